This design comes from an exercise in tuning for small area, a short achievable clock period and few clock cycles per item on the open sky130 flow, not from production work.
RTL that was checked went through simulation tests only; none was proved equivalent to the original.
Order is by start time. A run may have started before the one above it ended, and the first run may already hold edits.
Not every run is shown, and edits may drop behaviour that the tests do not exercise.
Only the layout flow was run in runs 7 to 16 and 20 to 30; the RTL was not checked for function there.

## flow/design.v

```verilog
module ethernet_ipv4_header_classifier (
  input  logic         clk,
  input  logic         rst_n,
  input  logic         in_tvalid,
  output logic         in_tready,
  input  logic [7:0]   in_tdata,    
  input  logic         in_tlast,    
  output logic         out_tvalid,
  input  logic         out_tready,
  output logic [127:0] out_tdata
);
  localparam int unsigned MAX_FRAME_BYTES = 65536;
  localparam int unsigned POS_W           = 17;
  localparam logic [POS_W-1:0] OFS_ETYPE_HI = POS_W'(12);
  localparam logic [POS_W-1:0] OFS_ETYPE_LO = POS_W'(13);
  localparam logic [POS_W-1:0] OFS_VER_IHL  = POS_W'(14);
  localparam logic [POS_W-1:0] OFS_TTL      = POS_W'(22);
  localparam logic [POS_W-1:0] OFS_PROTO    = POS_W'(23);
  localparam logic [POS_W-1:0] OFS_SRC_LO   = POS_W'(26);
  localparam logic [POS_W-1:0] OFS_SRC_HI   = POS_W'(29);
  localparam logic [POS_W-1:0] OFS_DST_LO   = POS_W'(30);
  localparam logic [POS_W-1:0] OFS_DST_HI   = POS_W'(33);
  localparam logic [POS_W-1:0] ETH_HDR_LEN  = POS_W'(14);
  localparam logic [POS_W-1:0] MAX_LEN      = POS_W'(MAX_FRAME_BYTES);
  localparam logic [POS_W-1:0] IP_MIN_HDR   = POS_W'(20);
  localparam logic [POS_W-1:0] TCP_MIN_HDR  = POS_W'(20);
  localparam logic [POS_W-1:0] UDP_MIN_HDR  = POS_W'(8);
  localparam logic [3:0]       IP_VERSION4  = 4'd4;
  localparam logic [15:0] ETYPE_IPV4 = 16'h0800;
  localparam logic [15:0] ETYPE_ARP  = 16'h0806;
  localparam logic [15:0] ETYPE_IPV6 = 16'h86DD;
  localparam logic [7:0]  PROTO_ICMP = 8'd1;
  localparam logic [7:0]  PROTO_TCP  = 8'd6;
  localparam logic [7:0]  PROTO_UDP  = 8'd17;
  localparam logic [2:0] CLS_REJECT  = 3'd0;
  localparam logic [2:0] CLS_TCP     = 3'd1;
  localparam logic [2:0] CLS_UDP     = 3'd2;
  localparam logic [2:0] CLS_ICMP    = 3'd3;
  localparam logic [2:0] CLS_IPV4    = 3'd4;
  localparam logic [2:0] CLS_ARP     = 3'd5;
  localparam logic [2:0] CLS_IPV6    = 3'd6;
  localparam logic [2:0] CLS_OTHER   = 3'd7;
  typedef struct packed {
    logic [POS_W-1:0] frame_length;
    logic [15:0]      destination_port;
    logic [15:0]      source_port;
    logic             ports_valid;
    logic [7:0]       time_to_live;
    logic [31:0]      destination_address;
    logic [31:0]      source_address;
    logic             addresses_valid;
    logic             decoded;
    logic [2:0]       frame_class;
    logic             accepted;
  } result_t;
  logic [POS_W-1:0] pos_r, pos_nxt, cap_pos;
  logic [15:0]      etype_r, etype_nxt, cap_etype;
  logic [7:0]       vihl_r, vihl_nxt, cap_vihl;
  logic [7:0]       proto_r, proto_nxt, cap_proto;
  logic [7:0]       ttl_r, ttl_nxt, cap_ttl;
  logic [31:0]      src_r, src_nxt, cap_src;
  logic [31:0]      dst_r, dst_nxt, cap_dst;
  logic [7:0]       tcpofs_r, tcpofs_nxt, cap_tcpofs;
  logic [15:0]      sport_r, sport_nxt, cap_sport;
  logic [15:0]      dport_r, dport_nxt, cap_dport;
  result_t out_r, skid_r, res;
  logic    out_valid_r, skid_valid_r;
  logic             in_fire, res_fire, out_free;
  logic [5:0]       ip_len_cur;
  logic [POS_W-1:0] tport;
  logic [POS_W-1:0] pay, hl, tl, th;
  logic             ipv4_ok;
  assign in_tready = !skid_valid_r;
  assign in_fire   = in_tvalid && in_tready;
  assign res_fire  = in_fire && in_tlast;
  assign out_free  = !out_valid_r || out_tready;
  assign ip_len_cur = {vihl_r[3:0], 2'b00};
  assign tport      = ETH_HDR_LEN + POS_W'(ip_len_cur);
  always_comb begin
    cap_pos    = pos_r;
    cap_etype  = etype_r;
    cap_vihl   = vihl_r;
    cap_proto  = proto_r;
    cap_ttl    = ttl_r;
    cap_src    = src_r;
    cap_dst    = dst_r;
    cap_tcpofs = tcpofs_r;
    cap_sport  = sport_r;
    cap_dport  = dport_r;
    if (pos_r < MAX_LEN) begin
      cap_pos = pos_r + POS_W'(1);
      if (pos_r == OFS_ETYPE_HI) begin
        cap_etype = {in_tdata, etype_r[7:0]};
      end else if (pos_r == OFS_ETYPE_LO) begin
        cap_etype = {etype_r[15:8], in_tdata};
      end else if (pos_r == OFS_VER_IHL) begin
        cap_vihl = in_tdata;
      end else if (pos_r == OFS_TTL) begin
        cap_ttl = in_tdata;
      end else if (pos_r == OFS_PROTO) begin
        cap_proto = in_tdata;
      end else if (pos_r >= OFS_SRC_LO && pos_r <= OFS_SRC_HI) begin
        cap_src = {src_r[23:0], in_tdata};
      end else if (pos_r >= OFS_DST_LO && pos_r <= OFS_DST_HI) begin
        cap_dst = {dst_r[23:0], in_tdata};
      end
      if (pos_r > OFS_VER_IHL && POS_W'(ip_len_cur) >= IP_MIN_HDR) begin
        if (pos_r == tport) begin
          cap_sport = {in_tdata, sport_r[7:0]};
        end else if (pos_r == tport + POS_W'(1)) begin
          cap_sport = {sport_r[15:8], in_tdata};
        end else if (pos_r == tport + POS_W'(2)) begin
          cap_dport = {in_tdata, dport_r[7:0]};
        end else if (pos_r == tport + POS_W'(3)) begin
          cap_dport = {dport_r[15:8], in_tdata};
        end else if (pos_r == tport + POS_W'(12)) begin
          cap_tcpofs = in_tdata;
        end
      end
    end
  end
  assign pay = cap_pos - ETH_HDR_LEN;
  assign hl  = POS_W'({cap_vihl[3:0], 2'b00});
  assign tl  = pay - hl;
  assign th  = POS_W'({cap_tcpofs[7:4], 2'b00});
  assign ipv4_ok = pay >= IP_MIN_HDR && cap_vihl[7:4] == IP_VERSION4 &&
                   hl >= IP_MIN_HDR && hl <= pay;
  always_comb begin
    res              = '0;
    res.frame_length = cap_pos;
    if (cap_pos >= ETH_HDR_LEN) begin
      if (cap_etype == ETYPE_IPV4) begin
        if (ipv4_ok) begin
          res.decoded             = 1'b1;
          res.addresses_valid     = 1'b1;
          res.source_address      = cap_src;
          res.destination_address = cap_dst;
          res.time_to_live        = cap_ttl;
          if (cap_proto == PROTO_TCP) begin
            res.frame_class = CLS_TCP;
            res.ports_valid = tl >= TCP_MIN_HDR && th >= TCP_MIN_HDR && th <= tl;
          end else if (cap_proto == PROTO_UDP) begin
            res.frame_class = CLS_UDP;
            res.ports_valid = tl >= UDP_MIN_HDR;
          end else if (cap_proto == PROTO_ICMP) begin
            res.frame_class = CLS_ICMP;
          end else begin
            res.frame_class = CLS_IPV4;
          end
          if (res.ports_valid) begin
            res.source_port      = cap_sport;
            res.destination_port = cap_dport;
          end
        end else begin
          res.frame_class = CLS_REJECT;
        end
      end else if (cap_etype == ETYPE_ARP) begin
        res.frame_class = CLS_ARP;
        res.decoded     = 1'b1;
      end else if (cap_etype == ETYPE_IPV6) begin
        res.frame_class = CLS_IPV6;
      end else begin
        res.frame_class = CLS_OTHER;
      end
    end
    res.accepted = res.frame_class != CLS_REJECT;
  end
  always_comb begin
    pos_nxt    = pos_r;
    etype_nxt  = etype_r;
    vihl_nxt   = vihl_r;
    proto_nxt  = proto_r;
    ttl_nxt    = ttl_r;
    src_nxt    = src_r;
    dst_nxt    = dst_r;
    tcpofs_nxt = tcpofs_r;
    sport_nxt  = sport_r;
    dport_nxt  = dport_r;
    if (res_fire) begin
      pos_nxt    = '0;
      etype_nxt  = '0;
      vihl_nxt   = '0;
      proto_nxt  = '0;
      ttl_nxt    = '0;
      src_nxt    = '0;
      dst_nxt    = '0;
      tcpofs_nxt = '0;
      sport_nxt  = '0;
      dport_nxt  = '0;
    end else if (in_fire) begin
      pos_nxt    = cap_pos;
      etype_nxt  = cap_etype;
      vihl_nxt   = cap_vihl;
      proto_nxt  = cap_proto;
      ttl_nxt    = cap_ttl;
      src_nxt    = cap_src;
      dst_nxt    = cap_dst;
      tcpofs_nxt = cap_tcpofs;
      sport_nxt  = cap_sport;
      dport_nxt  = cap_dport;
    end
  end
  always_ff @(posedge clk) begin
    if (!rst_n) begin
      pos_r    <= '0;
      etype_r  <= '0;
      vihl_r   <= '0;
      proto_r  <= '0;
      ttl_r    <= '0;
      src_r    <= '0;
      dst_r    <= '0;
      tcpofs_r <= '0;
      sport_r  <= '0;
      dport_r  <= '0;
    end else begin
      pos_r    <= pos_nxt;
      etype_r  <= etype_nxt;
      vihl_r   <= vihl_nxt;
      proto_r  <= proto_nxt;
      ttl_r    <= ttl_nxt;
      src_r    <= src_nxt;
      dst_r    <= dst_nxt;
      tcpofs_r <= tcpofs_nxt;
      sport_r  <= sport_nxt;
      dport_r  <= dport_nxt;
    end
  end
  always_ff @(posedge clk) begin
    if (!rst_n) begin
      out_valid_r  <= 1'b0;
      skid_valid_r <= 1'b0;
    end else if (out_free) begin
      if (skid_valid_r) begin
        out_valid_r  <= 1'b1;
        skid_valid_r <= 1'b0;
      end else begin
        out_valid_r <= res_fire;
      end
    end else if (res_fire) begin
      skid_valid_r <= 1'b1;
    end
  end
  always_ff @(posedge clk) begin
    if (out_free) begin
      if (skid_valid_r) begin
        out_r <= skid_r;
      end else if (res_fire) begin
        out_r <= res;
      end
    end else if (res_fire) begin
      skid_r <= res;
    end
  end
  assign out_tvalid = out_valid_r;
  assign out_tdata  = out_r;
endmodule
```

## flow/run.sh

```bash
#!/bin/bash
# synth_recipe.tcl (not shown) runs the flow's synth.tcl, then flattens the netlist and writes it again
# the make line also repeats each setting of config.mk as NAME=value (left out here)
make -C /OpenROAD-flow-scripts/flow DESIGN_CONFIG=/design/flow/config.mk WORK_HOME=/design/flow/orfs CLKGATE_MAP_FILE= SYNTH_SCRIPT=/design/flow/synth_recipe.tcl finish
```

## flow/config.mk

```make
export PLATFORM = sky130hd
export DESIGN_NAME = ethernet_ipv4_header_classifier
export DESIGN_NICKNAME = ethernet_ipv4_header_classifier
export VERILOG_FILES = /design/flow/design.v
export SDC_FILE = /design/flow/constraint.sdc
export NUM_CORES = 4
export LEC_CHECK = 0
export CAP_MARGIN = 20
export CORE_MARGIN = 2
export CORE_UTILIZATION = 40
export SLEW_MARGIN = 20
```

## flow/constraint.sdc

```tcl
create_clock -name core_clock -period 5.5 [get_ports {clk}]
set_input_delay 1.1000 -clock core_clock [delete_from_list [all_inputs] [get_ports {clk}]]
set_output_delay 1.1000 -clock core_clock [all_outputs]
set_load 0.01 [all_outputs]
```

==> results of run 1 <==
[worst paths after layout]
check / start / to / cells after the start
worst max-delay path: pos_r[11]$_SDFFE_PP0P_ / out_r[80]$_DFFE_PP_ / 18
worst min-delay path: dst_r[24]$_SDFFE_PP0P_ / dst_r[24]$_SDFFE_PP0P_ / 2
worst max register to register: pos_r[11]$_SDFFE_PP0P_ / out_r[80]$_DFFE_PP_ / 18
worst min register to register: dst_r[24]$_SDFFE_PP0P_ / dst_r[24]$_SDFFE_PP0P_ / 2
[layout by cell type, fill, tap and decap left out, drive strengths merged, types with 10 or more instances in the layout]
cell type	netlist	layout
a21oi	123	123
and3	10	10
buf	57	43
clkbuf	81	70
clkdlybuf4s50	0	142
dfxtp	159	159
edfxtp	256	256
ha	18	18
inv	28	30
mux2	24	24
mux2i	145	145
nand2	358	358
nand3	21	21
nand4	14	14
nor2	207	207
nor2b	15	15
nor3	28	28
nor4	16	16
o21ai	62	62
o31ai	76	76
or3	16	16
xnor2	30	30
xor2	13	13
[through the flow]
stage                util  cells  cell area, µm²
floorplan               -   1881           19900
global placement    0.447   2592           21900
detailed placement  0.448   2592           22000
CTS                 0.478   2676           23400
global route        0.478   2676           23400
finish              0.478   2676           23400
[registers in the layout (all words and copies together), names as in the netlist, 16 cells and up]
register  flops
dport_r      16
dst_r        32
etype_r      16
out_r       128
pos_r        17
skid_r      128
sport_r      16
src_r        32
[worst max-delay path, delay by kind of cell (launching register included)]
family                     cells  cell delay (ps)
and+or+nand+nor                5             1360
AOI/OAI and AO/OA              7             1540
muxes                          1              290
DFF                            1              450
xor gates and xnor gates       1              150
adders and majority gates      2              600
buffers and inverters          2              480
[layout make-up]
type	instances	area, µm²	share of cell area
Sequential cell	415	10900	0.464
Multi-Input combinational cell	1299	8310	0.355
Timing Repair Buffer	185	1830	0.0781
Clock buffer	70	1330	0.0567
Tap cell	664	831	0.0354
Clock inverter	14	155	0.00662
Inverter	29	109	0.00464
[repair_timing]
| action | 4_1_cts | 5_1_grt |
|---|---|---|
| gates resized for setup | 0 | 2 |
| endpoints found under the setup margin | 0 | 14 |
| hold buffers | 0 | 0 |
[cells by family (layout without fill, tap and decap cells)]
kind of cell | after synthesis | after routing
AND/OR/NAND/NOR | 737 | 737
flip-flops | 415 | 415
AO/OA/AOI/OAI | 330 | 330
multiplexers | 169 | 169
buffers and inverters | 167 | 298
XOR/XNOR | 44 | 44
adder cells (fa/ha/maj) | 19 | 19
[layer usage]
layer	global-route usage	up-vias	wire (µm)
met5	0	-	0
met3	0.0359	81	2600
met2	0.305	344	22700
met1	0.258	6631	22100
met4	0.0495	0	1090
li1	-	6888	-
==> results.txt, run 1 <==
Finish
The layout cell share with drive strength beyond 1 is 0.134. The number of antenna cells inserted is 0. The area growth from synthesis to layout is 17.8%.

The net count of the finished layout is 2007. Fill cells in the final layout number 4589.

Routing
The number of remaining DRC errors is 0. The pre-antenna-repair detailed-routing pass consisted of 5 iterations. The first routing iteration left 1077 violations. The count of vias placed by the detailed router is 13944. The wire length per cell is 18.1 µm. The count of nets left with antenna violations once routing finished came out at 0. Using the TritonRoute via totals, the vias-per-cell ratio works out to 5.21. The routed design has 48.5 mm of wire.

Yosys
Of the total synthesized cell area, the portion taken by XOR and XNOR cells is 0.0208. The share of synthesized area in the top cell type comes to 0.386. The most instantiated library cell after synthesis is sky130_fd_sc_hd__nand2_1.

By area the synthesized netlist is led by sky130_fd_sc_hd__edfxtp_1, sky130_fd_sc_hd__dfxtp_1, sky130_fd_sc_hd__mux2i_1, sky130_fd_sc_hd__nand2_1, sky130_fd_sc_hd__o31ai_2. Of the total synthesized cell area, the portion taken by full adders, half adders and majority gates is 0.0123. The number of nets in the synthesized netlist is 1913. The number of different library cells in the post-synthesis netlist is 89. sky130_fd_sc_hd__edfxtp_1 takes more of the synthesized area than any other cell. The share of the Yosys chip area taken by registers is 0.546.

The dominant combinational cell family by area after synthesis is simple AND/OR/NAND/NOR gates. Of the total synthesized cell area, the portion taken by AND, OR, NAND and NOR gates is 0.166. Among all flip-flop cells after synthesis, the most frequent one is sky130_fd_sc_hd__edfxtp_1. The post-synthesis mux area share is 0.0867. Counting instances in the post-synthesis netlist gives the leading cell types as sky130_fd_sc_hd__nand2_1, sky130_fd_sc_hd__edfxtp_1, sky130_fd_sc_hd__nor2_1, sky130_fd_sc_hd__dfxtp_1, sky130_fd_sc_hd__mux2i_1. The number of enable-type register cells in the synthesized netlist is 256.

After synthesis, the share of flip-flops with an asynchronous set or reset is 0. Counting flops and latches in the post-synthesis netlist gives 415. The cell area after technology mapping is 19900 µm². The compound-gate portion of the synthesized area was 0.128. Averaged over all synthesized cells, the footprint is 10.6 µm². The cell count after synthesis is 1881. The synthesis warning total is 1.

Timing
The final sum of negative setup slack is 0 ps. Across all hold checks on the routed design, the worst slack comes to 451 ps. The hold violation total from the final report is 0.

The setup-violating endpoint count in the final report is 0. The worst pin sits at a relative slew slack of 0.250. The slew of the pin with the lowest slew margin is 1120 ps. For the finished layout, the period the worst path requires is 5160 ps. Between clock sinks in the finished design, the worst skew comes to 16.2 ps. The max-slew violation total from the final report is 0.

Setup repair after global routing left no endpoint under its margin. The achievable clock frequency is 0.194 GHz. Of the available clock period, the critical path in the final layout requires 0.939. In the post-route analysis, the smallest setup slack over all paths is 336 ps.

Setup path
The biggest cell delay along the critical path is 620 ps. STA puts the critical path data required time at 5810 ps. Among all stages on the critical path, the largest delay is contributed by sky130_fd_sc_hd__or4_4.

Along the worst path, the maximum fanout reaches 32. Traced cell by cell, the critical path runs through or4_4, or3_4, nor3_1, buf_4, mux2i_2, ha_1, a21o_1, a21oi_1, xnor2_1, ha_1, nand2_1, a21oi_1, nand2_1, o211a_1, o311a_2, o2111ai_4, buf_12, o21ai_0. STA classifies the critical path endpoint as a register.

The reg2reg setup slack is 340 ps. Data arrives at the worst endpoint at 5480 ps. The critical path is of the register to register type. The critical path launch point type is a register.

CTS
The number of clock sinks is 415. The clock latency reported for the late side of the worst-skew pair is 580 ps. TritonCTS built the clock tree. TritonCTS created 45 clock buffers. The count of buffers added by post-CTS timing repair for setup is 0. The H-tree depth is 2. The tree is rooted in a sky130_fd_sc_hd__clkbuf_16.

Clock-pin slew was measured on the worst setup and hold paths at 60 ps. The maximum number of buffers from clock root to sink is 3.

Global routing
The largest net degree at the start of global routing is 89. Across every metal layer, demand over resource in global routing totals 0.188. The wire length of the first global-routing pass is 76.1 mm.

The number of global-route vias before repair is 13530. For this run the aggregate overflow at the end of global routing stands at 0. The number of antenna violations at the first check in global routing is 0.

Die
After floorplanning, the core was sized to cover 49100 µm². 143 I/O pins were placed. The die boundary height is 227 µm. The die is 227 µm wide.

In this run the core area contains 81 standard-cell rows. The initial utilization of the core area, before any placement, comes to 0.406. The floorplan step defined a die boundary enclosing 51600 µm².

Hold path
The path class of the tightest hold or removal check is register to register.

Job
Across the run, the number of max-cap violations was 0.

Placement
The HPWL reported at the end of detailed placement is 31.8 mm. Buffers placed on the I/O ports in this run total 142. The weighted congestion at the end of routability-driven global placement is 0.888. The worst setup slack before clock tree synthesis is 356 ps.

Run status
The flow ran to the end and the layout has no timing, DRC or antenna violations.
Testbench counts, summed over its fixed seeds: cycles 308,694, bytes 308,670.
Power of run 1 is not shown: the default activity estimate is doubtful for this run.
==> run 2, diff against run 1 <==
==> flow/design.v (replaced) <==
module ethernet_ipv4_header_classifier (
  input  logic         clk,
  input  logic         rst_n,
  input  logic         in_tvalid,
  output logic         in_tready,
  input  logic [7:0]   in_tdata,
  input  logic         in_tlast,
  output logic         out_tvalid,
  input  logic         out_tready,
  output logic [127:0] out_tdata
);
  localparam logic [1:0] ET_OTHER = 2'd0;
  localparam logic [1:0] ET_IPV4  = 2'd1;
  localparam logic [1:0] ET_ARP   = 2'd2;
  localparam logic [1:0] ET_IPV6  = 2'd3;
  localparam logic [1:0] PR_OTHER = 2'd0;
  localparam logic [1:0] PR_TCP   = 2'd1;
  localparam logic [1:0] PR_UDP   = 2'd2;
  localparam logic [1:0] PR_ICMP  = 2'd3;
  logic [16:0] lc_r;         
  logic        ge22_r;       
  logic        hi08_r, hi86_r;
  logic [1:0]  et_r;
  logic        ver4_r, ihl_ok_r;
  logic [1:0]  pr_r;
  logic [3:0]  doff_r;
  logic [6:0]  q_r;          
  logic [31:0] src_r, dst_r;
  logic [7:0]  ttl_r;
  logic [15:0] sport_r, dport_r;
  logic [16:0] len_o;
  logic        acc_o, dec_o, aok_o, pok_o;
  logic [2:0]  cls_o;
  logic        ov_r, skv_r, itr_r;
  logic [1:0]  sk_et;        
  logic [4:0]  sk_len;
  logic fire, res_now, out_free, to_out, sk_move;
  logic [7:0] d;
  assign d    = in_tdata;
  assign fire = in_tvalid && itr_r;
  assign res_now  = fire && in_tlast;
  assign out_free = !ov_r || out_tready;
  assign to_out   = res_now && out_free;
  assign sk_move  = skv_r && out_tready;
  logic p12, p13, p14, p21, p22, p23, psrc, pdst, pge13;
  assign p12  = lc_r == 17'd13;
  assign p13  = lc_r == 17'd14;
  assign p14  = lc_r == 17'd15;
  assign p21  = lc_r == 17'd22;
  assign p22  = lc_r == 17'd23;
  assign p23  = lc_r == 17'd24;
  assign psrc = lc_r >= 17'd27 && lc_r <= 17'd30;
  assign pdst = lc_r >= 17'd31 && lc_r <= 17'd34;
  assign pge13 = lc_r >= 17'd14;
  logic t1, t2, t3, t4, t13;
  assign t1  = ihl_ok_r && q_r == 7'd1;
  assign t2  = ihl_ok_r && q_r == 7'd2;
  assign t3  = ihl_ok_r && q_r == 7'd3;
  assign t4  = ihl_ok_r && q_r == 7'd4;
  assign t13 = ihl_ok_r && q_r == 7'd13;
  logic [1:0] et13, et_now;
  always_comb begin
    et13 = ET_OTHER;
    if (hi08_r && d == 8'h00) et13 = ET_IPV4;
    else if (hi08_r && d == 8'h06) et13 = ET_ARP;
    else if (hi86_r && d == 8'hDD) et13 = ET_IPV6;
  end
  assign et_now = p13 ? et13 : et_r;
  logic r_aok, r_pok, r_dec, r_acc;
  logic [2:0] r_cls;
  assign r_aok = !p13 && et_r == ET_IPV4 && ver4_r && ihl_ok_r && !q_r[6];
  always_comb begin
    r_pok = 1'b0;
    if (r_aok) begin
      if (pr_r == PR_TCP)
        r_pok = doff_r >= 4'd5 && q_r[5:2] >= doff_r;
      else if (pr_r == PR_UDP)
        r_pok = q_r[5:3] != 3'd0;
    end
  end
  always_comb begin
    r_cls = 3'd0;
    if (pge13) begin
      case (et_now)
        ET_IPV4: if (r_aok) r_cls = {1'b0, pr_r} + ((pr_r == PR_OTHER) ? 3'd4 : 3'd0);
        ET_ARP:  r_cls = 3'd5;
        ET_IPV6: r_cls = 3'd6;
        default: r_cls = 3'd7;
      endcase
    end
  end
  assign r_dec = r_aok || (pge13 && et_now == ET_ARP);
  assign r_acc = r_cls != 3'd0;
  always_ff @(posedge clk) begin
    if (!rst_n) begin
      lc_r     <= 17'd1;
      ge22_r   <= 1'b0;
      ihl_ok_r <= 1'b0;
      q_r      <= 7'h40;
    end else if (fire) begin
      if (in_tlast) begin
        lc_r     <= 17'd1;
        ge22_r   <= 1'b0;
        ihl_ok_r <= 1'b0;
        q_r      <= 7'h40;
      end else begin
        if (!lc_r[16]) lc_r <= lc_r + 17'd1;
        if (p21) ge22_r <= 1'b1;
        if (p14) begin
          ihl_ok_r <= d[3:0] >= 4'd5;
          q_r      <= 7'd2 - {1'b0, d[3:0], 2'b00};
        end else if (q_r != 7'd63) begin
          q_r <= q_r + 7'd1;
        end
      end
    end
  end
  always_ff @(posedge clk) begin
    if (fire) begin
      if (p12) begin
        hi08_r <= d == 8'h08;
        hi86_r <= d == 8'h86;
      end
      if (p13) et_r <= et13;
      if (p14) ver4_r <= d[7:4] == 4'd4;
      if (p23) begin
        if (d == 8'd6)       pr_r <= PR_TCP;
        else if (d == 8'd17) pr_r <= PR_UDP;
        else if (d == 8'd1)  pr_r <= PR_ICMP;
        else                 pr_r <= PR_OTHER;
      end
      if (t13) doff_r <= d[7:4];
    end
  end
  always_ff @(posedge clk) begin
    if (sk_move || (to_out && !r_aok)) begin
      src_r <= '0;
      dst_r <= '0;
      ttl_r <= '0;
    end else if (fire) begin
      if (p22)  ttl_r <= d;
      if (psrc) src_r <= {src_r[23:0], d};
      if (pdst) dst_r <= {dst_r[23:0], d};
    end
    if (sk_move || (to_out && !r_pok)) begin
      sport_r <= '0;
      dport_r <= '0;
    end else if (fire) begin
      if (t1) sport_r[15:8] <= d;
      if (t2) sport_r[7:0]  <= d;
      if (t3) dport_r[15:8] <= d;
      if (t4) dport_r[7:0]  <= d;
    end
  end
  always_ff @(posedge clk) begin
    if (sk_move) begin
      len_o <= {12'd0, sk_len};
      cls_o <= (sk_et == ET_ARP) ? 3'd5 : (sk_et == ET_IPV6) ? 3'd6 :
               (sk_et == ET_OTHER) ? 3'd7 : 3'd0;
      acc_o <= sk_et != ET_IPV4;
      dec_o <= sk_et == ET_ARP;
      aok_o <= 1'b0;
      pok_o <= 1'b0;
    end else if (to_out) begin
      len_o <= lc_r;
      cls_o <= r_cls;
      acc_o <= r_acc;
      dec_o <= r_dec;
      aok_o <= r_aok;
      pok_o <= r_pok;
    end
    if (res_now && !out_free) begin
      sk_len <= lc_r[4:0];
      sk_et  <= pge13 ? et_now : ET_IPV4;
    end
  end
  logic ov_nxt, skv_nxt, ge22_nxt;
  always_comb begin
    if (ov_r && !out_tready) ov_nxt = 1'b1;
    else                     ov_nxt = skv_r || res_now;
    if (skv_r) skv_nxt = !out_tready;
    else       skv_nxt = res_now && ov_r && !out_tready;
    if (fire) ge22_nxt = !in_tlast && (ge22_r || p21);
    else      ge22_nxt = ge22_r;
  end
  always_ff @(posedge clk) begin
    if (!rst_n) begin
      ov_r  <= 1'b0;
      skv_r <= 1'b0;
      itr_r <= 1'b1;
    end else begin
      ov_r  <= ov_nxt;
      skv_r <= skv_nxt;
      itr_r <= !skv_nxt && !(ov_nxt && ge22_nxt);
    end
  end
  assign in_tready  = itr_r;
  assign out_tvalid = ov_r;
  assign out_tdata  = {len_o, dport_r, sport_r, pok_o, ttl_r, dst_r, src_r,
                       aok_o, dec_o, cls_o, acc_o};
endmodule
==> results.txt, run 2 <==
Die
The core footprint is 19300 µm² (-61%). The die boundary height is 144 µm (-37%). The x dimension of the die is 144 µm (-37%). The die outline area came to 20600 µm² (-60%). The number of top-level pins is 143 (unchanged). The starting density of the core is 0.405 (-0.00134). The number of core rows was 51 (-37%).

Placement
The number of buffers inserted by port buffering is 142 (unchanged). The weighted congestion at the end of routability-driven global placement was 0.841 (-5.3%). The HPWL reported at the end of detailed placement came to 13.5 mm (-58%).

Timing
The max-slew violation total from the final report is 0 (unchanged). The clock period minus worst slack is 3780 ps (-1380 ps). The final sum of negative setup slack is 0 ps (unchanged). Setup repair after global routing left no endpoint under its margin. The achievable clock frequency is 0.264 GHz (+36%). The slew of the pin with the lowest slew margin is 1050 ps (-73.4 ps). The smallest hold slack is 456 ps (+4.85 ps).

The setup-violating endpoint count in the final report is 0 (unchanged). The remaining max-slew budget at the tightest pin came to 0.299 (+0.0489). The final period utilization is 0.688 (-0.251). The hold violation total from the final report was 0 (unchanged). The worst-case clock skew is 15.8 ps (-0.422 ps).

CTS
The number of clock sinks was 175 (-58%). The root buffer cell chosen for the clock tree is sky130_fd_sc_hd__clkbuf_16. The post-cts resize count is 0 (unchanged). The number of buffers inserted by hold repair at cts is 0 (unchanged).

TritonCTS built the clock tree. The H-tree depth is 4 (+2). The clock slew seen by the registers of the worst setup and hold paths was 70 ps (about the same). The count of buffers added by post-CTS timing repair for setup is 0 (unchanged). The maximum number of buffers from clock root to sink was 2 (-1). The clock latency reported for the late side of the worst-skew pair is 440 ps (-140 ps).

The total clock buffers created by CTS is 17 (-62%).

Yosys
The proportion of synthesized chip area in sequential cells is 0.485 (-0.0607). The adder-cell area share of the yosys netlist is 0.0289 (+0.0166). The proportion of netlist area held by the largest area contributor was 0.377 (-0.00863).

The number of nets produced by synthesis is 823 (-57%). The post-synthesis mux area share was 0.139 (+0.0523). The most instantiated library cell after synthesis is sky130_fd_sc_hd__dfxtp_1. The flop and latch count out of synthesis is 175 (-58%). The cell area after technology mapping came to 7800 µm² (-61%). The number of enable-type register cells in the synthesized netlist was 28 (-89%).

The cell count after synthesis is 792 (-58%). The biggest area contributor in the post-synthesis netlist is sky130_fd_sc_hd__dfxtp_1. Yosys attributes the largest share of cell area to sky130_fd_sc_hd__dfxtp_1, sky130_fd_sc_hd__mux2i_1, sky130_fd_sc_hd__edfxtp_1, sky130_fd_sc_hd__nor2_1, sky130_fd_sc_hd__nor4_1.

The most instantiated flip-flop cell in the synthesis netlist is sky130_fd_sc_hd__dfxtp_1. The commonest cells after synthesis are sky130_fd_sc_hd__dfxtp_1, sky130_fd_sc_hd__mux2i_1, sky130_fd_sc_hd__nor2_1, sky130_fd_sc_hd__nand2_1, sky130_fd_sc_hd__nor4_1. The post-synthesis share of cell area spent on xor and xnor gates is 0.0112 (-0.00957). The proportion of synthesized flip-flops having asynchronous set or reset was 0 (unchanged). The compound-gate portion of the synthesized area is 0.0749 (-0.0533). The average cell area after synthesis was 9.84 µm² (-7.0%). The dominant combinational cell family by area after synthesis is simple AND/OR/NAND/NOR gates. The synthesis warning total was 1 (unchanged). The post-synthesis simple-gate area fraction is 0.207 (+0.0411). The number of different library cells in the post-synthesis netlist is 73 (-18%).

Setup path
The arrival time at the worst endpoint came to 4080 ps (-1400 ps). The worst path required time came to 5800 ps (about the same). The biggest fanout along the worst timing path was 73 (+130%).

The worst setup path is of the input port to register kind. The source of the worst register-to-register timing path is itr_r$_SDFF_PN1_. The critical path launch point type is an input port. The endpoint class of the critical path is a register. The reg2reg setup slack was 2480 ps (+2140 ps). The startpoint of the most critical setup path is in_tvalid.

The number of cells traversed by the worst register-to-register path was 6 (-12). The endpoint identified for the worst register-to-register timing path is dst_r[1]$_SDFFE_PP0P_. The critical path ends at dst_r[1]$_SDFFE_PP0P_.

Finish
The layout cell share with drive strength beyond 1 is 0.0691 (-0.0646). The library cells used most frequently in the layout, excluding fill and tap cells, are sky130_fd_sc_hd__dfxtp_1, sky130_fd_sc_hd__clkdlybuf4s50_1, sky130_fd_sc_hd__mux2i_1, sky130_fd_sc_hd__nor2_1, sky130_fd_sc_hd__nand2_1. Leaving out fill and tap cells, the most frequent cell in the layout is sky130_fd_sc_hd__dfxtp_1. The area growth from synthesis to layout is 26.8%. The largest registers in the layout are dst_r x32, src_r x32. The net count reported at finish is 930 (-54%).

The number of antenna cells inserted is 0 (unchanged).

Routing
The number of search-and-repair iterations in the first detailed-routing pass came to 4 (-1). The routed wire length came to 20.1 mm (-59%). The count of vias placed by the detailed router is 6182 (-56%). The ratio of routed vias to standard cells is 5.25 (+0.80%).

The count of routing violations after the opening detailed-route iteration is 421 (-61%). The number of remaining DRC errors was 0 (unchanged). The number of nets with antenna violations after routing is 0 (unchanged).

The wire length per cell came to 17.1 µm (-5.7%).

Hold path
The kind of path behind the tightest hold check is register to register.

Job
The max capacitance violation total is 0 (unchanged).

Global routing
The residual overflow from global routing was 0 (unchanged). The wire length of the first global-routing pass is 32.0 mm (-58%). The largest net degree at the start of global routing came to 74 (-17%).

The number of global-route vias before repair is 5909 (-56%). The global-route total usage across every layer is 0.199 (+0.0110). The number of antenna violations at the first check in global routing was 0 (unchanged).

Run status
The flow ran to the end and the layout has no timing, DRC or antenna violations.
==> run 2: cell count changes in the layout (fill, tap and decap cells not counted), moves of 38 or more <==
cell and delta:
sky130_fd_sc_hd__edfxtp_1 -228, sky130_fd_sc_hd__nor2_1 -98, sky130_fd_sc_hd__o31ai_2 -65, sky130_fd_sc_hd__nand2_1 -291, sky130_fd_sc_hd__a21oi_1 -97, sky130_fd_sc_hd__mux2i_1 -38
==> run 2: worst min-delay path by stage <==
stage                          start               endpoint  slack [ps]  depth (start not counted)
2_1_floorplan    ge22_r$_SDFFE_PN0P_    ge22_r$_SDFFE_PN0P_         430                          2
3_3_place_gp   len_o[7]$_SDFFE_PP0P_  len_o[7]$_SDFFE_PP0P_         450                          2
3_5_place_dp   len_o[9]$_SDFFE_PP0P_  len_o[9]$_SDFFE_PP0P_         450                          2
4_1_cts        len_o[9]$_SDFFE_PP0P_  len_o[9]$_SDFFE_PP0P_         460                          2
5_1_grt        len_o[7]$_SDFFE_PP0P_  len_o[7]$_SDFFE_PP0P_         480                          2
6_report       len_o[9]$_SDFFE_PP0P_  len_o[9]$_SDFFE_PP0P_         460                          2
==> run 2: layout make-up <==
type / instances / area [µm²]
Fill cell: 1815 / 9390
Sequential cell: 175 / 3780
Multi-Input combinational cell: 535 / 3600
Timing Repair Buffer: 148 / 1470
Clock buffer: 17 / 425
Tap cell: 265 / 332
Clock inverter: 15 / 188
Inverter: 22 / 82.6
==> run 2: cells by family (layout without fill, tap and decap cells) <==
| logic type | count (synthesis) | in the layout |
|---|---|---|
| AND/OR/NAND/NOR | 313 | 313 |
| flip-flops | 175 | 175 |
| multiplexers | 108 | 108 |
| AO/OA/AOI/OAI | 86 | 86 |
| buffers and inverters | 82 | 202 |
| adder cells (fa/ha/maj) | 18 | 18 |
| XOR/XNOR | 10 | 10 |
==> run 2: routing by layer <==
metal	GRT usage	share of wire
met1	0.269	0.47
met2	0.306	0.45
met3	0.0600	0.066
met4	0.0614	0.012
met5	0	0
==> run 2: per-stage QoR <==
stage,instances,utilization,setup slack (ps),area (µm²)
after floorplan,792,-,2340,7800
after global placement,1145,0.481,1340,9270
after detailed placement,1145,0.481,1220,9270
after CTS,1177,0.513,1700,9880
after global routing,1177,0.513,1380,9880
final,1177,0.513,1720,9880
==> run 2: worst max-delay path, stage by stage <==
cell                              delay [ps]
sky130_fd_sc_hd__clkdlybuf4s50_1         470
sky130_fd_sc_hd__nand2_1                 260
sky130_fd_sc_hd__clkinv_1                450
sky130_fd_sc_hd__nand3_1                 670
sky130_fd_sc_hd__o21ai_4                 330
sky130_fd_sc_hd__buf_4                   630
sky130_fd_sc_hd__nor2_1                  110
Testbench counts for the RTL of run 2, summed over its fixed seeds: cycles 308,813, bytes 308,670.
Power of run 2 is not shown: the default activity estimate is doubtful for this run.
==> run 3, diff against run 2 <==
--- a/flow/config.mk
+++ b/flow/config.mk
@@ -6,6 +6,8 @@
 export NUM_CORES = 4
 export LEC_CHECK = 0
+export ABC_CLOCK_PERIOD_IN_PS = 1800
 export CAP_MARGIN = 20
 export CORE_MARGIN = 2
-export CORE_UTILIZATION = 40
+export CORE_UTILIZATION = 60
+export SETUP_SLACK_MARGIN = 3.6
 export SLEW_MARGIN = 20
==> results.txt, run 3 <==
Timing
The type of pin the worst path ends at is a sequential cell input. The worst endpoint after global-route timing repair is sk_et[0]$_SDFFCE_PN1P_/D.

CTS
The number of buffers inserted by hold repair at cts is 0 (unchanged). The number of clock sinks is 175 (unchanged). The total clock buffers created by CTS came to 17 (unchanged). The maximum number of buffers from clock root to sink is 2 (unchanged). The H-tree depth is 4 (unchanged). CTS placed an instance of sky130_fd_sc_hd__clkbuf_16 at the clock tree root.

Yosys
The number of different library cells in the post-synthesis netlist is 73 (unchanged). The proportion of netlist area held by the largest area contributor is 0.377 (unchanged). The cell count after synthesis was 792 (unchanged).

The number of nets produced by synthesis came to 823 (unchanged). The commonest cells after synthesis are sky130_fd_sc_hd__dfxtp_1, sky130_fd_sc_hd__mux2i_1, sky130_fd_sc_hd__nor2_1, sky130_fd_sc_hd__nand2_1, sky130_fd_sc_hd__nor4_1. The number of enable-type register cells in the synthesized netlist is 28 (unchanged). The flop and latch count out of synthesis came to 175 (unchanged). The most instantiated library cell after synthesis is sky130_fd_sc_hd__dfxtp_1.

The synthesis warning total is 1 (unchanged). The proportion of synthesized flip-flops having asynchronous set or reset was 0 (unchanged). After synthesis, the cell types taking the most area are sky130_fd_sc_hd__dfxtp_1, sky130_fd_sc_hd__mux2i_1, sky130_fd_sc_hd__edfxtp_1, sky130_fd_sc_hd__nor2_1, sky130_fd_sc_hd__nor4_1.

For this run, the leading register cell type out of synthesis is sky130_fd_sc_hd__dfxtp_1. The leading area contributor after synthesis is sky130_fd_sc_hd__dfxtp_1. The proportion of synthesized chip area in sequential cells came to 0.485 (unchanged). The cell area after technology mapping is 7800 µm² (unchanged).

The average cell area after synthesis came to 9.84 µm² (unchanged).

Placement
The HPWL reported at the end of detailed placement was 13.7 mm (+2.0%). The number of buffers inserted by port buffering is 142 (unchanged). The weighted congestion at the end of routability-driven global placement came to 0.903 (+7.3%).

Run status
The terminating stage of the flow is global routing. The tool reported: "[ERROR DPL-0038] Utilization greater than 100%, impossible to legalize". The run stopped with a tool error.

Die
The starting density of the core is 0.615 (+0.211). The x dimension of the die is 118 µm (-18%). The die boundary height is 118 µm (-18%).

The number of core rows was 41 (-20%). The number of top-level pins came to 143 (unchanged).

Global routing
Entering global routing, the biggest net connects 34 pins.
-- run 3: kinds of logic after synthesis --
group,synth area share
and+or+nand+nor,0.207
DFF,0.485
muxes,0.139
AOI/OAI and AO/OA,0.0749
buffers and inverters,0.0539
adders and majority gates,0.0289
xor gates and xnor gates,0.0112
-- run 3: timing repair --
item                                    4_1_cts
setup buffers                               113
hold endpoints to repair                      0
endpoints found under the setup margin      322
gates resized for setup                     950
cloned                                       21
pin swaps                                    25
-- run 3: worst min-delay path by stage --
stage | start | endpoint | slack (ps) | cells after the start
4_1_cts | len_o[6]$_SDFFE_PP0P_ | len_o[6]$_SDFFE_PP0P_ | 460 | 2
3_5_place_dp | len_o[6]$_SDFFE_PP0P_ | len_o[6]$_SDFFE_PP0P_ | 450 | 2
3_3_place_gp | len_o[7]$_SDFFE_PP0P_ | len_o[7]$_SDFFE_PP0P_ | 440 | 2
2_1_floorplan | ge22_r$_SDFFE_PN0P_ | ge22_r$_SDFFE_PN0P_ | 440 | 2
-- run 3: per-stage QoR --
stage | setup slack [ps] | area (µm²) | instances | utilization
4_1_cts | 3040 | 12100 | 1218 | 0.958
2_1_floorplan | 2680 | 8350 | 792 | -
3_5_place_dp | 1790 | 9510 | 1052 | 0.750
3_3_place_gp | 1870 | 9510 | 1052 | 0.750
==> run 4, diff against run 3 <==
--- a/flow/config.mk
+++ b/flow/config.mk
@@ -6,8 +6,7 @@
 export NUM_CORES = 4
 export LEC_CHECK = 0
-export ABC_CLOCK_PERIOD_IN_PS = 1800
 export CAP_MARGIN = 20
 export CORE_MARGIN = 2
-export CORE_UTILIZATION = 60
-export SETUP_SLACK_MARGIN = 3.6
+export CORE_UTILIZATION = 40
+export SETUP_SLACK_MARGIN = 3.0
 export SLEW_MARGIN = 20
==> results.txt, run 4 <==
Run status
The run finished with no timing, DRC or antenna violations.

Die
The starting density of the core is 0.405 (-0.211). The x dimension of the die is 144 µm (+22%). The die boundary height is 144 µm (+22%). The number of core rows came to 51 (+24%).

The die covers 20600 µm². The total area inside the core boundary comes to 19300 µm². The number of top-level pins came to 143 (unchanged).

CTS
After clock tree synthesis, the clock-pin slew on the worst setup and hold paths is 70 ps. The number of clock sinks was 175 (unchanged). The clock tree from TritonCTS is built. The total clock buffers created by CTS came to 17 (unchanged). The clock latency reported for the late side of the worst-skew pair is 440 ps.

The H-tree depth is 4 (unchanged). The maximum number of buffers from clock root to sink is 2 (unchanged). The cell chosen for the clock root is sky130_fd_sc_hd__clkbuf_16.

Timing
For the pin with the worst max-slew slack, the measured transition is 920 ps. The setup-violating endpoint count in the final report is 0. Once routing completed, OpenROAD measured the worst setup slack at 2980 ps. The worst-case clock skew is 12.9 ps. The achievable clock frequency is 0.397 GHz.

The hold violation total from the final report is 0. The max-slew violation total from the final report is 0. The clock period minus worst slack is 2520 ps. The remaining max-slew budget at the tightest pin is 0.385. In the finished design, the share of the clock period the worst path needs comes to 0.458. For the final routed database, the setup TNS stands at 0 ps. Setup repair after global routing could not meet its margin everywhere.

Yosys
The synthesized design spends more area on one cell type than any other, namely sky130_fd_sc_hd__dfxtp_1. The cell area after technology mapping is 7800 µm² (unchanged). The proportion of synthesized flip-flops having asynchronous set or reset is 0 (unchanged). The number of nets produced by synthesis is 823 (unchanged). Sorting the synthesized cells by area gives the leading types as sky130_fd_sc_hd__dfxtp_1, sky130_fd_sc_hd__mux2i_1, sky130_fd_sc_hd__edfxtp_1, sky130_fd_sc_hd__nor2_1, sky130_fd_sc_hd__nor4_1. The synthesis warning total is 1 (unchanged). The flop and latch count out of synthesis came to 175 (unchanged). The most instantiated flip-flop cell in the synthesis netlist is sky130_fd_sc_hd__dfxtp_1.

sky130_fd_sc_hd__dfxtp_1 is the most common cell in the netlist. By count the netlist is led by sky130_fd_sc_hd__dfxtp_1, sky130_fd_sc_hd__mux2i_1, sky130_fd_sc_hd__nor2_1, sky130_fd_sc_hd__nand2_1, sky130_fd_sc_hd__nor4_1. The cell count after synthesis is 792 (unchanged). The proportion of synthesized chip area in sequential cells is 0.485 (unchanged). The average cell area after synthesis is 9.84 µm² (unchanged). The number of enable-type register cells in the synthesized netlist is 28 (unchanged).

The number of different library cells in the post-synthesis netlist is 73 (unchanged). The proportion of netlist area held by the largest area contributor is 0.377 (unchanged).

Finish
The final core area utilization is 0.544. The finished layout holds 1198 standard cells, fillers aside. The area growth from synthesis to layout is 34.4%. In the layout the commonest cells are sky130_fd_sc_hd__dfxtp_1, sky130_fd_sc_hd__mux2i_1, sky130_fd_sc_hd__nor2_1, sky130_fd_sc_hd__clkdlybuf4s50_1, sky130_fd_sc_hd__nand2_1.

The largest registers in the layout are dst_r x32, src_r x32. The number of antenna cells inserted is 0. In the final design database the tool counted 951 nets. Of the cells placed in the final design, the portion with a size suffix greater than 1 is 0.125. After filler insertion, the fill cell instance count of the layout stands at 1755.

The most common cell after layout, fill and taps aside is sky130_fd_sc_hd__dfxtp_1.

Setup path
Along the worst path, the maximum fanout reaches 3. The arrival time at the worst endpoint is 2710 ps. The critical path launch point type is an input port. The endpoint class of the critical path is a register. The critical path in this run is classified as input port to register. STA puts the critical path data required time at 5690 ps.

Global routing
The number of antenna violations at the first check in global routing is 0. For met3 alone, demand over resource in global routing was 0.0626. Entering global routing, the biggest net connects 74 pins. The first global-routing pass estimated 33.2 mm of wire. The routing usage on met1 is 0.281. The residual overflow from global routing is 0. The global-route total usage across every layer is 0.208. In the global route stage, met2 resource usage came out at 0.323.

The number of global-route vias before repair is 5935. The global routing stage identified its most utilized layer as met2.

Routing
The routed wire length is 21.7 mm. The count of routing violations after the opening detailed-route iteration is 394. The count of vias placed by the detailed router is 6338. The ratio of routed vias to standard cells is 5.29.

The number of remaining DRC errors is 0. The number of nets with antenna violations after routing is 0. The number of search-and-repair iterations in the first detailed-routing pass is 5. Dividing the detail-routed wire length by the instance count gives 18.1 µm.

Placement
The number of placed instances, taps included is 1146 (+8.9%). The worst setup slack before clock tree synthesis was 1660 ps (-124 ps). The HPWL reported at the end of detailed placement is 13.3 mm (-3.2%). The number of buffers inserted by port buffering was 142 (unchanged). The weighted congestion at the end of routability-driven global placement is 0.858 (-4.9%).

Hold path
The tightest min-delay check is of the register to register type.

Job
The max capacitance violation total is 0.
==> run 4: cell counts after synthesis <==
No cell type changed its count.
==> run 4: cell families (layout without fill, tap and decap cells) <==
kind of cell               after synthesis  count (layout)  share of synthesized area
buffers and inverters                   82             220                     0.0539
adders and majority gates               18              18                     0.0289
AOI/OAI and AO/OA                       86              89                     0.0749
and+or+nand+nor                        313             313                      0.207
xor gates and xnor gates                10              10                     0.0112
DFF                                    175             175                      0.485
muxes                                  108             108                      0.139
==> run 4: worst paths after layout <==
check	endpoint	slack [ps]	depth (start not counted)	start
hold / removal	len_o[7]$_SDFFE_PP0P_	460	2	len_o[7]$_SDFFE_PP0P_
hold reg to reg	len_o[7]$_SDFFE_PP0P_	460	2	len_o[7]$_SDFFE_PP0P_
setup / recovery	cls_o[0]$_DFFE_PP_	2980	9	in_tdata[1]
setup reg to reg	q_r[4]$_SDFFE_PN0P_	3100	7	lc_r[1]$_SDFFE_PN0P_
==> run 4: critical path, stage by stage <==
cell and delay (ps):
sky130_fd_sc_hd__buf_6 90, sky130_fd_sc_hd__buf_6 120, sky130_fd_sc_hd__inv_6 50, sky130_fd_sc_hd__ha_4 120
sky130_fd_sc_hd__nand4_1 90, sky130_fd_sc_hd__or4b_4 530, sky130_fd_sc_hd__a2111oi_4 330, sky130_fd_sc_hd__a2bb2oi_1 190
sky130_fd_sc_hd__o21ai_1 80
==> run 4: repair_timing <==
item	in CTS	in global routing
setup endpoints to repair	183	153
resized for setup	91	48
pin swaps	10	5
hold buffers	0	0
gates cloned	3	3
setup buffers	9	5
hold endpoints to repair	0	0
==> run 4: layout make-up <==
class                      count  area, µm²  area share
clock buffer                  17        425      0.0406
clock inverter                15        189      0.0180
timing repair buffer         166       1820       0.174
tap                          265        332      0.0316
sequential                   175       3790       0.361
multi-input combinational    538       3830       0.366
inverter                      22       92.6     0.00884
==> run 4: per-layer routing <==
metal  up-vias  part of all wire  wire length (µm)
met4         0             0.018               385
met1      3045              0.46             10000
met5         -                 0                 0
met2       178              0.46              9860
met3        28             0.063              1360
li1       3087                 -                 -
==> run 4: per-stage QoR <==
stage          instance area [µm²]  hold slack [ps]
2_1_floorplan                 7870              428
6_report                     10500              459
3_3_place_gp                  9330              449
5_1_grt                      10500              486
3_5_place_dp                  9330              453
4_1_cts                      10200              463
Power of run 4 is not shown: the default activity estimate is doubtful for this run.
==> run 5, diff against run 4 <==
--- a/flow/config.mk
+++ b/flow/config.mk
@@ -9,4 +9,4 @@
 export CORE_MARGIN = 2
 export CORE_UTILIZATION = 40
-export SETUP_SLACK_MARGIN = 3.0
+export SETUP_SLACK_MARGIN = 3.3
 export SLEW_MARGIN = 20
==> results.txt, run 5 <==
Die
The die boundary height was 144 µm (unchanged). The starting density of the core came to 0.405 (unchanged). The x dimension of the die is 144 µm (unchanged).

The die outline area is 20600 µm² (unchanged). The core footprint came to 19300 µm² (unchanged). The number of top-level pins is 143 (unchanged). The number of core rows is 51 (unchanged).

Timing
The worst-case clock skew is 12.1 ps (-0.723 ps). Setup repair after global routing could not meet its margin everywhere. The slew of the pin with the lowest slew margin was 855 ps (-65.4 ps).

The smallest setup slack after layout is 3060 ps (+75.3 ps). The max-slew violation total from the final report is 0 (unchanged). The setup-violating endpoint count in the final report is 0 (unchanged). The final period utilization came to 0.444 (-0.0137).

The final sum of negative setup slack came to 0 ps (unchanged). The remaining max-slew budget at the tightest pin is 0.426 (+0.0402). The clock period minus worst slack is 2440 ps (-75.3 ps).

The hold violation total from the final report is 0 (unchanged). The achievable clock frequency is 0.410 GHz (+3.1%).

CTS
The number of clock sinks is 175 (unchanged). The H-tree depth was 4 (unchanged). The cell chosen for the clock root is sky130_fd_sc_hd__clkbuf_16. The number of buffers inserted by hold repair at cts is 0 (unchanged). TritonCTS built the clock tree. The clock slew seen by the registers of the worst setup and hold paths is 70 ps (about the same). The clock latency reported for the late side of the worst-skew pair is 440 ps (about the same). The total clock buffers created by CTS is 17 (unchanged). The maximum number of buffers from clock root to sink is 2 (unchanged).

Yosys
The post-synthesis mux area share is 0.139 (unchanged). The number of enable-type register cells in the synthesized netlist is 28 (unchanged). The post-synthesis share of cell area spent on xor and xnor gates is 0.0112 (unchanged). The synthesis warning total came to 1 (unchanged). The post-synthesis simple-gate area fraction is 0.207 (unchanged). The most instantiated flip-flop cell in the synthesis netlist is sky130_fd_sc_hd__dfxtp_1. The most instantiated library cell after synthesis is sky130_fd_sc_hd__dfxtp_1. The proportion of synthesized flip-flops having asynchronous set or reset is 0 (unchanged).

The dominant combinational cell family by area after synthesis is simple AND/OR/NAND/NOR gates. The commonest cells after synthesis are sky130_fd_sc_hd__dfxtp_1, sky130_fd_sc_hd__mux2i_1, sky130_fd_sc_hd__nor2_1, sky130_fd_sc_hd__nand2_1, sky130_fd_sc_hd__nor4_1. The leading area contributor after synthesis is sky130_fd_sc_hd__dfxtp_1.

The proportion of netlist area held by the largest area contributor is 0.377 (unchanged). The cell count after synthesis is 792 (unchanged). The proportion of synthesized chip area in sequential cells was 0.485 (unchanged). The number of nets produced by synthesis is 823 (unchanged).

The compound-gate portion of the synthesized area is 0.0749 (unchanged). The cell area after technology mapping is 7800 µm² (unchanged). The adder-cell area share of the yosys netlist is 0.0289 (unchanged). Ranked by total cell area, the synthesized netlist is headed by sky130_fd_sc_hd__dfxtp_1, sky130_fd_sc_hd__mux2i_1, sky130_fd_sc_hd__edfxtp_1, sky130_fd_sc_hd__nor2_1, sky130_fd_sc_hd__nor4_1. The flop and latch count out of synthesis is 175 (unchanged). The number of different library cells in the post-synthesis netlist is 73 (unchanged).

The average cell area after synthesis came to 9.84 µm² (unchanged).

Global routing
The largest net degree at the start of global routing was 55 (-26%). The residual overflow from global routing was 0 (unchanged). The number of global-route vias before repair came to 6147 (+3.6%). The global-route total usage across every layer was 0.221 (+0.0123). The number of antenna violations at the first check in global routing came to 0 (unchanged). The wire length of the first global-routing pass was 35.0 mm (+5.5%).

Routing
The count of vias placed by the detailed router is 6539 (+3.2%). The routed wire length is 22.7 mm (+5.0%). The count of routing violations after the opening detailed-route iteration is 450 (+14%). The number of search-and-repair iterations in the first detailed-routing pass is 5 (unchanged). The wire length per cell is 18.7 µm (+3.2%).

The number of nets with antenna violations after routing is 0 (unchanged). The ratio of routed vias to standard cells is 5.36 (+1.4%). The number of remaining DRC errors is 0 (unchanged).

Setup path
STA classifies the critical path startpoint as an input port. STA classifies the critical path endpoint as a register. The biggest fanout along the worst timing path came to 3 (unchanged). The biggest cell delay along the critical path came to 520 ps (about the same). The worst path required time was 5800 ps (+110 ps).

The arrival time at the worst endpoint is 2740 ps (+30 ps). The worst-path cell with the longest stage delay is sky130_fd_sc_hd__or4b_4. The startpoint-to-endpoint class of the critical path is input port to register. Traced cell by cell, the critical path runs through buf_12, clkinv_8, ha_4, nand4_1, or4b_4, a2111oi_4, buf_4, or2_4, nand2b_4.

Finish
Leaving out fill and tap cells, the most frequent cells in the layout are sky130_fd_sc_hd__dfxtp_1, sky130_fd_sc_hd__mux2i_1, sky130_fd_sc_hd__nor2_1, sky130_fd_sc_hd__nand2_1, sky130_fd_sc_hd__clkdlybuf4s15_1. The final core area utilization was 0.554 (+0.0103). The number of antenna cells inserted is 0 (unchanged).

The area growth from synthesis to layout is 37.0%. The area of all placed cells without fillers is 10700 µm² (+1.9%). The net count reported at finish is 972 (+2.2%).

Leaving out fill and tap cells, the most frequent cell in the layout is sky130_fd_sc_hd__dfxtp_1. The largest registers in the layout are dst_r x32, src_r x32. The layout cell share with drive strength beyond 1 is 0.235 (+0.109).

Placement
The worst setup slack before clock tree synthesis is 1810 ps (+146 ps). The number of buffers inserted by port buffering is 142 (unchanged). The weighted congestion at the end of routability-driven global placement is 0.842 (-1.9%).

The post-detailed-placement cell area came to 9410 µm² (+0.88%). The HPWL reported at the end of detailed placement is 13.5 mm (+1.6%).

Hold path
In this run the worst hold path is classified as register to register.

Run status
The flow ran to the end and the layout has no timing, DRC or antenna violations.

Job
The max capacitance violation total is 0 (unchanged).
## run 5: cell count changes in the layout (fill, tap and decap cells not counted), sizes merged
cell / before / now
clkdlybuf4s15: 0 / 58
o221a: 6 / 7
dlygate4sd2: 9 / 40
inv: 28 / 26
clkbuf: 20 / 50
buf: 28 / 53
bufbuf: 0 / 2
clkdlybuf4s50: 87 / 0
clkinv: 7 / 9
dlymetal6s2s: 39 / 0
## run 5: cells by family after synthesis
kind of cell	count (synthesis)
buffers and inverters	82
and+or+nand+nor	313
DFF	175
xor gates and xnor gates	10
muxes	108
adders and majority gates	18
AOI/OAI and AO/OA	86
## run 5: path summary, 6_finish.rpt
| path | startpoint | end | slack (ps) | cells after the start |
|---|---|---|---|---|
| max reg2reg | lc_r[5]$_SDFFE_PN0P_ | cls_o[1]$_DFFE_PP_ | 3230 | 7 |
| max | in_tdata[1] | sk_et[0]$_SDFFCE_PN1P_ | 3060 | 9 |
| min | len_o[9]$_SDFFE_PP0P_ | len_o[9]$_SDFFE_PP0P_ | 450 | 2 |
| min reg2reg | len_o[9]$_SDFFE_PP0P_ | len_o[9]$_SDFFE_PP0P_ | 450 | 2 |
## run 5: cell type report
class | count | area, µm²
timing repair buffer | 186 | 1780
fill | 1736 | 8590
clock inverter | 15 | 196
inverter | 22 | 113
sequential | 175 | 3810
clock buffer | 17 | 425
multi-input combinational | 539 | 4020
tap | 265 | 332
## run 5: metrics by stage
| step | cells | hold WS [ps] |
|---|---|---|
| after global routing | 1219 | 480 |
| after CTS | 1204 | 455 |
| after detailed placement | 1143 | 448 |
| after global placement | 1143 | 446 |
| final | 1219 | 454 |
| after floorplan | 792 | 428 |
## run 5: repair_timing
item | 4_1_cts | 5_1_grt
setup endpoints to repair | 311 | 199
gates cloned | 7 | 3
pin swaps | 22 | 14
resized for setup | 307 | 119
setup buffers | 22 | 12
## run 5: worst max-delay path: cells and delay by family
family                   cells  cell delay, ps
AND/OR/NAND/NOR              4             840
buffers and inverters        3             320
adder cells (fa/ha/maj)      1             120
AO/OA/AOI/OAI                1             350
## run 5: per-layer routing
metal  wire (µm)  vias up  track usage
met3        1550       32       0.0593
met4         500        0       0.0826
met1       10600     3159        0.308
met5           0        -            0
li1            -     3137            -
met2       10100      211        0.327
Power of run 5 is not shown: the default activity estimate is doubtful for this run.
==> run 6, diff against run 5 <==
==> flow/flow/run.sh (new file) <==
#!/bin/bash
# Standard synthesis, then the standard layout with plain buffers on the ports and
# without the delay cells as buffers.
set -uo pipefail
bash standard.sh synth > synth.log 2>&1 || exit 1
export BUFFER_PORTS_ARGS="-buffer_cell sky130_fd_sc_hd__buf_2"
export DONT_USE_CELLS="sky130_fd_sc_hd__clkdlybuf4s15_1 sky130_fd_sc_hd__clkdlybuf4s15_2 sky130_fd_sc_hd__clkdlybuf4s18_1 sky130_fd_sc_hd__clkdlybuf4s18_2 sky130_fd_sc_hd__clkdlybuf4s25_1 sky130_fd_sc_hd__clkdlybuf4s25_2 sky130_fd_sc_hd__clkdlybuf4s50_1 sky130_fd_sc_hd__clkdlybuf4s50_2 sky130_fd_sc_hd__dlygate4sd1_1 sky130_fd_sc_hd__dlygate4sd2_1 sky130_fd_sc_hd__dlygate4sd3_1 sky130_fd_sc_hd__dlymetal6s2s_1 sky130_fd_sc_hd__dlymetal6s4s_1 sky130_fd_sc_hd__dlymetal6s6s_1"
bash standard.sh > layout.log 2>&1
==> flow/standard.sh (new file) <==
#!/bin/bash
# synth_recipe.tcl (not shown) runs the flow's synth.tcl, then flattens the netlist and writes it again
# the make line also repeats each setting of config.mk as NAME=value (left out here)
make -C /OpenROAD-flow-scripts/flow DESIGN_CONFIG=/design/flow/config.mk WORK_HOME=/design/flow/orfs CLKGATE_MAP_FILE= SYNTH_SCRIPT=/design/flow/synth_recipe.tcl "${@:-finish}"
removed: flow/run.sh
==> results.txt, run 6 <==
Run status
The run finished with no timing, DRC or antenna violations.

Yosys
The average cell area after synthesis is 9.84 µm² (unchanged). The proportion of synthesized flip-flops having asynchronous set or reset is 0 (unchanged). The proportion of netlist area held by the largest area contributor is 0.377 (unchanged). In the synthesized netlist the dominant register cell turns out to be sky130_fd_sc_hd__dfxtp_1.

The flop and latch count out of synthesis came to 175 (unchanged). After synthesis, the cell types taking the most area are sky130_fd_sc_hd__dfxtp_1, sky130_fd_sc_hd__mux2i_1, sky130_fd_sc_hd__edfxtp_1, sky130_fd_sc_hd__nor2_1, sky130_fd_sc_hd__nor4_1. The cell count after synthesis came to 792 (unchanged). The number of nets produced by synthesis came to 823 (unchanged). The number of different library cells in the post-synthesis netlist came to 73 (unchanged). The proportion of synthesized chip area in sequential cells is 0.485 (unchanged).

By count the netlist is led by sky130_fd_sc_hd__dfxtp_1, sky130_fd_sc_hd__mux2i_1, sky130_fd_sc_hd__nor2_1, sky130_fd_sc_hd__nand2_1, sky130_fd_sc_hd__nor4_1. The number of enable-type register cells in the synthesized netlist is 28 (unchanged). The most instantiated library cell after synthesis is sky130_fd_sc_hd__dfxtp_1. The cell area after technology mapping is 7800 µm² (unchanged). The largest total area in the synthesized netlist belongs to sky130_fd_sc_hd__dfxtp_1. The synthesis warning total is 1 (unchanged).

Timing
The final period utilization is 0.439 (-0.00504). The achievable clock frequency is 0.414 GHz (+1.1%). The smallest hold slack is 453 ps (-0.974 ps). Setup repair after global routing could not meet its margin everywhere. The hold violation total from the final report came to 0 (unchanged).

The max-slew violation total from the final report is 0 (unchanged). The slew of the pin with the lowest slew margin is 858 ps (+3.18 ps). The setup-violating endpoint count in the final report is 0 (unchanged). The remaining max-slew budget at the tightest pin is 0.422 (-0.00378). The worst-case clock skew came to 9.37 ps (-2.76 ps). The clock period minus worst slack is 2410 ps (-27.7 ps). The final sum of negative setup slack was 0 ps (unchanged).

Die
The number of core rows is 51 (unchanged). The starting density of the core is 0.405 (unchanged). The x dimension of the die was 144 µm (unchanged). The die outline area came to 20600 µm² (unchanged). The number of top-level pins came to 143 (unchanged). The core footprint is 19300 µm² (unchanged). The die boundary height is 144 µm (unchanged).

Global routing
The wire length of the first global-routing pass is 33.1 mm (-5.4%). The number of antenna violations at the first check in global routing is 0 (unchanged). The global-route total usage across every layer was 0.205 (-0.0157). The largest net degree at the start of global routing is 55 (unchanged). The number of global-route vias before repair is 6025 (-2.0%). The residual overflow from global routing is 0 (unchanged).

Placement
The HPWL reported at the end of detailed placement was 13.3 mm (-1.2%). The weighted congestion at the end of routability-driven global placement was 0.816 (-3.1%). The number of buffers inserted by port buffering came to 142 (unchanged). The post-detailed-placement cell area was 8700 µm² (-7.5%).

CTS
The cell chosen for the clock root is sky130_fd_sc_hd__clkbuf_16. The clock slew seen by the registers of the worst setup and hold paths is 70 ps (about the same). The number of buffers inserted by hold repair at cts is 0 (unchanged).

The total clock buffers created by CTS came to 17 (unchanged). The maximum number of buffers from clock root to sink is 2 (unchanged). The number of clock sinks is 175 (unchanged). The clock tree from TritonCTS is built.

The H-tree depth is 4 (unchanged). The clock latency reported for the late side of the worst-skew pair came to 430 ps (about the same).

Setup path
The startpoint-to-endpoint class of the critical path is input port to register. STA classifies the critical path startpoint as an input port. The biggest fanout along the worst timing path was 3 (unchanged). The worst path required time came to 5640 ps (-160 ps). The arrival time at the worst endpoint is 2550 ps (-190 ps). STA classifies the critical path endpoint as a register.

Finish
The layout cell share with drive strength beyond 1 is 0.301 (+0.0657). The number of antenna cells inserted came to 0 (unchanged). The area growth from synthesis to layout is 28.0%. The area of all placed cells without fillers is 9980 µm² (-6.6%). Leaving out fill and tap cells, the most frequent cell in the layout is sky130_fd_sc_hd__dfxtp_1. The count of filler cells inserted in the layout is 1817 (+4.7%). The top cell types in the final layout, fill and taps aside, are sky130_fd_sc_hd__dfxtp_1, sky130_fd_sc_hd__buf_2, sky130_fd_sc_hd__mux2i_1, sky130_fd_sc_hd__nor2_1, sky130_fd_sc_hd__nand2_1.

In the final layout, the registers with the most flip-flops are dst_r x32, src_r x32. The net count reported at finish was 963 (-0.93%).

Routing
The wire length per cell is 17.6 µm (-5.6%). The number of search-and-repair iterations in the first detailed-routing pass is 5 (unchanged). The count of vias placed by the detailed router is 6436 (-1.6%).

The count of routing violations after the opening detailed-route iteration came to 368 (-18%). The ratio of routed vias to standard cells came to 5.32 (-0.84%). The number of nets with antenna violations after routing is 0 (unchanged). The routed wire length came to 21.3 mm (-6.3%). The number of remaining DRC errors came to 0 (unchanged).

Hold path
The min-delay analysis places its worst path in the category register to register.

Job
The max capacitance violation total is 0 (unchanged).
[run 6: cell counts after synthesis]
No cell type changed its count.
[run 6: kinds of logic after synthesis]
family | after synthesis | share of synthesized area
xor gates and xnor gates | 10 | 0.0112
buffers and inverters | 82 | 0.0539
muxes | 108 | 0.139
AOI/OAI and AO/OA | 86 | 0.0749
adders and majority gates | 18 | 0.0289
and+or+nand+nor | 313 | 0.207
DFF | 175 | 0.485
[run 6: metal layers]
layer  global-route usage  share of wire  routed length, µm
met3               0.0506          0.067               1430
met1                0.282           0.45               9680
met5                    0              0                  0
met4               0.0655          0.014                294
met2                0.317           0.46               9900
[run 6: what timing repair did]
item,CTS,global route
endpoints found under the setup margin,127,132
gates cloned,4,2
pin swaps,13,18
gates resized for setup,40,41
setup buffers,13,15
[run 6: metrics by stage]
step / instances / util / setup WS [ps]
after floorplan: 792 / - / 2680
after global placement: 1144 / 0.452 / 2030
after detailed placement: 1144 / 0.452 / 2020
after CTS: 1193 / 0.500 / 3060
after global routing: 1210 / 0.518 / 3040
final: 1210 / 0.518 / 3090
[run 6: final timing paths]
path	depth (start not counted)	to	slack (ps)	start
max	9	cls_o[1]$_DFFE_PP_	3090	in_tdata[1]
min	2	len_o[7]$_SDFFE_PP0P_	450	len_o[7]$_SDFFE_PP0P_
max reg2reg	6	q_r[4]$_SDFFE_PN0P_	3260	lc_r[2]$_SDFFE_PN0P_
min reg2reg	2	len_o[7]$_SDFFE_PP0P_	450	len_o[7]$_SDFFE_PP0P_
[run 6: area by class of cell]
class	count	area, µm²	share of cell area
multi-input cells	539	3980	0.399
flip-flops and latches	175	3800	0.381
repair buffers	177	1150	0.115
clock buffers	18	439	0.0440
well taps	265	332	0.0332
clock inverters	14	164	0.0164
inverters	22	108	0.0108
[run 6: critical path, cell delays in order]
cell and delay (ps):
sky130_fd_sc_hd__buf_12 110, sky130_fd_sc_hd__clkinv_8 40, sky130_fd_sc_hd__buf_6 80, sky130_fd_sc_hd__ha_4 120, sky130_fd_sc_hd__nor3b_4 200, sky130_fd_sc_hd__nand3_2 110
sky130_fd_sc_hd__or4_4 560, sky130_fd_sc_hd__nand3_4 120, sky130_fd_sc_hd__o32ai_2 110
Power of run 6 is not shown: the default activity estimate is doubtful for this run.
==> run 7, diff against run 6 <==
==> flow/design.v (replaced) <==
module ethernet_ipv4_header_classifier (
  input  logic         clk,
  input  logic         rst_n,
  input  logic         in_tvalid,
  output logic         in_tready,
  input  logic [7:0]   in_tdata,
  input  logic         in_tlast,
  output logic         out_tvalid,
  input  logic         out_tready,
  output logic [127:0] out_tdata
);
  logic [16:0] lc_r;         
  logic        lo_r;         
  logic        hi08_r, hi86_r;             
  logic        et4_r, eta_r, et6_r;        
  logic        a4_r;         
  logic        ihl_ok_r;     
  logic        tcp_r, udp_r, icmp_r;
  logic [3:0]  doff_r;
  logic [6:0]  q_r;          
  logic [31:0] src_r, dst_r;
  logic [7:0]  ttl_r;
  logic [15:0] sport_r, dport_r;
  logic [16:0] len_o;
  logic        acc_o, dec_o, aok_o, pok_o;
  logic [2:0]  cls_o;
  logic        ov_r, skv_r, itr_r;
  logic [2:0]  sk_cls;       
  logic [4:0]  sk_len;
  logic [7:0] d;
  logic fire, res_now, out_free, to_out, sk_move;
  assign d        = in_tdata;
  assign fire     = in_tvalid && itr_r;
  assign res_now  = fire && in_tlast;
  assign out_free = !ov_r || out_tready;
  assign to_out   = res_now && out_free;
  assign sk_move  = skv_r && out_tready;
  logic [5:0] lc6;
  logic p12, p13, p14, p22, p23, psrc, pdst, pge13, pge21, pge22;
  assign lc6   = lc_r[5:0];
  assign p12   = lo_r && lc6 == 6'd13;
  assign p13   = lo_r && lc6 == 6'd14;
  assign p14   = lo_r && lc6 == 6'd15;
  assign p22   = lo_r && lc6 == 6'd23;
  assign p23   = lo_r && lc6 == 6'd24;
  assign psrc  = lo_r && lc6 >= 6'd27 && lc6 <= 6'd30;
  assign pdst  = lo_r && lc6 >= 6'd31 && lc6 <= 6'd34;
  assign pge13 = !lo_r || lc6 >= 6'd14;
  assign pge21 = !lo_r || lc6 >= 6'd22;
  assign pge22 = !lo_r || lc6 >= 6'd23;
  logic t1, t2, t3, t4, t13;
  assign t1  = ihl_ok_r && q_r == 7'd1;
  assign t2  = ihl_ok_r && q_r == 7'd2;
  assign t3  = ihl_ok_r && q_r == 7'd3;
  assign t4  = ihl_ok_r && q_r == 7'd4;
  assign t13 = ihl_ok_r && q_r == 7'd13;
  logic e4_13, ea_13, e6_13, e4, ea, e6;
  assign e4_13 = hi08_r && d == 8'h00;
  assign ea_13 = hi08_r && d == 8'h06;
  assign e6_13 = hi86_r && d == 8'hDD;
  assign e4 = p13 ? e4_13 : et4_r;
  assign ea = p13 ? ea_13 : eta_r;
  assign e6 = p13 ? e6_13 : et6_r;
  logic r_aok, r_pok, r_acc, r_dec, th_ok;
  logic [2:0] r_cls;
  assign r_aok = a4_r && !q_r[6];
  assign th_ok = doff_r >= 4'd5 && q_r[5:2] >= {1'b0, doff_r};
  assign r_pok = r_aok && (tcp_r && th_ok || udp_r && q_r[5:3] != 3'd0);
  assign r_cls[2] = pge13 && !e4 || r_aok && !tcp_r && !udp_r && !icmp_r;
  assign r_cls[1] = pge13 && !e4 && !ea || r_aok && (udp_r || icmp_r);
  assign r_cls[0] = pge13 && !e4 && !e6 || r_aok && (tcp_r || icmp_r);
  assign r_acc = pge13 && !e4 || r_aok;
  assign r_dec = pge13 && ea || r_aok;
  always_ff @(posedge clk) begin
    if (!rst_n) begin
      lc_r     <= 17'd1;
      lo_r     <= 1'b1;
      ihl_ok_r <= 1'b0;
      a4_r     <= 1'b0;
      q_r      <= 7'h40;
    end else if (fire) begin
      if (in_tlast) begin
        lc_r     <= 17'd1;
        lo_r     <= 1'b1;
        ihl_ok_r <= 1'b0;
        a4_r     <= 1'b0;
        q_r      <= 7'h40;
      end else begin
        if (!lc_r[16]) lc_r <= lc_r + 17'd1;
        if (lc6 == 6'd63) lo_r <= 1'b0;
        if (p14) begin
          ihl_ok_r <= d[3:0] >= 4'd5;
          a4_r     <= et4_r && d[7:4] == 4'd4 && d[3:0] >= 4'd5;
          q_r      <= 7'd2 - {1'b0, d[3:0], 2'b00};
        end else if (q_r != 7'd63) begin
          q_r <= q_r + 7'd1;
        end
      end
    end
  end
  always_ff @(posedge clk) begin
    if (fire) begin
      if (p12) begin
        hi08_r <= d == 8'h08;
        hi86_r <= d == 8'h86;
      end
      if (p13) begin
        et4_r <= e4_13;
        eta_r <= ea_13;
        et6_r <= e6_13;
      end
      if (p23) begin
        tcp_r  <= d == 8'd6;
        udp_r  <= d == 8'd17;
        icmp_r <= d == 8'd1;
      end
      if (t13) doff_r <= d[7:4];
    end
  end
  always_ff @(posedge clk) begin
    if (sk_move || (to_out && !r_aok)) begin
      src_r <= '0;
      dst_r <= '0;
      ttl_r <= '0;
    end else if (fire) begin
      if (p22)  ttl_r <= d;
      if (psrc) src_r <= {src_r[23:0], d};
      if (pdst) dst_r <= {dst_r[23:0], d};
    end
    if (sk_move || (to_out && !r_pok)) begin
      sport_r <= '0;
      dport_r <= '0;
    end else if (fire) begin
      if (t1) sport_r[15:8] <= d;
      if (t2) sport_r[7:0]  <= d;
      if (t3) dport_r[15:8] <= d;
      if (t4) dport_r[7:0]  <= d;
    end
  end
  always_ff @(posedge clk) begin
    if (sk_move) begin
      len_o <= {12'd0, sk_len};
      cls_o <= sk_cls;
      acc_o <= sk_cls[2];
      dec_o <= sk_cls[2] && !sk_cls[1];
      aok_o <= 1'b0;
      pok_o <= 1'b0;
    end else if (to_out) begin
      len_o <= lc_r;
      cls_o <= r_cls;
      acc_o <= r_acc;
      dec_o <= r_dec;
      aok_o <= r_aok;
      pok_o <= r_pok;
    end
    if (res_now && !out_free) begin
      sk_len <= lc_r[4:0];
      sk_cls <= r_cls;
    end
  end
  logic ov_nxt, skv_nxt, ge22_nxt;
  always_comb begin
    if (ov_r && !out_tready) ov_nxt = 1'b1;
    else                     ov_nxt = skv_r || res_now;
    if (skv_r) skv_nxt = !out_tready;
    else       skv_nxt = res_now && ov_r && !out_tready;
    if (fire) ge22_nxt = !in_tlast && pge21;
    else      ge22_nxt = pge22;
  end
  always_ff @(posedge clk) begin
    if (!rst_n) begin
      ov_r  <= 1'b0;
      skv_r <= 1'b0;
      itr_r <= 1'b1;
    end else begin
      ov_r  <= ov_nxt;
      skv_r <= skv_nxt;
      itr_r <= !skv_nxt && !(ov_nxt && ge22_nxt);
    end
  end
  assign in_tready  = itr_r;
  assign out_tvalid = ov_r;
  assign out_tdata  = {len_o, dport_r, sport_r, pok_o, ttl_r, dst_r, src_r,
                       aok_o, dec_o, cls_o, acc_o};
endmodule
==> results.txt, run 7 <==
Global routing
The number of global-route vias before repair is 5598 (-7.1%). The global-route total usage across every layer is 0.195 (-0.00967). The largest net degree at the start of global routing is 42 (-24%). The residual overflow from global routing is 0 (unchanged). After global routing, the most crowded layer is met2. The wire length of the first global-routing pass was 30.5 mm (-8.0%). The number of antenna violations at the first check in global routing is 0 (unchanged). The met3 usage in global routing is 0.0544 (+0.00371).

The routing usage on met1 is 0.264 (-0.0176). The met2 usage is 0.303 (-0.0139).

Timing
The smallest hold slack is 451 ps (-2.09 ps). The achievable clock frequency is 0.389 GHz (-6.1%). The hold violation total from the final report is 0 (unchanged). The worst-case clock skew is 12.4 ps (+3.07 ps). The clock period minus worst slack is 2570 ps (+158 ps). Setup repair after global routing could not meet its margin everywhere.

The max-slew violation total from the final report is 0 (unchanged). The final period utilization came to 0.468 (+0.0287). The setup-violating endpoint count in the final report was 0 (unchanged). The final sum of negative setup slack is 0 ps (unchanged). The remaining max-slew budget at the tightest pin is 0.508 (+0.0857). The slew of the pin with the lowest slew margin came to 739 ps (-120 ps).

Die
The number of top-level pins was 143 (unchanged). The core footprint is 18100 µm² (-6.1%). The die boundary height is 140 µm (-2.5%).

The x dimension of the die was 140 µm (-2.5%). The number of core rows was 49 (-3.9%). The starting density of the core is 0.409 (+0.00471).

The die outline area is 19600 µm² (-4.9%).

Setup path
The worst flop-to-flop path endpoint is cls_o[0]$_DFFE_PP_. The number of cells traversed by the worst register-to-register path is 5 (-1). The worst path required time is 5680 ps (+40 ps). The reg2reg setup slack came to 3340 ps (+80 ps).

The source of the worst register-to-register timing path is lc_r[4]$_SDFFE_PN0P_. The endpoint class of the critical path is a register. The biggest fanout along the worst timing path is 4 (+1). The critical path launch point type is an input port. The worst setup path is of the input port to register kind. The arrival time at the worst endpoint is 2750 ps (+200 ps).

CTS
The number of clock sinks is 178 (+1.7%). TritonCTS built the clock tree. The total clock buffers created by CTS was 17 (unchanged). The number of buffers inserted by hold repair at cts is 0 (unchanged).

The clock slew seen by the registers of the worst setup and hold paths came to 70 ps (about the same). The H-tree depth is 4 (unchanged). The maximum number of buffers from clock root to sink is 2 (unchanged).

The clock latency reported for the late side of the worst-skew pair is 430 ps (about the same). The root buffer cell chosen for the clock tree is sky130_fd_sc_hd__clkbuf_16.

Job
The max capacitance violation total is 0 (unchanged).

Yosys
The proportion of netlist area held by the largest area contributor is 0.400 (+0.0228). The leading area contributor after synthesis is sky130_fd_sc_hd__dfxtp_1. The post-synthesis mux area share is 0.0847 (-0.0543). The compound-gate portion of the synthesized area is 0.106 (+0.0307).

By count the netlist is led by sky130_fd_sc_hd__dfxtp_1, sky130_fd_sc_hd__nand2_1, sky130_fd_sc_hd__nor2_1, sky130_fd_sc_hd__a21oi_1, sky130_fd_sc_hd__mux2i_1. The cell count after synthesis is 812 (+2.5%). The flop and latch count out of synthesis is 178 (+1.7%). The number of enable-type register cells in the synthesized netlist came to 30 (+7.1%). The post-synthesis share of cell area spent on xor and xnor gates is 0.0118 (+0.000598).

The proportion of synthesized flip-flops having asynchronous set or reset is 0 (unchanged). The adder-cell area share of the yosys netlist was 0.0254 (-0.00353). The number of nets produced by synthesis is 840 (+2.1%). The most instantiated flip-flop cell in the synthesis netlist is sky130_fd_sc_hd__dfxtp_1. The synthesis warning total is 1 (unchanged). The dominant combinational cell family by area after synthesis is simple AND/OR/NAND/NOR gates. The cell area after technology mapping came to 7400 µm² (-5.1%). Yosys instantiated no cell more often than sky130_fd_sc_hd__dfxtp_1. The post-synthesis simple-gate area fraction is 0.208 (+0.00171). By area the synthesized netlist is led by sky130_fd_sc_hd__dfxtp_1, sky130_fd_sc_hd__edfxtp_1, sky130_fd_sc_hd__mux2i_1, sky130_fd_sc_hd__nand2_1, sky130_fd_sc_hd__a21oi_1. The number of different library cells in the post-synthesis netlist is 59 (-19%). The proportion of synthesized chip area in sequential cells came to 0.522 (+0.0367).

The average cell area after synthesis was 9.12 µm² (-7.4%).

Finish
The net count reported at finish is 970 (+0.73%). The layout cell share with drive strength beyond 1 was 0.250 (-0.0503). Leaving out fill and tap cells, the most frequent cells in the layout are sky130_fd_sc_hd__dfxtp_1, sky130_fd_sc_hd__nand2_1, sky130_fd_sc_hd__buf_2, sky130_fd_sc_hd__nor2_1, sky130_fd_sc_hd__a21oi_1.

The number of standard cells in the final layout excluding fillers is 1184 (-2.1%). The area growth from synthesis to layout is 24.2%. The largest registers in the layout are dst_r x32, src_r x32. The most common cell after layout, fill and taps aside is sky130_fd_sc_hd__dfxtp_1. The number of antenna cells inserted is 0 (unchanged).

Routing
The count of vias placed by the detailed router is 6107 (-5.1%). The ratio of routed vias to standard cells is 5.16 (-3.0%). The number of remaining DRC errors is 0 (unchanged).

The count of routing violations after the opening detailed-route iteration is 358 (-2.7%). The wire length per cell is 16.1 µm (-8.7%). The number of nets with antenna violations after routing is 0 (unchanged).

The routed wire length is 19.0 mm (-11%). The number of search-and-repair iterations in the first detailed-routing pass is 7 (+2).

Hold path
The worst hold path terminates at src_r[24]$_SDFFE_PP0P_. The startpoint of the lowest-slack hold path is src_r[24]$_SDFFE_PP0P_. The kind of path behind the tightest hold check is register to register. The number of instances on the worst hold path is 2 (unchanged).

Run status
The flow ran to the end and the layout has no timing, DRC or antenna violations.

Placement
The weighted congestion at the end of routability-driven global placement was 0.797 (-2.3%). The number of buffers inserted by port buffering was 142 (unchanged). The HPWL reported at the end of detailed placement was 12.2 mm (-8.4%).

The number of placed instances, taps included is 1131 (-1.1%).
## run 7: cell count changes after synthesis, sizes merged, moves of 8 or more
cell    previous run  this run
buf               26        15
a21oi             27        83
mux2i            106        57
nand3             17        30
nand2             65       147
nor2             103        90
clkbuf            33        41
nor4              46         4
## run 7: cells by family (layout without fill, tap and decap cells)
group | count (synthesis) | in the layout
buffers and inverters | 75 | 215
adders and majority gates | 15 | 15
and+or+nand+nor | 339 | 339
DFF | 178 | 178
xor gates and xnor gates | 10 | 10
muxes | 62 | 62
AOI/OAI and AO/OA | 133 | 136
## run 7: cell type report
cell class / instances / area, µm²
fillers: 1749 / 8890
repair buffers: 164 / 958
clock buffers: 18 / 439
flip-flops and latches: 178 / 3870
clock inverters: 14 / 138
inverters: 19 / 76.3
multi-input cells: 562 / 3430
well taps: 229 / 287
## run 7: critical path: stages
cell,delay [ps]
sky130_fd_sc_hd__buf_12,100
sky130_fd_sc_hd__or4_4,530
sky130_fd_sc_hd__or4_4,460
sky130_fd_sc_hd__a21oi_4,210
sky130_fd_sc_hd__o21ai_2,90
sky130_fd_sc_hd__mux2_4,260
## run 7: per-layer routing
metal,share of wire,vias to the layer above
met2,0.46,154
li1,-,3079
met3,0.059,22
met5,0,-
met4,0.014,0
met1,0.47,2852
## run 7: through the flow
stage / util / setup WS [ps] / cell area, µm²
after floorplan: - / 2570 / 7490
after global placement: 0.456 / 1730 / 8250
after detailed placement: 0.457 / 1670 / 8270
after CTS: 0.505 / 2950 / 9140
after global routing: 0.508 / 2930 / 9190
final: 0.508 / 2930 / 9190
## run 7: worst max path at each step
| stage | from | endpoint | slack [ps] |
|---|---|---|---|
| after global routing | in_tdata[0] | cls_o[0]$_DFFE_PP_ | 2930 |
| after floorplan | in_tdata[4] | cls_o[0]$_DFFE_PP_ | 2570 |
| after CTS | in_tdata[7] | cls_o[0]$_DFFE_PP_ | 2950 |
| final | in_tdata[7] | cls_o[0]$_DFFE_PP_ | 2930 |
| after detailed placement | in_tlast | dport_r[3]$_SDFFE_PP0P_ | 1670 |
| after global placement | in_tlast | sport_r[10]$_SDFFE_PP0P_ | 1730 |
## run 7: timing repair
item | 4_1_cts | 5_1_grt
gates cloned | 3 | 0
resized for setup | 37 | 10
endpoints found under the setup margin | 152 | 67
pin swaps | 9 | 3
setup buffers | 17 | 1
Power of run 7 is not shown: the default activity estimate is doubtful for this run.
==> run 8, diff against run 7 <==
--- a/flow/design.v
+++ b/flow/design.v
@@ -19,4 +19,6 @@
   logic [3:0]  doff_r;
   logic [6:0]  q_r;          
+  logic        pk_r;         
+  logic        p13_r;        
   logic [31:0] src_r, dst_r;
   logic [7:0]  ttl_r;
@@ -29,13 +31,15 @@
   logic [4:0]  sk_len;
   logic [7:0] d;
-  logic fire, res_now, out_free, to_out, sk_move;
+  logic fire, last13, res_now, ev, out_free, to_out, sk_move;
   assign d        = in_tdata;
   assign fire     = in_tvalid && itr_r;
-  assign res_now  = fire && in_tlast;
+  assign last13   = fire && in_tlast && p13;
+  assign res_now  = fire && in_tlast && !p13;
+  assign ev       = res_now || p13_r;
   assign out_free = !ov_r || out_tready;
-  assign to_out   = res_now && out_free;
+  assign to_out   = ev && out_free;
   assign sk_move  = skv_r && out_tready;
   logic [5:0] lc6;
-  logic p12, p13, p14, p22, p23, psrc, pdst, pge13, pge21, pge22;
+  logic p12, p13, p14, p22, p23, psrc, pdst, pge14, pge21, pge22;
   assign lc6   = lc_r[5:0];
   assign p12   = lo_r && lc6 == 6'd13;
@@ -46,5 +50,5 @@
   assign psrc  = lo_r && lc6 >= 6'd27 && lc6 <= 6'd30;
   assign pdst  = lo_r && lc6 >= 6'd31 && lc6 <= 6'd34;
-  assign pge13 = !lo_r || lc6 >= 6'd14;
+  assign pge14 = !lo_r || lc6 >= 6'd15;
   assign pge21 = !lo_r || lc6 >= 6'd22;
   assign pge22 = !lo_r || lc6 >= 6'd23;
@@ -55,21 +59,25 @@
   assign t4  = ihl_ok_r && q_r == 7'd4;
   assign t13 = ihl_ok_r && q_r == 7'd13;
-  logic e4_13, ea_13, e6_13, e4, ea, e6;
+  logic e4_13, ea_13, e6_13;
   assign e4_13 = hi08_r && d == 8'h00;
   assign ea_13 = hi08_r && d == 8'h06;
   assign e6_13 = hi86_r && d == 8'hDD;
-  assign e4 = p13 ? e4_13 : et4_r;
-  assign ea = p13 ? ea_13 : eta_r;
-  assign e6 = p13 ? e6_13 : et6_r;
-  logic r_aok, r_pok, r_acc, r_dec, th_ok;
+  logic ge, r_aok, r_acc, r_dec;
   logic [2:0] r_cls;
+  logic [16:0] r_len;
+  assign ge    = pge14 || p13_r;
   assign r_aok = a4_r && !q_r[6];
-  assign th_ok = doff_r >= 4'd5 && q_r[5:2] >= {1'b0, doff_r};
-  assign r_pok = r_aok && (tcp_r && th_ok || udp_r && q_r[5:3] != 3'd0);
-  assign r_cls[2] = pge13 && !e4 || r_aok && !tcp_r && !udp_r && !icmp_r;
-  assign r_cls[1] = pge13 && !e4 && !ea || r_aok && (udp_r || icmp_r);
-  assign r_cls[0] = pge13 && !e4 && !e6 || r_aok && (tcp_r || icmp_r);
-  assign r_acc = pge13 && !e4 || r_aok;
-  assign r_dec = pge13 && ea || r_aok;
+  assign r_cls[2] = ge && !et4_r || r_aok && !tcp_r && !udp_r && !icmp_r;
+  assign r_cls[1] = ge && !et4_r && !eta_r || r_aok && (udp_r || icmp_r);
+  assign r_cls[0] = ge && !et4_r && !et6_r || r_aok && (tcp_r || icmp_r);
+  assign r_acc = ge && !et4_r || r_aok;
+  assign r_dec = ge && eta_r || r_aok;
+  assign r_len = p13_r ? 17'd14 : lc_r;
+  logic [6:0] q1;
+  logic pk_nxt;
+  assign q1 = (q_r == 7'd63) ? q_r : q_r + 7'd1;
+  assign pk_nxt = a4_r && !q1[6] &&
+                  (tcp_r && doff_r >= 4'd5 && q1[5:0] >= {doff_r, 2'b00} ||
+                   udp_r && q1[5:3] != 3'd0);
   always_ff @(posedge clk) begin
     if (!rst_n) begin
@@ -79,5 +87,7 @@
       a4_r     <= 1'b0;
       q_r      <= 7'h40;
+      pk_r     <= 1'b0;
     end else if (fire) begin
+      pk_r <= !in_tlast && pk_nxt;
       if (in_tlast) begin
         lc_r     <= 17'd1;
@@ -128,5 +138,5 @@
       if (pdst) dst_r <= {dst_r[23:0], d};
     end
-    if (sk_move || (to_out && !r_pok)) begin
+    if (sk_move || (to_out && !pk_r)) begin
       sport_r <= '0;
       dport_r <= '0;
@@ -147,13 +157,13 @@
       pok_o <= 1'b0;
     end else if (to_out) begin
-      len_o <= lc_r;
+      len_o <= r_len;
       cls_o <= r_cls;
       acc_o <= r_acc;
       dec_o <= r_dec;
       aok_o <= r_aok;
-      pok_o <= r_pok;
+      pok_o <= pk_r;
     end
-    if (res_now && !out_free) begin
-      sk_len <= lc_r[4:0];
+    if (ev && !out_free) begin
+      sk_len <= r_len[4:0];
       sk_cls <= r_cls;
     end
@@ -162,7 +172,7 @@
   always_comb begin
     if (ov_r && !out_tready) ov_nxt = 1'b1;
-    else                     ov_nxt = skv_r || res_now;
+    else                     ov_nxt = skv_r || ev;
     if (skv_r) skv_nxt = !out_tready;
-    else       skv_nxt = res_now && ov_r && !out_tready;
+    else       skv_nxt = ev && ov_r && !out_tready;
     if (fire) ge22_nxt = !in_tlast && pge21;
     else      ge22_nxt = pge22;
@@ -173,8 +183,10 @@
       skv_r <= 1'b0;
       itr_r <= 1'b1;
+      p13_r <= 1'b0;
     end else begin
+      p13_r <= last13;
       ov_r  <= ov_nxt;
       skv_r <= skv_nxt;
-      itr_r <= !skv_nxt && !(ov_nxt && ge22_nxt);
+      itr_r <= !skv_nxt && !(ov_nxt && ge22_nxt) && !last13;
     end
   end
==> results.txt, run 8 <==
CTS
The H-tree depth is 4 (unchanged). The maximum number of buffers from clock root to sink was 2 (unchanged). The number of buffers inserted by hold repair at cts came to 0 (unchanged). The number of clock sinks was 180 (+1.1%). The cell sitting at the root of the clock tree is a sky130_fd_sc_hd__clkbuf_16.

The clock slew seen by the registers of the worst setup and hold paths came to 80 ps (about the same). The total clock buffers created by CTS is 17 (unchanged). TritonCTS built the clock tree. The clock latency reported for the late side of the worst-skew pair is 440 ps (about the same).

Routing
The ratio of routed vias to standard cells was 5.23 (+1.4%). The number of nets with antenna violations after routing is 0 (unchanged). The number of remaining DRC errors is 0 (unchanged). The wire length on met3 came to 1.34 mm (+19%). The count of vias placed by the detailed router is 6228 (+2.0%). The count of routing violations after the opening detailed-route iteration is 358 (unchanged).

The wire length per cell came to 17.0 µm (+5.6%). The wire length on met1 is 9.38 mm (+4.6%). The routed wire length is 20.2 mm (+6.2%).

The uppermost signal routing layer after detailed routing is met4. The number of search-and-repair iterations in the first detailed-routing pass is 5 (-2). The routed wire length on met2 was 9.28 mm (+7.0%).

Yosys
The proportion of synthesized chip area in sequential cells is 0.510 (-0.0123). The most instantiated library cell after synthesis is sky130_fd_sc_hd__dfxtp_1. The number of enable-type register cells in the synthesized netlist is 30 (unchanged). The cell area after technology mapping is 7660 µm² (+3.5%). The leading area contributor after synthesis is sky130_fd_sc_hd__dfxtp_1. The most instantiated flip-flop cell in the synthesis netlist is sky130_fd_sc_hd__dfxtp_1.

The synthesis warning total is 1 (unchanged). The number of nets produced by synthesis was 830 (-1.2%). After synthesis, the cell types taking the most area are sky130_fd_sc_hd__dfxtp_1, sky130_fd_sc_hd__edfxtp_1, sky130_fd_sc_hd__mux2i_1, sky130_fd_sc_hd__nand2_1, sky130_fd_sc_hd__a21oi_1. The flop and latch count out of synthesis is 180 (+1.1%). In the synthesized netlist, the cells that appear most often are sky130_fd_sc_hd__dfxtp_1, sky130_fd_sc_hd__nand2_1, sky130_fd_sc_hd__nor2_1, sky130_fd_sc_hd__a21oi_1, sky130_fd_sc_hd__mux2i_1. The number of different library cells in the post-synthesis netlist is 62 (+5.1%). The average cell area after synthesis came to 9.56 µm² (+4.9%). The proportion of synthesized flip-flops having asynchronous set or reset came to 0 (unchanged). The proportion of netlist area held by the largest area contributor is 0.392 (-0.00824).

The cell count after synthesis was 801 (-1.4%).

Timing
The final sum of negative setup slack is 0 ps (unchanged). The setup-violating endpoint count in the final report is 0 (unchanged). The hold violation total from the final report is 0 (unchanged). Setup repair after global routing could not meet its margin everywhere. The achievable clock frequency came to 0.458 GHz (+18%). The worst-case clock skew is 14.6 ps (+2.16 ps). The clock period minus worst slack is 2190 ps (-387 ps). The remaining max-slew budget at the tightest pin was 0.530 (+0.0223). The max-slew violation total from the final report is 0 (unchanged). The slew of the pin with the lowest slew margin came to 704 ps (-34.8 ps). The final period utilization is 0.397 (-0.0704).

Setup path
The critical path is of the register to register type. The reg2reg setup slack came to 3310 ps (-30 ps). The worst path required time came to 5810 ps (+130 ps). The worst flop-to-flop path endpoint is pk_r$_SDFFE_PN0P_. The biggest fanout along the worst timing path is 7 (+3). The arrival time at the worst endpoint is 2490 ps (-260 ps). On the critical path, the stage with the largest delay is an instance of sky130_fd_sc_hd__dfxtp_4. The number of cells traversed by the worst register-to-register path is 9 (+4).

The signal on the critical path passes through ha_4, buf_4, a31oi_2, nor2_2, ha_1, and3_4, a221o_1, a21boi_1, a32oi_1. The startpoint identified for the worst register-to-register timing path is q_r[1]$_SDFFE_PN0P_. STA classifies the critical path startpoint as a register. The count of buffer and inverter cells on the critical path came to 1 (unchanged). STA classifies the critical path endpoint as a register. The biggest cell delay along the critical path is 380 ps (-150 ps). On the critical path the largest part of the delay comes from compound AO/OA/AOI/OAI gates.

Placement
The HPWL reported at the end of detailed placement is 12.6 mm (+3.2%). The weighted congestion at the end of routability-driven global placement is 0.865 (+8.6%). The number of buffers inserted by port buffering was 142 (unchanged). The number of placed instances, taps included is 1124 (-0.62%).

Die
The x dimension of the die is 142 µm (+1.7%). The core footprint was 18800 µm² (+3.8%). The die boundary height is 142 µm (+1.7%).

The number of top-level pins came to 143 (unchanged). The starting density of the core came to 0.408 (-0.00114). The die outline area is 20300 µm² (+3.4%).

The number of core rows is 50 (+2.0%).

Global routing
The global-route total usage across every layer is 0.196 (+0.00108). The wire length of the first global-routing pass was 31.2 mm (+2.4%). The residual overflow from global routing is 0 (unchanged). The number of global-route vias before repair came to 5746 (+2.6%). The largest net degree at the start of global routing was 41 (-2.4%).

The number of antenna violations at the first check in global routing was 0 (unchanged).

Job
The max capacitance violation total is 0 (unchanged).

Finish
The library cells used most frequently in the layout, excluding fill and tap cells, are sky130_fd_sc_hd__buf_2, sky130_fd_sc_hd__dfxtp_1, sky130_fd_sc_hd__nand2_1, sky130_fd_sc_hd__nor2_1, sky130_fd_sc_hd__a21oi_1. The layout cell share with drive strength beyond 1 is 0.301 (+0.0510). The number of standard cells in the final layout excluding fillers came to 1191 (+0.59%). The most common cell after layout, fill and taps aside is sky130_fd_sc_hd__buf_2. The area growth from synthesis to layout is 26.4%. In the final layout, the registers with the most flip-flops are dst_r x32, src_r x32.

The net count reported at finish is 972 (+0.21%).

Hold path
The startpoint of the lowest-slack hold path is src_r[31]$_SDFFE_PP0P_. The kind of path behind the tightest hold check is register to register. The worst hold path endpoint is src_r[31]$_SDFFE_PP0P_. The number of instances on the worst hold path is 2 (unchanged).

Run status
The run finished with no timing, DRC or antenna violations.
[run 8: cell count changes in the layout (fill, tap and decap cells not counted), moves of 7 or more]
cell | before | now
sky130_fd_sc_hd__a21boi_0 | 1 | 10
sky130_fd_sc_hd__a21oi_1 | 82 | 60
sky130_fd_sc_hd__a22o_1 | 0 | 12
sky130_fd_sc_hd__mux2_2 | 2 | 9
sky130_fd_sc_hd__nand2_1 | 142 | 96
sky130_fd_sc_hd__nor2_1 | 86 | 71
sky130_fd_sc_hd__nor2_2 | 1 | 9
sky130_fd_sc_hd__o21ai_0 | 16 | 24
[run 8: per-layer routing]
layer	vias to the layer above	track usage
li1	3096	-
met2	170	0.306
met1	2946	0.267
met4	0	0.0542
met5	-	0
met3	16	0.0582
[run 8: cell families (layout without fill, tap and decap cells)]
group | Yosys count | after routing | synth area share
compound gates | 145 | 146 | 0.119
flops | 180 | 180 | 0.510
simple gates | 306 | 307 | 0.199
other cells | 0 | 1 | 0
fa+ha+maj | 16 | 16 | 0.0261
xor+xnor | 11 | 11 | 0.0126
mux | 67 | 67 | 0.0890
buf+inv | 76 | 229 | 0.0448
[run 8: what timing repair did]
action / in CTS / in global routing
setup buffers: 18 / 11
resized for setup: 40 / 25
setup endpoints to repair: 154 / 92
endpoints found under the hold margin: 0 / 0
pin swaps: 9 / 5
gates cloned: 2 / 3
[run 8: layout make-up]
type	count	area [µm²]
diodes	1	2.50
clock inverters	15	163
inverters	19	75.1
repair buffers	178	1120
fillers	1770	9090
well taps	234	293
clock buffers	17	425
multi-input cells	547	3660
flip-flops and latches	180	3930
[run 8: worst max path at each step]
stage | start | endpoint | slack (ps) | cells past startpoint
6_report | q_r[1]$_SDFFE_PN0P_ | pk_r$_SDFFE_PN0P_ | 3310 | 9
4_1_cts | q_r[3]$_SDFFE_PN0P_ | pk_r$_SDFFE_PN0P_ | 3310 | 9
2_1_floorplan | in_tvalid | src_r[12]$_SDFFE_PP0P_ | 3160 | 6
5_1_grt | q_r[1]$_SDFFE_PN0P_ | pk_r$_SDFFE_PN0P_ | 3280 | 9
3_5_place_dp | in_tlast | ttl_r[6]$_SDFFE_PP0P_ | 1980 | 7
3_3_place_gp | in_tlast | dst_r[28]$_SDFFE_PP0P_ | 2040 | 7
[run 8: worst reg2reg max path, delay by kind of cell, from the launching register on]
kind            cells  cell delay [ps]
simple gates        2              240
buf+inv             1              140
compound gates      4              830
flops               1              380
fa+ha+maj           2              470
[run 8: through the flow]
step	util	instance area (µm²)	worst slack (ps)	hold slack [ps]
floorplan	-	7770	3160	426
global placement	0.454	8510	2040	440
detailed placement	0.454	8510	1980	440
CTS	0.503	9440	3310	452
global route	0.516	9680	3280	463
finish	0.516	9680	3310	452
Power of run 8 is not shown: the default activity estimate is doubtful for this run.
==> run 9, diff against run 8 <==
--- a/flow/config.mk
+++ b/flow/config.mk
@@ -9,4 +9,4 @@
 export CORE_MARGIN = 2
 export CORE_UTILIZATION = 40
-export SETUP_SLACK_MARGIN = 3.3
+export SETUP_SLACK_MARGIN = 3.45
 export SLEW_MARGIN = 20
==> results.txt, run 9 <==
Global routing
The residual overflow from global routing is 0 (unchanged). The wire length of the first global-routing pass was 32.7 mm (+4.7%). The number of antenna violations at the first check in global routing is 0 (unchanged). The global-route total usage across every layer was 0.206 (+0.00915). The largest net degree at the start of global routing is 33 (-20%). The number of global-route vias before repair came to 5920 (+3.0%).

Finish
Relative to the synthesized area, the layout overhead comes to 39.7%. The final core area utilization was 0.570 (+0.0543). The number of antenna cells inserted came to 0 (-1). The area used by sequential logic in the layout is 4020 µm² (+2.3%). The most common cell after layout, fill and taps aside is sky130_fd_sc_hd__buf_2.

The top cell types in the final layout, fill and taps aside, are sky130_fd_sc_hd__buf_2, sky130_fd_sc_hd__nand2_1, sky130_fd_sc_hd__dfxtp_1, sky130_fd_sc_hd__dfxtp_2, sky130_fd_sc_hd__a21oi_1. The largest registers in the layout are dst_r x32, src_r x32. The net count reported at finish is 1011 (+4.0%). The layout cell share with drive strength beyond 1 is 0.440 (+0.139). The count of filler cells inserted in the layout was 1654 (-6.6%). The multi-input gate area in the final layout is 3980 µm² (+8.5%).

Timing
The smallest hold slack came to 451 ps (-1.39 ps). Setup repair after global routing could not meet its margin everywhere. The hold violation total from the final report is 0 (unchanged). The achievable clock frequency was 0.470 GHz (+2.7%). The smallest setup slack after layout was 3370 ps (+56.5 ps). The clock period minus worst slack was 2130 ps (-56.5 ps). The worst-case clock skew is 11.9 ps (-2.70 ps). The setup-violating endpoint count in the final report is 0 (unchanged). The max-slew violation total from the final report was 0 (unchanged). The remaining max-slew budget at the tightest pin is 0.535 (+0.00503). The slew of the pin with the lowest slew margin came to 690 ps (-13.4 ps). The final period utilization came to 0.387 (-0.0103). The final sum of negative setup slack came to 0 ps (unchanged).

Setup path
The startpoint-to-endpoint class of the critical path is input port to register. The reg2reg setup slack is 3410 ps (+100 ps). The startpoint of the most critical setup path is in_tvalid. The arrival time at the worst endpoint came to 2490 ps (about the same). The number of cells traversed by the worst register-to-register path is 9 (unchanged).

The worst path required time is 5860 ps (+50 ps). The biggest fanout along the worst timing path is 8 (+1). The startpoint identified for the worst register-to-register timing path is q_r[2]$_SDFFE_PN0P_. The worst setup path is captured at a register. The critical path launch point type is an input port.

The worst register-to-register path ends at pk_r$_SDFFE_PN0P_.

Yosys
The post-synthesis mux area share is 0.0890 (unchanged). sky130_fd_sc_hd__dfxtp_1 takes more of the synthesized area than any other cell. The post-synthesis share of cell area spent on xor and xnor gates is 0.0126 (unchanged). The post-synthesis simple-gate area fraction is 0.199 (unchanged). The average cell area after synthesis is 9.56 µm² (unchanged). The proportion of synthesized flip-flops having asynchronous set or reset is 0 (unchanged). Sorting the synthesized cells by how often they occur yields sky130_fd_sc_hd__dfxtp_1, sky130_fd_sc_hd__nand2_1, sky130_fd_sc_hd__nor2_1, sky130_fd_sc_hd__a21oi_1, sky130_fd_sc_hd__mux2i_1. The adder-cell area share of the yosys netlist is 0.0261 (unchanged). The compound-gate portion of the synthesized area is 0.119 (unchanged). The proportion of synthesized chip area in sequential cells is 0.510 (unchanged).

The cell area after technology mapping was 7660 µm² (unchanged). By area the synthesized netlist is led by sky130_fd_sc_hd__dfxtp_1, sky130_fd_sc_hd__edfxtp_1, sky130_fd_sc_hd__mux2i_1, sky130_fd_sc_hd__nand2_1, sky130_fd_sc_hd__a21oi_1. The dominant combinational cell family by area after synthesis is simple AND/OR/NAND/NOR gates. The proportion of netlist area held by the largest area contributor is 0.392 (unchanged).

Among all cell types in the netlist, the one instantiated most often is sky130_fd_sc_hd__dfxtp_1. The synthesis warning total was 1 (unchanged). The number of nets produced by synthesis is 830 (unchanged). The flop and latch count out of synthesis came to 180 (unchanged). The most instantiated flip-flop cell in the synthesis netlist is sky130_fd_sc_hd__dfxtp_1. The number of enable-type register cells in the synthesized netlist is 30 (unchanged).

The number of different library cells in the post-synthesis netlist came to 62 (unchanged). The cell count after synthesis came to 801 (unchanged).

CTS
The clock slew seen by the registers of the worst setup and hold paths is 70 ps (about the same). The total clock buffers created by CTS came to 17 (unchanged). The cell sitting at the root of the clock tree is a sky130_fd_sc_hd__clkbuf_16. The maximum number of buffers from clock root to sink is 2 (unchanged).

The number of clock sinks is 180 (unchanged). The H-tree depth is 4 (unchanged). The number of buffers inserted by hold repair at cts was 0 (unchanged). TritonCTS built the clock tree. The clock latency reported for the late side of the worst-skew pair came to 440 ps (about the same).

Placement
The HPWL reported at the end of detailed placement is 12.6 mm (-0.11%). The worst setup slack before clock tree synthesis is 2160 ps (+187 ps). The weighted congestion at the end of routability-driven global placement came to 0.857 (-0.95%). The number of buffers inserted by port buffering is 142 (unchanged).

Die
The x dimension of the die is 142 µm (unchanged). The starting density of the core is 0.408 (unchanged). The die outline area is 20300 µm² (unchanged).

The core footprint is 18800 µm² (unchanged). The die boundary height came to 142 µm (unchanged). The number of core rows came to 50 (unchanged). The number of top-level pins is 143 (unchanged).

Routing
The ratio of routed vias to standard cells is 5.32 (+1.8%). The count of vias placed by the detailed router was 6541 (+5.0%). The number of nets with antenna violations after routing is 0 (unchanged).

The count of routing violations after the opening detailed-route iteration is 433 (+21%). The wire length per cell came to 17.8 µm (+4.8%). The number of remaining DRC errors was 0 (unchanged). The routed wire length came to 21.9 mm (+8.2%).

The number of search-and-repair iterations in the first detailed-routing pass is 5 (unchanged).

Job
The max capacitance violation total is 0 (unchanged).

Run status
The flow ran to the end and the layout has no timing, DRC or antenna violations.

Hold path
The worst hold path endpoint is aok_o$_SDFFE_PP0P_. The kind of path behind the tightest hold check is register to register. The worst hold path begins at aok_o$_SDFFE_PP0P_. The number of instances on the worst hold path is 2 (unchanged).
-- run 9: cell types whose count changed in the layout (fill, tap and decap cells not counted), moves of 6 or more --
cell / delta
sky130_fd_sc_hd__buf_2: -16
sky130_fd_sc_hd__buf_6: +15
sky130_fd_sc_hd__dfxtp_2: +60
sky130_fd_sc_hd__buf_4: +24
sky130_fd_sc_hd__dfxtp_1: -64
sky130_fd_sc_hd__buf_16: +6
sky130_fd_sc_hd__nor2_1: -32
sky130_fd_sc_hd__nor2_4: +26
sky130_fd_sc_hd__nor2_2: +6
-- run 9: area by class of cell --
class | count | share of cell area
clock buffer | 17 | 0.0398
clock inverter | 15 | 0.0153
inverter | 19 | 0.00725
multi-input combinational | 547 | 0.372
sequential | 180 | 0.376
tap | 234 | 0.0274
timing repair buffer | 216 | 0.162
timing repair inverter | 1 | 0.000702
-- run 9: worst max path at each step --
stage / endpoint / cells after the start
2_1_floorplan: sport_r[14]$_SDFFE_PP0P_ / 6
3_3_place_gp: dst_r[30]$_SDFFE_PP0P_ / 7
3_5_place_dp: dst_r[11]$_SDFFE_PP0P_ / 7
4_1_cts: src_r[3]$_SDFFE_PP0P_ / 8
5_1_grt: src_r[0]$_SDFFE_PP0P_ / 9
6_report: src_r[6]$_SDFFE_PP0P_ / 9
-- run 9: layer usage --
layer  track usage  vias up  share of wire
li1              -     3179              -
met1         0.283     3138           0.45
met2         0.319      206           0.47
met3        0.0545       18          0.067
met4        0.0584        0          0.012
met5             0        -              0
-- run 9: metrics by stage --
| step | cells | area [µm²] |
|---|---|---|
| 3_3_place_gp | 1123 | 8600 |
| 5_1_grt | 1229 | 10700 |
| 4_1_cts | 1205 | 9970 |
| 2_1_floorplan | 801 | 7920 |
| 6_report | 1229 | 10700 |
| 3_5_place_dp | 1123 | 8600 |
-- run 9: logic make-up (layout without fill, tap and decap cells) --
group,count (synthesis),count (layout)
simple gates,306,307
xor+xnor,11,11
flops,180,180
fa+ha+maj,16,16
buf+inv,76,268
compound gates,145,146
mux,67,67
-- run 9: what timing repair did --
action                     4_1_cts  5_1_grt
setup endpoints to repair      196      174
pin swaps                       19       45
resized for setup               90      139
hold endpoints to repair         0        0
cloned                           8        4
setup buffers                   42       20
-- run 9: critical path, cell delays in order --
cell	delay, ps
sky130_fd_sc_hd__buf_12	100
sky130_fd_sc_hd__nand3_4	70
sky130_fd_sc_hd__or3_4	370
sky130_fd_sc_hd__a311oi_4	230
sky130_fd_sc_hd__buf_4	160
sky130_fd_sc_hd__buf_6	120
sky130_fd_sc_hd__buf_12	120
sky130_fd_sc_hd__nand2_1	80
sky130_fd_sc_hd__a21oi_2	140
Power of run 9 is not shown: the default activity estimate is doubtful for this run.
==> run 10, diff against run 9 <==
--- a/flow/config.mk
+++ b/flow/config.mk
@@ -9,4 +9,4 @@
 export CORE_MARGIN = 2
 export CORE_UTILIZATION = 40
-export SETUP_SLACK_MARGIN = 3.45
+export SETUP_SLACK_MARGIN = 3.6
 export SLEW_MARGIN = 20
==> results.txt, run 10 <==
Run status
The run finished with no timing, DRC or antenna violations.

Timing
The final sum of negative setup slack is 0 ps (unchanged). The smallest setup slack after layout is 3350 ps (-20.3 ps). The max-slew violation total from the final report is 0 (unchanged). The remaining max-slew budget at the tightest pin is 0.592 (+0.0567). Setup repair after global routing could not meet its margin everywhere.

The final period utilization came to 0.391 (+0.00369). The setup-violating endpoint count in the final report was 0 (unchanged). The clock period minus worst slack is 2150 ps (+20.3 ps). The hold violation total from the final report is 0 (unchanged). The achievable clock frequency was 0.465 GHz (-0.95%). The slew of the pin with the lowest slew margin is 611 ps (-79.1 ps). The worst-case clock skew is 11.4 ps (-0.519 ps).

CTS
TritonCTS built the clock tree. The H-tree depth is 4 (unchanged). The clock slew seen by the registers of the worst setup and hold paths is 70 ps (about the same).

The cell chosen for the clock root is sky130_fd_sc_hd__clkbuf_16. The total clock buffers created by CTS is 17 (unchanged). The clock latency reported for the late side of the worst-skew pair is 430 ps (about the same). The number of clock sinks came to 180 (unchanged). The maximum number of buffers from clock root to sink is 2 (unchanged).

Global routing
The number of global-route vias before repair is 6646 (+12%). The number of antenna violations at the first check in global routing came to 0 (unchanged). The largest net degree at the start of global routing came to 33 (unchanged).

The global-route total usage across every layer was 0.220 (+0.0145). The residual overflow from global routing is 0 (unchanged). The wire length of the first global-routing pass is 35.2 mm (+7.6%).

Yosys
The most instantiated library cell after synthesis is sky130_fd_sc_hd__dfxtp_1. The proportion of synthesized flip-flops having asynchronous set or reset came to 0 (unchanged). The flop and latch count out of synthesis came to 180 (unchanged). Counting instances in the post-synthesis netlist gives the leading cell types as sky130_fd_sc_hd__dfxtp_1, sky130_fd_sc_hd__nand2_1, sky130_fd_sc_hd__nor2_1, sky130_fd_sc_hd__a21oi_1, sky130_fd_sc_hd__mux2i_1. In the post-synthesis netlist, the biggest area contributors are sky130_fd_sc_hd__dfxtp_1, sky130_fd_sc_hd__edfxtp_1, sky130_fd_sc_hd__mux2i_1, sky130_fd_sc_hd__nand2_1, sky130_fd_sc_hd__a21oi_1.

The proportion of synthesized chip area in sequential cells is 0.510 (unchanged). The cell count after synthesis is 801 (unchanged). The cell area after technology mapping is 7660 µm² (unchanged). The number of enable-type register cells in the synthesized netlist was 30 (unchanged).

The leading area contributor after synthesis is sky130_fd_sc_hd__dfxtp_1. The proportion of netlist area held by the largest area contributor is 0.392 (unchanged). The synthesis warning total is 1 (unchanged). The number of different library cells in the post-synthesis netlist came to 62 (unchanged). The average cell area after synthesis is 9.56 µm² (unchanged).

The number of nets produced by synthesis was 830 (unchanged). The most instantiated flip-flop cell in the synthesis netlist is sky130_fd_sc_hd__dfxtp_1.

Die
The number of core rows is 50 (unchanged). The die boundary height came to 142 µm (unchanged). The die outline area is 20300 µm² (unchanged). The core footprint is 18800 µm² (unchanged). The x dimension of the die is 142 µm (unchanged). The number of top-level pins is 143 (unchanged). The starting density of the core was 0.408 (unchanged).

Hold path
The startpoint identified for the worst hold timing path is pok_o$_SDFFE_PP0P_. The kind of path behind the tightest hold check is register to register. The number of instances on the worst hold path was 2 (unchanged).

Setup path
STA classifies the critical path startpoint as an input port. The worst register-to-register path begins at q_r[2]$_SDFFE_PN0P_. The startpoint-to-endpoint class of the critical path is input port to register. The worst path required time came to 5860 ps (about the same). The arrival time at the worst endpoint is 2510 ps (+20 ps). The biggest fanout along the worst timing path is 8 (unchanged). The number of cells traversed by the worst register-to-register path is 9 (unchanged).

The endpoint class of the critical path is a register. The critical path starts at in_tvalid.

Routing
The count of vias placed by the detailed router came to 6824 (+4.3%). The number of nets with antenna violations after routing was 0 (unchanged). The number of search-and-repair iterations in the first detailed-routing pass is 5 (unchanged). The count of routing violations after the opening detailed-route iteration is 391 (-9.7%). The number of remaining DRC errors was 0 (unchanged). The routed wire length is 23.3 mm (+6.6%). The ratio of routed vias to standard cells is 5.26 (-1.1%).

The wire length per cell is 18.0 µm (+1.1%).

Finish
In the final layout, the registers with the most flip-flops are dst_r x32, src_r x32. The library cells used most frequently in the layout, excluding fill and tap cells, are sky130_fd_sc_hd__buf_6, sky130_fd_sc_hd__dfxtp_2, sky130_fd_sc_hd__buf_4, sky130_fd_sc_hd__nand2_1, sky130_fd_sc_hd__nor2_1. The number of antenna cells inserted is 0 (unchanged).

The area growth from synthesis to layout is 55.8%. The layout cell share with drive strength beyond 1 is 0.530 (+0.0894). The library cell used most frequently in the layout, excluding fill and tap cells, is sky130_fd_sc_hd__buf_6. The net count reported at finish came to 1079 (+6.7%).

Placement
The number of buffers inserted by port buffering is 142 (unchanged). The worst setup slack before clock tree synthesis is 2050 ps (-113 ps). The weighted congestion at the end of routability-driven global placement is 0.837 (-2.3%). The HPWL reported at the end of detailed placement came to 12.5 mm (-0.50%).

Job
The max capacitance violation total is 0 (unchanged).
## run 10: metrics by stage
stage,hold slack [ps],instances,util,area (µm²)
floorplan,425,801,-,8010
global placement,439,1124,0.461,8660
detailed placement,436,1125,0.462,8680
CTS,454,1257,0.600,11300
global route,472,1297,0.636,11900
finish,453,1297,0.636,11900
## run 10: worst paths after layout
| path | endpoint | slack [ps] |
|---|---|---|
| worst min register to register | pok_o$_SDFFE_PP0P_ | 450 |
| worst min-delay path | pok_o$_SDFFE_PP0P_ | 450 |
| worst max register to register | pk_r$_SDFFE_PN0P_ | 3410 |
| worst max-delay path | src_r[15]$_SDFFE_PP0P_ | 3350 |
## run 10: layout make-up
cell class,count,area [µm²]
multi-input combinational,547,3980
inverter,19,90.1
timing repair inverter,1,7.51
tap,234,293
clock buffer,17,425
fill,1455,6830
clock inverter,15,148
timing repair buffer,284,2900
sequential,180,4090
## run 10: worst max-delay path, cell delays in order
cell and delay, ps:
sky130_fd_sc_hd__buf_12 90, sky130_fd_sc_hd__nand3_4 70, sky130_fd_sc_hd__or3_4 420, sky130_fd_sc_hd__a311oi_4 250, sky130_fd_sc_hd__buf_6 170, sky130_fd_sc_hd__buf_12 100
sky130_fd_sc_hd__buf_16 130, sky130_fd_sc_hd__nand2_4 50, sky130_fd_sc_hd__a21oi_2 140
## run 10: kinds of logic (layout without fill, tap and decap cells)
| family | Yosys count | count (layout) | synth area share |
|---|---|---|---|
| DFF | 180 | 180 | 0.510 |
| AOI/OAI and AO/OA | 145 | 147 | 0.119 |
| muxes | 67 | 67 | 0.0890 |
| xor gates and xnor gates | 11 | 11 | 0.0126 |
| and+or+nand+nor | 306 | 306 | 0.199 |
| adders and majority gates | 16 | 16 | 0.0261 |
| buffers and inverters | 76 | 336 | 0.0448 |
## run 10: layer usage
layer,up-vias,wire length [µm],global-route usage
met2,199,11600,0.361
met1,3300,9960,0.283
li1,3304,-,-
met4,0,242,0.0526
met3,21,1560,0.0707
met5,-,0,0
## run 10: repair_timing
action,CTS,global route
endpoints found under the setup margin,307,292
setup buffers,94,35
gates cloned,6,5
pin swaps,20,35
resized for setup,300,75
hold buffers,0,0
hold endpoints to repair,0,0
Power of run 10 is not shown: the default activity estimate is doubtful for this run.
==> run 11, diff against run 10 <==
==> flow/design.v (replaced) <==
module ethernet_ipv4_header_classifier (
  input  logic         clk,
  input  logic         rst_n,
  input  logic         in_tvalid,
  output logic         in_tready,
  input  logic [7:0]   in_tdata,
  input  logic         in_tlast,
  output logic         out_tvalid,
  input  logic         out_tready,
  output logic [127:0] out_tdata
);
  logic [16:0] lc_r;         
  logic        lo_r;         
  logic [4:0]  c5_r;         
  logic [1:0]  et_r;         
  logic        a4_r;         
  logic [1:0]  pr_r;         
  logic [3:0]  doff_r;
  logic [6:0]  q_r;          
  logic        pk_r;         
  logic        p13_r;        
  logic [31:0] src_r, dst_r;
  logic [7:0]  ttl_r;
  logic [15:0] sport_r, dport_r;
  logic        acc_o, dec_o, aok_o, pok_o;
  logic [2:0]  cls_o;
  logic        ov_r, skv_r, itr_r;
  logic [2:0]  sk_cls;       
  logic [7:0] d;
  logic fire, mid, last13, res_now, ev, out_free, to_out, sk_move;
  assign d        = in_tdata;
  assign fire     = in_tvalid && itr_r;
  assign mid      = fire && !in_tlast;
  assign last13   = fire && in_tlast && p13;
  assign res_now  = fire && in_tlast && !p13;
  assign ev       = res_now || p13_r;
  assign out_free = !ov_r || out_tready;
  assign to_out   = ev && out_free;
  assign sk_move  = skv_r && out_tready;
  logic [5:0] cnt;
  logic       clo;
  logic p12, p13, p14, p22, p23, psrc, pdst, pge14;
  assign cnt   = ov_r ? {1'b0, c5_r} : lc_r[5:0];
  assign clo   = ov_r || lo_r;
  assign p12   = clo && cnt == 6'd13;
  assign p13   = clo && cnt == 6'd14;
  assign p14   = clo && cnt == 6'd15;
  assign p22   = clo && cnt == 6'd23;
  assign p23   = clo && cnt == 6'd24;
  assign psrc  = clo && cnt >= 6'd27 && cnt <= 6'd30;
  assign pdst  = clo && cnt >= 6'd31 && cnt <= 6'd34;
  assign pge14 = !clo || cnt >= 6'd15;
  logic t1, t2, t3, t4, t13;
  assign t1  = q_r == 7'd1;
  assign t2  = q_r == 7'd2;
  assign t3  = q_r == 7'd3;
  assign t4  = q_r == 7'd4;
  assign t13 = q_r == 7'd13;
  logic ge, e4, ea, e6, r_aok, r_acc, r_dec;
  logic [2:0] r_cls;
  assign e4    = et_r == 2'b01;
  assign ea    = et_r == 2'b10;
  assign e6    = et_r == 2'b11;
  assign ge    = pge14 || p13_r;
  assign r_aok = a4_r && !q_r[6];
  assign r_cls[2] = ge && !e4 || r_aok && pr_r == 2'b00;
  assign r_cls[1] = ge && !e4 && !ea || r_aok && pr_r[1];
  assign r_cls[0] = ge && !e4 && !e6 || r_aok && pr_r[0];
  assign r_acc = ge && !e4 || r_aok;
  assign r_dec = ge && ea || r_aok;
  logic [6:0] q1;
  logic pk_nxt;
  assign q1 = (q_r == 7'd63) ? q_r : q_r + 7'd1;
  assign pk_nxt = a4_r && !q1[6] &&
                  (pr_r == 2'b01 && doff_r >= 4'd5 && q1[5:0] >= {doff_r, 2'b00} ||
                   pr_r == 2'b10 && q1[5:3] != 3'd0);
  always_ff @(posedge clk) begin
    if (!rst_n) begin
      a4_r <= 1'b0;
      q_r  <= 7'h40;
      pk_r <= 1'b0;
    end else if (fire) begin
      pk_r <= !in_tlast && pk_nxt;
      if (in_tlast) begin
        a4_r <= 1'b0;
        q_r  <= 7'h40;
      end else if (p14 && d[3:0] >= 4'd5) begin
        a4_r <= e4 && d[7:4] == 4'd4;
        q_r  <= 7'd2 - {1'b0, d[3:0], 2'b00};
      end else if (q_r != 7'd63) begin
        q_r <= q_r + 7'd1;
      end
    end
  end
  always_ff @(posedge clk) begin
    if (!rst_n) begin
      lc_r <= 17'd1;
      lo_r <= 1'b1;
      c5_r <= 5'd1;
    end else begin
      if (!ov_r) begin
        if (mid) begin
          if (!lc_r[16]) lc_r <= lc_r + 17'd1;
          if (lc_r[5:0] == 6'd63) lo_r <= 1'b0;
        end
      end else if (out_tready) begin
        lc_r <= {12'd0, c5_r + {4'd0, mid}};
        lo_r <= 1'b1;
      end
      if (ov_r && !out_tready) begin
        if (mid) c5_r <= c5_r + 5'd1;
      end else begin
        c5_r <= 5'd1;
      end
    end
  end
  always_ff @(posedge clk) begin
    if (fire) begin
      if (p12) et_r <= {d == 8'h86, d == 8'h08};
      if (p13) et_r <= (e4 && d == 8'h00) ? 2'b01 :
                       (e4 && d == 8'h06) ? 2'b10 :
                       (ea && d == 8'hDD) ? 2'b11 : 2'b00;
      if (p23) pr_r <= (d == 8'd6)  ? 2'b01 :
                       (d == 8'd17) ? 2'b10 :
                       (d == 8'd1)  ? 2'b11 : 2'b00;
      if (t13) doff_r <= d[7:4];
    end
  end
  always_ff @(posedge clk) begin
    if (sk_move || (to_out && !r_aok)) begin
      src_r <= '0;
      dst_r <= '0;
      ttl_r <= '0;
    end else if (fire) begin
      if (p22)  ttl_r <= d;
      if (psrc) src_r <= {src_r[23:0], d};
      if (pdst) dst_r <= {dst_r[23:0], d};
    end
    if (sk_move || (to_out && !pk_r)) begin
      sport_r <= '0;
      dport_r <= '0;
    end else if (fire) begin
      if (t1) sport_r[15:8] <= d;
      if (t2) sport_r[7:0]  <= d;
      if (t3) dport_r[15:8] <= d;
      if (t4) dport_r[7:0]  <= d;
    end
  end
  always_ff @(posedge clk) begin
    if (sk_move) begin
      cls_o <= sk_cls;
      acc_o <= sk_cls[2];
      dec_o <= sk_cls[2] && !sk_cls[1];
      aok_o <= 1'b0;
      pok_o <= 1'b0;
    end else if (to_out) begin
      cls_o <= r_cls;
      acc_o <= r_acc;
      dec_o <= r_dec;
      aok_o <= r_aok;
      pok_o <= pk_r;
    end
    if (ev && !out_free) sk_cls <= r_cls;
  end
  logic ov_nxt, skv_nxt, blk_nxt;
  assign ov_nxt  = ov_r && !out_tready || skv_r || ev;
  assign skv_nxt = skv_r ? !out_tready : ev && ov_r && !out_tready;
  assign blk_nxt = ov_r && !out_tready && (mid ? c5_r >= 5'd22 : c5_r >= 5'd23);
  always_ff @(posedge clk) begin
    if (!rst_n) begin
      ov_r  <= 1'b0;
      skv_r <= 1'b0;
      itr_r <= 1'b1;
      p13_r <= 1'b0;
    end else begin
      ov_r  <= ov_nxt;
      skv_r <= skv_nxt;
      itr_r <= !skv_nxt && !blk_nxt && !last13;
      p13_r <= last13;
    end
  end
  assign in_tready  = itr_r;
  assign out_tvalid = ov_r;
  assign out_tdata  = {lc_r, dport_r, sport_r, pok_o, ttl_r, dst_r, src_r,
                       aok_o, dec_o, cls_o, acc_o};
endmodule
--- a/flow/config.mk
+++ b/flow/config.mk
@@ -9,4 +9,4 @@
 export CORE_MARGIN = 2
 export CORE_UTILIZATION = 40
-export SETUP_SLACK_MARGIN = 3.6
+export SETUP_SLACK_MARGIN = 3.3
 export SLEW_MARGIN = 20
==> results.txt, run 11 <==
Run status
The run finished with no timing, DRC or antenna violations.

Setup path
The worst setup path is launched from a register. The arrival time at the worst endpoint was 1170 ps (-1340 ps). The worst path required time is 4400 ps (-1460 ps). The startpoint-to-endpoint class of the critical path is register to primary output. The worst setup path is captured at a primary output.

In this run the critical register-to-register path is launched from ov_r$_SDFF_PN0_. The number of cells traversed by the worst register-to-register path is 9 (unchanged). The endpoint identified for the worst register-to-register timing path is dst_r[4]$_SDFFE_PP0P_. The biggest fanout along the worst timing path came to 7 (-1).

The reg2reg setup slack is 3240 ps (-170 ps).

Routing
The wire length per cell is 17.9 µm (-0.40%). The ratio of routed vias to standard cells was 5.31 (+0.91%). The routed wire length came to 21.1 mm (-9.3%). The count of vias placed by the detailed router came to 6270 (-8.1%). The count of routing violations after the opening detailed-route iteration is 393 (+0.51%). The number of remaining DRC errors is 0 (unchanged). The number of search-and-repair iterations in the first detailed-routing pass came to 5 (unchanged). The number of nets with antenna violations after routing was 0 (unchanged).

Yosys
The cell area after technology mapping was 7380 µm² (-3.6%). The most instantiated library cell after synthesis is sky130_fd_sc_hd__dfxtp_1. The proportion of netlist area held by the largest area contributor came to 0.385 (-0.00701). The proportion of synthesized chip area in sequential cells is 0.450 (-0.0595). The proportion of synthesized flip-flops having asynchronous set or reset was 0 (unchanged). The number of nets produced by synthesis is 805 (-3.0%).

The leading area contributor after synthesis is sky130_fd_sc_hd__dfxtp_1. By area the synthesized netlist is led by sky130_fd_sc_hd__dfxtp_1, sky130_fd_sc_hd__mux2i_1, sky130_fd_sc_hd__edfxtp_1, sky130_fd_sc_hd__nor2_1, sky130_fd_sc_hd__ha_1. The most used flip-flop cell after synthesis is sky130_fd_sc_hd__dfxtp_1. The number of different library cells in the post-synthesis netlist came to 69 (+11%). The average cell area after synthesis is 9.53 µm² (-0.38%).

The cell count after synthesis came to 775 (-3.2%). The number of enable-type register cells in the synthesized netlist was 16 (-47%). The synthesis warning total is 1 (unchanged). Ranked by instance count, the synthesized netlist is headed by sky130_fd_sc_hd__dfxtp_1, sky130_fd_sc_hd__nor2_1, sky130_fd_sc_hd__mux2i_1, sky130_fd_sc_hd__nand2_1, sky130_fd_sc_hd__nor2_2. The flop and latch count out of synthesis is 158 (-12%).

CTS
The clock latency reported for the late side of the worst-skew pair is 430 ps (about the same). Clock tree synthesis selected as its root buffer the cell sky130_fd_sc_hd__clkbuf_16. The clock slew seen by the registers of the worst setup and hold paths was 70 ps (about the same). The number of clock sinks is 158 (-12%).

The clock tree from TritonCTS is built. The total clock buffers created by CTS came to 17 (unchanged). The H-tree depth is 4 (unchanged). The maximum number of buffers from clock root to sink is 2 (unchanged).

Global routing
The number of global-route vias before repair is 5914 (-11%). The number of antenna violations at the first check in global routing is 0 (unchanged). The wire length of the first global-routing pass was 32.9 mm (-6.6%). The global-route total usage across every layer came to 0.211 (-0.00888).

The largest net degree at the start of global routing is 33 (unchanged). The residual overflow from global routing is 0 (unchanged).

Hold path
The worst hold path endpoint is src_r[29]$_SDFFE_PP0P_. In this run the most critical hold path is launched from src_r[29]$_SDFFE_PP0P_. The number of instances on the worst hold path came to 2 (unchanged). The path class of the tightest hold or removal check is register to register.

Job
The max capacitance violation total came to 0 (unchanged).

Timing
The max-slew violation total from the final report is 0 (unchanged). The final sum of negative setup slack is 0 ps (unchanged). The achievable clock frequency is 0.441 GHz (-5.2%). Setup repair after global routing could not meet its margin everywhere.

The remaining max-slew budget at the tightest pin was 0.437 (-0.155). The hold violation total from the final report is 0 (unchanged). The clock period minus worst slack is 2270 ps (+117 ps). The final period utilization is 0.412 (+0.0213).

The slew of the pin with the lowest slew margin is 837 ps (+226 ps). The setup-violating endpoint count in the final report is 0 (unchanged). The worst-case clock skew is 9.06 ps (-2.33 ps).

Finish
The library cell used most frequently in the layout, excluding fill and tap cells, is sky130_fd_sc_hd__buf_2. In the final layout, the registers with the most flip-flops are dst_r x32, src_r x32, lc_r x17. The top cell types in the final layout, fill and taps aside, are sky130_fd_sc_hd__buf_2, sky130_fd_sc_hd__dfxtp_1, sky130_fd_sc_hd__mux2i_1, sky130_fd_sc_hd__nor2_1, sky130_fd_sc_hd__nand2_1. The layout cell share with drive strength beyond 1 is 0.380 (-0.149). The net count reported at finish is 969 (-10%). The number of antenna cells inserted is 0 (unchanged). The area of all placed cells without fillers is 10000 µm² (-16%). From synthesis to final layout, the design area changed by 36.0%.

Placement
The HPWL reported at the end of detailed placement was 12.7 mm (+1.6%). The post-detailed-placement cell area is 8220 µm² (-5.3%). The number of buffers inserted by port buffering is 142 (unchanged). The weighted congestion at the end of routability-driven global placement came to 0.867 (+3.5%).

Die
The number of core rows is 49 (-2.0%). The x dimension of the die is 140 µm (-1.8%). The starting density of the core is 0.410 (+0.00149). The die boundary height is 140 µm (-1.8%). The number of top-level pins was 143 (unchanged).

The die outline area is 19600 µm² (-3.5%). The core footprint was 18000 µm² (-4.0%).
-- run 11: changes by cell type after synthesis, sizes merged, moves of 8 or more --
cell / delta
a21boi: -10
nand3: -12
nor2: +65
nand2: -55
edfxtp: -14
dfxtp: -8
a21oi: -47
mux2i: +56
a22o: -8
-- run 11: layout make-up --
cell class | count | area, µm²
Clock buffer | 18 | 439
Fill cell | 1636 | 7990
Clock inverter | 14 | 204
Inverter | 21 | 92.6
Sequential cell | 158 | 3360
Tap cell | 229 | 287
Timing Repair Buffer | 200 | 1570
Multi-Input combinational cell | 541 | 4090
-- run 11: cells by family after synthesis --
family / share of synthesized area
AO/OA/AOI/OAI: 0.0844
XOR/XNOR: 0.0202
adder cells (fa/ha/maj): 0.0288
buffers and inverters: 0.0542
flip-flops: 0.450
multiplexers: 0.164
AND/OR/NAND/NOR: 0.199
-- run 11: worst max-delay path by stage --
stage                          startpoint                     to
after floorplan                  in_tlast   lc_r[4]$_SDFFE_PN0P_
after global placement           in_tlast   lc_r[2]$_SDFFE_PN0P_
after detailed placement         in_tlast   lc_r[2]$_SDFFE_PN0P_
after CTS                 ov_r$_SDFF_PN0_  dst_r[7]$_SDFFE_PP0P_
after global routing      ov_r$_SDFF_PN0_  src_r[3]$_SDFFE_PP0P_
final                     ov_r$_SDFF_PN0_             out_tvalid
-- run 11: metrics by stage --
step | hold slack [ps] | std cells | utilization | setup slack, ps
final | 485 | 1181 | 0.557 | 3230
after global routing | 519 | 1181 | 0.557 | 3110
after detailed placement | 471 | 1098 | 0.456 | 2350
after floorplan | 447 | 775 | - | 2970
after CTS | 485 | 1163 | 0.528 | 3180
after global placement | 469 | 1098 | 0.456 | 2420
-- run 11: worst max-delay path, cell delays in order (launching register included) --
cell	delay (ps)
sky130_fd_sc_hd__dfxtp_4	350
sky130_fd_sc_hd__buf_12	130
sky130_fd_sc_hd__buf_4	130
sky130_fd_sc_hd__buf_2	130
-- run 11: what timing repair did --
item | in CTS | in global routing
resized for setup | 61 | 85
gates cloned | 11 | 4
hold buffers | 0 | 0
setup buffers | 22 | 14
pin swaps | 20 | 28
endpoints found under the setup margin | 143 | 131
-- run 11: per-layer routing --
| layer | share of wire | GRT usage | up-vias |
|---|---|---|---|
| met5 | 0 | 0 | - |
| met4 | 0.014 | 0.0584 | 0 |
| met3 | 0.056 | 0.0568 | 26 |
| met2 | 0.47 | 0.340 | 178 |
| met1 | 0.46 | 0.281 | 3027 |
| li1 | - | - | 3039 |
Power of run 11 is not shown: the default activity estimate is doubtful for this run.
==> run 12, diff against run 11 <==
--- a/flow/config.mk
+++ b/flow/config.mk
@@ -9,4 +9,4 @@
 export CORE_MARGIN = 2
 export CORE_UTILIZATION = 40
-export SETUP_SLACK_MARGIN = 3.3
+export SETUP_SLACK_MARGIN = 3.15
 export SLEW_MARGIN = 20
==> results.txt, run 12 <==
Timing
The setup-violating endpoint count in the final report is 0 (unchanged). The achievable clock frequency is 0.426 GHz (-3.5%). The hold violation total from the final report is 0 (unchanged). The remaining max-slew budget at the tightest pin is 0.368 (-0.0685). The clock period minus worst slack is 2350 ps (+81.6 ps). The final sum of negative setup slack is 0 ps (unchanged). The slew of the pin with the lowest slew margin came to 946 ps (+109 ps).

Setup repair after global routing could not meet its margin everywhere. The max-slew violation total from the final report was 0 (unchanged). The worst-case clock skew is 11.2 ps (+2.10 ps).

The final period utilization is 0.427 (+0.0148).

Yosys
In the synthesized netlist, the cells that appear most often are sky130_fd_sc_hd__dfxtp_1, sky130_fd_sc_hd__nor2_1, sky130_fd_sc_hd__mux2i_1, sky130_fd_sc_hd__nand2_1, sky130_fd_sc_hd__nor2_2. The number of different library cells in the post-synthesis netlist is 69 (unchanged). The proportion of synthesized chip area in sequential cells was 0.450 (unchanged). The synthesis warning total is 1 (unchanged). The number of nets produced by synthesis is 805 (unchanged). The cell count after synthesis is 775 (unchanged). The cell area after technology mapping is 7380 µm² (unchanged). Yosys attributes the largest share of cell area to sky130_fd_sc_hd__dfxtp_1, sky130_fd_sc_hd__mux2i_1, sky130_fd_sc_hd__edfxtp_1, sky130_fd_sc_hd__nor2_1, sky130_fd_sc_hd__ha_1. The average cell area after synthesis is 9.53 µm² (unchanged). The proportion of netlist area held by the largest area contributor was 0.385 (unchanged).

The number of enable-type register cells in the synthesized netlist was 16 (unchanged). The flop and latch count out of synthesis came to 158 (unchanged). In the post-synthesis netlist, the cell with the most instances is sky130_fd_sc_hd__dfxtp_1. The most instantiated flip-flop cell in the synthesis netlist is sky130_fd_sc_hd__dfxtp_1. The proportion of synthesized flip-flops having asynchronous set or reset is 0 (unchanged).

The leading area contributor after synthesis is sky130_fd_sc_hd__dfxtp_1.

CTS
The number of clock sinks was 158 (unchanged). The clock latency reported for the late side of the worst-skew pair is 430 ps (about the same). The maximum number of buffers from clock root to sink is 2 (unchanged). TritonCTS built the clock tree.

The cell chosen for the clock root is sky130_fd_sc_hd__clkbuf_16. The clock slew seen by the registers of the worst setup and hold paths is 70 ps (about the same). The H-tree depth came to 4 (unchanged). The total clock buffers created by CTS is 17 (unchanged).

Die
The number of core rows is 49 (unchanged). The core footprint came to 18000 µm² (unchanged). The x dimension of the die is 140 µm (unchanged). The die outline area was 19600 µm² (unchanged). The starting density of the core is 0.410 (unchanged). The die boundary height is 140 µm (unchanged). The number of top-level pins is 143 (unchanged).

Routing
The count of routing violations after the opening detailed-route iteration was 404 (+2.8%). The count of vias placed by the detailed router is 6226 (-0.70%). The ratio of routed vias to standard cells is 5.30 (-0.11%). The routed wire length is 20.7 mm (-1.9%).

The number of nets with antenna violations after routing is 0 (unchanged). The number of search-and-repair iterations in the first detailed-routing pass is 6 (+1). The number of remaining DRC errors is 0 (unchanged). The wire length per cell is 17.7 µm (-1.3%).

Setup path
In this run the critical register-to-register path is captured at ttl_r[6]$_SDFFE_PP0P_. The arrival time at the worst endpoint is 2640 ps (+1470 ps). The setup path with the least slack is of type input port to register. In this run the worst setup path begins at in_tvalid.

The worst path required time came to 5790 ps (+1390 ps). The number of cells traversed by the worst register-to-register path is 7 (-2). The reg2reg setup slack is 3170 ps (-70 ps). The biggest fanout along the worst timing path is 4 (-3). The critical path launch point type is an input port. The source of the worst register-to-register timing path is ov_r$_SDFF_PN0_. The endpoint class of the critical path is a register.

In this run the worst setup path terminates at lc_r[2]$_SDFFE_PN0P_.

Job
The max capacitance violation total is 0 (unchanged).

Global routing
The number of antenna violations at the first check in global routing was 0 (unchanged). The number of global-route vias before repair is 5728 (-3.1%). The wire length of the first global-routing pass is 31.4 mm (-4.5%).

The residual overflow from global routing is 0 (unchanged). The global-route total usage across every layer is 0.200 (-0.0114). The largest net degree at the start of global routing was 33 (unchanged).

Finish
The count of filler cells inserted in the layout was 1678 (+2.6%). The layout cell share with drive strength beyond 1 is 0.345 (-0.0353). The area used by sequential logic in the layout is 3350 µm² (-0.45%). The area growth from synthesis to layout is 29.7%. The multi-input gate area in the final layout is 3950 µm² (-3.3%).

The net count reported at finish is 962 (-0.72%). Leaving out fill and tap cells, the most frequent cell in the layout is sky130_fd_sc_hd__buf_2. The number of antenna cells inserted is 0 (unchanged).

In the layout the commonest cells are sky130_fd_sc_hd__buf_2, sky130_fd_sc_hd__dfxtp_1, sky130_fd_sc_hd__mux2i_1, sky130_fd_sc_hd__nor2_1, sky130_fd_sc_hd__nand2_1. The largest registers in the layout are dst_r x32, src_r x32, lc_r x17.

Placement
The number of buffers inserted by port buffering is 142 (unchanged). The weighted congestion at the end of routability-driven global placement is 0.851 (-1.8%). The HPWL reported at the end of detailed placement is 12.8 mm (+0.47%).

Hold path
The kind of path behind the tightest hold check is register to register.

Run status
The run finished with no timing, DRC or antenna violations.
-- run 12: cell counts after synthesis --
No cell type changed its count.
-- run 12: layout make-up --
cell class / instances / area share
sequential: 158 / 0.349
tap: 229 / 0.0299
timing repair buffer: 191 / 0.138
clock inverter: 14 / 0.0153
multi-input combinational: 543 / 0.413
clock buffer: 18 / 0.0459
inverter: 21 / 0.00928
-- run 12: worst max-delay path: stages --
cell and delay [ps]:
sky130_fd_sc_hd__buf_2 130, sky130_fd_sc_hd__nand3b_1 230, sky130_fd_sc_hd__clkinv_4 120, sky130_fd_sc_hd__buf_12 140, sky130_fd_sc_hd__ha_4 160, sky130_fd_sc_hd__ha_4 160
sky130_fd_sc_hd__buf_4 130, sky130_fd_sc_hd__xnor2_1 150, sky130_fd_sc_hd__o32ai_1 110, sky130_fd_sc_hd__a22oi_1 150, sky130_fd_sc_hd__nor2_1 50
-- run 12: worst min-delay path by stage --
stage	start	end	slack [ps]	depth (start not counted)
global placement	dst_r[31]$_SDFFE_PP0P_	dst_r[31]$_SDFFE_PP0P_	470	2
global route	dport_r[0]$_SDFFE_PP0P_	dport_r[0]$_SDFFE_PP0P_	510	2
finish	sport_r[14]$_SDFFE_PP0P_	sport_r[14]$_SDFFE_PP0P_	490	2
detailed placement	dport_r[3]$_SDFFE_PP0P_	dport_r[3]$_SDFFE_PP0P_	470	2
CTS	dport_r[3]$_SDFFE_PP0P_	dport_r[3]$_SDFFE_PP0P_	490	2
floorplan	skv_r$_SDFF_PN0_	aok_o$_SDFFE_PP0N_	450	1
-- run 12: metal layers --
layer	wire length, µm	track usage	up-vias
li1	-	-	3029
met1	9750	0.279	2999
met2	9500	0.305	180
met3	1280	0.0564	18
met4	215	0.0516	0
met5	0	0	-
-- run 12: cell families (layout without fill, tap and decap cells) --
group,after synthesis,after routing,synth area share
AOI/OAI and AO/OA,88,90,0.0844
and+or+nand+nor,299,299,0.199
DFF,158,158,0.450
xor gates and xnor gates,17,17,0.0202
adders and majority gates,17,17,0.0288
muxes,120,120,0.164
buffers and inverters,76,244,0.0542
-- run 12: metrics by stage --
step / hold WS [ps] / setup WS (ps) / utilization / instance area [µm²] / cells
2_1_floorplan: 447 / 2970 / - / 7540 / 775
3_3_place_gp: 469 / 2000 / 0.456 / 8210 / 1099
3_5_place_dp: 475 / 1960 / 0.456 / 8210 / 1099
4_1_cts: 494 / 3150 / 0.498 / 8980 / 1143
5_1_grt: 515 / 3090 / 0.531 / 9580 / 1174
6_report: 490 / 3150 / 0.531 / 9580 / 1174
-- run 12: timing repair --
item                       CTS  global route
pin swaps                    4            13
setup buffers                9            21
cloned                       3            10
setup endpoints to repair  127           132
gates resized for setup     17            73
hold buffers                 0             0
Power of run 12 is not shown: the default activity estimate is doubtful for this run.
==> run 13, diff against run 12 <==
--- a/flow/design.v
+++ b/flow/design.v
@@ -11,6 +11,5 @@
 );
   logic [16:0] lc_r;         
-  logic        lo_r;         
-  logic [4:0]  c5_r;         
+  logic [5:0]  sp_r;         
   logic [1:0]  et_r;         
   logic        a4_r;         
@@ -38,17 +37,13 @@
   assign to_out   = ev && out_free;
   assign sk_move  = skv_r && out_tready;
-  logic [5:0] cnt;
-  logic       clo;
   logic p12, p13, p14, p22, p23, psrc, pdst, pge14;
-  assign cnt   = ov_r ? {1'b0, c5_r} : lc_r[5:0];
-  assign clo   = ov_r || lo_r;
-  assign p12   = clo && cnt == 6'd13;
-  assign p13   = clo && cnt == 6'd14;
-  assign p14   = clo && cnt == 6'd15;
-  assign p22   = clo && cnt == 6'd23;
-  assign p23   = clo && cnt == 6'd24;
-  assign psrc  = clo && cnt >= 6'd27 && cnt <= 6'd30;
-  assign pdst  = clo && cnt >= 6'd31 && cnt <= 6'd34;
-  assign pge14 = !clo || cnt >= 6'd15;
+  assign p12   = sp_r == 6'd12;
+  assign p13   = sp_r == 6'd13;
+  assign p14   = sp_r == 6'd14;
+  assign p22   = sp_r == 6'd22;
+  assign p23   = sp_r == 6'd23;
+  assign psrc  = sp_r >= 6'd26 && sp_r <= 6'd29;
+  assign pdst  = sp_r >= 6'd30 && sp_r <= 6'd33;
+  assign pge14 = sp_r >= 6'd14;
   logic t1, t2, t3, t4, t13;
   assign t1  = q_r == 7'd1;
@@ -96,20 +91,15 @@
     if (!rst_n) begin
       lc_r <= 17'd1;
-      lo_r <= 1'b1;
-      c5_r <= 5'd1;
+      sp_r <= 6'd0;
     end else begin
       if (!ov_r) begin
-        if (mid) begin
-          if (!lc_r[16]) lc_r <= lc_r + 17'd1;
-          if (lc_r[5:0] == 6'd63) lo_r <= 1'b0;
-        end
+        if (mid && !lc_r[16]) lc_r <= lc_r + 17'd1;
       end else if (out_tready) begin
-        lc_r <= {12'd0, c5_r + {4'd0, mid}};
-        lo_r <= 1'b1;
+        lc_r <= {11'd0, sp_r + {5'd0, mid} + 6'd1};
       end
-      if (ov_r && !out_tready) begin
-        if (mid) c5_r <= c5_r + 5'd1;
-      end else begin
-        c5_r <= 5'd1;
+      if (sk_move || to_out) begin
+        sp_r <= 6'd0;
+      end else if (mid && sp_r != 6'd63) begin
+        sp_r <= sp_r + 6'd1;
       end
     end
@@ -166,5 +156,5 @@
   assign ov_nxt  = ov_r && !out_tready || skv_r || ev;
   assign skv_nxt = skv_r ? !out_tready : ev && ov_r && !out_tready;
-  assign blk_nxt = ov_r && !out_tready && (mid ? c5_r >= 5'd22 : c5_r >= 5'd23);
+  assign blk_nxt = ov_r && !out_tready && (mid ? sp_r >= 6'd21 : sp_r >= 6'd22);
   always_ff @(posedge clk) begin
     if (!rst_n) begin
--- a/flow/config.mk
+++ b/flow/config.mk
@@ -9,4 +9,4 @@
 export CORE_MARGIN = 2
 export CORE_UTILIZATION = 40
-export SETUP_SLACK_MARGIN = 3.15
+export SETUP_SLACK_MARGIN = 3.3
 export SLEW_MARGIN = 20
==> results.txt, run 13 <==
Run status
The run finished with no timing, DRC or antenna violations.

Yosys
The number of nets produced by synthesis was 759 (-5.7%). Ranked by total cell area, the synthesized netlist is headed by sky130_fd_sc_hd__dfxtp_1, sky130_fd_sc_hd__mux2i_1, sky130_fd_sc_hd__nor2_1, sky130_fd_sc_hd__edfxtp_1, sky130_fd_sc_hd__ha_1. The most instantiated flip-flop cell in the synthesis netlist is sky130_fd_sc_hd__dfxtp_1. The cell area after technology mapping came to 7110 µm² (-3.7%). The proportion of netlist area held by the largest area contributor is 0.400 (+0.0148).

Ranked by instance count, the synthesized netlist is headed by sky130_fd_sc_hd__dfxtp_1, sky130_fd_sc_hd__nor2_1, sky130_fd_sc_hd__mux2i_1, sky130_fd_sc_hd__nand2_1, sky130_fd_sc_hd__buf_2. The proportion of synthesized chip area in sequential cells is 0.467 (+0.0173). The synthesis warning total is 1 (unchanged). The flop and latch count out of synthesis is 158 (unchanged). The number of enable-type register cells in the synthesized netlist is 16 (unchanged). sky130_fd_sc_hd__dfxtp_1 takes more of the synthesized area than any other cell. The cell count after synthesis is 727 (-6.2%).

The most instantiated library cell after synthesis is sky130_fd_sc_hd__dfxtp_1. The number of different library cells in the post-synthesis netlist is 64 (-7.2%). The proportion of synthesized flip-flops having asynchronous set or reset is 0 (unchanged).

The average cell area after synthesis was 9.78 µm² (+2.7%).

Routing
The count of vias placed by the detailed router was 5698 (-8.5%). The wire length per cell was 16.6 µm (-5.9%). The number of nets with antenna violations after routing was 0 (unchanged).

The count of routing violations after the opening detailed-route iteration is 246 (-39%). The number of search-and-repair iterations in the first detailed-routing pass is 5 (-1). The number of remaining DRC errors is 0 (unchanged). The routed wire length is 18.4 mm (-11%). The ratio of routed vias to standard cells is 5.15 (-2.9%).

Placement
The HPWL reported at the end of detailed placement is 11.7 mm (-8.4%). The number of placed instances, taps included is 1048 (-4.6%). The number of buffers inserted by port buffering came to 142 (unchanged).

The weighted congestion at the end of routability-driven global placement is 0.824 (-3.2%).

Die
The core footprint is 17400 µm² (-3.7%). The x dimension of the die is 137 µm (-1.8%). The die outline area came to 18900 µm² (-3.6%). The number of top-level pins was 143 (unchanged). The number of core rows is 48 (-2.0%). The starting density of the core is 0.410 (about the same). The die boundary height came to 137 µm (-1.8%).

CTS
The clock latency reported for the late side of the worst-skew pair is 430 ps (about the same). The cell chosen for the clock root is sky130_fd_sc_hd__clkbuf_16. The number of clock sinks is 158 (unchanged).

TritonCTS built the clock tree. The clock slew seen by the registers of the worst setup and hold paths is 60 ps (about the same). The total clock buffers created by CTS is 17 (unchanged).

The maximum number of buffers from clock root to sink is 2 (unchanged). The H-tree depth was 4 (unchanged).

Setup path
The arrival time at the worst endpoint came to 2560 ps (-80 ps). The startpoint-to-endpoint class of the critical path is register to register. The worst path required time was 5810 ps (+20 ps). STA classifies the critical path endpoint as a register. The biggest fanout along the worst timing path came to 4 (unchanged). The worst setup path is launched from a register.

Global routing
The number of global-route vias before repair is 5430 (-5.2%). The wire length of the first global-routing pass is 29.0 mm (-7.6%). The largest net degree at the start of global routing is 51 (+55%). The global-route total usage across every layer came to 0.199 (-0.000764). The residual overflow from global routing was 0 (unchanged). The number of antenna violations at the first check in global routing is 0 (unchanged).

Hold path
The kind of path behind the tightest hold check is register to register.

Timing
The remaining max-slew budget at the tightest pin is 0.549 (+0.181). The final period utilization came to 0.409 (-0.0178). The worst-case clock skew is 13.6 ps (+2.42 ps).

The slew of the pin with the lowest slew margin was 675 ps (-271 ps). The max-slew violation total from the final report is 0 (unchanged). The clock period minus worst slack was 2250 ps (-97.8 ps). Setup repair after global routing could not meet its margin everywhere.

The final sum of negative setup slack is 0 ps (unchanged). The achievable clock frequency is 0.444 GHz (+4.3%). The hold violation total from the final report is 0 (unchanged). The setup-violating endpoint count in the final report was 0 (unchanged).

Finish
The library cells used most frequently in the layout, excluding fill and tap cells, are sky130_fd_sc_hd__buf_2, sky130_fd_sc_hd__nor2_1, sky130_fd_sc_hd__dfxtp_1, sky130_fd_sc_hd__mux2i_1, sky130_fd_sc_hd__nand2_1. Leaving out fill and tap cells, the most frequent cell in the layout is sky130_fd_sc_hd__buf_2. The number of antenna cells inserted is 0 (unchanged). In the final layout, the registers with the most flip-flops are dst_r x32, src_r x32, lc_r x17. The layout cell share with drive strength beyond 1 came to 0.304 (-0.0408). The number of standard cells in the final layout excluding fillers is 1106 (-5.8%). The net count reported at finish is 900 (-6.4%).

The area growth from synthesis to layout is 27.6%.

Job
The max capacitance violation total was 0 (unchanged).
## run 13: kinds of logic (layout without fill, tap and decap cells)
kind of cell / count (synthesis) / count (layout) / share of synthesized area
buffers and inverters: 70 / 221 / 0.0526
AND/OR/NAND/NOR: 265 / 266 / 0.180
flip-flops: 158 / 158 / 0.467
XOR/XNOR: 23 / 23 / 0.0283
multiplexers: 110 / 110 / 0.155
adder cells (fa/ha/maj): 19 / 19 / 0.0334
AO/OA/AOI/OAI: 82 / 84 / 0.0827
## run 13: path summary, 6_finish.rpt
kind	end	cells after the start	slack (ps)	start
worst max-delay path	pk_r$_SDFFE_PN0P_	10	3250	q_r[0]$_SDFFE_PN0P_
worst min-delay path	pok_o$_SDFFE_PP0P_	2	450	pok_o$_SDFFE_PP0P_
worst max register to register	pk_r$_SDFFE_PN0P_	10	3250	q_r[0]$_SDFFE_PN0P_
worst min register to register	pok_o$_SDFFE_PP0P_	2	450	pok_o$_SDFFE_PP0P_
## run 13: repair_timing
item                                    in CTS  in global routing
hold buffers                                 0                  0
endpoints found under the setup margin     128                126
pin swaps                                   13                 15
setup buffers                               16                  5
gates cloned                                 4                  1
gates resized for setup                     37                 17
## run 13: cell type report
class | count | area [µm²]
repair buffers | 168 | 1050
flip-flops and latches | 158 | 3350
well taps | 225 | 282
inverters | 21 | 86.3
multi-input cells | 502 | 3730
fillers | 1588 | 8280
clock buffers | 19 | 453
clock inverters | 13 | 120
## run 13: per-stage QoR
stage	hold slack (ps)	util	setup slack [ps]	instance area, µm²
2_1_floorplan	426	-	3130	7330
3_3_place_gp	449	0.461	2260	8000
3_5_place_dp	448	0.461	2200	8000
4_1_cts	457	0.515	3210	8940
5_1_grt	489	0.523	3160	9070
6_report	453	0.523	3250	9070
## run 13: per-layer routing
layer	global-route usage	up-vias	part of all wire
met5	0	-	0
met4	0.0550	0	0.010
met3	0.0681	11	0.068
met2	0.304	158	0.45
met1	0.268	2703	0.47
li1	-	2826	-
## run 13: worst max-delay path, cell delays in order, from the launching register on
cell	delay, ps
sky130_fd_sc_hd__dfxtp_4	370
sky130_fd_sc_hd__ha_4	150
sky130_fd_sc_hd__nand3_4	80
sky130_fd_sc_hd__or3_4	380
sky130_fd_sc_hd__nand2_4	80
sky130_fd_sc_hd__ha_4	190
sky130_fd_sc_hd__nor2b_1	130
sky130_fd_sc_hd__o211ai_1	200
sky130_fd_sc_hd__a21oi_2	80
sky130_fd_sc_hd__a31o_2	210
sky130_fd_sc_hd__o311a_1	270
Power of run 13 is not shown: the default activity estimate is doubtful for this run.
==> run 14, diff against run 13 <==
--- a/flow/config.mk
+++ b/flow/config.mk
@@ -9,4 +9,4 @@
 export CORE_MARGIN = 2
 export CORE_UTILIZATION = 40
-export SETUP_SLACK_MARGIN = 3.3
+export SETUP_SLACK_MARGIN = 3.15
 export SLEW_MARGIN = 20
==> results.txt, run 14 <==
Run status
The run finished with no timing, DRC or antenna violations.

Routing
The routed wire length is 17.4 mm (-5.5%). The number of nets with antenna violations after routing is 0 (unchanged). The wire length per cell is 15.9 µm (-4.4%).

The number of search-and-repair iterations in the first detailed-routing pass is 4 (-1). The count of routing violations after the opening detailed-route iteration is 224 (-8.9%). The count of vias placed by the detailed router is 5544 (-2.7%). The number of remaining DRC errors is 0 (unchanged). The ratio of routed vias to standard cells is 5.07 (-1.6%).

Yosys
The proportion of netlist area held by the largest area contributor was 0.400 (unchanged). The proportion of synthesized flip-flops having asynchronous set or reset is 0 (unchanged). The proportion of synthesized chip area in sequential cells came to 0.467 (unchanged). The most instantiated library cell after synthesis is sky130_fd_sc_hd__dfxtp_1. The cell area after technology mapping came to 7110 µm² (unchanged). The number of nets produced by synthesis was 759 (unchanged). The number of enable-type register cells in the synthesized netlist is 16 (unchanged). The average cell area after synthesis is 9.78 µm² (unchanged).

The cell count after synthesis is 727 (unchanged). Counting instances in the post-synthesis netlist gives the leading cell types as sky130_fd_sc_hd__dfxtp_1, sky130_fd_sc_hd__nor2_1, sky130_fd_sc_hd__mux2i_1, sky130_fd_sc_hd__nand2_1, sky130_fd_sc_hd__buf_2. In the post-synthesis netlist, the biggest area contributors are sky130_fd_sc_hd__dfxtp_1, sky130_fd_sc_hd__mux2i_1, sky130_fd_sc_hd__nor2_1, sky130_fd_sc_hd__edfxtp_1, sky130_fd_sc_hd__ha_1.

The most instantiated flip-flop cell in the synthesis netlist is sky130_fd_sc_hd__dfxtp_1. The flop and latch count out of synthesis is 158 (unchanged). The number of different library cells in the post-synthesis netlist is 64 (unchanged). The synthesis warning total is 1 (unchanged). sky130_fd_sc_hd__dfxtp_1 takes more of the synthesized area than any other cell.

Finish
The net count reported at finish is 888 (-1.3%). The layout cell share with drive strength beyond 1 came to 0.275 (-0.0292). The area of all placed cells without fillers is 8780 µm² (-3.2%). Leaving out fill and tap cells, the most frequent cells in the layout are sky130_fd_sc_hd__buf_2, sky130_fd_sc_hd__nor2_1, sky130_fd_sc_hd__dfxtp_1, sky130_fd_sc_hd__mux2i_1, sky130_fd_sc_hd__nand2_1.

The largest registers in the layout are dst_r x32, src_r x32, lc_r x17. The number of antenna cells inserted is 0 (unchanged). The area growth from synthesis to layout is 23.5%. Leaving out fill and tap cells, the most frequent cell in the layout is sky130_fd_sc_hd__buf_2.

Setup path
The biggest fanout along the worst timing path is 6 (+2). STA classifies the critical path startpoint as a register. The arrival time at the worst endpoint was 2650 ps (+90 ps). The worst setup path is captured at a register. The worst path required time is 5810 ps (about the same). The startpoint-to-endpoint class of the critical path is register to register.

Timing
The smallest setup slack after layout is 3160 ps (-90.6 ps). The worst-case clock skew came to 21.4 ps (+7.83 ps). The final period utilization was 0.426 (+0.0165).

The setup-violating endpoint count in the final report is 0 (unchanged). The clock period minus worst slack was 2340 ps (+90.6 ps). The achievable clock frequency came to 0.427 GHz (-3.9%). Setup repair after global routing could not meet its margin everywhere. The final sum of negative setup slack was 0 ps (unchanged). The remaining max-slew budget at the tightest pin is 0.429 (-0.120). The max-slew violation total from the final report is 0 (unchanged).

The hold violation total from the final report is 0 (unchanged). The slew of the pin with the lowest slew margin is 849 ps (+174 ps).

Die
The die boundary height is 137 µm (unchanged). The number of top-level pins came to 143 (unchanged). The core footprint is 17400 µm² (unchanged). The die outline area is 18900 µm² (unchanged). The x dimension of the die is 137 µm (unchanged). The number of core rows is 48 (unchanged).

The starting density of the core is 0.410 (unchanged).

CTS
The H-tree depth was 4 (unchanged). The clock latency reported for the late side of the worst-skew pair is 440 ps (about the same). The maximum number of buffers from clock root to sink came to 2 (unchanged). The total clock buffers created by CTS is 17 (unchanged). The clock slew seen by the registers of the worst setup and hold paths came to 70 ps (about the same). The cell chosen for the clock root is sky130_fd_sc_hd__clkbuf_16. The number of clock sinks was 158 (unchanged). The clock tree from TritonCTS is built.

Placement
The worst setup slack before clock tree synthesis was 2230 ps (+25.6 ps). The HPWL reported at the end of detailed placement came to 11.5 mm (-1.5%). The post-detailed-placement cell area is 7930 µm² (-0.94%). The number of buffers inserted by port buffering was 142 (unchanged). The weighted congestion at the end of routability-driven global placement is 0.846 (+2.7%).

Global routing
The number of global-route vias before repair came to 5065 (-6.7%). The global-route total usage across every layer is 0.189 (-0.0104). The wire length of the first global-routing pass came to 27.4 mm (-5.6%).

The number of antenna violations at the first check in global routing was 0 (unchanged). The largest net degree at the start of global routing is 54 (+5.9%). The residual overflow from global routing came to 0 (unchanged).

Hold path
The kind of path behind the tightest hold check is register to register.

Job
The max capacitance violation total is 0 (unchanged).
## run 14: logic make-up after synthesis
group	count (synthesis)	share of synthesized area
AO/OA/AOI/OAI	82	0.0827
buffers and inverters	70	0.0526
multiplexers	110	0.155
flip-flops	158	0.467
AND/OR/NAND/NOR	265	0.180
XOR/XNOR	23	0.0283
adder cells (fa/ha/maj)	19	0.0334
## run 14: worst paths after layout
| path | from | end | slack [ps] | cells after the start |
|---|---|---|---|---|
| max reg2reg | q_r[3]$_SDFFE_PN0P_ | pk_r$_SDFFE_PN0P_ | 3160 | 9 |
| min reg2reg | aok_o$_SDFFE_PP0P_ | aok_o$_SDFFE_PP0P_ | 450 | 2 |
| min | aok_o$_SDFFE_PP0P_ | aok_o$_SDFFE_PP0P_ | 450 | 2 |
| max | q_r[3]$_SDFFE_PN0P_ | pk_r$_SDFFE_PN0P_ | 3160 | 9 |
## run 14: area by class of cell
class	instances	area, µm²
clock buffers	17	425
clock inverters	15	173
fillers	1606	8570
inverters	21	78.8
multi-input cells	500	3590
flip-flops and latches	158	3340
well taps	225	282
repair buffers	158	895
## run 14: metal layers
metal | GRT usage | wire (µm) | vias to the layer above
met4 | 0.0687 | 211 | 0
met5 | 0 | 0 | -
met3 | 0.0611 | 1110 | 14
met2 | 0.284 | 7750 | 130
met1 | 0.253 | 8300 | 2608
li1 | - | - | 2792
## run 14: stage by stage
stage          hold WS [ps]   util  std cells
3_5_place_dp            441  0.457       1049
5_1_grt                 462  0.506       1094
4_1_cts                 452  0.499       1087
6_report                449  0.506       1094
2_1_floorplan           426      -        727
3_3_place_gp            440  0.457       1049
## run 14: worst max-delay path, cell delays in order (launching register included)
cell	delay (ps)
sky130_fd_sc_hd__dfxtp_1	480
sky130_fd_sc_hd__nand3_4	140
sky130_fd_sc_hd__or3_4	430
sky130_fd_sc_hd__nand2_4	80
sky130_fd_sc_hd__ha_4	190
sky130_fd_sc_hd__nor2b_1	120
sky130_fd_sc_hd__o211ai_1	210
sky130_fd_sc_hd__a21oi_2	90
sky130_fd_sc_hd__a31o_2	210
sky130_fd_sc_hd__o311a_1	280
## run 14: repair_timing
item,CTS,global route
gates cloned,1,0
setup buffers,5,7
resized for setup,17,16
endpoints found under the hold margin,0,0
hold buffers,0,0
endpoints found under the setup margin,98,110
pin swaps,6,7
Power of run 14 is not shown: the default activity estimate is doubtful for this run.
==> run 15, diff against run 14 <==
--- a/flow/config.mk
+++ b/flow/config.mk
@@ -6,7 +6,8 @@
 export NUM_CORES = 4
 export LEC_CHECK = 0
+export ABC_AREA = 1
 export CAP_MARGIN = 20
 export CORE_MARGIN = 2
 export CORE_UTILIZATION = 40
-export SETUP_SLACK_MARGIN = 3.15
+export SETUP_SLACK_MARGIN = 3.3
 export SLEW_MARGIN = 20
==> results.txt, run 15 <==
Die
The die outline area is 19500 µm² (+3.2%). The number of top-level pins is 143 (unchanged). The x dimension of the die came to 140 µm (+1.6%). The core footprint is 18000 µm² (+3.5%). The number of core rows is 49 (+2.1%). The die boundary height is 140 µm (+1.6%). The starting density of the core is 0.409 (-0.000675).

Finish
The net count reported at finish is 1141 (+28%). The largest registers in the layout are dst_r x32, src_r x32, lc_r x17. The layout cell share with drive strength beyond 1 is 0.258 (-0.0175). Relative to the synthesized area, the layout overhead comes to 26.3%.

The count of filler cells inserted in the layout is 1795 (+12%). The most common cell after layout, fill and taps aside is sky130_fd_sc_hd__nand2_1. The number of antenna cells inserted is 0 (unchanged).

The library cells used most frequently in the layout, excluding fill and tap cells, are sky130_fd_sc_hd__nand2_1, sky130_fd_sc_hd__buf_2, sky130_fd_sc_hd__dfxtp_1, sky130_fd_sc_hd__nor2_1, sky130_fd_sc_hd__a21oi_1.

Setup path
The biggest fanout along the worst timing path is 2 (-4). The signal on the critical path passes through buf_2. The endpoint class of the critical path is a primary output. The biggest cell delay along the critical path was 440 ps (-40 ps). The slowest stage of the critical path belongs to the cell sky130_fd_sc_hd__dfxtp_1.

The worst path required time is 4400 ps (-1410 ps). The critical path starts at itr_r$_SDFF_PN1_. The startpoint-to-endpoint class of the critical path is register to primary output.

The critical path launch point type is a register. The count of buffer and inverter cells on the critical path is 1 (+1). The arrival time at the worst endpoint is 1030 ps (-1620 ps). Broken down by cell family, the worst path's largest delay share belongs to flip-flops.

The startpoint identified for the worst register-to-register timing path is q_r[1]$_SDFFE_PN0P_.

Routing
The ratio of routed vias to standard cells is 5.01 (-1.2%). The count of vias placed by the detailed router is 6767 (+22%). The number of nets with antenna violations after routing is 0 (unchanged).

The routed wire length was 20.3 mm (+17%). The count of routing violations after the opening detailed-route iteration was 454 (+100%). The wire length per cell came to 15.0 µm (-5.6%). The number of remaining DRC errors is 0 (unchanged). The number of search-and-repair iterations in the first detailed-routing pass is 5 (+1).

CTS
The clock tree from TritonCTS is built. The number of clock sinks is 158 (unchanged). The maximum number of buffers from clock root to sink came to 2 (unchanged). The tree is rooted in a sky130_fd_sc_hd__clkbuf_16. The number of buffers inserted by hold repair at cts is 0 (unchanged).

The clock slew seen by the registers of the worst setup and hold paths is 60 ps (about the same). The total clock buffers created by CTS is 17 (unchanged). The clock latency reported for the late side of the worst-skew pair is 420 ps (-20 ps). The H-tree depth is 4 (unchanged).

Global routing
The wire length of the first global-routing pass came to 32.4 mm (+18%). The number of global-route vias before repair was 6063 (+20%). The residual overflow from global routing is 0 (unchanged). The largest net degree at the start of global routing is 65 (+20%).

The global-route total usage across every layer was 0.206 (+0.0178). The number of antenna violations at the first check in global routing is 0 (unchanged).

Yosys
By area the synthesized netlist is led by sky130_fd_sc_hd__dfxtp_1, sky130_fd_sc_hd__nand2_1, sky130_fd_sc_hd__a21oi_1, sky130_fd_sc_hd__edfxtp_1, sky130_fd_sc_hd__nor2_1. The most instantiated flip-flop cell in the synthesis netlist is sky130_fd_sc_hd__dfxtp_1. Of all cell types, the one taking the most synthesized area is sky130_fd_sc_hd__dfxtp_1. The average cell area after synthesis is 7.61 µm² (-22%).

The number of different library cells in the post-synthesis netlist is 48 (-25%). The cell area after technology mapping is 7350 µm² (+3.3%). The proportion of synthesized flip-flops having asynchronous set or reset is 0 (unchanged). The cell count after synthesis is 966 (+33%). The number of enable-type register cells in the synthesized netlist is 16 (unchanged). The number of nets produced by synthesis is 998 (+31%). In the synthesized netlist, the cells that appear most often are sky130_fd_sc_hd__nand2_1, sky130_fd_sc_hd__dfxtp_1, sky130_fd_sc_hd__nor2_1, sky130_fd_sc_hd__a21oi_1, sky130_fd_sc_hd__inv_1. The synthesis warning total is 1 (unchanged). The proportion of netlist area held by the largest area contributor is 0.387 (-0.0129). The proportion of synthesized chip area in sequential cells came to 0.452 (-0.0150). The most instantiated library cell after synthesis is sky130_fd_sc_hd__nand2_1.

The flop and latch count out of synthesis is 158 (unchanged).

Hold path
The startpoint of the lowest-slack hold path is sport_r[1]$_SDFFE_PP0P_. The tightest min-delay check is of the register to register type.

Timing
The hold violation total from the final report came to 0 (unchanged). The final period utilization was 0.388 (-0.0374). The slew of the pin with the lowest slew margin is 554 ps (-295 ps). The achievable clock frequency is 0.469 GHz (+9.6%).

The final sum of negative setup slack is 0 ps (unchanged). The worst-case clock skew is 12.1 ps (-9.33 ps). The setup-violating endpoint count in the final report is 0 (unchanged). The max-slew violation total from the final report is 0 (unchanged).

Setup repair after global routing could not meet its margin everywhere. The smallest hold slack was 459 ps (+9.97 ps). The remaining max-slew budget at the tightest pin is 0.630 (+0.201).

The clock period minus worst slack is 2130 ps (-206 ps).

Placement
The HPWL reported at the end of detailed placement is 13.8 mm (+20%). The number of buffers inserted by port buffering is 142 (unchanged). The weighted congestion at the end of routability-driven global placement came to 0.855 (+1.1%).

Job
The max capacitance violation total was 0 (unchanged).

Run status
The flow ran to the end and the layout has no timing, DRC or antenna violations.
==> run 15: cell types whose count changed in the layout (fill, tap and decap cells not counted), moves of 12 or more <==
cell | previous run | this run
sky130_fd_sc_hd__nand3_1 | 11 | 43
sky130_fd_sc_hd__buf_4 | 10 | 22
sky130_fd_sc_hd__or2_2 | 1 | 15
sky130_fd_sc_hd__a21oi_1 | 16 | 105
sky130_fd_sc_hd__nor2_1 | 139 | 106
sky130_fd_sc_hd__o21ai_0 | 17 | 35
sky130_fd_sc_hd__o211ai_1 | 2 | 28
sky130_fd_sc_hd__nand2_1 | 25 | 192
sky130_fd_sc_hd__inv_1 | 21 | 83
sky130_fd_sc_hd__mux2i_1 | 107 | 0
==> run 15: cells by family (layout without fill, tap and decap cells) <==
family          Yosys count  after routing  share of synthesized area
compound gates          210            210                      0.168
xor+xnor                 11             11                     0.0131
fa+ha+maj                19             19                     0.0324
buf+inv                 142            297                     0.0799
flops                   158            158                      0.452
simple gates            426            427                      0.254
==> run 15: cell type report <==
cell class / instances / area, µm² / share of cell area
Timing Repair Buffer: 171 / 1050 / 0.113
Clock inverter: 12 / 150 / 0.0162
Sequential cell: 158 / 3340 / 0.360
Clock buffer: 20 / 467 / 0.0503
Tap cell: 229 / 287 / 0.0309
Multi-Input combinational cell: 667 / 3610 / 0.389
Inverter: 94 / 379 / 0.0408
==> run 15: final timing paths <==
check	end	slack, ps	cells after the start
max	in_tready	3370	1
min	sport_r[1]$_SDFFE_PP0P_	460	2
max reg2reg	pk_r$_SDFFE_PN0P_	3470	14
min reg2reg	sport_r[1]$_SDFFE_PP0P_	460	2
==> run 15: timing repair <==
action,in CTS,in global routing
setup buffers,5,15
setup endpoints to repair,118,113
pin swaps,3,4
resized for setup,27,24
cloned,3,1
endpoints found under the hold margin,0,0
==> run 15: metal layers <==
layer,GRT usage,vias to the layer above,share of wire
li1,-,3481,-
met5,0,-,0
met3,0.0420,11,0.057
met2,0.330,162,0.46
met1,0.289,3113,0.47
met4,0.0447,0,0.0060
==> run 15: metrics by stage <==
| step | cell area [µm²] | cells | setup WS [ps] | util |
|---|---|---|---|---|
| after floorplan | 7470 | 966 | 3250 | - |
| after global placement | 8270 | 1295 | 2400 | 0.460 |
| after detailed placement | 8270 | 1295 | 2330 | 0.460 |
| after CTS | 9080 | 1335 | 3310 | 0.505 |
| after global routing | 9280 | 1351 | 3270 | 0.517 |
| final | 9280 | 1351 | 3370 | 0.517 |
Power of run 15 is not shown: the default activity estimate is doubtful for this run.
==> run 16, diff against run 15 <==
--- a/flow/config.mk
+++ b/flow/config.mk
@@ -6,5 +6,5 @@
 export NUM_CORES = 4
 export LEC_CHECK = 0
-export ABC_AREA = 1
+export ABC_CLOCK_PERIOD_IN_PS = 2000
 export CAP_MARGIN = 20
 export CORE_MARGIN = 2
==> results.txt, run 16 <==
Setup path
The critical path launch point type is a register. The arrival time at the worst endpoint is 2560 ps (+1530 ps). STA classifies the critical path endpoint as a register. The biggest fanout along the worst timing path is 4 (+2). The worst path required time was 5810 ps (+1410 ps). The worst setup path is of the register to register kind.

CTS
The number of clock sinks is 158 (unchanged). The total clock buffers created by CTS is 17 (unchanged). The H-tree depth came to 4 (unchanged). The clock slew seen by the registers of the worst setup and hold paths is 60 ps (about the same). The clock tree from TritonCTS is built. The clock latency reported for the late side of the worst-skew pair is 430 ps (about the same). The maximum number of buffers from clock root to sink was 2 (unchanged). The tree is rooted in a sky130_fd_sc_hd__clkbuf_16.

Global routing
The number of global-route vias before repair came to 5430 (-10%). The residual overflow from global routing is 0 (unchanged). The global-route total usage across every layer was 0.199 (-0.00741).

The wire length of the first global-routing pass is 29.0 mm (-11%). The number of antenna violations at the first check in global routing came to 0 (unchanged). The largest net degree at the start of global routing is 51 (-22%).

Run status
The run finished with no timing, DRC or antenna violations.

Routing
The number of remaining DRC errors came to 0 (unchanged). The count of routing violations after the opening detailed-route iteration is 246 (-46%). The routed wire length is 18.4 mm (-9.3%). The number of nets with antenna violations after routing is 0 (unchanged).

The ratio of routed vias to standard cells is 5.15 (+2.9%). The wire length per cell is 16.6 µm (+11%). The count of vias placed by the detailed router is 5698 (-16%). The number of search-and-repair iterations in the first detailed-routing pass came to 5 (unchanged).

Timing
The slew of the pin with the lowest slew margin is 675 ps (+120 ps). The achievable clock frequency is 0.444 GHz (-5.1%). The remaining max-slew budget at the tightest pin is 0.549 (-0.0810). The worst-case clock skew is 13.6 ps (+1.50 ps). The max-slew violation total from the final report is 0 (unchanged).

The final sum of negative setup slack came to 0 ps (unchanged). The hold violation total from the final report is 0 (unchanged). The final period utilization is 0.409 (+0.0210). Setup repair after global routing could not meet its margin everywhere. The setup-violating endpoint count in the final report was 0 (unchanged).

The clock period minus worst slack was 2250 ps (+115 ps).

Yosys
The synthesis warning total is 1 (unchanged). The proportion of netlist area held by the largest area contributor is 0.400 (+0.0129). The number of different library cells in the post-synthesis netlist came to 64 (+33%). The proportion of synthesized flip-flops having asynchronous set or reset came to 0 (unchanged). The cell area after technology mapping came to 7110 µm² (-3.2%). After synthesis, the most frequently instantiated cells are sky130_fd_sc_hd__dfxtp_1, sky130_fd_sc_hd__nor2_1, sky130_fd_sc_hd__mux2i_1, sky130_fd_sc_hd__nand2_1, sky130_fd_sc_hd__buf_2. The most instantiated flip-flop cell in the synthesis netlist is sky130_fd_sc_hd__dfxtp_1. The synthesized design spends more area on one cell type than any other, namely sky130_fd_sc_hd__dfxtp_1. The flop and latch count out of synthesis was 158 (unchanged). The number of enable-type register cells in the synthesized netlist was 16 (unchanged). The most instantiated library cell after synthesis is sky130_fd_sc_hd__dfxtp_1. The number of nets produced by synthesis came to 759 (-24%).

The average cell area after synthesis is 9.78 µm² (+29%). The proportion of synthesized chip area in sequential cells is 0.467 (+0.0150). The cell count after synthesis is 727 (-25%). In the post-synthesis netlist, the biggest area contributors are sky130_fd_sc_hd__dfxtp_1, sky130_fd_sc_hd__mux2i_1, sky130_fd_sc_hd__nor2_1, sky130_fd_sc_hd__edfxtp_1, sky130_fd_sc_hd__ha_1.

Job
The max capacitance violation total is 0 (unchanged).

Placement
The number of buffers inserted by port buffering came to 142 (unchanged). The weighted congestion at the end of routability-driven global placement is 0.824 (-3.7%). The post-detailed-placement cell area is 8000 µm² (-3.2%). The HPWL reported at the end of detailed placement is 11.7 mm (-15%).

Finish
The count of filler cells inserted in the layout is 1588 (-12%). The layout cell share with drive strength beyond 1 is 0.304 (+0.0466). The largest registers in the layout are dst_r x32, src_r x32, lc_r x17. The library cells used most frequently in the layout, excluding fill and tap cells, are sky130_fd_sc_hd__buf_2, sky130_fd_sc_hd__nor2_1, sky130_fd_sc_hd__dfxtp_1, sky130_fd_sc_hd__mux2i_1, sky130_fd_sc_hd__nand2_1.

The number of antenna cells inserted is 0 (unchanged). Leaving out fill and tap cells, the most frequent cell in the layout is sky130_fd_sc_hd__buf_2. The area growth from synthesis to layout is 27.6%. The net count reported at finish came to 900 (-21%). The area used by sequential logic in the layout is 3350 µm² (+0.37%). The area of all placed cells without fillers is 9070 µm² (-2.2%). The multi-input gate area in the final layout is 3730 µm² (+3.5%).

Die
The number of top-level pins is 143 (unchanged). The number of core rows was 48 (-2.0%). The starting density of the core is 0.410 (+0.000675). The die boundary height was 137 µm (-1.6%). The die outline area was 18900 µm² (-3.1%). The x dimension of the die is 137 µm (-1.6%).

The core footprint is 17400 µm² (-3.4%).

Hold path
The kind of path behind the tightest hold check is register to register.
==> run 16: cell count changes after synthesis, moves of 14 or more <==
cell                       delta
sky130_fd_sc_hd__nand2_1    -171
sky130_fd_sc_hd__inv_1       -67
sky130_fd_sc_hd__mux2i_1    +107
sky130_fd_sc_hd__o21ai_0     -22
sky130_fd_sc_hd__nand3_1     -31
sky130_fd_sc_hd__or2_2       -14
sky130_fd_sc_hd__clkbuf_1    -14
sky130_fd_sc_hd__a21oi_1     -84
sky130_fd_sc_hd__o211ai_1    -26
sky130_fd_sc_hd__nor2_1      +29
==> run 16: metal layers <==
| layer | track usage | share of wire |
|---|---|---|
| met1 | 0.268 | 0.47 |
| met2 | 0.304 | 0.45 |
| met4 | 0.0550 | 0.010 |
| met3 | 0.0681 | 0.068 |
| met5 | 0 | 0 |
==> run 16: stage by stage <==
step	utilization	setup slack [ps]	std cells	hold WS, ps
finish	0.523	3250	1106	453
global route	0.523	3160	1106	489
floorplan	-	3130	727	426
detailed placement	0.461	2200	1048	448
CTS	0.515	3210	1100	457
global placement	0.461	2260	1048	449
==> run 16: logic make-up (layout without fill, tap and decap cells) <==
group | count (synthesis) | count (layout) | share of synthesized area
AND/OR/NAND/NOR | 265 | 266 | 0.180
flip-flops | 158 | 158 | 0.467
multiplexers | 110 | 110 | 0.155
AO/OA/AOI/OAI | 82 | 84 | 0.0827
buffers and inverters | 70 | 221 | 0.0526
XOR/XNOR | 23 | 23 | 0.0283
adder cells (fa/ha/maj) | 19 | 19 | 0.0334
==> run 16: final timing paths <==
kind / startpoint / to / slack (ps) / depth (start not counted)
setup / recovery: q_r[0]$_SDFFE_PN0P_ / pk_r$_SDFFE_PN0P_ / 3250 / 10
hold / removal: pok_o$_SDFFE_PP0P_ / pok_o$_SDFFE_PP0P_ / 450 / 2
setup reg to reg: q_r[0]$_SDFFE_PN0P_ / pk_r$_SDFFE_PN0P_ / 3250 / 10
hold reg to reg: pok_o$_SDFFE_PP0P_ / pok_o$_SDFFE_PP0P_ / 450 / 2
==> run 16: critical path: stages, from the launching register on <==
cell and delay [ps]:
sky130_fd_sc_hd__dfxtp_4 370, sky130_fd_sc_hd__ha_4 150, sky130_fd_sc_hd__nand3_4 80, sky130_fd_sc_hd__or3_4 380
sky130_fd_sc_hd__nand2_4 80, sky130_fd_sc_hd__ha_4 190, sky130_fd_sc_hd__nor2b_1 130, sky130_fd_sc_hd__o211ai_1 200
sky130_fd_sc_hd__a21oi_2 80, sky130_fd_sc_hd__a31o_2 210, sky130_fd_sc_hd__o311a_1 270
==> run 16: final cells by class <==
| cell class | instances | share of cell area |
|---|---|---|
| multi-input combinational | 502 | 0.411 |
| sequential | 158 | 0.370 |
| timing repair buffer | 168 | 0.115 |
| clock buffer | 19 | 0.0499 |
| tap | 225 | 0.0310 |
| clock inverter | 13 | 0.0132 |
| inverter | 21 | 0.00951 |
==> run 16: repair_timing <==
| action | 4_1_cts | 5_1_grt |
|---|---|---|
| hold buffers | 0 | 0 |
| resized for setup | 37 | 17 |
| setup buffers | 16 | 5 |
| setup endpoints to repair | 128 | 126 |
| gates cloned | 4 | 1 |
| pin swaps | 13 | 15 |
Power of run 16 is not shown: the default activity estimate is doubtful for this run.
==> run 17, diff against run 16 <==
--- a/flow/design.v
+++ b/flow/design.v
@@ -15,5 +15,6 @@
   logic        a4_r;         
   logic [1:0]  pr_r;         
-  logic [3:0]  doff_r;
+  logic [3:0]  thm_r;        
+  logic        tok_r;        
   logic [6:0]  q_r;          
   logic        pk_r;         
@@ -64,10 +65,8 @@
   assign r_acc = ge && !e4 || r_aok;
   assign r_dec = ge && ea || r_aok;
-  logic [6:0] q1;
   logic pk_nxt;
-  assign q1 = (q_r == 7'd63) ? q_r : q_r + 7'd1;
-  assign pk_nxt = a4_r && !q1[6] &&
-                  (pr_r == 2'b01 && doff_r >= 4'd5 && q1[5:0] >= {doff_r, 2'b00} ||
-                   pr_r == 2'b10 && q1[5:3] != 3'd0);
+  assign pk_nxt = pk_r || a4_r && !q_r[6] &&
+                  (pr_r == 2'b01 && tok_r && q_r[5:2] == thm_r && q_r[1:0] == 2'b11 ||
+                   pr_r == 2'b10 && q_r[5:0] == 6'd7);
   always_ff @(posedge clk) begin
     if (!rst_n) begin
@@ -114,5 +113,8 @@
                        (d == 8'd17) ? 2'b10 :
                        (d == 8'd1)  ? 2'b11 : 2'b00;
-      if (t13) doff_r <= d[7:4];
+      if (t13) begin
+        thm_r <= d[7:4] - 4'd1;
+        tok_r <= d[7:4] >= 4'd5;
+      end
     end
   end
--- a/flow/config.mk
+++ b/flow/config.mk
@@ -6,5 +6,5 @@
 export NUM_CORES = 4
 export LEC_CHECK = 0
-export ABC_CLOCK_PERIOD_IN_PS = 2000
+export ABC_AREA = 1
 export CAP_MARGIN = 20
 export CORE_MARGIN = 2
==> results.txt, run 17 <==
CTS
The clock tree from TritonCTS is built. The total clock buffers created by CTS came to 17 (unchanged). The cell sitting at the root of the clock tree is a sky130_fd_sc_hd__clkbuf_16. The maximum number of buffers from clock root to sink is 2 (unchanged).

The number of clock sinks is 159 (+0.63%). The H-tree depth was 4 (unchanged). The clock latency reported for the late side of the worst-skew pair is 430 ps (about the same). The clock slew seen by the registers of the worst setup and hold paths came to 70 ps (about the same).

Die
The die outline area is 19100 µm² (+1.5%). The die boundary height is 138 µm (+0.75%). The number of core rows is 49 (+2.1%). The starting density of the core was 0.405 (-0.00495).

The number of top-level pins is 143 (unchanged). The x dimension of the die is 138 µm (+0.75%). The core footprint is 17800 µm² (+2.8%).

Yosys
The most common cell in the synthesized netlist is sky130_fd_sc_hd__nand2_1. The most used flip-flop cell after synthesis is sky130_fd_sc_hd__dfxtp_1. The proportion of synthesized flip-flops having asynchronous set or reset is 0 (unchanged). The synthesis warning total is 1 (unchanged).

The cell count after synthesis is 969 (+33%). The proportion of synthesized chip area in sequential cells is 0.464 (-0.00297). The flop and latch count out of synthesis is 159 (+0.63%). The average cell area after synthesis is 7.45 µm² (-24%).

The number of different library cells in the post-synthesis netlist is 39 (-39%). The number of enable-type register cells in the synthesized netlist is 17 (+1). The biggest area contributor in the post-synthesis netlist is sky130_fd_sc_hd__dfxtp_1. By area the synthesized netlist is led by sky130_fd_sc_hd__dfxtp_1, sky130_fd_sc_hd__nand2_1, sky130_fd_sc_hd__a21oi_1, sky130_fd_sc_hd__nand3_1, sky130_fd_sc_hd__edfxtp_1. The cell area after technology mapping is 7220 µm² (+1.5%). The proportion of netlist area held by the largest area contributor is 0.394 (-0.00610).

The commonest cells after synthesis are sky130_fd_sc_hd__nand2_1, sky130_fd_sc_hd__dfxtp_1, sky130_fd_sc_hd__a21oi_1, sky130_fd_sc_hd__nand3_1, sky130_fd_sc_hd__inv_1. The number of nets produced by synthesis was 999 (+32%).

Global routing
The residual overflow from global routing is 0 (unchanged). The largest net degree at the start of global routing is 74 (+45%). The global-route total usage across every layer was 0.211 (+0.0115). The wire length of the first global-routing pass is 33.0 mm (+14%). The number of antenna violations at the first check in global routing came to 0 (unchanged). The number of global-route vias before repair is 6160 (+13%).

Finish
The net count reported at finish is 1123 (+25%). The area growth from synthesis to layout is 24.8%. Leaving out fill and tap cells, the most frequent cell in the layout is sky130_fd_sc_hd__nand2_1.

The largest registers in the layout are dst_r x32, src_r x32, lc_r x17. The final core area utilization came to 0.505 (-0.0178). The area of all placed cells without fillers is 9010 µm² (-0.72%). The top cell types in the final layout, fill and taps aside, are sky130_fd_sc_hd__nand2_1, sky130_fd_sc_hd__dfxtp_1, sky130_fd_sc_hd__buf_2, sky130_fd_sc_hd__a21oi_1, sky130_fd_sc_hd__nand3_1. The number of antenna cells inserted is 0 (unchanged). The layout cell share with drive strength beyond 1 was 0.216 (-0.0881). The number of standard cells in the final layout excluding fillers was 1335 (+21%).

Timing
The final period utilization is 0.391 (-0.0181). The achievable clock frequency is 0.465 GHz (+4.6%). The remaining max-slew budget at the tightest pin is 0.562 (+0.0127). The slew of the pin with the lowest slew margin is 655 ps (-19.8 ps). Setup repair after global routing could not meet its margin everywhere.

The max-slew violation total from the final report is 0 (unchanged). The setup-violating endpoint count in the final report is 0 (unchanged). The worst-case clock skew came to 10.0 ps (-3.56 ps).

The hold violation total from the final report came to 0 (unchanged). The final sum of negative setup slack came to 0 ps (unchanged). The clock period minus worst slack is 2150 ps (-99.8 ps).

Setup path
Traced cell by cell, the critical path runs through buf_2. The worst setup path is of the register to primary output kind. The worst-path cell with the longest stage delay is sky130_fd_sc_hd__dfxtp_1. The biggest fanout along the worst timing path is 6 (+2).

The biggest cell delay along the critical path is 440 ps (+60 ps). On the critical path the largest part of the delay comes from flip-flops. STA classifies the critical path endpoint as a primary output. The arrival time at the worst endpoint is 1050 ps (-1510 ps). The critical path launch point type is a register.

The count of buffer and inverter cells on the critical path is 1 (+1). The worst path required time came to 4400 ps (-1410 ps).

Routing
The count of vias placed by the detailed router is 7017 (+23%). The number of nets with antenna violations after routing is 0 (unchanged). The wire length per cell came to 15.9 µm (-4.3%). The number of remaining DRC errors was 0 (unchanged). The number of search-and-repair iterations in the first detailed-routing pass is 5 (unchanged). The count of routing violations after the opening detailed-route iteration came to 598 (+140%). The ratio of routed vias to standard cells was 5.26 (+2.0%).

The routed wire length is 21.2 mm (+16%).

Hold path
The worst hold path belongs to the class register to register.

Placement
The HPWL reported at the end of detailed placement is 14.0 mm (+20%). The weighted congestion at the end of routability-driven global placement is 0.834 (+1.2%). The number of buffers inserted by port buffering is 142 (unchanged). The post-detailed-placement cell area is 8080 µm² (+1.0%). The number of placed instances, taps included was 1293 (+23%).

Run status
The run finished with no timing, DRC or antenna violations.

Job
The max capacitance violation total came to 0 (unchanged).
-- run 17: cell count changes in the layout (fill, tap and decap cells not counted), moves of 7 or more --
cell                      before  now
sky130_fd_sc_hd__nand4_1      14   34
sky130_fd_sc_hd__nand2_1      24  229
sky130_fd_sc_hd__nand3_1      11  115
sky130_fd_sc_hd__or2_2         1    8
sky130_fd_sc_hd__nor2_1      137   64
sky130_fd_sc_hd__dfxtp_1     129  139
sky130_fd_sc_hd__buf_4        18    5
sky130_fd_sc_hd__and3_1        9    2
sky130_fd_sc_hd__a21oi_1      15  131
sky130_fd_sc_hd__mux2i_1     107    0
sky130_fd_sc_hd__inv_1        18   62
-- run 17: logic make-up after synthesis --
family,share of synthesized area
buffers and inverters,0.0714
AOI/OAI and AO/OA,0.126
DFF,0.464
xor gates and xnor gates,0.0121
and+or+nand+nor,0.296
adders and majority gates,0.0295
-- run 17: repair_timing --
| action | in CTS | in global routing |
|---|---|---|
| gates cloned | 1 | 4 |
| endpoints found under the setup margin | 102 | 121 |
| setup buffers | 0 | 5 |
| gates resized for setup | 18 | 22 |
| pin swaps | 1 | 4 |
| hold buffers | 0 | 0 |
-- run 17: worst paths after layout --
kind,start,slack (ps),endpoint,cells past startpoint
max,lc_r[5]$_SDFFE_PN0P_,3350,out_tdata[116],1
min,src_r[28]$_SDFFE_PP0P_,460,src_r[28]$_SDFFE_PP0P_,2
max reg2reg,sp_r[1]$_SDFFE_PP0P_,3510,src_r[11]$_SDFFE_PP0P_,10
min reg2reg,src_r[28]$_SDFFE_PP0P_,460,src_r[28]$_SDFFE_PP0P_,2
-- run 17: final cells by class --
class                   count  area [µm²]
fillers                  1741        8830
multi-input cells         687        3530
flip-flops and latches    159        3360
repair buffers            156         918
clock buffers              19         453
well taps                 229         287
inverters                  72         273
clock inverters            13         189
-- run 17: layer usage --
metal	GRT usage	wire (µm)
met2	0.324	9760
met1	0.304	10000
met4	0.0596	330
met5	0	0
met3	0.0384	1110
-- run 17: stage by stage --
step	hold slack, ps	setup slack [ps]
4_1_cts	459	3240
2_1_floorplan	443	3240
3_5_place_dp	450	2260
3_3_place_gp	447	2280
5_1_grt	479	3280
6_report	458	3350
Testbench counts for the RTL of run 17, summed over its fixed seeds: cycles 308,813, bytes 308,670.
Power of run 17 is not shown: the default activity estimate is doubtful for this run.
==> run 18, diff against run 17 <==
--- a/flow/config.mk
+++ b/flow/config.mk
@@ -10,4 +10,5 @@
 export CORE_MARGIN = 2
 export CORE_UTILIZATION = 40
-export SETUP_SLACK_MARGIN = 3.3
+export CTS_BUF_LIST = sky130_fd_sc_hd__clkbuf_8
+export SETUP_SLACK_MARGIN = 3.4
 export SLEW_MARGIN = 20
==> results.txt, run 18 <==
Run status
The flow ran to the end and the layout has no timing, DRC or antenna violations.

Timing
The setup-violating endpoint count in the final report was 0 (unchanged). The clock period minus worst slack is 2070 ps (-80.1 ps). The slew of the pin with the lowest slew margin is 616 ps (-38.7 ps). Setup repair after global routing could not meet its margin everywhere. The remaining max-slew budget at the tightest pin was 0.586 (+0.0240).

The smallest setup slack after layout was 3430 ps (+80.1 ps). The final sum of negative setup slack is 0 ps (unchanged). The max-slew violation total from the final report was 0 (unchanged). The final period utilization is 0.376 (-0.0146).

The worst-case clock skew was 13.6 ps (+3.62 ps). The hold violation total from the final report was 0 (unchanged). The smallest hold slack is 465 ps (+6.67 ps). The achievable clock frequency is 0.483 GHz (+3.9%).

Global routing
The largest net degree at the start of global routing came to 38 (-49%). The routing usage on met1 is 0.306 (+0.00207). The number of antenna violations at the first check in global routing is 0 (unchanged). The wire length of the first global-routing pass is 33.4 mm (+1.3%). The residual overflow from global routing came to 0 (unchanged). The global-route total usage across every layer came to 0.215 (+0.00449). The number of global-route vias before repair is 6180 (+0.32%). The met3 usage in global routing came to 0.0402 (+0.00173). The busiest metal layer after global routing is met2. The met2 usage was 0.332 (+0.00860).

Setup path
The arrival time at the worst endpoint is 2430 ps (+1380 ps). The endpoint class of the critical path is a register. The setup path with the least slack is of type input port to register. On the critical path, the stage with the largest delay is an instance of sky130_fd_sc_hd__bufbuf_16. The biggest fanout along the worst timing path is 18 (+12).

The worst setup path is launched from an input port. The biggest cell delay along the critical path came to 300 ps (-140 ps). The signal on the critical path passes through buf_4, inv_4, nor2_2, nand2_1, nand2_2, nand2_4, o21ai_4, buf_12, bufbuf_16, a21oi_1. The worst path required time is 5860 ps (+1460 ps).

Job
The max capacitance violation total is 0 (unchanged).

Die
The starting density of the core is 0.405 (unchanged). The core footprint was 17800 µm² (unchanged). The die outline area is 19100 µm² (unchanged). The x dimension of the die was 138 µm (unchanged). The number of core rows came to 49 (unchanged).

The die boundary height is 138 µm (unchanged). The number of top-level pins is 143 (unchanged).

CTS
The H-tree depth is 4 (unchanged). The maximum number of buffers from clock root to sink was 2 (unchanged). CTS placed an instance of sky130_fd_sc_hd__clkbuf_8 at the clock tree root. The clock slew seen by the registers of the worst setup and hold paths was 90 ps (+20 ps). The clock tree from TritonCTS is built. The number of clock sinks is 159 (unchanged). The total clock buffers created by CTS is 17 (unchanged). The clock latency reported for the late side of the worst-skew pair is 460 ps (+30 ps).

Finish
The multi-input gate area in the final layout came to 3570 µm² (+1.2%). The layout cell share with drive strength beyond 1 came to 0.304 (+0.0882). Compared with the post-synthesis result, the final layout area differs by 26.7%. The number of antenna cells inserted is 0 (unchanged). The largest registers in the layout are dst_r x32, src_r x32, lc_r x17. The top cell types in the final layout, fill and taps aside, are sky130_fd_sc_hd__nand2_1, sky130_fd_sc_hd__buf_2, sky130_fd_sc_hd__a21oi_1, sky130_fd_sc_hd__nand3_1, sky130_fd_sc_hd__dfxtp_2.

The area used by sequential logic in the layout is 3470 µm² (+3.2%). The net count reported at finish was 1142 (+1.7%). Leaving out fill and tap cells, the most frequent cell in the layout is sky130_fd_sc_hd__nand2_1.

The count of filler cells inserted in the layout is 1812 (+4.1%).

Yosys
By area the synthesized netlist is led by sky130_fd_sc_hd__dfxtp_1, sky130_fd_sc_hd__nand2_1, sky130_fd_sc_hd__a21oi_1, sky130_fd_sc_hd__nand3_1, sky130_fd_sc_hd__edfxtp_1. The number of nets produced by synthesis is 999 (unchanged). The proportion of synthesized chip area in sequential cells was 0.464 (unchanged).

The number of enable-type register cells in the synthesized netlist is 17 (unchanged). The most instantiated library cell after synthesis is sky130_fd_sc_hd__nand2_1. The proportion of synthesized flip-flops having asynchronous set or reset is 0 (unchanged). The most instantiated flip-flop cell in the synthesis netlist is sky130_fd_sc_hd__dfxtp_1. The synthesis warning total is 1 (unchanged). The leading area contributor after synthesis is sky130_fd_sc_hd__dfxtp_1.

The average cell area after synthesis is 7.45 µm² (unchanged). The cell area after technology mapping is 7220 µm² (unchanged). The number of different library cells in the post-synthesis netlist came to 39 (unchanged). The flop and latch count out of synthesis was 159 (unchanged). The cell count after synthesis is 969 (unchanged). By count the netlist is led by sky130_fd_sc_hd__nand2_1, sky130_fd_sc_hd__dfxtp_1, sky130_fd_sc_hd__a21oi_1, sky130_fd_sc_hd__nand3_1, sky130_fd_sc_hd__inv_1. The proportion of netlist area held by the largest area contributor is 0.394 (unchanged).

Routing
The wire length per cell was 15.8 µm (-0.89%). The ratio of routed vias to standard cells is 5.17 (-1.7%). The number of remaining DRC errors is 0 (unchanged).

The count of vias placed by the detailed router is 6993 (-0.34%). The routed wire length is 21.3 mm (+0.44%). The number of nets with antenna violations after routing is 0 (unchanged). The number of search-and-repair iterations in the first detailed-routing pass is 5 (unchanged). The count of routing violations after the opening detailed-route iteration is 654 (+9.4%).

Placement
The HPWL reported at the end of detailed placement is 14.1 mm (+0.87%). The number of buffers inserted by port buffering is 142 (unchanged). The weighted congestion at the end of routability-driven global placement is 0.880 (+5.6%). The worst setup slack before clock tree synthesis is 2010 ps (-246 ps).

Hold path
The kind of path behind the tightest hold check is register to register.
[run 18: through the flow]
step	utilization	cell area, µm²	std cells
2_1_floorplan	-	7360	969
3_3_place_gp	0.455	8120	1293
3_5_place_dp	0.455	8120	1293
4_1_cts	0.495	8830	1332
5_1_grt	0.513	9150	1353
6_report	0.513	9150	1353
[run 18: path summary, 6_finish.rpt]
kind | startpoint | end | slack [ps] | depth (start not counted)
hold reg to reg | sport_r[5]$_SDFFE_PP0P_ | sport_r[5]$_SDFFE_PP0P_ | 460 | 2
setup / recovery | in_tlast | dst_r[18]$_SDFFE_PP0P_ | 3430 | 10
setup reg to reg | sp_r[1]$_SDFFE_PP0P_ | dst_r[18]$_SDFFE_PP0P_ | 3520 | 10
hold / removal | sport_r[5]$_SDFFE_PP0P_ | sport_r[5]$_SDFFE_PP0P_ | 460 | 2
[run 18: kinds of logic after synthesis]
group	Yosys count	share of synthesized area
compound gates	172	0.126
xor+xnor	10	0.0121
fa+ha+maj	17	0.0295
buf+inv	125	0.0714
flops	159	0.464
simple gates	486	0.296
[run 18: cell type report]
| class | count | area share |
|---|---|---|
| inverter | 72 | 0.0312 |
| tap | 229 | 0.0313 |
| timing repair buffer | 174 | 0.123 |
| clock inverter | 12 | 0.0160 |
| clock buffer | 19 | 0.0286 |
| multi-input combinational | 688 | 0.391 |
| sequential | 159 | 0.379 |
[run 18: what timing repair did]
action | CTS | global route
pin swaps | 2 | 3
setup buffers | 4 | 19
hold buffers | 0 | 0
cloned | 4 | 2
endpoints found under the setup margin | 146 | 180
resized for setup | 61 | 75
[run 18: critical path, delay by kind of cell]
kind / cells / cell delay [ps]
and+or+nand+nor: 4 / 410
AOI/OAI and AO/OA: 2 / 230
buffers and inverters: 4 / 670
[run 18: routing by layer]
metal,share of wire,vias up,wire (µm)
li1,-,3554,-
met1,0.47,3224,10100
met2,0.46,185,9880
met3,0.049,30,1060
met4,0.016,0,344
met5,0,-,0
Power of run 18 is not shown: the default activity estimate is doubtful for this run.
==> run 19, diff against run 18 <==
--- a/flow/config.mk
+++ b/flow/config.mk
@@ -10,5 +10,6 @@
 export CORE_MARGIN = 2
 export CORE_UTILIZATION = 40
-export CTS_BUF_LIST = sky130_fd_sc_hd__clkbuf_8
+export CTS_CLUSTER_DIAMETER = 120
+export CTS_CLUSTER_SIZE = 40
 export SETUP_SLACK_MARGIN = 3.4
 export SLEW_MARGIN = 20
==> results.txt, run 19 <==
Timing
The smallest setup slack after layout is 3420 ps (-14.1 ps). Setup repair after global routing could not meet its margin everywhere. The slew of the pin with the lowest slew margin came to 623 ps (+6.16 ps). The final sum of negative setup slack is 0 ps (unchanged). The setup-violating endpoint count in the final report is 0 (unchanged). The smallest hold slack is 458 ps (-6.70 ps). The clock period minus worst slack is 2080 ps (+14.1 ps). The remaining max-slew budget at the tightest pin is 0.582 (-0.00415). The final period utilization came to 0.379 (+0.00256). The worst-case clock skew came to 9.51 ps (-4.11 ps). The hold violation total from the final report is 0 (unchanged). The achievable clock frequency came to 0.480 GHz (-0.68%).

The max-slew violation total from the final report is 0 (unchanged).

Global routing
The largest net degree at the start of global routing is 37 (-2.6%). The number of antenna violations at the first check in global routing is 0 (unchanged). The number of global-route vias before repair is 6174 (-0.097%). The wire length of the first global-routing pass is 33.6 mm (+0.64%).

The global-route total usage across every layer is 0.217 (+0.00180). The residual overflow from global routing is 0 (unchanged).

Finish
The net count reported at finish is 1128 (-1.2%). In the layout the commonest cells are sky130_fd_sc_hd__nand2_1, sky130_fd_sc_hd__buf_2, sky130_fd_sc_hd__a21oi_1, sky130_fd_sc_hd__dfxtp_1, sky130_fd_sc_hd__nand3_1. The area growth from synthesis to layout was 26.8% (about the same).

The multi-input gate area in the final layout is 3590 µm² (+0.45%). The count of filler cells inserted in the layout was 1787 (-1.4%). The library cell used most frequently in the layout, excluding fill and tap cells, is sky130_fd_sc_hd__nand2_1. The area used by sequential logic in the layout was 3390 µm² (-2.3%).

The number of antenna cells inserted is 0 (unchanged). The largest registers in the layout are dst_r x32, src_r x32, lc_r x17. The layout cell share with drive strength beyond 1 is 0.248 (-0.0565).

Yosys
The most instantiated library cell after synthesis is sky130_fd_sc_hd__nand2_1. For this run, the leading register cell type out of synthesis is sky130_fd_sc_hd__dfxtp_1. The flop and latch count out of synthesis is 159 (unchanged).

After synthesis, the cell types taking the most area are sky130_fd_sc_hd__dfxtp_1, sky130_fd_sc_hd__nand2_1, sky130_fd_sc_hd__a21oi_1, sky130_fd_sc_hd__nand3_1, sky130_fd_sc_hd__edfxtp_1. The commonest cells after synthesis are sky130_fd_sc_hd__nand2_1, sky130_fd_sc_hd__dfxtp_1, sky130_fd_sc_hd__a21oi_1, sky130_fd_sc_hd__nand3_1, sky130_fd_sc_hd__inv_1. The proportion of synthesized chip area in sequential cells is 0.464 (unchanged). The proportion of netlist area held by the largest area contributor is 0.394 (unchanged). The average cell area after synthesis came to 7.45 µm² (unchanged). The synthesis warning total is 1 (unchanged). The number of different library cells in the post-synthesis netlist is 39 (unchanged).

The number of enable-type register cells in the synthesized netlist is 17 (unchanged). The cell count after synthesis was 969 (unchanged). The cell area after technology mapping came to 7220 µm² (unchanged). The number of nets produced by synthesis is 999 (unchanged). The proportion of synthesized flip-flops having asynchronous set or reset is 0 (unchanged).

The leading area contributor after synthesis is sky130_fd_sc_hd__dfxtp_1.

Placement
The worst setup slack before clock tree synthesis is 2010 ps (unchanged). The weighted congestion at the end of routability-driven global placement was 0.880 (unchanged). The HPWL reported at the end of detailed placement is 14.1 mm (unchanged). The number of buffers inserted by port buffering is 142 (unchanged).

Routing
The wire length per cell was 16.1 µm (+2.0%). The number of nets with antenna violations after routing is 0 (unchanged). The number of remaining DRC errors came to 0 (unchanged). The count of vias placed by the detailed router is 7011 (+0.26%).

The number of search-and-repair iterations in the first detailed-routing pass is 5 (unchanged). The ratio of routed vias to standard cells is 5.24 (+1.3%). The routed wire length is 21.5 mm (+0.99%).

The count of routing violations after the opening detailed-route iteration is 543 (-17%).

Die
The number of top-level pins came to 143 (unchanged). The die outline area was 19100 µm² (unchanged). The number of core rows was 49 (unchanged). The die boundary height was 138 µm (unchanged). The starting density of the core is 0.405 (unchanged). The core footprint is 17800 µm² (unchanged).

The x dimension of the die is 138 µm (unchanged).

Setup path
Among all stages on the critical path, the largest delay is contributed by sky130_fd_sc_hd__dfxtp_1. STA classifies the critical path startpoint as a register. The biggest cell delay along the critical path was 390 ps (+90 ps).

Among cell families on the critical path, the largest total delay comes from flip-flops. The worst setup path is of the register to primary output kind. The worst setup path is captured at a primary output. The arrival time at the worst endpoint is 980 ps (-1450 ps). The worst path required time is 4400 ps (-1460 ps). The signal on the critical path passes through buf_2. The biggest fanout along the worst timing path is 2 (-16). The count of buffer and inverter cells on the critical path was 1 (-3).

CTS
The number of clock sinks is 159 (unchanged). The clock latency reported for the late side of the worst-skew pair is 430 ps (-30 ps). TritonCTS built the clock tree. The maximum number of buffers from clock root to sink was 2 (unchanged). The total clock buffers created by CTS came to 17 (unchanged). The H-tree depth is 4 (unchanged). The cell chosen for the clock root is sky130_fd_sc_hd__clkbuf_16. The clock slew seen by the registers of the worst setup and hold paths is 70 ps (-20 ps). The number of buffers inserted by hold repair at cts is 0 (unchanged).

Run status
The run finished with no timing, DRC or antenna violations.

Hold path
The worst hold path belongs to the class register to register.

Job
The max capacitance violation total came to 0 (unchanged).
[run 19: kinds of logic after synthesis]
family                     count (synthesis)  share of synthesized area
DFF                                      159                      0.464
adders and majority gates                 17                     0.0295
xor gates and xnor gates                  10                     0.0121
and+or+nand+nor                          486                      0.296
buffers and inverters                    125                     0.0714
AOI/OAI and AO/OA                        172                      0.126
[run 19: worst reg2reg max path: stages, from the launching register on]
cell,delay [ps]
sky130_fd_sc_hd__dfxtp_4,430
sky130_fd_sc_hd__inv_1,90
sky130_fd_sc_hd__ha_1,200
sky130_fd_sc_hd__nand3_1,170
sky130_fd_sc_hd__nand2_1,90
sky130_fd_sc_hd__nand2_2,110
sky130_fd_sc_hd__nand2_4,110
sky130_fd_sc_hd__o21ai_4,160
sky130_fd_sc_hd__buf_12,140
sky130_fd_sc_hd__bufbuf_16,300
sky130_fd_sc_hd__a21oi_1,60
[run 19: what timing repair did]
| item | 4_1_cts | 5_1_grt |
|---|---|---|
| cloned | 5 | 1 |
| gates resized for setup | 39 | 38 |
| setup buffers | 3 | 6 |
| setup endpoints to repair | 127 | 138 |
| pin swaps | 3 | 3 |
[run 19: per-stage QoR]
stage | std cells | util | area, µm²
final | 1339 | 0.513 | 9150
after detailed placement | 1293 | 0.455 | 8120
after CTS | 1332 | 0.504 | 8990
after floorplan | 969 | - | 7360
after global routing | 1339 | 0.513 | 9150
after global placement | 1293 | 0.455 | 8120
[run 19: layer usage]
| metal | vias to the layer above | wire [µm] | track usage | part of all wire |
|---|---|---|---|---|
| li1 | 3520 | - | - | - |
| met1 | 3252 | 10200 | 0.306 | 0.47 |
| met2 | 206 | 9910 | 0.334 | 0.46 |
| met3 | 33 | 1070 | 0.0440 | 0.050 |
| met4 | 0 | 389 | 0.0709 | 0.018 |
| met5 | - | 0 | 0 | 0 |
[run 19: worst paths after layout]
check	start	to	cells past startpoint	slack, ps
max	dport_r[8]$_SDFFE_PP0P_	out_tdata[103]	1	3420
min	src_r[30]$_SDFFE_PP0P_	src_r[30]$_SDFFE_PP0P_	2	460
max reg2reg	sp_r[1]$_SDFFE_PP0P_	ttl_r[5]$_SDFFE_PP0P_	10	3530
min reg2reg	src_r[30]$_SDFFE_PP0P_	src_r[30]$_SDFFE_PP0P_	2	460
[run 19: layout make-up]
class	instances	area share
Multi-Input combinational cell	688	0.392
Inverter	72	0.0312
Clock buffer	19	0.0495
Tap cell	229	0.0313
Sequential cell	159	0.370
Timing Repair Buffer	160	0.110
Clock inverter	12	0.0160
Power of run 19 is not shown: the default activity estimate is doubtful for this run.
==> run 20, diff against run 19 <==
--- a/flow/design.v
+++ b/flow/design.v
@@ -48,9 +48,9 @@
   assign pge14 = sp_r >= 6'd14;
   logic t1, t2, t3, t4, t13;
-  assign t1  = q_r == 7'd1;
-  assign t2  = q_r == 7'd2;
-  assign t3  = q_r == 7'd3;
-  assign t4  = q_r == 7'd4;
-  assign t13 = q_r == 7'd13;
+  assign t1  = a4_r && q_r == 7'd1;
+  assign t2  = a4_r && q_r == 7'd2;
+  assign t3  = a4_r && q_r == 7'd3;
+  assign t4  = a4_r && q_r == 7'd4;
+  assign t13 = a4_r && q_r == 7'd13;
   logic ge, e4, ea, e6, r_aok, r_acc, r_dec;
   logic [2:0] r_cls;
@@ -72,17 +72,15 @@
     if (!rst_n) begin
       a4_r <= 1'b0;
-      q_r  <= 7'h40;
       pk_r <= 1'b0;
     end else if (fire) begin
       pk_r <= !in_tlast && pk_nxt;
-      if (in_tlast) begin
-        a4_r <= 1'b0;
-        q_r  <= 7'h40;
-      end else if (p14 && d[3:0] >= 4'd5) begin
-        a4_r <= e4 && d[7:4] == 4'd4;
-        q_r  <= 7'd2 - {1'b0, d[3:0], 2'b00};
-      end else if (q_r != 7'd63) begin
-        q_r <= q_r + 7'd1;
-      end
+      if (in_tlast) a4_r <= 1'b0;
+      else if (p14) a4_r <= e4 && d[7:4] == 4'd4 && d[3:0] >= 4'd5;
+    end
+  end
+  always_ff @(posedge clk) begin
+    if (fire) begin
+      if (p14)               q_r <= 7'd2 - {1'b0, d[3:0], 2'b00};
+      else if (q_r != 7'd63) q_r <= q_r + 7'd1;
     end
   end
--- a/flow/config.mk
+++ b/flow/config.mk
@@ -10,6 +10,4 @@
 export CORE_MARGIN = 2
 export CORE_UTILIZATION = 40
-export CTS_CLUSTER_DIAMETER = 120
-export CTS_CLUSTER_SIZE = 40
 export SETUP_SLACK_MARGIN = 3.4
 export SLEW_MARGIN = 20
==> results.txt, run 20 <==
Setup path
The reg2reg setup slack is 3550 ps (+20 ps). The arrival time at the worst endpoint is 2420 ps (+1440 ps). The critical path launch point type is an input port. The startpoint-to-endpoint class of the critical path is input port to register.

The source of the worst register-to-register timing path is sp_r[4]$_SDFFE_PP0P_. The worst setup path is captured at a register. The number of cells traversed by the worst register-to-register path is 7 (-3).

The worst flop-to-flop path endpoint is dst_r[5]$_SDFFE_PP0P_. The worst path required time was 5830 ps (+1430 ps). The biggest fanout along the worst timing path is 18 (+16).

CTS
The number of clock sinks is 159 (unchanged). The cell chosen for the clock root is sky130_fd_sc_hd__clkbuf_16. TritonCTS built the clock tree. The total clock buffers created by CTS is 17 (unchanged). The clock latency reported for the late side of the worst-skew pair came to 430 ps (about the same). The maximum number of buffers from clock root to sink is 2 (unchanged). The H-tree depth came to 4 (unchanged).

The clock slew seen by the registers of the worst setup and hold paths is 70 ps (about the same).

Timing
The worst-case clock skew is 14.3 ps (+4.80 ps). The setup-violating endpoint count in the final report came to 0 (unchanged). The final sum of negative setup slack is 0 ps (unchanged).

Setup repair after global routing could not meet its margin everywhere. The final period utilization was 0.381 (+0.00215). The achievable clock frequency is 0.477 GHz (-0.57%). The max-slew violation total from the final report was 0 (unchanged). The hold violation total from the final report is 0 (unchanged).

The slew of the pin with the lowest slew margin is 577 ps (-45.5 ps). The remaining max-slew budget at the tightest pin came to 0.612 (+0.0303). The clock period minus worst slack was 2100 ps (+11.8 ps).

Yosys
The proportion of synthesized chip area in sequential cells came to 0.470 (+0.00539). The number of enable-type register cells in the synthesized netlist is 24 (+7). Yosys attributes the largest share of cell area to sky130_fd_sc_hd__dfxtp_1, sky130_fd_sc_hd__edfxtp_1, sky130_fd_sc_hd__nand2_1, sky130_fd_sc_hd__a21oi_1, sky130_fd_sc_hd__nand3_1.

The proportion of synthesized flip-flops having asynchronous set or reset came to 0 (unchanged). The most instantiated flip-flop cell in the synthesis netlist is sky130_fd_sc_hd__dfxtp_1. The most instantiated library cell after synthesis is sky130_fd_sc_hd__nand2_1. The proportion of netlist area held by the largest area contributor came to 0.371 (-0.0228). The commonest cells after synthesis are sky130_fd_sc_hd__nand2_1, sky130_fd_sc_hd__dfxtp_1, sky130_fd_sc_hd__a21oi_1, sky130_fd_sc_hd__nor2_1, sky130_fd_sc_hd__inv_1.

The leading area contributor after synthesis is sky130_fd_sc_hd__dfxtp_1. The cell area after technology mapping came to 7290 µm² (+0.92%). The average cell area after synthesis is 7.69 µm² (+3.2%). The number of different library cells in the post-synthesis netlist is 44 (+13%). The number of nets produced by synthesis is 978 (-2.1%). The flop and latch count out of synthesis came to 159 (unchanged).

The synthesis warning total is 1 (unchanged). The cell count after synthesis is 948 (-2.2%).

Die
The die outline area is 19300 µm² (+0.89%). The number of core rows is 49 (unchanged). The starting density of the core is 0.407 (+0.00232). The x dimension of the die was 139 µm (+0.44%). The number of top-level pins is 143 (unchanged). The die boundary height is 139 µm (+0.44%). The core footprint came to 17900 µm² (+0.34%).

Routing
The number of nets with antenna violations after routing is 0 (unchanged). The wire length per cell was 15.2 µm (-5.3%). The number of remaining DRC errors came to 0 (unchanged).

The routed wire length is 20.3 mm (-5.8%). The count of vias placed by the detailed router is 6729 (-4.0%). The number of search-and-repair iterations in the first detailed-routing pass is 5 (unchanged). The ratio of routed vias to standard cells came to 5.06 (-3.4%). The count of routing violations after the opening detailed-route iteration is 430 (-21%).

Finish
The area growth from synthesis to layout is 25.8%. The largest registers in the layout are dst_r x32, src_r x32, lc_r x17. The layout cell share with drive strength beyond 1 is 0.263 (+0.0154).

The number of antenna cells inserted is 0 (unchanged). In the layout the commonest cells are sky130_fd_sc_hd__nand2_1, sky130_fd_sc_hd__buf_2, sky130_fd_sc_hd__dfxtp_1, sky130_fd_sc_hd__a21oi_1, sky130_fd_sc_hd__nor2_1. The net count reported at finish came to 1119 (-0.80%).

The final core area utilization is 0.512 (-0.000988). The library cell used most frequently in the layout, excluding fill and tap cells, is sky130_fd_sc_hd__nand2_1.

Global routing
The number of antenna violations at the first check in global routing was 0 (unchanged). The number of global-route vias before repair was 6080 (-1.5%). The wire length of the first global-routing pass is 31.8 mm (-5.5%). The largest net degree at the start of global routing is 37 (unchanged).

The residual overflow from global routing is 0 (unchanged). The global-route total usage across every layer was 0.205 (-0.0120).

Run status
The flow ran to the end and the layout has no timing, DRC or antenna violations.

Hold path
The number of instances on the worst hold path is 2 (unchanged). The min-delay analysis places its worst path in the category register to register. The worst hold path begins at sport_r[0]$_SDFFE_PP0P_. The worst hold path endpoint is sport_r[0]$_SDFFE_PP0P_.

Placement
The number of buffers inserted by port buffering is 142 (unchanged). The HPWL reported at the end of detailed placement is 12.8 mm (-9.5%). The weighted congestion at the end of routability-driven global placement was 0.884 (+0.47%).

Job
The max capacitance violation total came to 0 (unchanged).
run 20: cell count changes after synthesis, moves of 14 or more:
cell and delta:
sky130_fd_sc_hd__nand3_1 -33, sky130_fd_sc_hd__nand2_1 -51, sky130_fd_sc_hd__o21ai_0 +18, sky130_fd_sc_hd__inv_1 +19
sky130_fd_sc_hd__a21oi_1 -19, sky130_fd_sc_hd__nor2_1 +42, sky130_fd_sc_hd__nand4_1 -17, sky130_fd_sc_hd__clkbuf_1 -14
run 20: area by class of cell:
cell class | instances | area [µm²]
Fill cell | 1766 | 8730
Sequential cell | 159 | 3460
Multi-Input combinational cell | 650 | 3440
Timing Repair Buffer | 169 | 1040
Clock buffer | 19 | 443
Inverter | 92 | 363
Tap cell | 229 | 287
Clock inverter | 13 | 140
run 20: worst max-delay path: stages:
cell                        delay, ps
sky130_fd_sc_hd__buf_2            120
sky130_fd_sc_hd__inv_1             90
sky130_fd_sc_hd__nor2_4           140
sky130_fd_sc_hd__nand2_2           80
sky130_fd_sc_hd__nand2_4          110
sky130_fd_sc_hd__nand2_4           90
sky130_fd_sc_hd__o21ai_4          280
sky130_fd_sc_hd__bufbuf_16        360
sky130_fd_sc_hd__a21oi_1           60
run 20: worst max path at each step:
stage / from / endpoint / slack [ps] / cells after the start
after global placement: in_tvalid / dst_r[4]$_SDFFE_PP0P_ / 2140 / 9
final: in_tlast / dst_r[27]$_SDFFE_PP0P_ / 3400 / 9
after CTS: in_tlast / dst_r[7]$_SDFFE_PP0P_ / 3340 / 9
after detailed placement: in_tvalid / dst_r[13]$_SDFFE_PP0P_ / 2100 / 9
after floorplan: in_tvalid / lc_r[4]$_SDFFE_PN0P_ / 3280 / 13
after global routing: in_tlast / dst_r[7]$_SDFFE_PP0P_ / 3370 / 9
run 20: timing repair:
action,in CTS,in global routing
endpoints found under the setup margin,125,125
setup buffers,1,19
pin swaps,5,8
cloned,4,3
resized for setup,30,37
hold buffers,0,0
run 20: through the flow:
step | hold slack, ps | instance area [µm²] | cells | setup WS, ps
2_1_floorplan | 440 | 7420 | 948 | 3280
3_3_place_gp | 446 | 8090 | 1272 | 2140
3_5_place_dp | 450 | 8090 | 1272 | 2100
4_1_cts | 461 | 8870 | 1309 | 3340
5_1_grt | 471 | 9170 | 1331 | 3370
6_report | 459 | 9170 | 1331 | 3400
run 20: kinds of logic after synthesis:
family,Yosys count,synth area share
buffers and inverters,142,0.0905
and+or+nand+nor,445,0.270
xor gates and xnor gates,10,0.0120
adders and majority gates,17,0.0292
DFF,159,0.470
AOI/OAI and AO/OA,175,0.128
run 20: metal layers:
metal	vias to the layer above	global-route usage	share of wire
met5	-	0	0
met4	0	0.0813	0.025
met3	30	0.0515	0.059
met2	187	0.309	0.44
met1	3091	0.282	0.47
li1	3421	-	-
Power of run 20 is not shown: the default activity estimate is doubtful for this run.
==> run 21, diff against run 20 <==
--- a/flow/config.mk
+++ b/flow/config.mk
@@ -9,5 +9,5 @@
 export CAP_MARGIN = 20
 export CORE_MARGIN = 2
-export CORE_UTILIZATION = 40
+export CORE_UTILIZATION = 55
 export SETUP_SLACK_MARGIN = 3.4
 export SLEW_MARGIN = 20
==> results.txt, run 21 <==
Job
The max capacitance violation total is 0 (unchanged).

Yosys
The most used flip-flop cell after synthesis is sky130_fd_sc_hd__dfxtp_1. The proportion of synthesized flip-flops having asynchronous set or reset is 0 (unchanged). The post-synthesis simple-gate area fraction came to 0.270 (unchanged). The post-synthesis mux area share is 0 (unchanged).

The adder-cell area share of the yosys netlist is 0.0292 (unchanged). The compound-gate portion of the synthesized area is 0.128 (unchanged). The proportion of netlist area held by the largest area contributor is 0.371 (unchanged). By area, the combinational part of the netlist is dominated by simple AND/OR/NAND/NOR gates. Sorting the synthesized cells by area gives the leading types as sky130_fd_sc_hd__dfxtp_1, sky130_fd_sc_hd__edfxtp_1, sky130_fd_sc_hd__nand2_1, sky130_fd_sc_hd__a21oi_1, sky130_fd_sc_hd__nand3_1. The post-synthesis share of cell area spent on xor and xnor gates is 0.0120 (unchanged).

The cell count after synthesis is 948 (unchanged). The synthesis warning total came to 1 (unchanged). The number of nets produced by synthesis is 978 (unchanged).

The proportion of synthesized chip area in sequential cells is 0.470 (unchanged). Summed over all instances, the cell type with the most area after synthesis is sky130_fd_sc_hd__dfxtp_1. The most common cell in the synthesized netlist is sky130_fd_sc_hd__nand2_1. By count the netlist is led by sky130_fd_sc_hd__nand2_1, sky130_fd_sc_hd__dfxtp_1, sky130_fd_sc_hd__a21oi_1, sky130_fd_sc_hd__nor2_1, sky130_fd_sc_hd__inv_1. The number of enable-type register cells in the synthesized netlist was 24 (unchanged). The flop and latch count out of synthesis was 159 (unchanged). The cell area after technology mapping is 7290 µm² (unchanged).

The average cell area after synthesis is 7.69 µm² (unchanged). The number of different library cells in the post-synthesis netlist came to 44 (unchanged).

Finish
The top cell types in the final layout, fill and taps aside, are sky130_fd_sc_hd__nand2_1, sky130_fd_sc_hd__buf_2, sky130_fd_sc_hd__dfxtp_1, sky130_fd_sc_hd__a21oi_1, sky130_fd_sc_hd__nor2_1. The layout cell share with drive strength beyond 1 is 0.246 (-0.0168). The library cell used most frequently in the layout, excluding fill and tap cells, is sky130_fd_sc_hd__nand2_1.

The number of antenna cells inserted was 0 (unchanged). The number of standard cells in the final layout excluding fillers is 1272 (-4.4%). The count of filler cells inserted in the layout is 1167 (-34%). The area growth from synthesis to layout is 23.3%. The largest registers in the layout are dst_r x32, src_r x32, lc_r x17. The net count reported at finish was 1113 (-0.54%).

CTS
The clock latency reported for the late side of the worst-skew pair was 430 ps (about the same). The clock tree from TritonCTS is built. The H-tree depth is 4 (unchanged).

The clock slew seen by the registers of the worst setup and hold paths is 60 ps (about the same). The total clock buffers created by CTS came to 17 (unchanged). The number of clock sinks is 159 (unchanged). The cell chosen for the clock root is sky130_fd_sc_hd__clkbuf_16. The maximum number of buffers from clock root to sink is 2 (unchanged).

The number of buffers inserted by hold repair at cts is 0 (unchanged).

Setup path
The biggest cell delay along the critical path is 390 ps (+30 ps). The startpoint-to-endpoint class of the critical path is register to primary output. The cell depth of the worst setup path was 1 (-8).

The arrival time at the worst endpoint was 970 ps (-1450 ps). STA classifies the critical path startpoint as a register. STA classifies the critical path endpoint as a primary output.

The count of buffer and inverter cells on the critical path is 1 (-2). The critical path goes through buf_2. The number of cells traversed by the worst register-to-register path is 6 (-1). Among all stages on the critical path, the largest delay is contributed by sky130_fd_sc_hd__dfxtp_1. Broken down by cell family, the worst path's largest delay share belongs to flip-flops. The worst path required time was 4400 ps (-1430 ps). The biggest fanout along the worst timing path came to 5 (-13).

Hold path
The kind of path behind the tightest hold check is register to register. The number of instances on the worst hold path was 2 (unchanged).

Die
The number of core rows is 42 (-14%). The die boundary height was 119 µm (-14%). The starting density of the core came to 0.557 (+0.150). The core footprint is 13100 µm² (-27%). The x dimension of the die is 119 µm (-14%).

The die outline area is 14200 µm² (-27%). The number of top-level pins came to 143 (unchanged).

Placement
The weighted congestion at the end of routability-driven global placement was 0.883 (-0.14%). The worst setup slack before clock tree synthesis was 2140 ps (+41.9 ps). The number of placed instances, taps included was 1219 (-4.2%).

The HPWL reported at the end of detailed placement was 12.7 mm (-0.94%). The number of buffers inserted by port buffering was 142 (unchanged).

Global routing
The global-route total usage across every layer is 0.276 (+0.0716). The number of global-route vias before repair is 6036 (-0.72%). The largest net degree at the start of global routing is 34 (-8.1%). The number of antenna violations at the first check in global routing is 0 (unchanged).

The wire length of the first global-routing pass was 31.0 mm (-2.6%). The residual overflow from global routing is 0 (unchanged).

Timing
The setup-violating endpoint count in the final report is 0 (unchanged). The smallest hold slack came to 457 ps (-1.62 ps). The achievable clock frequency came to 0.484 GHz (+1.4%). The max-slew violation total from the final report is 0 (unchanged). The remaining max-slew budget at the tightest pin is 0.535 (-0.0770). The final period utilization came to 0.376 (-0.00531). Setup repair after global routing could not meet its margin everywhere. The clock period minus worst slack came to 2070 ps (-29.2 ps). The worst-case clock skew came to 8.40 ps (-5.92 ps). The final sum of negative setup slack came to 0 ps (unchanged). The hold violation total from the final report came to 0 (unchanged).

The slew of the pin with the lowest slew margin came to 696 ps (+119 ps). The smallest setup slack after layout is 3430 ps (+29.2 ps).

Routing
The number of search-and-repair iterations in the first detailed-routing pass is 7 (+2). The number of remaining DRC errors is 0 (unchanged). The number of nets with antenna violations after routing was 0 (unchanged).

The count of vias placed by the detailed router is 6783 (+0.80%). The routed wire length is 19.7 mm (-2.7%). The count of routing violations after the opening detailed-route iteration came to 582 (+35%). The ratio of routed vias to standard cells is 5.33 (+5.5%). The wire length per cell is 15.5 µm (+1.8%).

Run status
The run finished with no timing, DRC or antenna violations.
## run 21: cell types whose count changed in the layout (fill, tap and decap cells not counted), moves of 2 or more
cell,delta
sky130_fd_sc_hd__inv_4,-3
sky130_fd_sc_hd__buf_4,-7
sky130_fd_sc_hd__o21ai_4,+3
sky130_fd_sc_hd__buf_6,-2
sky130_fd_sc_hd__dfxtp_2,-10
sky130_fd_sc_hd__dfxtp_1,+11
sky130_fd_sc_hd__nor2_4,+2
sky130_fd_sc_hd__inv_2,+2
sky130_fd_sc_hd__inv_6,-3
sky130_fd_sc_hd__inv_8,-3
sky130_fd_sc_hd__nor2_2,-3
sky130_fd_sc_hd__clkinv_2,+5
## run 21: path summary, 6_finish.rpt
check / start / endpoint / slack, ps
setup / recovery: lc_r[1]$_SDFFE_PN0P_ / out_tdata[112] / 3430
hold / removal: sport_r[12]$_SDFFE_PP0P_ / sport_r[12]$_SDFFE_PP0P_ / 460
setup reg to reg: sp_r[5]$_SDFFE_PP0P_ / q_r[1]$_SDFFCE_PP1P_ / 3500
hold reg to reg: sport_r[12]$_SDFFE_PP0P_ / sport_r[12]$_SDFFE_PP0P_ / 460
## run 21: worst register-to-register path, delay by kind of cell (launching register included)
family	cells	cell delay, ps
buf+inv	2	350
simple gates	4	850
flops	1	550
## run 21: cell families after synthesis
group	count (synthesis)
fa+ha+maj	17
simple gates	445
flops	159
buf+inv	142
xor+xnor	10
compound gates	175
## run 21: per-stage QoR
stage,util,cell area [µm²]
4_1_cts,0.668,8740
3_5_place_dp,0.613,8030
6_report,0.687,8980
2_1_floorplan,-,7420
5_1_grt,0.687,8980
3_3_place_gp,0.613,8030
## run 21: per-layer routing
layer	part of all wire	track usage	up-vias
met3	0.053	0.0445	29
met5	0	0	-
met1	0.44	0.360	3143
met2	0.49	0.463	215
met4	0.015	0.103	0
li1	-	-	3396
## run 21: timing repair
item                                    CTS  global route
setup buffers                             2            12
endpoints found under the setup margin  122           137
hold endpoints to repair                  0             0
pin swaps                                 6             6
gates cloned                              5             2
gates resized for setup                  27            29
## run 21: cell type report
cell class	count	area, µm²	share of cell area
multi-input cells	654	3510	0.391
flip-flops and latches	159	3440	0.383
repair buffers	159	918	0.102
clock buffers	20	457	0.0508
inverters	92	354	0.0394
well taps	176	220	0.0245
clock inverters	12	85.1	0.00947
Power of run 21 is not shown: the default activity estimate is doubtful for this run.
==> run 22, diff against run 21 <==
--- a/flow/config.mk
+++ b/flow/config.mk
@@ -10,4 +10,4 @@
 export CORE_MARGIN = 2
 export CORE_UTILIZATION = 55
-export SETUP_SLACK_MARGIN = 3.4
+export SETUP_SLACK_MARGIN = 3.5
 export SLEW_MARGIN = 20
==> results.txt, run 22 <==
Global routing
The number of antenna violations at the first check in global routing came to 0 (unchanged). The number of global-route vias before repair came to 6385 (+5.8%). The residual overflow from global routing is 0 (unchanged). The largest net degree at the start of global routing is 34 (unchanged). The wire length of the first global-routing pass is 32.1 mm (+3.7%). The global-route total usage across every layer is 0.285 (+0.00884).

Finish
The top cell types in the final layout, fill and taps aside, are sky130_fd_sc_hd__nand2_1, sky130_fd_sc_hd__dfxtp_2, sky130_fd_sc_hd__a21oi_1, sky130_fd_sc_hd__nor2_1, sky130_fd_sc_hd__nand3_1. The multi-input gate area in the final layout is 3630 µm² (+3.3%). From synthesis to final layout, the design area changed by 43.9%. The count of filler cells inserted in the layout is 889 (-24%). The area of all placed cells without fillers was 10500 µm² (+17%). The area used by sequential logic in the layout was 3590 µm² (+4.3%).

The layout cell share with drive strength beyond 1 came to 0.394 (+0.148). The largest registers in the layout are dst_r x32, src_r x32, lc_r x17. The library cell used most frequently in the layout, excluding fill and tap cells, is sky130_fd_sc_hd__nand2_1. The number of antenna cells inserted is 0 (unchanged).

The net count reported at finish was 1179 (+5.9%). The number of standard cells in the final layout excluding fillers is 1337 (+5.1%).

CTS
The number of buffers inserted by hold repair at cts is 0 (unchanged). The cell chosen for the clock root is sky130_fd_sc_hd__clkbuf_16. The total clock buffers created by CTS is 17 (unchanged). The number of clock sinks is 159 (unchanged). The clock slew seen by the registers of the worst setup and hold paths came to 60 ps (about the same). The maximum number of buffers from clock root to sink is 2 (unchanged). The clock latency reported for the late side of the worst-skew pair is 440 ps (about the same). The clock tree from TritonCTS is built.

The H-tree depth is 4 (unchanged).

Timing
Setup repair after global routing could not meet its margin everywhere. The clock period minus worst slack is 2040 ps (-26.3 ps). The final period utilization is 0.371 (-0.00477).

The final sum of negative setup slack is 0 ps (unchanged). The max-slew violation total from the final report is 0 (unchanged). The smallest setup slack after layout was 3460 ps (+26.3 ps). The worst-case clock skew is 13.5 ps (+5.13 ps). The remaining max-slew budget at the tightest pin is 0.540 (+0.00482). The hold violation total from the final report is 0 (unchanged). The setup-violating endpoint count in the final report is 0 (unchanged). The slew of the pin with the lowest slew margin was 684 ps (-11.9 ps).

The achievable clock frequency is 0.490 GHz (+1.3%).

Yosys
The synthesis warning total is 1 (unchanged). The proportion of netlist area held by the largest area contributor is 0.371 (unchanged). After synthesis, the cell types taking the most area are sky130_fd_sc_hd__dfxtp_1, sky130_fd_sc_hd__edfxtp_1, sky130_fd_sc_hd__nand2_1, sky130_fd_sc_hd__a21oi_1, sky130_fd_sc_hd__nand3_1.

The adder-cell area share of the yosys netlist came to 0.0292 (unchanged). The leading area contributor after synthesis is sky130_fd_sc_hd__dfxtp_1. The cell count after synthesis is 948 (unchanged). The most used flip-flop cell after synthesis is sky130_fd_sc_hd__dfxtp_1.

The number of enable-type register cells in the synthesized netlist is 24 (unchanged). The proportion of synthesized flip-flops having asynchronous set or reset is 0 (unchanged). The average cell area after synthesis is 7.69 µm² (unchanged). The compound-gate portion of the synthesized area was 0.128 (unchanged). The proportion of synthesized chip area in sequential cells was 0.470 (unchanged). The post-synthesis share of cell area spent on xor and xnor gates is 0.0120 (unchanged). The number of nets produced by synthesis came to 978 (unchanged).

The cell area after technology mapping is 7290 µm² (unchanged). The number of different library cells in the post-synthesis netlist is 44 (unchanged). The post-synthesis simple-gate area fraction is 0.270 (unchanged). The post-synthesis mux area share is 0 (unchanged). The flop and latch count out of synthesis is 159 (unchanged). The dominant combinational cell family by area after synthesis is simple AND/OR/NAND/NOR gates. The most instantiated library cell after synthesis is sky130_fd_sc_hd__nand2_1.

After synthesis, the most frequently instantiated cells are sky130_fd_sc_hd__nand2_1, sky130_fd_sc_hd__dfxtp_1, sky130_fd_sc_hd__a21oi_1, sky130_fd_sc_hd__nor2_1, sky130_fd_sc_hd__inv_1.

Die
The x dimension of the die is 119 µm (unchanged). The number of core rows was 42 (unchanged). The starting density of the core is 0.557 (unchanged). The die boundary height came to 119 µm (unchanged). The core footprint is 13100 µm² (unchanged).

The number of top-level pins is 143 (unchanged). The die outline area is 14200 µm² (unchanged).

Routing
The number of remaining DRC errors came to 0 (unchanged). The ratio of routed vias to standard cells was 5.59 (+4.9%). The count of vias placed by the detailed router is 7477 (+10%). The number of nets with antenna violations after routing is 0 (unchanged). The routed wire length was 23.1 mm (+17%).

The wire length per cell came to 17.3 µm (+11%). The count of routing violations after the opening detailed-route iteration is 670 (+15%). The number of search-and-repair iterations in the first detailed-routing pass was 6 (-1).

Setup path
The critical path in this run is classified as register to primary output. The worst setup path is launched from a register. The arrival time at the worst endpoint is 940 ps (-30 ps). The biggest fanout along the worst timing path is 1 (-4).

The count of buffer and inverter cells on the critical path came to 1 (unchanged). The worst path required time was 4400 ps (about the same). The biggest cell delay along the critical path was 370 ps (-20 ps).

The kind of cell with the highest combined delay on the critical path is flip-flops. The endpoint class of the critical path is a primary output. The critical path goes through buf_2. The worst-path cell with the longest stage delay is sky130_fd_sc_hd__edfxtp_1.

Placement
The weighted congestion at the end of routability-driven global placement is 0.920 (+4.2%). The HPWL reported at the end of detailed placement is 12.5 mm (-1.4%). The post-detailed-placement cell area is 8060 µm² (+0.47%).

The worst setup slack before clock tree synthesis came to 2020 ps (-114 ps). The number of buffers inserted by port buffering was 142 (unchanged). The number of placed instances, taps included is 1219 (unchanged).

Run status
The run finished with no timing, DRC or antenna violations.

Job
The max capacitance violation total came to 0 (unchanged).

Hold path
The path class of the tightest hold or removal check is register to register.
run 22: worst paths after layout:
check / startpoint / endpoint / slack, ps / cells past startpoint
worst max register to register: sp_r[2]$_SDFFE_PP0P_ / dst_r[0]$_SDFFE_PP0P_ / 3530 / 6
worst max-delay path: cls_o[2]$_DFFE_PP_ / out_tdata[3] / 3460 / 1
worst min-delay path: dst_r[28]$_SDFFE_PP0P_ / dst_r[28]$_SDFFE_PP0P_ / 450 / 2
worst min register to register: dst_r[28]$_SDFFE_PP0P_ / dst_r[28]$_SDFFE_PP0P_ / 450 / 2
run 22: final cells by class:
class                   instances  share of cell area
clock buffers                  25              0.0514
clock inverters                 6             0.00859
inverters                      92              0.0354
multi-input cells             655               0.346
flip-flops and latches        159               0.342
well taps                     176              0.0210
repair buffers                224               0.195
run 22: what timing repair did:
action | CTS | global route
gates cloned | 5 | 14
endpoints found under the setup margin | 220 | 222
gates resized for setup | 137 | 130
pin swaps | 5 | 17
setup buffers | 44 | 24
run 22: per-stage QoR:
stage / util / hold slack [ps]
detailed placement: 0.616 / 450
global placement: 0.616 / 445
CTS: 0.729 / 453
global route: 0.801 / 466
floorplan: - / 440
finish: 0.801 / 454
run 22: metal layers:
layer	up-vias	global-route usage	wire length (µm)
met3	71	0.0560	1540
li1	3545	-	-
met2	346	0.471	11000
met4	0	0.117	911
met5	-	0	0
met1	3515	0.367	9630
run 22: logic make-up (layout without fill, tap and decap cells):
family | after synthesis | after routing
buffers and inverters | 142 | 347
adder cells (fa/ha/maj) | 17 | 17
XOR/XNOR | 10 | 10
AND/OR/NAND/NOR | 445 | 453
AO/OA/AOI/OAI | 175 | 175
flip-flops | 159 | 159
run 22: worst reg2reg max path, stage by stage, from the launching register on:
cell	delay (ps)
sky130_fd_sc_hd__dfxtp_1	550
sky130_fd_sc_hd__nand2_1	190
sky130_fd_sc_hd__nor2_1	230
sky130_fd_sc_hd__inv_1	120
sky130_fd_sc_hd__nand2_4	370
sky130_fd_sc_hd__nand3_1	200
sky130_fd_sc_hd__a21oi_1	240
Power of run 22 is not shown: the default activity estimate is doubtful for this run.
==> run 23, diff against run 22 <==
--- a/flow/flow/run.sh
+++ b/flow/flow/run.sh
@@ -6,3 +6,4 @@
 export BUFFER_PORTS_ARGS="-buffer_cell sky130_fd_sc_hd__buf_2"
 export DONT_USE_CELLS="sky130_fd_sc_hd__clkdlybuf4s15_1 sky130_fd_sc_hd__clkdlybuf4s15_2 sky130_fd_sc_hd__clkdlybuf4s18_1 sky130_fd_sc_hd__clkdlybuf4s18_2 sky130_fd_sc_hd__clkdlybuf4s25_1 sky130_fd_sc_hd__clkdlybuf4s25_2 sky130_fd_sc_hd__clkdlybuf4s50_1 sky130_fd_sc_hd__clkdlybuf4s50_2 sky130_fd_sc_hd__dlygate4sd1_1 sky130_fd_sc_hd__dlygate4sd2_1 sky130_fd_sc_hd__dlygate4sd3_1 sky130_fd_sc_hd__dlymetal6s2s_1 sky130_fd_sc_hd__dlymetal6s4s_1 sky130_fd_sc_hd__dlymetal6s6s_1"
+export RECOVER_POWER=100
 bash standard.sh > layout.log 2>&1
--- a/flow/config.mk
+++ b/flow/config.mk
@@ -10,4 +10,4 @@
 export CORE_MARGIN = 2
 export CORE_UTILIZATION = 55
-export SETUP_SLACK_MARGIN = 3.5
+export SETUP_SLACK_MARGIN = 3.4
 export SLEW_MARGIN = 20
==> results.txt, run 23 <==
Yosys
The proportion of netlist area held by the largest area contributor came to 0.371 (unchanged). The cell area after technology mapping came to 7290 µm² (unchanged). The compound-gate portion of the synthesized area is 0.128 (unchanged).

The proportion of synthesized flip-flops having asynchronous set or reset is 0 (unchanged). The synthesis warning total was 1 (unchanged). The post-synthesis mux area share is 0 (unchanged).

The number of different library cells in the post-synthesis netlist is 44 (unchanged). Among all flip-flop cells after synthesis, the most frequent one is sky130_fd_sc_hd__dfxtp_1. The most instantiated library cell after synthesis is sky130_fd_sc_hd__nand2_1.

The proportion of synthesized chip area in sequential cells is 0.470 (unchanged). The flop and latch count out of synthesis came to 159 (unchanged). By count the netlist is led by sky130_fd_sc_hd__nand2_1, sky130_fd_sc_hd__dfxtp_1, sky130_fd_sc_hd__a21oi_1, sky130_fd_sc_hd__nor2_1, sky130_fd_sc_hd__inv_1. The adder-cell area share of the yosys netlist is 0.0292 (unchanged).

The leading area contributor after synthesis is sky130_fd_sc_hd__dfxtp_1. The number of enable-type register cells in the synthesized netlist is 24 (unchanged). The post-synthesis simple-gate area fraction is 0.270 (unchanged). After synthesis, the largest family of logic cells by area is simple AND/OR/NAND/NOR gates.

The number of nets produced by synthesis is 978 (unchanged). After synthesis, the cell types taking the most area are sky130_fd_sc_hd__dfxtp_1, sky130_fd_sc_hd__edfxtp_1, sky130_fd_sc_hd__nand2_1, sky130_fd_sc_hd__a21oi_1, sky130_fd_sc_hd__nand3_1. The cell count after synthesis is 948 (unchanged). The average cell area after synthesis is 7.69 µm² (unchanged). The post-synthesis share of cell area spent on xor and xnor gates is 0.0120 (unchanged).

Timing
The slew of the pin with the lowest slew margin is 1580 ps (+893 ps). The clock period minus worst slack is 3380 ps (+1340 ps). The setup-violating endpoint count in the final report was 0 (unchanged).

The max-slew violation total from the final report is 45 (+45). The smallest setup slack after layout is 2120 ps (-1340 ps). The remaining max-slew budget at the tightest pin is -0.0627 (-0.602). The final sum of negative setup slack is 0 ps (unchanged). The final period utilization is 0.614 (+0.243). The achievable clock frequency is 0.296 GHz (-40%). The worst-case clock skew came to 9.54 ps (-3.99 ps).

Setup repair after global routing could not meet its margin everywhere. The hold violation total from the final report is 0 (unchanged).

Finish
The area of all placed cells without fillers is 8600 µm² (-18%). The number of standard cells in the final layout excluding fillers was 1272 (-4.9%). The net count reported at finish came to 1113 (-5.6%). The number of antenna cells inserted came to 0 (unchanged). Leaving out fill and tap cells, the most frequent cells in the layout are sky130_fd_sc_hd__nand2_1, sky130_fd_sc_hd__dfxtp_1, sky130_fd_sc_hd__clkbuf_1, sky130_fd_sc_hd__a21oi_1, sky130_fd_sc_hd__nor2_1.

The layout cell share with drive strength beyond 1 was 0.100 (-0.294). The most common cell after layout, fill and taps aside is sky130_fd_sc_hd__nand2_1. The area growth from synthesis to layout is 18.1%. The largest registers in the layout are dst_r x32, src_r x32, lc_r x17.

Global routing
The number of global-route vias before repair was 6036 (-5.5%). The wire length of the first global-routing pass is 31.0 mm (-3.6%). The residual overflow from global routing is 0 (unchanged). The number of antenna violations at the first check in global routing was 0 (unchanged). The global-route total usage across every layer came to 0.276 (-0.00884). The largest net degree at the start of global routing was 34 (unchanged).

Routing
The wire length per cell is 15.6 µm (-9.9%). The routed wire length is 19.8 mm (-14%). The number of search-and-repair iterations in the first detailed-routing pass is 5 (-1). The ratio of routed vias to standard cells is 5.36 (-4.1%). The count of routing violations after the opening detailed-route iteration is 558 (-17%). The number of nets with antenna violations after routing is 0 (unchanged).

The number of remaining DRC errors is 0 (unchanged). The count of vias placed by the detailed router is 6819 (-8.8%).

Job
The max capacitance violation total is 2 (+2).

CTS
The clock tree from TritonCTS is built. The clock latency reported for the late side of the worst-skew pair was 430 ps (about the same). The clock slew seen by the registers of the worst setup and hold paths is 60 ps (about the same). The number of buffers inserted by hold repair at cts came to 0 (unchanged). The H-tree depth was 4 (unchanged).

The total clock buffers created by CTS was 17 (unchanged). The number of clock sinks is 159 (unchanged). The maximum number of buffers from clock root to sink came to 2 (unchanged). The cell chosen for the clock root is sky130_fd_sc_hd__clkbuf_16.

Setup path
The arrival time at the worst endpoint is 3610 ps (+2670 ps). The slowest stage of the critical path belongs to the cell sky130_fd_sc_hd__clkbuf_1. The biggest fanout along the worst timing path came to 33 (+32). The worst path required time was 5740 ps (+1340 ps). STA classifies the critical path startpoint as an input port.

The startpoint-to-endpoint class of the critical path is input port to register. The biggest cell delay along the critical path is 1110 ps (+740 ps). The worst setup path is captured at a register. The most frequent cell on the critical path is sky130_fd_sc_hd__nand2_1. The critical path goes through clkdlybuf4s25_1, nand2_1, nor2_1, nand2_2, nand2_1, nand2_1, o21ai_0, clkbuf_1, a21oi_1.

Die
The x dimension of the die is 119 µm (unchanged). The die boundary height is 119 µm (unchanged). The starting density of the core is 0.557 (unchanged). The die outline area is 14200 µm² (unchanged). The core footprint is 13100 µm² (unchanged). The number of top-level pins was 143 (unchanged). The number of core rows is 42 (unchanged).

Placement
The number of buffers inserted by port buffering is 142 (unchanged). The post-detailed-placement cell area was 8030 µm² (-0.47%). The worst setup slack before clock tree synthesis is 2140 ps (+114 ps). The weighted congestion at the end of routability-driven global placement is 0.883 (-4.1%). The number of placed instances, taps included is 1219 (unchanged). The HPWL reported at the end of detailed placement is 12.7 mm (+1.4%).

Run status
The layout checks failed on max-capacitance violations, max-slew violations. The flow ran to the end, but the layout failed its checks.

Hold path
The kind of path behind the tightest hold check is register to register.
## run 23: worst paths after layout
path                              from                 endpoint  slack (ps)  cells past startpoint
setup / recovery             in_tvalid  dport_r[7]$_SDFFE_PP0P_        2120                      9
hold / removal       pk_r$_SDFFE_PN0N_        pk_r$_SDFFE_PN0N_         450                      2
setup reg to reg  sp_r[1]$_SDFFE_PP0P_  dport_r[7]$_SDFFE_PP0P_        2510                      9
hold reg to reg      pk_r$_SDFFE_PN0N_        pk_r$_SDFFE_PN0N_         450                      2
## run 23: critical path: cells and delay by family
family | cells | cell delay [ps]
buf+inv | 2 | 1350
simple gates | 5 | 820
compound gates | 2 | 310
## run 23: cells by family (layout without fill, tap and decap cells)
logic type      count (synthesis)  count (layout)
compound gates                175             178
buf+inv                       142             283
fa+ha+maj                      17              17
flops                         159             159
xor+xnor                       10              10
simple gates                  445             449
## run 23: final cells by class
class	instances	area (µm²)
fillers	1275	4480
flip-flops and latches	159	3430
multi-input cells	654	3350
repair buffers	159	711
clock buffers	20	457
inverters	92	352
well taps	176	220
clock inverters	12	85.1
## run 23: repair_timing
| item | CTS | global route |
|---|---|---|
| setup buffers | 2 | 12 |
| pin swaps | 6 | 6 |
| gates cloned | 5 | 2 |
| setup endpoints to repair | 122 | 137 |
| resized for setup | 27 | 29 |
## run 23: through the flow
stage | utilization | hold WS [ps]
after floorplan | - | 440
after global placement | 0.613 | 447
after detailed placement | 0.613 | 452
after CTS | 0.668 | 461
after global routing | 0.657 | 482
final | 0.657 | 452
## run 23: per-layer routing
metal  GRT usage  wire length, µm
met3      0.0445             1000
met2       0.463             9720
met5           0                0
met1       0.360             8790
met4       0.103              321
Power of run 23 is not shown: the default activity estimate is doubtful for this run.
==> run 24, diff against run 23 <==
--- a/flow/design.v
+++ b/flow/design.v
@@ -38,5 +38,6 @@
   assign to_out   = ev && out_free;
   assign sk_move  = skv_r && out_tready;
-  logic p12, p13, p14, p22, p23, psrc, pdst, pge14;
+  logic p12, p13, p14, p22, p23, pge14;
+  logic [3:0] psrc, pdst;
   assign p12   = sp_r == 6'd12;
   assign p13   = sp_r == 6'd13;
@@ -44,13 +45,13 @@
   assign p22   = sp_r == 6'd22;
   assign p23   = sp_r == 6'd23;
-  assign psrc  = sp_r >= 6'd26 && sp_r <= 6'd29;
-  assign pdst  = sp_r >= 6'd30 && sp_r <= 6'd33;
+  assign psrc  = {sp_r == 6'd26, sp_r == 6'd27, sp_r == 6'd28, sp_r == 6'd29};
+  assign pdst  = {sp_r == 6'd30, sp_r == 6'd31, sp_r == 6'd32, sp_r == 6'd33};
   assign pge14 = sp_r >= 6'd14;
   logic t1, t2, t3, t4, t13;
-  assign t1  = a4_r && q_r == 7'd1;
-  assign t2  = a4_r && q_r == 7'd2;
-  assign t3  = a4_r && q_r == 7'd3;
-  assign t4  = a4_r && q_r == 7'd4;
-  assign t13 = a4_r && q_r == 7'd13;
+  assign t1  = q_r == 7'd1;
+  assign t2  = q_r == 7'd2;
+  assign t3  = q_r == 7'd3;
+  assign t4  = q_r == 7'd4;
+  assign t13 = q_r == 7'd13;
   logic ge, e4, ea, e6, r_aok, r_acc, r_dec;
   logic [2:0] r_cls;
@@ -72,15 +73,17 @@
     if (!rst_n) begin
       a4_r <= 1'b0;
+      q_r  <= 7'h40;
       pk_r <= 1'b0;
     end else if (fire) begin
       pk_r <= !in_tlast && pk_nxt;
-      if (in_tlast) a4_r <= 1'b0;
-      else if (p14) a4_r <= e4 && d[7:4] == 4'd4 && d[3:0] >= 4'd5;
-    end
-  end
-  always_ff @(posedge clk) begin
-    if (fire) begin
-      if (p14)               q_r <= 7'd2 - {1'b0, d[3:0], 2'b00};
-      else if (q_r != 7'd63) q_r <= q_r + 7'd1;
+      if (in_tlast) begin
+        a4_r <= 1'b0;
+        q_r  <= 7'h40;
+      end else if (p14 && d[3:0] >= 4'd5) begin
+        a4_r <= e4 && d[7:4] == 4'd4;
+        q_r  <= 7'd2 - {1'b0, d[3:0], 2'b00};
+      end else if (q_r != 7'd63) begin
+        q_r <= q_r + 7'd1;
+      end
     end
   end
@@ -117,23 +120,20 @@
     end
   end
+  logic       clr_a, clr_p;
+  logic [7:0] da, dp;
+  assign clr_a = sk_move || (to_out && !r_aok);
+  assign clr_p = sk_move || (to_out && !pk_r);
+  assign da    = clr_a ? 8'd0 : d;
+  assign dp    = clr_p ? 8'd0 : d;
   always_ff @(posedge clk) begin
-    if (sk_move || (to_out && !r_aok)) begin
-      src_r <= '0;
-      dst_r <= '0;
-      ttl_r <= '0;
-    end else if (fire) begin
-      if (p22)  ttl_r <= d;
-      if (psrc) src_r <= {src_r[23:0], d};
-      if (pdst) dst_r <= {dst_r[23:0], d};
+    if (clr_a || fire && p22) ttl_r <= da;
+    for (int i = 0; i < 4; i++) begin
+      if (clr_a || fire && psrc[i]) src_r[8*i +: 8] <= da;
+      if (clr_a || fire && pdst[i]) dst_r[8*i +: 8] <= da;
     end
-    if (sk_move || (to_out && !pk_r)) begin
-      sport_r <= '0;
-      dport_r <= '0;
-    end else if (fire) begin
-      if (t1) sport_r[15:8] <= d;
-      if (t2) sport_r[7:0]  <= d;
-      if (t3) dport_r[15:8] <= d;
-      if (t4) dport_r[7:0]  <= d;
-    end
+    if (clr_p || fire && t1) sport_r[15:8] <= dp;
+    if (clr_p || fire && t2) sport_r[7:0]  <= dp;
+    if (clr_p || fire && t3) dport_r[15:8] <= dp;
+    if (clr_p || fire && t4) dport_r[7:0]  <= dp;
   end
   always_ff @(posedge clk) begin
--- a/flow/flow/run.sh
+++ b/flow/flow/run.sh
@@ -6,4 +6,3 @@
 export BUFFER_PORTS_ARGS="-buffer_cell sky130_fd_sc_hd__buf_2"
 export DONT_USE_CELLS="sky130_fd_sc_hd__clkdlybuf4s15_1 sky130_fd_sc_hd__clkdlybuf4s15_2 sky130_fd_sc_hd__clkdlybuf4s18_1 sky130_fd_sc_hd__clkdlybuf4s18_2 sky130_fd_sc_hd__clkdlybuf4s25_1 sky130_fd_sc_hd__clkdlybuf4s25_2 sky130_fd_sc_hd__clkdlybuf4s50_1 sky130_fd_sc_hd__clkdlybuf4s50_2 sky130_fd_sc_hd__dlygate4sd1_1 sky130_fd_sc_hd__dlygate4sd2_1 sky130_fd_sc_hd__dlygate4sd3_1 sky130_fd_sc_hd__dlymetal6s2s_1 sky130_fd_sc_hd__dlymetal6s4s_1 sky130_fd_sc_hd__dlymetal6s6s_1"
-export RECOVER_POWER=100
 bash standard.sh > layout.log 2>&1
==> results.txt, run 24 <==
Run status
The flow ran to the end and the layout has no timing, DRC or antenna violations.

Die
The number of core rows is 40 (-4.8%). The starting density of the core was 0.567 (+0.00994). The die boundary height is 116 µm (-2.8%). The die outline area is 13400 µm² (-5.6%).

The x dimension of the die was 116 µm (-2.8%). The number of top-level pins is 143 (unchanged). The core footprint is 12100 µm² (-7.4%).

Placement
The number of buffers inserted by port buffering was 142 (unchanged). The post-detailed-placement cell area came to 7950 µm² (-0.97%). The HPWL reported at the end of detailed placement was 11.2 mm (-12%). The weighted congestion at the end of routability-driven global placement is 0.931 (+5.4%).

Yosys
The number of nets produced by synthesis is 695 (-29%). The proportion of synthesized chip area in sequential cells came to 0.640 (+0.170). The most instantiated library cell after synthesis is sky130_fd_sc_hd__nand2_1.

After synthesis, the most frequently instantiated cells are sky130_fd_sc_hd__nand2_1, sky130_fd_sc_hd__edfxtp_1, sky130_fd_sc_hd__nor2_1, sky130_fd_sc_hd__inv_1, sky130_fd_sc_hd__nand3_1. The number of different library cells in the post-synthesis netlist is 37 (-16%). The proportion of netlist area held by the largest area contributor was 0.529 (+0.158). The synthesis warning total is 1 (unchanged). The cell area after technology mapping is 6870 µm² (-5.8%). Summed over all instances, the cell type with the most area after synthesis is sky130_fd_sc_hd__edfxtp_1. The number of enable-type register cells in the synthesized netlist was 121 (+400%). The proportion of synthesized flip-flops having asynchronous set or reset came to 0 (unchanged). The average cell area after synthesis is 10.4 µm² (+35%). By area the synthesized netlist is led by sky130_fd_sc_hd__edfxtp_1, sky130_fd_sc_hd__dfxtp_1, sky130_fd_sc_hd__nand2_1, sky130_fd_sc_hd__nor2_1, sky130_fd_sc_hd__inv_1. The flop and latch count out of synthesis is 159 (unchanged). The most instantiated flip-flop cell in the synthesis netlist is sky130_fd_sc_hd__edfxtp_1. The cell count after synthesis came to 663 (-30%).

Hold path
The path class of the tightest hold or removal check is register to register. The worst hold path endpoint is a4_r$_SDFFE_PN0P_. The startpoint of the lowest-slack hold path is a4_r$_SDFFE_PN0P_. The number of instances on the worst hold path came to 2 (unchanged).

CTS
The total clock buffers created by CTS came to 17 (unchanged). The number of buffers inserted by hold repair at cts is 0 (unchanged). The clock slew seen by the registers of the worst setup and hold paths is 60 ps (about the same). The clock tree from TritonCTS is built. The number of clock sinks is 159 (unchanged). The maximum number of buffers from clock root to sink is 2 (unchanged). The clock latency reported for the late side of the worst-skew pair came to 430 ps (about the same). The cell chosen for the clock root is sky130_fd_sc_hd__clkbuf_16. The H-tree depth is 4 (unchanged).

Routing
The ratio of routed vias to standard cells is 5.23 (-2.4%). The count of routing violations after the opening detailed-route iteration was 456 (-18%). The number of search-and-repair iterations in the first detailed-routing pass is 7 (+2). The wire length per cell is 15.7 µm (+0.83%).

The routed wire length came to 16.0 mm (-19%). The number of remaining DRC errors came to 0 (unchanged). The count of vias placed by the detailed router is 5315 (-22%). The number of nets with antenna violations after routing is 0 (unchanged).

Global routing
The global-route total usage across every layer was 0.243 (-0.0331). The wire length of the first global-routing pass is 24.7 mm (-20%). The residual overflow from global routing is 0 (unchanged). The number of antenna violations at the first check in global routing is 0 (unchanged).

The largest net degree at the start of global routing was 23 (-32%). The number of global-route vias before repair is 4813 (-20%).

Setup path
The arrival time at the worst endpoint is 990 ps (-2620 ps). The source of the worst register-to-register timing path is sp_r[1]$_SDFFE_PP0P_. The biggest cell delay along the critical path is 410 ps (-700 ps). The reg2reg setup slack is 3520 ps (+1010 ps).

The biggest fanout along the worst timing path came to 1 (-97%). Traced cell by cell, the critical path runs through buf_2. STA classifies the critical path endpoint as a primary output. The kind of cell with the highest combined delay on the critical path is flip-flops. The number of cells traversed by the worst register-to-register path is 12 (+3).

The worst path required time was 4400 ps (-1340 ps). The critical path launch point type is a register. The count of buffer and inverter cells on the critical path is 1 (-1). The critical path in this run is classified as register to primary output. The worst flop-to-flop path endpoint is sport_r[1]$_DFFE_PP_.

For this design, the slowest cell found on the critical path is sky130_fd_sc_hd__edfxtp_1.

Timing
The final period utilization is 0.381 (-0.234). The remaining max-slew budget at the tightest pin came to 0.516 (+0.579). The slew of the pin with the lowest slew margin was 720 ps (-857 ps). The final sum of negative setup slack is 0 ps (unchanged).

The max-slew violation total from the final report is 0 (-100%). The clock period minus worst slack is 2090 ps (-1280 ps). The worst-case clock skew was 10.8 ps (+1.29 ps).

The setup-violating endpoint count in the final report came to 0 (unchanged). Setup repair after global routing could not meet its margin everywhere. The achievable clock frequency is 0.478 GHz (+61%). The hold violation total from the final report is 0 (unchanged).

Finish
In the layout the commonest cells are sky130_fd_sc_hd__buf_2, sky130_fd_sc_hd__nand2_1, sky130_fd_sc_hd__edfxtp_1, sky130_fd_sc_hd__nor2_1, sky130_fd_sc_hd__inv_1. Leaving out fill and tap cells, the most frequent cell in the layout is sky130_fd_sc_hd__buf_2. The layout cell share with drive strength beyond 1 is 0.342 (+0.242).

The number of antenna cells inserted is 0 (unchanged). The area of all placed cells without fillers was 8910 µm² (+3.6%). The area growth from synthesis to layout is 29.8%. The net count reported at finish is 867 (-22%).

The largest registers in the layout are dst_r x32, src_r x32, lc_r x17.

Job
The max capacitance violation total came to 0 (-2).
-- run 24: cell types whose count changed after synthesis, moves of 8 or more --
cell / before / now
sky130_fd_sc_hd__o21ai_0: 40 / 29
sky130_fd_sc_hd__inv_1: 88 / 76
sky130_fd_sc_hd__edfxtp_1: 24 / 121
sky130_fd_sc_hd__or2_2: 9 / 1
sky130_fd_sc_hd__a21oi_1: 114 / 23
sky130_fd_sc_hd__dfxtp_1: 135 / 38
sky130_fd_sc_hd__nor2_1: 109 / 87
sky130_fd_sc_hd__buf_2: 23 / 7
sky130_fd_sc_hd__nand2_1: 188 / 136
sky130_fd_sc_hd__nand3_1: 82 / 44
-- run 24: through the flow --
| stage | setup WS, ps | hold WS, ps | utilization | instances |
|---|---|---|---|---|
| 2_1_floorplan | 3260 | 427 | - | 663 |
| 3_3_place_gp | 2680 | 457 | 0.656 | 958 |
| 3_5_place_dp | 2630 | 461 | 0.656 | 958 |
| 4_1_cts | 3380 | 470 | 0.721 | 1004 |
| 5_1_grt | 3340 | 492 | 0.736 | 1016 |
| 6_report | 3410 | 470 | 0.736 | 1016 |
-- run 24: cell type report --
cell class	count	area, µm²
fillers	870	3200
multi-input cells	408	2430
repair inverters	1	7.51
clock inverters	14	145
inverters	82	353
flip-flops and latches	159	4420
clock buffers	18	429
well taps	168	210
repair buffers	166	916
-- run 24: worst max path at each step --
stage	startpoint	end	slack, ps	depth (start not counted)
detailed placement	in_tvalid	lc_r[11]$_SDFFE_PN0P_	2630	10
floorplan	in_tvalid	dst_r[24]$_DFFE_PP_	3260	8
CTS	src_r[4]$_DFFE_PP_	out_tdata[10]	3380	1
global route	in_tvalid	lc_r[11]$_SDFFE_PN0P_	3340	10
finish	src_r[4]$_DFFE_PP_	out_tdata[10]	3410	1
global placement	in_tvalid	lc_r[11]$_SDFFE_PN0P_	2680	10
-- run 24: cells by family after synthesis --
| group | Yosys count | share of synthesized area |
|---|---|---|
| and+or+nand+nor | 308 | 0.194 |
| DFF | 159 | 0.640 |
| AOI/OAI and AO/OA | 70 | 0.0581 |
| xor gates and xnor gates | 10 | 0.0128 |
| buffers and inverters | 97 | 0.0601 |
| adders and majority gates | 19 | 0.0346 |
-- run 24: tightest hold or removal path, stage by stage, from the launching register on --
cell and delay (ps):
sky130_fd_sc_hd__dfxtp_1 300, sky130_fd_sc_hd__inv_1 70, sky130_fd_sc_hd__a21oi_1 60
-- run 24: layer usage --
metal  part of all wire  global-route usage
met5                  0                   0
met4              0.012              0.0675
met3              0.072              0.0696
met2               0.46               0.376
met1               0.46               0.341
-- run 24: what timing repair did --
item	in CTS	in global routing
pin swaps	3	7
gates cloned	1	1
endpoints found under the setup margin	235	209
gates resized for setup	32	28
setup buffers	13	11
Power of run 24 is not shown: the default activity estimate is doubtful for this run.
==> run 25, diff against run 24 <==
--- a/flow/config.mk
+++ b/flow/config.mk
@@ -10,4 +10,4 @@
 export CORE_MARGIN = 2
 export CORE_UTILIZATION = 55
-export SETUP_SLACK_MARGIN = 3.4
+export SETUP_SLACK_MARGIN = 3.35
 export SLEW_MARGIN = 20
==> results.txt, run 25 <==
Routing
The count of vias placed by the detailed router was 5387 (+1.4%). The number of search-and-repair iterations in the first detailed-routing pass is 7 (unchanged). The number of remaining DRC errors is 0 (unchanged). The routed wire length is 16.6 mm (+4.0%). The count of routing violations after the opening detailed-route iteration was 415 (-9.0%). The number of nets with antenna violations after routing is 0 (unchanged).

The ratio of routed vias to standard cells is 5.30 (+1.4%). The wire length per cell is 16.4 µm (+4.0%).

Finish
The most common cell after layout, fill and taps aside is sky130_fd_sc_hd__buf_2. The number of antenna cells inserted is 0 (unchanged). The area growth from synthesis to layout is 29.8% (about the same). The largest registers in the layout are dst_r x32, src_r x32, lc_r x17. The net count reported at finish is 868 (+0.12%). The count of filler cells inserted in the layout is 894 (+2.8%).

The library cells used most frequently in the layout, excluding fill and tap cells, are sky130_fd_sc_hd__buf_2, sky130_fd_sc_hd__nand2_1, sky130_fd_sc_hd__edfxtp_1, sky130_fd_sc_hd__inv_1, sky130_fd_sc_hd__nor2_1. The layout cell share with drive strength beyond 1 came to 0.325 (-0.0165).

Die
The number of core rows is 40 (unchanged). The x dimension of the die is 116 µm (unchanged). The number of top-level pins is 143 (unchanged).

The die outline area is 13400 µm² (unchanged). The die boundary height is 116 µm (unchanged). The core footprint is 12100 µm² (unchanged). The starting density of the core came to 0.567 (unchanged).

Timing
Setup repair after global routing could not meet its margin everywhere. The smallest setup slack after layout was 3370 ps (-39.0 ps). The achievable clock frequency is 0.469 GHz (-1.8%).

The setup-violating endpoint count in the final report came to 0 (unchanged). The final sum of negative setup slack is 0 ps (unchanged). The smallest hold slack is 462 ps (-8.61 ps). The hold violation total from the final report came to 0 (unchanged).

The clock period minus worst slack was 2130 ps (+39.0 ps). The slew of the pin with the lowest slew margin was 746 ps (+25.2 ps). The final period utilization was 0.388 (+0.00709). The worst-case clock skew is 8.45 ps (-2.38 ps). The remaining max-slew budget at the tightest pin is 0.499 (-0.0169). The max-slew violation total from the final report is 0 (unchanged).

Yosys
Among all flip-flop cells after synthesis, the most frequent one is sky130_fd_sc_hd__edfxtp_1. The average cell area after synthesis came to 10.4 µm² (unchanged). The proportion of netlist area held by the largest area contributor is 0.529 (unchanged). Sorting the synthesized cells by area gives the leading types as sky130_fd_sc_hd__edfxtp_1, sky130_fd_sc_hd__dfxtp_1, sky130_fd_sc_hd__nand2_1, sky130_fd_sc_hd__nor2_1, sky130_fd_sc_hd__inv_1. The number of nets produced by synthesis is 695 (unchanged). The proportion of synthesized chip area in sequential cells is 0.640 (unchanged).

The synthesis warning total came to 1 (unchanged). The number of different library cells in the post-synthesis netlist came to 37 (unchanged). The cell count after synthesis is 663 (unchanged).

By count the netlist is led by sky130_fd_sc_hd__nand2_1, sky130_fd_sc_hd__edfxtp_1, sky130_fd_sc_hd__nor2_1, sky130_fd_sc_hd__inv_1, sky130_fd_sc_hd__nand3_1. The most instantiated library cell after synthesis is sky130_fd_sc_hd__nand2_1. The proportion of synthesized flip-flops having asynchronous set or reset is 0 (unchanged). The flop and latch count out of synthesis is 159 (unchanged). Of all cell types, the one taking the most synthesized area is sky130_fd_sc_hd__edfxtp_1. The cell area after technology mapping is 6870 µm² (unchanged).

The number of enable-type register cells in the synthesized netlist came to 121 (unchanged).

CTS
The maximum number of buffers from clock root to sink is 2 (unchanged). The total clock buffers created by CTS was 17 (unchanged). The number of buffers inserted by hold repair at cts is 0 (unchanged). The number of clock sinks is 159 (unchanged). TritonCTS built the clock tree. The clock latency reported for the late side of the worst-skew pair is 430 ps (about the same). Clock tree synthesis selected as its root buffer the cell sky130_fd_sc_hd__clkbuf_16. The clock slew seen by the registers of the worst setup and hold paths was 60 ps (about the same). The H-tree depth is 4 (unchanged).

Job
The max capacitance violation total came to 0 (unchanged).

Setup path
The biggest fanout along the worst timing path is 9 (+8). The worst setup path is launched from a register. The kind of cell with the highest combined delay on the critical path is flip-flops.

The worst-path cell with the longest stage delay is sky130_fd_sc_hd__dfxtp_2. The count of buffer and inverter cells on the critical path is 1 (unchanged). Traced cell by cell, the critical path runs through buf_2.

STA classifies the critical path endpoint as a primary output. The biggest cell delay along the critical path is 430 ps (+20 ps). The reg2reg setup slack is 3490 ps (-30 ps). The arrival time at the worst endpoint is 1030 ps (+40 ps). The critical path in this run is classified as register to primary output. The worst path required time is 4400 ps (about the same).

Global routing
The number of antenna violations at the first check in global routing came to 0 (unchanged). The number of global-route vias before repair was 4773 (-0.83%). The largest net degree at the start of global routing was 23 (unchanged).

The global-route total usage across every layer is 0.242 (-0.00132). The wire length of the first global-routing pass is 24.4 mm (-1.0%). The residual overflow from global routing came to 0 (unchanged).

Placement
The number of buffers inserted by port buffering is 142 (unchanged). The worst setup slack before clock tree synthesis is 2590 ps (-44.3 ps). The weighted congestion at the end of routability-driven global placement is 0.906 (-2.6%). The HPWL reported at the end of detailed placement came to 11.2 mm (+0.22%).

Hold path
The kind of path behind the tightest hold check is register to register.

Run status
The flow ran to the end and the layout has no timing, DRC or antenna violations.
[run 25: logic make-up after synthesis]
family,after synthesis,synth area share
adder cells (fa/ha/maj),19,0.0346
buffers and inverters,97,0.0601
AO/OA/AOI/OAI,70,0.0581
AND/OR/NAND/NOR,308,0.194
XOR/XNOR,10,0.0128
flip-flops,159,0.640
[run 25: path summary, 6_finish.rpt]
path                                            from             endpoint  cells past startpoint
worst max-delay path                 ov_r$_SDFF_PN0_           out_tvalid                      1
worst min-delay path               a4_r$_SDFFE_PN0P_    a4_r$_SDFFE_PN0P_                      2
worst max register to register  sp_r[0]$_SDFFE_PP0P_  q_r[4]$_SDFFE_PN0P_                     11
worst min register to register     a4_r$_SDFFE_PN0P_    a4_r$_SDFFE_PN0P_                      2
[run 25: routing by layer]
| layer | track usage | wire, µm | share of wire |
|---|---|---|---|
| met2 | 0.368 | 7750 | 0.47 |
| met3 | 0.0664 | 1080 | 0.065 |
| met4 | 0.0762 | 242 | 0.015 |
| met5 | 0 | 0 | 0 |
| met1 | 0.342 | 7550 | 0.45 |
[run 25: timing repair]
item | 4_1_cts | 5_1_grt
gates cloned | 0 | 10
endpoints found under the setup margin | 225 | 220
setup buffers | 4 | 13
pin swaps | 2 | 12
gates resized for setup | 20 | 36
[run 25: worst register-to-register path, cell delays in order (launching register included)]
cell and delay [ps]:
sky130_fd_sc_hd__dfxtp_1 350, sky130_fd_sc_hd__inv_1 290, sky130_fd_sc_hd__ha_1 240, sky130_fd_sc_hd__nand3_1 190, sky130_fd_sc_hd__nor2_2 280, sky130_fd_sc_hd__nand2_4 130
sky130_fd_sc_hd__nand2_2 110, sky130_fd_sc_hd__nand2_2 60, sky130_fd_sc_hd__nand2_2 100, sky130_fd_sc_hd__nand2_1 60, sky130_fd_sc_hd__nand2_1 50, sky130_fd_sc_hd__nor2_1 40
[run 25: stage by stage]
stage,utilization,instances,area [µm²]
2_1_floorplan,-,663,7110
3_3_place_gp,0.655,958,7930
3_5_place_dp,0.655,958,7930
4_1_cts,0.710,993,8600
5_1_grt,0.736,1016,8910
6_report,0.736,1016,8910
[run 25: area by class of cell]
cell class | count | area [µm²] | area share
flip-flops and latches | 159 | 4410 | 0.494
multi-input cells | 416 | 2490 | 0.280
repair buffers | 159 | 872 | 0.0979
clock buffers | 17 | 425 | 0.0477
inverters | 82 | 358 | 0.0402
well taps | 168 | 210 | 0.0236
clock inverters | 14 | 139 | 0.0156
repair inverters | 1 | 5.00 | 0.000562
Power of run 25 is not shown: the default activity estimate is doubtful for this run.
==> run 26, diff against run 25 <==
--- a/flow/design.v
+++ b/flow/design.v
@@ -18,4 +18,5 @@
   logic        tok_r;        
   logic [6:0]  q_r;          
+  logic        ak_r;         
   logic        pk_r;         
   logic        p13_r;        
@@ -49,9 +50,9 @@
   assign pge14 = sp_r >= 6'd14;
   logic t1, t2, t3, t4, t13;
-  assign t1  = q_r == 7'd1;
-  assign t2  = q_r == 7'd2;
-  assign t3  = q_r == 7'd3;
-  assign t4  = q_r == 7'd4;
-  assign t13 = q_r == 7'd13;
+  assign t1  = q_r == 7'h7e;
+  assign t2  = q_r == 7'h7f;
+  assign t3  = q_r == 7'd0;
+  assign t4  = q_r == 7'd1;
+  assign t13 = q_r == 7'd10;
   logic ge, e4, ea, e6, r_aok, r_acc, r_dec;
   logic [2:0] r_cls;
@@ -60,5 +61,5 @@
   assign e6    = et_r == 2'b11;
   assign ge    = pge14 || p13_r;
-  assign r_aok = a4_r && !q_r[6];
+  assign r_aok = ak_r;
   assign r_cls[2] = ge && !e4 || r_aok && pr_r == 2'b00;
   assign r_cls[1] = ge && !e4 && !ea || r_aok && pr_r[1];
@@ -66,14 +67,17 @@
   assign r_acc = ge && !e4 || r_aok;
   assign r_dec = ge && ea || r_aok;
-  logic pk_nxt;
+  logic ak_nxt, pk_nxt;
+  assign ak_nxt = ak_r || a4_r && q_r == 7'h7c;
   assign pk_nxt = pk_r || a4_r && !q_r[6] &&
-                  (pr_r == 2'b01 && tok_r && q_r[5:2] == thm_r && q_r[1:0] == 2'b11 ||
-                   pr_r == 2'b10 && q_r[5:0] == 6'd7);
+                  (pr_r == 2'b01 && tok_r && q_r[5:2] == thm_r && q_r[1:0] == 2'b00 ||
+                   pr_r == 2'b10 && q_r[5:0] == 6'd4);
   always_ff @(posedge clk) begin
     if (!rst_n) begin
       a4_r <= 1'b0;
       q_r  <= 7'h40;
+      ak_r <= 1'b0;
       pk_r <= 1'b0;
     end else if (fire) begin
+      ak_r <= !in_tlast && ak_nxt;
       pk_r <= !in_tlast && pk_nxt;
       if (in_tlast) begin
@@ -82,5 +86,5 @@
       end else if (p14 && d[3:0] >= 4'd5) begin
         a4_r <= e4 && d[7:4] == 4'd4;
-        q_r  <= 7'd2 - {1'b0, d[3:0], 2'b00};
+        q_r  <= {1'b1, ~d[3:0], 2'b11};
       end else if (q_r != 7'd63) begin
         q_r <= q_r + 7'd1;
--- a/flow/config.mk
+++ b/flow/config.mk
@@ -10,4 +10,4 @@
 export CORE_MARGIN = 2
 export CORE_UTILIZATION = 55
-export SETUP_SLACK_MARGIN = 3.35
+export SETUP_SLACK_MARGIN = 3.4
 export SLEW_MARGIN = 20
==> results.txt, run 26 <==
Global routing
The residual overflow from global routing came to 0 (unchanged). The wire length of the first global-routing pass is 25.6 mm (+4.9%). The global-route total usage across every layer is 0.258 (+0.0156). The number of global-route vias before repair came to 4769 (-0.084%). The number of antenna violations at the first check in global routing is 0 (unchanged). The largest net degree at the start of global routing is 20 (-13%).

Yosys
Yosys attributes the largest share of cell area to sky130_fd_sc_hd__edfxtp_1, sky130_fd_sc_hd__dfxtp_1, sky130_fd_sc_hd__nand2_1, sky130_fd_sc_hd__inv_1, sky130_fd_sc_hd__nor2_1. The average cell area after synthesis is 10.6 µm² (+2.8%). The proportion of synthesized flip-flops having asynchronous set or reset is 0 (unchanged). Ranked by instance count, the synthesized netlist is headed by sky130_fd_sc_hd__edfxtp_1, sky130_fd_sc_hd__nand2_1, sky130_fd_sc_hd__inv_1, sky130_fd_sc_hd__nor2_1, sky130_fd_sc_hd__nand3_1. The number of different library cells in the post-synthesis netlist is 42 (+14%).

Among all cell types in the netlist, the one instantiated most often is sky130_fd_sc_hd__edfxtp_1. The flop and latch count out of synthesis is 160 (+0.63%). The proportion of netlist area held by the largest area contributor is 0.532 (+0.00320). The cell count after synthesis is 641 (-3.3%). The leading area contributor after synthesis is sky130_fd_sc_hd__edfxtp_1. The synthesis warning total is 1 (unchanged).

The number of nets produced by synthesis is 669 (-3.7%). The proportion of synthesized chip area in sequential cells is 0.647 (+0.00681). The most instantiated flip-flop cell in the synthesis netlist is sky130_fd_sc_hd__edfxtp_1. The number of enable-type register cells in the synthesized netlist is 121 (unchanged).

The cell area after technology mapping is 6820 µm² (-0.60%).

CTS
The total clock buffers created by CTS came to 17 (unchanged). The clock latency reported for the late side of the worst-skew pair is 430 ps (about the same). The number of clock sinks came to 160 (+0.63%). The clock tree from TritonCTS is built. The H-tree depth is 4 (unchanged). The number of buffers inserted by hold repair at cts came to 0 (unchanged). The clock slew seen by the registers of the worst setup and hold paths came to 60 ps (about the same).

The maximum number of buffers from clock root to sink is 2 (unchanged). The cell chosen for the clock root is sky130_fd_sc_hd__clkbuf_16.

Routing
The count of vias placed by the detailed router is 5358 (-0.54%). The count of routing violations after the opening detailed-route iteration was 585 (+41%). The number of search-and-repair iterations in the first detailed-routing pass was 5 (-2). The number of nets with antenna violations after routing is 0 (unchanged). The ratio of routed vias to standard cells is 5.40 (+1.9%). The wire length per cell is 17.0 µm (+4.1%). The routed wire length is 16.9 mm (+1.7%). The number of remaining DRC errors is 0 (unchanged).

Die
The core footprint is 12100 µm² (-0.41%). The x dimension of the die was 115 µm (-0.29%). The starting density of the core is 0.566 (-0.00107). The number of core rows was 40 (unchanged). The die outline area is 13300 µm² (-0.58%).

The number of top-level pins came to 143 (unchanged). The die boundary height came to 115 µm (-0.29%).

Setup path
The arrival time at the worst endpoint came to 1020 ps (about the same). The kind of cell with the highest combined delay on the critical path is flip-flops. The worst path required time is 4400 ps (about the same). The cell depth of the worst setup path is 1 (unchanged). The worst flop-to-flop path endpoint is dport_r[1]$_DFFE_PP_. The source of the worst register-to-register timing path is sp_r[1]$_SDFFE_PP0P_. The worst setup path is of the register to primary output kind. The count of buffer and inverter cells on the critical path is 1 (unchanged).

The worst setup path is launched from a register. The biggest fanout along the worst timing path is 1 (-8). Walking the worst path, the cells encountered are buf_2. The biggest cell delay along the critical path came to 430 ps (about the same).

The capture point of the critical path is out_tdata[23]. The worst-path cell with the longest stage delay is sky130_fd_sc_hd__edfxtp_1. STA classifies the critical path endpoint as a primary output. The reg2reg setup slack came to 3520 ps (+30 ps).

The most critical setup path has its startpoint at src_r[17]$_DFFE_PP_. The number of cells traversed by the worst register-to-register path is 11 (unchanged).

Timing
The remaining max-slew budget at the tightest pin is 0.690 (+0.191). The hold violation total from the final report was 0 (unchanged). The slew of the pin with the lowest slew margin was 454 ps (-292 ps).

The final sum of negative setup slack is 0 ps (unchanged). The worst-case clock skew is 11.9 ps (+3.46 ps). Setup repair after global routing could not meet its margin everywhere. The setup-violating endpoint count in the final report is 0 (unchanged).

The clock period minus worst slack is 2120 ps (-10.9 ps). The achievable clock frequency is 0.471 GHz (+0.51%). The final period utilization is 0.386 (-0.00197).

The max-slew violation total from the final report is 0 (unchanged).

Finish
The largest registers in the layout are dst_r x32, src_r x32, lc_r x17. The number of antenna cells inserted is 0 (unchanged). The layout cell share with drive strength beyond 1 is 0.329 (+0.00341). The area growth from synthesis to layout is 29.0%. The most common cell after layout, fill and taps aside is sky130_fd_sc_hd__buf_2. The net count reported at finish is 839 (-3.3%). In the layout the commonest cells are sky130_fd_sc_hd__buf_2, sky130_fd_sc_hd__edfxtp_1, sky130_fd_sc_hd__nand2_1, sky130_fd_sc_hd__inv_1, sky130_fd_sc_hd__nor2_1.

Placement
The HPWL reported at the end of detailed placement is 12.1 mm (+7.9%). The weighted congestion at the end of routability-driven global placement is 0.906 (unchanged). The number of buffers inserted by port buffering came to 142 (unchanged).

Hold path
The number of instances on the worst hold path is 1 (-1). The kind of path behind the tightest hold check is register to register.

Job
The max capacitance violation total was 0 (unchanged).

Run status
The run finished with no timing, DRC or antenna violations.
run 26: cell types whose count changed in the layout (fill, tap and decap cells not counted), sizes merged, moves of 3 or more:
cell	delta
nor2	-7
o21ai	+7
nand4	-3
ha	-4
clkinv	-5
xor2	-4
nand2	-18
buf	-4
nand3	+3
run 26: repair_timing:
| action | CTS | global route |
|---|---|---|
| setup buffers | 7 | 6 |
| gates resized for setup | 26 | 24 |
| setup endpoints to repair | 233 | 247 |
| gates cloned | 2 | 6 |
| pin swaps | 5 | 11 |
| endpoints found under the hold margin | 0 | 0 |
run 26: routing by layer:
layer	share of wire	track usage	vias up	wire length, µm
met5	0	0	-	0
met4	0.014	0.0851	0	233
met3	0.072	0.0501	21	1220
met2	0.47	0.405	272	7960
met1	0.44	0.363	2529	7480
li1	-	-	2536	-
run 26: stage by stage:
stage	cell area, µm²	cells	hold WS, ps	utilization	setup slack, ps
after global routing	8800	992	486	0.730	3360
after floorplan	7020	641	455	-	3190
after global placement	7860	939	480	0.652	2810
after CTS	8640	980	499	0.716	3360
after detailed placement	7860	939	477	0.652	2750
final	8800	992	451	0.730	3380
run 26: cells by family (layout without fill, tap and decap cells):
| group | count (synthesis) | after routing | share of synthesized area |
|---|---|---|---|
| buffers and inverters | 91 | 266 | 0.0552 |
| XOR/XNOR | 7 | 7 | 0.00898 |
| AND/OR/NAND/NOR | 290 | 298 | 0.196 |
| flip-flops | 160 | 160 | 0.647 |
| adder cells (fa/ha/maj) | 15 | 15 | 0.0275 |
| AO/OA/AOI/OAI | 78 | 78 | 0.0653 |
run 26: worst min-delay path by stage:
| stage | startpoint | endpoint | slack, ps |
|---|---|---|---|
| 2_1_floorplan | pok_o$_SDFFE_PP0N_ | pok_o$_SDFFE_PP0N_ | 450 |
| 3_3_place_gp | lc_r[7]$_SDFFE_PN0P_ | lc_r[7]$_SDFFE_PN0P_ | 480 |
| 3_5_place_dp | lc_r[7]$_SDFFE_PN0P_ | lc_r[7]$_SDFFE_PN0P_ | 480 |
| 4_1_cts | lc_r[7]$_SDFFE_PN0P_ | lc_r[7]$_SDFFE_PN0P_ | 500 |
| 5_1_grt | lc_r[7]$_SDFFE_PN0P_ | lc_r[7]$_SDFFE_PN0P_ | 490 |
| 6_report | lc_r[7]$_SDFFE_PN0P_ | lc_r[7]$_SDFFE_PN0P_ | 450 |
run 26: cell type report:
type	instances	area [µm²]
repair buffers	155	842
multi-input cells	398	2420
well taps	168	210
clock buffers	19	433
flip-flops and latches	160	4430
clock inverters	13	135
fillers	864	3260
inverters	79	328
run 26: worst register-to-register path: cells and delay by family (launching register included):
family | cells | cell delay (ps)
AOI/OAI and AO/OA | 2 | 390
DFF | 1 | 400
buffers and inverters | 3 | 260
adders and majority gates | 1 | 200
and+or+nand+nor | 5 | 400
Power of run 26 is not shown: the default activity estimate is doubtful for this run.
==> run 27, diff against run 26 <==
--- a/flow/config.mk
+++ b/flow/config.mk
@@ -10,4 +10,5 @@
 export CORE_MARGIN = 2
 export CORE_UTILIZATION = 55
+export CTS_BUF_LIST = sky130_fd_sc_hd__clkbuf_8
 export SETUP_SLACK_MARGIN = 3.4
 export SLEW_MARGIN = 20
==> results.txt, run 27 <==
Hold path
In this run the worst hold path is classified as register to register. The worst hold path begins at lc_r[9]$_SDFFE_PN0P_.

Global routing
The residual overflow from global routing is 0 (unchanged). The global-route total usage across every layer is 0.251 (-0.00669). The number of antenna violations at the first check in global routing was 0 (unchanged). The number of global-route vias before repair came to 4754 (-0.31%). The largest net degree at the start of global routing is 20 (unchanged). The wire length of the first global-routing pass is 25.0 mm (-2.3%).

Yosys
By instance count, the leading cell after synthesis is sky130_fd_sc_hd__edfxtp_1. The proportion of synthesized flip-flops having asynchronous set or reset is 0 (unchanged). The cell area after technology mapping is 6820 µm² (unchanged). The number of enable-type register cells in the synthesized netlist is 121 (unchanged). The proportion of netlist area held by the largest area contributor is 0.532 (unchanged). Among all flip-flop cells after synthesis, the most frequent one is sky130_fd_sc_hd__edfxtp_1. The leading area contributor after synthesis is sky130_fd_sc_hd__edfxtp_1. The number of nets produced by synthesis is 669 (unchanged). By area the synthesized netlist is led by sky130_fd_sc_hd__edfxtp_1, sky130_fd_sc_hd__dfxtp_1, sky130_fd_sc_hd__nand2_1, sky130_fd_sc_hd__inv_1, sky130_fd_sc_hd__nor2_1. The number of different library cells in the post-synthesis netlist is 42 (unchanged). The commonest cells after synthesis are sky130_fd_sc_hd__edfxtp_1, sky130_fd_sc_hd__nand2_1, sky130_fd_sc_hd__inv_1, sky130_fd_sc_hd__nor2_1, sky130_fd_sc_hd__nand3_1. The cell count after synthesis is 641 (unchanged). The average cell area after synthesis is 10.6 µm² (unchanged). The proportion of synthesized chip area in sequential cells came to 0.647 (unchanged).

The flop and latch count out of synthesis is 160 (unchanged). The synthesis warning total is 1 (unchanged).

Setup path
On the critical path the largest part of the delay comes from flip-flops. The worst setup path is launched from a register. In this run the critical register-to-register path is captured at dport_r[4]$_DFFE_PP_.

The cell depth of the worst setup path was 1 (unchanged). The biggest cell delay along the critical path is 450 ps (+20 ps). The most critical setup path has its startpoint at acc_o$_DFFE_PP_.

The source of the worst register-to-register timing path is sp_r[3]$_SDFFE_PP0P_. The reg2reg setup slack came to 3520 ps (about the same). The critical path ends at out_tdata[0].

The worst path required time is 4400 ps (about the same). The critical path goes through buf_6. The arrival time at the worst endpoint was 1060 ps (+40 ps). The endpoint class of the critical path is a primary output.

The critical path in this run is classified as register to primary output. The worst-path cell with the longest stage delay is sky130_fd_sc_hd__edfxtp_1. The biggest fanout along the worst timing path is 1 (unchanged). The count of buffer and inverter cells on the critical path is 1 (unchanged). The number of cells traversed by the worst register-to-register path is 9 (-2).

Finish
The net count reported at finish came to 853 (+1.7%). The library cells used most frequently in the layout, excluding fill and tap cells, are sky130_fd_sc_hd__buf_2, sky130_fd_sc_hd__edfxtp_1, sky130_fd_sc_hd__nand2_1, sky130_fd_sc_hd__inv_1, sky130_fd_sc_hd__nor2_1. The largest registers in the layout are dst_r x32, src_r x32, lc_r x17.

The layout cell share with drive strength beyond 1 is 0.348 (+0.0196). The number of antenna cells inserted is 0 (unchanged). The library cell used most frequently in the layout, excluding fill and tap cells, is sky130_fd_sc_hd__buf_2. Relative to the synthesized area, the layout overhead comes to 27.7%.

The count of filler cells inserted in the layout is 910 (+5.3%). The area of all placed cells without fillers is 8710 µm² (-1.0%).

CTS
The number of clock sinks is 160 (unchanged). The tree is rooted in a sky130_fd_sc_hd__clkbuf_8. The number of buffers inserted by hold repair at cts is 0 (unchanged). The total clock buffers created by CTS is 17 (unchanged). The H-tree depth is 4 (unchanged). The clock latency reported for the late side of the worst-skew pair came to 460 ps (+30 ps). TritonCTS built the clock tree. The clock slew seen by the registers of the worst setup and hold paths was 80 ps (+20 ps). The maximum number of buffers from clock root to sink is 2 (unchanged).

Die
The number of top-level pins is 143 (unchanged). The number of core rows is 40 (unchanged). The core footprint is 12100 µm² (unchanged).

The starting density of the core is 0.566 (unchanged). The x dimension of the die is 115 µm (unchanged). The die boundary height is 115 µm (unchanged). The die outline area came to 13300 µm² (unchanged).

Job
The max capacitance violation total is 0 (unchanged).

Placement
The weighted congestion at the end of routability-driven global placement is 0.906 (unchanged). The HPWL reported at the end of detailed placement is 12.1 mm (unchanged). The number of buffers inserted by port buffering came to 142 (unchanged).

The post-detailed-placement cell area came to 7860 µm² (unchanged).

Timing
The final period utilization came to 0.393 (+0.00723). The achievable clock frequency came to 0.463 GHz (-1.8%). The clock period minus worst slack is 2160 ps (+39.8 ps). The slew of the pin with the lowest slew margin is 482 ps (+28.6 ps). The remaining max-slew budget at the tightest pin came to 0.678 (-0.0113).

The smallest hold slack was 495 ps (+43.2 ps). The hold violation total from the final report is 0 (unchanged). Setup repair after global routing could not meet its margin everywhere. The worst-case clock skew is 12.7 ps (+0.778 ps).

The max-slew violation total from the final report is 0 (unchanged). The setup-violating endpoint count in the final report is 0 (unchanged). The final sum of negative setup slack is 0 ps (unchanged).

Routing
The number of nets with antenna violations after routing is 0 (unchanged). The wire length per cell was 16.9 µm (-0.87%). The number of search-and-repair iterations in the first detailed-routing pass was 5 (unchanged). The number of remaining DRC errors is 0 (unchanged). The count of routing violations after the opening detailed-route iteration is 541 (-7.5%). The count of vias placed by the detailed router came to 5402 (+0.82%). The ratio of routed vias to standard cells is 5.37 (-0.58%). The routed wire length is 17.0 mm (+0.53%).

Run status
The flow ran to the end and the layout has no timing, DRC or antenna violations.
==> run 27: cell counts after synthesis <==
No cell type changed its count.
==> run 27: metal layers <==
layer	GRT usage	up-vias	wire, µm
li1	-	2566	-
met2	0.394	244	8110
met4	0.0739	0	193
met3	0.0532	19	1090
met5	0	-	0
met1	0.355	2573	7590
==> run 27: final cells by class <==
cell class	instances	area (µm²)	share of cell area
clock inverter	15	143	0.0164
tap	168	210	0.0241
multi-input combinational	399	2400	0.275
sequential	160	4460	0.512
inverter	79	325	0.0373
timing repair buffer	168	941	0.108
clock buffer	17	234	0.0269
==> run 27: logic make-up (layout without fill, tap and decap cells) <==
logic type,after synthesis,after routing,synth area share
simple gates,290,299,0.196
flops,160,160,0.647
buf+inv,91,279,0.0552
compound gates,78,78,0.0653
fa+ha+maj,15,15,0.0275
xor+xnor,7,7,0.00898
==> run 27: repair_timing <==
action                     CTS  global route
setup buffers               10            16
pin swaps                    1            13
resized for setup           30            31
gates cloned                 0             9
hold endpoints to repair     0             0
setup endpoints to repair  302           329
==> run 27: worst register-to-register path: stages (launching register included) <==
cell	delay, ps
sky130_fd_sc_hd__dfxtp_1	540
sky130_fd_sc_hd__nand2_2	180
sky130_fd_sc_hd__nor2_4	140
sky130_fd_sc_hd__nand2_4	90
sky130_fd_sc_hd__nand2_2	100
sky130_fd_sc_hd__nand2_4	70
sky130_fd_sc_hd__nand2_8	110
sky130_fd_sc_hd__o21ai_4	100
sky130_fd_sc_hd__buf_12	160
sky130_fd_sc_hd__nor2_1	280
==> run 27: how the worst min path moves through the flow <==
stage,end,slack [ps],cells past startpoint
final,lc_r[9]$_SDFFE_PN0P_,490,2
after floorplan,pok_o$_SDFFE_PP0N_,450,2
after global routing,lc_r[16]$_SDFFE_PN0P_,520,2
after detailed placement,lc_r[7]$_SDFFE_PN0P_,480,1
after global placement,lc_r[7]$_SDFFE_PN0P_,480,1
after CTS,lc_r[7]$_SDFFE_PN0P_,460,1
==> run 27: through the flow <==
| step | std cells | utilization | worst slack (ps) |
|---|---|---|---|
| finish | 1006 | 0.722 | 3340 |
| global route | 1006 | 0.722 | 3300 |
| CTS | 981 | 0.696 | 3290 |
| detailed placement | 939 | 0.652 | 2750 |
| global placement | 939 | 0.652 | 2810 |
| floorplan | 641 | - | 3190 |
Power of run 27 is not shown: the default activity estimate is doubtful for this run.
==> run 28, diff against run 27 <==
--- a/flow/flow/run.sh
+++ b/flow/flow/run.sh
@@ -4,5 +4,5 @@
 set -uo pipefail
 bash standard.sh synth > synth.log 2>&1 || exit 1
-export BUFFER_PORTS_ARGS="-buffer_cell sky130_fd_sc_hd__buf_2"
+export BUFFER_PORTS_ARGS="-buffer_cell sky130_fd_sc_hd__buf_1"
 export DONT_USE_CELLS="sky130_fd_sc_hd__clkdlybuf4s15_1 sky130_fd_sc_hd__clkdlybuf4s15_2 sky130_fd_sc_hd__clkdlybuf4s18_1 sky130_fd_sc_hd__clkdlybuf4s18_2 sky130_fd_sc_hd__clkdlybuf4s25_1 sky130_fd_sc_hd__clkdlybuf4s25_2 sky130_fd_sc_hd__clkdlybuf4s50_1 sky130_fd_sc_hd__clkdlybuf4s50_2 sky130_fd_sc_hd__dlygate4sd1_1 sky130_fd_sc_hd__dlygate4sd2_1 sky130_fd_sc_hd__dlygate4sd3_1 sky130_fd_sc_hd__dlymetal6s2s_1 sky130_fd_sc_hd__dlymetal6s4s_1 sky130_fd_sc_hd__dlymetal6s6s_1"
 bash standard.sh > layout.log 2>&1
--- a/flow/config.mk
+++ b/flow/config.mk
@@ -10,5 +10,4 @@
 export CORE_MARGIN = 2
 export CORE_UTILIZATION = 55
-export CTS_BUF_LIST = sky130_fd_sc_hd__clkbuf_8
 export SETUP_SLACK_MARGIN = 3.4
 export SLEW_MARGIN = 20
==> results.txt, run 28 <==
Run status
The flow ran to the end and the layout has no timing, DRC or antenna violations.

Die
The core footprint was 12100 µm² (unchanged). The number of core rows came to 40 (unchanged). The starting density of the core came to 0.566 (unchanged).

The die outline area is 13300 µm² (unchanged). The x dimension of the die came to 115 µm (unchanged). The number of top-level pins is 143 (unchanged). The die boundary height came to 115 µm (unchanged).

Setup path
The arrival time at the worst endpoint is 1030 ps (-30 ps). The critical path is of the register to primary output type. The biggest cell delay along the critical path was 440 ps (about the same). The worst-path cell with the longest stage delay is sky130_fd_sc_hd__edfxtp_1.

The count of buffer and inverter cells on the critical path is 1 (unchanged). STA classifies the critical path endpoint as a primary output. Walking the worst path, the cells encountered are clkbuf_2. The biggest fanout along the worst timing path is 1 (unchanged). The kind of cell with the highest combined delay on the critical path is flip-flops. The worst path required time is 4400 ps (about the same). STA classifies the critical path startpoint as a register.

Yosys
The most instantiated flip-flop cell in the synthesis netlist is sky130_fd_sc_hd__edfxtp_1. Sorting the synthesized cells by how often they occur yields sky130_fd_sc_hd__edfxtp_1, sky130_fd_sc_hd__nand2_1, sky130_fd_sc_hd__inv_1, sky130_fd_sc_hd__nor2_1, sky130_fd_sc_hd__nand3_1. The cell area after technology mapping was 6820 µm² (unchanged). The number of different library cells in the post-synthesis netlist was 42 (unchanged).

The proportion of synthesized flip-flops having asynchronous set or reset was 0 (unchanged). The leading area contributor after synthesis is sky130_fd_sc_hd__edfxtp_1. The flop and latch count out of synthesis is 160 (unchanged).

The average cell area after synthesis is 10.6 µm² (unchanged). The synthesis warning total is 1 (unchanged). In the post-synthesis netlist, the biggest area contributors are sky130_fd_sc_hd__edfxtp_1, sky130_fd_sc_hd__dfxtp_1, sky130_fd_sc_hd__nand2_1, sky130_fd_sc_hd__inv_1, sky130_fd_sc_hd__nor2_1. The proportion of synthesized chip area in sequential cells came to 0.647 (unchanged).

The number of enable-type register cells in the synthesized netlist is 121 (unchanged). The most common cell in the synthesized netlist is sky130_fd_sc_hd__edfxtp_1. The cell count after synthesis is 641 (unchanged). The number of nets produced by synthesis is 669 (unchanged).

The proportion of netlist area held by the largest area contributor is 0.532 (unchanged).

Timing
The achievable clock frequency was 0.470 GHz (+1.7%). Setup repair after global routing could not meet its margin everywhere. The clock period minus worst slack is 2130 ps (-35.4 ps).

The final period utilization is 0.387 (-0.00644). The slew of the pin with the lowest slew margin is 487 ps (+4.79 ps). The max-slew violation total from the final report came to 0 (unchanged). The remaining max-slew budget at the tightest pin is 0.675 (-0.00319). The worst-case clock skew is 5.51 ps (-7.18 ps). The hold violation total from the final report came to 0 (unchanged). The setup-violating endpoint count in the final report came to 0 (unchanged). The final sum of negative setup slack is 0 ps (unchanged).

CTS
The total clock buffers created by CTS is 17 (unchanged). The H-tree depth is 4 (unchanged). The clock latency reported for the late side of the worst-skew pair was 430 ps (-30 ps).

The cell chosen for the clock root is sky130_fd_sc_hd__clkbuf_16. TritonCTS built the clock tree. The number of buffers inserted by hold repair at cts is 0 (unchanged). The number of clock sinks is 160 (unchanged).

The maximum number of buffers from clock root to sink came to 2 (unchanged). The clock slew seen by the registers of the worst setup and hold paths came to 60 ps (-20 ps).

Routing
The wire length per cell is 16.4 µm (-2.6%). The number of remaining DRC errors came to 0 (unchanged). The ratio of routed vias to standard cells is 5.31 (-1.1%). The number of nets with antenna violations after routing is 0 (unchanged). The number of search-and-repair iterations in the first detailed-routing pass is 6 (+1). The count of vias placed by the detailed router is 5304 (-1.8%). The routed wire length came to 16.4 mm (-3.3%). The count of routing violations after the opening detailed-route iteration is 512 (-5.4%).

Global routing
The global-route total usage across every layer is 0.248 (-0.00320). The wire length of the first global-routing pass is 24.5 mm (-2.2%). The residual overflow from global routing was 0 (unchanged). The largest net degree at the start of global routing is 20 (unchanged). The number of antenna violations at the first check in global routing was 0 (unchanged). The number of global-route vias before repair came to 4715 (-0.82%).

Finish
The largest registers in the layout are dst_r x32, src_r x32, lc_r x17. The area growth from synthesis to layout is 28.0%. The number of antenna cells inserted is 0 (unchanged). The net count reported at finish is 846 (-0.82%). The layout cell share with drive strength beyond 1 is 0.206 (-0.143). The most common cell after layout, fill and taps aside is sky130_fd_sc_hd__edfxtp_1. The library cells used most frequently in the layout, excluding fill and tap cells, are sky130_fd_sc_hd__edfxtp_1, sky130_fd_sc_hd__nand2_1, sky130_fd_sc_hd__buf_1, sky130_fd_sc_hd__inv_1, sky130_fd_sc_hd__nor2_1. The count of filler cells inserted in the layout was 872 (-4.2%).

Placement
The HPWL reported at the end of detailed placement is 11.7 mm (-3.1%). The weighted congestion at the end of routability-driven global placement was 0.867 (-4.3%). The number of buffers inserted by port buffering is 142 (unchanged).

Hold path
The path class of the tightest hold or removal check is register to register.

Job
The max capacitance violation total is 0 (unchanged).
run 28: cell count changes in the layout (fill, tap and decap cells not counted), moves of 5 or more:
cell / delta
sky130_fd_sc_hd__clkbuf_2: +21
sky130_fd_sc_hd__dfxtp_1: +6
sky130_fd_sc_hd__o21ai_2: -5
sky130_fd_sc_hd__buf_1: +114
sky130_fd_sc_hd__o21ai_4: +5
sky130_fd_sc_hd__dfxtp_4: -6
sky130_fd_sc_hd__buf_2: -133
sky130_fd_sc_hd__clkbuf_16: +17
sky130_fd_sc_hd__clkbuf_8: -17
run 28: path summary, 6_finish.rpt:
check	from	to	slack [ps]	cells after the start
worst min register to register	lc_r[7]$_SDFFE_PN0P_	lc_r[7]$_SDFFE_PN0P_	460	1
worst max register to register	sp_r[1]$_SDFFE_PP0P_	dst_r[12]$_DFFE_PP_	3490	13
worst min-delay path	lc_r[7]$_SDFFE_PN0P_	lc_r[7]$_SDFFE_PN0P_	460	1
worst max-delay path	cls_o[1]$_DFFE_PP_	out_tdata[2]	3370	1
run 28: metrics by stage:
stage / cells / instance area [µm²] / hold WS, ps / setup slack (ps) / utilization
2_1_floorplan: 641 / 7020 / 455 / 3190 / -
3_3_place_gp: 939 / 7690 / 474 / 2710 / 0.637
4_1_cts: 981 / 8500 / 512 / 3360 / 0.705
3_5_place_dp: 939 / 7690 / 498 / 2620 / 0.637
6_report: 999 / 8740 / 457 / 3370 / 0.724
5_1_grt: 999 / 8740 / 490 / 3360 / 0.724
run 28: logic make-up after synthesis:
group,share of synthesized area
and+or+nand+nor,0.196
xor gates and xnor gates,0.00898
buffers and inverters,0.0552
AOI/OAI and AO/OA,0.0653
adders and majority gates,0.0275
DFF,0.647
run 28: what timing repair did:
item | 4_1_cts | 5_1_grt
endpoints found under the setup margin | 237 | 191
cloned | 2 | 3
gates resized for setup | 37 | 47
pin swaps | 4 | 10
setup buffers | 8 | 15
run 28: cell type report:
type,instances,area [µm²],area share
Clock buffer,18,429,0.0491
Timing Repair Buffer,165,759,0.0869
Multi-Input combinational cell,394,2410,0.276
Sequential cell,160,4440,0.508
Clock inverter,14,154,0.0176
Timing Repair inverter,1,8.76,0.00100
Tap cell,168,210,0.0241
Inverter,79,328,0.0375
run 28: per-layer routing:
metal,vias to the layer above,wire (µm),track usage
met4,0,294,0.0900
met5,-,0,0
met1,2523,7390,0.342
met2,210,7730,0.391
met3,29,1020,0.0501
li1,2542,-,-
Power of run 28 is not shown: the default activity estimate is doubtful for this run.
==> run 29, diff against run 28 <==
--- a/flow/flow/run.sh
+++ b/flow/flow/run.sh
@@ -4,5 +4,5 @@
 set -uo pipefail
 bash standard.sh synth > synth.log 2>&1 || exit 1
-export BUFFER_PORTS_ARGS="-buffer_cell sky130_fd_sc_hd__buf_1"
+export BUFFER_PORTS_ARGS="-buffer_cell sky130_fd_sc_hd__buf_2"
 export DONT_USE_CELLS="sky130_fd_sc_hd__clkdlybuf4s15_1 sky130_fd_sc_hd__clkdlybuf4s15_2 sky130_fd_sc_hd__clkdlybuf4s18_1 sky130_fd_sc_hd__clkdlybuf4s18_2 sky130_fd_sc_hd__clkdlybuf4s25_1 sky130_fd_sc_hd__clkdlybuf4s25_2 sky130_fd_sc_hd__clkdlybuf4s50_1 sky130_fd_sc_hd__clkdlybuf4s50_2 sky130_fd_sc_hd__dlygate4sd1_1 sky130_fd_sc_hd__dlygate4sd2_1 sky130_fd_sc_hd__dlygate4sd3_1 sky130_fd_sc_hd__dlymetal6s2s_1 sky130_fd_sc_hd__dlymetal6s4s_1 sky130_fd_sc_hd__dlymetal6s6s_1"
 bash standard.sh > layout.log 2>&1
--- a/flow/config.mk
+++ b/flow/config.mk
@@ -9,5 +9,5 @@
 export CAP_MARGIN = 20
 export CORE_MARGIN = 2
-export CORE_UTILIZATION = 55
+export CORE_UTILIZATION = 60
 export SETUP_SLACK_MARGIN = 3.4
 export SLEW_MARGIN = 20
==> results.txt, run 29 <==
Finish
The area growth from synthesis to layout is 29.5%. The top cell types in the final layout, fill and taps aside, are sky130_fd_sc_hd__buf_2, sky130_fd_sc_hd__edfxtp_1, sky130_fd_sc_hd__nand2_1, sky130_fd_sc_hd__inv_1, sky130_fd_sc_hd__nor2_1. The most common cell after layout, fill and taps aside is sky130_fd_sc_hd__buf_2. The net count reported at finish is 846 (unchanged). In the final layout, the registers with the most flip-flops are dst_r x32, src_r x32, lc_r x17. The layout cell share with drive strength beyond 1 is 0.342 (+0.136). The count of filler cells inserted in the layout is 632 (-28%). The number of antenna cells inserted came to 0 (unchanged).

Global routing
The number of global-route vias before repair is 4967 (+5.3%). The wire length of the first global-routing pass is 26.1 mm (+6.7%). The number of antenna violations at the first check in global routing is 0 (unchanged).

The global-route total usage across every layer is 0.274 (+0.0263). The largest net degree at the start of global routing is 20 (unchanged). The residual overflow from global routing is 0 (unchanged).

Timing
The achievable clock frequency is 0.473 GHz (+0.69%). The max-slew violation total from the final report came to 0 (unchanged). The worst-case clock skew is 11.4 ps (+5.91 ps).

The remaining max-slew budget at the tightest pin is 0.702 (+0.0265). The slew of the pin with the lowest slew margin is 436 ps (-51.1 ps). The final period utilization is 0.384 (-0.00265).

The final sum of negative setup slack came to 0 ps (unchanged). The hold violation total from the final report was 0 (unchanged). Setup repair after global routing could not meet its margin everywhere.

The clock period minus worst slack is 2110 ps (-14.6 ps). The setup-violating endpoint count in the final report is 0 (unchanged).

Die
The die boundary height came to 111 µm (-4.1%). The x dimension of the die is 111 µm (-4.1%). The die outline area was 12200 µm² (-8.1%).

The number of top-level pins is 143 (unchanged). The number of core rows is 38 (-5.0%). The starting density of the core is 0.621 (+0.0556). The core footprint is 11000 µm² (-8.9%).

Yosys
The compound-gate portion of the synthesized area is 0.0653 (unchanged). The proportion of netlist area held by the largest area contributor is 0.532 (unchanged). The number of different library cells in the post-synthesis netlist is 42 (unchanged). The synthesis warning total is 1 (unchanged). The post-synthesis mux area share is 0 (unchanged). The post-synthesis simple-gate area fraction is 0.196 (unchanged). The post-synthesis share of cell area spent on xor and xnor gates came to 0.00898 (unchanged). The number of enable-type register cells in the synthesized netlist is 121 (unchanged). The proportion of synthesized flip-flops having asynchronous set or reset is 0 (unchanged). The cell area after technology mapping is 6820 µm² (unchanged). The most used flip-flop cell after synthesis is sky130_fd_sc_hd__edfxtp_1. The average cell area after synthesis is 10.6 µm² (unchanged). By count the netlist is led by sky130_fd_sc_hd__edfxtp_1, sky130_fd_sc_hd__nand2_1, sky130_fd_sc_hd__inv_1, sky130_fd_sc_hd__nor2_1, sky130_fd_sc_hd__nand3_1. The adder-cell area share of the yosys netlist was 0.0275 (unchanged). The most instantiated library cell after synthesis is sky130_fd_sc_hd__edfxtp_1.

The number of nets produced by synthesis is 669 (unchanged). The dominant combinational cell family by area after synthesis is simple AND/OR/NAND/NOR gates. Ranked by total cell area, the synthesized netlist is headed by sky130_fd_sc_hd__edfxtp_1, sky130_fd_sc_hd__dfxtp_1, sky130_fd_sc_hd__nand2_1, sky130_fd_sc_hd__inv_1, sky130_fd_sc_hd__nor2_1.

Of all cell types, the one taking the most synthesized area is sky130_fd_sc_hd__edfxtp_1. The flop and latch count out of synthesis came to 160 (unchanged). The cell count after synthesis is 641 (unchanged). The proportion of synthesized chip area in sequential cells is 0.647 (unchanged).

Routing
The wire length per cell is 17.7 µm (+7.5%). The ratio of routed vias to standard cells came to 5.57 (+4.9%). The count of vias placed by the detailed router came to 5407 (+1.9%). The number of nets with antenna violations after routing is 0 (unchanged). The routed wire length is 17.2 mm (+4.5%). The number of remaining DRC errors is 0 (unchanged). The number of search-and-repair iterations in the first detailed-routing pass is 7 (+1). The count of routing violations after the opening detailed-route iteration came to 502 (-2.0%).

Setup path
The reg2reg setup slack is 3440 ps (-50 ps). The worst flop-to-flop path endpoint is src_r[23]$_DFFE_PP_. Following the worst setup path forward leads to its endpoint at out_tdata[68]. The number of cells traversed by the worst register-to-register path is 5 (-8). The count of buffer and inverter cells on the critical path is 1 (unchanged). The arrival time at the worst endpoint is 1010 ps (-20 ps). The worst setup path is launched from a register. The biggest cell delay along the critical path is 420 ps (-20 ps). The cell depth of the worst setup path was 1 (unchanged). The signal on the critical path passes through buf_2. The startpoint of the most critical setup path is dst_r[30]$_DFFE_PP_.

STA classifies the critical path endpoint as a primary output. In this run the critical register-to-register path is launched from sp_r[4]$_SDFFE_PP0P_. The worst path required time was 4400 ps (about the same).

Broken down by cell family, the worst path's largest delay share belongs to flip-flops. The biggest fanout along the worst timing path is 1 (unchanged). The startpoint-to-endpoint class of the critical path is register to primary output. The worst-path cell with the longest stage delay is sky130_fd_sc_hd__edfxtp_1.

CTS
The H-tree depth is 4 (unchanged). The number of buffers inserted by hold repair at cts is 0 (unchanged). The clock latency reported for the late side of the worst-skew pair was 430 ps (about the same). The number of clock sinks was 160 (unchanged). The total clock buffers created by CTS is 17 (unchanged). The cell chosen for the clock root is sky130_fd_sc_hd__clkbuf_16. The clock slew seen by the registers of the worst setup and hold paths is 70 ps (about the same). The maximum number of buffers from clock root to sink is 2 (unchanged). The clock tree from TritonCTS is built.

Run status
The run finished with no timing, DRC or antenna violations.

Placement
The HPWL reported at the end of detailed placement was 11.5 mm (-1.6%). The weighted congestion at the end of routability-driven global placement is 0.922 (+6.4%). The number of buffers inserted by port buffering is 142 (unchanged).

Hold path
The kind of path behind the tightest hold check is register to register.

Job
The max capacitance violation total came to 0 (unchanged).
==> run 29: cell counts after synthesis <==
Identical to the previous run, type by type.
==> run 29: through the flow <==
stage	utilization	setup slack [ps]	instance area (µm²)	std cells	hold slack (ps)
6_report	0.805	3390	8840	971	457
5_1_grt	0.805	3350	8840	971	480
4_1_cts	0.788	3360	8650	958	511
3_5_place_dp	0.713	2800	7830	911	493
3_3_place_gp	0.713	2840	7830	911	476
2_1_floorplan	-	3190	7020	641	455
==> run 29: worst min-delay path by stage <==
stage,from,endpoint,slack (ps),depth (start not counted)
after global routing,lc_r[7]$_SDFFE_PN0P_,lc_r[7]$_SDFFE_PN0P_,480,1
after floorplan,pok_o$_SDFFE_PP0N_,pok_o$_SDFFE_PP0N_,450,2
final,lc_r[7]$_SDFFE_PN0P_,lc_r[7]$_SDFFE_PN0P_,460,1
after detailed placement,lc_r[7]$_SDFFE_PN0P_,lc_r[7]$_SDFFE_PN0P_,490,1
after global placement,lc_r[7]$_SDFFE_PN0P_,lc_r[7]$_SDFFE_PN0P_,480,1
after CTS,lc_r[7]$_SDFFE_PN0P_,lc_r[7]$_SDFFE_PN0P_,510,1
==> run 29: cells by family (layout without fill, tap and decap cells) <==
group	Yosys count	count (layout)
and+or+nand+nor	290	295
DFF	160	160
buffers and inverters	91	276
AOI/OAI and AO/OA	78	78
adders and majority gates	15	15
xor gates and xnor gates	7	7
==> run 29: cell type report <==
type	count	area, µm²	area share
Inverter	79	325	0.0368
Sequential cell	160	4440	0.502
Tap cell	140	175	0.0198
Clock inverter	14	146	0.0166
Timing Repair Buffer	164	913	0.103
Multi-Input combinational cell	395	2400	0.271
Timing Repair inverter	1	16.3	0.00184
Clock buffer	18	429	0.0486
==> run 29: repair_timing <==
item                                    in CTS  in global routing
gates resized for setup                     26                 28
endpoints found under the setup margin     228                251
pin swaps                                    6                  7
setup buffers                                9                 13
gates cloned                                 6                  0
endpoints found under the hold margin        0                  0
==> run 29: per-layer routing <==
layer / share of wire / global-route usage
met1: 0.41 / 0.385
met2: 0.49 / 0.427
met3: 0.085 / 0.0708
met4: 0.016 / 0.0775
met5: 0 / 0
Power of run 29 is not shown: the default activity estimate is doubtful for this run.
==> run 30, diff against run 29 <==
==> flow/design.v (replaced) <==
module ethernet_ipv4_header_classifier (
  input  logic         clk,
  input  logic         rst_n,
  input  logic         in_tvalid,
  output logic         in_tready,
  input  logic [7:0]   in_tdata,
  input  logic         in_tlast,
  output logic         out_tvalid,
  input  logic         out_tready,
  output logic [127:0] out_tdata
);
  logic        iv_r, il_r;
  logic [7:0]  id_r;
  logic [16:0] lc_r;         
  logic [5:0]  sp_r;         
  logic [1:0]  et_r;         
  logic        a4_r;         
  logic [1:0]  pr_r;         
  logic [3:0]  thm_r;        
  logic        tok_r;        
  logic [6:0]  q_r;          
  logic        ak_r;         
  logic        pk_r;         
  logic [31:0] src_r, dst_r;
  logic [7:0]  ttl_r;
  logic [15:0] sport_r, dport_r;
  logic        acc_o, dec_o, aok_o, pok_o;
  logic [2:0]  cls_o;
  logic        ov_r, itr_r;
  logic [1:0]  skc_r;        
  logic [1:0]  sk0_c, sk1_c;   
  logic [4:0]  sk0_l, sk1_l;   
  logic [7:0] d;
  logic fire, mid, res, ofree, direct, pop, push;
  assign d      = id_r;
  assign fire   = iv_r;
  assign mid    = iv_r && !il_r;
  assign res    = iv_r && il_r;
  assign ofree  = !ov_r || out_tready;
  assign direct = res && ofree && skc_r == 2'd0;
  assign pop    = ofree && skc_r != 2'd0;
  assign push   = res && !direct;
  logic p12, p13, p14, p22, p23, pge13;
  logic [3:0] psrc, pdst;
  assign p12   = sp_r == 6'd12;
  assign p13   = sp_r == 6'd13;
  assign p14   = sp_r == 6'd14;
  assign p22   = sp_r == 6'd22;
  assign p23   = sp_r == 6'd23;
  assign psrc  = {sp_r == 6'd26, sp_r == 6'd27, sp_r == 6'd28, sp_r == 6'd29};
  assign pdst  = {sp_r == 6'd30, sp_r == 6'd31, sp_r == 6'd32, sp_r == 6'd33};
  assign pge13 = sp_r >= 6'd13;
  logic t1, t2, t3, t4, t13;
  assign t1  = q_r == 7'h7e;
  assign t2  = q_r == 7'h7f;
  assign t3  = q_r == 7'd0;
  assign t4  = q_r == 7'd1;
  assign t13 = q_r == 7'd10;
  logic e4_13, ea_13, e6_13, e4, ea, e6;
  assign e4_13 = et_r == 2'b01 && d == 8'h00;
  assign ea_13 = et_r == 2'b01 && d == 8'h06;
  assign e6_13 = et_r == 2'b10 && d == 8'hDD;
  assign e4 = p13 ? e4_13 : et_r == 2'b01;
  assign ea = p13 ? ea_13 : et_r == 2'b10;
  assign e6 = p13 ? e6_13 : et_r == 2'b11;
  logic r_aok, r_acc, r_dec;
  logic [2:0] r_cls;
  assign r_aok = ak_r;
  assign r_cls[2] = pge13 && !e4 || r_aok && pr_r == 2'b00;
  assign r_cls[1] = pge13 && !e4 && !ea || r_aok && pr_r[1];
  assign r_cls[0] = pge13 && !e4 && !e6 || r_aok && pr_r[0];
  assign r_acc = pge13 && !e4 || r_aok;
  assign r_dec = pge13 && ea || r_aok;
  logic ak_nxt, pk_nxt;
  assign ak_nxt = ak_r || a4_r && q_r == 7'h7c;
  assign pk_nxt = pk_r || a4_r && !q_r[6] &&
                  (pr_r == 2'b01 && tok_r && q_r[5:2] == thm_r && q_r[1:0] == 2'b00 ||
                   pr_r == 2'b10 && q_r[5:0] == 6'd4);
  always_ff @(posedge clk) begin
    if (!rst_n) iv_r <= 1'b0;
    else        iv_r <= in_tvalid && itr_r;
    il_r <= in_tlast;
    id_r <= in_tdata;
  end
  always_ff @(posedge clk) begin
    if (!rst_n) begin
      a4_r <= 1'b0;
      q_r  <= 7'h40;
      ak_r <= 1'b0;
      pk_r <= 1'b0;
    end else if (fire) begin
      ak_r <= mid && ak_nxt;
      pk_r <= mid && pk_nxt;
      if (il_r) begin
        a4_r <= 1'b0;
        q_r  <= 7'h40;
      end else if (p14 && d[3:0] >= 4'd5) begin
        a4_r <= e4 && d[7:4] == 4'd4;
        q_r  <= {1'b1, ~d[3:0], 2'b11};
      end else if (q_r != 7'd63) begin
        q_r <= q_r + 7'd1;
      end
    end
  end
  logic [5:0] sp1;
  assign sp1 = sp_r + {5'd0, mid} + 6'd1;
  always_ff @(posedge clk) begin
    if (!rst_n) begin
      lc_r <= 17'd1;
      sp_r <= 6'd0;
    end else begin
      if (!ov_r) begin
        if (mid && !lc_r[16]) lc_r <= lc_r + 17'd1;
      end else if (out_tready) begin
        lc_r <= pop ? {12'd0, sk0_l} : {11'd0, sp1};
      end
      if (res)                     sp_r <= 6'd0;
      else if (mid && sp_r != 6'd63) sp_r <= sp_r + 6'd1;
    end
  end
  always_ff @(posedge clk) begin
    if (fire) begin
      if (p12) et_r <= {d == 8'h86, d == 8'h08};
      if (p13) et_r <= e4_13 ? 2'b01 : ea_13 ? 2'b10 : e6_13 ? 2'b11 : 2'b00;
      if (p23) pr_r <= (d == 8'd6)  ? 2'b01 :
                       (d == 8'd17) ? 2'b10 :
                       (d == 8'd1)  ? 2'b11 : 2'b00;
      if (t13) begin
        thm_r <= d[7:4] - 4'd1;
        tok_r <= d[7:4] >= 4'd5;
      end
    end
  end
  logic       clr_a, clr_p;
  logic [7:0] da, dp;
  assign clr_a = pop || (direct && !r_aok);
  assign clr_p = pop || (direct && !pk_r);
  assign da    = clr_a ? 8'd0 : d;
  assign dp    = clr_p ? 8'd0 : d;
  always_ff @(posedge clk) begin
    if (clr_a || fire && p22) ttl_r <= da;
    for (int i = 0; i < 4; i++) begin
      if (clr_a || fire && psrc[i]) src_r[8*i +: 8] <= da;
      if (clr_a || fire && pdst[i]) dst_r[8*i +: 8] <= da;
    end
    if (clr_p || fire && t1) sport_r[15:8] <= dp;
    if (clr_p || fire && t2) sport_r[7:0]  <= dp;
    if (clr_p || fire && t3) dport_r[15:8] <= dp;
    if (clr_p || fire && t4) dport_r[7:0]  <= dp;
  end
  always_ff @(posedge clk) begin
    if (pop) begin
      cls_o <= {sk0_c != 2'b00, sk0_c};
      acc_o <= sk0_c != 2'b00;
      dec_o <= sk0_c == 2'b01;
      aok_o <= 1'b0;
      pok_o <= 1'b0;
    end else if (direct) begin
      cls_o <= r_cls;
      acc_o <= r_acc;
      dec_o <= r_dec;
      aok_o <= r_aok;
      pok_o <= pk_r;
    end
  end
  always_ff @(posedge clk) begin
    if (pop) begin
      sk0_c <= sk1_c;
      sk0_l <= sk1_l;
    end
    if (push) begin
      if (skc_r == 2'd0 || skc_r == 2'd1 && pop) begin
        sk0_c <= r_cls[1:0];
        sk0_l <= sp1[4:0];
      end else begin
        sk1_c <= r_cls[1:0];
        sk1_l <= sp1[4:0];
      end
    end
  end
  logic       ov_nxt;
  logic [1:0] skc_nxt;
  logic [5:0] sp_nxt;
  logic       iv_nxt, stage_last;
  logic [6:0] posy;
  assign ov_nxt  = ov_r && !out_tready || skc_r != 2'd0 || res;
  assign skc_nxt = skc_r + {1'b0, push} - {1'b0, pop};
  assign sp_nxt  = res ? 6'd0 : (mid && sp_r != 6'd63) ? sp_r + 6'd1 : sp_r;
  assign iv_nxt  = in_tvalid && itr_r;
  assign stage_last = iv_nxt && in_tlast;
  assign posy = stage_last ? 7'd0 : {1'b0, sp_nxt} + {6'd0, iv_nxt};
  always_ff @(posedge clk) begin
    if (!rst_n) begin
      ov_r  <= 1'b0;
      skc_r <= 2'd0;
      itr_r <= 1'b1;
    end else begin
      ov_r  <= ov_nxt;
      skc_r <= skc_nxt;
      itr_r <= {1'b0, ov_nxt} + {1'b0, skc_nxt} + {2'b0, stage_last} <= 3'd2 &&
               !(ov_nxt && posy >= 7'd22);
    end
  end
  assign in_tready  = itr_r;
  assign out_tvalid = ov_r;
  assign out_tdata  = {lc_r, dport_r, sport_r, pok_o, ttl_r, dst_r, src_r,
                       aok_o, dec_o, cls_o, acc_o};
endmodule
--- a/flow/flow/run.sh
+++ b/flow/flow/run.sh
@@ -4,5 +4,5 @@
 set -uo pipefail
 bash standard.sh synth > synth.log 2>&1 || exit 1
-export BUFFER_PORTS_ARGS="-buffer_cell sky130_fd_sc_hd__buf_2"
+export BUFFER_PORTS_ARGS="-buffer_cell sky130_fd_sc_hd__buf_1"
 export DONT_USE_CELLS="sky130_fd_sc_hd__clkdlybuf4s15_1 sky130_fd_sc_hd__clkdlybuf4s15_2 sky130_fd_sc_hd__clkdlybuf4s18_1 sky130_fd_sc_hd__clkdlybuf4s18_2 sky130_fd_sc_hd__clkdlybuf4s25_1 sky130_fd_sc_hd__clkdlybuf4s25_2 sky130_fd_sc_hd__clkdlybuf4s50_1 sky130_fd_sc_hd__clkdlybuf4s50_2 sky130_fd_sc_hd__dlygate4sd1_1 sky130_fd_sc_hd__dlygate4sd2_1 sky130_fd_sc_hd__dlygate4sd3_1 sky130_fd_sc_hd__dlymetal6s2s_1 sky130_fd_sc_hd__dlymetal6s4s_1 sky130_fd_sc_hd__dlymetal6s6s_1"
 bash standard.sh > layout.log 2>&1
--- a/flow/config.mk
+++ b/flow/config.mk
@@ -9,5 +9,5 @@
 export CAP_MARGIN = 20
 export CORE_MARGIN = 2
-export CORE_UTILIZATION = 60
+export CORE_UTILIZATION = 55
 export SETUP_SLACK_MARGIN = 3.4
 export SLEW_MARGIN = 20
==> results.txt, run 30 <==
Placement
The worst setup slack before clock tree synthesis came to 1700 ps (-1100 ps). The weighted congestion at the end of routability-driven global placement is 0.892 (-3.2%). The number of buffers inserted by port buffering is 142 (unchanged). The HPWL reported at the end of detailed placement is 12.3 mm (+6.6%).

CTS
The clock latency reported for the late side of the worst-skew pair is 430 ps (about the same). The maximum number of buffers from clock root to sink is 2 (unchanged). The total clock buffers created by CTS was 17 (unchanged). Clock tree synthesis selected as its root buffer the cell sky130_fd_sc_hd__clkbuf_16. The number of buffers inserted by hold repair at cts came to 0 (unchanged). The H-tree depth is 4 (unchanged).

The number of clock sinks came to 181 (+13%). The clock slew seen by the registers of the worst setup and hold paths is 60 ps (about the same). The clock tree from TritonCTS is built.

Timing
The final sum of negative setup slack was 0 ps (unchanged). The worst-case clock skew is 7.63 ps (-3.79 ps). The max-slew violation total from the final report was 0 (unchanged). The smallest setup slack after layout came to 2700 ps (-690 ps).

The achievable clock frequency came to 0.357 GHz (-25%). Setup repair after global routing could not meet its margin everywhere. The final period utilization came to 0.509 (+0.125). The hold violation total from the final report is 0 (unchanged). The slew of the pin with the lowest slew margin came to 1060 ps (+620 ps).

The remaining max-slew budget at the tightest pin came to 0.289 (-0.412). The setup-violating endpoint count in the final report was 0 (unchanged). The clock period minus worst slack is 2800 ps (+690 ps).

Setup path
The critical path launch point type is an input port. The arrival time at the worst endpoint is 3170 ps (+2160 ps). Walking the worst path, the cells encountered are buf_8, nor2_4, nor3_4, nor2_2, inv_2, ha_4, inv_2, ha_4, inv_2, fa_2, ha_4, nand2_2, o21ai_2, nor2_1, a21oi_1. The worst path required time is 5860 ps (+1460 ps). The biggest cell delay along the critical path is 410 ps (about the same).

The biggest fanout along the worst timing path is 3 (+2). The source of the worst register-to-register timing path is iv_r$_SDFF_PN0_. The worst setup path is captured at a register. The worst-path cell with the longest stage delay is sky130_fd_sc_hd__fa_2. The startpoint of the most critical setup path is out_tready. The count of buffer and inverter cells on the critical path is 4 (+3). The kind of cell with the highest combined delay on the critical path is adder cells. The startpoint-to-endpoint class of the critical path is input port to register.

Yosys
The average cell area after synthesis is 11.0 µm² (+3.5%). After synthesis, the most frequently instantiated cells are sky130_fd_sc_hd__edfxtp_1, sky130_fd_sc_hd__nand2_1, sky130_fd_sc_hd__inv_1, sky130_fd_sc_hd__nor2_1, sky130_fd_sc_hd__dfxtp_1. The number of different library cells in the post-synthesis netlist came to 52 (+24%). The number of enable-type register cells in the synthesized netlist is 125 (+3.3%). Sorting the synthesized cells by area gives the leading types as sky130_fd_sc_hd__edfxtp_1, sky130_fd_sc_hd__dfxtp_1, sky130_fd_sc_hd__nand2_1, sky130_fd_sc_hd__inv_1, sky130_fd_sc_hd__nor2_1. The synthesis warning total came to 1 (unchanged).

The cell area after technology mapping came to 7550 µm² (+11%). Of all cell types, the one taking the most synthesized area is sky130_fd_sc_hd__edfxtp_1. The proportion of synthesized flip-flops having asynchronous set or reset is 0 (unchanged). The flop and latch count out of synthesis was 181 (+13%). Among all cell types in the netlist, the one instantiated most often is sky130_fd_sc_hd__edfxtp_1. The proportion of synthesized chip area in sequential cells is 0.646 (-0.00130).

The cell count after synthesis was 685 (+6.9%). The proportion of netlist area held by the largest area contributor is 0.497 (-0.0354). The number of nets produced by synthesis is 720 (+7.6%). In the synthesized netlist the dominant register cell turns out to be sky130_fd_sc_hd__edfxtp_1.

Global routing
The number of global-route vias before repair is 5093 (+2.5%). The residual overflow from global routing was 0 (unchanged). The largest net degree at the start of global routing is 18 (-10%). The global-route total usage across every layer is 0.241 (-0.0326). The wire length of the first global-routing pass is 26.6 mm (+1.9%).

The number of antenna violations at the first check in global routing is 0 (unchanged).

Die
The x dimension of the die is 121 µm (+9.5%). The die outline area is 14700 µm² (+20%). The core footprint was 13300 µm² (+22%).

The number of core rows is 42 (+11%). The number of top-level pins was 143 (unchanged). The starting density of the core came to 0.566 (-0.0556). The die boundary height is 121 µm (+9.5%).

Hold path
The kind of path behind the tightest hold check is register to register. The startpoint of the lowest-slack hold path is lc_r[7]$_SDFFE_PN0P_.

Finish
The largest registers in the layout are dst_r x32, src_r x32, lc_r x17. The net count reported at finish was 905 (+7.0%). The number of antenna cells inserted is 0 (unchanged). The layout cell share with drive strength beyond 1 came to 0.230 (-0.112).

The library cells used most frequently in the layout, excluding fill and tap cells, are sky130_fd_sc_hd__edfxtp_1, sky130_fd_sc_hd__buf_1, sky130_fd_sc_hd__nand2_1, sky130_fd_sc_hd__inv_1, sky130_fd_sc_hd__nor2_1. Leaving out fill and tap cells, the most frequent cell in the layout is sky130_fd_sc_hd__edfxtp_1. The area growth from synthesis to layout is 28.0%.

Routing
The wire length per cell is 16.8 µm (-4.8%). The routed wire length is 17.8 mm (+3.8%). The number of remaining DRC errors was 0 (unchanged).

The number of search-and-repair iterations in the first detailed-routing pass is 5 (-2). The count of vias placed by the detailed router was 5651 (+4.5%). The ratio of routed vias to standard cells is 5.34 (-4.2%).

The count of routing violations after the opening detailed-route iteration is 492 (-2.0%). The number of nets with antenna violations after routing came to 0 (unchanged).

Job
The max capacitance violation total is 0 (unchanged).

Run status
The run finished with no timing, DRC or antenna violations.
## run 30: changes by cell type after synthesis, sizes merged, moves of 4 or more
cell and delta:
a211oi +4, nand2 -32, buf +4, edfxtp +4, a31oi +5, ha +6
nand3 -13, dfxtp +17, o21ai +11, inv +13, xor2 +5
## run 30: area by class of cell
| class | instances | area (µm²) |
|---|---|---|
| Sequential cell | 181 | 4900 |
| Clock buffer | 18 | 429 |
| Multi-Input combinational cell | 400 | 2680 |
| Tap cell | 176 | 220 |
| Inverter | 93 | 385 |
| Fill cell | 974 | 3680 |
| Timing Repair Buffer | 176 | 911 |
| Timing Repair inverter | 1 | 16.3 |
| Clock inverter | 14 | 126 |
## run 30: path summary, 6_finish.rpt
check / to / slack [ps] / depth (start not counted)
max: itr_r$_SDFF_PN1_ / 2700 / 15
min: lc_r[7]$_SDFFE_PN0P_ / 480 / 1
max reg2reg: itr_r$_SDFF_PN1_ / 2910 / 13
min reg2reg: lc_r[7]$_SDFFE_PN0P_ / 480 / 1
## run 30: what timing repair did
item	4_1_cts	5_1_grt
pin swaps	4	16
setup buffers	16	15
endpoints found under the setup margin	241	255
gates resized for setup	55	72
gates cloned	4	5
## run 30: metal layers
| metal | up-vias | part of all wire | global-route usage |
|---|---|---|---|
| li1 | 2732 | - | - |
| met1 | 2702 | 0.44 | 0.325 |
| met2 | 194 | 0.48 | 0.391 |
| met3 | 23 | 0.057 | 0.0475 |
| met4 | 0 | 0.021 | 0.0898 |
| met5 | - | 0 | 0 |
## run 30: kinds of logic (layout without fill, tap and decap cells)
logic type | count (synthesis) | count (layout) | synth area share
buffers and inverters | 111 | 302 | 0.0595
AO/OA/AOI/OAI | 110 | 110 | 0.0933
XOR/XNOR | 13 | 13 | 0.0151
flip-flops | 181 | 181 | 0.646
multiplexers | 1 | 1 | 0.00133
adder cells (fa/ha/maj) | 22 | 22 | 0.0374
AND/OR/NAND/NOR | 247 | 254 | 0.148
## run 30: through the flow
step                      hold slack [ps]  utilization  cell area [µm²]  cells
after detailed placement              475        0.632             8430    987
final                                 479        0.724             9670   1059
after global routing                  496        0.724             9670   1059
after global placement                470        0.632             8430    987
after floorplan                       446            -             7790    685
after CTS                             475        0.698             9320   1039
Power of run 30 is not shown: the default activity estimate is doubtful for this run.
==> run 31, diff against run 30 <==
--- a/flow/design.v
+++ b/flow/design.v
@@ -10,6 +10,4 @@
   output logic [127:0] out_tdata
 );
-  logic        iv_r, il_r;
-  logic [7:0]  id_r;
   logic [16:0] lc_r;         
   logic [5:0]  sp_r;         
@@ -27,18 +25,15 @@
   logic        acc_o, dec_o, aok_o, pok_o;
   logic [2:0]  cls_o;
-  logic        ov_r, itr_r;
-  logic [1:0]  skc_r;        
-  logic [1:0]  sk0_c, sk1_c;   
-  logic [4:0]  sk0_l, sk1_l;   
+  logic        ov_r, skv_r, itr_r;
+  logic [2:0]  sk_cls;       
   logic [7:0] d;
-  logic fire, mid, res, ofree, direct, pop, push;
-  assign d      = id_r;
-  assign fire   = iv_r;
-  assign mid    = iv_r && !il_r;
-  assign res    = iv_r && il_r;
-  assign ofree  = !ov_r || out_tready;
-  assign direct = res && ofree && skc_r == 2'd0;
-  assign pop    = ofree && skc_r != 2'd0;
-  assign push   = res && !direct;
+  logic fire, mid, ev, out_free, to_out, sk_move;
+  assign d        = in_tdata;
+  assign fire     = in_tvalid && itr_r;
+  assign mid      = fire && !in_tlast;
+  assign ev       = fire && in_tlast;
+  assign out_free = !ov_r || out_tready;
+  assign to_out   = ev && out_free;
+  assign sk_move  = skv_r && out_tready;
   logic p12, p13, p14, p22, p23, pge13;
   logic [3:0] psrc, pdst;
@@ -64,12 +59,13 @@
   assign ea = p13 ? ea_13 : et_r == 2'b10;
   assign e6 = p13 ? e6_13 : et_r == 2'b11;
-  logic r_aok, r_acc, r_dec;
+  logic ge, r_aok, r_acc, r_dec;
   logic [2:0] r_cls;
+  assign ge    = pge13;
   assign r_aok = ak_r;
-  assign r_cls[2] = pge13 && !e4 || r_aok && pr_r == 2'b00;
-  assign r_cls[1] = pge13 && !e4 && !ea || r_aok && pr_r[1];
-  assign r_cls[0] = pge13 && !e4 && !e6 || r_aok && pr_r[0];
-  assign r_acc = pge13 && !e4 || r_aok;
-  assign r_dec = pge13 && ea || r_aok;
+  assign r_cls[2] = ge && !e4 || r_aok && pr_r == 2'b00;
+  assign r_cls[1] = ge && !e4 && !ea || r_aok && pr_r[1];
+  assign r_cls[0] = ge && !e4 && !e6 || r_aok && pr_r[0];
+  assign r_acc = ge && !e4 || r_aok;
+  assign r_dec = ge && ea || r_aok;
   logic ak_nxt, pk_nxt;
   assign ak_nxt = ak_r || a4_r && q_r == 7'h7c;
@@ -77,10 +73,4 @@
                   (pr_r == 2'b01 && tok_r && q_r[5:2] == thm_r && q_r[1:0] == 2'b00 ||
                    pr_r == 2'b10 && q_r[5:0] == 6'd4);
-  always_ff @(posedge clk) begin
-    if (!rst_n) iv_r <= 1'b0;
-    else        iv_r <= in_tvalid && itr_r;
-    il_r <= in_tlast;
-    id_r <= in_tdata;
-  end
   always_ff @(posedge clk) begin
     if (!rst_n) begin
@@ -90,7 +80,7 @@
       pk_r <= 1'b0;
     end else if (fire) begin
-      ak_r <= mid && ak_nxt;
-      pk_r <= mid && pk_nxt;
-      if (il_r) begin
+      ak_r <= !in_tlast && ak_nxt;
+      pk_r <= !in_tlast && pk_nxt;
+      if (in_tlast) begin
         a4_r <= 1'b0;
         q_r  <= 7'h40;
@@ -103,6 +93,4 @@
     end
   end
-  logic [5:0] sp1;
-  assign sp1 = sp_r + {5'd0, mid} + 6'd1;
   always_ff @(posedge clk) begin
     if (!rst_n) begin
@@ -113,8 +101,11 @@
         if (mid && !lc_r[16]) lc_r <= lc_r + 17'd1;
       end else if (out_tready) begin
-        lc_r <= pop ? {12'd0, sk0_l} : {11'd0, sp1};
+        lc_r <= {11'd0, sp_r + {5'd0, mid} + 6'd1};
       end
-      if (res)                     sp_r <= 6'd0;
-      else if (mid && sp_r != 6'd63) sp_r <= sp_r + 6'd1;
+      if (sk_move || to_out) begin
+        sp_r <= 6'd0;
+      end else if (mid && sp_r != 6'd63) begin
+        sp_r <= sp_r + 6'd1;
+      end
     end
   end
@@ -134,6 +125,6 @@
   logic       clr_a, clr_p;
   logic [7:0] da, dp;
-  assign clr_a = pop || (direct && !r_aok);
-  assign clr_p = pop || (direct && !pk_r);
+  assign clr_a = sk_move || (to_out && !r_aok);
+  assign clr_p = sk_move || (to_out && !pk_r);
   assign da    = clr_a ? 8'd0 : d;
   assign dp    = clr_p ? 8'd0 : d;
@@ -150,11 +141,11 @@
   end
   always_ff @(posedge clk) begin
-    if (pop) begin
-      cls_o <= {sk0_c != 2'b00, sk0_c};
-      acc_o <= sk0_c != 2'b00;
-      dec_o <= sk0_c == 2'b01;
+    if (sk_move) begin
+      cls_o <= sk_cls;
+      acc_o <= sk_cls[2];
+      dec_o <= sk_cls[2] && !sk_cls[1];
       aok_o <= 1'b0;
       pok_o <= 1'b0;
-    end else if (direct) begin
+    end else if (to_out) begin
       cls_o <= r_cls;
       acc_o <= r_acc;
@@ -163,41 +154,19 @@
       pok_o <= pk_r;
     end
+    if (ev && !out_free) sk_cls <= r_cls;
   end
-  always_ff @(posedge clk) begin
-    if (pop) begin
-      sk0_c <= sk1_c;
-      sk0_l <= sk1_l;
-    end
-    if (push) begin
-      if (skc_r == 2'd0 || skc_r == 2'd1 && pop) begin
-        sk0_c <= r_cls[1:0];
-        sk0_l <= sp1[4:0];
-      end else begin
-        sk1_c <= r_cls[1:0];
-        sk1_l <= sp1[4:0];
-      end
-    end
-  end
-  logic       ov_nxt;
-  logic [1:0] skc_nxt;
-  logic [5:0] sp_nxt;
-  logic       iv_nxt, stage_last;
-  logic [6:0] posy;
-  assign ov_nxt  = ov_r && !out_tready || skc_r != 2'd0 || res;
-  assign skc_nxt = skc_r + {1'b0, push} - {1'b0, pop};
-  assign sp_nxt  = res ? 6'd0 : (mid && sp_r != 6'd63) ? sp_r + 6'd1 : sp_r;
-  assign iv_nxt  = in_tvalid && itr_r;
-  assign stage_last = iv_nxt && in_tlast;
-  assign posy = stage_last ? 7'd0 : {1'b0, sp_nxt} + {6'd0, iv_nxt};
+  logic ov_nxt, skv_nxt, blk_nxt;
+  assign ov_nxt  = ov_r && !out_tready || skv_r || ev;
+  assign skv_nxt = skv_r ? !out_tready : ev && ov_r && !out_tready;
+  assign blk_nxt = ov_r && !out_tready && (mid ? sp_r >= 6'd21 : sp_r >= 6'd22);
   always_ff @(posedge clk) begin
     if (!rst_n) begin
       ov_r  <= 1'b0;
-      skc_r <= 2'd0;
+      skv_r <= 1'b0;
       itr_r <= 1'b1;
     end else begin
       ov_r  <= ov_nxt;
-      skc_r <= skc_nxt;
-      itr_r <= {1'b0, ov_nxt} + {1'b0, skc_nxt} + {2'b0, stage_last} <= 3'd2 &&
-               !(ov_nxt && posy >= 7'd22);
+      skv_r <= skv_nxt;
+      itr_r <= !skv_nxt && !blk_nxt;
     end
   end
==> results.txt, run 31 <==
Yosys
The proportion of synthesized flip-flops having asynchronous set or reset was 0 (unchanged). After synthesis, the cell types taking the most area are sky130_fd_sc_hd__edfxtp_1, sky130_fd_sc_hd__dfxtp_1, sky130_fd_sc_hd__nand2_1, sky130_fd_sc_hd__nor2_1, sky130_fd_sc_hd__inv_1. The number of nets produced by synthesis was 658 (-8.6%). Sorting the synthesized cells by how often they occur yields sky130_fd_sc_hd__edfxtp_1, sky130_fd_sc_hd__nand2_1, sky130_fd_sc_hd__nor2_1, sky130_fd_sc_hd__inv_1. The flop and latch count out of synthesis was 159 (-12%). The cell area after technology mapping is 6770 µm² (-10%).

The number of enable-type register cells in the synthesized netlist is 121 (-3.2%). The synthesized design spends more area on one cell type than any other, namely sky130_fd_sc_hd__edfxtp_1. The most instantiated library cell after synthesis is sky130_fd_sc_hd__edfxtp_1. The proportion of netlist area held by the largest area contributor is 0.536 (+0.0393). The proportion of synthesized chip area in sequential cells was 0.649 (+0.00312).

The most instantiated flip-flop cell in the synthesis netlist is sky130_fd_sc_hd__edfxtp_1. The synthesis warning total is 1 (unchanged). The average cell area after synthesis was 10.7 µm² (-2.6%). The cell count after synthesis is 631 (-7.9%).

The number of different library cells in the post-synthesis netlist came to 36 (-31%).

Die
The starting density of the core is 0.564 (-0.00175). The number of core rows is 40 (-4.8%). The x dimension of the die came to 115 µm (-5.1%). The die boundary height is 115 µm (-5.1%). The core footprint came to 12000 µm² (-10%). The number of top-level pins is 143 (unchanged). The die outline area is 13200 µm² (-10%).

Global routing
The wire length of the first global-routing pass is 24.3 mm (-8.7%). The largest net degree at the start of global routing came to 20 (+2). The number of antenna violations at the first check in global routing was 0 (unchanged).

The number of global-route vias before repair is 4762 (-6.5%). The global-route total usage across every layer was 0.244 (+0.00245). The residual overflow from global routing came to 0 (unchanged).

Timing
The achievable clock frequency is 0.473 GHz (+33%). The remaining max-slew budget at the tightest pin is 0.622 (+0.333). The hold violation total from the final report came to 0 (unchanged). The slew of the pin with the lowest slew margin is 567 ps (-489 ps). The clock period minus worst slack is 2110 ps (-687 ps). The worst-case clock skew came to 10.1 ps (+2.45 ps). The final sum of negative setup slack was 0 ps (unchanged).

Setup repair after global routing could not meet its margin everywhere. The max-slew violation total from the final report is 0 (unchanged). The final period utilization is 0.384 (-0.125). The setup-violating endpoint count in the final report is 0 (unchanged).

Routing
The count of routing violations after the opening detailed-route iteration came to 379 (-23%). The count of vias placed by the detailed router is 5130 (-9.2%). The number of nets with antenna violations after routing came to 0 (unchanged). The number of search-and-repair iterations in the first detailed-routing pass is 5 (unchanged). The number of remaining DRC errors is 0 (unchanged). The ratio of routed vias to standard cells is 5.42 (+1.5%).

The wire length per cell was 16.9 µm (+0.21%). The routed wire length is 16.0 mm (-10%).

Setup path
The number of cells traversed by the worst register-to-register path is 9 (-4). The worst path required time came to 5680 ps (-180 ps). The slowest stage of the critical path belongs to the cell sky130_fd_sc_hd__inv_1. The endpoint class of the critical path is a register. The reg2reg setup slack was 3680 ps (+770 ps).

The worst setup path is launched from an input port. The endpoint identified for the worst register-to-register timing path is q_r[4]$_SDFFE_PN0P_. The arrival time at the worst endpoint was 2290 ps (-880 ps). The startpoint-to-endpoint class of the critical path is input port to register. The biggest fanout along the worst timing path was 8 (+5). Walking the worst path, the cells encountered are buf_1, inv_1, nand2_1, nor2_1, nand3_1, nand2_1, nand2_1, nand2_1, nand2_2, nand2_1, nand2_1.

The most frequent cell on the critical path is sky130_fd_sc_hd__nand2_1. The biggest cell delay along the critical path is 280 ps (-130 ps). The startpoint identified for the worst register-to-register timing path is sp_r[0]$_SDFFE_PP0P_.

CTS
The total clock buffers created by CTS is 17 (unchanged). The number of buffers inserted by hold repair at cts was 0 (unchanged). The clock latency reported for the late side of the worst-skew pair is 420 ps (about the same). The number of clock sinks is 159 (-12%). CTS placed an instance of sky130_fd_sc_hd__clkbuf_16 at the clock tree root. TritonCTS built the clock tree. The H-tree depth came to 4 (unchanged). The maximum number of buffers from clock root to sink is 2 (unchanged). The clock slew seen by the registers of the worst setup and hold paths is 60 ps (about the same).

Finish
Compared with the post-synthesis result, the final layout area differs by 25.4%. The largest registers in the layout are dst_r x32, src_r x32, lc_r x17. The number of antenna cells inserted is 0 (unchanged). The count of filler cells inserted in the layout is 888 (-8.8%). The library cell used most frequently in the layout, excluding fill and tap cells, is sky130_fd_sc_hd__buf_1. The library cells used most frequently in the layout, excluding fill and tap cells, are sky130_fd_sc_hd__buf_1, sky130_fd_sc_hd__edfxtp_1, sky130_fd_sc_hd__nand2_1, sky130_fd_sc_hd__inv_1, sky130_fd_sc_hd__nor2_1. The net count reported at finish came to 815 (-9.9%). The layout cell share with drive strength beyond 1 was 0.190 (-0.0399).

Run status
The flow ran to the end and the layout has no timing, DRC or antenna violations.

Placement
The weighted congestion at the end of routability-driven global placement was 0.925 (+3.7%). The HPWL reported at the end of detailed placement is 11.5 mm (-6.2%). The number of buffers inserted by port buffering came to 142 (unchanged).

Hold path
The kind of path behind the tightest hold check is register to register. The startpoint of the lowest-slack hold path is aok_o$_SDFFE_PP0P_. The number of instances on the worst hold path is 2 (+1).

The worst hold path endpoint is aok_o$_SDFFE_PP0P_.

Job
The max capacitance violation total is 0 (unchanged).
-- run 31: cell types whose count changed after synthesis, moves of 5 or more --
cell / before / now
sky130_fd_sc_hd__xor2_1: 10 / 5
sky130_fd_sc_hd__inv_1: 85 / 69
sky130_fd_sc_hd__clkbuf_1: 5 / 0
sky130_fd_sc_hd__dfxtp_1: 56 / 38
sky130_fd_sc_hd__nor3_1: 13 / 4
sky130_fd_sc_hd__nand3_1: 31 / 38
sky130_fd_sc_hd__nand2_1: 92 / 119
sky130_fd_sc_hd__ha_1: 21 / 14
sky130_fd_sc_hd__o21ai_0: 43 / 28
sky130_fd_sc_hd__o21ai_1: 2 / 7
sky130_fd_sc_hd__nand4_1: 6 / 14
-- run 31: logic make-up after synthesis --
family                     after synthesis  synth area share
AOI/OAI and AO/OA                       80            0.0663
xor gates and xnor gates                 8            0.0103
adders and majority gates               14            0.0259
buffers and inverters                   88            0.0569
DFF                                    159             0.649
and+or+nand+nor                        282             0.192
-- run 31: worst max path at each step --
stage / start / to / slack (ps) / cells after the start
after floorplan: in_tvalid / lc_r[2]$_SDFFE_PN0P_ / 3290 / 10
after global placement: in_tvalid / dport_r[5]$_DFFE_PP_ / 2720 / 7
final: in_tdata[6] / cls_o[1]$_DFFE_PP_ / 3390 / 11
after global routing: in_tdata[6] / cls_o[1]$_DFFE_PP_ / 3290 / 11
after CTS: src_r[12]$_DFFE_PP_ / out_tdata[18] / 3400 / 1
after detailed placement: in_tvalid / dport_r[5]$_DFFE_PP_ / 2670 / 7
-- run 31: metal layers --
metal,track usage,vias up,routed length (µm)
met1,0.342,2407,7230
met4,0.0859,0,244
met5,0,-,0
li1,-,2463,-
met3,0.0648,28,1250
met2,0.371,232,7250
-- run 31: critical path, delay by kind of cell --
family | cells | cell delay [ps]
AND/OR/NAND/NOR | 9 | 780
buffers and inverters | 2 | 400
-- run 31: repair_timing --
item | in CTS | in global routing
gates resized for setup | 22 | 39
pin swaps | 3 | 2
setup endpoints to repair | 241 | 116
setup buffers | 6 | 1
gates cloned | 0 | 0
-- run 31: stage by stage --
stage / instance area (µm²) / instances / utilization / hold WS, ps / setup slack, ps
after global placement: 7690 / 909 / 0.640 / 464 / 2720
after floorplan: 7070 / 631 / - / 426 / 3290
after CTS: 8400 / 946 / 0.700 / 482 / 3400
after detailed placement: 7690 / 909 / 0.640 / 471 / 2670
after global routing: 8500 / 947 / 0.707 / 501 / 3290
final: 8500 / 947 / 0.707 / 476 / 3390
-- run 31: layout make-up --
cell class / count / area [µm²] / area share
tap: 147 / 184 / 0.0216
clock inverter: 13 / 163 / 0.0191
sequential: 159 / 4410 / 0.519
multi-input combinational: 384 / 2380 / 0.281
clock buffer: 18 / 429 / 0.0505
timing repair buffer: 149 / 613 / 0.0722
inverter: 77 / 313 / 0.0368
Testbench counts for the RTL of run 31, summed over its fixed seeds: cycles 308,813, bytes 308,670.
Power of run 31 is not shown: the default activity estimate is doubtful for this run.
==> run 32, diff against run 31 <==
--- a/flow/config.mk
+++ b/flow/config.mk
@@ -10,4 +10,4 @@
 export CORE_MARGIN = 2
 export CORE_UTILIZATION = 55
-export SETUP_SLACK_MARGIN = 3.4
+export SETUP_SLACK_MARGIN = 3.45
 export SLEW_MARGIN = 20
==> results.txt, run 32 <==
CTS
The clock slew seen by the registers of the worst setup and hold paths is 60 ps (about the same). The total clock buffers created by CTS is 17 (unchanged). The number of clock sinks is 159 (unchanged). The clock latency reported for the late side of the worst-skew pair is 420 ps (about the same). TritonCTS built the clock tree.

CTS placed an instance of sky130_fd_sc_hd__clkbuf_16 at the clock tree root. The H-tree depth was 4 (unchanged). The maximum number of buffers from clock root to sink is 2 (unchanged). The number of buffers inserted by hold repair at cts is 0 (unchanged).

Yosys
The most instantiated library cell after synthesis is sky130_fd_sc_hd__edfxtp_1. The commonest cells after synthesis are sky130_fd_sc_hd__edfxtp_1, sky130_fd_sc_hd__nand2_1, sky130_fd_sc_hd__nor2_1, sky130_fd_sc_hd__inv_1. By area the synthesized netlist is led by sky130_fd_sc_hd__edfxtp_1, sky130_fd_sc_hd__dfxtp_1, sky130_fd_sc_hd__nand2_1, sky130_fd_sc_hd__nor2_1, sky130_fd_sc_hd__inv_1. The number of nets produced by synthesis is 658 (unchanged). The proportion of netlist area held by the largest area contributor was 0.536 (unchanged). For this run, the leading register cell type out of synthesis is sky130_fd_sc_hd__edfxtp_1.

The synthesis warning total was 1 (unchanged). The number of different library cells in the post-synthesis netlist was 36 (unchanged). The proportion of synthesized flip-flops having asynchronous set or reset is 0 (unchanged). The average cell area after synthesis is 10.7 µm² (unchanged). The cell count after synthesis was 631 (unchanged). The number of enable-type register cells in the synthesized netlist came to 121 (unchanged). sky130_fd_sc_hd__edfxtp_1 takes more of the synthesized area than any other cell. The flop and latch count out of synthesis is 159 (unchanged). The proportion of synthesized chip area in sequential cells is 0.649 (unchanged). The cell area after technology mapping is 6770 µm² (unchanged).

Timing
The setup-violating endpoint count in the final report is 0 (unchanged). The remaining max-slew budget at the tightest pin is 0.657 (+0.0354). The slew of the pin with the lowest slew margin is 514 ps (-53.1 ps). The smallest hold slack is 474 ps (-1.77 ps). The max-slew violation total from the final report is 0 (unchanged).

Setup repair after global routing could not meet its margin everywhere. The final period utilization came to 0.380 (-0.00468). The final sum of negative setup slack is 0 ps (unchanged).

The achievable clock frequency was 0.479 GHz (+1.2%). The clock period minus worst slack is 2090 ps (-25.8 ps). The hold violation total from the final report was 0 (unchanged). The worst-case clock skew came to 6.32 ps (-3.76 ps).

Setup path
The biggest cell delay along the critical path is 420 ps (+140 ps). The startpoint-to-endpoint class of the critical path is register to primary output. The critical path launch point type is a register. The biggest fanout along the worst timing path is 1 (-7).

The arrival time at the worst endpoint is 990 ps (-1300 ps). The count of buffer and inverter cells on the critical path is 1 (-1). The worst path required time is 4400 ps (-1280 ps). Grouping stages by cell kind, the critical path spends the most delay in flip-flops. The endpoint class of the critical path is a primary output.

The largest individual stage delay along the critical path comes from the cell sky130_fd_sc_hd__edfxtp_1. The signal on the critical path passes through clkbuf_2.

Placement
The HPWL reported at the end of detailed placement is 11.9 mm (+3.0%). The weighted congestion at the end of routability-driven global placement came to 0.939 (+1.5%). The number of buffers inserted by port buffering is 142 (unchanged).

Die
The core footprint was 12000 µm² (unchanged). The starting density of the core came to 0.564 (unchanged). The die boundary height is 115 µm (unchanged).

The x dimension of the die was 115 µm (unchanged). The die outline area is 13200 µm² (unchanged). The number of core rows was 40 (unchanged). The number of top-level pins is 143 (unchanged).

Routing
The number of search-and-repair iterations in the first detailed-routing pass was 5 (unchanged). The number of nets with antenna violations after routing came to 0 (unchanged). The count of routing violations after the opening detailed-route iteration came to 579 (+53%). The wire length per cell is 17.3 µm (+2.8%).

The routed wire length is 16.6 mm (+3.8%). The number of remaining DRC errors came to 0 (unchanged). The count of vias placed by the detailed router is 5196 (+1.3%). The ratio of routed vias to standard cells is 5.44 (+0.33%).

Global routing
The residual overflow from global routing came to 0 (unchanged). The number of antenna violations at the first check in global routing is 0 (unchanged). The wire length of the first global-routing pass is 24.7 mm (+1.4%). The number of global-route vias before repair is 4739 (-0.48%). The global-route total usage across every layer is 0.249 (+0.00532). The largest net degree at the start of global routing was 20 (unchanged).

Finish
Leaving out fill and tap cells, the most frequent cells in the layout are sky130_fd_sc_hd__edfxtp_1, sky130_fd_sc_hd__nand2_1, sky130_fd_sc_hd__clkbuf_2, sky130_fd_sc_hd__inv_1, sky130_fd_sc_hd__nor2_1. The final core area utilization was 0.727 (+0.0199). The largest registers in the layout are dst_r x32, src_r x32, lc_r x17. The number of antenna cells inserted is 0 (unchanged).

From synthesis to final layout, the design area changed by 29.0%. The layout cell share with drive strength beyond 1 was 0.309 (+0.119). The most common cell after layout, fill and taps aside is sky130_fd_sc_hd__edfxtp_1. The count of filler cells inserted in the layout is 860 (-3.2%). The net count reported at finish is 824 (+1.1%).

Run status
The flow ran to the end and the layout has no timing, DRC or antenna violations.

Hold path
The kind of path behind the tightest hold check is register to register.

Job
The max capacitance violation total is 0 (unchanged).
run 32: timing repair:
action / CTS / global route
setup buffers: 10 / 6
cloned: 0 / 0
gates resized for setup: 53 / 102
setup endpoints to repair: 292 / 182
pin swaps: 3 / 2
run 32: routing by layer:
metal	vias up	GRT usage	share of wire
met5	-	0	0
met4	0	0.0851	0.013
met3	18	0.0464	0.071
met2	234	0.396	0.48
met1	2460	0.349	0.44
li1	2484	-	-
run 32: worst paths after layout:
path                   startpoint                   end  slack, ps  cells after the start
max reg2reg  sp_r[0]$_SDFFE_PP0P_   q_r[4]$_SDFFE_PN0P_       3620                      9
min          lc_r[2]$_SDFFE_PN0P_  lc_r[2]$_SDFFE_PN0P_        470                      2
min reg2reg  lc_r[2]$_SDFFE_PN0P_  lc_r[2]$_SDFFE_PN0P_        470                      2
max            src_r[8]$_DFFE_PP_         out_tdata[14]       3410                      1
run 32: worst min-delay path, stage by stage (launching register included):
cell and delay, ps:
sky130_fd_sc_hd__dfxtp_2 340, sky130_fd_sc_hd__inv_1 50, sky130_fd_sc_hd__a21oi_1 50
run 32: logic make-up (layout without fill, tap and decap cells):
| logic type | Yosys count | after routing | share of synthesized area |
|---|---|---|---|
| compound gates | 80 | 80 | 0.0663 |
| xor+xnor | 8 | 8 | 0.0103 |
| fa+ha+maj | 14 | 14 | 0.0259 |
| buf+inv | 88 | 266 | 0.0569 |
| flops | 159 | 159 | 0.649 |
| simple gates | 282 | 282 | 0.192 |
run 32: stage by stage:
step / cell area [µm²] / worst slack [ps] / instances
finish: 8740 / 3410 / 956
global route: 8740 / 3320 / 956
CTS: 8510 / 3400 / 950
detailed placement: 7720 / 2660 / 909
global placement: 7720 / 2700 / 909
floorplan: 7100 / 3290 / 631
run 32: cell type report:
class / count / area [µm²] / share of cell area
Timing Repair Buffer: 158 / 795 / 0.0909
Inverter: 77 / 315 / 0.0361
Tap cell: 147 / 184 / 0.0211
Sequential cell: 159 / 4430 / 0.507
Multi-Input combinational cell: 384 / 2430 / 0.278
Clock buffer: 17 / 425 / 0.0487
Clock inverter: 14 / 155 / 0.0178
Power of run 32 is not shown: the default activity estimate is doubtful for this run.
==> run 33, diff against run 32 <==
--- a/flow/config.mk
+++ b/flow/config.mk
@@ -9,5 +9,5 @@
 export CAP_MARGIN = 20
 export CORE_MARGIN = 2
-export CORE_UTILIZATION = 55
-export SETUP_SLACK_MARGIN = 3.45
+export CORE_UTILIZATION = 50
+export SETUP_SLACK_MARGIN = 3.4
 export SLEW_MARGIN = 20
==> results.txt, run 33 <==
Run status
The run finished with no timing, DRC or antenna violations.

CTS
The clock slew seen by the registers of the worst setup and hold paths is 60 ps (about the same). The clock latency reported for the late side of the worst-skew pair was 420 ps (about the same). The number of clock sinks is 159 (unchanged). The total clock buffers created by CTS is 17 (unchanged). The cell chosen for the clock root is sky130_fd_sc_hd__clkbuf_16. The H-tree depth is 4 (unchanged). The clock tree from TritonCTS is built.

The maximum number of buffers from clock root to sink is 2 (unchanged). The number of buffers inserted by hold repair at cts is 0 (unchanged).

Global routing
The residual overflow from global routing came to 0 (unchanged). The global-route total usage across every layer is 0.223 (-0.0261). The largest net degree at the start of global routing is 20 (unchanged). The number of global-route vias before repair was 4688 (-1.1%).

The number of antenna violations at the first check in global routing is 0 (unchanged). The wire length of the first global-routing pass was 24.6 mm (-0.11%).

Setup path
The endpoint class of the critical path is a register. The critical path in this run is classified as input port to register. By instance count, the cell type seen most on the critical path is sky130_fd_sc_hd__nand2_2. The arrival time at the worst endpoint is 2290 ps (+1300 ps). STA classifies the critical path startpoint as an input port. On the critical path the largest part of the delay comes from simple AND/OR/NAND/NOR gates.

The biggest fanout along the worst timing path is 10 (+9). The worst path required time is 5690 ps (+1290 ps). Walking the worst path, the cells encountered are buf_2, nand2_2, nand2_2, nand2_8, inv_6, nor2_2. The reg2reg setup slack was 3580 ps (-40 ps).

The count of buffer and inverter cells on the critical path is 2 (+1). The worst-path cell with the longest stage delay is sky130_fd_sc_hd__nor2_2. The biggest cell delay along the critical path is 310 ps (-110 ps).

Die
The die boundary height is 120 µm (+4.7%). The x dimension of the die was 120 µm (+4.7%). The number of top-level pins is 143 (unchanged). The core footprint is 13200 µm² (+10%).

The die outline area was 14500 µm² (+9.6%). The number of core rows is 42 (+5.0%). The starting density of the core is 0.512 (-0.0524).

Finish
The net count reported at finish is 821 (-0.36%). The most common cell after layout, fill and taps aside is sky130_fd_sc_hd__buf_1. The area of all placed cells without fillers is 8520 µm² (-2.5%).

The layout cell share with drive strength beyond 1 came to 0.196 (-0.113). The multi-input gate area in the final layout is 2380 µm² (-2.2%). The area used by sequential logic in the layout is 4410 µm² (-0.40%). The top cell types in the final layout, fill and taps aside, are sky130_fd_sc_hd__buf_1, sky130_fd_sc_hd__edfxtp_1, sky130_fd_sc_hd__nand2_1, sky130_fd_sc_hd__inv_1, sky130_fd_sc_hd__nor2_1. The number of antenna cells inserted came to 0 (unchanged). The area growth from synthesis to layout is 25.7%. The largest registers in the layout are dst_r x32, src_r x32, lc_r x17. The count of filler cells inserted in the layout is 1121 (+30%).

Placement
The number of buffers inserted by port buffering came to 142 (unchanged). The post-detailed-placement cell area came to 7730 µm² (+0.13%). The weighted congestion at the end of routability-driven global placement came to 0.886 (-5.6%).

The worst setup slack before clock tree synthesis came to 2700 ps (+39.0 ps). The HPWL reported at the end of detailed placement is 11.7 mm (-1.0%).

Timing
The hold violation total from the final report is 0 (unchanged). The worst-case clock skew is 11.8 ps (+5.49 ps). Setup repair after global routing could not meet its margin everywhere.

The max-slew violation total from the final report came to 0 (unchanged). The remaining max-slew budget at the tightest pin is 0.655 (-0.00250). The clock period minus worst slack is 2100 ps (+8.11 ps). The slew of the pin with the lowest slew margin came to 518 ps (+3.76 ps).

The final sum of negative setup slack is 0 ps (unchanged). The smallest setup slack after layout is 3400 ps (-8.11 ps). The achievable clock frequency was 0.477 GHz (-0.39%).

The final period utilization is 0.381 (+0.00147). The setup-violating endpoint count in the final report is 0 (unchanged).

Yosys
The number of nets produced by synthesis was 658 (unchanged). The leading area contributor after synthesis is sky130_fd_sc_hd__edfxtp_1. The cell area after technology mapping is 6770 µm² (unchanged). The dominant combinational cell family by area after synthesis is simple AND/OR/NAND/NOR gates. The cell count after synthesis is 631 (unchanged). In the post-synthesis netlist, the cell with the most instances is sky130_fd_sc_hd__edfxtp_1. The synthesis warning total is 1 (unchanged). The proportion of synthesized flip-flops having asynchronous set or reset is 0 (unchanged). The post-synthesis share of cell area spent on xor and xnor gates is 0.0103 (unchanged). The compound-gate portion of the synthesized area is 0.0663 (unchanged). The post-synthesis mux area share is 0 (unchanged).

The proportion of synthesized chip area in sequential cells is 0.649 (unchanged). The adder-cell area share of the yosys netlist came to 0.0259 (unchanged). Ranked by instance count, the synthesized netlist is headed by sky130_fd_sc_hd__edfxtp_1, sky130_fd_sc_hd__nand2_1, sky130_fd_sc_hd__nor2_1, sky130_fd_sc_hd__inv_1. The average cell area after synthesis is 10.7 µm² (unchanged). The number of different library cells in the post-synthesis netlist was 36 (unchanged). The proportion of netlist area held by the largest area contributor came to 0.536 (unchanged).

The number of enable-type register cells in the synthesized netlist is 121 (unchanged). Among all flip-flop cells after synthesis, the most frequent one is sky130_fd_sc_hd__edfxtp_1. After synthesis, the cell types taking the most area are sky130_fd_sc_hd__edfxtp_1, sky130_fd_sc_hd__dfxtp_1, sky130_fd_sc_hd__nand2_1, sky130_fd_sc_hd__nor2_1, sky130_fd_sc_hd__inv_1. The flop and latch count out of synthesis is 159 (unchanged). The post-synthesis simple-gate area fraction is 0.192 (unchanged).

Routing
The count of routing violations after the opening detailed-route iteration came to 434 (-25%). The number of search-and-repair iterations in the first detailed-routing pass is 4 (-1). The wire length per cell was 16.2 µm (-6.7%). The routed wire length is 15.9 mm (-4.1%). The ratio of routed vias to standard cells came to 5.18 (-4.7%). The count of vias placed by the detailed router is 5089 (-2.1%). The number of nets with antenna violations after routing is 0 (unchanged). The number of remaining DRC errors is 0 (unchanged).

Job
The max capacitance violation total came to 0 (unchanged).

Hold path
The kind of path behind the tightest hold check is register to register.
run 33: final cells by class:
cell class                      count  share of cell area
Tap cell                          176              0.0259
Inverter                           77              0.0361
Sequential cell                   159               0.518
Clock buffer                       18              0.0504
Clock inverter                     14              0.0142
Multi-Input combinational cell    384               0.279
Timing Repair Buffer              155              0.0762
run 33: what timing repair did:
action,4_1_cts,5_1_grt
resized for setup,23,31
setup buffers,9,4
setup endpoints to repair,238,100
pin swaps,3,2
run 33: kinds of logic after synthesis:
logic type      Yosys count
simple gates            282
buf+inv                  88
compound gates           80
fa+ha+maj                14
flops                   159
xor+xnor                  8
run 33: stage by stage:
stage | cells | hold WS (ps) | util
2_1_floorplan | 631 | 426 | -
3_3_place_gp | 938 | 470 | 0.584
3_5_place_dp | 938 | 461 | 0.584
4_1_cts | 979 | 470 | 0.636
5_1_grt | 983 | 490 | 0.643
6_report | 983 | 466 | 0.643
run 33: worst paths after layout:
check / from / end / depth (start not counted)
min: aok_o$_SDFFE_PP0P_ / aok_o$_SDFFE_PP0P_ / 2
max reg2reg: sp_r[1]$_SDFFE_PP0P_ / cls_o[1]$_DFFE_PP_ / 12
min reg2reg: aok_o$_SDFFE_PP0P_ / aok_o$_SDFFE_PP0P_ / 2
max: out_tready / ttl_r[6]$_DFFE_PP_ / 6
run 33: per-layer routing:
layer  up-vias  track usage  part of all wire
met4         0       0.0596            0.0092
met1      2388        0.321              0.47
met3        16       0.0519             0.059
met5         -            0                 0
li1       2487            -                 -
met2       198        0.343              0.46
run 33: worst reg2reg max path: cells and delay by family, from the launching register on:
kind / cells / cell delay (ps)
adder cells (fa/ha/maj): 1 / 240
flip-flops: 1 / 460
AND/OR/NAND/NOR: 8 / 600
buffers and inverters: 3 / 370
Power of run 33 is not shown: the default activity estimate is doubtful for this run.
==> run 34, diff against run 33 <==
--- a/flow/config.mk
+++ b/flow/config.mk
@@ -9,5 +9,6 @@
 export CAP_MARGIN = 20
 export CORE_MARGIN = 2
-export CORE_UTILIZATION = 50
+export CORE_UTILIZATION = 55
 export SETUP_SLACK_MARGIN = 3.4
 export SLEW_MARGIN = 20
+export TNS_END_PERCENT = 0
==> results.txt, run 34 <==
Yosys
Sorting the synthesized cells by how often they occur yields sky130_fd_sc_hd__edfxtp_1, sky130_fd_sc_hd__nand2_1, sky130_fd_sc_hd__nor2_1, sky130_fd_sc_hd__inv_1. The number of different library cells in the post-synthesis netlist was 36 (unchanged). The proportion of netlist area held by the largest area contributor is 0.536 (unchanged). The number of enable-type register cells in the synthesized netlist came to 121 (unchanged). The flop and latch count out of synthesis was 159 (unchanged). The synthesized design spends more area on one cell type than any other, namely sky130_fd_sc_hd__edfxtp_1.

The cell count after synthesis is 631 (unchanged). The synthesis warning total came to 1 (unchanged). The proportion of synthesized chip area in sequential cells is 0.649 (unchanged). The number of nets produced by synthesis is 658 (unchanged). After synthesis, the cell types taking the most area are sky130_fd_sc_hd__edfxtp_1, sky130_fd_sc_hd__dfxtp_1, sky130_fd_sc_hd__nand2_1, sky130_fd_sc_hd__nor2_1, sky130_fd_sc_hd__inv_1. The average cell area after synthesis is 10.7 µm² (unchanged). In the synthesized netlist the dominant register cell turns out to be sky130_fd_sc_hd__edfxtp_1. The cell area after technology mapping is 6770 µm² (unchanged).

The proportion of synthesized flip-flops having asynchronous set or reset is 0 (unchanged). The most instantiated library cell after synthesis is sky130_fd_sc_hd__edfxtp_1.

CTS
The maximum number of buffers from clock root to sink came to 2 (unchanged). The number of clock sinks is 159 (unchanged). The clock latency reported for the late side of the worst-skew pair is 420 ps (about the same).

The H-tree depth is 4 (unchanged). The total clock buffers created by CTS is 17 (unchanged). The tree is rooted in a sky130_fd_sc_hd__clkbuf_16. The clock slew seen by the registers of the worst setup and hold paths is 70 ps (about the same). The number of buffers inserted by hold repair at cts is 0 (unchanged). The clock tree from TritonCTS is built.

Setup path
The critical path is of the input port to register type. The source of the worst register-to-register timing path is sp_r[1]$_SDFFE_PP0P_. The arrival time at the worst endpoint is 2560 ps (+270 ps). The endpoint class of the critical path is a register. The reg2reg setup slack came to 3660 ps (+80 ps). The biggest cell delay along the critical path is 240 ps (-70 ps). The critical path goes through buf_1, nand2_8, nor2_4, inv_2, ha_4, inv_2, ha_4, nand3_2, nand3_1, o21ai_1, o21bai_1, inv_1. The number of cells traversed by the worst register-to-register path came to 9 (-3). The worst flop-to-flop path endpoint is cls_o[0]$_DFFE_PP_. The biggest fanout along the worst timing path was 8 (-2). The worst path required time is 5820 ps (+130 ps). On the critical path, the stage with the largest delay is an instance of sky130_fd_sc_hd__nor2_4. The critical path launch point type is an input port.

Placement
The number of buffers inserted by port buffering came to 142 (unchanged). The HPWL reported at the end of detailed placement is 11.4 mm (-2.5%). The weighted congestion at the end of routability-driven global placement was 0.857 (-3.3%).

Timing
The worst-case clock skew is 9.46 ps (-2.35 ps). Setup repair after global routing could not meet its margin everywhere. The max-slew violation total from the final report is 0 (unchanged). The final period utilization is 0.408 (+0.0272). The final sum of negative setup slack is 0 ps (unchanged).

The hold violation total from the final report is 0 (unchanged). The remaining max-slew budget at the tightest pin was 0.645 (-0.00971). The clock period minus worst slack is 2250 ps (+150 ps). The slew of the pin with the lowest slew margin came to 532 ps (+14.6 ps). The setup-violating endpoint count in the final report was 0 (unchanged).

The achievable clock frequency is 0.445 GHz (-6.7%).

Hold path
The kind of path behind the tightest hold check is register to register. The worst hold path endpoint is pok_o$_SDFFE_PP0P_. The startpoint of the lowest-slack hold path is pok_o$_SDFFE_PP0P_. The number of instances on the worst hold path is 2 (unchanged).

Global routing
The global-route total usage across every layer is 0.241 (+0.0184). The number of antenna violations at the first check in global routing was 0 (unchanged). The wire length of the first global-routing pass was 24.2 mm (-1.7%). The residual overflow from global routing is 0 (unchanged). The largest net degree at the start of global routing was 20 (unchanged). The number of global-route vias before repair is 4750 (+1.3%).

Run status
The flow ran to the end and the layout has no timing, DRC or antenna violations.

Finish
The most common cell after layout, fill and taps aside is sky130_fd_sc_hd__buf_1. The count of filler cells inserted in the layout is 943 (-16%). The net count reported at finish came to 810 (-1.3%). The area growth from synthesis to layout is 22.5%.

The layout cell share with drive strength beyond 1 was 0.131 (-0.0650). In the final layout, the registers with the most flip-flops are dst_r x32, src_r x32, lc_r x17. The number of antenna cells inserted is 0 (unchanged). Leaving out fill and tap cells, the most frequent cells in the layout are sky130_fd_sc_hd__buf_1, sky130_fd_sc_hd__edfxtp_1, sky130_fd_sc_hd__nand2_1, sky130_fd_sc_hd__inv_1, sky130_fd_sc_hd__nor2_1.

Die
The x dimension of the die is 115 µm (-4.5%). The die outline area is 13200 µm² (-8.8%). The die boundary height is 115 µm (-4.5%). The number of top-level pins is 143 (unchanged). The core footprint came to 12000 µm² (-9.3%).

The starting density of the core is 0.564 (+0.0524). The number of core rows is 40 (-4.8%).

Routing
The count of vias placed by the detailed router is 5158 (+1.4%). The wire length per cell is 16.6 µm (+2.9%). The number of search-and-repair iterations in the first detailed-routing pass was 5 (+1). The number of remaining DRC errors is 0 (unchanged). The number of nets with antenna violations after routing is 0 (unchanged). The count of routing violations after the opening detailed-route iteration is 395 (-9.0%).

The routed wire length was 15.7 mm (-1.4%). The ratio of routed vias to standard cells is 5.48 (+5.8%).

Job
The max capacitance violation total came to 0 (unchanged).
-- run 34: cell count changes in the layout (fill, tap and decap cells not counted), moves of 7 or more --
cell and change:
sky130_fd_sc_hd__buf_1 +14, sky130_fd_sc_hd__clkbuf_2 -12, sky130_fd_sc_hd__buf_4 -11, sky130_fd_sc_hd__dfxtp_1 +10, sky130_fd_sc_hd__dfxtp_2 -8, sky130_fd_sc_hd__nor2_1 +7
-- run 34: routing by layer --
metal  vias to the layer above  GRT usage  routed length, µm
met3                        15     0.0643               1240
li1                       2461          -                  -
met1                      2430      0.331               6960
met5                         -          0                  0
met2                       252      0.384               7290
met4                         0     0.0699                193
-- run 34: cell families after synthesis --
family	share of synthesized area
AND/OR/NAND/NOR	0.192
flip-flops	0.649
buffers and inverters	0.0569
AO/OA/AOI/OAI	0.0663
adder cells (fa/ha/maj)	0.0259
XOR/XNOR	0.0103
-- run 34: layout make-up --
type                    instances  area, µm²  area share
clock buffers                  18        429      0.0517
repair buffers                144        549      0.0662
clock inverters                13        156      0.0188
well taps                     147        184      0.0222
multi-input cells             384       2280       0.275
flip-flops and latches        159       4400       0.530
inverters                      77        305      0.0368
-- run 34: worst max-delay path by stage --
stage                     cells after the start  slack, ps                    to  startpoint
after floorplan                              10       3280  lc_r[2]$_SDFFE_PN0P_   in_tvalid
after global placement                        7       2690  sport_r[5]$_DFFE_PP_   in_tvalid
after detailed placement                      7       2630  sport_r[5]$_DFFE_PP_   in_tvalid
after CTS                                     5       3270  sport_r[8]$_DFFE_PP_   in_tvalid
after global routing                         11       3170  lc_r[2]$_SDFFE_PN0P_   in_tvalid
final                                        12       3250  lc_r[4]$_SDFFE_PN0P_   in_tvalid
-- run 34: worst max-delay path: cells and delay by family --
kind / cells / cell delay (ps)
AO/OA/AOI/OAI: 2 / 200
buffers and inverters: 4 / 420
AND/OR/NAND/NOR: 4 / 510
adder cells (fa/ha/maj): 2 / 320
-- run 34: repair_timing --
item | in CTS | in global routing
pin swaps | 2 | 0
gates resized for setup | 21 | 2
gates cloned | 0 | 0
setup endpoints to repair | 242 | 263
setup buffers | 2 | 0
-- run 34: metrics by stage --
step                      instance area, µm²  worst slack [ps]  hold WS [ps]   util  std cells
after floorplan                         6940              3280           426      -        631
after detailed placement                7560              2630           471  0.630        909
after global placement                  7560              2690           469  0.630        909
after global routing                    8300              3170           508  0.691        942
after CTS                               8300              3270           478  0.691        942
final                                   8300              3250           472  0.691        942
Power of run 34 is not shown: the default activity estimate is doubtful for this run.
==> run 35, diff against run 34 <==
--- a/flow/config.mk
+++ b/flow/config.mk
@@ -12,3 +12,3 @@
 export SETUP_SLACK_MARGIN = 3.4
 export SLEW_MARGIN = 20
-export TNS_END_PERCENT = 0
+export TNS_END_PERCENT = 20
==> results.txt, run 35 <==
Run status
The run finished with no timing, DRC or antenna violations.

Setup path
The endpoint class of the critical path is a primary output. The number of cells traversed by the worst register-to-register path came to 9 (unchanged). The source of the worst register-to-register timing path is sp_r[1]$_SDFFE_PP0P_.

The biggest cell delay along the critical path came to 420 ps (+180 ps). The biggest fanout along the worst timing path is 2 (-6). The worst flop-to-flop path endpoint is cls_o[0]$_DFFE_PP_. Traced cell by cell, the critical path runs through buf_1. The startpoint-to-endpoint class of the critical path is register to primary output. The critical path launch point type is a register. The reg2reg setup slack is 3660 ps (about the same). The arrival time at the worst endpoint was 1030 ps (-1530 ps).

The count of buffer and inverter cells on the critical path is 1 (-3). The worst path required time came to 4400 ps (-1420 ps). On the critical path, the stage with the largest delay is an instance of sky130_fd_sc_hd__dfxtp_1. The kind of cell with the highest combined delay along the critical path is flip-flops.

Routing
The routed wire length on met2 is 7.26 mm (-0.44%). The wire length on met1 is 7.06 mm (+1.4%). The ratio of routed vias to standard cells is 5.41 (-1.3%).

The count of vias placed by the detailed router is 5141 (-0.33%). The wire length per cell came to 16.6 µm (-0.41%). The routed wire length is 15.8 mm (+0.54%).

The count of routing violations after the opening detailed-route iteration is 496 (+26%). The number of remaining DRC errors is 0 (unchanged). The number of search-and-repair iterations in the first detailed-routing pass is 6 (+1). The wire length on met3 is 1.24 mm (about the same).

In this run the top signal layer used is met4. The number of nets with antenna violations after routing is 0 (unchanged).

Die
The number of top-level pins is 143 (unchanged). The die boundary height was 115 µm (unchanged). The core footprint came to 12000 µm² (unchanged). The die outline area came to 13200 µm² (unchanged). The number of core rows is 40 (unchanged). The x dimension of the die came to 115 µm (unchanged). The starting density of the core was 0.564 (unchanged).

Timing
The setup-violating endpoint count in the final report is 0 (unchanged). The remaining max-slew budget at the tightest pin is 0.606 (-0.0396). The worst-case clock skew is 6.91 ps (-2.55 ps). The clock period minus worst slack came to 2130 ps (-120 ps). The final sum of negative setup slack is 0 ps (unchanged).

The achievable clock frequency is 0.470 GHz (+5.6%). The hold violation total from the final report was 0 (unchanged). The max-slew violation total from the final report is 0 (unchanged). The slew of the pin with the lowest slew margin is 587 ps (+54.4 ps). Setup repair after global routing could not meet its margin everywhere.

The final period utilization is 0.387 (-0.0218).

Yosys
Ranked by total cell area, the synthesized netlist is headed by sky130_fd_sc_hd__edfxtp_1, sky130_fd_sc_hd__dfxtp_1, sky130_fd_sc_hd__nand2_1, sky130_fd_sc_hd__nor2_1, sky130_fd_sc_hd__inv_1. The proportion of netlist area held by the largest area contributor is 0.536 (unchanged). Yosys instantiated no cell more often than sky130_fd_sc_hd__edfxtp_1.

The cell count after synthesis is 631 (unchanged). The number of enable-type register cells in the synthesized netlist is 121 (unchanged). The average cell area after synthesis came to 10.7 µm² (unchanged). The proportion of synthesized flip-flops having asynchronous set or reset came to 0 (unchanged). After synthesis, the most frequently instantiated cells are sky130_fd_sc_hd__edfxtp_1, sky130_fd_sc_hd__nand2_1, sky130_fd_sc_hd__nor2_1, sky130_fd_sc_hd__inv_1. The flop and latch count out of synthesis was 159 (unchanged). The cell area after technology mapping is 6770 µm² (unchanged). The number of nets produced by synthesis is 658 (unchanged). The number of different library cells in the post-synthesis netlist is 36 (unchanged). In the synthesized netlist the dominant register cell turns out to be sky130_fd_sc_hd__edfxtp_1.

The leading area contributor after synthesis is sky130_fd_sc_hd__edfxtp_1. The synthesis warning total came to 1 (unchanged). The proportion of synthesized chip area in sequential cells is 0.649 (unchanged).

CTS
CTS placed an instance of sky130_fd_sc_hd__clkbuf_16 at the clock tree root. The number of buffers inserted by hold repair at cts is 0 (unchanged). The clock tree from TritonCTS is built. The clock latency reported for the late side of the worst-skew pair came to 430 ps (about the same). The clock slew seen by the registers of the worst setup and hold paths is 60 ps (about the same). The total clock buffers created by CTS is 17 (unchanged). The maximum number of buffers from clock root to sink was 2 (unchanged). The H-tree depth was 4 (unchanged). The number of clock sinks came to 159 (unchanged).

Job
The max capacitance violation total was 0 (unchanged).

Finish
From synthesis to final layout, the design area changed by 23.9%. In the layout the commonest cells are sky130_fd_sc_hd__buf_1, sky130_fd_sc_hd__edfxtp_1, sky130_fd_sc_hd__nand2_1, sky130_fd_sc_hd__inv_1, sky130_fd_sc_hd__nor2_1. The final core area utilization is 0.699 (+0.00781).

The largest registers in the layout are dst_r x32, src_r x32, lc_r x17. The most common cell after layout, fill and taps aside is sky130_fd_sc_hd__buf_1. The net count reported at finish is 818 (+0.99%). The number of standard cells in the final layout excluding fillers is 951 (+0.96%). The number of antenna cells inserted is 0 (unchanged). The layout cell share with drive strength beyond 1 is 0.162 (+0.0309).

Placement
The number of buffers inserted by port buffering is 142 (unchanged). The weighted congestion at the end of routability-driven global placement is 0.862 (+0.61%). The HPWL reported at the end of detailed placement was 11.4 mm (-0.19%). The number of placed instances, taps included was 909 (unchanged).

Hold path
The worst hold path terminates at aok_o$_SDFFE_PP0P_. The kind of path behind the tightest hold check is register to register. The startpoint of the lowest-slack hold path is aok_o$_SDFFE_PP0P_. The number of instances on the worst hold path is 2 (unchanged).

Global routing
The residual overflow from global routing is 0 (unchanged). The wire length of the first global-routing pass is 24.2 mm (-0.20%). The number of antenna violations at the first check in global routing was 0 (unchanged). The largest net degree at the start of global routing is 20 (unchanged).

The number of global-route vias before repair is 4698 (-1.1%). The global-route total usage across every layer is 0.244 (+0.00216).
[run 35: kinds of logic (layout without fill, tap and decap cells)]
group / after synthesis / count (layout) / synth area share
fa+ha+maj: 14 / 14 / 0.0259
compound gates: 80 / 80 / 0.0663
xor+xnor: 8 / 8 / 0.0103
flops: 159 / 159 / 0.649
simple gates: 282 / 282 / 0.192
buf+inv: 88 / 261 / 0.0569
[run 35: tightest hold or removal path: cells and delay by family, from the launching register on]
family	cells	cell delay (ps)
AO/OA/AOI/OAI	1	50
flip-flops	1	320
buffers and inverters	1	50
[run 35: cell type report]
cell class	instances	area [µm²]
timing repair buffer	152	627
clock buffer	18	429
inverter	77	308
clock inverter	14	135
multi-input combinational	384	2310
fill	942	3620
sequential	159	4400
tap	147	184
[run 35: metal layers]
layer  GRT usage  vias to the layer above
met3      0.0590                       25
met2       0.369                      225
li1            -                     2468
met4      0.0787                        0
met5           0                        -
met1       0.351                     2423
[run 35: how the worst max path moves through the flow]
stage	start	slack [ps]	to	cells past startpoint
finish	itr_r$_SDFF_PN1_	3370	in_tready	1
global route	lc_r[6]$_SDFFE_PN0P_	3330	out_tdata[117]	1
CTS	lc_r[4]$_SDFFE_PN0P_	3350	out_tdata[115]	1
detailed placement	in_tvalid	2680	src_r[24]$_DFFE_PP_	7
global placement	in_tvalid	2740	dport_r[5]$_DFFE_PP_	7
floorplan	in_tvalid	3280	lc_r[2]$_SDFFE_PN0P_	10
[run 35: what timing repair did]
action | 4_1_cts | 5_1_grt
resized for setup | 20 | 18
setup buffers | 5 | 5
setup endpoints to repair | 243 | 215
pin swaps | 3 | 2
hold endpoints to repair | 0 | 0
[run 35: stage by stage]
stage / hold slack, ps / setup WS, ps / instance area, µm²
after floorplan: 426 / 3280 / 6970
after global placement: 469 / 2740 / 7600
after detailed placement: 460 / 2680 / 7600
after CTS: 474 / 3350 / 8310
after global routing: 495 / 3330 / 8390
final: 469 / 3370 / 8390
Power of run 35 is not shown: the default activity estimate is doubtful for this run.
==> run 36, diff against run 35 <==
--- a/flow/config.mk
+++ b/flow/config.mk
@@ -9,5 +9,5 @@
 export CAP_MARGIN = 20
 export CORE_MARGIN = 2
-export CORE_UTILIZATION = 55
+export CORE_UTILIZATION = 50
 export SETUP_SLACK_MARGIN = 3.4
 export SLEW_MARGIN = 20
==> results.txt, run 36 <==
Finish
The number of antenna cells inserted is 0 (unchanged). The multi-input gate area in the final layout is 2340 µm² (+1.2%). The top cell types in the final layout, fill and taps aside, are sky130_fd_sc_hd__buf_1, sky130_fd_sc_hd__edfxtp_1, sky130_fd_sc_hd__nand2_1, sky130_fd_sc_hd__inv_1, sky130_fd_sc_hd__nor2_1. In the final layout, the registers with the most flip-flops are dst_r x32, src_r x32, lc_r x17. The most common cell after layout, fill and taps aside is sky130_fd_sc_hd__buf_1. The layout cell share with drive strength beyond 1 was 0.160 (-0.00144). The count of filler cells inserted in the layout is 1108 (+18%). From synthesis to final layout, the design area changed by 24.8%. The net count reported at finish was 819 (+0.12%). The area used by sequential logic in the layout is 4400 µm² (about the same). The number of standard cells in the final layout excluding fillers came to 981 (+3.2%).

Timing
The setup-violating endpoint count in the final report is 0 (unchanged). The remaining max-slew budget at the tightest pin came to 0.626 (+0.0203). The max-slew violation total from the final report is 0 (unchanged). Setup repair after global routing could not meet its margin everywhere. The final period utilization is 0.387 (about the same).

The final sum of negative setup slack is 0 ps (unchanged). The achievable clock frequency was 0.470 GHz (about the same). The hold violation total from the final report came to 0 (unchanged).

The clock period minus worst slack is 2130 ps (+0.840 ps). The slew of the pin with the lowest slew margin is 556 ps (-30.2 ps). The worst-case clock skew was 6.80 ps (-0.111 ps).

Global routing
The wire length of the first global-routing pass is 25.2 mm (+4.1%). The largest net degree at the start of global routing is 20 (unchanged). The number of global-route vias before repair is 4676 (-0.47%). The global-route total usage across every layer was 0.229 (-0.0145). The number of antenna violations at the first check in global routing is 0 (unchanged). The residual overflow from global routing is 0 (unchanged).

CTS
The clock latency reported for the late side of the worst-skew pair is 420 ps (about the same). The total clock buffers created by CTS is 17 (unchanged). The number of clock sinks is 159 (unchanged). The clock tree from TritonCTS is built. The maximum number of buffers from clock root to sink is 2 (unchanged). The number of buffers inserted by hold repair at cts was 0 (unchanged).

The cell chosen for the clock root is sky130_fd_sc_hd__clkbuf_16. The clock slew seen by the registers of the worst setup and hold paths came to 70 ps (about the same). The H-tree depth was 4 (unchanged).

Yosys
The proportion of netlist area held by the largest area contributor was 0.536 (unchanged). The cell area after technology mapping is 6770 µm² (unchanged). The cell count after synthesis was 631 (unchanged). The average cell area after synthesis is 10.7 µm² (unchanged). Sorting the synthesized cells by how often they occur yields sky130_fd_sc_hd__edfxtp_1, sky130_fd_sc_hd__nand2_1, sky130_fd_sc_hd__nor2_1, sky130_fd_sc_hd__inv_1. The proportion of synthesized flip-flops having asynchronous set or reset came to 0 (unchanged). The flop and latch count out of synthesis is 159 (unchanged). Sorting the synthesized cells by area gives the leading types as sky130_fd_sc_hd__edfxtp_1, sky130_fd_sc_hd__dfxtp_1, sky130_fd_sc_hd__nand2_1, sky130_fd_sc_hd__nor2_1, sky130_fd_sc_hd__inv_1. The number of different library cells in the post-synthesis netlist was 36 (unchanged). The most common cell in the synthesized netlist is sky130_fd_sc_hd__edfxtp_1.

The proportion of synthesized chip area in sequential cells was 0.649 (unchanged). The synthesis warning total is 1 (unchanged). The most used flip-flop cell after synthesis is sky130_fd_sc_hd__edfxtp_1. The number of enable-type register cells in the synthesized netlist is 121 (unchanged).

The number of nets produced by synthesis is 658 (unchanged). The leading area contributor after synthesis is sky130_fd_sc_hd__edfxtp_1.

Routing
The count of routing violations after the opening detailed-route iteration is 480 (-3.2%). The wire length per cell is 16.7 µm (+0.71%). The wire length on met3 is 998 µm (-19%). The routed wire length on met2 is 7.57 mm (+4.3%). The routed wire length came to 16.4 mm (+3.9%). The wire length on met1 is 7.60 mm (+7.6%). The number of nets with antenna violations after routing is 0 (unchanged).

After detailed routing, no signal wire sits above met4. The count of vias placed by the detailed router was 5152 (+0.21%). The number of remaining DRC errors is 0 (unchanged). The ratio of routed vias to standard cells is 5.25 (-2.9%). The number of search-and-repair iterations in the first detailed-routing pass is 5 (-1).

Run status
The flow ran to the end and the layout has no timing, DRC or antenna violations.

Die
The starting density of the core was 0.512 (-0.0524). The number of top-level pins is 143 (unchanged). The number of core rows is 42 (+5.0%).

The core footprint is 13200 µm² (+10%). The die boundary height came to 120 µm (+4.7%). The die outline area is 14500 µm² (+9.6%). The x dimension of the die is 120 µm (+4.7%).

Setup path
STA classifies the critical path endpoint as a primary output. The arrival time at the worst endpoint came to 1030 ps (about the same). The kind of cell with the highest combined delay on the critical path is flip-flops. The slowest stage of the critical path is the sky130_fd_sc_hd__dfxtp_1 cell. The biggest fanout along the worst timing path was 2 (unchanged). Walking the worst path, the cells encountered are buf_1.

The startpoint-to-endpoint class of the critical path is register to primary output. STA classifies the critical path startpoint as a register. The worst path required time is 4400 ps (about the same). Tracing the worst setup path back leads to its startpoint at itr_r$_SDFF_PN1_. In this run the critical register-to-register path is launched from sp_r[1]$_SDFFE_PP0P_. The count of buffer and inverter cells on the critical path is 1 (unchanged). The biggest cell delay along the critical path was 430 ps (about the same).

Hold path
The startpoint of the lowest-slack hold path is aok_o$_SDFFE_PP0P_. The kind of path behind the tightest hold check is register to register.

Placement
The number of placed instances, taps included was 938 (+3.2%). The number of buffers inserted by port buffering is 142 (unchanged). The HPWL reported at the end of detailed placement came to 11.9 mm (+4.3%).

The weighted congestion at the end of routability-driven global placement is 0.889 (+3.1%).

Job
The max capacitance violation total is 0 (unchanged).
run 36: cell types whose count changed in the layout (fill, tap and decap cells not counted), moves of 2 or more:
cell	previous run	this run
sky130_fd_sc_hd__clkinv_4	4	1
sky130_fd_sc_hd__clkinv_8	0	2
sky130_fd_sc_hd__nor2_4	7	12
sky130_fd_sc_hd__nor2_2	14	10
run 36: per-stage QoR:
stage	setup slack [ps]	hold WS (ps)	cell area (µm²)	util
after global placement	2700	469	7630	0.576
after floorplan	3280	426	6970	-
final	3370	468	8450	0.638
after global routing	3330	505	8450	0.638
after detailed placement	2660	460	7630	0.576
after CTS	3320	468	8350	0.630
run 36: final cells by class:
class,instances,share of cell area
clock buffers,17,0.0503
clock inverters,15,0.0178
inverters,77,0.0373
multi-input cells,386,0.276
flip-flops and latches,159,0.520
well taps,176,0.0261
repair buffers,151,0.0718
run 36: repair_timing:
action,4_1_cts,5_1_grt
pin swaps,3,4
setup buffers,4,5
cloned,0,2
gates resized for setup,21,20
endpoints found under the setup margin,249,257
run 36: final timing paths:
path                              to  slack, ps  cells past startpoint
setup / recovery           in_tready       3370                      1
hold / removal    aok_o$_SDFFE_PP0P_        470                      2
setup reg to reg  cls_o[0]$_DFFE_PP_       3630                      9
hold reg to reg   aok_o$_SDFFE_PP0P_        470                      2
run 36: layer usage:
metal | vias to the layer above | global-route usage
li1 | 2472 | -
met1 | 2445 | 0.334
met2 | 218 | 0.344
met3 | 17 | 0.0429
met4 | 0 | 0.0828
met5 | - | 0
run 36: cell families after synthesis:
group	count (synthesis)	synth area share
buffers and inverters	88	0.0569
adders and majority gates	14	0.0259
xor gates and xnor gates	8	0.0103
AOI/OAI and AO/OA	80	0.0663
DFF	159	0.649
and+or+nand+nor	282	0.192
Power of run 36 is not shown: the default activity estimate is doubtful for this run.
==> run 37, diff against run 36 <==
--- a/flow/config.mk
+++ b/flow/config.mk
@@ -12,3 +12,3 @@
 export SETUP_SLACK_MARGIN = 3.4
 export SLEW_MARGIN = 20
-export TNS_END_PERCENT = 20
+export TNS_END_PERCENT = 40
==> results.txt, run 37 <==
Routing
The routed wire length is 16.5 mm (+0.58%). The count of vias placed by the detailed router was 5142 (-0.19%). The number of remaining DRC errors was 0 (unchanged). The count of routing violations after the opening detailed-route iteration is 521 (+8.5%). The number of nets with antenna violations after routing was 0 (unchanged). The ratio of routed vias to standard cells was 5.24 (-0.19%). The wire length per cell is 16.8 µm (+0.58%). The number of search-and-repair iterations in the first detailed-routing pass is 7 (+2).

CTS
The clock slew seen by the registers of the worst setup and hold paths is 60 ps (about the same). The maximum number of buffers from clock root to sink is 2 (unchanged). The number of buffers inserted by hold repair at cts is 0 (unchanged). The clock latency reported for the late side of the worst-skew pair is 420 ps (about the same).

The cell sitting at the root of the clock tree is a sky130_fd_sc_hd__clkbuf_16. TritonCTS built the clock tree. The total clock buffers created by CTS is 17 (unchanged). The H-tree depth is 4 (unchanged). The number of clock sinks is 159 (unchanged).

Setup path
The worst path required time was 5680 ps (+1280 ps). The endpoint class of the critical path is a register. The biggest fanout along the worst timing path is 6 (+4). The arrival time at the worst endpoint came to 2320 ps (+1290 ps). The critical path launch point type is an input port. The critical path is of the input port to register type.

Timing
Setup repair after global routing could not meet its margin everywhere. The final period utilization was 0.389 (+0.00219). The slew of the pin with the lowest slew margin was 568 ps (+11.9 ps). The final sum of negative setup slack is 0 ps (unchanged). The smallest hold slack is 473 ps (+4.20 ps). The achievable clock frequency is 0.467 GHz (-0.56%). The clock period minus worst slack came to 2140 ps (+12.0 ps). The remaining max-slew budget at the tightest pin is 0.618 (-0.00799).

The worst-case clock skew is 6.20 ps (-0.603 ps). The max-slew violation total from the final report is 0 (unchanged). The setup-violating endpoint count in the final report is 0 (unchanged). The hold violation total from the final report is 0 (unchanged).

Die
The number of core rows is 42 (unchanged). The number of top-level pins was 143 (unchanged). The x dimension of the die was 120 µm (unchanged).

The die boundary height is 120 µm (unchanged). The die outline area came to 14500 µm² (unchanged). The core footprint was 13200 µm² (unchanged). The starting density of the core is 0.512 (unchanged).

Yosys
Among all flip-flop cells after synthesis, the most frequent one is sky130_fd_sc_hd__edfxtp_1. The proportion of synthesized chip area in sequential cells is 0.649 (unchanged). The proportion of netlist area held by the largest area contributor is 0.536 (unchanged). The cell area after technology mapping is 6770 µm² (unchanged). The number of nets produced by synthesis is 658 (unchanged). The most instantiated library cell after synthesis is sky130_fd_sc_hd__edfxtp_1. The number of enable-type register cells in the synthesized netlist is 121 (unchanged).

The flop and latch count out of synthesis is 159 (unchanged). Yosys attributes the largest share of cell area to sky130_fd_sc_hd__edfxtp_1, sky130_fd_sc_hd__dfxtp_1, sky130_fd_sc_hd__nand2_1, sky130_fd_sc_hd__nor2_1, sky130_fd_sc_hd__inv_1. The proportion of synthesized flip-flops having asynchronous set or reset is 0 (unchanged). The cell count after synthesis is 631 (unchanged). The number of different library cells in the post-synthesis netlist came to 36 (unchanged). The average cell area after synthesis was 10.7 µm² (unchanged). The biggest area contributor in the post-synthesis netlist is sky130_fd_sc_hd__edfxtp_1. In the synthesized netlist, the cells that appear most often are sky130_fd_sc_hd__edfxtp_1, sky130_fd_sc_hd__nand2_1, sky130_fd_sc_hd__nor2_1, sky130_fd_sc_hd__inv_1. The synthesis warning total is 1 (unchanged).

Finish
The layout cell share with drive strength beyond 1 is 0.176 (+0.0161). The final core area utilization is 0.642 (+0.00416). The number of antenna cells inserted was 0 (unchanged). The net count reported at finish is 821 (+0.24%).

The count of filler cells inserted in the layout was 1102 (-0.54%). The area growth from synthesis to layout is 25.6%. The top cell types in the final layout, fill and taps aside, are sky130_fd_sc_hd__buf_1, sky130_fd_sc_hd__edfxtp_1, sky130_fd_sc_hd__nand2_1, sky130_fd_sc_hd__inv_1, sky130_fd_sc_hd__nor2_1.

The most common cell after layout, fill and taps aside is sky130_fd_sc_hd__buf_1. In the final layout, the registers with the most flip-flops are dst_r x32, src_r x32, lc_r x17. The area of all placed cells without fillers is 8510 µm² (+0.65%).

Global routing
The wire length of the first global-routing pass came to 25.1 mm (-0.16%). The largest net degree at the start of global routing is 20 (unchanged). The number of global-route vias before repair was 4722 (+0.98%). The residual overflow from global routing is 0 (unchanged).

The number of antenna violations at the first check in global routing is 0 (unchanged). The global-route total usage across every layer is 0.230 (+0.000560).

Placement
The number of buffers inserted by port buffering is 142 (unchanged). The weighted congestion at the end of routability-driven global placement was 0.859 (-3.3%). The HPWL reported at the end of detailed placement is 12.2 mm (+2.2%). The post-detailed-placement cell area is 7690 µm² (+0.70%).

Run status
The flow ran to the end and the layout has no timing, DRC or antenna violations.

Hold path
The kind of path behind the tightest hold check is register to register.

Job
The max capacitance violation total came to 0 (unchanged).
run 37: cell counts after synthesis:
Identical to the previous run, type by type.
run 37: critical path, stage by stage:
cell and delay, ps:
sky130_fd_sc_hd__buf_1 160, sky130_fd_sc_hd__inv_2 190, sky130_fd_sc_hd__nand2_1 80, sky130_fd_sc_hd__nor2_1 250
sky130_fd_sc_hd__nand3_2 140, sky130_fd_sc_hd__nand2_2 90, sky130_fd_sc_hd__nand2_1 60, sky130_fd_sc_hd__nand2_2 80
sky130_fd_sc_hd__nand2_2 60, sky130_fd_sc_hd__nand2_1 50, sky130_fd_sc_hd__nand2_1 50
run 37: metal layers:
layer | GRT usage | vias up | routed length (µm)
met1 | 0.318 | 2438 | 7510
li1 | - | 2474 | -
met5 | 0 | - | 0
met4 | 0.0719 | 0 | 221
met3 | 0.0519 | 19 | 1030
met2 | 0.363 | 211 | 7710
run 37: path summary, 6_finish.rpt:
kind | start | to | slack [ps] | cells past startpoint
worst max register to register | sp_r[1]$_SDFFE_PP0P_ | cls_o[0]$_DFFE_PP_ | 3520 | 9
worst min-delay path | aok_o$_SDFFE_PP0P_ | aok_o$_SDFFE_PP0P_ | 470 | 2
worst min register to register | aok_o$_SDFFE_PP0P_ | aok_o$_SDFFE_PP0P_ | 470 | 2
worst max-delay path | in_tdata[3] | cls_o[1]$_DFFE_PP_ | 3360 | 11
run 37: cell families after synthesis:
| family | count (synthesis) | synth area share |
|---|---|---|
| adder cells (fa/ha/maj) | 14 | 0.0259 |
| flip-flops | 159 | 0.649 |
| buffers and inverters | 88 | 0.0569 |
| XOR/XNOR | 8 | 0.0103 |
| AND/OR/NAND/NOR | 282 | 0.192 |
| AO/OA/AOI/OAI | 80 | 0.0663 |
run 37: cell type report:
cell class / instances / area (µm²) / share of cell area
clock buffers: 17 / 425 / 0.0500
well taps: 176 / 220 / 0.0259
inverters: 77 / 315 / 0.0371
flip-flops and latches: 159 / 4410 / 0.518
multi-input cells: 384 / 2370 / 0.278
clock inverters: 13 / 130 / 0.0153
repair buffers: 155 / 642 / 0.0754
run 37: stage by stage:
step / setup slack [ps] / instances
after floorplan: 3280 / 631
after global placement: 2720 / 938
after detailed placement: 2680 / 938
after CTS: 3330 / 972
after global routing: 3300 / 981
final: 3360 / 981
run 37: timing repair:
| item | in CTS | in global routing |
|---|---|---|
| gates resized for setup | 21 | 32 |
| setup buffers | 4 | 9 |
| pin swaps | 1 | 5 |
| hold endpoints to repair | 0 | 0 |
| setup endpoints to repair | 253 | 112 |
Power of run 37 is not shown: the default activity estimate is doubtful for this run.
==> run 38, diff against run 37 <==
--- a/flow/config.mk
+++ b/flow/config.mk
@@ -9,6 +9,7 @@
 export CAP_MARGIN = 20
 export CORE_MARGIN = 2
-export CORE_UTILIZATION = 50
+export CORE_UTILIZATION = 55
+export CTS_BUF_LIST = sky130_fd_sc_hd__clkbuf_8 sky130_fd_sc_hd__clkbuf_16
 export SETUP_SLACK_MARGIN = 3.4
 export SLEW_MARGIN = 20
-export TNS_END_PERCENT = 40
+export TNS_END_PERCENT = 20
==> results.txt, run 38 <==
Run status
The run finished with no timing, DRC or antenna violations.

Finish
The layout cell share with drive strength beyond 1 is 0.162 (-0.0147). The net count reported at finish was 818 (-0.37%). The multi-input gate area in the final layout was 2310 µm² (-2.3%). In the final layout, the registers with the most flip-flops are dst_r x32, src_r x32, lc_r x17. The number of antenna cells inserted came to 0 (unchanged). The area of all placed cells without fillers is 8400 µm² (-1.3%). The area used by sequential logic in the layout is 4400 µm² (-0.14%). The area growth from synthesis to layout is 24.0%. Leaving out fill and tap cells, the most frequent cell in the layout is sky130_fd_sc_hd__buf_1. The library cells used most frequently in the layout, excluding fill and tap cells, are sky130_fd_sc_hd__buf_1, sky130_fd_sc_hd__edfxtp_1, sky130_fd_sc_hd__nand2_1, sky130_fd_sc_hd__inv_1, sky130_fd_sc_hd__nor2_1. The count of filler cells inserted in the layout is 941 (-15%).

CTS
The number of clock sinks is 159 (unchanged). The number of buffers inserted by hold repair at cts is 0 (unchanged). The cell chosen for the clock root is sky130_fd_sc_hd__clkbuf_16. The H-tree depth was 4 (unchanged). The clock tree from TritonCTS is built. The clock latency reported for the late side of the worst-skew pair is 430 ps (about the same). The clock slew seen by the registers of the worst setup and hold paths is 60 ps (about the same). The total clock buffers created by CTS was 17 (unchanged). The maximum number of buffers from clock root to sink is 2 (unchanged).

Yosys
The proportion of netlist area held by the largest area contributor came to 0.536 (unchanged). The cell count after synthesis is 631 (unchanged). The most instantiated library cell after synthesis is sky130_fd_sc_hd__edfxtp_1.

The number of different library cells in the post-synthesis netlist was 36 (unchanged). The number of nets produced by synthesis came to 658 (unchanged). The proportion of synthesized flip-flops having asynchronous set or reset is 0 (unchanged). The commonest cells after synthesis are sky130_fd_sc_hd__edfxtp_1, sky130_fd_sc_hd__nand2_1, sky130_fd_sc_hd__nor2_1, sky130_fd_sc_hd__inv_1. The cell area after technology mapping was 6770 µm² (unchanged). Sorting the synthesized cells by area gives the leading types as sky130_fd_sc_hd__edfxtp_1, sky130_fd_sc_hd__dfxtp_1, sky130_fd_sc_hd__nand2_1, sky130_fd_sc_hd__nor2_1, sky130_fd_sc_hd__inv_1. The synthesis warning total is 1 (unchanged). The average cell area after synthesis is 10.7 µm² (unchanged).

The flop and latch count out of synthesis is 159 (unchanged). The most used flip-flop cell after synthesis is sky130_fd_sc_hd__edfxtp_1. The proportion of synthesized chip area in sequential cells was 0.649 (unchanged). The leading area contributor after synthesis is sky130_fd_sc_hd__edfxtp_1. The number of enable-type register cells in the synthesized netlist is 121 (unchanged).

Timing
The remaining max-slew budget at the tightest pin is 0.606 (-0.0123). The setup-violating endpoint count in the final report is 0 (unchanged). The worst-case clock skew is 6.90 ps (+0.702 ps). The hold violation total from the final report is 0 (unchanged). Setup repair after global routing could not meet its margin everywhere. The achievable clock frequency is 0.470 GHz (+0.60%). The clock period minus worst slack came to 2130 ps (-12.8 ps). The max-slew violation total from the final report is 0 (unchanged). The final sum of negative setup slack was 0 ps (unchanged). The slew of the pin with the lowest slew margin is 587 ps (+18.4 ps). The final period utilization is 0.387 (-0.00233).

Setup path
The biggest fanout along the worst timing path is 2 (-4). The critical path launch point type is a register. The count of buffer and inverter cells on the critical path came to 1 (-1). The biggest cell delay along the critical path was 420 ps (+170 ps). Among cell families on the critical path, the largest total delay comes from flip-flops.

The arrival time at the worst endpoint was 1030 ps (-1290 ps). The critical path is of the register to primary output type. The worst path required time is 4400 ps (-1280 ps). The critical path goes through buf_1. STA classifies the critical path endpoint as a primary output. The worst-path cell with the longest stage delay is sky130_fd_sc_hd__dfxtp_1.

Routing
The count of vias placed by the detailed router came to 5136 (-0.12%). The number of nets with antenna violations after routing is 0 (unchanged). The number of remaining DRC errors is 0 (unchanged). The routed wire length is 15.8 mm (-4.3%). The count of routing violations after the opening detailed-route iteration came to 504 (-3.3%). The number of search-and-repair iterations in the first detailed-routing pass is 7 (unchanged). The wire length per cell is 16.6 µm (-1.2%). The ratio of routed vias to standard cells is 5.40 (+3.0%).

Die
The die outline area came to 13200 µm² (-8.8%). The starting density of the core came to 0.564 (+0.0524). The number of top-level pins is 143 (unchanged). The number of core rows was 40 (-4.8%). The core footprint is 12000 µm² (-9.3%). The x dimension of the die is 115 µm (-4.5%). The die boundary height is 115 µm (-4.5%).

Global routing
The largest net degree at the start of global routing came to 20 (unchanged). The number of global-route vias before repair is 4698 (-0.51%). The residual overflow from global routing is 0 (unchanged).

The wire length of the first global-routing pass is 24.2 mm (-3.7%). The global-route total usage across every layer is 0.244 (+0.0139). The number of antenna violations at the first check in global routing is 0 (unchanged).

Hold path
The kind of path behind the tightest hold check is register to register.

Placement
The weighted congestion at the end of routability-driven global placement is 0.862 (+0.29%). The HPWL reported at the end of detailed placement was 11.4 mm (-6.1%). The post-detailed-placement cell area is 7600 µm² (-1.2%). The number of buffers inserted by port buffering came to 142 (unchanged).

Job
The max capacitance violation total is 0 (unchanged).
run 38: cell types whose count changed in the layout (fill, tap and decap cells not counted), sizes merged:
cell / delta
clkinvlp: -3
clkbuf: -3
clkinv: +6
inv: -1
run 38: area by class of cell:
| cell class | instances | area share |
|---|---|---|
| Sequential cell | 159 | 0.524 |
| Multi-Input combinational cell | 384 | 0.275 |
| Timing Repair Buffer | 152 | 0.0746 |
| Clock buffer | 17 | 0.0507 |
| Inverter | 77 | 0.0367 |
| Tap cell | 147 | 0.0219 |
| Clock inverter | 15 | 0.0165 |
run 38: metal layers:
layer / wire, µm / GRT usage
met5: 0 / 0
met4: 218 / 0.0787
met3: 1270 / 0.0590
met2: 7240 / 0.369
met1: 7040 / 0.351
run 38: final timing paths:
| path | startpoint | to | slack [ps] | cells after the start |
|---|---|---|---|---|
| worst max-delay path | itr_r$_SDFF_PN1_ | in_tready | 3370 | 1 |
| worst min register to register | aok_o$_SDFFE_PP0P_ | aok_o$_SDFFE_PP0P_ | 470 | 2 |
| worst max register to register | sp_r[1]$_SDFFE_PP0P_ | cls_o[0]$_DFFE_PP_ | 3660 | 9 |
| worst min-delay path | aok_o$_SDFFE_PP0P_ | aok_o$_SDFFE_PP0P_ | 470 | 2 |
run 38: metrics by stage:
step                hold WS, ps  utilization  std cells  setup slack (ps)
finish                      472        0.699        951              3370
global route                495        0.699        951              3330
CTS                         474        0.692        946              3350
detailed placement          460        0.632        909              2680
global placement            469        0.632        909              2740
floorplan                   426            -        631              3280
run 38: cell families after synthesis:
logic type      after synthesis  synth area share
simple gates                282             0.192
flops                       159             0.649
buf+inv                      88            0.0569
compound gates               80            0.0663
fa+ha+maj                    14            0.0259
xor+xnor                      8            0.0103
run 38: repair_timing:
action / in CTS / in global routing
endpoints found under the setup margin: 243 / 215
pin swaps: 3 / 2
gates resized for setup: 20 / 19
hold endpoints to repair: 0 / 0
setup buffers: 5 / 5
Power of run 38 is not shown: the default activity estimate is doubtful for this run.
==> run 39, diff against run 38 <==
--- a/flow/config.mk
+++ b/flow/config.mk
@@ -10,5 +10,5 @@
 export CORE_MARGIN = 2
 export CORE_UTILIZATION = 55
-export CTS_BUF_LIST = sky130_fd_sc_hd__clkbuf_8 sky130_fd_sc_hd__clkbuf_16
+export CTS_BUF_LIST = sky130_fd_sc_hd__clkbuf_4 sky130_fd_sc_hd__clkbuf_8
 export SETUP_SLACK_MARGIN = 3.4
 export SLEW_MARGIN = 20
==> results.txt, run 39 <==
Run status
The run finished with no timing, DRC or antenna violations.

Yosys
The cell count after synthesis is 631 (unchanged). The number of enable-type register cells in the synthesized netlist is 121 (unchanged). The number of nets produced by synthesis is 658 (unchanged). The most instantiated library cell after synthesis is sky130_fd_sc_hd__edfxtp_1. The synthesis warning total is 1 (unchanged). In the post-synthesis netlist, the biggest area contributors are sky130_fd_sc_hd__edfxtp_1, sky130_fd_sc_hd__dfxtp_1, sky130_fd_sc_hd__nand2_1, sky130_fd_sc_hd__nor2_1, sky130_fd_sc_hd__inv_1. The number of different library cells in the post-synthesis netlist is 36 (unchanged). The proportion of netlist area held by the largest area contributor was 0.536 (unchanged).

The cell area after technology mapping is 6770 µm² (unchanged). The proportion of synthesized flip-flops having asynchronous set or reset came to 0 (unchanged). The proportion of synthesized chip area in sequential cells is 0.649 (unchanged). Sorting the synthesized cells by how often they occur yields sky130_fd_sc_hd__edfxtp_1, sky130_fd_sc_hd__nand2_1, sky130_fd_sc_hd__nor2_1, sky130_fd_sc_hd__inv_1.

Among all flip-flop cells after synthesis, the most frequent one is sky130_fd_sc_hd__edfxtp_1. The average cell area after synthesis is 10.7 µm² (unchanged). The biggest area contributor in the post-synthesis netlist is sky130_fd_sc_hd__edfxtp_1. The flop and latch count out of synthesis is 159 (unchanged).

Timing
The setup-violating endpoint count in the final report is 0 (unchanged). The final period utilization came to 0.391 (+0.00401). The max-slew violation total from the final report is 0 (unchanged). The worst-case clock skew is 12.5 ps (+5.62 ps). The clock period minus worst slack is 2150 ps (+22.1 ps). The remaining max-slew budget at the tightest pin is 0.607 (+0.00168). The hold violation total from the final report was 0 (unchanged). The achievable clock frequency is 0.465 GHz (-1.0%). The final sum of negative setup slack is 0 ps (unchanged). The slew of the pin with the lowest slew margin came to 584 ps (-2.50 ps). Setup repair after global routing could not meet its margin everywhere.

Setup path
The count of buffer and inverter cells on the critical path is 1 (unchanged). The kind of cell with the highest combined delay on the critical path is flip-flops. The worst path required time is 4400 ps (about the same). Following the worst setup path forward leads to its endpoint at out_tdata[4]. The endpoint class of the critical path is a primary output. The startpoint of the most critical setup path is dec_o$_DFFE_PP_. The endpoint identified for the worst register-to-register timing path is cls_o[0]$_DFFE_PP_. The critical path launch point type is a register.

The biggest cell delay along the critical path came to 440 ps (+20 ps). The biggest fanout along the worst timing path is 1 (-1). The reg2reg setup slack was 3650 ps (about the same). The critical path goes through clkbuf_2. The cell depth of the worst setup path is 1 (unchanged).

The startpoint-to-endpoint class of the critical path is register to primary output. The number of cells traversed by the worst register-to-register path is 9 (unchanged). The slowest stage of the critical path belongs to the cell sky130_fd_sc_hd__edfxtp_1. The arrival time at the worst endpoint is 1050 ps (+20 ps).

The source of the worst register-to-register timing path is sp_r[1]$_SDFFE_PP0P_.

Routing
The count of vias placed by the detailed router came to 5071 (-1.3%). The number of remaining DRC errors is 0 (unchanged). The ratio of routed vias to standard cells is 5.35 (-0.95%). The wire length on met1 is 7.26 mm (+3.2%).

The wire length on met3 is 1.02 mm (-20%). The count of routing violations after the opening detailed-route iteration is 454 (-9.9%). The number of nets with antenna violations after routing was 0 (unchanged).

The routed wire length is 15.5 mm (-1.6%). The routed wire length on met2 came to 7.03 mm (-3.0%). The uppermost signal routing layer after detailed routing is met4. The number of search-and-repair iterations in the first detailed-routing pass was 5 (-2).

The wire length per cell came to 16.4 µm (-1.3%).

CTS
The total clock buffers created by CTS was 17 (unchanged). The number of clock sinks is 159 (unchanged). The clock latency reported for the late side of the worst-skew pair was 460 ps (+30 ps). The H-tree depth was 4 (unchanged). The clock tree from TritonCTS is built. The cell chosen for the clock root is sky130_fd_sc_hd__clkbuf_8. The maximum number of buffers from clock root to sink is 2 (unchanged). The number of buffers inserted by hold repair at cts is 0 (unchanged). The clock slew seen by the registers of the worst setup and hold paths was 80 ps (+20 ps).

Finish
The count of filler cells inserted in the layout is 977 (+3.8%). The net count reported at finish is 815 (-0.37%). The multi-input gate area in the final layout is 2310 µm² (-0.32%).

The layout cell share with drive strength beyond 1 is 0.157 (-0.00439). The most common cell after layout, fill and taps aside is sky130_fd_sc_hd__buf_1. In the final layout, the registers with the most flip-flops are dst_r x32, src_r x32, lc_r x17. The library cells used most frequently in the layout, excluding fill and tap cells, are sky130_fd_sc_hd__buf_1, sky130_fd_sc_hd__edfxtp_1, sky130_fd_sc_hd__nand2_1, sky130_fd_sc_hd__inv_1, sky130_fd_sc_hd__nor2_1.

The area used by sequential logic in the layout was 4400 µm² (about the same). The number of antenna cells inserted is 0 (unchanged). The area growth from synthesis to layout is 20.7%.

Placement
The HPWL reported at the end of detailed placement is 11.4 mm (unchanged). The number of buffers inserted by port buffering is 142 (unchanged). The weighted congestion at the end of routability-driven global placement was 0.862 (unchanged).

Hold path
The worst hold path belongs to the class register to register.

Global routing
The wire length of the first global-routing pass is 23.7 mm (-1.8%). The largest net degree at the start of global routing is 20 (unchanged). The global-route total usage across every layer came to 0.238 (-0.00541).

The number of global-route vias before repair came to 4639 (-1.3%). The residual overflow from global routing is 0 (unchanged). The number of antenna violations at the first check in global routing is 0 (unchanged).

Die
The number of top-level pins is 143 (unchanged). The die boundary height was 115 µm (unchanged). The die outline area is 13200 µm² (unchanged). The number of core rows is 40 (unchanged). The starting density of the core is 0.564 (unchanged). The x dimension of the die is 115 µm (unchanged). The core footprint came to 12000 µm² (unchanged).

Job
The max capacitance violation total is 0 (unchanged).
==> run 39: cell counts after synthesis <==
No cell type changed its count.
==> run 39: layout make-up <==
type,count,share of cell area
clock buffer,18,0.0295
clock inverter,14,0.0165
inverter,77,0.0379
multi-input combinational,384,0.282
sequential,159,0.538
tap,147,0.0225
timing repair buffer,149,0.0730
==> run 39: worst min path at each step <==
stage	to	from	slack, ps	depth (start not counted)
floorplan	aok_o$_SDFFE_PP0P_	aok_o$_SDFFE_PP0P_	430	2
global placement	pok_o$_SDFFE_PP0P_	pok_o$_SDFFE_PP0P_	470	2
CTS	aok_o$_SDFFE_PP0P_	aok_o$_SDFFE_PP0P_	470	2
finish	aok_o$_SDFFE_PP0P_	aok_o$_SDFFE_PP0P_	470	2
global route	aok_o$_SDFFE_PP0P_	aok_o$_SDFFE_PP0P_	500	2
detailed placement	aok_o$_SDFFE_PP0P_	aok_o$_SDFFE_PP0P_	460	2
==> run 39: per-stage QoR <==
| step | instances | worst slack, ps | util | hold WS, ps | area (µm²) |
|---|---|---|---|---|---|
| final | 948 | 3350 | 0.681 | 468 | 8180 |
| after global routing | 948 | 3310 | 0.681 | 497 | 8180 |
| after CTS | 942 | 3210 | 0.671 | 472 | 8060 |
| after detailed placement | 909 | 2680 | 0.632 | 460 | 7600 |
| after global placement | 909 | 2740 | 0.632 | 469 | 7600 |
| after floorplan | 631 | 3280 | - | 426 | 6970 |
==> run 39: timing repair <==
action | in CTS | in global routing
pin swaps | 0 | 2
gates resized for setup | 12 | 27
setup buffers | 1 | 6
setup endpoints to repair | 273 | 340
==> run 39: cell families (layout without fill, tap and decap cells) <==
group / count (synthesis) / in the layout / synth area share
AO/OA/AOI/OAI: 80 / 80 / 0.0663
adder cells (fa/ha/maj): 14 / 14 / 0.0259
XOR/XNOR: 8 / 8 / 0.0103
flip-flops: 159 / 159 / 0.649
buffers and inverters: 88 / 258 / 0.0569
AND/OR/NAND/NOR: 282 / 282 / 0.192
==> run 39: layer usage <==
metal,up-vias,global-route usage
met3,19,0.0617
li1,2455,-
met4,0,0.0787
met1,2398,0.343
met5,-,0
met2,199,0.357
Power of run 39 is not shown: the default activity estimate is doubtful for this run.
==> run 40, diff against run 39 <==
--- a/flow/config.mk
+++ b/flow/config.mk
@@ -11,5 +11,5 @@
 export CORE_UTILIZATION = 55
 export CTS_BUF_LIST = sky130_fd_sc_hd__clkbuf_4 sky130_fd_sc_hd__clkbuf_8
-export SETUP_SLACK_MARGIN = 3.4
+export SETUP_SLACK_MARGIN = 3.45
 export SLEW_MARGIN = 20
 export TNS_END_PERCENT = 20
==> results.txt, run 40 <==
Timing
The remaining max-slew budget at the tightest pin was 0.604 (-0.00285). The smallest hold slack is 481 ps (+12.1 ps). The achievable clock frequency is 0.471 GHz (+1.2%). The worst-case clock skew was 11.8 ps (-0.737 ps). The final period utilization is 0.386 (-0.00461).

The smallest setup slack after layout was 3380 ps (+25.4 ps). The clock period minus worst slack is 2120 ps (-25.4 ps). Setup repair after global routing could not meet its margin everywhere. The setup-violating endpoint count in the final report came to 0 (unchanged). The hold violation total from the final report is 0 (unchanged). The slew of the pin with the lowest slew margin was 588 ps (+4.24 ps). The final sum of negative setup slack was 0 ps (unchanged). The max-slew violation total from the final report was 0 (unchanged).

Setup path
The signal on the critical path passes through clkbuf_2. The worst-path cell with the longest stage delay is sky130_fd_sc_hd__edfxtp_1. The worst setup path is launched from a register. The cell family contributing the most delay on the critical path is flip-flops.

The biggest cell delay along the critical path is 420 ps (-20 ps). The biggest fanout along the worst timing path is 1 (unchanged). The worst path required time is 4400 ps (about the same). The critical path is of the register to primary output type.

The arrival time at the worst endpoint is 1020 ps (-30 ps). STA classifies the critical path endpoint as a primary output. The count of buffer and inverter cells on the critical path is 1 (unchanged).

Global routing
The wire length of the first global-routing pass came to 23.8 mm (+0.46%). The number of antenna violations at the first check in global routing is 0 (unchanged). The largest net degree at the start of global routing was 20 (unchanged). The number of global-route vias before repair came to 4655 (+0.34%). The global-route total usage across every layer came to 0.238 (-0.000396). The residual overflow from global routing is 0 (unchanged).

Yosys
The proportion of synthesized chip area in sequential cells is 0.649 (unchanged). The average cell area after synthesis is 10.7 µm² (unchanged). In the synthesized netlist, the cells that appear most often are sky130_fd_sc_hd__edfxtp_1, sky130_fd_sc_hd__nand2_1, sky130_fd_sc_hd__nor2_1, sky130_fd_sc_hd__inv_1. The cell area after technology mapping is 6770 µm² (unchanged). The proportion of synthesized flip-flops having asynchronous set or reset is 0 (unchanged). The number of different library cells in the post-synthesis netlist was 36 (unchanged).

The proportion of netlist area held by the largest area contributor is 0.536 (unchanged). The synthesis warning total is 1 (unchanged). The cell count after synthesis is 631 (unchanged).

The flop and latch count out of synthesis was 159 (unchanged). The number of enable-type register cells in the synthesized netlist came to 121 (unchanged). Ranked by total cell area, the synthesized netlist is headed by sky130_fd_sc_hd__edfxtp_1, sky130_fd_sc_hd__dfxtp_1, sky130_fd_sc_hd__nand2_1, sky130_fd_sc_hd__nor2_1, sky130_fd_sc_hd__inv_1.

The number of nets produced by synthesis came to 658 (unchanged). Summed over all instances, the cell type with the most area after synthesis is sky130_fd_sc_hd__edfxtp_1. The most instantiated library cell after synthesis is sky130_fd_sc_hd__edfxtp_1. The most instantiated flip-flop cell in the synthesis netlist is sky130_fd_sc_hd__edfxtp_1.

Die
The x dimension of the die is 115 µm (unchanged). The number of top-level pins came to 143 (unchanged). The core footprint is 12000 µm² (unchanged). The die boundary height is 115 µm (unchanged). The die outline area is 13200 µm² (unchanged). The number of core rows was 40 (unchanged). The starting density of the core is 0.564 (unchanged).

Routing
The number of nets with antenna violations after routing came to 0 (unchanged). The number of search-and-repair iterations in the first detailed-routing pass came to 5 (unchanged). The count of routing violations after the opening detailed-route iteration is 415 (-8.6%). The routed wire length is 16.2 mm (+4.1%). The ratio of routed vias to standard cells is 5.44 (+1.8%). The count of vias placed by the detailed router is 5248 (+3.5%). The number of remaining DRC errors is 0 (unchanged).

The wire length per cell is 16.8 µm (+2.4%).

Placement
The weighted congestion at the end of routability-driven global placement is 0.900 (+4.4%). The HPWL reported at the end of detailed placement was 11.3 mm (-0.84%). The number of buffers inserted by port buffering is 142 (unchanged). The worst setup slack before clock tree synthesis is 2630 ps (-43.4 ps).

Finish
The area growth from synthesis to layout is 25.0%. The largest registers in the layout are dst_r x32, src_r x32, lc_r x17. The net count reported at finish is 831 (+2.0%). The library cell used most frequently in the layout, excluding fill and tap cells, is sky130_fd_sc_hd__edfxtp_1. The number of antenna cells inserted is 0 (unchanged). In the layout the commonest cells are sky130_fd_sc_hd__edfxtp_1, sky130_fd_sc_hd__buf_1, sky130_fd_sc_hd__nand2_1, sky130_fd_sc_hd__inv_1, sky130_fd_sc_hd__nor2_1.

The layout cell share with drive strength beyond 1 is 0.213 (+0.0557). The final core area utilization came to 0.705 (+0.0240).

CTS
The maximum number of buffers from clock root to sink is 2 (unchanged). The number of clock sinks came to 159 (unchanged). The tree is rooted in a sky130_fd_sc_hd__clkbuf_8.

The clock slew seen by the registers of the worst setup and hold paths was 80 ps (about the same). The total clock buffers created by CTS came to 17 (unchanged). The number of buffers inserted by hold repair at cts is 0 (unchanged). The H-tree depth is 4 (unchanged). The clock latency reported for the late side of the worst-skew pair is 460 ps (about the same). TritonCTS built the clock tree.

Run status
The flow ran to the end and the layout has no timing, DRC or antenna violations.

Hold path
The min-delay analysis places its worst path in the category register to register.

Job
The max capacitance violation total was 0 (unchanged).
==> run 40: cell counts after synthesis <==
No cell type changed its count.
==> run 40: cell type report <==
| class | count | area (µm²) |
|---|---|---|
| sequential | 159 | 4430 |
| inverter | 77 | 315 |
| clock inverter | 15 | 136 |
| multi-input combinational | 385 | 2360 |
| timing repair buffer | 164 | 811 |
| fill | 932 | 3550 |
| clock buffer | 17 | 234 |
| tap | 147 | 184 |
==> run 40: stage by stage <==
| stage | area [µm²] | instances |
|---|---|---|
| after CTS | 8120 | 943 |
| after global placement | 7620 | 909 |
| final | 8460 | 964 |
| after floorplan | 7000 | 631 |
| after detailed placement | 7620 | 909 |
| after global routing | 8460 | 964 |
==> run 40: metal layers <==
layer / up-vias / global-route usage / routed length, µm
li1: 2494 / - / -
met3: 30 / 0.0506 / 1160
met5: - / 0 / 0
met4: 0 / 0.0916 / 302
met1: 2455 / 0.335 / 7210
met2: 269 / 0.366 / 7480
==> run 40: worst register-to-register path, cell delays in order, from the launching register on <==
cell and delay (ps):
sky130_fd_sc_hd__dfxtp_1 470, sky130_fd_sc_hd__inv_1 130, sky130_fd_sc_hd__ha_1 240, sky130_fd_sc_hd__inv_1 170, sky130_fd_sc_hd__nand2_1 80, sky130_fd_sc_hd__nand2_1 80
sky130_fd_sc_hd__nand2_1 100, sky130_fd_sc_hd__inv_1 70, sky130_fd_sc_hd__nor2_1 40, sky130_fd_sc_hd__nand2_1 70, sky130_fd_sc_hd__nand2_2 50, sky130_fd_sc_hd__nand2_1 50
sky130_fd_sc_hd__nand2_1 60
==> run 40: final timing paths <==
| check | slack (ps) | start | depth (start not counted) | endpoint |
|---|---|---|---|---|
| setup / recovery | 3380 | src_r[9]$_DFFE_PP_ | 1 | out_tdata[15] |
| hold / removal | 480 | aok_o$_SDFFE_PP0P_ | 2 | aok_o$_SDFFE_PP0P_ |
| setup reg to reg | 3630 | sp_r[1]$_SDFFE_PP0P_ | 12 | cls_o[1]$_DFFE_PP_ |
| hold reg to reg | 480 | aok_o$_SDFFE_PP0P_ | 2 | aok_o$_SDFFE_PP0P_ |
==> run 40: cell families after synthesis <==
family,count (synthesis),share of synthesized area
XOR/XNOR,8,0.0103
AO/OA/AOI/OAI,80,0.0663
AND/OR/NAND/NOR,282,0.192
buffers and inverters,88,0.0569
adder cells (fa/ha/maj),14,0.0259
flip-flops,159,0.649
==> run 40: what timing repair did <==
action,CTS,global route
setup buffers,2,20
cloned,0,1
gates resized for setup,28,78
setup endpoints to repair,368,338
pin swaps,2,3
Power of run 40 is not shown: the default activity estimate is doubtful for this run.
==> run 41, diff against run 40 <==
--- a/flow/config.mk
+++ b/flow/config.mk
@@ -9,7 +9,7 @@
 export CAP_MARGIN = 20
 export CORE_MARGIN = 2
-export CORE_UTILIZATION = 55
+export CORE_UTILIZATION = 50
 export CTS_BUF_LIST = sky130_fd_sc_hd__clkbuf_4 sky130_fd_sc_hd__clkbuf_8
-export SETUP_SLACK_MARGIN = 3.45
+export SETUP_SLACK_MARGIN = 3.4
 export SLEW_MARGIN = 20
 export TNS_END_PERCENT = 20
==> results.txt, run 41 <==
Timing
The setup-violating endpoint count in the final report is 0 (unchanged). The final sum of negative setup slack is 0 ps (unchanged). The hold violation total from the final report came to 0 (unchanged). The clock period minus worst slack came to 2120 ps (-6.65 ps). The final period utilization is 0.385 (-0.00121).

The slew of the pin with the lowest slew margin is 579 ps (-9.51 ps). The achievable clock frequency came to 0.472 GHz (+0.31%). Setup repair after global routing could not meet its margin everywhere. The remaining max-slew budget at the tightest pin came to 0.611 (+0.00639).

The max-slew violation total from the final report came to 0 (unchanged). The worst-case clock skew was 12.1 ps (+0.349 ps).

Setup path
The startpoint-to-endpoint class of the critical path is register to primary output. The endpoint class of the critical path is a primary output. The number of cells traversed by the worst register-to-register path is 12 (unchanged). The reg2reg setup slack is 3650 ps (+20 ps). The worst flop-to-flop path endpoint is cls_o[1]$_DFFE_PP_. The biggest fanout along the worst timing path came to 1 (unchanged). The biggest cell delay along the critical path was 420 ps (about the same). The cell depth of the worst setup path is 1 (unchanged). The critical path starts at ttl_r[0]$_DFFE_PP_. The worst setup path is launched from a register.

The source of the worst register-to-register timing path is sp_r[1]$_SDFFE_PP0P_. The arrival time at the worst endpoint is 1020 ps (about the same). The count of buffer and inverter cells on the critical path was 1 (unchanged).

The worst path required time is 4400 ps (about the same). The largest individual stage delay along the critical path comes from the cell sky130_fd_sc_hd__edfxtp_1. The signal on the critical path passes through buf_1. The kind of cell with the highest combined delay on the critical path is flip-flops.

Job
The max capacitance violation total is 0 (unchanged).

CTS
The clock slew seen by the registers of the worst setup and hold paths is 90 ps (about the same). The clock tree from TritonCTS is built. The clock latency reported for the late side of the worst-skew pair came to 450 ps (about the same). The number of clock sinks was 159 (unchanged). The number of buffers inserted by hold repair at cts is 0 (unchanged). The maximum number of buffers from clock root to sink is 2 (unchanged). The H-tree depth is 4 (unchanged). The total clock buffers created by CTS is 17 (unchanged). The cell chosen for the clock root is sky130_fd_sc_hd__clkbuf_8.

Yosys
The proportion of netlist area held by the largest area contributor is 0.536 (unchanged). The dominant combinational cell family by area after synthesis is simple AND/OR/NAND/NOR gates. The leading area contributor after synthesis is sky130_fd_sc_hd__edfxtp_1.

The post-synthesis simple-gate area fraction was 0.192 (unchanged). The synthesis warning total is 1 (unchanged). Ranked by instance count, the synthesized netlist is headed by sky130_fd_sc_hd__edfxtp_1, sky130_fd_sc_hd__nand2_1, sky130_fd_sc_hd__nor2_1, sky130_fd_sc_hd__inv_1.

The compound-gate portion of the synthesized area is 0.0663 (unchanged). The cell count after synthesis came to 631 (unchanged). The cell area after technology mapping is 6770 µm² (unchanged). The number of different library cells in the post-synthesis netlist is 36 (unchanged).

The number of enable-type register cells in the synthesized netlist came to 121 (unchanged). The average cell area after synthesis is 10.7 µm² (unchanged). The post-synthesis share of cell area spent on xor and xnor gates came to 0.0103 (unchanged).

The flop and latch count out of synthesis is 159 (unchanged). The number of nets produced by synthesis is 658 (unchanged). The proportion of synthesized chip area in sequential cells is 0.649 (unchanged).

The most instantiated flip-flop cell in the synthesis netlist is sky130_fd_sc_hd__edfxtp_1. The proportion of synthesized flip-flops having asynchronous set or reset is 0 (unchanged). The post-synthesis mux area share is 0 (unchanged). The adder-cell area share of the yosys netlist came to 0.0259 (unchanged). The most instantiated library cell after synthesis is sky130_fd_sc_hd__edfxtp_1. In the post-synthesis netlist, the biggest area contributors are sky130_fd_sc_hd__edfxtp_1, sky130_fd_sc_hd__dfxtp_1, sky130_fd_sc_hd__nand2_1, sky130_fd_sc_hd__nor2_1, sky130_fd_sc_hd__inv_1.

Die
The number of core rows is 42 (+5.0%). The starting density of the core is 0.512 (-0.0524). The number of top-level pins is 143 (unchanged). The core footprint was 13200 µm² (+10%). The die boundary height is 120 µm (+4.7%). The x dimension of the die is 120 µm (+4.7%). The die outline area came to 14500 µm² (+9.6%).

Hold path
The number of instances on the worst hold path is 2 (unchanged). The worst hold path endpoint is aok_o$_SDFFE_PP0P_. The startpoint of the lowest-slack hold path is aok_o$_SDFFE_PP0P_. The path class of the tightest hold or removal check is register to register.

Routing
The wire length per cell was 16.6 µm (-0.98%). The routed wire length is 16.3 mm (+0.76%). The number of remaining DRC errors is 0 (unchanged).

The ratio of routed vias to standard cells was 5.20 (-4.5%). The number of search-and-repair iterations in the first detailed-routing pass is 5 (unchanged). The count of routing violations after the opening detailed-route iteration is 492 (+19%).

The number of nets with antenna violations after routing is 0 (unchanged). The count of vias placed by the detailed router is 5100 (-2.8%).

Placement
The number of buffers inserted by port buffering is 142 (unchanged). The HPWL reported at the end of detailed placement came to 11.9 mm (+5.2%). The weighted congestion at the end of routability-driven global placement came to 0.889 (-1.2%).

Finish
The net count reported at finish is 819 (-1.4%). The multi-input gate area in the final layout was 2330 µm² (-1.3%). The layout cell share with drive strength beyond 1 is 0.178 (-0.0353).

The area growth from synthesis to layout is 22.3%. The number of antenna cells inserted was 0 (unchanged). The count of filler cells inserted in the layout is 1144 (+23%). The library cell used most frequently in the layout, excluding fill and tap cells, is sky130_fd_sc_hd__buf_1.

The library cells used most frequently in the layout, excluding fill and tap cells, are sky130_fd_sc_hd__buf_1, sky130_fd_sc_hd__edfxtp_1, sky130_fd_sc_hd__nand2_1, sky130_fd_sc_hd__inv_1, sky130_fd_sc_hd__nor2_1. The area used by sequential logic in the layout came to 4410 µm² (-0.31%). The largest registers in the layout are dst_r x32, src_r x32, lc_r x17.

Global routing
The global-route total usage across every layer is 0.228 (-0.00978). The number of global-route vias before repair is 4679 (+0.52%). The largest net degree at the start of global routing came to 20 (unchanged). The residual overflow from global routing is 0 (unchanged). The number of antenna violations at the first check in global routing is 0 (unchanged). The wire length of the first global-routing pass was 25.0 mm (+4.8%).

Run status
The run finished with no timing, DRC or antenna violations.
[run 41: worst max-delay path by stage]
stage                                 endpoint  slack (ps)
after global routing             out_tdata[74]        3340
after CTS                       out_tdata[115]        3310
after detailed placement   src_r[23]$_DFFE_PP_        2660
final                            out_tdata[70]        3380
after floorplan           lc_r[2]$_SDFFE_PN0P_        3280
after global placement    dport_r[3]$_DFFE_PP_        2700
[run 41: timing repair]
item                       in CTS  in global routing
setup buffers                   3                  8
pin swaps                       2                  2
setup endpoints to repair     280                343
gates resized for setup        18                 38
[run 41: cells by family (layout without fill, tap and decap cells)]
logic type	count (synthesis)	in the layout
adder cells (fa/ha/maj)	14	14
flip-flops	159	159
buffers and inverters	88	262
AND/OR/NAND/NOR	282	282
XOR/XNOR	8	8
AO/OA/AOI/OAI	80	80
[run 41: final cells by class]
cell class              instances  area share
well taps                     176      0.0266
repair buffers                153      0.0760
clock inverters                15      0.0181
flip-flops and latches        159       0.533
multi-input cells             384       0.281
inverters                      77      0.0375
clock buffers                  17      0.0282
[run 41: metrics by stage]
step	hold slack, ps	std cells	util	area [µm²]	setup slack [ps]
after detailed placement	460	938	0.576	7630	2660
final	474	981	0.626	8280	3380
after global routing	509	981	0.626	8280	3340
after floorplan	426	631	-	6970	3280
after CTS	472	973	0.615	8140	3310
after global placement	469	938	0.576	7630	2700
[run 41: per-layer routing]
layer / GRT usage / routed length [µm] / part of all wire / up-vias
li1: - / - / - / 2466
met1: 0.333 / 7540 / 0.46 / 2401
met2: 0.343 / 7430 / 0.46 / 215
met3: 0.0524 / 1110 / 0.068 / 18
met4: 0.0661 / 198 / 0.012 / 0
met5: 0 / 0 / 0 / -
Power of run 41 is not shown: the default activity estimate is doubtful for this run.
==> run 42, diff against run 41 <==
--- a/flow/config.mk
+++ b/flow/config.mk
@@ -11,4 +11,5 @@
 export CORE_UTILIZATION = 50
 export CTS_BUF_LIST = sky130_fd_sc_hd__clkbuf_4 sky130_fd_sc_hd__clkbuf_8
+export PLACE_DENSITY = 0.75
 export SETUP_SLACK_MARGIN = 3.4
 export SLEW_MARGIN = 20
==> results.txt, run 42 <==
Run status
The flow ran to the end and the layout has no timing, DRC or antenna violations.

Routing
The wire length per cell is 16.5 µm (-0.73%). The routed wire length is 16.2 mm (-0.33%). The count of vias placed by the detailed router is 5290 (+3.7%). The number of search-and-repair iterations in the first detailed-routing pass is 5 (unchanged).

The count of routing violations after the opening detailed-route iteration was 509 (+3.5%). The number of remaining DRC errors is 0 (unchanged). The number of nets with antenna violations after routing is 0 (unchanged). The ratio of routed vias to standard cells is 5.37 (+3.3%).

Placement
The number of placed instances, taps included came to 938 (unchanged). The number of buffers inserted by port buffering was 142 (unchanged). The HPWL reported at the end of detailed placement came to 11.8 mm (-1.3%).

The weighted congestion at the end of routability-driven global placement is 0.945 (+6.3%).

Die
The die boundary height is 120 µm (unchanged). The number of core rows is 42 (unchanged). The starting density of the core is 0.512 (unchanged). The die outline area is 14500 µm² (unchanged).

The core footprint is 13200 µm² (unchanged). The number of top-level pins is 143 (unchanged). The x dimension of the die is 120 µm (unchanged).

Yosys
The synthesis warning total is 1 (unchanged). The average cell area after synthesis was 10.7 µm² (unchanged). The flop and latch count out of synthesis is 159 (unchanged). Summed over all instances, the cell type with the most area after synthesis is sky130_fd_sc_hd__edfxtp_1. The cell count after synthesis came to 631 (unchanged). Ranked by total cell area, the synthesized netlist is headed by sky130_fd_sc_hd__edfxtp_1, sky130_fd_sc_hd__dfxtp_1, sky130_fd_sc_hd__nand2_1, sky130_fd_sc_hd__nor2_1, sky130_fd_sc_hd__inv_1. The number of different library cells in the post-synthesis netlist came to 36 (unchanged). The number of enable-type register cells in the synthesized netlist is 121 (unchanged).

The most instantiated flip-flop cell in the synthesis netlist is sky130_fd_sc_hd__edfxtp_1. The proportion of synthesized chip area in sequential cells is 0.649 (unchanged). Among all cell types in the netlist, the one instantiated most often is sky130_fd_sc_hd__edfxtp_1. The cell area after technology mapping came to 6770 µm² (unchanged). By count the netlist is led by sky130_fd_sc_hd__edfxtp_1, sky130_fd_sc_hd__nand2_1, sky130_fd_sc_hd__nor2_1, sky130_fd_sc_hd__inv_1. The number of nets produced by synthesis came to 658 (unchanged). The proportion of netlist area held by the largest area contributor is 0.536 (unchanged). The proportion of synthesized flip-flops having asynchronous set or reset is 0 (unchanged).

Timing
The slew of the pin with the lowest slew margin is 597 ps (+18.4 ps). The setup-violating endpoint count in the final report was 0 (unchanged). The hold violation total from the final report came to 0 (unchanged). The achievable clock frequency is 0.461 GHz (-2.4%). Setup repair after global routing could not meet its margin everywhere. The worst-case clock skew is 16.2 ps (+4.06 ps). The remaining max-slew budget at the tightest pin is 0.598 (-0.0124). The clock period minus worst slack is 2170 ps (+52.4 ps). The final sum of negative setup slack is 0 ps (unchanged). The final period utilization was 0.394 (+0.00952). The max-slew violation total from the final report is 0 (unchanged).

Job
The max capacitance violation total is 0 (unchanged).

Finish
The net count reported at finish was 823 (+0.49%). Leaving out fill and tap cells, the most frequent cells in the layout are sky130_fd_sc_hd__buf_1, sky130_fd_sc_hd__edfxtp_1, sky130_fd_sc_hd__nand2_1, sky130_fd_sc_hd__nor2_1, sky130_fd_sc_hd__inv_1. The most common cell after layout, fill and taps aside is sky130_fd_sc_hd__buf_1. The area growth from synthesis to layout is 21.9%. The layout cell share with drive strength beyond 1 is 0.163 (-0.0145). The number of antenna cells inserted was 0 (unchanged). The number of standard cells in the final layout excluding fillers is 985 (+0.41%). The largest registers in the layout are dst_r x32, src_r x32, lc_r x17.

CTS
The cell chosen for the clock root is sky130_fd_sc_hd__clkbuf_8. The maximum number of buffers from clock root to sink is 2 (unchanged). The clock tree from TritonCTS is built. The clock slew seen by the registers of the worst setup and hold paths is 100 ps (about the same). The number of buffers inserted by hold repair at cts is 0 (unchanged). The clock latency reported for the late side of the worst-skew pair is 470 ps (+20 ps). The H-tree depth is 4 (unchanged). The number of clock sinks is 159 (unchanged).

The total clock buffers created by CTS is 17 (unchanged).

Global routing
The number of global-route vias before repair is 4759 (+1.7%). The wire length of the first global-routing pass is 24.8 mm (-0.55%). The global routing stage identified its most utilized layer as met2.

The number of antenna violations at the first check in global routing is 0 (unchanged). The global-route total usage across every layer was 0.225 (-0.00274). The residual overflow from global routing is 0 (unchanged).

The met3 usage in global routing is 0.0500 (-0.00236). The largest net degree at the start of global routing came to 20 (unchanged). The met2 usage came to 0.354 (+0.0106). The routing usage on met1 is 0.310 (-0.0231).

Setup path
The number of cells traversed by the worst register-to-register path was 10 (-2). The count of buffer and inverter cells on the critical path is 1 (unchanged). The arrival time at the worst endpoint is 1070 ps (+50 ps). The worst setup path is launched from a register. The endpoint class of the critical path is a primary output.

The source of the worst register-to-register timing path is sp_r[0]$_SDFFE_PP0P_. The kind of cell with the highest combined delay on the critical path is flip-flops. The reg2reg setup slack is 3660 ps (about the same). Traced cell by cell, the critical path runs through buf_1. The critical path is of the register to primary output type. The biggest fanout along the worst timing path is 1 (unchanged). The worst-path cell with the longest stage delay is sky130_fd_sc_hd__edfxtp_1. The worst flop-to-flop path endpoint is q_r[4]$_SDFFE_PN0P_. The biggest cell delay along the critical path is 450 ps (+30 ps). The worst path required time came to 4400 ps (about the same).

Hold path
The number of instances on the worst hold path is 2 (unchanged). The path class of the tightest hold or removal check is register to register. The startpoint of the lowest-slack hold path is aok_o$_SDFFE_PP0P_.

The worst hold path endpoint is aok_o$_SDFFE_PP0P_.
-- run 42: cell types whose count changed in the layout (fill, tap and decap cells not counted), sizes merged --
cell,change
clkinv,-2
buf,+5
inv,+2
bufinv,-1
-- run 42: repair_timing --
item,CTS,global route
pin swaps,2,2
gates cloned,0,0
setup endpoints to repair,300,358
setup buffers,3,12
resized for setup,15,20
endpoints found under the hold margin,0,0
-- run 42: worst max-delay path by stage --
stage | cells after the start | startpoint | end
floorplan | 10 | in_tvalid | lc_r[2]$_SDFFE_PN0P_
CTS | 1 | lc_r[4]$_SDFFE_PN0P_ | out_tdata[115]
finish | 1 | dec_o$_DFFE_PP_ | out_tdata[4]
global placement | 7 | in_tvalid | src_r[16]$_DFFE_PP_
detailed placement | 7 | in_tvalid | src_r[16]$_DFFE_PP_
global route | 5 | rst_n | lc_r[9]$_SDFFE_PN0P_
-- run 42: final cells by class --
| type | count | area [µm²] |
|---|---|---|
| Tap cell | 176 | 220 |
| Fill cell | 1078 | 4980 |
| Clock inverter | 14 | 124 |
| Multi-Input combinational cell | 384 | 2300 |
| Timing Repair Buffer | 157 | 663 |
| Inverter | 77 | 308 |
| Clock buffer | 18 | 241 |
| Sequential cell | 159 | 4400 |
-- run 42: per-stage QoR --
| stage | util | setup slack [ps] | cell area (µm²) | hold WS (ps) |
|---|---|---|---|---|
| 6_report | 0.624 | 3330 | 8260 | 469 |
| 5_1_grt | 0.624 | 3300 | 8260 | 496 |
| 4_1_cts | 0.612 | 3270 | 8110 | 457 |
| 3_5_place_dp | 0.576 | 2690 | 7630 | 444 |
| 3_3_place_gp | 0.576 | 2760 | 7630 | 444 |
| 2_1_floorplan | - | 3280 | 6970 | 426 |
-- run 42: cell families after synthesis --
logic type / count (synthesis) / share of synthesized area
AO/OA/AOI/OAI: 80 / 0.0663
XOR/XNOR: 8 / 0.0103
adder cells (fa/ha/maj): 14 / 0.0259
buffers and inverters: 88 / 0.0569
flip-flops: 159 / 0.649
AND/OR/NAND/NOR: 282 / 0.192
-- run 42: routing by layer --
layer,wire length [µm],share of wire,vias to the layer above
met1,6890,0.42,2478
met4,343,0.021,0
met2,7500,0.46,290
met5,0,0,-
met3,1490,0.092,39
li1,-,-,2483
Power of run 42 is not shown: the default activity estimate is doubtful for this run.
==> run 43, diff against run 42 <==
--- a/flow/flow/run.sh
+++ b/flow/flow/run.sh
@@ -6,3 +6,4 @@
 export BUFFER_PORTS_ARGS="-buffer_cell sky130_fd_sc_hd__buf_1"
 export DONT_USE_CELLS="sky130_fd_sc_hd__clkdlybuf4s15_1 sky130_fd_sc_hd__clkdlybuf4s15_2 sky130_fd_sc_hd__clkdlybuf4s18_1 sky130_fd_sc_hd__clkdlybuf4s18_2 sky130_fd_sc_hd__clkdlybuf4s25_1 sky130_fd_sc_hd__clkdlybuf4s25_2 sky130_fd_sc_hd__clkdlybuf4s50_1 sky130_fd_sc_hd__clkdlybuf4s50_2 sky130_fd_sc_hd__dlygate4sd1_1 sky130_fd_sc_hd__dlygate4sd2_1 sky130_fd_sc_hd__dlygate4sd3_1 sky130_fd_sc_hd__dlymetal6s2s_1 sky130_fd_sc_hd__dlymetal6s4s_1 sky130_fd_sc_hd__dlymetal6s6s_1"
+export CTS_ARGS="-sink_clustering_enable -repair_clock_nets -dont_use_dummy_load -buf_list {sky130_fd_sc_hd__clkbuf_4 sky130_fd_sc_hd__clkbuf_8}"
 bash standard.sh > layout.log 2>&1
--- a/flow/config.mk
+++ b/flow/config.mk
@@ -11,5 +11,4 @@
 export CORE_UTILIZATION = 50
 export CTS_BUF_LIST = sky130_fd_sc_hd__clkbuf_4 sky130_fd_sc_hd__clkbuf_8
-export PLACE_DENSITY = 0.75
 export SETUP_SLACK_MARGIN = 3.4
 export SLEW_MARGIN = 20
==> results.txt, run 43 <==
Run status
The run finished with no timing, DRC or antenna violations.

Setup path
The arrival time at the worst endpoint was 2170 ps (+1100 ps). For this design, the slowest cell found on the critical path is sky130_fd_sc_hd__buf_4. The worst setup path is launched from an input port. The number of cells traversed by the worst register-to-register path came to 9 (-1). The worst setup path is of the input port to register kind.

The endpoint class of the critical path is a register. The count of buffer and inverter cells on the critical path came to 3 (+2). The kind of cell with the highest combined delay along the critical path is buffers and inverters. The biggest cell delay along the critical path is 160 ps (-290 ps).

The worst path required time is 5560 ps (+1160 ps). Traced cell by cell, the critical path runs through buf_2, nand2_8, inv_8, nand3_2, nand2_4, o21ai_4, buf_4, o31ai_4. The biggest fanout along the worst timing path is 12 (+11).

The cell depth of the worst setup path came to 8 (+7).

CTS
The clock slew seen by the registers of the worst setup and hold paths is 60 ps (-40 ps). The clock latency reported for the late side of the worst-skew pair is 450 ps (-20 ps). The number of clock sinks is 159 (unchanged).

The maximum number of buffers from clock root to sink is 2 (unchanged). The total clock buffers created by CTS is 17 (unchanged). The H-tree depth is 4 (unchanged). The number of buffers inserted by hold repair at cts is 0 (unchanged). The clock tree from TritonCTS is built. The cell chosen for the clock root is sky130_fd_sc_hd__clkbuf_8.

Finish
The net count reported at finish came to 822 (-0.12%). The layout cell share with drive strength beyond 1 was 0.156 (-0.00680). The number of antenna cells inserted was 0 (unchanged). The largest registers in the layout are dst_r x32, src_r x32, lc_r x17. The most common cell after layout, fill and taps aside is sky130_fd_sc_hd__buf_1. Compared with the post-synthesis result, the final layout area differs by 20.4%.

Leaving out fill and tap cells, the most frequent cells in the layout are sky130_fd_sc_hd__buf_1, sky130_fd_sc_hd__edfxtp_1, sky130_fd_sc_hd__nand2_1, sky130_fd_sc_hd__inv_1, sky130_fd_sc_hd__nor2_1.

Routing
The count of routing violations after the opening detailed-route iteration is 504 (-0.98%). The ratio of routed vias to standard cells was 5.25 (-2.2%). The number of remaining DRC errors is 0 (unchanged).

The count of vias placed by the detailed router is 5089 (-3.8%). The routed wire length is 16.2 mm (-0.16%). The number of search-and-repair iterations in the first detailed-routing pass was 5 (unchanged). The number of nets with antenna violations after routing is 0 (unchanged).

The wire length per cell is 16.7 µm (+1.5%).

Timing
The max-slew violation total from the final report is 0 (unchanged). The slew of the pin with the lowest slew margin came to 562 ps (-34.9 ps). The clock period minus worst slack came to 2110 ps (-58.8 ps). Setup repair after global routing could not meet its margin everywhere. The remaining max-slew budget at the tightest pin was 0.622 (+0.0234).

The worst-case clock skew is 21.7 ps (+5.49 ps). The hold violation total from the final report is 0 (unchanged). The setup-violating endpoint count in the final report is 0 (unchanged). The final period utilization is 0.384 (-0.0107).

The achievable clock frequency was 0.474 GHz (+2.8%). The final sum of negative setup slack was 0 ps (unchanged).

Global routing
The largest net degree at the start of global routing is 20 (unchanged). The number of global-route vias before repair is 4663 (-2.0%). The global-route total usage across every layer was 0.227 (+0.00176). The residual overflow from global routing came to 0 (unchanged).

The number of antenna violations at the first check in global routing is 0 (unchanged). The wire length of the first global-routing pass is 24.8 mm (about the same).

Die
The core footprint is 13200 µm² (unchanged). The number of core rows was 42 (unchanged). The number of top-level pins is 143 (unchanged). The starting density of the core was 0.512 (unchanged). The die boundary height was 120 µm (unchanged).

The x dimension of the die is 120 µm (unchanged). The die outline area is 14500 µm² (unchanged).

Yosys
The synthesis warning total is 1 (unchanged). The number of different library cells in the post-synthesis netlist is 36 (unchanged). The proportion of synthesized chip area in sequential cells is 0.649 (unchanged). The number of enable-type register cells in the synthesized netlist was 121 (unchanged). The most common cell in the synthesized netlist is sky130_fd_sc_hd__edfxtp_1. The average cell area after synthesis came to 10.7 µm² (unchanged). The biggest area contributor in the post-synthesis netlist is sky130_fd_sc_hd__edfxtp_1.

The number of nets produced by synthesis was 658 (unchanged). The cell count after synthesis is 631 (unchanged). The cell area after technology mapping came to 6770 µm² (unchanged).

The flop and latch count out of synthesis came to 159 (unchanged). The commonest cells after synthesis are sky130_fd_sc_hd__edfxtp_1, sky130_fd_sc_hd__nand2_1, sky130_fd_sc_hd__nor2_1, sky130_fd_sc_hd__inv_1. The proportion of synthesized flip-flops having asynchronous set or reset is 0 (unchanged). Ranked by total cell area, the synthesized netlist is headed by sky130_fd_sc_hd__edfxtp_1, sky130_fd_sc_hd__dfxtp_1, sky130_fd_sc_hd__nand2_1, sky130_fd_sc_hd__nor2_1, sky130_fd_sc_hd__inv_1.

The proportion of netlist area held by the largest area contributor was 0.536 (unchanged). The most instantiated flip-flop cell in the synthesis netlist is sky130_fd_sc_hd__edfxtp_1.

Placement
The weighted congestion at the end of routability-driven global placement is 0.889 (-5.9%). The number of buffers inserted by port buffering came to 142 (unchanged). The HPWL reported at the end of detailed placement came to 11.9 mm (+1.4%).

Job
The max capacitance violation total is 0 (unchanged).

Hold path
The number of instances on the worst hold path is 2 (unchanged). The tightest min-delay check is of the register to register type.
## run 43: cell counts after synthesis
Identical to the previous run, type by type.
## run 43: cell type report
type	instances	area, µm²
Fill cell	1155	5090
Clock buffer	17	234
Multi-Input combinational cell	384	2330
Inverter	77	310
Sequential cell	159	4400
Tap cell	176	220
Timing Repair Buffer	156	657
## run 43: repair_timing
action	4_1_cts	5_1_grt
resized for setup	18	28
endpoints found under the setup margin	265	301
pin swaps	2	8
setup buffers	4	10
## run 43: worst register-to-register path, stage by stage (launching register included)
cell	delay [ps]
sky130_fd_sc_hd__dfxtp_1	390
sky130_fd_sc_hd__inv_1	150
sky130_fd_sc_hd__ha_1	240
sky130_fd_sc_hd__nand3_1	200
sky130_fd_sc_hd__nor2_2	270
sky130_fd_sc_hd__nand3_1	110
sky130_fd_sc_hd__nand2_1	90
sky130_fd_sc_hd__o21ai_2	80
sky130_fd_sc_hd__nand2_1	60
sky130_fd_sc_hd__nand2_1	60
## run 43: metrics by stage
step / worst slack (ps) / hold WS [ps] / std cells / util / area [µm²]
after floorplan: 3280 / 426 / 631 / - / 6970
after global placement: 2700 / 469 / 938 / 0.576 / 7630
after detailed placement: 2660 / 460 / 938 / 0.576 / 7630
after CTS: 3310 / 468 / 959 / 0.604 / 7990
after global routing: 3340 / 493 / 969 / 0.616 / 8160
final: 3390 / 476 / 969 / 0.616 / 8160
## run 43: cell families after synthesis
family	synth area share
simple gates	0.192
flops	0.649
buf+inv	0.0569
compound gates	0.0663
fa+ha+maj	0.0259
xor+xnor	0.0103
## run 43: path summary, 6_finish.rpt
check	from	end	slack [ps]
hold reg to reg	aok_o$_SDFFE_PP0P_	aok_o$_SDFFE_PP0P_	480
setup / recovery	in_tvalid	sport_r[0]$_DFFE_PP_	3390
hold / removal	aok_o$_SDFFE_PP0P_	aok_o$_SDFFE_PP0P_	480
setup reg to reg	sp_r[1]$_SDFFE_PP0P_	cls_o[0]$_DFFE_PP_	3610
## run 43: layer usage
metal	routed length, µm	up-vias	track usage
met5	0	-	0
met4	243	0	0.0807
met3	966	19	0.0448
met2	7400	203	0.346
met1	7590	2412	0.326
li1	-	2455	-
Power of run 43 is not shown: the default activity estimate is doubtful for this run.
==> run 44, diff against run 43 <==
--- a/flow/design.v
+++ b/flow/design.v
@@ -15,6 +15,5 @@
   logic        a4_r;         
   logic [1:0]  pr_r;         
-  logic [3:0]  thm_r;        
-  logic        tok_r;        
+  logic        tdn_r;        
   logic [6:0]  q_r;          
   logic        ak_r;         
@@ -47,9 +46,9 @@
   assign pge13 = sp_r >= 6'd13;
   logic t1, t2, t3, t4, t13;
-  assign t1  = q_r == 7'h7e;
-  assign t2  = q_r == 7'h7f;
-  assign t3  = q_r == 7'd0;
-  assign t4  = q_r == 7'd1;
-  assign t13 = q_r == 7'd10;
+  assign t1  = !tdn_r && q_r == 7'h7e;
+  assign t2  = !tdn_r && q_r == 7'h7f;
+  assign t3  = !tdn_r && q_r == 7'd0;
+  assign t4  = !tdn_r && q_r == 7'd1;
+  assign t13 = !tdn_r && q_r == 7'd10;
   logic e4_13, ea_13, e6_13, e4, ea, e6;
   assign e4_13 = et_r == 2'b01 && d == 8'h00;
@@ -71,21 +70,26 @@
   assign ak_nxt = ak_r || a4_r && q_r == 7'h7c;
   assign pk_nxt = pk_r || a4_r && !q_r[6] &&
-                  (pr_r == 2'b01 && tok_r && q_r[5:2] == thm_r && q_r[1:0] == 2'b00 ||
-                   pr_r == 2'b10 && q_r[5:0] == 6'd4);
+                  (pr_r == 2'b01 && tdn_r && q_r[5:0] == 6'd48 ||
+                   pr_r == 2'b10 && !tdn_r && q_r[5:0] == 6'd4);
   always_ff @(posedge clk) begin
     if (!rst_n) begin
-      a4_r <= 1'b0;
-      q_r  <= 7'h40;
-      ak_r <= 1'b0;
-      pk_r <= 1'b0;
+      a4_r  <= 1'b0;
+      q_r   <= 7'h40;
+      tdn_r <= 1'b0;
+      ak_r  <= 1'b0;
+      pk_r  <= 1'b0;
     end else if (fire) begin
       ak_r <= !in_tlast && ak_nxt;
       pk_r <= !in_tlast && pk_nxt;
       if (in_tlast) begin
-        a4_r <= 1'b0;
-        q_r  <= 7'h40;
+        a4_r  <= 1'b0;
+        q_r   <= 7'h40;
+        tdn_r <= 1'b0;
       end else if (p14 && d[3:0] >= 4'd5) begin
         a4_r <= e4 && d[7:4] == 4'd4;
         q_r  <= {1'b1, ~d[3:0], 2'b11};
+      end else if (t13) begin
+        q_r   <= (d[7:4] >= 4'd5) ? {1'b0, ~d[7:4], 2'b11} : 7'd63;
+        tdn_r <= 1'b1;
       end else if (q_r != 7'd63) begin
         q_r <= q_r + 7'd1;
@@ -117,8 +121,4 @@
                        (d == 8'd17) ? 2'b10 :
                        (d == 8'd1)  ? 2'b11 : 2'b00;
-      if (t13) begin
-        thm_r <= d[7:4] - 4'd1;
-        tok_r <= d[7:4] >= 4'd5;
-      end
     end
   end
==> flow/flow/run.sh (replaced) <==
#!/bin/bash
# Standard synthesis, then the standard layout with plain buffers on the ports and
# without the delay cells as buffers.
set -uo pipefail
bash standard.sh synth > synth.log 2>&1 || exit 1
export BUFFER_PORTS_ARGS="-buffer_cell sky130_fd_sc_hd__buf_1"
export DONT_USE_CELLS="sky130_fd_sc_hd__clkdlybuf4s15_1 sky130_fd_sc_hd__clkdlybuf4s15_2 sky130_fd_sc_hd__clkdlybuf4s18_1 sky130_fd_sc_hd__clkdlybuf4s18_2 sky130_fd_sc_hd__clkdlybuf4s25_1 sky130_fd_sc_hd__clkdlybuf4s25_2 sky130_fd_sc_hd__clkdlybuf4s50_1 sky130_fd_sc_hd__clkdlybuf4s50_2 sky130_fd_sc_hd__dlygate4sd1_1 sky130_fd_sc_hd__dlygate4sd2_1 sky130_fd_sc_hd__dlygate4sd3_1 sky130_fd_sc_hd__dlymetal6s2s_1 sky130_fd_sc_hd__dlymetal6s4s_1 sky130_fd_sc_hd__dlymetal6s6s_1"
bash standard.sh > layout.log 2>&1
==> results.txt, run 44 <==
Global routing
The number of global-route vias before repair is 4767 (+2.2%). The largest net degree at the start of global routing is 17 (-15%). The number of antenna violations at the first check in global routing is 0 (unchanged). The residual overflow from global routing is 0 (unchanged). The wire length of the first global-routing pass is 24.8 mm (-0.14%).

The global-route total usage across every layer is 0.226 (-0.00105).

Die
The x dimension of the die is 120 µm (-0.71%). The die boundary height came to 120 µm (-0.71%). The die outline area is 14300 µm² (-1.4%).

The number of top-level pins came to 143 (unchanged). The starting density of the core is 0.508 (-0.00343). The number of core rows is 42 (unchanged). The core footprint is 13100 µm² (-0.79%).

CTS
TritonCTS built the clock tree. The H-tree depth is 4 (unchanged). The clock latency reported for the late side of the worst-skew pair was 450 ps (about the same). The total clock buffers created by CTS was 17 (unchanged). The maximum number of buffers from clock root to sink is 2 (unchanged). The number of clock sinks is 155 (-2.5%).

The clock slew seen by the registers of the worst setup and hold paths is 90 ps (+30 ps). The number of buffers inserted by hold repair at cts is 0 (unchanged). CTS placed an instance of sky130_fd_sc_hd__clkbuf_8 at the clock tree root.

Setup path
The count of buffer and inverter cells on the critical path is 1 (-2). The biggest fanout along the worst timing path is 5 (-7). The signal on the critical path passes through buf_1. The worst register-to-register path ends at q_r[2]$_SDFFE_PN0P_. The number of cells traversed by the worst register-to-register path is 11 (+2). The slowest stage of the critical path belongs to the cell sky130_fd_sc_hd__dfxtp_1. The biggest cell delay along the critical path is 450 ps (+290 ps).

The reg2reg setup slack is 3580 ps (-30 ps). The endpoint class of the critical path is a primary output. The arrival time at the worst endpoint is 1080 ps (-1090 ps). STA classifies the critical path startpoint as a register.

The worst register-to-register path begins at sp_r[0]$_SDFFE_PP0P_. The worst path required time is 4400 ps (-1160 ps). By startpoint and endpoint, the worst setup path is classified as register to primary output. The kind of cell with the highest combined delay on the critical path is flip-flops. The cell depth of the worst setup path is 1 (-7).

Routing
The number of search-and-repair iterations in the first detailed-routing pass was 5 (unchanged). The count of routing violations after the opening detailed-route iteration is 461 (-8.5%). The number of nets with antenna violations after routing is 0 (unchanged).

The wire length per cell came to 15.7 µm (-6.1%). The count of vias placed by the detailed router was 5167 (+1.5%). The ratio of routed vias to standard cells is 5.15 (-2.0%). The number of remaining DRC errors was 0 (unchanged). The routed wire length is 15.8 mm (-2.7%).

Yosys
By count the netlist is led by sky130_fd_sc_hd__nand2_1, sky130_fd_sc_hd__edfxtp_1, sky130_fd_sc_hd__nor2_1, sky130_fd_sc_hd__inv_1, sky130_fd_sc_hd__nand3_1. The proportion of netlist area held by the largest area contributor was 0.522 (-0.0146). The cell count after synthesis is 658 (+4.3%). By area the synthesized netlist is led by sky130_fd_sc_hd__edfxtp_1, sky130_fd_sc_hd__dfxtp_1, sky130_fd_sc_hd__nand2_1, sky130_fd_sc_hd__nor2_1, sky130_fd_sc_hd__inv_1.

The proportion of synthesized flip-flops having asynchronous set or reset came to 0 (unchanged). The number of different library cells in the post-synthesis netlist is 42 (+17%). The flop and latch count out of synthesis came to 155 (-2.5%). In the synthesized netlist the dominant register cell turns out to be sky130_fd_sc_hd__edfxtp_1.

The cell area after technology mapping came to 6680 µm² (-1.5%). sky130_fd_sc_hd__edfxtp_1 takes more of the synthesized area than any other cell. The number of nets produced by synthesis is 682 (+3.6%).

The average cell area after synthesis came to 10.1 µm² (-5.5%). The synthesis warning total is 1 (unchanged). The number of enable-type register cells in the synthesized netlist was 116 (-4.1%).

Among all cell types in the netlist, the one instantiated most often is sky130_fd_sc_hd__nand2_1. The proportion of synthesized chip area in sequential cells came to 0.639 (-0.00989).

Placement
The post-detailed-placement cell area is 7560 µm² (-0.90%). The number of buffers inserted by port buffering is 142 (unchanged). The weighted congestion at the end of routability-driven global placement is 0.895 (+0.75%). The HPWL reported at the end of detailed placement came to 11.7 mm (-1.5%).

Finish
The number of antenna cells inserted is 0 (unchanged). The multi-input gate area in the final layout came to 2270 µm² (-2.4%). The area growth from synthesis to layout is 21.5%. The library cells used most frequently in the layout, excluding fill and tap cells, are sky130_fd_sc_hd__buf_1, sky130_fd_sc_hd__nand2_1, sky130_fd_sc_hd__edfxtp_1, sky130_fd_sc_hd__nor2_1, sky130_fd_sc_hd__inv_1. Leaving out fill and tap cells, the most frequent cell in the layout is sky130_fd_sc_hd__buf_1. The count of filler cells inserted in the layout is 1193 (+3.3%). In the final layout, the registers with the most flip-flops are dst_r x32, src_r x32, lc_r x17. The net count reported at finish is 839 (+2.1%). The layout cell share with drive strength beyond 1 is 0.140 (-0.0163). The area used by sequential logic in the layout came to 4270 µm² (-3.1%). The area of all placed cells without fillers was 8110 µm² (-0.54%).

Timing
The final period utilization is 0.397 (+0.0129). The max-slew violation total from the final report was 0 (unchanged). The hold violation total from the final report is 0 (unchanged). The final sum of negative setup slack is 0 ps (unchanged). The slew of the pin with the lowest slew margin was 598 ps (+35.3 ps). The remaining max-slew budget at the tightest pin is 0.600 (-0.0218).

The achievable clock frequency is 0.458 GHz (-3.3%). The clock period minus worst slack is 2180 ps (+71.1 ps). Setup repair after global routing could not meet its margin everywhere. The worst-case clock skew came to 9.36 ps (-12.3 ps). The setup-violating endpoint count in the final report is 0 (unchanged).

Hold path
The startpoint identified for the worst hold timing path is pok_o$_SDFFE_PP0P_. For hold timing, the worst endpoint is pok_o$_SDFFE_PP0P_. The number of instances on the worst hold path came to 2 (unchanged).

The path class of the tightest hold or removal check is register to register.

Job
The max capacitance violation total is 0 (unchanged).

Run status
The flow ran to the end and the layout has no timing, DRC or antenna violations.
## run 44: cell count changes after synthesis, sizes merged, moves of 4 or more
| cell | previous run | this run |
|---|---|---|
| a21oi | 26 | 31 |
| nand4 | 14 | 10 |
| nor2 | 81 | 93 |
| nand3 | 44 | 51 |
| nor3 | 4 | 18 |
| edfxtp | 121 | 116 |
| o21ai | 39 | 29 |
| inv | 76 | 88 |
| nand2 | 130 | 135 |
## run 44: what timing repair did
action | in CTS | in global routing
setup endpoints to repair | 226 | 282
pin swaps | 0 | 3
gates resized for setup | 17 | 18
setup buffers | 0 | 7
## run 44: routing by layer
| metal | vias to the layer above | share of wire | track usage |
|---|---|---|---|
| met5 | - | 0 | 0 |
| met4 | 0 | 0.014 | 0.0816 |
| met3 | 16 | 0.055 | 0.0466 |
| met2 | 196 | 0.47 | 0.360 |
| met1 | 2427 | 0.47 | 0.310 |
| li1 | 2528 | - | - |
## run 44: final cells by class
| cell class | instances | share of cell area |
|---|---|---|
| clock buffers | 19 | 0.0307 |
| clock inverters | 13 | 0.0193 |
| inverters | 90 | 0.0440 |
| multi-input cells | 402 | 0.280 |
| flip-flops and latches | 155 | 0.526 |
| well taps | 176 | 0.0271 |
| repair buffers | 149 | 0.0727 |
## run 44: cells by family after synthesis
| kind of cell | count (synthesis) | synth area share |
|---|---|---|
| adder cells (fa/ha/maj) | 11 | 0.0206 |
| AND/OR/NAND/NOR | 311 | 0.208 |
| buffers and inverters | 101 | 0.0620 |
| AO/OA/AOI/OAI | 76 | 0.0654 |
| flip-flops | 155 | 0.639 |
| XOR/XNOR | 4 | 0.00525 |
## run 44: how the worst max path moves through the flow
stage / end / start
floorplan: lc_r[4]$_SDFFE_PN0P_ / in_tvalid
global placement: dst_r[18]$_DFFE_PP_ / out_tready
detailed placement: dst_r[17]$_DFFE_PP_ / out_tready
CTS: out_tvalid / ov_r$_SDFF_PN0_
global route: lc_r[4]$_SDFFE_PN0P_ / in_tvalid
finish: out_tdata[114] / lc_r[3]$_SDFFE_PN0P_
## run 44: stage by stage
stage                     worst slack, ps  hold slack, ps  cells   util
after detailed placement             2470             448    965  0.576
after global placement               2570             446    965  0.576
after floorplan                      3220             426    658      -
after CTS                            3290             460    997  0.610
after global routing                 3270             482   1004  0.617
final                                3320             461   1004  0.617
Testbench counts for the RTL of run 44, summed over its fixed seeds: cycles 308,813, bytes 308,670.
Power of run 44 is not shown: the default activity estimate is doubtful for this run.
==> run 45, diff against run 44 <==
--- a/flow/flow/run.sh
+++ b/flow/flow/run.sh
@@ -6,3 +6,4 @@
 export BUFFER_PORTS_ARGS="-buffer_cell sky130_fd_sc_hd__buf_1"
 export DONT_USE_CELLS="sky130_fd_sc_hd__clkdlybuf4s15_1 sky130_fd_sc_hd__clkdlybuf4s15_2 sky130_fd_sc_hd__clkdlybuf4s18_1 sky130_fd_sc_hd__clkdlybuf4s18_2 sky130_fd_sc_hd__clkdlybuf4s25_1 sky130_fd_sc_hd__clkdlybuf4s25_2 sky130_fd_sc_hd__clkdlybuf4s50_1 sky130_fd_sc_hd__clkdlybuf4s50_2 sky130_fd_sc_hd__dlygate4sd1_1 sky130_fd_sc_hd__dlygate4sd2_1 sky130_fd_sc_hd__dlygate4sd3_1 sky130_fd_sc_hd__dlymetal6s2s_1 sky130_fd_sc_hd__dlymetal6s4s_1 sky130_fd_sc_hd__dlymetal6s6s_1"
+export CTS_ARGS="-sink_clustering_enable -repair_clock_nets -dont_use_dummy_load -buf_list {sky130_fd_sc_hd__clkbuf_4 sky130_fd_sc_hd__clkbuf_8}"
 bash standard.sh > layout.log 2>&1
==> results.txt, run 45 <==
Setup path
The kind of cell with the highest combined delay on the critical path is simple AND/OR/NAND/NOR gates. The number of cells traversed by the worst register-to-register path came to 11 (unchanged). The biggest fanout along the worst timing path is 11 (+6).

Traced cell by cell, the critical path runs through clkbuf_2, inv_1, nand2_1, nand3_4, nand2_8, nand2_8, clkinv_8, nor2_4, buf_4. The biggest cell delay along the critical path is 190 ps (-260 ps). The count of buffer and inverter cells on the critical path is 4 (+3).

The most frequent cell on the critical path is sky130_fd_sc_hd__nand2_8. The worst-path cell with the longest stage delay is sky130_fd_sc_hd__nand3_4. The critical path is of the input port to register type. The worst path required time is 5700 ps (+1300 ps). The critical path launch point type is an input port. The endpoint class of the critical path is a register. The arrival time at the worst endpoint is 2320 ps (+1240 ps). The cell depth of the worst setup path is 9 (+8).

Yosys
The average cell area after synthesis is 10.1 µm² (unchanged). The most instantiated flip-flop cell in the synthesis netlist is sky130_fd_sc_hd__edfxtp_1. sky130_fd_sc_hd__nand2_1 is the most common cell in the netlist. The adder-cell area share of the yosys netlist came to 0.0206 (unchanged). The synthesis warning total is 1 (unchanged). The cell count after synthesis is 658 (unchanged).

After synthesis, the largest family of logic cells by area is simple AND/OR/NAND/NOR gates. The post-synthesis simple-gate area fraction came to 0.208 (unchanged). The proportion of synthesized chip area in sequential cells was 0.639 (unchanged). The cell area after technology mapping is 6680 µm² (unchanged). The post-synthesis mux area share came to 0 (unchanged). By area the synthesized netlist is led by sky130_fd_sc_hd__edfxtp_1, sky130_fd_sc_hd__dfxtp_1, sky130_fd_sc_hd__nand2_1, sky130_fd_sc_hd__nor2_1, sky130_fd_sc_hd__inv_1.

The post-synthesis share of cell area spent on xor and xnor gates is 0.00525 (unchanged). The proportion of synthesized flip-flops having asynchronous set or reset is 0 (unchanged). The compound-gate portion of the synthesized area is 0.0654 (unchanged). By count the netlist is led by sky130_fd_sc_hd__nand2_1, sky130_fd_sc_hd__edfxtp_1, sky130_fd_sc_hd__nor2_1, sky130_fd_sc_hd__inv_1, sky130_fd_sc_hd__nand3_1. The proportion of netlist area held by the largest area contributor is 0.522 (unchanged).

The number of nets produced by synthesis was 682 (unchanged). The leading area contributor after synthesis is sky130_fd_sc_hd__edfxtp_1. The flop and latch count out of synthesis is 155 (unchanged).

The number of different library cells in the post-synthesis netlist is 42 (unchanged). The number of enable-type register cells in the synthesized netlist came to 116 (unchanged).

Hold path
The min-delay analysis places its worst path in the category register to register. The number of instances on the worst hold path came to 2 (unchanged).

CTS
The H-tree depth is 4 (unchanged). The cell chosen for the clock root is sky130_fd_sc_hd__clkbuf_8. The number of clock sinks was 155 (unchanged). The clock latency reported for the late side of the worst-skew pair is 440 ps (about the same). The maximum number of buffers from clock root to sink is 2 (unchanged). The clock slew seen by the registers of the worst setup and hold paths was 70 ps (-20 ps). The total clock buffers created by CTS is 17 (unchanged). The number of buffers inserted by hold repair at cts came to 0 (unchanged). The clock tree from TritonCTS is built.

Global routing
The residual overflow from global routing came to 0 (unchanged). The largest net degree at the start of global routing is 17 (unchanged). The global-route total usage across every layer is 0.225 (-0.00122).

The number of global-route vias before repair was 4740 (-0.57%). The wire length of the first global-routing pass is 24.6 mm (-0.67%). The number of antenna violations at the first check in global routing was 0 (unchanged).

Routing
The number of remaining DRC errors is 0 (unchanged). The count of routing violations after the opening detailed-route iteration came to 498 (+8.0%). The ratio of routed vias to standard cells is 5.24 (+1.7%). The count of vias placed by the detailed router is 5189 (+0.43%).

The wire length per cell came to 16.1 µm (+2.5%). The routed wire length is 15.9 mm (+1.1%). The number of nets with antenna violations after routing is 0 (unchanged). The number of search-and-repair iterations in the first detailed-routing pass was 5 (unchanged).

Timing
The max-slew violation total from the final report is 0 (unchanged). The final sum of negative setup slack is 0 ps (unchanged). The achievable clock frequency was 0.471 GHz (+2.8%). The clock period minus worst slack is 2120 ps (-59.7 ps).

The worst-case clock skew was 26.1 ps (+16.7 ps). Setup repair after global routing could not meet its margin everywhere. The hold violation total from the final report is 0 (unchanged). The slew of the pin with the lowest slew margin is 599 ps (+1.38 ps). The setup-violating endpoint count in the final report came to 0 (unchanged). The remaining max-slew budget at the tightest pin is 0.599 (-0.000923). The final period utilization is 0.386 (-0.0109).

Job
The max capacitance violation total came to 0 (unchanged).

Finish
The most common cell after layout, fill and taps aside is sky130_fd_sc_hd__buf_1. In the final layout, the registers with the most flip-flops are dst_r x32, src_r x32, lc_r x17. The count of filler cells inserted in the layout is 1192 (-0.084%). The number of antenna cells inserted was 0 (unchanged). Leaving out fill and tap cells, the most frequent cells in the layout are sky130_fd_sc_hd__buf_1, sky130_fd_sc_hd__nand2_1, sky130_fd_sc_hd__edfxtp_1, sky130_fd_sc_hd__nor2_1, sky130_fd_sc_hd__inv_1. The net count reported at finish is 841 (+0.24%). The area growth from synthesis to layout is 20.3%.

The layout cell share with drive strength beyond 1 is 0.131 (-0.00881).

Die
The die outline area is 14300 µm² (unchanged). The starting density of the core is 0.508 (unchanged). The number of core rows is 42 (unchanged).

The die boundary height is 120 µm (unchanged). The core footprint is 13100 µm² (unchanged). The number of top-level pins is 143 (unchanged). The x dimension of the die is 120 µm (unchanged).

Placement
The weighted congestion at the end of routability-driven global placement is 0.895 (unchanged). The number of buffers inserted by port buffering was 142 (unchanged). The HPWL reported at the end of detailed placement came to 11.7 mm (unchanged).

Run status
The run finished with no timing, DRC or antenna violations.
[run 45: cell counts after synthesis]
No cell type changed its count.
[run 45: final cells by class]
type | instances | area [µm²] | share of cell area
multi-input cells | 404 | 2330 | 0.290
clock buffers | 17 | 234 | 0.0291
well taps | 176 | 220 | 0.0274
inverters | 90 | 367 | 0.0457
flip-flops and latches | 155 | 4270 | 0.532
repair buffers | 149 | 608 | 0.0757
[run 45: layer usage]
metal	vias to the layer above	routed length [µm]	global-route usage
met3	18	908	0.0466
met5	-	0	0
li1	2518	-	-
met1	2443	7330	0.309
met4	0	237	0.0816
met2	210	7470	0.356
[run 45: worst min-delay path: stages, from the launching register on]
cell	delay, ps
sky130_fd_sc_hd__dfxtp_1	310
sky130_fd_sc_hd__inv_1	50
sky130_fd_sc_hd__a21oi_1	50
[run 45: cells by family (layout without fill, tap and decap cells)]
logic type,after synthesis,in the layout
xor+xnor,4,4
flops,155,155
compound gates,76,76
buf+inv,101,256
simple gates,311,313
fa+ha+maj,11,11
[run 45: path summary, 6_finish.rpt]
check / end / slack, ps / start
setup / recovery: src_r[25]$_DFFE_PP_ / 3380 / out_tready
hold reg to reg: pok_o$_SDFFE_PP0P_ / 460 / pok_o$_SDFFE_PP0P_
hold / removal: pok_o$_SDFFE_PP0P_ / 460 / pok_o$_SDFFE_PP0P_
setup reg to reg: q_r[2]$_SDFFE_PN0P_ / 3580 / sp_r[0]$_SDFFE_PP0P_
[run 45: metrics by stage]
stage | std cells | hold slack (ps) | setup slack (ps) | area [µm²] | utilization
2_1_floorplan | 658 | 426 | 3220 | 6890 | -
3_3_place_gp | 965 | 446 | 2570 | 7560 | 0.576
3_5_place_dp | 965 | 448 | 2470 | 7560 | 0.576
4_1_cts | 982 | 458 | 3270 | 7850 | 0.598
5_1_grt | 991 | 480 | 3300 | 8030 | 0.611
6_report | 991 | 462 | 3380 | 8030 | 0.611
[run 45: what timing repair did]
action / 4_1_cts / 5_1_grt
endpoints found under the setup margin: 202 / 265
gates cloned: 0 / 2
resized for setup: 18 / 35
pin swaps: 0 / 6
setup buffers: 0 / 7
Power of run 45 is not shown: the default activity estimate is doubtful for this run.
==> run 46, diff against run 45 <==
--- a/flow/config.mk
+++ b/flow/config.mk
@@ -11,5 +11,5 @@
 export CORE_UTILIZATION = 50
 export CTS_BUF_LIST = sky130_fd_sc_hd__clkbuf_4 sky130_fd_sc_hd__clkbuf_8
-export SETUP_SLACK_MARGIN = 3.4
+export SETUP_SLACK_MARGIN = 3.43
 export SLEW_MARGIN = 20
 export TNS_END_PERCENT = 20
==> results.txt, run 46 <==
Finish
The net count reported at finish was 854 (+1.5%). In the layout the commonest cells are sky130_fd_sc_hd__buf_1, sky130_fd_sc_hd__nand2_1, sky130_fd_sc_hd__edfxtp_1, sky130_fd_sc_hd__inv_1, sky130_fd_sc_hd__nor2_1. The most common cell after layout, fill and taps aside is sky130_fd_sc_hd__buf_1. In the final layout, the registers with the most flip-flops are dst_r x32, src_r x32, lc_r x17. The area growth from synthesis to layout is 21.5%. The number of standard cells in the final layout excluding fillers is 1004 (+1.3%).

The layout cell share with drive strength beyond 1 came to 0.146 (+0.0148). The number of antenna cells inserted came to 0 (unchanged). The final core area utilization was 0.618 (+0.00629).

Yosys
Yosys instantiated no cell more often than sky130_fd_sc_hd__nand2_1. Of all cell types, the one taking the most synthesized area is sky130_fd_sc_hd__edfxtp_1. Ranked by total cell area, the synthesized netlist is headed by sky130_fd_sc_hd__edfxtp_1, sky130_fd_sc_hd__dfxtp_1, sky130_fd_sc_hd__nand2_1, sky130_fd_sc_hd__nor2_1, sky130_fd_sc_hd__inv_1. The most instantiated flip-flop cell in the synthesis netlist is sky130_fd_sc_hd__edfxtp_1. The cell area after technology mapping is 6680 µm² (unchanged). The synthesis warning total came to 1 (unchanged). The cell count after synthesis is 658 (unchanged). The proportion of netlist area held by the largest area contributor was 0.522 (unchanged).

The average cell area after synthesis was 10.1 µm² (unchanged). The proportion of synthesized flip-flops having asynchronous set or reset is 0 (unchanged). The number of nets produced by synthesis came to 682 (unchanged). The proportion of synthesized chip area in sequential cells is 0.639 (unchanged). The number of different library cells in the post-synthesis netlist was 42 (unchanged). The flop and latch count out of synthesis is 155 (unchanged). The number of enable-type register cells in the synthesized netlist is 116 (unchanged).

After synthesis, the most frequently instantiated cells are sky130_fd_sc_hd__nand2_1, sky130_fd_sc_hd__edfxtp_1, sky130_fd_sc_hd__nor2_1, sky130_fd_sc_hd__inv_1, sky130_fd_sc_hd__nand3_1.

Setup path
The biggest fanout along the worst timing path is 5 (-6). The arrival time at the worst endpoint is 1040 ps (-1280 ps). The biggest cell delay along the critical path is 430 ps (+240 ps). The count of buffer and inverter cells on the critical path came to 1 (-3). In this run the critical register-to-register path is captured at q_r[3]$_SDFFE_PN0P_. The critical path goes through buf_1. The reg2reg setup slack is 3580 ps (about the same). The worst path required time was 4400 ps (-1300 ps).

The worst-path cell with the longest stage delay is sky130_fd_sc_hd__dfxtp_1. The worst setup path is launched from a register. The startpoint-to-endpoint class of the critical path is register to primary output.

The kind of cell with the highest combined delay along the critical path is flip-flops. The endpoint class of the critical path is a primary output. The number of cells traversed by the worst register-to-register path is 11 (unchanged).

The source of the worst register-to-register timing path is sp_r[0]$_SDFFE_PP0P_.

Run status
The flow ran to the end and the layout has no timing, DRC or antenna violations.

CTS
The maximum number of buffers from clock root to sink is 2 (unchanged). The total clock buffers created by CTS is 17 (unchanged). The H-tree depth is 4 (unchanged). The number of clock sinks is 155 (unchanged).

The number of buffers inserted by hold repair at cts was 0 (unchanged). The clock slew seen by the registers of the worst setup and hold paths is 70 ps (about the same). The cell chosen for the clock root is sky130_fd_sc_hd__clkbuf_8. The clock tree from TritonCTS is built. The clock latency reported for the late side of the worst-skew pair is 450 ps (about the same).

Die
The starting density of the core is 0.508 (unchanged). The number of top-level pins is 143 (unchanged). The x dimension of the die came to 120 µm (unchanged). The die outline area is 14300 µm² (unchanged). The core footprint came to 13100 µm² (unchanged). The number of core rows is 42 (unchanged). The die boundary height is 120 µm (unchanged).

Routing
The count of vias placed by the detailed router was 5203 (+0.27%). The number of search-and-repair iterations in the first detailed-routing pass is 5 (unchanged). The count of routing violations after the opening detailed-route iteration is 422 (-15%).

The number of remaining DRC errors was 0 (unchanged). The number of nets with antenna violations after routing was 0 (unchanged). The ratio of routed vias to standard cells was 5.18 (-1.0%). The routed wire length is 16.1 mm (+1.2%). The wire length per cell is 16.1 µm (-0.14%).

Timing
The smallest setup slack after layout is 3360 ps (-17.4 ps). The max-slew violation total from the final report is 0 (unchanged). The setup-violating endpoint count in the final report came to 0 (unchanged). Setup repair after global routing could not meet its margin everywhere. The clock period minus worst slack is 2140 ps (+17.4 ps). The achievable clock frequency is 0.467 GHz (-0.81%). The final period utilization was 0.389 (+0.00317). The slew of the pin with the lowest slew margin is 509 ps (-90.4 ps). The remaining max-slew budget at the tightest pin came to 0.661 (+0.0616). The hold violation total from the final report is 0 (unchanged). The final sum of negative setup slack is 0 ps (unchanged). The worst-case clock skew is 26.8 ps (+0.777 ps).

Global routing
The largest net degree at the start of global routing is 17 (unchanged). The wire length of the first global-routing pass is 25.6 mm (+3.9%). The number of antenna violations at the first check in global routing is 0 (unchanged).

The number of global-route vias before repair is 4878 (+2.9%). The global-route total usage across every layer is 0.234 (+0.00918). The residual overflow from global routing is 0 (unchanged).

Hold path
The startpoint identified for the worst hold timing path is pok_o$_SDFFE_PP0P_. The worst hold path endpoint is pok_o$_SDFFE_PP0P_. The number of instances on the worst hold path is 2 (unchanged). The min-delay analysis places its worst path in the category register to register.

Job
The max capacitance violation total is 0 (unchanged).

Placement
The number of buffers inserted by port buffering is 142 (unchanged). The worst setup slack before clock tree synthesis came to 2610 ps (+140 ps). The HPWL reported at the end of detailed placement is 11.9 mm (+1.7%). The number of placed instances, taps included is 965 (unchanged). The weighted congestion at the end of routability-driven global placement is 0.919 (+2.7%).
## run 46: stage by stage
step | hold WS, ps | instance area (µm²)
floorplan | 426 | 6890
global placement | 447 | 7570
detailed placement | 442 | 7570
CTS | 453 | 7860
global route | 481 | 8110
finish | 451 | 8110
## run 46: logic make-up (layout without fill, tap and decap cells)
family	count (synthesis)	in the layout	share of synthesized area
xor gates and xnor gates	4	4	0.00525
DFF	155	155	0.639
buffers and inverters	101	271	0.0620
and+or+nand+nor	311	311	0.208
AOI/OAI and AO/OA	76	76	0.0654
adders and majority gates	11	11	0.0206
## run 46: routing by layer
layer | GRT usage | vias to the layer above | routed length (µm)
li1 | - | 2548 | -
met3 | 0.0442 | 15 | 926
met5 | 0 | - | 0
met4 | 0.0809 | 0 | 215
met1 | 0.333 | 2452 | 7480
met2 | 0.363 | 188 | 7510
## run 46: how the worst max path moves through the flow
stage                    startpoint                    to  slack, ps  cells past startpoint
3_3_place_gp             out_tready   dst_r[10]$_DFFE_PP_       2670                      6
4_1_cts                   in_tvalid   src_r[30]$_DFFE_PP_       3240                      5
5_1_grt        lc_r[3]$_SDFFE_PN0P_        out_tdata[114]       3290                      1
2_1_floorplan             in_tvalid  lc_r[4]$_SDFFE_PN0P_       3220                     13
3_5_place_dp             out_tready    dst_r[6]$_DFFE_PP_       2610                      8
6_report       lc_r[3]$_SDFFE_PN0P_        out_tdata[114]       3360                      1
## run 46: what timing repair did
action / 4_1_cts / 5_1_grt
setup buffers: 0 / 22
resized for setup: 20 / 30
setup endpoints to repair: 269 / 359
pin swaps: 1 / 6
## run 46: cell type report
class                      count  area [µm²]
tap                          176         220
fill                        1172        5020
clock buffer                  17         234
sequential                   155        4270
inverter                      90         359
multi-input combinational    402        2310
timing repair buffer         164         723
Power of run 46 is not shown: the default activity estimate is doubtful for this run.
==> run 47, diff against run 46 <==
--- a/flow/config.mk
+++ b/flow/config.mk
@@ -11,5 +11,5 @@
 export CORE_UTILIZATION = 50
 export CTS_BUF_LIST = sky130_fd_sc_hd__clkbuf_4 sky130_fd_sc_hd__clkbuf_8
-export SETUP_SLACK_MARGIN = 3.43
+export SETUP_SLACK_MARGIN = 3.37
 export SLEW_MARGIN = 20
 export TNS_END_PERCENT = 20
==> results.txt, run 47 <==
Yosys
The cell area after technology mapping is 6680 µm² (unchanged). The number of enable-type register cells in the synthesized netlist is 116 (unchanged). The post-synthesis share of cell area spent on xor and xnor gates is 0.00525 (unchanged). The cell count after synthesis came to 658 (unchanged). The adder-cell area share of the yosys netlist was 0.0206 (unchanged). The proportion of netlist area held by the largest area contributor was 0.522 (unchanged). The number of nets produced by synthesis is 682 (unchanged). The number of different library cells in the post-synthesis netlist was 42 (unchanged).

The dominant combinational cell family by area after synthesis is simple AND/OR/NAND/NOR gates. The proportion of synthesized flip-flops having asynchronous set or reset is 0 (unchanged). The synthesis warning total is 1 (unchanged). The proportion of synthesized chip area in sequential cells came to 0.639 (unchanged).

The post-synthesis mux area share was 0 (unchanged). The commonest cells after synthesis are sky130_fd_sc_hd__nand2_1, sky130_fd_sc_hd__edfxtp_1, sky130_fd_sc_hd__nor2_1, sky130_fd_sc_hd__inv_1, sky130_fd_sc_hd__nand3_1. The leading area contributor after synthesis is sky130_fd_sc_hd__edfxtp_1.

The post-synthesis simple-gate area fraction was 0.208 (unchanged). The compound-gate portion of the synthesized area is 0.0654 (unchanged). The average cell area after synthesis is 10.1 µm² (unchanged). The flop and latch count out of synthesis was 155 (unchanged). Among all cell types in the netlist, the one instantiated most often is sky130_fd_sc_hd__nand2_1. Among all flip-flop cells after synthesis, the most frequent one is sky130_fd_sc_hd__edfxtp_1.

Yosys attributes the largest share of cell area to sky130_fd_sc_hd__edfxtp_1, sky130_fd_sc_hd__dfxtp_1, sky130_fd_sc_hd__nand2_1, sky130_fd_sc_hd__nor2_1, sky130_fd_sc_hd__inv_1.

CTS
TritonCTS built the clock tree. The clock latency reported for the late side of the worst-skew pair came to 450 ps (about the same). The maximum number of buffers from clock root to sink is 2 (unchanged).

The number of buffers inserted by hold repair at cts is 0 (unchanged). The number of clock sinks is 155 (unchanged). The total clock buffers created by CTS is 17 (unchanged). The clock slew seen by the registers of the worst setup and hold paths is 60 ps (about the same).

The H-tree depth is 4 (unchanged). In this run the clock root is driven by a sky130_fd_sc_hd__clkbuf_8.

Routing
The count of routing violations after the opening detailed-route iteration is 403 (-4.5%). The count of vias placed by the detailed router is 5117 (-1.7%). The routed wire length was 15.5 mm (-3.8%). The number of search-and-repair iterations in the first detailed-routing pass is 5 (unchanged).

The ratio of routed vias to standard cells is 5.16 (-0.36%). The number of remaining DRC errors is 0 (unchanged). The wire length per cell is 15.7 µm (-2.5%). The number of nets with antenna violations after routing is 0 (unchanged).

Hold path
The tightest min-delay check is of the register to register type. For hold timing, the worst endpoint is pok_o$_SDFFE_PP0P_. The number of instances on the worst hold path is 2 (unchanged). In this run the most critical hold path is launched from pok_o$_SDFFE_PP0P_.

Global routing
The largest net degree at the start of global routing is 17 (unchanged). The wire length of the first global-routing pass is 24.5 mm (-4.3%). The residual overflow from global routing is 0 (unchanged). The global-route total usage across every layer is 0.223 (-0.0108). The number of global-route vias before repair is 4789 (-1.8%). The number of antenna violations at the first check in global routing is 0 (unchanged).

Die
The number of top-level pins is 143 (unchanged). The number of core rows is 42 (unchanged). The die outline area is 14300 µm² (unchanged). The starting density of the core is 0.508 (unchanged).

The core footprint was 13100 µm² (unchanged). The x dimension of the die is 120 µm (unchanged). The die boundary height came to 120 µm (unchanged).

Timing
The hold violation total from the final report was 0 (unchanged). Setup repair after global routing could not meet its margin everywhere. The clock period minus worst slack came to 2160 ps (+22.8 ps). The worst-case clock skew is 27.8 ps (+0.960 ps). The achievable clock frequency is 0.463 GHz (-1.1%). The slew of the pin with the lowest slew margin is 635 ps (+126 ps).

The final period utilization was 0.393 (+0.00415). The final sum of negative setup slack is 0 ps (unchanged). The setup-violating endpoint count in the final report was 0 (unchanged). The max-slew violation total from the final report was 0 (unchanged). The remaining max-slew budget at the tightest pin is 0.575 (-0.0856).

Placement
The number of buffers inserted by port buffering came to 142 (unchanged). The weighted congestion at the end of routability-driven global placement is 0.882 (-4.0%). The HPWL reported at the end of detailed placement is 11.9 mm (-0.17%).

Setup path
The startpoint-to-endpoint class of the critical path is register to primary output. The kind of cell with the highest combined delay along the critical path is flip-flops. The endpoint class of the critical path is a primary output. The critical path launch point type is a register. The reg2reg setup slack came to 3600 ps (+20 ps). The worst path required time is 4400 ps (about the same). The biggest fanout along the worst timing path came to 10 (+5). The critical path goes through buf_1. The cell depth of the worst setup path is 1 (unchanged). On the critical path, the stage with the largest delay is an instance of sky130_fd_sc_hd__dfxtp_2. The count of buffer and inverter cells on the critical path is 1 (unchanged).

The biggest cell delay along the critical path is 450 ps (+20 ps). The worst flop-to-flop path endpoint is cls_o[0]$_DFFE_PP_. The worst register-to-register path begins at sp_r[1]$_SDFFE_PP0P_.

The arrival time at the worst endpoint is 1060 ps (+20 ps). The number of cells traversed by the worst register-to-register path was 9 (-2).

Finish
Leaving out fill and tap cells, the most frequent cell in the layout is sky130_fd_sc_hd__buf_1. The number of antenna cells inserted is 0 (unchanged). In the layout the commonest cells are sky130_fd_sc_hd__buf_1, sky130_fd_sc_hd__nand2_1, sky130_fd_sc_hd__edfxtp_1, sky130_fd_sc_hd__nor2_1, sky130_fd_sc_hd__inv_1. Relative to the synthesized area, the layout overhead comes to 19.4%. The final core area utilization is 0.607 (-0.0110). The count of filler cells inserted in the layout is 1183 (+0.94%). The layout cell share with drive strength beyond 1 was 0.126 (-0.0198). The largest registers in the layout are dst_r x32, src_r x32, lc_r x17.

The net count reported at finish is 841 (-1.5%).

Run status
The flow ran to the end and the layout has no timing, DRC or antenna violations.

Job
The max capacitance violation total was 0 (unchanged).
==> run 47: cell counts after synthesis <==
Identical to the previous run, type by type.
==> run 47: worst min-delay path, delay by kind of cell, from the launching register on <==
kind            cells  cell delay [ps]
buf+inv             1               50
flops               1              310
compound gates      1               50
==> run 47: worst max path at each step <==
stage	startpoint	to	slack (ps)
CTS	in_tvalid	lc_r[4]$_SDFFE_PN0P_	3240
finish	ov_r$_SDFF_PN0_	out_tvalid	3340
detailed placement	out_tready	dst_r[26]$_DFFE_PP_	2500
global placement	out_tready	dst_r[13]$_DFFE_PP_	2680
global route	out_tready	ttl_r[1]$_DFFE_PP_	3250
floorplan	in_tvalid	lc_r[4]$_SDFFE_PN0P_	3220
==> run 47: layout make-up <==
class	instances	area (µm²)	area share
Tap cell	176	220	0.0276
Clock buffer	17	234	0.0294
Timing Repair Buffer	151	617	0.0774
Multi-Input combinational cell	402	2270	0.285
Inverter	90	362	0.0454
Sequential cell	155	4270	0.535
==> run 47: layer usage <==
layer,part of all wire,routed length (µm),track usage,vias up
met4,0.017,265,0.0787,0
met5,0,0,0,-
met2,0.47,7250,0.356,229
li1,-,-,-,2512
met1,0.45,6920,0.306,2348
met3,0.070,1090,0.0447,28
==> run 47: cell families (layout without fill, tap and decap cells) <==
kind of cell	count (synthesis)	count (layout)
simple gates	311	311
flops	155	155
buf+inv	101	258
compound gates	76	76
fa+ha+maj	11	11
xor+xnor	4	4
==> run 47: metrics by stage <==
stage	instance area [µm²]	cells	worst slack (ps)	hold slack, ps
after CTS	7840	982	3240	468
after global routing	7970	991	3250	506
final	7970	991	3340	462
after global placement	7550	965	2680	450
after floorplan	6880	658	3220	426
after detailed placement	7550	965	2500	457
==> run 47: timing repair <==
action                                  CTS  global route
setup buffers                             0             9
hold endpoints to repair                  0             0
endpoints found under the setup margin  183           217
resized for setup                        18            24
pin swaps                                 0             5
Power of run 47 is not shown: the default activity estimate is doubtful for this run.

## afterwards: timing with drivers on the ports
No port has a modelled driver above. Below, the same layouts with a new extraction and two added sets of constraints.
Step 1 sets driving cells, clkbuf_16 on the clock port and buf_2 on the other inputs (assumed; they add their load-dependent delay and slew).
Step 2 times the ports against the registers' clock, not the clock port: input delays grow and output delays shrink by t, the midpoint of the rising clock arrivals with the driver on.
a / b / c = ideal / step 1 / step 2; a / b = the first two.
run	t, ns	slack for setup (ns)	clock arrival spread, ns
run 1	0.630	0.336 / 0.336 / 0.336	0.016 / 0.016
run 2	0.483	1.716 / 1.737 / 1.254	0.016 / 0.016
run 4	0.482	2.983 / 2.994 / 2.516	0.012 / 0.013
run 5	0.483	3.058 / 3.057 / 2.574	0.013 / 0.013
run 6	0.469	3.086 / 3.083 / 2.615	0.011 / 0.011
run 7	0.473	2.928 / 2.925 / 2.453	0.012 / 0.013
run 8	0.478	3.315 / 3.315 / 2.843	0.015 / 0.015
run 9	0.473	3.371 / 3.340 / 2.868	0.015 / 0.015
run 10	0.475	3.351 / 3.322 / 2.847	0.012 / 0.012
run 11	0.471	3.234 / 3.192 / 2.808	0.010 / 0.010
run 12	0.470	3.152 / 3.152 / 2.700	0.011 / 0.011
run 13	0.463	3.250 / 3.250 / 2.855	0.015 / 0.015
run 14	0.478	3.160 / 3.160 / 2.761	0.021 / 0.021
run 15	0.461	3.366 / 3.323 / 2.909	0.013 / 0.013
run 16	0.463	3.250 / 3.250 / 2.855	0.015 / 0.015
run 17	0.474	3.350 / 3.306 / 2.922	0.010 / 0.010
run 18	0.494	3.430 / 3.392 / 2.942	0.014 / 0.014
run 19	0.473	3.416 / 3.373 / 2.960	0.011 / 0.011
run 20	0.474	3.404 / 3.393 / 2.954	0.015 / 0.015
run 21	0.468	3.433 / 3.389 / 2.993	0.008 / 0.009
run 22	0.476	3.460 / 3.414 / 2.995	0.015 / 0.015
run 23	0.470	2.122 / 2.144 / 1.674	0.012 / 0.012
run 24	0.463	3.406 / 3.365 / 2.976	0.011 / 0.011
run 25	0.465	3.367 / 3.324 / 2.954	0.009 / 0.008
run 26	0.467	3.378 / 3.333 / 3.022	0.012 / 0.012
run 27	0.488	3.338 / 3.303 / 2.974	0.012 / 0.012
run 28	0.471	3.373 / 3.329 / 3.001	0.006 / 0.006
run 29	0.462	3.388 / 3.347 / 2.984	0.011 / 0.012
run 30	0.472	2.698 / 2.701 / 2.230	0.008 / 0.007
run 31	0.457	3.386 / 3.369 / 2.939	0.011 / 0.011
run 32	0.457	3.411 / 3.368 / 2.974	0.010 / 0.010
run 33	0.458	3.403 / 3.381 / 2.958	0.012 / 0.013
run 34	0.457	3.253 / 3.242 / 2.818	0.010 / 0.010
run 35	0.464	3.373 / 3.332 / 2.937	0.008 / 0.008
run 36	0.459	3.372 / 3.329 / 2.965	0.008 / 0.008
run 37	0.456	3.360 / 3.360 / 2.921	0.008 / 0.007
run 38	0.464	3.373 / 3.332 / 2.936	0.008 / 0.009
run 39	0.486	3.351 / 3.315 / 2.893	0.013 / 0.014
run 40	0.487	3.377 / 3.339 / 2.945	0.012 / 0.012
run 41	0.480	3.383 / 3.347 / 2.944	0.016 / 0.016
run 42	0.493	3.331 / 3.295 / 2.903	0.016 / 0.016
run 43	0.468	3.390 / 3.367 / 2.936	0.030 / 0.030
run 44	0.484	3.319 / 3.283 / 2.903	0.011 / 0.011
run 45	0.468	3.378 / 3.363 / 2.922	0.026 / 0.026
run 46	0.468	3.361 / 3.326 / 2.981	0.027 / 0.027
run 47	0.472	3.338 / 3.301 / 2.894	0.028 / 0.028
For run 10, which loses most, drivers alone change the setup slack by -0.029 ns; drivers and shift together by -0.504 ns.
